This design comes from an exercise in tuning for small area, a short achievable clock period and few clock cycles per item on the open sky130 flow, not from production work.
Where RTL was checked, it was by simulation tests only, not by an equivalence proof against the original.
The runs stand in the order in which they began. Some may have run side by side, so a run need not build on the results above it, and the first need not be the original design.
Some runs may be left out. An edit can pass the tests and still lose a function that they never use.
No functional check of the RTL was part of runs 5 to 11, 13 to 15, 26, 27, 43, 44, 49 and 55.
The clock cells of runs 53 to 63 come from the design's own scripts or RTL, not from TritonCTS.
No driver is modelled on the clock port, so clock power and skew are understated where the tree is cut down; a real chip needs a root buffer or a tree.
Power is estimated from default activity; no workload was simulated.

==> flow/design.v <==
package msg_format_pkg;
    localparam int msg_word_width = 128;
    localparam int msg_len_width = 16;
    localparam int word_bytes = 16;
    localparam int word_idx_width = msg_len_width - $clog2(word_bytes) + 1;   
    localparam logic [7:0] pad_byte = 8'h80;
    localparam int len_field_width = 64;
    localparam int len_limit_bytes = 56;   
    localparam logic [1:0] fetch_idle = 2'd0;
    localparam logic [1:0] fetch_info_wait = 2'd1;
    localparam logic [1:0] fetch_burst = 2'd2;
    typedef union packed {
        struct packed {
            logic [msg_len_width-$clog2(word_bytes)-1:0] word_cnt;
            logic [$clog2(word_bytes)-1:0]               tail_bytes;
        } words;
        struct packed {
            logic [9:0] block_cnt;
            logic [5:0] block_off;
        } blocks;
    } msg_len_t;
    function automatic logic [word_idx_width-1:0] word_count(msg_len_t len);
        word_count = {1'b0, len.words.word_cnt} + {{(word_idx_width-1){1'b0}}, |len.words.tail_bytes};
    endfunction
endpackage
package block_out_pkg;
    localparam int block_width = 512;
    localparam int words_per_block = 4;
    localparam int block_cnt_width = 11;
    localparam int tag_width = 14;
    localparam int chan_width = 6;
    localparam int block_idx_width = 6;
    localparam int addr_width = chan_width + block_idx_width;   
    localparam int info_width = 16;
endpackage
`timescale 1ns/10ps
module msg_fetch_ctrl (
    input  logic                                        sys_clk,
    input  logic                                        sys_rst,
    input  logic                                        msg_cal_channel_ready,
    input  logic                                        msg_info_fifo_empty,
    input  msg_format_pkg::msg_len_t                    msg_info,
    input  logic [block_out_pkg::chan_width-1:0]        msg_channel_num,
    input  logic [msg_format_pkg::msg_word_width-1:0]   msg_data,
    input  logic                                        busy,
    output logic                                        msg_info_rd_en,
    output logic                                        msg_data_rd_en,
    output logic                                        msg_start,
    output msg_format_pkg::msg_len_t                    msg_len,
    output logic [block_out_pkg::chan_width-1:0]        chan,
    output logic                                        word_valid,
    output logic [msg_format_pkg::msg_word_width-1:0]   word
);
    logic [1:0]                                  state;
    logic [msg_format_pkg::word_idx_width-1:0]   rd_cnt;
    logic [msg_format_pkg::word_idx_width-1:0]   n_words;
    logic                                        info_here;
    logic                                        data_due;
    assign info_here = (state == msg_format_pkg::fetch_info_wait) && !msg_info_rd_en;
    always_ff @(posedge sys_clk) begin
        if (sys_rst) begin
            state <= msg_format_pkg::fetch_idle;
            msg_info_rd_en <= 1'b0;
            msg_data_rd_en <= 1'b0;
            msg_start <= 1'b0;
            rd_cnt <= '0;
        end else begin
            msg_info_rd_en <= 1'b0;
            msg_start <= 1'b0;
            case (state)
                msg_format_pkg::fetch_idle: begin
                    if (!busy && !msg_info_fifo_empty && msg_cal_channel_ready) begin
                        msg_info_rd_en <= 1'b1;
                        state <= msg_format_pkg::fetch_info_wait;
                    end
                end
                msg_format_pkg::fetch_info_wait: begin
                    if (info_here) begin
                        msg_start <= 1'b1;
                        rd_cnt <= {{(msg_format_pkg::word_idx_width-1){1'b0}}, 1'b1};
                        if (msg_format_pkg::word_count(msg_info) != '0) begin
                            msg_data_rd_en <= 1'b1;
                            state <= msg_format_pkg::fetch_burst;
                        end else begin
                            state <= msg_format_pkg::fetch_idle;   
                        end
                    end
                end
                msg_format_pkg::fetch_burst: begin
                    if (rd_cnt == n_words) begin
                        msg_data_rd_en <= 1'b0;
                        state <= msg_format_pkg::fetch_idle;
                    end else begin
                        rd_cnt <= rd_cnt + 1'b1;
                    end
                end
                default: state <= msg_format_pkg::fetch_idle;
            endcase
        end
    end
    always_ff @(posedge sys_clk) begin
        if (info_here) begin
            msg_len <= msg_info;
            chan <= msg_channel_num;
            n_words <= msg_format_pkg::word_count(msg_info);
        end
    end
    always_ff @(posedge sys_clk) begin
        if (sys_rst) begin
            data_due <= 1'b0;
            word_valid <= 1'b0;
        end else begin
            data_due <= msg_data_rd_en;
            word_valid <= data_due;
        end
    end
    always_ff @(posedge sys_clk) begin
        if (data_due) begin
            word <= msg_data;
        end
    end
endmodule
`timescale 1ns/10ps
module pad_word_former (
    input  logic                                         sys_clk,
    input  logic                                         sys_rst,
    input  logic                                         msg_start,
    input  msg_format_pkg::msg_len_t                     msg_len,
    input  logic [block_out_pkg::chan_width-1:0]         chan,
    input  logic                                         word_valid,
    input  logic [msg_format_pkg::msg_word_width-1:0]    word,
    output logic                                         busy,
    output logic                                         pad_valid,
    output logic                                         pad_first,
    output logic                                         pad_last,
    output logic [msg_format_pkg::msg_word_width-1:0]    pad_word,
    output logic [block_out_pkg::block_cnt_width-1:0]    pad_blocks,
    output logic [block_out_pkg::chan_width-1:0]         pad_chan
);
    logic                                          active;
    msg_format_pkg::msg_len_t                      len_q;
    logic [msg_format_pkg::word_idx_width-1:0]     idx;
    logic [msg_format_pkg::word_idx_width-1:0]     data_words;
    logic [msg_format_pkg::word_idx_width-1:0]     pad_pos;
    logic [msg_format_pkg::word_idx_width-1:0]     last_idx;
    logic [block_out_pkg::block_cnt_width-1:0]     blocks;
    logic [msg_format_pkg::len_field_width-1:0]    bit_len;
    logic [msg_format_pkg::msg_word_width-1:0]     keep_mask;
    logic [msg_format_pkg::msg_word_width-1:0]     pad_bits;
    logic [msg_format_pkg::msg_word_width-1:0]     next_word;
    logic                                          step;
    assign blocks = {1'b0, msg_len.blocks.block_cnt}
                  + ((msg_len.blocks.block_off >= msg_format_pkg::len_limit_bytes) ? 11'd2 : 11'd1);
    assign pad_pos = {1'b0, len_q.words.word_cnt};   
    assign last_idx = {pad_blocks, 2'b00} - 1'b1;
    assign bit_len = {{(msg_format_pkg::len_field_width - msg_format_pkg::msg_len_width - 3){1'b0}},
                      len_q, 3'b000};
    assign step = active && (word_valid || (idx >= data_words));
    assign busy = active || msg_start || pad_last;
    always_comb begin
        keep_mask = ~({msg_format_pkg::msg_word_width{1'b1}} >> {len_q.words.tail_bytes, 3'b000});
        pad_bits = {msg_format_pkg::pad_byte, {(msg_format_pkg::msg_word_width-8){1'b0}}}
                   >> {len_q.words.tail_bytes, 3'b000};
        if (idx < pad_pos) begin
            next_word = word;
        end else if (idx == pad_pos) begin
            next_word = (word & keep_mask) | pad_bits;   
        end else begin
            next_word = '0;
        end
        if (idx == last_idx) begin
            next_word[msg_format_pkg::len_field_width-1:0] =
                next_word[msg_format_pkg::len_field_width-1:0] | bit_len;
        end
    end
    always_ff @(posedge sys_clk) begin
        if (sys_rst) begin
            active <= 1'b0;
            idx <= '0;
            pad_valid <= 1'b0;
            pad_first <= 1'b0;
            pad_last <= 1'b0;
        end else begin
            pad_valid <= step;
            pad_first <= step && (idx == '0);
            pad_last <= step && (idx == last_idx);
            if (msg_start) begin
                active <= 1'b1;
                idx <= '0;
            end else if (step) begin
                idx <= idx + 1'b1;
                if (idx == last_idx) begin
                    active <= 1'b0;
                end
            end
        end
    end
    always_ff @(posedge sys_clk) begin
        if (msg_start) begin
            len_q <= msg_len;
            pad_chan <= chan;
            pad_blocks <= blocks;
            data_words <= msg_format_pkg::word_count(msg_len);
        end
        if (step) begin
            pad_word <= next_word;
        end
    end
endmodule
`timescale 1ns/10ps
module block_packer (
    input  logic                                         sys_clk,
    input  logic                                         sys_rst,
    input  logic                                         pad_valid,
    input  logic                                         pad_first,
    input  logic                                         pad_last,
    input  logic [msg_format_pkg::msg_word_width-1:0]    pad_word,
    input  logic [block_out_pkg::block_cnt_width-1:0]    pad_blocks,
    input  logic [block_out_pkg::chan_width-1:0]         pad_chan,
    output logic                                         msg_filled_data_valid,
    output logic                                         msg_filled_data_sop,
    output logic                                         msg_filled_data_eop,
    output logic [block_out_pkg::block_width-1:0]        msg_filled_data,
    output logic                                         msg_filled_info_valid,
    output logic [block_out_pkg::info_width-1:0]         msg_filled_info,
    output logic [block_out_pkg::tag_width-1:0]          msg_filled_tag,
    output logic [block_out_pkg::addr_width-1:0]         msg_filled_addr
);
    logic [block_out_pkg::block_width-msg_format_pkg::msg_word_width-1:0]  held;
    logic [$clog2(block_out_pkg::words_per_block)-1:0]                     word_sel;
    logic                                                                   first_held;
    logic [block_out_pkg::block_idx_width-1:0]                              blk_idx;
    logic [block_out_pkg::block_idx_width-1:0]                              cur_idx;
    logic                                                                   blk_done;
    assign blk_done = pad_valid && (word_sel == block_out_pkg::words_per_block - 1);
    assign cur_idx = first_held ? {block_out_pkg::block_idx_width{1'b0}} : blk_idx;
    always_ff @(posedge sys_clk) begin
        if (sys_rst) begin
            word_sel <= '0;
            first_held <= 1'b0;
            blk_idx <= '0;
            msg_filled_data_valid <= 1'b0;
            msg_filled_data_sop <= 1'b0;
            msg_filled_data_eop <= 1'b0;
            msg_filled_info_valid <= 1'b0;
            msg_filled_tag <= '1;   
        end else begin
            msg_filled_data_valid <= blk_done;
            msg_filled_data_sop <= blk_done && first_held;
            msg_filled_data_eop <= blk_done && pad_last;
            msg_filled_info_valid <= blk_done && first_held;
            if (pad_valid) begin
                word_sel <= word_sel + 1'b1;
                if (word_sel == '0) begin
                    first_held <= pad_first;   
                end
            end
            if (blk_done) begin
                blk_idx <= cur_idx + 1'b1;
                if (first_held) begin
                    msg_filled_tag <= msg_filled_tag + 1'b1;
                end
            end
        end
    end
    always_ff @(posedge sys_clk) begin
        if (pad_valid) begin
            held <= {held[block_out_pkg::block_width-2*msg_format_pkg::msg_word_width-1:0],
                     pad_word};
        end
        if (blk_done) begin
            msg_filled_data <= {held, pad_word};   
            msg_filled_info <= {{(block_out_pkg::info_width-block_out_pkg::block_cnt_width){1'b0}},
                                pad_blocks};
            msg_filled_addr <= {pad_chan, cur_idx};
        end
    end
endmodule
`timescale 1ns/10ps
module sha1_pad_top (
    input  logic                                         sys_clk,
    input  logic                                         sys_rst,
    input  logic                                         msg_cal_channel_ready,
    input  logic                                         msg_info_fifo_empty,
    input  msg_format_pkg::msg_len_t                     msg_info,
    input  logic [block_out_pkg::chan_width-1:0]         msg_channel_num,
    output logic                                         msg_info_rd_en,
    output logic                                         msg_data_rd_en,
    input  logic [msg_format_pkg::msg_word_width-1:0]    msg_data,
    output logic                                         msg_filled_data_valid,
    output logic                                         msg_filled_data_sop,
    output logic                                         msg_filled_data_eop,
    output logic [block_out_pkg::block_width-1:0]        msg_filled_data,
    output logic                                         msg_filled_info_valid,
    output logic [block_out_pkg::info_width-1:0]         msg_filled_info,
    output logic [block_out_pkg::tag_width-1:0]          msg_filled_tag,
    output logic [block_out_pkg::addr_width-1:0]         msg_filled_addr
);
    logic                                         msg_start;
    msg_format_pkg::msg_len_t                     msg_len;
    logic [block_out_pkg::chan_width-1:0]         chan;
    logic                                         word_valid;
    logic [msg_format_pkg::msg_word_width-1:0]    word;
    logic                                         busy;
    logic                                         pad_valid;
    logic                                         pad_first;
    logic                                         pad_last;
    logic [msg_format_pkg::msg_word_width-1:0]    pad_word;
    logic [block_out_pkg::block_cnt_width-1:0]    pad_blocks;
    logic [block_out_pkg::chan_width-1:0]         pad_chan;
    msg_fetch_ctrl i_msg_fetch_ctrl (
        .sys_clk               (sys_clk),
        .sys_rst               (sys_rst),
        .msg_cal_channel_ready (msg_cal_channel_ready),
        .msg_info_fifo_empty   (msg_info_fifo_empty),
        .msg_info              (msg_info),
        .msg_channel_num       (msg_channel_num),
        .msg_data              (msg_data),
        .busy                  (busy),
        .msg_info_rd_en        (msg_info_rd_en),
        .msg_data_rd_en        (msg_data_rd_en),
        .msg_start             (msg_start),
        .msg_len               (msg_len),
        .chan                  (chan),
        .word_valid            (word_valid),
        .word                  (word)
    );
    pad_word_former i_pad_word_former (
        .sys_clk    (sys_clk),
        .sys_rst    (sys_rst),
        .msg_start  (msg_start),
        .msg_len    (msg_len),
        .chan       (chan),
        .word_valid (word_valid),
        .word       (word),
        .busy       (busy),
        .pad_valid  (pad_valid),
        .pad_first  (pad_first),
        .pad_last   (pad_last),
        .pad_word   (pad_word),
        .pad_blocks (pad_blocks),
        .pad_chan   (pad_chan)
    );
    block_packer i_block_packer (
        .sys_clk               (sys_clk),
        .sys_rst               (sys_rst),
        .pad_valid             (pad_valid),
        .pad_first             (pad_first),
        .pad_last              (pad_last),
        .pad_word              (pad_word),
        .pad_blocks            (pad_blocks),
        .pad_chan              (pad_chan),
        .msg_filled_data_valid (msg_filled_data_valid),
        .msg_filled_data_sop   (msg_filled_data_sop),
        .msg_filled_data_eop   (msg_filled_data_eop),
        .msg_filled_data       (msg_filled_data),
        .msg_filled_info_valid (msg_filled_info_valid),
        .msg_filled_info       (msg_filled_info),
        .msg_filled_tag        (msg_filled_tag),
        .msg_filled_addr       (msg_filled_addr)
    );
endmodule
==> flow/run.sh <==
#!/bin/bash
# synth_recipe.tcl (not shown) runs the flow's synth.tcl, then flattens the netlist and writes it again
# the make line also repeats each setting of config.mk as NAME=value (left out here)
make -C /OpenROAD-flow-scripts/flow DESIGN_CONFIG=/design/flow/config.mk WORK_HOME=/design/flow/orfs CLKGATE_MAP_FILE= SYNTH_SCRIPT=/design/flow/synth_recipe.tcl finish
==> flow/config.mk <==
export PLATFORM = sky130hd
export DESIGN_NAME = sha1_pad_top
export DESIGN_NICKNAME = sha1_pad_top
export VERILOG_FILES = /design/flow/design.v
export SDC_FILE = /design/flow/constraint.sdc
export NUM_CORES = 4
export LEC_CHECK = 0
export CAP_MARGIN = 20
export CORE_MARGIN = 2
export CORE_UTILIZATION = 40
export SLEW_MARGIN = 20
==> flow/constraint.sdc <==
create_clock -name core_clock -period 5.0 [get_ports {sys_clk}]
set_input_delay 1.0000 -clock core_clock [delete_from_list [all_inputs] [get_ports {sys_clk}]]
set_output_delay 1.0000 -clock core_clock [all_outputs]
set_load 0.01 [all_outputs]
==> impl_summary.txt, run 1 <==
----------------------------------------------------
[Floorplanning]
  CORE AREA ... 109000 µm²
  Row Count ... 121
  Horizontal die dimension ... 334 µm
  Die area ... 112000 µm²
  Initial core utilization ... 40.2%
  Die boundary height ... 334 µm
  Count of boundary I/O pins ... 714

[CTS]
  Clock slew at reported path FFs ... 0.06 ns
  Maximum buffer depth of the clock tree ... 3
  Post-cts hold buffer count ... 0
  Clock root buffer master ... sky130_fd_sc_hd__clkbuf_16
  Number of clock buffers inserted by TritonCTS ... 134
  Post-cts repair resize count ... 0
  Insertion delay to the later sink of the worst-skew pair ... 0.73 ns
  Clock sinks ... 1319
  Clock tree from TritonCTS ... done
  Post-CTS repair timing setup buffer count ... 0
  Number of H-tree levels ... 4

[Detailed routing]
  Routed Wire Length ... 103000 µm
  Routed wl met3 ... 7390 µm
  DR iter-0 viols ... 1554
  Routed length on met2 ... 53100 µm
  Detailed-route via count ... 21300
  Residual DRC count ... 0
  Highest routing layer actually used ... met5
  First-pass DRT Iterations ... 5
  Average wire length per cell after detail routing ... 23.2 µm
  Average vias per placed instance ... 4.81
  Number of nets with antenna violations after detailed routing ... 0
  Met1 WL ... 38700 µm

[Synth]
  Synth Instances ... 2077
  Mean Syn Cell Area ... 21.0 µm²
  Combined area of all synthesized cells ... 43700 µm²
  Share of synthesized registers carrying an async set or reset ... 0%
  Part of the Yosys area used for sequential elements ... 89.2%
  Cells taking the most area after synthesis ... sky130_fd_sc_hd__edfxtp_1 (86%), sky130_fd_sc_hd__dfxtp_1 (2.9%), sky130_fd_sc_hd__and2_1 (1.3%)
  Leading cell type by number of instances after synthesis ... sky130_fd_sc_hd__edfxtp_1
  Share of Yosys cell area claimed by the top area cell type ... 86.3%
  Cell variety after synth ... 69
  Yosys reg bits ... 1319
  Commonest register cell after synthesis ... sky130_fd_sc_hd__edfxtp_1
  EDFF count, synth ... 1256
  Largest area contributor in the netlist ... sky130_fd_sc_hd__edfxtp_1
  Most numerous cell types in the synthesized netlist ... sky130_fd_sc_hd__edfxtp_1 (1256), sky130_fd_sc_hd__and2_1 (94), sky130_fd_sc_hd__nand2_1 (83)
  YS warnings ... 3

[Cells and area]
  Area growth, synth to finish ... 30.0%
  Total non-filler cell area in the finished layout ... 56800 µm²
  Fraction of layout cells with a size suffix above 1 ... 7.39%
  Net count reported at finish ... 3105
  Layout Utilization ... 52.3%

[Global routing]
  Largest net degree at the start of global routing ... 176
  Global-route wire length before repair ... 146000 µm
  Total GRT Usage ... 18.1%
  Number of antenna violations at the first check in global routing ... 15
  Residual overflow from global routing ... 0
  Vias in the first global route ... 21500

[Worst hold path]
  Hold path startpoint ... i_block_packer.held[264]
  WHS Endpoint ... i_block_packer.msg_filled_data[392]
  Type of the most critical hold path ... register to register
  Cell depth of the worst hold path ... 0

[Worst setup path]
  Critical path start-end classification ... register to register
  Data required time at the worst endpoint ... 5.54 ns
  Category of the worst setup path launch point ... register
  Critical register-to-register path startpoint ... i_pad_word_former.idx[7]
  CP arrival ... 4.20 ns
  Kind of capture point of the worst setup path ... register
  Depth of the most critical reg-to-reg path ... 7
  Maximum fanout along the worst path ... 9
  Crit Reg-Reg Endpoint ... i_pad_word_former.pad_word[15]
  Reg2Reg Setup Slack ... 1.34 ns

[Run]
  Count of max-cap constraint violations ... 0

[Timing]
  Unrepaired setup endpoints after global routing ... no
  Clock skew ... 0.0286 ns
  Final Max Slew Viols ... 0
  Final hold violations ... 0
  Highest Clock Rate ... 273 MHz
  Worst slew margin ... 29.9%
  Worst-margin pin slew ... 1.05 ns
  Setup violations, final ... 0
  Share of the cycle needed by the critical path after routing ... 73.2%
  Min cycle time layout ... 3.66 ns

[Placement]
  Final weighted congestion in routability-driven placement ... 0.854
  IO Port Bufs ... 708
  HPWL after detailed placement ... 72100 µm
  Post-placement cell area ... 52700 µm²

[Power and ir drop]
  Overall power consumption ... 0.0220 W
  Leakage Power ... 18.7 nW
  Power density over the cells ... 387 nW/µm²
  Peak ir drop on the vdd network ... 419 µV

[Status]
  Outcome ... timing/DRC/antenna clean

----------------------------------------------------
## cells in the final DEF, fill, tap and decap left out, types with 5 or more instances in the layout
cell,instances
sky130_fd_sc_hd__o31ai_1,5
sky130_fd_sc_hd__conb_1,5
sky130_fd_sc_hd__xnor2_1,34
sky130_fd_sc_hd__clkinvlp_4,5
sky130_fd_sc_hd__nand2_1,83
sky130_fd_sc_hd__or3_1,12
sky130_fd_sc_hd__nor2_1,61
sky130_fd_sc_hd__edfxtp_1,1256
sky130_fd_sc_hd__clkbuf_1,31
sky130_fd_sc_hd__buf_12,5
sky130_fd_sc_hd__o21ai_0,31
sky130_fd_sc_hd__inv_6,7
sky130_fd_sc_hd__a21o_1,8
sky130_fd_sc_hd__dfxtp_1,60
sky130_fd_sc_hd__a21oi_1,41
sky130_fd_sc_hd__clkdlybuf4s50_1,708
sky130_fd_sc_hd__o21ai_1,23
sky130_fd_sc_hd__nor3_1,20
sky130_fd_sc_hd__o21a_1,5
sky130_fd_sc_hd__clkinv_2,21
sky130_fd_sc_hd__nor2b_1,18
sky130_fd_sc_hd__clkbuf_16,137
sky130_fd_sc_hd__and2_1,94
sky130_fd_sc_hd__ha_1,42
sky130_fd_sc_hd__and4_1,6
sky130_fd_sc_hd__xor2_1,45
sky130_fd_sc_hd__nand4_1,16
sky130_fd_sc_hd__buf_4,13
sky130_fd_sc_hd__nand2b_1,5
sky130_fd_sc_hd__nand3_1,30
sky130_fd_sc_hd__and3_1,19
sky130_fd_sc_hd__or4_1,6
sky130_fd_sc_hd__inv_1,49
sky130_fd_sc_hd__a22o_1,5
sky130_fd_sc_hd__nor4_1,7
sky130_fd_sc_hd__clkinv_1,33
## registers in the layout, indices dropped and copies added, names as in the netlist, 14 cells and up
name,count
i_pad_word_former.pad_word,128
i_msg_fetch_ctrl.word,128
i_msg_fetch_ctrl.msg_len,16
i_block_packer.msg_filled_tag,14
i_block_packer.msg_filled_data,512
i_pad_word_former.len_q,16
i_block_packer.held,384
## power breakdown
group          switching [W]  internal, W  total, W
Clock                0.00402      0.00532   0.00934
Sequential         0.0000812       0.0121    0.0122
Combinational       0.000199     0.000196  0.000395
## cell type report
type / count / area [µm²]
fillers: 8488 / 51800
flip-flops and latches: 1319 / 39000
repair buffers: 726 / 7280
multi-input cells: 676 / 4390
clock buffers: 172 / 3600
well taps: 1414 / 1770
clock inverters: 74 / 520
inverters: 51 / 223
diodes: 4 / 10.0
## critical path: stages, from the launching register on
cell and delay [ns]:
sky130_fd_sc_hd__dfxtp_1 0.59, sky130_fd_sc_hd__ha_1 0.23, sky130_fd_sc_hd__nand4_1 0.24, sky130_fd_sc_hd__nor4_2 0.84
sky130_fd_sc_hd__nand2_1 0.40, sky130_fd_sc_hd__o21ai_1 0.81, sky130_fd_sc_hd__o21ai_0 0.23, sky130_fd_sc_hd__o21ai_1 0.12
## worst max path at each step
stage,from,end,slack [ns]
after floorplan,i_pad_word_former.pad_valid,i_block_packer.blk_idx[5],-0.87
after global placement,msg_info[1],i_msg_fetch_ctrl.msg_data_rd_en,0.93
after detailed placement,msg_info[1],i_msg_fetch_ctrl.msg_data_rd_en,0.89
after CTS,i_pad_word_former.idx[7],i_pad_word_former.pad_word[15],1.17
after global routing,i_pad_word_former.idx[7],i_pad_word_former.pad_word[15],0.99
final,i_pad_word_former.idx[7],i_pad_word_former.pad_word[15],1.34
## metrics by stage
step           setup TNS, ns  hold slack, ns  std cells  worst slack (ns)
2_1_floorplan        -279.38           0.400       2081            -0.872
4_1_cts                    0           0.408       4432              1.17
3_5_place_dp               0           0.405       4186             0.888
3_3_place_gp               0           0.401       4186             0.930
6_report                   0           0.399       4436              1.34
5_1_grt                    0           0.414       4433             0.988
## kinds of logic after synthesis
| logic type | after synthesis | share of synthesized area [%] |
|---|---|---|
| muxes | 7 | 0.180 |
| other | 1 | 0.00858 |
| buffers and inverters | 86 | 0.822 |
| xor gates and xnor gates | 79 | 1.58 |
| and+or+nand+nor | 392 | 4.82 |
| adders and majority gates | 43 | 1.25 |
| DFF | 1319 | 89.2 |
| AOI/OAI and AO/OA | 150 | 2.11 |
## routing by layer
layer  track usage (%)  up-vias
met1              21.0    10700
li1                  -     9690
met3              5.49      187
met2              31.4      713
met4              7.22       26
met5                 0        -
Testbench counts, summed over its fixed seeds: cycles 24,119, messages 800.
==> run 2, diff against run 1 <==
==> flow/design.v (replaced) <==
`timescale 1ns/10ps
module sha1_pad_top (
    input  logic           sys_clk,
    input  logic           sys_rst,
    input  logic           msg_cal_channel_ready,
    input  logic           msg_info_fifo_empty,
    input  logic [15:0]    msg_info,
    input  logic [5:0]     msg_channel_num,
    output logic           msg_info_rd_en,
    output logic           msg_data_rd_en,
    input  logic [127:0]   msg_data,
    output logic           msg_filled_data_valid,
    output logic           msg_filled_data_sop,
    output logic           msg_filled_data_eop,
    output logic [511:0]   msg_filled_data,
    output logic           msg_filled_info_valid,
    output logic [15:0]    msg_filled_info,
    output logic [13:0]    msg_filled_tag,
    output logic [11:0]    msg_filled_addr
);
    logic          info_pend;       
    logic          nxt_v;
    logic [15:0]   nxt_len;
    logic [5:0]    nxt_ch;
    logic          consume;
    always_ff @(posedge sys_clk) begin
        if (sys_rst) begin
            msg_info_rd_en <= 1'b0;
            info_pend <= 1'b0;
            nxt_v <= 1'b0;
        end else begin
            msg_info_rd_en <= !msg_info_fifo_empty && msg_cal_channel_ready && !msg_info_rd_en
                              && !info_pend && !nxt_v;
            info_pend <= msg_info_rd_en;
            if (info_pend) begin
                nxt_v <= 1'b1;
            end else if (consume) begin
                nxt_v <= 1'b0;
            end
        end
    end
    always_ff @(posedge sys_clk) begin
        if (info_pend) begin
            nxt_len <= msg_info;
            nxt_ch <= msg_channel_num;
        end
    end
    logic          act;             
    logic [11:0]   cnt;             
    logic          padp;            
    logic          padrd;           
    logic          ext;             
    logic          fst;             
    logic [1:0]    pos;             
    logic          cnz;
    logic          s_full;
    logic          s_pad;
    logic          s_p3;
    logic          s_last;
    assign cnz = |cnt;
    assign s_full = act && cnz;
    assign s_pad = act && !cnz && padp;
    assign s_p3 = act && (pos == 2'd3);
    assign s_last = s_p3 && !cnz && !ext;
    assign consume = nxt_v && (!act || s_last);
    always_ff @(posedge sys_clk) begin
        if (sys_rst) begin
            act <= 1'b0;
            pos <= 2'd0;
        end else begin
            if (act) begin
                pos <= pos + 1'b1;
                if (cnz) begin
                    cnt <= cnt - 1'b1;
                end else begin
                    padp <= 1'b0;
                end
                fst <= 1'b0;
                if (s_p3 && !cnz) begin
                    ext <= 1'b0;
                end
                if (s_last && !nxt_v) begin
                    act <= 1'b0;
                end
            end
            if (consume) begin
                act <= 1'b1;
                cnt <= nxt_len[15:4];
                padp <= 1'b1;
                padrd <= |nxt_len[3:0];
                ext <= (nxt_len[5:0] >= 6'd56);
                fst <= 1'b1;
            end
        end
    end
    logic          full_a, pad_a, last_a, p3_a, first_a;
    logic          full_b, pad_b, last_b, p3_b, first_b;
    always_ff @(posedge sys_clk) begin
        if (sys_rst) begin
            msg_data_rd_en <= 1'b0;
            last_a <= 1'b0;
            p3_a <= 1'b0;
            first_a <= 1'b0;
            last_b <= 1'b0;
            p3_b <= 1'b0;
            first_b <= 1'b0;
        end else begin
            msg_data_rd_en <= s_full || (s_pad && padrd);
            last_a <= s_last;
            p3_a <= s_p3;
            first_a <= act && fst;
            last_b <= last_a;
            p3_b <= p3_a;
            first_b <= first_a;
        end
    end
    always_ff @(posedge sys_clk) begin
        full_a <= s_full;
        pad_a <= s_pad;
        full_b <= full_a;
        pad_b <= pad_a;
    end
    logic [15:0]   out_len;
    always_ff @(posedge sys_clk) begin
        if (first_a) begin
            out_len <= nxt_len;
        end
    end
    logic [15:0]   keep;
    logic [15:0]   padb;
    logic [127:0]  in_word;
    logic [127:0]  s0, s1, s2, s3;
    always_comb begin
        for (int j = 0; j < 16; j++) begin
            keep[j] = full_b || (pad_b && (4'(j) < out_len[3:0]));
            padb[j] = pad_b && (4'(j) == out_len[3:0]);
            in_word[127-8*j -: 8] = (msg_data[127-8*j -: 8] & {8{keep[j]}}) | {padb[j], 7'b0};
        end
        if (last_b) begin
            in_word[18:3] = in_word[18:3] | out_len;
        end
    end
    always_ff @(posedge sys_clk) begin
        s0 <= s1;
        s1 <= s2;
        s2 <= s3;
        s3 <= in_word;
    end
    assign msg_filled_data = {s0, s1, s2, s3};
    logic          at_first;        
    logic [5:0]    blk_idx;
    logic [10:0]   blocks;
    assign blocks = {1'b0, nxt_len[15:6]} + ((nxt_len[5:0] >= 6'd56) ? 11'd2 : 11'd1);
    always_ff @(posedge sys_clk) begin
        if (sys_rst) begin
            msg_filled_data_valid <= 1'b0;
            msg_filled_data_sop <= 1'b0;
            msg_filled_data_eop <= 1'b0;
            at_first <= 1'b0;
            blk_idx <= 6'd0;
            msg_filled_tag <= 14'd0;
        end else begin
            msg_filled_data_valid <= p3_b;
            msg_filled_data_sop <= p3_b && at_first;
            msg_filled_data_eop <= last_b;
            if (first_b) begin
                at_first <= 1'b1;
            end else if (p3_b) begin
                at_first <= 1'b0;
            end
            if (msg_filled_data_valid) begin
                blk_idx <= msg_filled_data_eop ? 6'd0 : blk_idx + 1'b1;
                if (msg_filled_data_eop) begin
                    msg_filled_tag <= msg_filled_tag + 1'b1;
                end
            end
        end
    end
    logic [5:0]    out_ch;
    logic [10:0]   out_blocks;
    always_ff @(posedge sys_clk) begin
        if (first_b) begin
            out_ch <= nxt_ch;
            out_blocks <= blocks;
        end
    end
    assign msg_filled_info_valid = msg_filled_data_sop;
    assign msg_filled_info = {5'd0, out_blocks};
    assign msg_filled_addr = {out_ch, blk_idx};
endmodule
==> run 2 against run 1 <==
Compared with the run above:
- global-route usage rose by 12 points
- power fell by 53%
- clock skew fell by 0.017 ns
- register-to-register slack improved by 0.86 ns
- clock power fell by 47%
- non-clock buffer count fell by 14
- first-iteration DRC count fell by 66%
- critical endpoint is now msg_filled_data_valid
- largest power group unchanged
==> impl_summary.txt, run 2 <==
----------------------------------------------------
[CTS]
  Post-CTS repair timing setup buffer count ... 0 (unchanged)
  Clock root buffer master ... sky130_fd_sc_hd__clkbuf_16
  Maximum buffer depth of the clock tree ... 3 (unchanged)
  Clock sinks ... 624 (-53%)
  Post-cts repair resize count ... 0 (unchanged)

[Cells and area]
  Most frequent cells in the layout ... sky130_fd_sc_hd__clkdlybuf4s50_1 (708), sky130_fd_sc_hd__dfxtp_1 (553), sky130_fd_sc_hd__edfxtp_1 (71)

[Synth]
  YS warnings ... 1 (-2)
  Part of the Yosys area used for sequential elements ... 83.7% (-5.5 points)
  Largest area contributor in the netlist ... sky130_fd_sc_hd__dfxtp_1
  Cell variety after synth ... 54 (-22%)
  EDFF count, synth ... 71 (-94%)
  Cells taking the most area after synthesis ... sky130_fd_sc_hd__dfxtp_1 (70%), sky130_fd_sc_hd__edfxtp_1 (14%), sky130_fd_sc_hd__and2_1 (2.5%)
  Share of Yosys cell area claimed by the top area cell type ... 70.2% (-16 points)
  Synthesized-area fraction occupied by and/or/nand/nor cells ... 8.60% (+3.8 points)
  Mux cell area share after synthesis ... 1.27% (+1.1 points)
  Share of synthesized registers carrying an async set or reset ... 0% (unchanged)
  Mean Syn Cell Area ... 15.3 µm² (-27%)

[Placement]
  IO Port Bufs ... 708 (unchanged)

[Detailed routing]
  Residual DRC count ... 0 (unchanged)
  Average vias per placed instance ... 4.45 (-7.4%)
  Average wire length per cell after detail routing ... 26.8 µm (+16%)
  First-pass DRT Iterations ... 5 (unchanged)
  Routed Wire Length ... 63100 µm (-39%)

[Global routing]
  Largest net degree at the start of global routing ... 34 (-81%)
  Met3 Track Usage GR ... 16.2% (+11 points)
  Total GRT Usage ... 30.1% (+12 points)
  Number of antenna violations at the first check in global routing ... 8 (-7)
  Global-route wire length before repair ... 84800 µm (-42%)

[Timing]
  Final hold violations ... 0 (unchanged)
  Setup TNS ... 0 ns (unchanged)
  Clock skew ... 0.0111 ns (-0.0175 ns)
  Worst hold-check slack ... 0.326 ns (-0.0727 ns)
  Highest Clock Rate ... 353 MHz (+29%)
  Worst-margin pin slew ... 1.03 ns (-0.0185 ns)
  Share of the cycle needed by the critical path after routing ... 56.6% (-17 points)
  Final Max Slew Viols ... 0 (unchanged)
  Setup violations, final ... 0 (unchanged)
  Worst slew margin ... 30.4% (+0.50 points)
  Min cycle time layout ... 2.83 ns (-0.827 ns)

[Floorplanning]
  Row Count ... 72 (-40%)
  Initial core utilization ... 40.6% (+0.38 points)
  Die area ... 41000 µm² (-63%)
  Count of boundary I/O pins ... 714 (unchanged)
  Horizontal die dimension ... 203 µm (-39%)

[Worst setup path]
  Worst path buffer plus inverter count ... 1 (+1)
  Slowest cell on the critical path ... sky130_fd_sc_hd__clkdlybuf4s50_1
  Critical-path cell list ... clkdlybuf4s50_1

[Status]
  Outcome ... timing/DRC/antenna clean

[Power and ir drop]
  Power density over the cells ... 406 nW/µm² (+5.0%)

----------------------------------------------------
==> run 2: final timing paths <==
| kind | start | end | slack, ns | cells after the start |
|---|---|---|---|---|
| setup / recovery | msg_filled_data_valid | msg_filled_data_valid | 2.17 | 1 |
| hold / removal | pad_a | pad_b | 0.33 | 0 |
| setup reg to reg | cnt[0] | cnt[6] | 2.20 | 6 |
| hold reg to reg | pad_a | pad_b | 0.33 | 0 |
==> run 2: metrics by stage <==
| stage | utilization [%] | instances | setup WS, ns |
|---|---|---|---|
| floorplan | - | 1032 | 2.41 |
| global placement | 60.3 | 2236 | 1.96 |
| detailed placement | 60.3 | 2236 | 1.83 |
| CTS | 65.9 | 2349 | 1.81 |
| global route | 65.9 | 2350 | 2.03 |
| finish | 65.9 | 2353 | 2.17 |
==> run 2: cell type report <==
type / count / area [µm²] / area share (%)
Sequential cell: 624 / 13200 / 51.6
Timing Repair Buffer: 712 / 7120 / 27.8
Multi-Input combinational cell: 363 / 2370 / 9.27
Clock buffer: 76 / 1660 / 6.50
Tap cell: 518 / 648 / 2.53
Clock inverter: 37 / 500 / 1.96
Inverter: 19 / 71.3 / 0.279
Antenna cell: 4 / 10.0 / 0.0391
==> run 2: per-layer routing <==
layer	share of wire (%)	vias up
li1	-	4894
met1	41	5048
met2	45	461
met3	12	67
met4	1.5	10
met5	0.10	-
==> run 2: power by group <==
part / total, W / switching, W / internal [W]
Sequential: 0.00516 / 0.0000409 / 0.00512
Clock: 0.00491 / 0.00194 / 0.00297
Combinational: 0.000315 / 0.000109 / 0.000206
Total: 0.0104 / 0.00209 / 0.00829
==> run 2: worst register-to-register path: cells and delay by family, from the launching register on <==
family                     cells  cell delay, ns
adders and majority gates      1            0.18
buffers and inverters          1            0.10
AOI/OAI and AO/OA              2            1.15
and+or+nand+nor                2            0.59
DFF                            1            0.40
Testbench counts for the RTL of run 2, summed over its fixed seeds: cycles 19,299, messages 800.
==> run 3, diff against run 2 <==
--- a/flow/design.v
+++ b/flow/design.v
@@ -48,3 +48,3 @@
     logic          act;             
-    logic [11:0]   cnt;             
+    logic [12:0]   cnt;             
     logic          padp;            
@@ -54,3 +54,3 @@
     logic [1:0]    pos;             
-    logic          cnz;
+    logic          cnz;             
     logic          s_full;
@@ -59,3 +59,3 @@
     logic          s_last;
-    assign cnz = |cnt;
+    assign cnz = !cnt[12];
     assign s_full = act && cnz;
@@ -72,5 +72,4 @@
                 pos <= pos + 1'b1;
-                if (cnz) begin
-                    cnt <= cnt - 1'b1;
-                end else begin
+                cnt <= cnt - 1'b1;   
+                if (!cnz) begin
                     padp <= 1'b0;
@@ -87,3 +86,3 @@
                 act <= 1'b1;
-                cnt <= nxt_len[15:4];
+                cnt <= {1'b0, nxt_len[15:4]} - 1'b1;
                 padp <= 1'b1;
--- a/flow/config.mk
+++ b/flow/config.mk
@@ -7,2 +7,3 @@
 export LEC_CHECK = 0
+export ABC_CLOCK_PERIOD_IN_PS = 2000
 export CAP_MARGIN = 20
@@ -10,2 +11,3 @@
 export CORE_UTILIZATION = 40
+export SETUP_SLACK_MARGIN = 3.0
 export SLEW_MARGIN = 20
==> run 3 against run 2 <==
Compared with the run above:
- combinational power shrank 15%
- flip-flop and latch count increased by 1
- core utilization rose by 4.7 points
- via count is 7.6% higher
- hold slack about the same
- synthesized area increased by 0.80%
- largest cell class unchanged
- largest power group unchanged
- highest routed layer unchanged
==> impl_summary.txt, run 3 <==
----------------------------------------------------
[Power and ir drop]
  Reported clock group power ... 0.00469 W (-4.5%)
  Sequential-cell power consumption ... 0.00512 W (-0.8%)
  Power attributed to combinational cells ... 0.000269 W (-15%)
  Main power group ... sequential cells
  Switching portion of total power ... 19.8% (-0.32 points)
  Power density over the cells ... 362 nW/µm² (-11%)
  Clock Power Share ... 46.5% (-0.8 points)
  Sequential fraction of design power ... 50.8% (+1.1 points)
  Proportion of power drawn by combinational gates ... 2.7% (-0.3 points)
  Switch Pwr ... 0.00200 W (-4.5%)

[Global routing]
  Total GRT Usage ... 29.8% (-0.29 points)
  Largest net degree at the start of global routing ... 25 (-26%)
  Number of antenna violations at the first check in global routing ... 14 (+6)
  Global-route wire length before repair ... 85100 µm (+0.44%)

[Synth]
  Synthesized-area fraction occupied by and/or/nand/nor cells ... 9.22% (+0.62 points)
  Part of the Yosys area used for sequential elements ... 83.2% (-0.48 points)
  Post-synthesis share of cell area spent on full adders, half adders and majority gates ... 0.598%
  Cells taking the most area after synthesis ... sky130_fd_sc_hd__dfxtp_1 (70%), sky130_fd_sc_hd__edfxtp_1 (14%), sky130_fd_sc_hd__and2_1 (2.5%)
  Cell variety after synth ... 53 (-1.9%)
  Share of Yosys cell area claimed by the top area cell type ... 69.6% (-0.56 points)
  Largest area contributor in the netlist ... sky130_fd_sc_hd__dfxtp_1
  Mux cell area share after synthesis ... 0.693% (-0.58 points)

[Timing]
  Share of the cycle needed by the critical path after routing ... 52.1% (-4.5 points)
  Worst slew margin ... 44.6% (+14 points)
  Highest Clock Rate ... 384 MHz (+8.7%)
  Setup TNS ... 0 ns (unchanged)
  Setup violations, final ... 0 (unchanged)
  Final hold violations ... 0 (unchanged)
  Final Max Slew Viols ... 0 (unchanged)
  Clock skew ... 0.0105 ns (-0.000597 ns)
  Min cycle time layout ... 2.61 ns (-0.226 ns)

[Floorplanning]
  Horizontal die dimension ... 203 µm (+0.39%)
  Initial core utilization ... 40.3% (-0.33 points)
  Die area ... 41400 µm² (+0.78%)
  Row Count ... 73 (+1.4%)

[Status]
  Outcome ... timing/DRC/antenna clean

[Worst setup path]
  Worst path buffer plus inverter count ... 1 (unchanged)
  Critical register-to-register path startpoint ... pos[0]
  CP startpoint ... pos[0]
  Stages on worst setup path ... 10 (+9)
  Reg2Reg Setup Slack ... 2.39 ns (+0.19 ns)
  Crit Reg-Reg Endpoint ... cnt[12]
  Worst Setup EP ... cnt[12]

[CTS]
  Maximum buffer depth of the clock tree ... 3 (unchanged)
  Clock sinks ... 625 (+0.16%)

[Detailed routing]
  Average wire length per cell after detail routing ... 25.5 µm (-4.9%)
  Residual DRC count ... 0 (unchanged)
  Average vias per placed instance ... 4.52 (+1.4%)

[Placement]
  IO Port Bufs ... 708 (unchanged)

----------------------------------------------------
[run 3: changes by cell type in the layout (fill, tap and decap cells not counted), moves of 47 or more]
cell | before | now
sky130_fd_sc_hd__clkdlybuf4s50_1 | 708 | 152
sky130_fd_sc_hd__buf_4 | 4 | 120
sky130_fd_sc_hd__dfxtp_2 | 0 | 465
sky130_fd_sc_hd__dfxtp_1 | 553 | 41
sky130_fd_sc_hd__dfxtp_4 | 0 | 47
sky130_fd_sc_hd__buf_6 | 0 | 510
[run 3: area by class of cell]
cell class / count / area, µm² / area share, %
diodes: 5 / 12.5 / 0.0449
inverters: 15 / 63.8 / 0.229
multi-input cells: 388 / 2650 / 9.51
clock buffers: 90 / 1820 / 6.52
repair buffers: 830 / 8420 / 30.2
clock inverters: 19 / 249 / 0.894
flip-flops and latches: 625 / 14000 / 50.2
well taps: 525 / 657 / 2.36
[run 3: metrics by stage]
step                setup WS [ns]  std cells  utilization, %
floorplan                    2.37       1058               -
global placement             2.03       2263            59.8
detailed placement           1.94       2263            59.8
CTS                          2.40       2472            69.5
global route                 2.33       2496            70.6
finish                       2.39       2497            70.6
[run 3: worst min path at each step]
stage | start | to | slack (ns) | cells past startpoint
final | full_a | full_b | 0.33 | 0
after global routing | full_a | full_b | 0.33 | 0
after CTS | full_a | full_b | 0.33 | 0
after detailed placement | full_a | full_b | 0.31 | 0
after global placement | full_a | full_b | 0.31 | 0
after floorplan | full_a | full_b | 0.31 | 0
[run 3: what timing repair did]
action,4_1_cts,5_1_grt
setup endpoints to repair,650,602
resized for setup,3470,78
setup buffers,100,20
pin swaps,11,6
[run 3: routing by layer]
metal	vias to the layer above	track usage [%]	share of wire (%)
met1	5427	33.6	37
met5	-	0	0.14
li1	5239	-	-
met2	496	46.2	45
met3	98	18.8	14
met4	14	9.38	3.0
Testbench counts for the RTL of run 3, summed over its fixed seeds: cycles 19,299, messages 800.
==> run 4, diff against run 3 <==
==> flow/flow/run.sh (new file) <==
#!/bin/bash
# Standard layout, with the port buffers given as buf_2 cells
cp standard.sh standard_sh.txt; cp synth_recipe.tcl synth_recipe_tcl.txt; cp config.mk config_mk.txt
export BUFFER_PORTS_ARGS="-buffer_cell sky130_fd_sc_hd__buf_2"
bash standard.sh > standard.log 2>&1
==> flow/standard.sh (new file) <==
#!/bin/bash
# synth_recipe.tcl (not shown) runs the flow's synth.tcl, then flattens the netlist and writes it again
# the make line also repeats each setting of config.mk as NAME=value (left out here)
make -C /OpenROAD-flow-scripts/flow DESIGN_CONFIG=/design/flow/config.mk WORK_HOME=/design/flow/orfs CLKGATE_MAP_FILE= SYNTH_SCRIPT=/design/flow/synth_recipe.tcl "${@:-finish}"
--- a/flow/config.mk
+++ b/flow/config.mk
@@ -7,3 +7,2 @@
 export LEC_CHECK = 0
-export ABC_CLOCK_PERIOD_IN_PS = 2000
 export CAP_MARGIN = 20
@@ -11,3 +10,2 @@
 export CORE_UTILIZATION = 40
-export SETUP_SLACK_MARGIN = 3.0
 export SLEW_MARGIN = 20
removed: flow/run.sh
==> run 4 against run 3 <==
Compared with the run above:
- sequential share of layout area increased by 10 points
- critical path depth unchanged
- largest power group unchanged
- clock skew increased by 0.0091 ns
- synthesized area unchanged
- critical endpoint is now cnt[6]
==> impl_summary.txt, run 4 <==
----------------------------------------------------
[Status]
  Outcome ... timing/DRC/antenna clean

[Global routing]
  Highest-utilization routing layer at the global route stage ... met2
  Global-route wire length before repair ... 76400 µm (-10%)
  Largest net degree at the start of global routing ... 37 (+48%)
  Global-route track usage on met1 ... 33.5% (-0.17 points)
  Met2 track demand over resource in global routing ... 39.1% (-7.0 points)
  Number of antenna violations at the first check in global routing ... 19 (+5)
  Total GRT Usage ... 26.5% (-3.3 points)
  Met3 Track Usage GR ... 14.8% (-4.0 points)

[CTS]
  Clock sinks ... 625 (unchanged)
  Post-cts repair resize count ... 0 (-100%)
  Maximum buffer depth of the clock tree ... 3 (unchanged)

[Cells and area]
  Layout Utilization ... 55.5% (-15 points)
  Filler-free cell count of the finished design ... 2373 (-5.0%)
  Most common cell after layout, fill and taps aside ... sky130_fd_sc_hd__buf_2
  Most frequent cells in the layout ... sky130_fd_sc_hd__buf_2 (708), sky130_fd_sc_hd__dfxtp_1 (552), sky130_fd_sc_hd__edfxtp_1 (72)

[Power and ir drop]
  Reported clock group power ... 0.00439 W (-6.4%)
  Switching portion of total power ... 20.1% (+0.26 points)
  Power density over the cells ... 442 nW/µm² (+22%)
  Sequential-cell power consumption ... 0.00514 W (about the same)
  Main power group ... sequential cells
  Clock Power Share ... 45.4% (-1.1 points)
  Sequential fraction of design power ... 53.0% (+2.2 points)
  Switch Pwr ... 0.00195 W (-2.7%)
  Proportion of power drawn by combinational gates ... 1.6% (-1.1 points)

[Timing]
  Final Max Slew Viols ... 0 (unchanged)
  Clock skew ... 0.0196 ns (+0.00911 ns)
  Setup violations, final ... 0 (unchanged)
  Min cycle time layout ... 3.40 ns (+0.793 ns)
  Worst-margin pin slew ... 0.943 ns
  Worst slew margin ... 37.0% (-7.6 points)
  Highest Clock Rate ... 294 MHz (-23%)
  Final setup slack of the worst path ... 1.60 ns (-0.793 ns)
  Share of the cycle needed by the critical path after routing ... 68.0% (+16 points)

[Floorplanning]
  Initial core utilization ... 40.3% (unchanged)
  Die area ... 41400 µm² (unchanged)
  Horizontal die dimension ... 203 µm (unchanged)

[Worst setup path]
  Reg2Reg Setup Slack ... 1.60 ns (-0.79 ns)
  Maximum fanout along the worst path ... 16

[Placement]
  IO Port Bufs ... 708 (unchanged)
  Worst slack at placement ... 1.67 ns (-0.268 ns)

[Detailed routing]
  Average wire length per cell after detail routing ... 24.0 µm (-5.7%)
  Average vias per placed instance ... 4.51 (-0.19%)
  Residual DRC count ... 0 (unchanged)

[Synth]
  Share of Yosys cell area claimed by the top area cell type ... 69.6% (unchanged)
  Cells taking the most area after synthesis ... sky130_fd_sc_hd__dfxtp_1 (70%), sky130_fd_sc_hd__edfxtp_1 (14%), sky130_fd_sc_hd__and2_1 (2.5%)
  Cell variety after synth ... 53 (unchanged)
  Largest area contributor in the netlist ... sky130_fd_sc_hd__dfxtp_1
  Part of the Yosys area used for sequential elements ... 83.2% (unchanged)

----------------------------------------------------
run 4: cell count changes in the layout (fill, tap and decap cells not counted), moves of 3 or more:
| cell | change |
|---|---|
| sky130_fd_sc_hd__clkbuf_1 | +4 |
| sky130_fd_sc_hd__dfxtp_4 | -47 |
| sky130_fd_sc_hd__buf_6 | -510 |
| sky130_fd_sc_hd__dfxtp_2 | -464 |
| sky130_fd_sc_hd__ha_1 | +3 |
| sky130_fd_sc_hd__buf_4 | -119 |
| sky130_fd_sc_hd__clkbuf_8 | -5 |
| sky130_fd_sc_hd__bufinv_16 | -3 |
| sky130_fd_sc_hd__nor2_4 | -3 |
| sky130_fd_sc_hd__clkdlybuf4s50_1 | -152 |
| sky130_fd_sc_hd__buf_2 | +662 |
| sky130_fd_sc_hd__dfxtp_1 | +511 |
run 4: cell families (layout without fill, tap and decap cells):
group	Yosys count	count (layout)	synth area share, %
DFF	625	625	83.2
AOI/OAI and AO/OA	64	64	2.75
buffers and inverters	45	828	1.29
muxes	11	11	0.693
adders and majority gates	7	7	0.598
other	1	12	0.0236
and+or+nand+nor	261	261	9.22
xor gates and xnor gates	40	40	2.20
run 4: area by class of cell:
cell class / instances / area [µm²] / area share (%)
antenna: 7 / 17.5 / 0.0799
clock buffer: 89 / 1740 / 7.96
clock inverter: 15 / 168 / 0.765
inverter: 15 / 56.3 / 0.257
multi-input combinational: 388 / 2480 / 11.3
sequential: 625 / 13200 / 60.4
tap: 525 / 657 / 3.00
timing repair buffer: 709 / 3550 / 16.2
run 4: worst paths after layout:
path / from / to / depth (start not counted)
setup reg to reg: pos[0] / cnt[6] / 10
hold / removal: full_a / full_b / 0
hold reg to reg: full_a / full_b / 0
setup / recovery: pos[0] / cnt[6] / 10
run 4: routing by layer:
layer  vias up  share of wire [%]
li1       4987                  -
met1      5110                 40
met2       505                 44
met3        78                 14
met4        14                1.9
met5         -               0.16
==> run 5, diff against run 4 <==
--- a/flow/design.v
+++ b/flow/design.v
@@ -54,2 +54,3 @@
     logic [1:0]    pos;             
+    logic          last_q;          
     logic          cnz;             
@@ -59,2 +60,15 @@
     logic          s_last;
+    logic [12:0]   cnt_dec;
+    logic [12:0]   cnt_load;
+    logic          cnt_zero;
+    always_comb begin
+        logic below_zero;
+        below_zero = 1'b1;
+        for (int i = 0; i < 13; i++) begin
+            cnt_dec[i] = cnt[i] ^ below_zero;
+            below_zero = below_zero & !cnt[i];
+        end
+    end
+    assign cnt_load = {1'b0, nxt_len[15:4]} - 1'b1;
+    assign cnt_zero = (cnt == 13'd0);
     assign cnz = !cnt[12];
@@ -63,4 +77,4 @@
     assign s_p3 = act && (pos == 2'd3);
-    assign s_last = s_p3 && !cnz && !ext;
-    assign consume = nxt_v && (!act || s_last);
+    assign s_last = act && last_q;
+    assign consume = nxt_v && (!act || last_q);
     always_ff @(posedge sys_clk) begin
@@ -69,6 +83,7 @@
             pos <= 2'd0;
-        end else begin
+            last_q <= 1'b0;
+        end else begin
+            last_q <= act && !last_q && (pos == 2'd2) && (cnt[12] || cnt_zero) && !ext;
             if (act) begin
                 pos <= pos + 1'b1;
-                cnt <= cnt - 1'b1;   
                 if (!cnz) begin
@@ -80,3 +95,3 @@
                 end
-                if (s_last && !nxt_v) begin
+                if (last_q) begin
                     act <= 1'b0;
@@ -86,3 +101,2 @@
                 act <= 1'b1;
-                cnt <= {1'b0, nxt_len[15:4]} - 1'b1;
                 padp <= 1'b1;
@@ -93,2 +107,5 @@
         end
+    end
+    always_ff @(posedge sys_clk) begin
+        cnt <= consume ? cnt_load : cnt_dec;   
     end
==> flow/run.sh (new file) <==
#!/bin/bash
# synth_recipe.tcl (not shown) runs the flow's synth.tcl, then flattens the netlist and writes it again
# the make line also repeats each setting of config.mk as NAME=value (left out here)
make -C /OpenROAD-flow-scripts/flow DESIGN_CONFIG=/design/flow/config.mk WORK_HOME=/design/flow/orfs CLKGATE_MAP_FILE= SYNTH_SCRIPT=/design/flow/synth_recipe.tcl finish
removed: flow/flow/run.sh
removed: flow/standard.sh
==> run 5 against run 4 <==
Compared with the run above:
- still clean
- global-route usage is 4.0 points higher
- largest cell class unchanged
- worst setup slack gained 0.56 ns
- combinational power rose to 2.7 times the previous value
- highest routed layer unchanged
- non-clock buffer count up 1
==> impl_summary.txt, run 5 <==
----------------------------------------------------
[Cells and area]
  Most common cell after layout, fill and taps aside ... sky130_fd_sc_hd__clkdlybuf4s50_1
  Most frequent cells in the layout ... sky130_fd_sc_hd__clkdlybuf4s50_1 (708), sky130_fd_sc_hd__dfxtp_1 (567), sky130_fd_sc_hd__nor2b_1 (95)
  Filler-free cell count of the finished design ... 2411 (+1.6%)
  Layout Utilization ... 64.7% (+9.2 points)
  Area growth, synth to finish ... 60.1%

[Floorplanning]
  Horizontal die dimension ... 204 µm (+0.51%)
  Initial core utilization ... 40.4% (+0.14 points)
  Die area ... 41800 µm² (+1.0%)

[Power and ir drop]
  Internal power ... 0.00819 W
  Switch Pwr ... 0.00211 W (+8.5%)
  Switching portion of total power ... 20.5% (+0.40 points)
  Sequential fraction of design power ... 50.7% (-2.3 points)
  Power density over the cells ... 401 nW/µm² (-9.3%)
  Clock Power Share ... 45.3% (about the same)

[Detailed routing]
  Average vias per placed instance ... 4.61 (+2.3%)
  Residual DRC count ... 0 (unchanged)
  First-pass DRT Iterations ... 5
  Routed wl met3 ... 9280 µm (+15%)
  Highest routing layer actually used ... met5
  Average wire length per cell after detail routing ... 27.0 µm (+12%)

[Synth]
  Cells taking the most area after synthesis ... sky130_fd_sc_hd__dfxtp_1 (71%), sky130_fd_sc_hd__edfxtp_1 (11%), sky130_fd_sc_hd__nor2b_1 (3.7%)
  Share of Yosys cell area claimed by the top area cell type ... 70.7% (+1.0 points)
  Largest area contributor in the netlist ... sky130_fd_sc_hd__dfxtp_1
  Leading cell type by number of instances after synthesis ... sky130_fd_sc_hd__dfxtp_1
  Cell variety after synth ... 57 (+7.5%)
  Part of the Yosys area used for sequential elements ... 81.7% (-1.5 points)

[Worst setup path]
  Kind of capture point of the worst setup path ... output pin
  Maximum fanout along the worst path ... 1 (-15)
  Reg2Reg Setup Slack ... 2.20 ns (+0.60 ns)

[Timing]
  Min cycle time layout ... 2.84 ns (-0.555 ns)
  Final Max Slew Viols ... 0 (unchanged)
  Worst-margin pin slew ... 1.20 ns (+0.256 ns)
  Highest Clock Rate ... 352 MHz (+20%)
  Clock skew ... 0.0158 ns (-0.00384 ns)
  Worst slew margin ... 20.1% (-17 points)
  Setup violations, final ... 0 (unchanged)
  Share of the cycle needed by the critical path after routing ... 56.9% (-11 points)

[Global routing]
  Total GRT Usage ... 30.5% (+4.0 points)
  Global-route track usage on met1 ... 37.7% (+4.2 points)
  Met3 Track Usage GR ... 17.9% (+3.1 points)
  Met2 track demand over resource in global routing ... 44.4% (+5.2 points)
  Largest net degree at the start of global routing ... 30 (-19%)
  Global-route wire length before repair ... 86400 µm (+13%)
  Highest-utilization routing layer at the global route stage ... met2

[CTS]
  Clock slew at reported path FFs ... 0.06 ns
  Clock sinks ... 626 (+0.16%)
  Post-cts repair resize count ... 0 (unchanged)

[Placement]
  Worst slack at placement ... 2.14 ns (+0.468 ns)

[Status]
  Outcome ... timing/DRC/antenna clean

----------------------------------------------------
==> run 5: changes by cell type in the layout (fill, tap and decap cells not counted), sizes merged, moves of 15 or more <==
cell | previous run | this run
a21boi | 0 | 15
a21oi | 13 | 28
and2 | 65 | 12
buf | 709 | 2
clkdlybuf4s50 | 0 | 708
inv | 16 | 35
nor2 | 46 | 29
nor2b | 42 | 95
==> run 5: kinds of logic (layout without fill, tap and decap cells) <==
family,after synthesis,after routing,synth area share [%]
AO/OA/AOI/OAI,110,110,4.60
XOR/XNOR,17,17,0.927
adder cells (fa/ha/maj),20,20,1.60
buffers and inverters,69,853,1.97
flip-flops,626,626,81.7
multiplexers,11,11,0.717
other,1,14,0.0233
AND/OR/NAND/NOR,235,235,8.47
==> run 5: power by group through the flow <==
| stage | registers, W | logic, W | clock network [W] |
|---|---|---|---|
| after detailed placement | 0.00534 | 0.000412 | 0 |
| after CTS | 0.00523 | 0.000415 | 0.00472 |
| after global placement | 0.00534 | 0.000412 | 0 |
| after global routing | 0.00523 | 0.000451 | 0.00492 |
| after floorplan | 0.00533 | 0.000125 | 0 |
| final | 0.00523 | 0.000412 | 0.00466 |
==> run 5: final timing paths <==
kind,endpoint,from,depth (start not counted)
max,msg_filled_data[445],s0[61],1
min,pad_b,pad_a,0
max reg2reg,cnt[11],cnt[0],14
min reg2reg,pad_b,pad_a,0
==> run 5: cell type report <==
class | count | area, µm² | area share, %
timing repair buffer | 710 | 7100 | 27.6
multi-input combinational | 398 | 2640 | 10.3
clock inverter | 24 | 297 | 1.15
tap | 525 | 657 | 2.55
clock buffer | 86 | 1740 | 6.78
antenna | 9 | 22.5 | 0.0876
sequential | 626 | 13100 | 51.0
inverter | 33 | 124 | 0.482
==> run 6, diff against run 5 <==
==> flow/flow/run.sh (new file) <==
#!/bin/bash
# Standard layout, with the port buffers given as buf_1 cells
bash standard.sh BUFFER_PORTS_ARGS="-buffer_cell sky130_fd_sc_hd__buf_1" SETUP_SLACK_MARGIN=3.0 finish > standard.log 2>&1
==> flow/standard.sh (new file) <==
#!/bin/bash
# synth_recipe.tcl (not shown) runs the flow's synth.tcl, then flattens the netlist and writes it again
# the make line also repeats each setting of config.mk as NAME=value (left out here)
make -C /OpenROAD-flow-scripts/flow DESIGN_CONFIG=/design/flow/config.mk WORK_HOME=/design/flow/orfs CLKGATE_MAP_FILE= SYNTH_SCRIPT=/design/flow/synth_recipe.tcl "${@:-finish}"
removed: flow/run.sh
==> run 6 against run 5 <==
Compared with the run above:
- cell count is 6.6% higher
- clock skew up 0.011 ns
- worst setup slack better by 0.36 ns
- fmax up 15%
- non-clock buffer count grew 164
- die area unchanged
- synthesized area stayed put
- hold slack got worse by 0.0048 ns
- critical path depth is 13 higher
- critical endpoint is now cnt[11]
- highest routed layer unchanged
==> impl_summary.txt, run 6 <==
----------------------------------------------------
[Status]
  Outcome ... timing/DRC/antenna clean

[Synth]
  Post-synthesis share of cell area spent on full adders, half adders and majority gates ... 1.60% (unchanged)
  Fraction of synthesized cell area in xor and xnor cells ... 0.927% (unchanged)
  Dominant combinational cell family by area after synthesis ... simple AND/OR/NAND/NOR gates
  Largest area contributor in the netlist ... sky130_fd_sc_hd__dfxtp_1
  Cells taking the most area after synthesis ... sky130_fd_sc_hd__dfxtp_1 (71%), sky130_fd_sc_hd__edfxtp_1 (11%), sky130_fd_sc_hd__nor2b_1 (3.7%)
  Share of Yosys cell area claimed by the top area cell type ... 70.7% (unchanged)
  Post-synthesis compound-gate area fraction ... 4.60% (unchanged)
  Leading cell type by number of instances after synthesis ... sky130_fd_sc_hd__dfxtp_1
  Synthesized-area fraction occupied by and/or/nand/nor cells ... 8.47% (unchanged)
  Part of the Yosys area used for sequential elements ... 81.7% (unchanged)
  Cell variety after synth ... 57 (unchanged)

[Worst hold path]
  WHS Endpoint ... full_b
  Cell depth of the worst hold path ... 0 (unchanged)
  Hold path startpoint ... full_a

[Timing]
  Worst slew margin ... 29.1% (+9.1 points)
  Unrepaired setup endpoints after global routing ... yes
  Setup TNS ... 0 ns
  Highest Clock Rate ... 403 MHz (+15%)
  Setup violations, final ... 0 (unchanged)
  Final Max Slew Viols ... 0 (unchanged)
  Share of the cycle needed by the critical path after routing ... 49.6% (-7.2 points)
  Worst-margin pin slew ... 1.06 ns (-0.137 ns)
  Clock skew ... 0.0264 ns (+0.0107 ns)

[Detailed routing]
  First-pass DRT Iterations ... 5 (unchanged)
  Residual DRC count ... 0 (unchanged)
  Number of nets with antenna violations after detailed routing ... 0
  Average vias per placed instance ... 4.77 (+3.4%)
  Average wire length per cell after detail routing ... 27.2 µm (+0.42%)
  Detailed-route via count ... 12300

[Worst setup path]
  Crit Reg-Reg Endpoint ... cnt[11]
  Depth of the most critical reg-to-reg path ... 14 (unchanged)
  Maximum fanout along the worst path ... 2 (+1)
  Kind of capture point of the worst setup path ... register
  Reg2Reg Setup Slack ... 2.52 ns (+0.32 ns)
  Critical register-to-register path startpoint ... cnt[0]

[Floorplanning]
  Initial core utilization ... 40.4% (unchanged)
  Horizontal die dimension ... 204 µm (unchanged)
  Die area ... 41800 µm² (unchanged)

[CTS]
  Clock sinks ... 626 (unchanged)
  Clock slew at reported path FFs ... 0.06 ns (about the same)

[Cells and area]
  Most common cell after layout, fill and taps aside ... sky130_fd_sc_hd__buf_6
  Multi-input gate area in the final layout ... 2910 µm² (+10%)
  Layout Utilization ... 69.0% (+4.3 points)
  Area growth, synth to finish ... 70.7%
  Register cell area after layout ... 13900 µm² (+6.1%)

[Global routing]
  Largest net degree at the start of global routing ... 40 (+33%)
  Total GRT Usage ... 30.9% (+0.37 points)

[Power and ir drop]
  Power density over the cells ... 371 nW/µm² (-7.4%)

----------------------------------------------------
[run 6: cell type report]
cell class,instances,share of cell area (%)
clock inverters,27,0.917
inverters,33,0.465
clock buffers,84,6.17
multi-input cells,398,10.6
well taps,525,2.40
flip-flops and latches,626,50.8
repair buffers,874,28.6
diodes,3,0.0274
[run 6: kinds of logic (layout without fill, tap and decap cells)]
group,after synthesis,in the layout
adders and majority gates,20,20
AOI/OAI and AO/OA,110,110
xor gates and xnor gates,17,17
buffers and inverters,69,1018
muxes,11,11
other,1,8
and+or+nand+nor,235,235
DFF,626,626
[run 6: worst max-delay path by stage]
stage                       from      end  depth (start not counted)
after global placement    cnt[1]  cnt[11]                         14
final                     cnt[0]  cnt[11]                         14
after floorplan           cnt[1]  cnt[11]                         14
after detailed placement  cnt[0]  cnt[11]                         14
after CTS                 cnt[0]  cnt[11]                         14
after global routing      cnt[0]  cnt[11]                         14
[run 6: where the power goes]
group / switching (W) / internal [W]
clock: 0.00198 / 0.00253
sequential: 0.0000826 / 0.00514
combinational: 0.000201 / 0.000237
total: 0.00227 / 0.00790
[run 6: stage by stage]
step | instances | setup WS [ns] | instance area, µm²
CTS | 2513 | 2.51 | 26600
detailed placement | 2292 | 2.46 | 19400
floorplan | 1093 | 2.58 | 16200
finish | 2570 | 2.52 | 27400
global placement | 2292 | 2.49 | 19400
global route | 2567 | 2.46 | 27400
[run 6: repair_timing]
item | in CTS | in global routing
setup buffers | 110 | 54
pin swaps | 8 | 5
gates resized for setup | 1678 | 97
endpoints found under the hold margin | 0 | 0
setup endpoints to repair | 610 | 619
[run 6: layer usage]
layer	GRT usage, %	vias to the layer above	wire, µm
met1	35.1	6061	25400
met4	10.4	8	2490
li1	-	5435	-
met5	0	-	59
met3	19.9	144	10100
met2	47.0	612	31800
==> run 7, diff against run 6 <==
--- a/flow/design.v
+++ b/flow/design.v
@@ -48,3 +48,4 @@
     logic          act;             
-    logic [12:0]   cnt;             
+    logic [11:0]   cnt;             
+    logic          nz;              
     logic          padp;            
@@ -55,3 +56,2 @@
     logic          last_q;          
-    logic          cnz;             
     logic          s_full;
@@ -59,21 +59,15 @@
     logic          s_p3;
-    logic          s_last;
-    logic [12:0]   cnt_dec;
-    logic [12:0]   cnt_load;
-    logic          cnt_zero;
-    always_comb begin
-        logic below_zero;
-        below_zero = 1'b1;
-        for (int i = 0; i < 13; i++) begin
-            cnt_dec[i] = cnt[i] ^ below_zero;
-            below_zero = below_zero & !cnt[i];
-        end
-    end
-    assign cnt_load = {1'b0, nxt_len[15:4]} - 1'b1;
-    assign cnt_zero = (cnt == 13'd0);
-    assign cnz = !cnt[12];
-    assign s_full = act && cnz;
-    assign s_pad = act && !cnz && padp;
+    logic [11:0]   cnt_dec;
+    logic          cnt_one;
+    for (genvar i = 0; i < 12; i++) begin : g_dec
+        if (i == 0) begin : g_lsb
+            assign cnt_dec[i] = !cnt[i];
+        end else begin : g_bit
+            assign cnt_dec[i] = cnt[i] ^ !(|cnt[i-1:0]);
+        end
+    end
+    assign cnt_one = (cnt == 12'd1);
+    assign s_full = act && nz;
+    assign s_pad = act && !nz && padp;
     assign s_p3 = act && (pos == 2'd3);
-    assign s_last = act && last_q;
     assign consume = nxt_v && (!act || last_q);
@@ -85,6 +79,6 @@
         end else begin
-            last_q <= act && !last_q && (pos == 2'd2) && (cnt[12] || cnt_zero) && !ext;
+            last_q <= act && !last_q && (pos == 2'd2) && (!nz || cnt_one) && !ext;
             if (act) begin
                 pos <= pos + 1'b1;
-                if (!cnz) begin
+                if (!nz) begin
                     padp <= 1'b0;
@@ -92,3 +86,3 @@
                 fst <= 1'b0;
-                if (s_p3 && !cnz) begin
+                if (s_p3 && !nz) begin
                     ext <= 1'b0;
@@ -109,3 +103,9 @@
     always_ff @(posedge sys_clk) begin
-        cnt <= consume ? cnt_load : cnt_dec;   
+        if (consume) begin
+            cnt <= nxt_len[15:4];
+            nz <= |nxt_len[15:4];
+        end else begin
+            cnt <= cnt_dec;
+            nz <= nz && !cnt_one;
+        end
     end
@@ -124,3 +124,3 @@
             msg_data_rd_en <= s_full || (s_pad && padrd);
-            last_a <= s_last;
+            last_a <= act && last_q;
             p3_a <= s_p3;
@@ -168,3 +168,37 @@
     logic [10:0]   blocks;
-    assign blocks = {1'b0, nxt_len[15:6]} + ((nxt_len[5:0] >= 6'd56) ? 11'd2 : 11'd1);
+    logic [10:0]   blk_plus1;
+    logic [10:0]   blk_plus2;
+    logic [5:0]    idx_inc;
+    logic [13:0]   tag_inc;
+    for (genvar i = 0; i < 11; i++) begin : g_blk
+        if (i == 0) begin : g_b0
+            assign blk_plus1[i] = !nxt_len[6];
+            assign blk_plus2[i] = nxt_len[6];
+        end else if (i < 10) begin : g_bm
+            assign blk_plus1[i] = nxt_len[6+i] ^ (&nxt_len[6+i-1:6]);
+            if (i == 1) begin : g_b1
+                assign blk_plus2[i] = !nxt_len[7];
+            end else begin : g_bn
+                assign blk_plus2[i] = nxt_len[6+i] ^ (&nxt_len[6+i-1:7]);
+            end
+        end else begin : g_btop
+            assign blk_plus1[i] = &nxt_len[15:6];
+            assign blk_plus2[i] = &nxt_len[15:7];
+        end
+    end
+    for (genvar i = 0; i < 6; i++) begin : g_idx
+        if (i == 0) begin : g_i0
+            assign idx_inc[i] = !blk_idx[i];
+        end else begin : g_in
+            assign idx_inc[i] = blk_idx[i] ^ (&blk_idx[i-1:0]);
+        end
+    end
+    for (genvar i = 0; i < 14; i++) begin : g_tag
+        if (i == 0) begin : g_t0
+            assign tag_inc[i] = !msg_filled_tag[i];
+        end else begin : g_tn
+            assign tag_inc[i] = msg_filled_tag[i] ^ (&msg_filled_tag[i-1:0]);
+        end
+    end
+    assign blocks = (nxt_len[5:0] >= 6'd56) ? blk_plus2 : blk_plus1;
     always_ff @(posedge sys_clk) begin
@@ -187,5 +221,5 @@
             if (msg_filled_data_valid) begin
-                blk_idx <= msg_filled_data_eop ? 6'd0 : blk_idx + 1'b1;
+                blk_idx <= msg_filled_data_eop ? 6'd0 : idx_inc;
                 if (msg_filled_data_eop) begin
-                    msg_filled_tag <= msg_filled_tag + 1'b1;
+                    msg_filled_tag <= tag_inc;
                 end
==> flow/flow/run.sh (replaced) <==
#!/bin/bash
# Standard layout, with the port buffers given as buf_1 cells
bash standard.sh BUFFER_PORTS_ARGS="-buffer_cell sky130_fd_sc_hd__buf_1" finish > standard.log 2>&1
--- a/flow/config.mk
+++ b/flow/config.mk
@@ -9,3 +9,4 @@
 export CORE_MARGIN = 2
-export CORE_UTILIZATION = 40
+export CORE_UTILIZATION = 65
+export CTS_CLUSTER_SIZE = 30
 export SLEW_MARGIN = 20
==> run 7 against run 6 <==
Compared with the run above:
- the run now fails in I/O pin placement
- synthesized area decreased by 2.1%
- synthesized cell count decreased by 3.0%
==> impl_summary.txt, run 7 <==
----------------------------------------------------
[Synth]
  Synth Instances ... 1056
  Share of Yosys cell area claimed by the top area cell type ... 72.2% (+1.5 points)
  Cells taking the most area after synthesis ... sky130_fd_sc_hd__dfxtp_1 (72%), sky130_fd_sc_hd__edfxtp_1 (11%), sky130_fd_sc_hd__and2_1 (2.5%)
  Commonest register cell after synthesis ... sky130_fd_sc_hd__dfxtp_1
  Dominant combinational cell family by area after synthesis ... simple AND/OR/NAND/NOR gates
  Yosys reg bits ... 626
  Post-synthesis share of cell area spent on full adders, half adders and majority gates ... 1.27% (-0.33 points)
  Cell variety after synth ... 53 (-7.0%)
  YS warnings ... 1
  Mux cell area share after synthesis ... 0.262%
  Most numerous cell types in the synthesized netlist ... sky130_fd_sc_hd__dfxtp_1 (567), sky130_fd_sc_hd__and2_1 (62), sky130_fd_sc_hd__edfxtp_1 (59)
  Synthesized-area fraction occupied by and/or/nand/nor cells ... 8.84% (+0.37 points)
  EDFF count, synth ... 59
  Share of synthesized registers carrying an async set or reset ... 0%
  Mean Syn Cell Area ... 14.9 µm²
  Combined area of all synthesized cells ... 15700 µm²
  Fraction of synthesized cell area in xor and xnor cells ... 1.22% (+0.30 points)
  Leading cell type by number of instances after synthesis ... sky130_fd_sc_hd__dfxtp_1
  Largest area contributor in the netlist ... sky130_fd_sc_hd__dfxtp_1
  Post-synthesis compound-gate area fraction ... 3.48% (-1.1 points)
  Part of the Yosys area used for sequential elements ... 83.4% (+1.7 points)

[Status]
  Outcome ... aborted with a tool error
  Tool error ... [ERROR PPL-0024] Number of IO pins (714) exceeds maximum number of available positions (570). Increase the die perimeter from 638.28um to 971.04um.
  Stage where the flow stopped ... I/O pin placement

[Floorplanning]
  Die boundary height ... 160 µm
  Row Count ... 56
  Initial core utilization ... 66.6% (+26 points)
  Horizontal die dimension ... 160 µm (-22%)

----------------------------------------------------
[run 7: changes by cell type after synthesis, moves of 7 or more]
cell and change:
sky130_fd_sc_hd__xnor2_1 +9, sky130_fd_sc_hd__a21boi_0 -15, sky130_fd_sc_hd__inv_1 -12, sky130_fd_sc_hd__nor2b_1 -41, sky130_fd_sc_hd__and2_1 +50, sky130_fd_sc_hd__clkbuf_1 -14, sky130_fd_sc_hd__buf_2 +7, sky130_fd_sc_hd__nor2_1 +24
sky130_fd_sc_hd__nand2_1 +12, sky130_fd_sc_hd__or4_1 -11, sky130_fd_sc_hd__o31ai_1 -7
[run 7: cell families after synthesis]
logic type / after synthesis
AOI/OAI and AO/OA: 83
xor gates and xnor gates: 22
adders and majority gates: 16
buffers and inverters: 50
DFF: 626
muxes: 4
other: 1
and+or+nand+nor: 254
==> run 8, diff against run 7 <==
==> flow/run.sh (new file) <==
#!/bin/bash
# synth_recipe.tcl (not shown) runs the flow's synth.tcl, then flattens the netlist and writes it again
# the make line also repeats each setting of config.mk as NAME=value (left out here)
make -C /OpenROAD-flow-scripts/flow DESIGN_CONFIG=/design/flow/config.mk WORK_HOME=/design/flow/orfs CLKGATE_MAP_FILE= SYNTH_SCRIPT=/design/flow/synth_recipe.tcl finish
--- a/flow/config.mk
+++ b/flow/config.mk
@@ -9,4 +9,3 @@
 export CORE_MARGIN = 2
-export CORE_UTILIZATION = 65
-export CTS_CLUSTER_SIZE = 30
+export CORE_UTILIZATION = 40
 export SLEW_MARGIN = 20
removed: flow/flow/run.sh
removed: flow/standard.sh
==> run 8 against run 7 <==
Compared with the run above:
- now clean on timing, DRC and antenna
- synthesized cell count stayed put
- synthesized area unchanged
==> impl_summary.txt, run 8 <==
----------------------------------------------------
[Status]
  Outcome ... timing/DRC/antenna clean

[Detailed routing]
  Residual DRC count ... 0
  First-pass DRT Iterations ... 5
  Average vias per placed instance ... 4.44
  DR iter-0 viols ... 592
  Average wire length per cell after detail routing ... 26.4 µm
  Detailed-route via count ... 10600
  Number of nets with antenna violations after detailed routing ... 0

[Worst setup path]
  Maximum fanout along the worst path ... 11
  Largest incremental delay on the critical path ... 0.63 ns
  CP startpoint ... msg_filled_data_valid
  Reg2Reg Setup Slack ... 2.49 ns
  CP arrival ... 1.81 ns
  Worst path buffer plus inverter count ... 1
  Dominant delay contributor by cell family on the critical path ... buffers and inverters
  Critical-path cell list ... clkdlybuf4s50_1
  Critical register-to-register path startpoint ... out_len[3]
  Worst Setup EP ... msg_filled_data_valid
  Category of the worst setup path launch point ... register
  Stages on worst setup path ... 1
  Slowest cell on the critical path ... sky130_fd_sc_hd__clkdlybuf4s50_1
  Critical path start-end classification ... register to output pin
  Crit Reg-Reg Endpoint ... s3[77]

[Timing]
  Final setup slack of the worst path ... 2.19 ns
  Share of the cycle needed by the critical path after routing ... 56.1%
  Worst-margin pin slew ... 1.05 ns
  Setup violations, final ... 0
  Worst slew margin ... 29.8%

[Power and ir drop]
  Power density over the cells ... 407 nW/µm²

[Synth]
  Part of the Yosys area used for sequential elements ... 83.4% (unchanged)
  YS warnings ... 1 (unchanged)
  Most numerous cell types in the synthesized netlist ... sky130_fd_sc_hd__dfxtp_1 (567), sky130_fd_sc_hd__and2_1 (62), sky130_fd_sc_hd__edfxtp_1 (59)
  Largest area contributor in the netlist ... sky130_fd_sc_hd__dfxtp_1
  Synth Instances ... 1056 (unchanged)
  Cell variety after synth ... 53 (unchanged)
  Share of synthesized registers carrying an async set or reset ... 0% (unchanged)
  Share of Yosys cell area claimed by the top area cell type ... 72.2% (unchanged)
  Cells taking the most area after synthesis ... sky130_fd_sc_hd__dfxtp_1 (72%), sky130_fd_sc_hd__edfxtp_1 (11%), sky130_fd_sc_hd__and2_1 (2.5%)
  Combined area of all synthesized cells ... 15700 µm² (unchanged)
  Mean Syn Cell Area ... 14.9 µm² (unchanged)
  EDFF count, synth ... 59 (unchanged)
  Yosys reg bits ... 626 (unchanged)
  Commonest register cell after synthesis ... sky130_fd_sc_hd__dfxtp_1
  Leading cell type by number of instances after synthesis ... sky130_fd_sc_hd__dfxtp_1

[CTS]
  Number of clock buffers inserted by TritonCTS ... 59
  Clock root buffer master ... sky130_fd_sc_hd__clkbuf_16
  Post-CTS repair timing setup buffer count ... 0
  Clock tree from TritonCTS ... done
  Clock slew at reported path FFs ... 0.06 ns
  Clock sinks ... 626
  Post-cts hold buffer count ... 0

[Cells and area]
  Most frequent cells in the layout ... sky130_fd_sc_hd__clkdlybuf4s50_1 (708), sky130_fd_sc_hd__dfxtp_1 (567), sky130_fd_sc_hd__clkbuf_16 (63)
  Filler-free cell count of the finished design ... 2376
  Net count reported at finish ... 1973
  Fraction of layout cells with a size suffix above 1 ... 6.27%
  Area growth, synth to finish ... 61.9%

[Worst hold path]
  Type of the most critical hold path ... register to register

[Placement]
  IO Port Bufs ... 708
  HPWL after detailed placement ... 51000 µm
  Inst Count DP ... 2260
  Worst slack at placement ... 2.17 ns
  Final weighted congestion in routability-driven placement ... 0.942

[Floorplanning]
  Row Count ... 72 (+29%)
  Die boundary height ... 202 µm (+27%)
  Initial core utilization ... 40.6% (-26 points)
  Horizontal die dimension ... 202 µm (+27%)
  CORE AREA ... 38700 µm²

[Global routing]
  Global-route wire length before repair ... 83800 µm
  Largest net degree at the start of global routing ... 31
  Vias in the first global route ... 10500
  Number of antenna violations at the first check in global routing ... 12

----------------------------------------------------
run 8: area by class of cell:
cell class	instances	area (µm²)	area share, %
clock buffers	90	1880	7.37
clock inverters	19	220	0.865
repair buffers	711	7110	27.9
flip-flops and latches	626	13100	51.5
diodes	7	17.5	0.0688
multi-input cells	384	2390	9.39
well taps	518	648	2.55
inverters	21	78.8	0.310
run 8: worst min path at each step:
stage           start     end  slack, ns
5_1_grt        full_a  full_b       0.35
2_1_floorplan  full_a  full_b       0.31
3_5_place_dp   full_a  full_b       0.31
3_3_place_gp   full_a  full_b       0.31
6_report       full_a  full_b       0.33
4_1_cts        full_a  full_b       0.33
run 8: power breakdown:
group | total [W] | internal (W) | switching, W | leakage (nW)
clock network | 0.00471 | 0.00283 | 0.00187 | 1.05
logic | 0.000407 | 0.000254 | 0.000154 | 3.53
registers | 0.00525 | 0.00516 | 0.0000846 | 5.11
run 8: cells by family (layout without fill, tap and decap cells):
family                     count (synthesis)  count (layout)  synth area share (%)
DFF                                      626             626                  83.4
and+or+nand+nor                          254             254                  8.84
AOI/OAI and AO/OA                         83              83                  3.48
buffers and inverters                     50             841                  1.48
xor gates and xnor gates                  22              22                  1.22
adders and majority gates                 16              16                  1.27
muxes                                      4               4                 0.262
other                                      1              12                0.0238
run 8: stage by stage:
| stage | cell area (µm²) | power [W] | util (%) |
|---|---|---|---|
| 2_1_floorplan | 15700 | 0.00547 | - |
| 3_3_place_gp | 23300 | 0.00575 | 60.3 |
| 5_1_grt | 25500 | 0.0107 | 65.7 |
| 3_5_place_dp | 23300 | 0.00576 | 60.3 |
| 4_1_cts | 25400 | 0.0104 | 65.7 |
| 6_report | 25500 | 0.0104 | 65.7 |
run 8: per-layer routing:
layer,part of all wire [%],up-vias,GRT usage [%]
met3,13,71,17.8
met4,1.7,6,6.73
li1,-,4952,-
met2,45,456,45.9
met5,0.065,-,0
met1,40,5074,36.0
==> run 9, diff against run 8 <==
==> flow/flow/run.sh (new file) <==
#!/bin/bash
bash standard.sh BUFFER_PORTS_ARGS="-buffer_cell sky130_fd_sc_hd__buf_1" finish > standard.log 2>&1
==> flow/standard.sh (new file) <==
#!/bin/bash
# synth_recipe.tcl (not shown) runs the flow's synth.tcl, then flattens the netlist and writes it again
# the make line also repeats each setting of config.mk as NAME=value (left out here)
make -C /OpenROAD-flow-scripts/flow DESIGN_CONFIG=/design/flow/config.mk WORK_HOME=/design/flow/orfs CLKGATE_MAP_FILE= SYNTH_SCRIPT=/design/flow/synth_recipe.tcl "${@:-finish}"
removed: flow/run.sh
==> run 9 against run 8 <==
Compared with the run above:
- via count fell by 0.12%
- global-route usage fell by 2.3 points
- count of clock-buffer cells in the layout fell by 10
- hold slack got worse by 0.0012 ns
- sequential power barely moved
- combinational power fell by 36%
- final area fell by 18%
- flip-flop and latch count did not move
- synthesized cell count did not move
- synthesized area did not move
- first-iteration DRC count rose by 11%
- largest cell class unchanged
- largest power group unchanged
==> impl_summary.txt, run 9 <==
----------------------------------------------------
[Status]
  Outcome ... timing/DRC/antenna clean

[Cells and area]
  Fraction of layout cells with a size suffix above 1 ... 6.38% (+0.11 points)
  Total non-filler cell area in the finished layout ... 21000 µm² (-18%)
  Net count reported at finish ... 1973 (unchanged)
  Area growth, synth to finish ... 33.3%

[Synth]
  Share of synthesized registers carrying an async set or reset ... 0% (unchanged)
  YS warnings ... 1 (unchanged)
  Commonest register cell after synthesis ... sky130_fd_sc_hd__dfxtp_1
  Mean Syn Cell Area ... 14.9 µm² (unchanged)
  EDFF count, synth ... 59 (unchanged)
  Combined area of all synthesized cells ... 15700 µm² (unchanged)
  Cell variety after synth ... 53 (unchanged)
  Cells taking the most area after synthesis ... sky130_fd_sc_hd__dfxtp_1 (72%), sky130_fd_sc_hd__edfxtp_1 (11%), sky130_fd_sc_hd__and2_1 (2.5%)
  Part of the Yosys area used for sequential elements ... 83.4% (unchanged)
  Leading cell type by number of instances after synthesis ... sky130_fd_sc_hd__dfxtp_1
  Yosys reg bits ... 626 (unchanged)
  Largest area contributor in the netlist ... sky130_fd_sc_hd__dfxtp_1

[Detailed routing]
  Detailed-route via count ... 10500 (-0.12%)
  Residual DRC count ... 0 (unchanged)
  DR iter-0 viols ... 658 (+11%)
  Number of nets with antenna violations after detailed routing ... 0 (unchanged)
  First-pass DRT Iterations ... 5 (unchanged)

[CTS]
  Clock slew at reported path FFs ... 0.06 ns (about the same)
  Number of clock buffers inserted by TritonCTS ... 59 (unchanged)
  Post-CTS repair timing setup buffer count ... 0 (unchanged)

[Floorplanning]
  Row Count ... 72 (unchanged)
  CORE AREA ... 38700 µm² (unchanged)
  Initial core utilization ... 40.6% (unchanged)

[Timing]
  Worst-margin pin slew ... 1.07 ns (+0.0204 ns)
  Worst slew margin ... 27.8% (-2.0 points)
  Setup violations, final ... 0 (unchanged)
  Share of the cycle needed by the critical path after routing ... 48.3% (-7.8 points)

[Worst setup path]
  Crit Reg-Reg Endpoint ... s3[74]
  CP arrival ... 1.42 ns (-0.39 ns)
  Slowest cell on the critical path ... sky130_fd_sc_hd__buf_1
  Maximum fanout along the worst path ... 2 (-9)
  Dominant delay contributor by cell family on the critical path ... buffers and inverters
  Critical path start-end classification ... register to output pin
  Largest incremental delay on the critical path ... 0.43 ns (-0.20 ns)
  Worst path buffer plus inverter count ... 1 (unchanged)
  Reg2Reg Setup Slack ... 2.63 ns (+0.14 ns)

[Power and ir drop]
  Switch Pwr ... 0.00216 W (+2.3%)
  Internal power ... 0.00794 W (-3.8%)
  Proportion of power drawn by combinational gates ... 2.6% (-1.3 points)
  Power density over the cells ... 482 nW/µm² (+18%)
  Switching portion of total power ... 21.4% (+1.0 points)

[Placement]
  Final weighted congestion in routability-driven placement ... 0.998 (+5.9%)
  HPWL after detailed placement ... 47700 µm (-6.5%)

[Worst hold path]
  Hold path startpoint ... full_a

----------------------------------------------------
## run 9: cell counts after synthesis
No cell type changed its count.
## run 9: layout make-up
cell class / count / area, µm² / area share, %
repair buffers: 711 / 2680 / 12.8
multi-input cells: 384 / 2390 / 11.4
clock buffers: 80 / 1750 / 8.34
inverters: 21 / 78.8 / 0.376
well taps: 518 / 648 / 3.09
diodes: 6 / 15.0 / 0.0716
flip-flops and latches: 626 / 13100 / 62.6
clock inverters: 27 / 277 / 1.32
## run 9: cells by family after synthesis
family	synth area share (%)
other	0.0238
buffers and inverters	1.48
AO/OA/AOI/OAI	3.48
AND/OR/NAND/NOR	8.84
XOR/XNOR	1.22
adder cells (fa/ha/maj)	1.27
flip-flops	83.4
multiplexers	0.262
## run 9: power groups by stage
stage | Clock, W | Combinational, W | Sequential, W
2_1_floorplan | 0 | 0.000115 | 0.00536
6_report | 0.00459 | 0.000262 | 0.00525
5_1_grt | 0.00486 | 0.000294 | 0.00526
3_3_place_gp | 0 | 0.000259 | 0.00535
4_1_cts | 0.00465 | 0.000264 | 0.00525
3_5_place_dp | 0 | 0.000262 | 0.00536
## run 9: stage by stage
step	cells	utilization (%)	worst slack (ns)	hold slack [ns]
after CTS	2367	54.1	2.18	0.330
final	2373	54.1	2.58	0.331
after floorplan	1060	-	3.07	0.310
after detailed placement	2260	48.8	2.20	0.314
after global placement	2260	48.8	2.24	0.311
after global routing	2368	54.1	2.50	0.345
## run 9: worst min path at each step
stage | cells after the start | end
6_report | 0 | full_b
3_5_place_dp | 0 | full_b
4_1_cts | 0 | full_b
3_3_place_gp | 0 | full_b
2_1_floorplan | 0 | full_b
5_1_grt | 0 | full_b
## run 9: per-layer routing
metal	track usage [%]	routed length, µm	vias to the layer above
met5	0	47	-
met4	7.77	1250	6
met3	19.0	9480	70
met2	40.0	25200	499
met1	32.8	22700	5009
li1	-	-	4962
==> run 10, diff against run 9 <==
==> flow/flow/run.sh (replaced) <==
#!/bin/bash
bash standard.sh BUFFER_PORTS_ARGS="-buffer_cell sky130_fd_sc_hd__buf_2" finish > standard.log 2>&1
--- a/flow/config.mk
+++ b/flow/config.mk
@@ -10,2 +10,4 @@
 export CORE_UTILIZATION = 40
+export CTS_CLUSTER_DIAMETER = 100
+export CTS_CLUSTER_SIZE = 30
 export SLEW_MARGIN = 20
==> run 10 against run 9 <==
Compared with the run above:
- global-route usage fell by 0.54 points
- power shrank 21%
- final area down 2.3%
- critical path depth did not move
- core utilization shrank 1.2 points
- fmax up 1.3%
- hold slack worse by 0.019 ns
- via count fell by 1.7%
- register-to-register slack improved by 0.22 ns
- flip-flop and latch count did not move
- sequential power about the same
- still clean on timing, DRC and antenna
- clock skew up 0.027 ns
==> impl_summary.txt, run 10 <==
----------------------------------------------------
[CTS]
  Post-CTS repair timing setup buffer count ... 0 (unchanged)
  Clock sinks ... 626
  Number of clock buffers inserted by TritonCTS ... 24 (-59%)
  Clock slew at reported path FFs ... 0.12 ns (+0.06 ns)

[Floorplanning]
  Row Count ... 72 (unchanged)
  CORE AREA ... 38700 µm² (unchanged)
  Initial core utilization ... 40.6% (unchanged)

[Cells and area]
  Fraction of layout cells with a size suffix above 1 ... 42.1% (+36 points)
  Area growth, synth to finish ... 30.2%
  Multi-input gate area in the final layout ... 2390 µm² (-0.16%)
  Net count reported at finish ... 1937 (-1.8%)
  Most common cell after layout, fill and taps aside ... sky130_fd_sc_hd__buf_2

[Synth]
  Largest area contributor in the netlist ... sky130_fd_sc_hd__dfxtp_1
  Dominant combinational cell family by area after synthesis ... simple AND/OR/NAND/NOR gates
  Post-synthesis share of cell area spent on full adders, half adders and majority gates ... 1.27% (unchanged)
  Cell variety after synth ... 53 (unchanged)
  Share of synthesized registers carrying an async set or reset ... 0% (unchanged)
  Fraction of synthesized cell area in xor and xnor cells ... 1.22% (unchanged)
  Mean Syn Cell Area ... 14.9 µm² (unchanged)
  Yosys reg bits ... 626 (unchanged)
  Cells taking the most area after synthesis ... sky130_fd_sc_hd__dfxtp_1 (72%), sky130_fd_sc_hd__edfxtp_1 (11%), sky130_fd_sc_hd__and2_1 (2.5%)
  Synthesized-area fraction occupied by and/or/nand/nor cells ... 8.84% (unchanged)
  Leading cell type by number of instances after synthesis ... sky130_fd_sc_hd__dfxtp_1
  Combined area of all synthesized cells ... 15700 µm² (unchanged)
  EDFF count, synth ... 59 (unchanged)
  YS warnings ... 1 (unchanged)

[Worst setup path]
  Dominant delay contributor by cell family on the critical path ... flip-flops
  Critical path start-end classification ... register to output pin
  Largest incremental delay on the critical path ... 0.58 ns (+0.15 ns)
  Maximum fanout along the worst path ... 11 (+9)
  Worst path buffer plus inverter count ... 1 (unchanged)
  Slowest cell on the critical path ... sky130_fd_sc_hd__dfxtp_1

[Global routing]
  Global-route track usage on met1 ... 34.9% (+2.1 points)
  Met2 track demand over resource in global routing ... 40.3% (+0.32 points)
  Highest-utilization routing layer at the global route stage ... met2
  Met3 Track Usage GR ... 15.4% (-3.6 points)

[Placement]
  Final weighted congestion in routability-driven placement ... 0.997 (-0.14%)
  HPWL after detailed placement ... 47700 µm (about the same)
  Worst slack at placement ... 2.66 ns (+0.461 ns)

[Detailed routing]
  Number of nets with antenna violations after detailed routing ... 0 (unchanged)
  First-pass DRT Iterations ... 5 (unchanged)
  Detailed-route via count ... 10400 (-1.7%)
  Residual DRC count ... 0 (unchanged)
  DR iter-0 viols ... 797 (+21%)

[Status]
  Outcome ... timing/DRC/antenna clean

[Power and ir drop]
  Power density over the cells ... 390 nW/µm² (-19%)

[Timing]
  Worst-margin pin slew ... 1.04 ns (-0.0342 ns)
  Worst slew margin ... 30.7% (+2.9 points)
  Setup violations, final ... 0 (unchanged)

----------------------------------------------------
==> run 10: cell counts after synthesis <==
Identical to the previous run, type by type.
==> run 10: through the flow <==
stage / instance area [µm²] / cells / power [W] / hold slack [ns] / utilization, %
floorplan: 15700 / 1060 / 0.00547 / 0.310 / -
global placement: 19800 / 2259 / 0.00564 / 0.310 / 51.1
detailed placement: 19800 / 2259 / 0.00565 / 0.312 / 51.1
CTS: 20500 / 2291 / 0.00803 / 0.308 / 52.9
global route: 20500 / 2291 / 0.00826 / 0.328 / 52.9
finish: 20500 / 2296 / 0.00799 / 0.312 / 52.9
==> run 10: cell type report <==
cell class,instances,share of cell area (%)
Timing Repair Buffer,710,17.4
Clock buffer,31,3.16
Multi-Input combinational cell,384,11.7
Antenna cell,5,0.0611
Clock inverter,1,0.147
Inverter,21,0.385
Sequential cell,626,64.0
Tap cell,518,3.16
==> run 10: path summary, 6_finish.rpt <==
path | startpoint | endpoint | slack (ns) | cells past startpoint
worst max-delay path | msg_filled_data_valid | msg_filled_data_valid | 2.62 | 1
worst min-delay path | s3[34] | s2[34] | 0.31 | 0
worst max register to register | out_len[3] | s3[111] | 2.85 | 4
worst min register to register | s3[34] | s2[34] | 0.31 | 0
==> run 10: report_power, final <==
part	total [W]	internal, W	leakage, nW	switching, W
Sequential	0.00524	0.00516	5.11	0.0000820
Clock	0.00245	0.000974	0.329	0.00148
Combinational	0.000290	0.000141	4.70	0.000149
Total	0.00799	0.00628	10.1	0.00171
==> run 10: metal layers <==
layer	up-vias	wire length, µm
met5	-	72
met4	10	739
met3	44	7890
met2	424	25100
met1	5048	24000
li1	4837	-
==> run 11, diff against run 10 <==
--- a/flow/design.v
+++ b/flow/design.v
@@ -147,3 +147,3 @@
     logic [127:0]  in_word;
-    logic [127:0]  s0, s1, s2, s3;
+    logic [127:0]  s0, s1, s2;
     always_comb begin
@@ -161,6 +161,5 @@
         s1 <= s2;
-        s2 <= s3;
-        s3 <= in_word;
-    end
-    assign msg_filled_data = {s0, s1, s2, s3};
+        s2 <= in_word;
+    end
+    assign msg_filled_data = {s0, s1, s2, in_word};
     logic          at_first;        
@@ -210,15 +209,15 @@
             blk_idx <= 6'd0;
-            msg_filled_tag <= 14'd0;
-        end else begin
-            msg_filled_data_valid <= p3_b;
-            msg_filled_data_sop <= p3_b && at_first;
-            msg_filled_data_eop <= last_b;
-            if (first_b) begin
+            msg_filled_tag <= '1;   
+        end else begin
+            msg_filled_data_valid <= p3_a;
+            msg_filled_data_sop <= p3_a && at_first;
+            msg_filled_data_eop <= last_a;
+            if (first_a) begin
                 at_first <= 1'b1;
-            end else if (p3_b) begin
+            end else if (p3_a) begin
                 at_first <= 1'b0;
             end
-            if (msg_filled_data_valid) begin
-                blk_idx <= msg_filled_data_eop ? 6'd0 : idx_inc;
-                if (msg_filled_data_eop) begin
+            if (p3_a) begin
+                blk_idx <= at_first ? 6'd0 : idx_inc;
+                if (at_first) begin
                     msg_filled_tag <= tag_inc;
@@ -231,3 +230,3 @@
     always_ff @(posedge sys_clk) begin
-        if (first_b) begin
+        if (first_a) begin
             out_ch <= nxt_ch;
==> run 11 against run 10 <==
Compared with the run above:
- the flow now stops in I/O pin placement
- synthesized cell count shrank 13%
- synthesized area shrank 17%
==> impl_summary.txt, run 11 <==
----------------------------------------------------
[Synth]
  Yosys reg bits ... 495 (-21%)
  Commonest register cell after synthesis ... sky130_fd_sc_hd__dfxtp_1
  Mean Syn Cell Area ... 14.2 µm² (-4.4%)
  Largest area contributor in the netlist ... sky130_fd_sc_hd__dfxtp_1
  Part of the Yosys area used for sequential elements ... 80.1%
  Cells taking the most area after synthesis ... sky130_fd_sc_hd__dfxtp_1 (67%), sky130_fd_sc_hd__edfxtp_1 (14%), sky130_fd_sc_hd__and2_1 (2.9%)
  Synth Instances ... 921
  Cell variety after synth ... 57 (+7.5%)
  YS warnings ... 1 (unchanged)
  Combined area of all synthesized cells ... 13100 µm² (-17%)
  Share of synthesized registers carrying an async set or reset ... 0% (unchanged)
  Leading cell type by number of instances after synthesis ... sky130_fd_sc_hd__dfxtp_1
  Share of Yosys cell area claimed by the top area cell type ... 66.6%
  Most numerous cell types in the synthesized netlist ... sky130_fd_sc_hd__dfxtp_1 (436), sky130_fd_sc_hd__and2_1 (61), sky130_fd_sc_hd__edfxtp_1 (59)
  EDFF count, synth ... 59 (unchanged)

[Status]
  Stage where the flow stopped ... I/O pin placement
  Outcome ... aborted with a tool error
  Tool error ... [ERROR PPL-0024] Number of IO pins (714) exceeds maximum number of available positions (662). Increase the die perimeter from 740.16um to 971.04um.

[Floorplanning]
  Initial core utilization ... 40.5% (-0.11 points)
  Die boundary height ... 185 µm
  Horizontal die dimension ... 185 µm
  Row Count ... 66 (-8.3%)

----------------------------------------------------
==> run 11: changes by cell type after synthesis, moves of 3 or more <==
cell,change
sky130_fd_sc_hd__a22oi_1,+3
sky130_fd_sc_hd__nor2b_1,-6
sky130_fd_sc_hd__and3_1,+3
sky130_fd_sc_hd__nor2_1,-6
sky130_fd_sc_hd__o21ai_1,+3
sky130_fd_sc_hd__a21oi_1,-13
sky130_fd_sc_hd__dfxtp_1,-131
sky130_fd_sc_hd__nand2_1,+5
sky130_fd_sc_hd__or3_1,-4
sky130_fd_sc_hd__nand3_1,+10
==> run 11: kinds of logic after synthesis <==
kind of cell | Yosys count | share of synthesized area, %
other cells | 1 | 0.0286
flops | 495 | 80.1
compound gates | 77 | 4.12
buf+inv | 50 | 1.73
fa+ha+maj | 16 | 1.53
mux | 3 | 0.334
xor+xnor | 20 | 1.34
simple gates | 259 | 10.8
==> run 12, diff against run 11 <==
--- a/flow/design.v
+++ b/flow/design.v
@@ -147,3 +147,3 @@
     logic [127:0]  in_word;
-    logic [127:0]  s0, s1, s2;
+    logic [127:0]  s0, s1, s2, s3;
     always_comb begin
@@ -161,5 +161,6 @@
         s1 <= s2;
-        s2 <= in_word;
-    end
-    assign msg_filled_data = {s0, s1, s2, in_word};
+        s2 <= s3;
+        s3 <= in_word;
+    end
+    assign msg_filled_data = {s0, s1, s2, s3};
     logic          at_first;        
@@ -211,11 +212,11 @@
         end else begin
-            msg_filled_data_valid <= p3_a;
-            msg_filled_data_sop <= p3_a && at_first;
-            msg_filled_data_eop <= last_a;
-            if (first_a) begin
+            msg_filled_data_valid <= p3_b;
+            msg_filled_data_sop <= p3_b && at_first;
+            msg_filled_data_eop <= last_b;
+            if (first_b) begin
                 at_first <= 1'b1;
-            end else if (p3_a) begin
+            end else if (p3_b) begin
                 at_first <= 1'b0;
             end
-            if (p3_a) begin
+            if (p3_b) begin
                 blk_idx <= at_first ? 6'd0 : idx_inc;
@@ -230,3 +231,3 @@
     always_ff @(posedge sys_clk) begin
-        if (first_a) begin
+        if (first_b) begin
             out_ch <= nxt_ch;
==> run 12 against run 11 <==
Compared with the run above:
- the run now finishes clean
- synthesized area grew 20%
- synthesized cell count grew 14%
==> impl_summary.txt, run 12 <==
----------------------------------------------------
[Power and ir drop]
  Power attributed to combinational cells ... 0.000288 W
  Power density over the cells ... 389 nW/µm²
  Clock Power Share ... 30.7%
  Internal power ... 0.00627 W
  Main power group ... sequential cells
  Peak ir drop on the vdd network ... 295 µV
  Switching portion of total power ... 21.3%
  Leakage Power ... 10.1 nW
  Switch Pwr ... 0.00170 W
  Sequential fraction of design power ... 65.7%

[Synth]
  Mean Syn Cell Area ... 15.0 µm² (+5.1%)
  EDFF count, synth ... 59 (unchanged)
  Yosys reg bits ... 626 (+26%)
  YS warnings ... 1 (unchanged)
  Part of the Yosys area used for sequential elements ... 83.4% (+3.3 points)
  Synth Instances ... 1051 (+14%)
  Leading cell type by number of instances after synthesis ... sky130_fd_sc_hd__dfxtp_1
  Commonest register cell after synthesis ... sky130_fd_sc_hd__dfxtp_1
  Share of synthesized registers carrying an async set or reset ... 0% (unchanged)
  Share of Yosys cell area claimed by the top area cell type ... 72.2% (+5.6 points)
  Combined area of all synthesized cells ... 15700 µm² (+20%)
  Largest area contributor in the netlist ... sky130_fd_sc_hd__dfxtp_1
  Most numerous cell types in the synthesized netlist ... sky130_fd_sc_hd__dfxtp_1 (567), sky130_fd_sc_hd__and2_1 (61), sky130_fd_sc_hd__edfxtp_1 (59)
  Cells taking the most area after synthesis ... sky130_fd_sc_hd__dfxtp_1 (72%), sky130_fd_sc_hd__edfxtp_1 (11%), sky130_fd_sc_hd__and2_1 (2.4%)
  Cell variety after synth ... 55 (-3.5%)

[Worst setup path]
  Largest incremental delay on the critical path ... 0.50 ns
  Category of the worst setup path launch point ... register
  Slowest cell on the critical path ... sky130_fd_sc_hd__dfxtp_1
  Worst path buffer plus inverter count ... 1
  Critical-path cell list ... buf_2
  CP arrival ... 1.28 ns
  Reg2Reg Setup Slack ... 2.80 ns
  Critical path start-end classification ... register to output pin
  Data required time at the worst endpoint ... 4.00 ns
  Kind of capture point of the worst setup path ... output pin

[Global routing]
  Residual overflow from global routing ... 0
  Global-route wire length before repair ... 75400 µm
  Largest net degree at the start of global routing ... 32

[Placement]
  IO Port Bufs ... 708
  Final weighted congestion in routability-driven placement ... 0.968
  HPWL after detailed placement ... 47000 µm

[Cells and area]
  Most frequent cells in the layout ... sky130_fd_sc_hd__buf_2 (708), sky130_fd_sc_hd__dfxtp_1 (567), sky130_fd_sc_hd__and2_1 (61)
  Fill cell count ... 3440
  Most common cell after layout, fill and taps aside ... sky130_fd_sc_hd__buf_2
  Net count reported at finish ... 1929
  Area growth, synth to finish ... 30.2%
  Total non-filler cell area in the finished layout ... 20500 µm²
  Multi-input gate area in the final layout ... 2390 µm²
  Filler-free cell count of the finished design ... 2288

[Floorplanning]
  CORE AREA ... 38700 µm²
  Initial core utilization ... 40.6% (+0.11 points)
  Die boundary height ... 202 µm (+9.3%)
  Die area ... 40900 µm²
  Row Count ... 72 (+9.1%)
  Horizontal die dimension ... 202 µm (+9.3%)

[Timing]
  Worst hold-check slack ... 0.313 ns
  Final Max Slew Viols ... 0
  Setup violations, final ... 0
  Setup TNS ... 0 ns
  Min cycle time layout ... 2.28 ns
  Final hold violations ... 0

[Detailed routing]
  Average wire length per cell after detail routing ... 24.8 µm
  Average vias per placed instance ... 4.50
  First-pass DRT Iterations ... 5

[CTS]
  Clock tree from TritonCTS ... done
  Insertion delay to the later sink of the worst-skew pair ... 0.59 ns
  Clock slew at reported path FFs ... 0.12 ns
  Number of H-tree levels ... 1
  Maximum buffer depth of the clock tree ... 3

[Worst hold path]
  Type of the most critical hold path ... register to register

[Status]
  Outcome ... timing/DRC/antenna clean

----------------------------------------------------
==> run 12: changes by cell type after synthesis, moves of 2 or more <==
cell                       before  now
sky130_fd_sc_hd__mux2i_1        1    3
sky130_fd_sc_hd__nand2_1       43   33
sky130_fd_sc_hd__or3b_1         2    0
sky130_fd_sc_hd__o21ai_0       13    9
sky130_fd_sc_hd__nand2b_1       2    4
sky130_fd_sc_hd__nor4_1         6    3
sky130_fd_sc_hd__nor2b_1       48   50
sky130_fd_sc_hd__a21oi_1       18   23
sky130_fd_sc_hd__nor2_1        47   51
sky130_fd_sc_hd__dfxtp_1      436  567
sky130_fd_sc_hd__buf_2          8   10
==> run 12: stage by stage <==
stage / util, % / worst slack [ns]
floorplan: - / 3.13
detailed placement: 51.1 / 2.84
finish: 52.9 / 2.72
CTS: 52.8 / 2.67
global route: 52.9 / 2.64
global placement: 51.1 / 2.90
==> run 12: layout make-up <==
type                       instances  area share [%]
antenna                            5          0.0611
clock inverter                     1           0.147
sequential                       626            64.1
multi-input combinational        378            11.7
tap                              518            3.17
timing repair buffer             708            17.3
inverter                          21           0.385
clock buffer                      31            3.17
==> run 12: final timing paths <==
kind / from / to / cells past startpoint
worst max register to register: full_b / s3[61] / 3
worst min-delay path: full_a / full_b / 0
worst max-delay path: s2[95] / msg_filled_data[223] / 1
worst min register to register: full_a / full_b / 0
==> run 12: logic make-up after synthesis <==
group           after synthesis  share of synthesized area [%]
mux                           4                          0.262
fa+ha+maj                    16                           1.27
compound gates               77                           3.42
flops                       626                           83.4
buf+inv                      51                           1.48
xor+xnor                     21                           1.17
simple gates                255                           8.95
other cells                   1                         0.0238
==> run 12: metal layers <==
metal  track usage [%]  share of wire (%)  vias to the layer above
met2              40.0                 44                      440
met4              9.78                3.5                       10
li1                  -                  -                     4842
met1              31.1                 38                     4934
met3              15.2                 14                       80
met5                 0               0.10                        -
Testbench counts for the RTL of run 12, summed over its fixed seeds: cycles 19,299, messages 800.
==> run 13, diff against run 12 <==
--- a/flow/design.v
+++ b/flow/design.v
@@ -147,3 +147,3 @@
     logic [127:0]  in_word;
-    logic [127:0]  s0, s1, s2, s3;
+    logic [127:0]  s0, s1, s2;
     always_comb begin
@@ -161,6 +161,5 @@
         s1 <= s2;
-        s2 <= s3;
-        s3 <= in_word;
-    end
-    assign msg_filled_data = {s0, s1, s2, s3};
+        s2 <= in_word;
+    end
+    assign msg_filled_data = {s0, s1, s2, in_word};
     logic          at_first;        
@@ -212,11 +211,11 @@
         end else begin
-            msg_filled_data_valid <= p3_b;
-            msg_filled_data_sop <= p3_b && at_first;
-            msg_filled_data_eop <= last_b;
-            if (first_b) begin
+            msg_filled_data_valid <= p3_a;
+            msg_filled_data_sop <= p3_a && at_first;
+            msg_filled_data_eop <= last_a;
+            if (first_a) begin
                 at_first <= 1'b1;
-            end else if (p3_b) begin
+            end else if (p3_a) begin
                 at_first <= 1'b0;
             end
-            if (p3_b) begin
+            if (p3_a) begin
                 blk_idx <= at_first ? 6'd0 : idx_inc;
@@ -231,3 +230,3 @@
     always_ff @(posedge sys_clk) begin
-        if (first_b) begin
+        if (first_a) begin
             out_ch <= nxt_ch;
--- a/flow/config.mk
+++ b/flow/config.mk
@@ -8,6 +8,6 @@
 export CAP_MARGIN = 20
-export CORE_MARGIN = 2
-export CORE_UTILIZATION = 40
+export CORE_AREA = 5 5 245 245
 export CTS_CLUSTER_DIAMETER = 100
 export CTS_CLUSTER_SIZE = 30
+export DIE_AREA = 0 0 250 250
 export SLEW_MARGIN = 20
==> run 13 against run 12 <==
Compared with the run above:
- still clean on timing, DRC and antenna
- core utilization fell by 21 points
- worst setup slack got worse by 1.7 ns
- synthesized cell count fell by 12%
- fmax fell by 43%
- sequential power fell by about 20%
- clock power fell by 4%
- hold slack improved by 0.0099 ns
- via count fell by 6.6%
- synthesized area fell by 17%
- largest power group unchanged
==> impl_summary.txt, run 13 <==
----------------------------------------------------
[Status]
  Outcome ... timing/DRC/antenna clean

[Synth]
  Combined area of all synthesized cells ... 13100 µm² (-17%)
  Mean Syn Cell Area ... 14.2 µm² (-4.9%)
  Synth Instances ... 921 (-12%)
  Share of synthesized registers carrying an async set or reset ... 0% (unchanged)
  Most numerous cell types in the synthesized netlist ... sky130_fd_sc_hd__dfxtp_1 (436), sky130_fd_sc_hd__and2_1 (61), sky130_fd_sc_hd__edfxtp_1 (59)
  Cell variety after synth ... 57 (+3.6%)
  Largest area contributor in the netlist ... sky130_fd_sc_hd__dfxtp_1
  Yosys reg bits ... 495 (-21%)
  Cells taking the most area after synthesis ... sky130_fd_sc_hd__dfxtp_1 (67%), sky130_fd_sc_hd__edfxtp_1 (14%), sky130_fd_sc_hd__and2_1 (2.9%)

[Placement]
  Worst slack at placement ... 1.57 ns (-1.27 ns)
  HPWL after detailed placement ... 48700 µm (+3.6%)
  Final weighted congestion in routability-driven placement ... 1.03 (+6.4%)

[Worst setup path]
  Crit Reg-Reg Endpoint ... s2[47]
  Critical register-to-register path startpoint ... out_len[2]
  Category of the worst setup path launch point ... register
  Reg2Reg Setup Slack ... 2.58 ns (-0.22 ns)
  Depth of the most critical reg-to-reg path ... 4 (+1)
  Worst Setup EP ... msg_filled_data[47]

[Worst hold path]
  Type of the most critical hold path ... register to register
  Hold path startpoint ... s1[77]
  Cell depth of the worst hold path ... 0 (unchanged)

[Power and ir drop]
  Sequential fraction of design power ... 61.1% (-4.6 points)
  Peak ir drop on the vdd network ... 235 µV (-21%)
  Main power group ... sequential cells
  Clock Power Share ... 34.2% (+3.5 points)
  Power density over the cells ... 374 nW/µm² (-4.0%)
  Leakage Power ... 9.15 nW (-9.7%)
  Internal power ... 0.00521 W (-17%)
  Switching portion of total power ... 24.0% (+2.6 points)

[CTS]
  Maximum buffer depth of the clock tree ... 3 (unchanged)
  Number of H-tree levels ... 1 (unchanged)
  Clock slew at reported path FFs ... 0.11 ns (about the same)
  Clock tree from TritonCTS ... done

[Floorplanning]
  Row Count ... 88 (+22%)
  Die area ... 62500 µm² (+53%)
  Horizontal die dimension ... 250 µm (+24%)

[Timing]
  Final Max Slew Viols ... 0 (unchanged)
  Setup TNS ... 0 ns (unchanged)
  Min cycle time layout ... 4.01 ns (+1.74 ns)
  Setup violations, final ... 0 (unchanged)

[Cells and area]
  Area growth, synth to finish ... 39.6%
  Fill cell count ... 5883 (+71%)
  Most common cell after layout, fill and taps aside ... sky130_fd_sc_hd__buf_2
  Net count reported at finish ... 1804 (-6.5%)

[Detailed routing]
  First-pass DRT Iterations ... 5 (unchanged)
  Average wire length per cell after detail routing ... 24.0 µm (-3.2%)
  Average vias per placed instance ... 3.99 (-12%)

[Global routing]
  Largest net degree at the start of global routing ... 32 (unchanged)

----------------------------------------------------
[run 13: changes by cell type after synthesis, sizes merged, moves of 2 or more]
cell	change
dfxtp	-131
nand2	+11
a21oi	-5
nor2	-4
o21ai	+4
buf	-2
nand2b	-2
nor2b	-2
nor3	+2
nor4	+2
[run 13: worst max-delay path, cell delays in order (launching register included)]
cell,delay [ns]
sky130_fd_sc_hd__edfxtp_1,0.57
sky130_fd_sc_hd__a31oi_2,0.80
sky130_fd_sc_hd__o21ai_1,0.56
sky130_fd_sc_hd__nand2_1,0.19
sky130_fd_sc_hd__o21ai_0,0.13
sky130_fd_sc_hd__buf_2,0.18
[run 13: stage by stage]
step | cell area [µm²] | instances | util, % | total power, W
after detailed placement | 17500 | 2373 | 30.5 | 0.00460
after global placement | 17500 | 2373 | 30.5 | 0.00459
final | 18300 | 2414 | 31.9 | 0.00685
after global routing | 18300 | 2411 | 31.9 | 0.00712
after floorplan | 13100 | 925 | - | 0.00441
after CTS | 18300 | 2408 | 31.9 | 0.00693
[run 13: area by class of cell]
type	count	area share, %
Clock buffer	26	3.32
Clock inverter	9	0.964
Tap cell	765	5.23
Sequential cell	495	57.4
Multi-Input combinational cell	380	13.1
Inverter	22	0.451
Antenna cell	6	0.0820
Timing Repair Buffer	711	19.5
[run 13: routing by layer]
metal	share of wire, %	routed length [µm]	up-vias	global-route usage (%)
met5	0.057	33	-	0
met3	8.8	5110	70	6.09
met1	40	23100	4700	20.6
li1	-	-	4467	-
met4	2.6	1500	6	4.63
met2	49	28100	379	29.2
[run 13: cell families after synthesis]
family	after synthesis	share of synthesized area, %
DFF	495	80.1
and+or+nand+nor	259	10.8
xor gates and xnor gates	20	1.34
other	1	0.0286
buffers and inverters	50	1.73
AOI/OAI and AO/OA	77	4.12
adders and majority gates	16	1.53
muxes	3	0.334
==> run 14, diff against run 13 <==
--- a/flow/design.v
+++ b/flow/design.v
@@ -51,3 +51,3 @@
     logic          padp;            
-    logic          padrd;           
+    logic [3:0]    tail;            
     logic          ext;             
@@ -96,3 +96,3 @@
                 padp <= 1'b1;
-                padrd <= |nxt_len[3:0];
+                tail <= nxt_len[3:0];
                 ext <= (nxt_len[5:0] >= 6'd56);
@@ -112,3 +112,6 @@
     logic          full_a, pad_a, last_a, p3_a, first_a;
-    logic          full_b, pad_b, last_b, p3_b, first_b;
+    logic [3:0]    tail_a;
+    logic          last_b, p3_b, first_b;
+    logic [15:0]   keep;            
+    logic [15:0]   padb;            
     always_ff @(posedge sys_clk) begin
@@ -123,3 +126,3 @@
         end else begin
-            msg_data_rd_en <= s_full || (s_pad && padrd);
+            msg_data_rd_en <= s_full || (s_pad && (|tail));
             last_a <= act && last_q;
@@ -135,4 +138,7 @@
         pad_a <= s_pad;
-        full_b <= full_a;
-        pad_b <= pad_a;
+        tail_a <= tail;
+        for (int j = 0; j < 16; j++) begin
+            keep[j] <= full_a || (pad_a && (4'(j) < tail_a));
+            padb[j] <= pad_a && (4'(j) == tail_a);
+        end
     end
@@ -144,4 +150,2 @@
     end
-    logic [15:0]   keep;
-    logic [15:0]   padb;
     logic [127:0]  in_word;
@@ -150,4 +154,2 @@
         for (int j = 0; j < 16; j++) begin
-            keep[j] = full_b || (pad_b && (4'(j) < out_len[3:0]));
-            padb[j] = pad_b && (4'(j) == out_len[3:0]);
             in_word[127-8*j -: 8] = (msg_data[127-8*j -: 8] & {8{keep[j]}}) | {padb[j], 7'b0};
==> run 14 against run 13 <==
Compared with the run above:
- still clean on timing, DRC and antenna
- worst setup slack better by 0.91 ns
- critical path depth is 3 lower
- power is 4.9% higher
- non-clock buffer count is 2 lower
- clock skew is 0.013 ns lower
- clock power is 3% higher
- first-iteration DRC count is 20% lower
- cell count is 0.75% higher
- core utilization is 1.4 points higher
- die area stayed put
- sequential power is 7.4% higher
- critical endpoint is now msg_filled_data[12]
==> impl_summary.txt, run 14 <==
----------------------------------------------------
[Cells and area]
  Layout Utilization ... 33.3% (+1.4 points)
  Total non-filler cell area in the finished layout ... 19100 µm² (+4.3%)
  Filler-free cell count of the finished design ... 2432 (+0.75%)
  Area growth, synth to finish ... 37.5%
  Most common cell after layout, fill and taps aside ... sky130_fd_sc_hd__buf_2

[Timing]
  Setup violations, final ... 0 (unchanged)
  Min cycle time layout ... 3.11 ns (-0.905 ns)
  Setup TNS ... 0 ns (unchanged)

[Power and ir drop]
  Sequential fraction of design power ... 62.5% (+1.4 points)
  Internal power ... 0.00556 W (+6.8%)
  Switching portion of total power ... 22.6% (-1.4 points)
  Peak ir drop on the vdd network ... 312 µV (+33%)
  Leakage Power ... 9.67 nW (+5.7%)
  Power density over the cells ... 376 nW/µm² (+0.63%)
  Clock Power Share ... 33.6% (-0.6 points)

[CTS]
  Clock tree from TritonCTS ... done
  Clock sinks ... 532
  Clock slew at reported path FFs ... 0.12 ns (about the same)
  Maximum buffer depth of the clock tree ... 3 (unchanged)

[Worst setup path]
  Worst path buffer plus inverter count ... 1 (unchanged)
  Slowest cell on the critical path ... sky130_fd_sc_hd__dfxtp_1
  Dominant delay contributor by cell family on the critical path ... flip-flops
  Critical-path cell list ... a22o_1 -> buf_2

[Synth]
  Synthesized-area fraction occupied by and/or/nand/nor cells ... 9.97% (-0.87 points)
  Mean Syn Cell Area ... 14.8 µm² (+4.2%)
  Fraction of synthesized cell area in xor and xnor cells ... 1.39% (+0.052 points)
  Most numerous cell types in the synthesized netlist ... sky130_fd_sc_hd__dfxtp_1 (470), sky130_fd_sc_hd__and2_1 (104), sky130_fd_sc_hd__edfxtp_1 (62)
  Post-synthesis compound-gate area fraction ... 4.39% (+0.27 points)
  Cells taking the most area after synthesis ... sky130_fd_sc_hd__dfxtp_1 (68%), sky130_fd_sc_hd__edfxtp_1 (13%), sky130_fd_sc_hd__and2_1 (4.7%)
  Share of synthesized registers carrying an async set or reset ... 0% (unchanged)
  Cell variety after synth ... 55 (-3.5%)
  Synth Instances ... 936 (+1.6%)
  Mux cell area share after synthesis ... 0.243% (-0.091 points)
  Combined area of all synthesized cells ... 13900 µm² (+5.9%)
  Dominant combinational cell family by area after synthesis ... simple AND/OR/NAND/NOR gates

[Placement]
  HPWL after detailed placement ... 45800 µm (-5.9%)
  Inst Count DP ... 2388 (+0.63%)
  Post-placement cell area ... 18300 µm² (+4.4%)
  Final weighted congestion in routability-driven placement ... 0.989 (-4.0%)

[Status]
  Outcome ... timing/DRC/antenna clean

[Floorplanning]
  Die area ... 62500 µm² (unchanged)
  Row Count ... 88 (unchanged)
  Horizontal die dimension ... 250 µm (unchanged)
  Initial core utilization ... 24.2%

[Detailed routing]
  Average wire length per cell after detail routing ... 22.7 µm (-5.4%)
  First-pass DRT Iterations ... 4 (-1)
  Average vias per placed instance ... 3.98 (-0.26%)

[Worst hold path]
  Type of the most critical hold path ... register to register

[Global routing]
  Largest net degree at the start of global routing ... 36 (+13%)

----------------------------------------------------
-- run 14: changes by cell type in the layout (fill, tap and decap cells not counted), moves of 9 or more --
cell	previous run	this run
sky130_fd_sc_hd__nand3_1	18	9
sky130_fd_sc_hd__and2_1	61	104
sky130_fd_sc_hd__a21o_1	1	21
sky130_fd_sc_hd__o21ai_0	13	4
sky130_fd_sc_hd__nand2b_1	2	14
sky130_fd_sc_hd__dfxtp_1	435	468
sky130_fd_sc_hd__nand2_1	43	14
sky130_fd_sc_hd__nor2b_1	48	6
-- run 14: final cells by class --
class | instances | area, µm²
fillers | 5758 | 38300
flip-flops and latches | 532 | 11300
repair buffers | 709 | 3550
multi-input cells | 367 | 2440
well taps | 765 | 957
clock buffers | 28 | 638
clock inverters | 11 | 161
inverters | 15 | 56.3
diodes | 5 | 12.5
-- run 14: worst reg2reg max path: cells and delay by family (launching register included) --
| family | cells | cell delay, ns |
|---|---|---|
| DFF | 1 | 0.52 |
| and+or+nand+nor | 3 | 1.36 |
| AOI/OAI and AO/OA | 1 | 0.25 |
-- run 14: worst paths after layout --
kind | from | to | slack (ns) | cells after the start
max | last_b | msg_filled_data[12] | 1.89 | 2
min | s1[21] | s0[21] | 0.34 | 0
max reg2reg | act | ext | 2.67 | 4
min reg2reg | s1[21] | s0[21] | 0.34 | 0
-- run 14: per-layer routing --
layer / track usage, % / part of all wire (%) / routed length (µm) / up-vias
met5: 0 / 0 / 0 / -
met4: 4.23 / 2.6 / 1450 / 0
met3: 6.70 / 11 / 5940 / 48
met2: 26.9 / 47 / 25900 / 432
met1: 20.1 / 40 / 21900 / 4658
li1: - / - / - / 4531
-- run 14: power groups by stage --
stage               clock (W)  sequential, W  combinational, W
global placement            0        0.00458          0.000279
detailed placement          0        0.00459          0.000286
CTS                   0.00250        0.00449          0.000287
finish                0.00241        0.00449          0.000284
floorplan                   0        0.00458          0.000125
global route          0.00265        0.00450          0.000315
==> run 15, diff against run 14 <==
==> flow/flow/run.sh (replaced) <==
#!/bin/bash
bash standard.sh BUFFER_PORTS_ARGS="-buffer_cell sky130_fd_sc_hd__buf_1" finish > standard.log 2>&1
==> run 15 against run 14 <==
Compared with the run above:
- still clean
- core utilization decreased by 1.6 points
- fmax rose by 1.7%
- wire length rose by 0.36%
- critical path type unchanged
==> impl_summary.txt, run 15 <==
----------------------------------------------------
[Placement]
  Final weighted congestion in routability-driven placement ... 1.00 (+1.5%)
  HPWL after detailed placement ... 45700 µm (-0.27%)
  Post-placement cell area ... 17400 µm² (-4.8%)
  Inst Count DP ... 2389 (+0.042%)

[Timing]
  Min cycle time layout ... 3.05 ns (-0.0520 ns)
  Setup violations, final ... 0 (unchanged)
  Setup TNS ... 0 ns (unchanged)
  Worst-margin pin slew ... 1.03 ns

[Worst setup path]
  Data required time at the worst endpoint ... 4.00 ns
  Reg2Reg Setup Slack ... 2.67 ns (about the same)
  Kind of capture point of the worst setup path ... output pin

[Synth]
  Most numerous cell types in the synthesized netlist ... sky130_fd_sc_hd__dfxtp_1 (470), sky130_fd_sc_hd__and2_1 (104), sky130_fd_sc_hd__edfxtp_1 (62)
  Share of synthesized registers carrying an async set or reset ... 0% (unchanged)
  Synth Instances ... 936 (unchanged)
  Share of Yosys cell area claimed by the top area cell type ... 67.8%
  Combined area of all synthesized cells ... 13900 µm² (unchanged)
  Cells taking the most area after synthesis ... sky130_fd_sc_hd__dfxtp_1 (68%), sky130_fd_sc_hd__edfxtp_1 (13%), sky130_fd_sc_hd__and2_1 (4.7%)
  Cell variety after synth ... 55 (unchanged)
  Mean Syn Cell Area ... 14.8 µm² (unchanged)

[Floorplanning]
  Horizontal die dimension ... 250 µm (unchanged)
  CORE AREA ... 57400 µm²
  Die area ... 62500 µm² (unchanged)
  Row Count ... 88 (unchanged)
  Initial core utilization ... 24.2% (unchanged)

[Cells and area]
  Fraction of layout cells with a size suffix above 1 ... 3.01%
  Total non-filler cell area in the finished layout ... 18200 µm² (-4.8%)
  Multi-input gate area in the final layout ... 2440 µm² (unchanged)
  Registers with the highest flip-flop counts ... s0 x128, s1 x128, s2 x128
  Filler-free cell count of the finished design ... 2426 (-0.25%)
  Area growth, synth to finish ... 30.9%
  Register cell area after layout ... 11300 µm² (unchanged)
  Most common cell after layout, fill and taps aside ... sky130_fd_sc_hd__buf_1
  Layout Utilization ... 31.7% (-1.6 points)
  Fill cell count ... 5944 (+3.2%)

[Detailed routing]
  Average wire length per cell after detail routing ... 22.8 µm (+0.61%)
  First-pass DRT Iterations ... 5 (+1)
  Average vias per placed instance ... 4.03 (+1.2%)

[CTS]
  Clock tree from TritonCTS ... done
  Maximum buffer depth of the clock tree ... 3 (unchanged)
  Clock sinks ... 532 (unchanged)
  Clock root buffer master ... sky130_fd_sc_hd__clkbuf_16
  Clock slew at reported path FFs ... 0.12 ns (about the same)

[Power and ir drop]
  Leakage Power ... 6.87 nW (-29%)
  Power density over the cells ... 392 nW/µm² (+4.1%)
  Peak ir drop on the vdd network ... 323 µV (+3.8%)

[Global routing]
  Largest net degree at the start of global routing ... 35 (-2.8%)
  Total GRT Usage ... 16.5%

[Status]
  Outcome ... timing/DRC/antenna clean

[Worst hold path]
  Type of the most critical hold path ... register to register

----------------------------------------------------
## run 15: where the power goes
| part | switching [W] | internal, W | leakage [nW] | total [W] |
|---|---|---|---|---|
| clock | 0.00142 | 0.000953 | 0.365 | 0.00237 |
| sequential | 0.0000859 | 0.00440 | 4.36 | 0.00449 |
| combinational | 0.000147 | 0.000114 | 2.14 | 0.000260 |
| total | 0.00165 | 0.00547 | 6.87 | 0.00712 |
## run 15: kinds of logic (layout without fill, tap and decap cells)
family                     count (synthesis)  count (layout)  synth area share [%]
and+or+nand+nor                          238             238                  9.97
other                                      1               6                0.0270
xor gates and xnor gates                  22              22                  1.39
DFF                                      532             532                  81.2
AOI/OAI and AO/OA                         83              83                  4.39
muxes                                      3               3                 0.243
adders and majority gates                 16              16                  1.44
buffers and inverters                     41             761                  1.38
## run 15: per-layer routing
metal | part of all wire, % | GRT usage (%) | vias up | wire (µm)
met2 | 47 | 27.1 | 415 | 26200
met5 | 0 | 0 | - | 0
met1 | 40 | 20.5 | 4773 | 22400
met4 | 2.6 | 4.01 | 0 | 1470
li1 | - | - | 4526 | -
met3 | 9.6 | 6.27 | 51 | 5340
## run 15: worst paths after layout
path | start | to | depth (start not counted)
worst max register to register | act | ext | 4
worst min register to register | s1[16] | s0[16] | 0
worst max-delay path | last_b | msg_filled_data[12] | 2
worst min-delay path | s1[16] | s0[16] | 0
## run 15: critical path, cell delays in order (launching register included)
cell and delay (ns):
sky130_fd_sc_hd__dfxtp_1 0.97, sky130_fd_sc_hd__a22o_1 0.31, sky130_fd_sc_hd__buf_1 0.17
## run 15: cell type report
| type | instances | area share [%] |
|---|---|---|
| sequential | 532 | 62.0 |
| timing repair buffer | 710 | 14.7 |
| multi-input combinational | 367 | 13.4 |
| tap | 765 | 5.27 |
| clock buffer | 29 | 3.46 |
| clock inverter | 7 | 0.778 |
| inverter | 15 | 0.310 |
| antenna | 1 | 0.0138 |
==> run 16, diff against run 15 <==
==> flow/design.v: back to that of run 12 <==
==> run 16 against run 15 <==
Compared with the run above:
- wire length grew 4.4%
- power up 14%
- sequential power up 17%
- register-to-register slack improved by 0.20 ns
- synthesized area increased by 13%
- combinational power increased by 3%
- still clean on timing, DRC and antenna
- hold slack better by 0.018 ns
- critical path depth down 1
- cell count rose by 4.7%
- non-clock buffer count did not move
- worst setup slack improved by 0.61 ns
- fmax grew 25%
- critical endpoint is now msg_filled_data[85]
==> impl_summary.txt, run 16 <==
----------------------------------------------------
[Synth]
  Post-synthesis share of cell area spent on full adders, half adders and majority gates ... 1.27% (-0.17 points)
  Fraction of synthesized cell area in xor and xnor cells ... 1.17% (-0.22 points)
  Most numerous cell types in the synthesized netlist ... sky130_fd_sc_hd__dfxtp_1 (567), sky130_fd_sc_hd__and2_1 (61), sky130_fd_sc_hd__edfxtp_1 (59)
  Mux cell area share after synthesis ... 0.262% (+0.019 points)
  Post-synthesis compound-gate area fraction ... 3.42% (-0.97 points)
  Synthesized-area fraction occupied by and/or/nand/nor cells ... 8.95% (-1.0 points)
  Mean Syn Cell Area ... 15.0 µm² (+0.89%)
  Share of synthesized registers carrying an async set or reset ... 0% (unchanged)
  Combined area of all synthesized cells ... 15700 µm² (+13%)
  Cell variety after synth ... 55 (unchanged)
  Cells taking the most area after synthesis ... sky130_fd_sc_hd__dfxtp_1 (72%), sky130_fd_sc_hd__edfxtp_1 (11%), sky130_fd_sc_hd__and2_1 (2.4%)

[Floorplanning]
  Row Count ... 88 (unchanged)
  Die area ... 62500 µm² (unchanged)
  Horizontal die dimension ... 250 µm (unchanged)
  CORE AREA ... 57400 µm² (unchanged)
  Initial core utilization ... 27.4% (+3.2 points)

[Cells and area]
  Area growth, synth to finish ... 27.4%
  Multi-input gate area in the final layout ... 2390 µm² (-2.0%)
  Fill cell count ... 5777 (-2.8%)
  Total non-filler cell area in the finished layout ... 20000 µm² (+10%)
  Most common cell after layout, fill and taps aside ... sky130_fd_sc_hd__buf_1
  Register cell area after layout ... 13100 µm² (+16%)

[Worst setup path]
  Critical-path cell list ... buf_1
  Slowest cell on the critical path ... sky130_fd_sc_hd__buf_1
  Data required time at the worst endpoint ... 4.00 ns (about the same)
  Largest incremental delay on the critical path ... 0.49 ns (-0.48 ns)
  Dominant delay contributor by cell family on the critical path ... buffers and inverters
  Kind of capture point of the worst setup path ... output pin

[CTS]
  Clock sinks ... 626 (+18%)
  Clock tree from TritonCTS ... done
  Maximum buffer depth of the clock tree ... 3 (unchanged)
  Clock root buffer master ... sky130_fd_sc_hd__clkbuf_16
  Clock slew at reported path FFs ... 0.11 ns (about the same)

[Power and ir drop]
  Peak ir drop on the vdd network ... 289 µV (-11%)
  Leakage Power ... 7.43 nW (+8.2%)
  Power density over the cells ... 406 nW/µm² (+3.7%)

[Placement]
  Post-placement cell area ... 19200 µm² (+10%)
  Final weighted congestion in routability-driven placement ... 0.971 (-3.4%)
  HPWL after detailed placement ... 48200 µm (+5.6%)

[Timing]
  Setup violations, final ... 0 (unchanged)
  Worst-margin pin slew ... 1.02 ns (-0.00522 ns)
  Setup TNS ... 0 ns (unchanged)

[Global routing]
  Total GRT Usage ... 17.4% (+0.91 points)
  Largest net degree at the start of global routing ... 32 (-8.6%)

[Detailed routing]
  Average wire length per cell after detail routing ... 22.7 µm (-0.33%)
  First-pass DRT Iterations ... 5 (unchanged)
  Average vias per placed instance ... 4.07 (+1.1%)

[Status]
  Outcome ... timing/DRC/antenna clean

[Worst hold path]
  Type of the most critical hold path ... register to register

----------------------------------------------------
-- run 16: metrics by stage --
| stage | power (W) | hold WS [ns] | util, % | instances | worst slack, ns |
|---|---|---|---|---|---|
| after floorplan | 0.00547 | 0.310 | - | 1055 | 3.13 |
| after global placement | 0.00561 | 0.333 | 33.5 | 2500 | 2.91 |
| after detailed placement | 0.00563 | 0.333 | 33.5 | 2500 | 2.81 |
| after CTS | 0.00824 | 0.350 | 34.9 | 2538 | 2.53 |
| after global routing | 0.00845 | 0.359 | 34.9 | 2538 | 2.46 |
| final | 0.00814 | 0.352 | 34.9 | 2541 | 2.55 |
-- run 16: logic make-up after synthesis --
group | Yosys count
compound gates | 77
xor+xnor | 21
fa+ha+maj | 16
buf+inv | 51
flops | 626
mux | 4
other cells | 1
simple gates | 255
-- run 16: layout make-up --
type,instances,share of cell area [%]
inverters,21,0.393
multi-input cells,378,11.9
diodes,3,0.0375
repair buffers,710,13.3
well taps,765,4.78
clock buffers,29,3.41
flip-flops and latches,626,65.5
clock inverters,9,0.612
-- run 16: metal layers --
layer / vias to the layer above / part of all wire [%] / track usage (%)
li1: 4847 / - / -
met1: 5026 / 41 / 21.6
met2: 384 / 47 / 28.4
met3: 81 / 8.6 / 6.13
met4: 4 / 3.4 / 5.55
met5: - / 0.048 / 0
-- run 16: final timing paths --
| path | from | to | slack, ns | depth (start not counted) |
|---|---|---|---|---|
| worst max-delay path | s3[85] | msg_filled_data[85] | 2.55 | 1 |
| worst min-delay path | s2[94] | s1[94] | 0.35 | 0 |
| worst max register to register | full_b | s3[60] | 2.87 | 4 |
| worst min register to register | s2[94] | s1[94] | 0.35 | 0 |
-- run 16: where the power goes --
group | switching [W] | leakage [nW] | internal [W]
Sequential | 0.0000823 | 5.12 | 0.00516
Combinational | 0.000153 | 1.92 | 0.000114
Clock | 0.00160 | 0.394 | 0.00103
Total | 0.00184 | 7.43 | 0.00631
Testbench counts for the RTL of run 16, summed over its fixed seeds: cycles 19,299, messages 800.
==> run 17, diff against run 16 <==
==> flow/flow/run.sh (replaced) <==
#!/bin/bash
bash standard.sh BUFFER_PORTS_ARGS="-buffer_cell sky130_fd_sc_hd__buf_1" SETUP_SLACK_MARGIN=2.9 finish > standard.log 2>&1
==> run 17 against run 16 <==
Compared with the run above:
- highest routed layer unchanged
- core utilization increased by 9.0 points
- first-iteration DRC count decreased by 3.7%
- critical path type unchanged
- still clean
- worst setup slack improved by 0.28 ns
- flip-flop and latch count unchanged
- clock power increased by 2%
- global-route usage increased by 1.0 points
==> impl_summary.txt, run 17 <==
----------------------------------------------------
[Status]
  Outcome ... timing/DRC/antenna clean

[Power and ir drop]
  Sequential-cell power consumption ... 0.00523 W (about the same)
  Clock Power Share ... 32.4% (about the same)
  Main power group ... sequential cells
  Internal power ... 0.00636 W (+0.93%)
  Switch Pwr ... 0.00189 W (+2.9%)
  Peak ir drop on the vdd network ... 281 µV (-2.9%)
  Leakage Power ... 10.9 nW (+47%)
  Power attributed to combinational cells ... 0.000352 W (+32%)
  Sequential fraction of design power ... 63.4% (-1.0 points)
  Proportion of power drawn by combinational gates ... 4.3% (+1.0 points)
  Switching portion of total power ... 22.9% (+0.34 points)
  Reported clock group power ... 0.00267 W (+2%)

[Placement]
  Final weighted congestion in routability-driven placement ... 0.971 (unchanged)
  HPWL after detailed placement ... 48200 µm (unchanged)

[Timing]
  Unrepaired setup endpoints after global routing ... yes
  Setup violations, final ... 0 (unchanged)
  Worst-margin pin slew ... 0.947 ns (-0.0774 ns)
  Worst hold-check slack ... 0.353 ns (+0.000985 ns)
  Setup TNS ... 0 ns (unchanged)

[Synth]
  Combined area of all synthesized cells ... 15700 µm² (unchanged)
  Leading cell type by number of instances after synthesis ... sky130_fd_sc_hd__dfxtp_1
  Cell variety after synth ... 55 (unchanged)
  Share of synthesized registers carrying an async set or reset ... 0% (unchanged)

[Cells and area]
  Layout Utilization ... 43.9% (+9.0 points)
  Fill cell count ... 5038 (-13%)
  Area growth, synth to finish ... 60.3%
  Most common cell after layout, fill and taps aside ... sky130_fd_sc_hd__buf_6

[Worst setup path]
  Critical-path cell list ... clkbuf_2
  Kind of capture point of the worst setup path ... output pin
  Slowest cell on the critical path ... sky130_fd_sc_hd__edfxtp_1
  Data required time at the worst endpoint ... 4.00 ns (about the same)
  Largest incremental delay on the critical path ... 0.42 ns (-0.07 ns)
  Dominant delay contributor by cell family on the critical path ... flip-flops

[Floorplanning]
  Die area ... 62500 µm² (unchanged)
  Initial core utilization ... 27.4% (unchanged)
  Row Count ... 88 (unchanged)
  CORE AREA ... 57400 µm² (unchanged)
  Horizontal die dimension ... 250 µm (unchanged)

[CTS]
  Clock tree from TritonCTS ... done
  Clock sinks ... 626 (unchanged)
  Clock root buffer master ... sky130_fd_sc_hd__clkbuf_16
  Clock slew at reported path FFs ... 0.11 ns (about the same)

[Global routing]
  Total GRT Usage ... 18.4% (+1.0 points)

[Detailed routing]
  Residual DRC count ... 0
  Detailed-route via count ... 10900
  Average wire length per cell after detail routing ... 23.7 µm (+4.3%)
  Average vias per placed instance ... 4.10 (+0.78%)

[Worst hold path]
  Type of the most critical hold path ... register to register

----------------------------------------------------
==> run 17: logic make-up after synthesis <==
kind of cell	count (synthesis)	synth area share (%)
flip-flops	626	83.4
XOR/XNOR	21	1.17
other	1	0.0238
multiplexers	4	0.262
adder cells (fa/ha/maj)	16	1.27
AO/OA/AOI/OAI	77	3.42
buffers and inverters	51	1.48
AND/OR/NAND/NOR	255	8.95
==> run 17: metal layers <==
metal | GRT usage [%] | vias up | part of all wire [%]
met5 | 0 | - | 0.054
met4 | 6.28 | 6 | 3.9
met3 | 6.33 | 107 | 8.6
met2 | 31.2 | 421 | 49
met1 | 21.9 | 5288 | 39
li1 | - | 5060 | -
==> run 17: layout make-up <==
type	instances	area (µm²)	area share (%)
timing repair buffer	822	7120	28.2
clock inverter	9	123	0.486
inverter	21	78.8	0.313
tap	765	957	3.80
clock buffer	29	683	2.71
sequential	626	13800	54.9
multi-input combinational	378	2410	9.54
antenna	3	7.51	0.0298
==> run 17: path summary, 6_finish.rpt <==
kind         slack [ns]            endpoint  depth (start not counted)           from
max                2.84  msg_filled_info[8]                          1  out_blocks[8]
min                0.35              s0[43]                          0         s1[43]
max reg2reg        3.01              s3[93]                          4     out_len[2]
min reg2reg        0.35              s0[43]                          0         s1[43]
==> run 17: through the flow <==
step / total power (W) / instances / worst slack [ns] / cell area [µm²]
finish: 0.00825 / 2653 / 2.84 / 25200
global route: 0.00853 / 2651 / 2.78 / 25200
floorplan: 0.00547 / 1055 / 3.13 / 15700
detailed placement: 0.00563 / 2500 / 2.81 / 19200
CTS: 0.00830 / 2622 / 2.77 / 24400
global placement: 0.00561 / 2500 / 2.91 / 19200
==> run 17: timing repair <==
action / CTS / global route
setup endpoints to repair: 577 / 415
resized for setup: 1498 / 152
hold buffers: 0 / 0
setup buffers: 84 / 28
==> run 18, diff against run 17 <==
==> flow/flow/run.sh (replaced) <==
#!/bin/bash
# Standard layout with buf_2 port buffers; after CTS the clock tree's root
# buffer is taken out so the port drives the tree's first level directly.
set -e
ARGS=(BUFFER_PORTS_ARGS="-buffer_cell sky130_fd_sc_hd__buf_2")
bash standard.sh "${ARGS[@]}" cts > standard_cts.log 2>&1
CTS_DB=$PWD/orfs/results/sky130hd/sha1_pad_top/base/4_cts.odb openroad -no_init -exit flow/trim_clock_root.tcl > trim_clock_root.log 2>&1
bash standard.sh "${ARGS[@]}" finish > standard_finish.log 2>&1
==> flow/flow/trim_clock_root.tcl (new file) <==
# Take out the clock tree's root buffer: the clock port then drives the
# first level of the tree directly (a couple of buffers), one buffer delay
# less between the port and every flip-flop.
set db_file $::env(CTS_DB)
read_db $db_file
set block [ord::get_db_block]
set port_net [$block findNet sys_clk]
set loads {}
foreach it [$port_net getITerms] { lappend loads $it }
if {[llength $loads] != 1} {
  puts "trim: clock port drives [llength $loads] pins, left as is"
  exit 0
}
set root [[lindex $loads 0] getInst]
set master [[$root getMaster] getName]
if {![string match "sky130_fd_sc_hd__clkbuf_*" $master]} {
  puts "trim: clock port drives $master, left as is"
  exit 0
}
set out_net ""
foreach it [$root getITerms] {
  if {[$it isOutputSignal]} { set out_net [$it getNet] }
}
set moved {}
foreach it [$out_net getITerms] {
  if {[$it getInst] eq $root} { continue }
  lappend moved $it
}
if {[llength $moved] > 4} {
  puts "trim: root buffer drives [llength $moved] pins, left as is"
  exit 0
}
foreach it $moved {
  $it disconnect
  $it connect $port_net
}
puts "trim: removed [$root getName] ($master); clock port now drives [llength $moved] pins"
odb::dbInst_destroy $root
odb::dbNet_destroy $out_net
write_db $db_file
==> run 18 against run 17 <==
Compared with the run above:
- core utilization shrank 7.5 points
- fmax decreased by 0.14%
- sequential share of layout area grew 7.9 points
==> impl_summary.txt, run 18 <==
----------------------------------------------------
[Worst setup path]
  Critical-path cell list ... buf_2
  Depth of the most critical reg-to-reg path ... 4 (unchanged)
  CP startpoint ... s3[55]
  Data required time at the worst endpoint ... 4.00 ns (about the same)
  Reg2Reg Setup Slack ... 2.89 ns (-0.12 ns)
  Critical register-to-register path startpoint ... out_len[3]
  Stages on worst setup path ... 1 (unchanged)
  Crit Reg-Reg Endpoint ... s3[111]
  Kind of capture point of the worst setup path ... output pin
  Largest incremental delay on the critical path ... 0.50 ns (+0.08 ns)
  Worst Setup EP ... msg_filled_data[55]

[Detailed routing]
  Highest routing layer actually used ... met5
  Average vias per placed instance ... 4.03 (-1.7%)
  Residual DRC count ... 0 (unchanged)
  Detailed-route via count ... 10200 (-5.9%)
  Routed wl met3 ... 4870 µm (-9.6%)
  Average wire length per cell after detail routing ... 22.6 µm (-4.9%)
  Met1 WL ... 23300 µm (-4.1%)

[Timing]
  Worst hold-check slack ... 0.326 ns (-0.0268 ns)
  Clock skew ... 0.0308 ns
  Setup TNS ... 0 ns (unchanged)
  Final setup slack of the worst path ... 2.83 ns (-0.00314 ns)
  Setup violations, final ... 0 (unchanged)
  Unrepaired setup endpoints after global routing ... no
  Worst-margin pin slew ... 1.06 ns (+0.113 ns)

[Placement]
  Worst slack at placement ... 2.86 ns (+0.0576 ns)
  Inst Count DP ... 2499 (-0.040%)
  Post-placement cell area ... 20100 µm² (+4.6%)
  Final weighted congestion in routability-driven placement ... 0.947 (-2.4%)
  HPWL after detailed placement ... 47700 µm (-1.0%)

[Cells and area]
  Count of buffers not belonging to the clock network in the layout ... 709 (-14%)
  Clock buffers and inverters, area share ... 3.75% (+0.56 points)
  Multi-input gate area in the final layout ... 2390 µm² (-0.68%)
  Area growth, synth to finish ... 32.8%
  Most common cell after layout, fill and taps aside ... sky130_fd_sc_hd__buf_2
  Dominant kind of cell ... flip-flops and latches
  Buffer share of cell area ... 17.0% (-11 points)
  Number of signal-net inverters in the final layout ... 21 (unchanged)
  Fill cell count ... 5622 (+12%)
  Number of sequential cells ... 626 (unchanged)
  Layout Utilization ... 36.4% (-7.5 points)
  Multi-input gate share of total cell area ... 11.4% (+1.9 points)
  Register cell area after layout ... 13100 µm² (-5.1%)
  Clock buffers ... 30 (+3.4%)
  Filler-free cell count of the finished design ... 2538 (-4.3%)
  Number of antenna cells inserted ... 3 (unchanged)

[Synth]
  Leading cell type by number of instances after synthesis ... sky130_fd_sc_hd__dfxtp_1
  Combined area of all synthesized cells ... 15700 µm² (unchanged)
  Cell variety after synth ... 55 (unchanged)
  Share of synthesized registers carrying an async set or reset ... 0% (unchanged)

[CTS]
  Clock sinks ... 626 (unchanged)
  Post-cts repair resize count ... 0 (-100%)
  Number of H-tree levels ... 1
  Clock tree from TritonCTS ... done
  Post-CTS repair timing setup buffer count ... 0 (-100%)
  Post-cts hold buffer count ... 0 (unchanged)
  Clock slew at reported path FFs ... 0.11 ns (about the same)

[Status]
  Outcome ... timing/DRC/antenna clean

[Power and ir drop]
  Leakage Power ... 10.2 nW (-6.9%)
  Overall power consumption ... 0.00809 W (-2.0%)
  Peak ir drop on the vdd network ... 245 µV (-13%)

[Floorplanning]
  Die area ... 62500 µm² (unchanged)
  CORE AREA ... 57400 µm² (unchanged)
  Number of tap cells inserted ... 765 (unchanged)
  Initial core utilization ... 27.4% (unchanged)
  Row Count ... 88 (unchanged)
  Horizontal die dimension ... 250 µm (unchanged)

[Worst hold path]
  WHS Endpoint ... s1[73]
  Cell depth of the worst hold path ... 0 (unchanged)
  Type of the most critical hold path ... register to register

[Global routing]
  Total GRT Usage ... 17.2% (-1.2 points)

----------------------------------------------------
==> run 18: changes by cell type in the layout (fill, tap and decap cells not counted), moves of 2 or more <==
| cell | before | now |
|---|---|---|
| sky130_fd_sc_hd__buf_4 | 116 | 1 |
| sky130_fd_sc_hd__buf_1 | 156 | 0 |
| sky130_fd_sc_hd__buf_6 | 457 | 0 |
| sky130_fd_sc_hd__dfxtp_4 | 48 | 0 |
| sky130_fd_sc_hd__dfxtp_2 | 426 | 2 |
| sky130_fd_sc_hd__inv_8 | 2 | 0 |
| sky130_fd_sc_hd__clkbuf_1 | 2 | 4 |
| sky130_fd_sc_hd__dfxtp_1 | 93 | 565 |
| sky130_fd_sc_hd__clkbuf_2 | 10 | 0 |
| sky130_fd_sc_hd__buf_2 | 78 | 708 |
| sky130_fd_sc_hd__buf_8 | 5 | 0 |
==> run 18: per-layer routing <==
layer  vias up  GRT usage [%]
met5         -              0
li1       4838              -
met1      4941           21.5
met4         4           5.41
met3        68           5.74
met2       385           28.2
==> run 18: cell families (layout without fill, tap and decap cells) <==
| kind of cell | count (synthesis) | in the layout | share of synthesized area [%] |
|---|---|---|---|
| DFF | 626 | 626 | 83.4 |
| and+or+nand+nor | 255 | 255 | 8.95 |
| AOI/OAI and AO/OA | 77 | 77 | 3.42 |
| buffers and inverters | 51 | 766 | 1.48 |
| xor gates and xnor gates | 21 | 21 | 1.17 |
| adders and majority gates | 16 | 16 | 1.27 |
| muxes | 4 | 4 | 0.262 |
| other | 1 | 8 | 0.0238 |
==> run 18: report_power, final <==
| part | switching, W | internal [W] | total (W) |
|---|---|---|---|
| Clock | 0.00156 | 0.000999 | 0.00256 |
| Sequential | 0.0000805 | 0.00516 | 0.00524 |
| Combinational | 0.000154 | 0.000143 | 0.000297 |
==> run 19, diff against run 18 <==
==> flow/flow/run.sh (replaced) <==
#!/bin/bash
bash standard.sh BUFFER_PORTS_ARGS="-buffer_cell sky130_fd_sc_hd__buf_2" finish > standard.log 2>&1
removed: flow/flow/trim_clock_root.tcl
==> run 19 against run 18 <==
Compared with the run above:
- first-iteration DRC count fell by 3.6%
- hold slack barely moved
- sequential share of layout area fell by 0.075 points
- cell count barely moved
- via count fell by 0.41%
- clock power rose by 2%
- largest cell class unchanged
- largest power group unchanged
- combinational power barely moved
- final area rose by 0.12%
- count of clock-buffer cells in the layout rose by 1
- global-route usage barely moved
- clock skew rose by 0.00062 ns
==> impl_summary.txt, run 19 <==
----------------------------------------------------
[Status]
  Outcome ... timing/DRC/antenna clean

[Worst setup path]
  Critical-path cell list ... buf_2
  Depth of the most critical reg-to-reg path ... 3 (-1)
  Reg2Reg Setup Slack ... 2.84 ns (-0.05 ns)
  Kind of capture point of the worst setup path ... output pin
  Worst Setup EP ... msg_filled_data[85]
  Category of the worst setup path launch point ... register
  Crit Reg-Reg Endpoint ... s3[42]
  Data required time at the worst endpoint ... 4.00 ns (about the same)
  Critical register-to-register path startpoint ... out_len[2]
  Largest incremental delay on the critical path ... 0.40 ns (-0.10 ns)
  CP startpoint ... s3[85]
  Stages on worst setup path ... 1 (unchanged)
  Worst path buffer plus inverter count ... 1

[Timing]
  Clock skew ... 0.0314 ns (+0.000621 ns)
  Final hold violations ... 0
  Setup violations, final ... 0 (unchanged)
  Final setup slack of the worst path ... 2.71 ns (-0.119 ns)
  Unrepaired setup endpoints after global routing ... no
  Min cycle time layout ... 2.29 ns
  Setup TNS ... 0 ns (unchanged)
  Worst slew margin ... 29.9%
  Highest Clock Rate ... 438 MHz
  Worst-margin pin slew ... 1.05 ns (-0.00788 ns)
  Worst hold-check slack ... 0.326 ns (-0.000223 ns)

[Synth]
  Yosys reg bits ... 626
  Mean Syn Cell Area ... 15.0 µm²
  Most numerous cell types in the synthesized netlist ... sky130_fd_sc_hd__dfxtp_1 (567), sky130_fd_sc_hd__and2_1 (61), sky130_fd_sc_hd__edfxtp_1 (59)
  Combined area of all synthesized cells ... 15700 µm² (unchanged)
  Cell variety after synth ... 55 (unchanged)
  EDFF count, synth ... 59
  Share of synthesized registers carrying an async set or reset ... 0% (unchanged)
  Commonest register cell after synthesis ... sky130_fd_sc_hd__dfxtp_1
  Leading cell type by number of instances after synthesis ... sky130_fd_sc_hd__dfxtp_1

[Placement]
  Worst slack at placement ... 2.86 ns (unchanged)
  Final weighted congestion in routability-driven placement ... 0.947 (unchanged)
  HPWL after detailed placement ... 47700 µm (unchanged)
  Inst Count DP ... 2499 (unchanged)

[CTS]
  Post-cts repair resize count ... 0 (unchanged)
  Post-CTS repair timing setup buffer count ... 0 (unchanged)
  Post-cts hold buffer count ... 0 (unchanged)
  Insertion delay to the later sink of the worst-skew pair ... 0.60 ns
  Number of H-tree levels ... 1 (unchanged)
  Clock sinks ... 626 (unchanged)
  Clock slew at reported path FFs ... 0.11 ns (about the same)
  Clock tree from TritonCTS ... done
  Maximum buffer depth of the clock tree ... 3

[Detailed routing]
  Average vias per placed instance ... 4.01 (-0.45%)
  DR iter-0 viols ... 533
  Number of nets with antenna violations after detailed routing ... 0
  Residual DRC count ... 0 (unchanged)
  Detailed-route via count ... 10200 (-0.41%)
  Average wire length per cell after detail routing ... 22.6 µm (about the same)

[Cells and area]
  Layout Utilization ... 36.5% (+0.044 points)
  Most common cell after layout, fill and taps aside ... sky130_fd_sc_hd__buf_2
  Filler-free cell count of the finished design ... 2539 (+0.039%)
  Area growth, synth to finish ... 33.0%

[Floorplanning]
  Horizontal die dimension ... 250 µm (unchanged)
  Count of boundary I/O pins ... 714
  CORE AREA ... 57400 µm² (unchanged)
  Initial core utilization ... 27.4% (unchanged)
  Die area ... 62500 µm² (unchanged)
  Row Count ... 88 (unchanged)

[Global routing]
  Global-route wire length before repair ... 78900 µm
  Residual overflow from global routing ... 0
  Largest net degree at the start of global routing ... 32
  Total GRT Usage ... 17.2% (+0.046 points)

[Power and ir drop]
  Leakage Power ... 10.2 nW (+0.12%)
  Peak ir drop on the vdd network ... 245 µV (-0.15%)

[Worst hold path]
  Type of the most critical hold path ... register to register
  Cell depth of the worst hold path ... 0 (unchanged)

----------------------------------------------------
-- run 19: cell counts after synthesis --
Identical to the previous run, type by type.
-- run 19: kinds of logic after synthesis --
family / after synthesis / synth area share, %
flops: 626 / 83.4
simple gates: 255 / 8.95
compound gates: 77 / 3.42
buf+inv: 51 / 1.48
xor+xnor: 21 / 1.17
fa+ha+maj: 16 / 1.27
mux: 4 / 0.262
other cells: 1 / 0.0238
-- run 19: report_power, final --
| part | switching (W) | internal, W |
|---|---|---|
| clock network | 0.00158 | 0.00103 |
| registers | 0.0000804 | 0.00516 |
| logic | 0.000154 | 0.000143 |
-- run 19: final cells by class --
cell class	instances	area (µm²)
antenna	3	7.51
clock buffer	31	691
clock inverter	6	119
fill	5620	36400
inverter	21	78.8
multi-input combinational	378	2390
sequential	626	13100
tap	765	957
timing repair buffer	709	3550
-- run 19: stage by stage --
step                power (W)  instance area [µm²]
global route          0.00846                20900
CTS                   0.00824                20900
floorplan             0.00547                15700
finish                0.00815                20900
detailed placement    0.00565                20100
global placement      0.00564                20100
-- run 19: how the worst min path moves through the flow --
stage,start,end,slack (ns)
after CTS,s2[73],s1[73],0.33
after detailed placement,full_a,full_b,0.31
final,s2[73],s1[73],0.33
after global placement,full_a,full_b,0.31
after floorplan,full_a,full_b,0.31
after global routing,s2[73],s1[73],0.34
-- run 19: routing by layer --
layer / GRT usage, % / part of all wire, % / vias to the layer above
li1: - / - / 4842
met1: 21.5 / 41 / 4896
met2: 28.2 / 47 / 381
met3: 5.71 / 8.5 / 71
met4: 5.79 / 3.4 / 4
met5: 0 / 0.047 / -
==> run 20, diff against run 19 <==
==> flow/flow/run.sh (replaced) <==
#!/bin/bash
# Standard layout with buf_2 port buffers. Before CTS, flip-flops that drive
# output buffers get drive strength 2; after CTS the clock tree's root buffer
# is taken out so the port drives the tree's first level directly.
set -e
ARGS=(BUFFER_PORTS_ARGS="-buffer_cell sky130_fd_sc_hd__buf_2" PRE_CTS_TCL=$PWD/flow/upsize_out_flops.tcl)
bash standard.sh "${ARGS[@]}" cts > standard_cts.log 2>&1
CTS_DB=$PWD/orfs/results/sky130hd/sha1_pad_top/base/4_cts.odb openroad -no_init -exit flow/trim_clock_root.tcl > trim_clock_root.log 2>&1
bash standard.sh "${ARGS[@]}" finish > standard_finish.log 2>&1
==> flow/flow/trim_clock_root.tcl (new file) <==
# Take out the clock tree's root buffer: the clock port then drives the
# first level of the tree directly (a couple of buffers), one buffer delay
# less between the port and every flip-flop.
set db_file $::env(CTS_DB)
read_db $db_file
set block [ord::get_db_block]
set port_net [$block findNet sys_clk]
set loads {}
foreach it [$port_net getITerms] { lappend loads $it }
if {[llength $loads] != 1} {
  puts "trim: clock port drives [llength $loads] pins, left as is"
  exit 0
}
set root [[lindex $loads 0] getInst]
set master [[$root getMaster] getName]
if {![string match "sky130_fd_sc_hd__clkbuf_*" $master]} {
  puts "trim: clock port drives $master, left as is"
  exit 0
}
set out_net ""
foreach it [$root getITerms] {
  if {[$it isOutputSignal]} { set out_net [$it getNet] }
}
set moved {}
foreach it [$out_net getITerms] {
  if {[$it getInst] eq $root} { continue }
  lappend moved $it
}
if {[llength $moved] > 4} {
  puts "trim: root buffer drives [llength $moved] pins, left as is"
  exit 0
}
foreach it $moved {
  $it disconnect
  $it connect $port_net
}
puts "trim: removed [$root getName] ($master); clock port now drives [llength $moved] pins"
odb::dbInst_destroy $root
odb::dbNet_destroy $out_net
write_db $db_file
==> flow/flow/upsize_out_flops.tcl (new file) <==
# Give each flip-flop that drives an output port's buffer the next drive
# strength up (same function and register, stronger output stage).
set block [ord::get_db_block]
set n 0
foreach bterm [$block getBTerms] {
  if {[$bterm getIoType] ne "OUTPUT"} { continue }
  set net [$bterm getNet]
  if {$net eq "NULL"} { continue }
  set buf ""
  foreach it [$net getITerms] {
    if {[$it isOutputSignal]} { set buf [$it getInst] }
  }
  if {$buf eq ""} { continue }
  if {![string match "sky130_fd_sc_hd__buf_*" [[$buf getMaster] getName]]} { continue }
  foreach it [$buf getITerms] {
    if {![$it isInputSignal]} { continue }
    set in_net [$it getNet]
    foreach drv [$in_net getITerms] {
      if {![$drv isOutputSignal]} { continue }
      set inst [$drv getInst]
      set master [[$inst getMaster] getName]
      if {$master eq "sky130_fd_sc_hd__dfxtp_1"} {
        replace_cell [$inst getName] sky130_fd_sc_hd__dfxtp_2
        incr n
      }
    }
  }
}
puts "upsize_out_flops: $n flip-flops driving output buffers now dfxtp_2"
==> run 20 against run 19 <==
Compared with the run above:
- worst setup slack improved by 0.18 ns
- sequential power about the same
- clock power is 2% lower
- power decreased by 0.46%
- count of clock-buffer cells in the layout decreased by 1
- clock skew grew 0.0010 ns
- combinational power about the same
- hold slack worse by 0.0014 ns
- highest routed layer unchanged
==> impl_summary.txt, run 20 <==
----------------------------------------------------
[Status]
  Outcome ... timing/DRC/antenna clean

[Synth]
  Leading cell type by number of instances after synthesis ... sky130_fd_sc_hd__dfxtp_1
  Commonest register cell after synthesis ... sky130_fd_sc_hd__dfxtp_1
  Most numerous cell types in the synthesized netlist ... sky130_fd_sc_hd__dfxtp_1 (567), sky130_fd_sc_hd__and2_1 (61), sky130_fd_sc_hd__edfxtp_1 (59)
  Yosys reg bits ... 626 (unchanged)
  Combined area of all synthesized cells ... 15700 µm² (unchanged)
  Cell variety after synth ... 55 (unchanged)

[Global routing]
  Global-route wire length before repair ... 79500 µm (+0.65%)
  Global-route track usage on met1 ... 21.4% (-0.097 points)
  Residual overflow from global routing ... 0 (unchanged)
  Largest net degree at the start of global routing ... 32 (unchanged)
  Total GRT Usage ... 17.3% (+0.062 points)
  Highest-utilization routing layer at the global route stage ... met2

[Detailed routing]
  Average vias per placed instance ... 4.01 (-0.14%)
  Routed wl met3 ... 5010 µm (+2.9%)
  Detailed-route via count ... 10200 (-0.098%)
  Average wire length per cell after detail routing ... 22.7 µm (+0.55%)
  Residual DRC count ... 0 (unchanged)
  Number of nets with antenna violations after detailed routing ... 0 (unchanged)

[Timing]
  Min cycle time layout ... 2.11 ns (-0.179 ns)
  Unrepaired setup endpoints after global routing ... no
  Worst-margin pin slew ... 1.05 ns (-0.000156 ns)
  Final hold violations ... 0 (unchanged)
  Clock skew ... 0.0324 ns (+0.00103 ns)
  Worst slew margin ... 29.9% (about the same)

[CTS]
  Post-CTS repair timing setup buffer count ... 0 (unchanged)
  Post-cts hold buffer count ... 0 (unchanged)
  Insertion delay to the later sink of the worst-skew pair ... 0.46 ns (-0.14 ns)
  Clock slew at reported path FFs ... 0.11 ns (about the same)
  Clock tree from TritonCTS ... done

[Worst setup path]
  Kind of capture point of the worst setup path ... output pin
  Category of the worst setup path launch point ... register
  Critical-path cell list ... buf_2
  Data required time at the worst endpoint ... 4.00 ns (about the same)

[Cells and area]
  Total non-filler cell area in the finished layout ... 21600 µm² (+3.1%)
  Area growth, synth to finish ... 37.1%
  Register cell area after layout ... 13800 µm² (+5.1%)
  Fill cell count ... 5555 (-1.2%)

[Floorplanning]
  Initial core utilization ... 27.4% (unchanged)
  Count of boundary I/O pins ... 714 (unchanged)
  CORE AREA ... 57400 µm² (unchanged)
  Horizontal die dimension ... 250 µm (unchanged)
  Row Count ... 88 (unchanged)
  Die area ... 62500 µm² (unchanged)

[Power and ir drop]
  Overall power consumption ... 0.00811 W (-0.46%)
  Leakage Power ... 10.4 nW (+2.4%)
  Peak ir drop on the vdd network ... 257 µV (+4.8%)

[Placement]
  HPWL after detailed placement ... 47700 µm (unchanged)
  Post-placement cell area ... 20100 µm² (unchanged)

----------------------------------------------------
==> run 20: cell counts after synthesis <==
Identical to the previous run, type by type.
==> run 20: path summary, 6_finish.rpt <==
path,from,endpoint,slack (ns),cells past startpoint
worst max-delay path,s3[85],msg_filled_data[85],2.89,1
worst min-delay path,s2[73],s1[73],0.32,0
worst max register to register,out_len[3],s3[111],2.91,4
worst min register to register,s2[73],s1[73],0.32,0
==> run 20: kinds of logic (layout without fill, tap and decap cells) <==
family	after synthesis	in the layout	share of synthesized area (%)
compound gates	77	77	3.42
xor+xnor	21	21	1.17
fa+ha+maj	16	16	1.27
buf+inv	51	766	1.48
flops	626	626	83.4
mux	4	4	0.262
other cells	1	10	0.0238
simple gates	255	255	8.95
==> run 20: metrics by stage <==
stage               hold WS [ns]  std cells  setup slack [ns]  utilization [%]
finish                     0.324       2540              2.89             37.6
global route               0.329       2539              2.77             37.6
CTS                        0.332       2536              2.73             37.6
detailed placement         0.312       2499              2.86             35.0
global placement           0.312       2499              2.89             35.0
floorplan                  0.310       1055              3.13                -
==> run 20: layout make-up <==
| type | count | area share (%) |
|---|---|---|
| clock inverters | 6 | 0.551 |
| inverters | 21 | 0.365 |
| diodes | 5 | 0.0580 |
| clock buffers | 30 | 3.09 |
| well taps | 765 | 4.44 |
| repair buffers | 709 | 16.5 |
| flip-flops and latches | 626 | 64.0 |
| multi-input cells | 378 | 11.1 |
==> run 20: power breakdown <==
part / internal (W) / switching [W] / total [W]
sequential: 0.00516 / 0.0000808 / 0.00524
combinational: 0.000143 / 0.000154 / 0.000298
clock: 0.000999 / 0.00157 / 0.00257
total: 0.00631 / 0.00180 / 0.00811
==> run 21, diff against run 20 <==
--- a/flow/flow/run.sh
+++ b/flow/flow/run.sh
@@ -5,3 +5,3 @@
 set -e
-ARGS=(BUFFER_PORTS_ARGS="-buffer_cell sky130_fd_sc_hd__buf_2" PRE_CTS_TCL=$PWD/flow/upsize_out_flops.tcl)
+ARGS=(BUFFER_PORTS_ARGS="-buffer_cell sky130_fd_sc_hd__buf_2" PRE_CTS_TCL=$PWD/flow/upsize_out_flops.tcl SETUP_SLACK_MARGIN=2.9)
 bash standard.sh "${ARGS[@]}" cts > standard_cts.log 2>&1
==> run 21 against run 20 <==
Compared with the run above:
- cell count grew 3.2%
- power grew 0.39%
- hold slack is essentially flat
- worst setup slack gained 0.049 ns
- clock skew is essentially flat
- still clean on timing, DRC and antenna
- flip-flop and latch count is the same
- combinational power grew 14%
- fmax grew 2.4%
- largest power group unchanged
- critical path type unchanged
- non-clock buffer count grew 84
- synthesized area is the same
- synthesized cell count is the same
==> impl_summary.txt, run 21 <==
----------------------------------------------------
[Cells and area]
  Fill cell count ... 5204 (-6.3%)
  Area growth, synth to finish ... 53.1%
  Filler-free cell count of the finished design ... 2622 (+3.2%)
  Layout Utilization ... 42.0% (+4.4 points)
  Total non-filler cell area in the finished layout ... 24100 µm² (+12%)

[Worst setup path]
  Stages on worst setup path ... 1 (unchanged)
  CP startpoint ... out_blocks[9]
  Worst Setup EP ... msg_filled_info[9]
  Kind of capture point of the worst setup path ... output pin
  Category of the worst setup path launch point ... register
  Critical register-to-register path startpoint ... out_len[0]
  Crit Reg-Reg Endpoint ... s3[12]
  Depth of the most critical reg-to-reg path ... 4 (unchanged)

[Status]
  Outcome ... timing/DRC/antenna clean

[Placement]
  Post-placement cell area ... 20100 µm² (unchanged)
  Worst slack at placement ... 2.86 ns (unchanged)
  Inst Count DP ... 2499 (unchanged)

[Detailed routing]
  Number of nets with antenna violations after detailed routing ... 0 (unchanged)
  Average vias per placed instance ... 4.03 (+0.49%)
  Detailed-route via count ... 10600 (+3.7%)
  Average wire length per cell after detail routing ... 22.6 µm (-0.28%)

[Floorplanning]
  Horizontal die dimension ... 250 µm (unchanged)
  Row Count ... 88 (unchanged)
  Count of boundary I/O pins ... 714 (unchanged)
  Die area ... 62500 µm² (unchanged)

[Synth]
  Yosys reg bits ... 626 (unchanged)
  Most numerous cell types in the synthesized netlist ... sky130_fd_sc_hd__dfxtp_1 (567), sky130_fd_sc_hd__and2_1 (61), sky130_fd_sc_hd__edfxtp_1 (59)
  Leading cell type by number of instances after synthesis ... sky130_fd_sc_hd__dfxtp_1
  Combined area of all synthesized cells ... 15700 µm² (unchanged)
  Share of synthesized registers carrying an async set or reset ... 0%
  Commonest register cell after synthesis ... sky130_fd_sc_hd__dfxtp_1
  Cell variety after synth ... 55 (unchanged)

[Timing]
  Final hold violations ... 0 (unchanged)
  Unrepaired setup endpoints after global routing ... no
  Worst slew margin ... 38.5% (+8.6 points)
  Final setup slack of the worst path ... 2.94 ns (+0.0493 ns)
  Min cycle time layout ... 2.06 ns (-0.0493 ns)
  Clock skew ... 0.0329 ns (+0.000462 ns)
  Worst hold-check slack ... 0.324 ns (-0.0000470 ns)
  Worst-margin pin slew ... 0.922 ns (-0.130 ns)

[CTS]
  Clock tree from TritonCTS ... done
  Insertion delay to the later sink of the worst-skew pair ... 0.47 ns (about the same)
  Clock slew at reported path FFs ... 0.11 ns (about the same)

[Global routing]
  Largest net degree at the start of global routing ... 32 (unchanged)
  Total GRT Usage ... 17.9% (+0.60 points)
  Residual overflow from global routing ... 0 (unchanged)

[Power and ir drop]
  Leakage Power ... 11.1 nW (+6.3%)
  Peak ir drop on the vdd network ... 255 µV (-0.64%)
  Overall power consumption ... 0.00814 W (+0.39%)

----------------------------------------------------
run 21: logic make-up (layout without fill, tap and decap cells):
| logic type | Yosys count | after routing | synth area share [%] |
|---|---|---|---|
| adder cells (fa/ha/maj) | 16 | 16 | 1.27 |
| multiplexers | 4 | 4 | 0.262 |
| buffers and inverters | 51 | 850 | 1.48 |
| AND/OR/NAND/NOR | 255 | 255 | 8.95 |
| AO/OA/AOI/OAI | 77 | 77 | 3.42 |
| XOR/XNOR | 21 | 21 | 1.17 |
| other | 1 | 8 | 0.0238 |
| flip-flops | 626 | 626 | 83.4 |
run 21: final cells by class:
| cell class | instances | area [µm²] | share of cell area, % |
|---|---|---|---|
| flip-flops and latches | 626 | 13900 | 57.6 |
| inverters | 21 | 78.8 | 0.327 |
| multi-input cells | 378 | 2420 | 10.1 |
| clock inverters | 6 | 119 | 0.493 |
| well taps | 765 | 957 | 3.97 |
| repair buffers | 793 | 5950 | 24.7 |
| diodes | 3 | 7.51 | 0.0312 |
| clock buffers | 30 | 666 | 2.76 |
run 21: worst min-delay path by stage:
stage / depth (start not counted) / from / endpoint
finish: 0 / s2[73] / s1[73]
global route: 0 / s2[73] / s1[73]
CTS: 0 / s2[73] / s1[73]
detailed placement: 0 / full_a / full_b
global placement: 0 / full_a / full_b
floorplan: 0 / full_a / full_b
run 21: what timing repair did:
item / 4_1_cts / 5_1_grt
setup buffers: 84 / 0
gates resized for setup: 433 / 6
setup endpoints to repair: 352 / 38
hold buffers: 0 / 0
run 21: routing by layer:
metal	vias up	track usage, %	part of all wire, %
met5	-	0	0.093
met4	8	6.00	3.8
met3	77	6.11	8.1
met2	383	30.1	48
met1	5077	21.5	40
li1	5019	-	-
run 21: report_power, final:
group | switching, W | total (W) | internal, W
Combinational | 0.000159 | 0.000341 | 0.000181
Sequential | 0.0000852 | 0.00523 | 0.00515
Clock | 0.00157 | 0.00257 | 0.000999
Total | 0.00182 | 0.00814 | 0.00633
==> run 22, diff against run 21 <==
--- a/flow/flow/run.sh
+++ b/flow/flow/run.sh
@@ -5,3 +5,3 @@
 set -e
-ARGS=(BUFFER_PORTS_ARGS="-buffer_cell sky130_fd_sc_hd__buf_2" PRE_CTS_TCL=$PWD/flow/upsize_out_flops.tcl SETUP_SLACK_MARGIN=2.9)
+ARGS=(BUFFER_PORTS_ARGS="-buffer_cell sky130_fd_sc_hd__buf_2" PRE_CTS_TCL=$PWD/flow/upsize_out_flops.tcl SETUP_SLACK_MARGIN=3.0)
 bash standard.sh "${ARGS[@]}" cts > standard_cts.log 2>&1
==> run 22 against run 21 <==
Compared with the run above:
- synthesized area unchanged
- non-clock buffer count rose by 20
- sequential share of layout area is 3.9 points lower
- final area rose by 7.5%
- highest routed layer unchanged
- hold slack better by 0.0075 ns
- cell count increased by 0.84%
==> impl_summary.txt, run 22 <==
----------------------------------------------------
[Power and ir drop]
  Leakage Power ... 11.4 nW (+2.5%)

[CTS]
  Clock tree from TritonCTS ... done
  Clock sinks ... 626
  Clock slew at reported path FFs ... 0.11 ns (about the same)
  Insertion delay to the later sink of the worst-skew pair ... 0.47 ns (about the same)

[Cells and area]
  Fill cell count ... 4942 (-5.0%)
  Layout Utilization ... 45.1% (+3.1 points)
  Net count reported at finish ... 2036
  Most frequent cells in the layout ... sky130_fd_sc_hd__buf_6 (530), sky130_fd_sc_hd__dfxtp_2 (497), sky130_fd_sc_hd__buf_2 (170)
  Area growth, synth to finish ... 64.6%

[Worst setup path]
  Worst path buffer plus inverter count ... 1
  Depth of the most critical reg-to-reg path ... 4 (unchanged)
  Worst Setup EP ... msg_filled_info[9]
  Category of the worst setup path launch point ... register
  Crit Reg-Reg Endpoint ... s3[60]
  Stages on worst setup path ... 1 (unchanged)
  Kind of capture point of the worst setup path ... output pin
  Critical register-to-register path startpoint ... out_len[0]
  CP startpoint ... out_blocks[9]

[Global routing]
  Total GRT Usage ... 18.9% (+0.97 points)
  Largest net degree at the start of global routing ... 32 (unchanged)
  Residual overflow from global routing ... 0 (unchanged)

[Synth]
  Yosys reg bits ... 626 (unchanged)
  Combined area of all synthesized cells ... 15700 µm² (unchanged)
  Leading cell type by number of instances after synthesis ... sky130_fd_sc_hd__dfxtp_1
  Cell variety after synth ... 55 (unchanged)
  Share of synthesized registers carrying an async set or reset ... 0% (unchanged)
  Most numerous cell types in the synthesized netlist ... sky130_fd_sc_hd__dfxtp_1 (567), sky130_fd_sc_hd__and2_1 (61), sky130_fd_sc_hd__edfxtp_1 (59)

[Detailed routing]
  Average vias per placed instance ... 4.08 (+1.2%)
  Average wire length per cell after detail routing ... 23.8 µm (+5.2%)
  Detailed-route via count ... 10800 (+2.1%)

[Worst hold path]
  WHS Endpoint ... s1[73]
  Cell depth of the worst hold path ... 0 (unchanged)
  Hold path startpoint ... s2[73]

[Timing]
  Highest Clock Rate ... 485 MHz
  Min cycle time layout ... 2.06 ns (+0.00588 ns)
  Worst-margin pin slew ... 0.884 ns (-0.0380 ns)
  Final hold violations ... 0 (unchanged)
  Unrepaired setup endpoints after global routing ... yes
  Final setup slack of the worst path ... 2.94 ns (-0.00588 ns)
  Worst slew margin ... 41.0% (+2.5 points)
  Clock skew ... 0.0455 ns (+0.0126 ns)

[Floorplanning]
  Row Count ... 88 (unchanged)
  CORE AREA ... 57400 µm²
  Horizontal die dimension ... 250 µm (unchanged)
  Count of boundary I/O pins ... 714 (unchanged)
  Die area ... 62500 µm² (unchanged)

[Placement]
  Worst slack at placement ... 2.86 ns (unchanged)

[Status]
  Outcome ... timing/DRC/antenna clean

----------------------------------------------------
[run 22: cell type report]
cell class	instances	area (µm²)	share of cell area [%]
Sequential cell	626	13900	53.7
Timing Repair Buffer	813	7730	29.9
Multi-Input combinational cell	378	2420	9.35
Tap cell	765	957	3.70
Clock buffer	30	666	2.57
Clock inverter	6	119	0.459
Inverter	21	78.8	0.304
Antenna cell	5	12.5	0.0483
[run 22: power breakdown]
part | total [W] | internal (W) | switching (W)
clock | 0.00259 | 0.00100 | 0.00159
sequential | 0.00524 | 0.00514 | 0.0000933
combinational | 0.000375 | 0.000212 | 0.000163
[run 22: stage by stage]
step	cells	instance area [µm²]	hold WS (ns)
finish	2644	25900	0.332
global route	2641	25900	0.340
CTS	2631	25800	0.335
detailed placement	2499	20100	0.312
global placement	2499	20100	0.312
floorplan	1055	15700	0.310
[run 22: what timing repair did]
item,4_1_cts,5_1_grt
gates resized for setup,718,18
hold buffers,0,0
setup buffers,95,9
endpoints found under the setup margin,601,79
[run 22: kinds of logic (layout without fill, tap and decap cells)]
logic type	Yosys count	after routing	synth area share [%]
xor+xnor	21	21	1.17
fa+ha+maj	16	16	1.27
flops	626	626	83.4
buf+inv	51	870	1.48
compound gates	77	77	3.42
mux	4	4	0.262
other cells	1	10	0.0238
simple gates	255	255	8.95
[run 22: per-layer routing]
| metal | track usage [%] | part of all wire (%) | vias to the layer above |
|---|---|---|---|
| li1 | - | - | 5047 |
| met1 | 22.1 | 38 | 5210 |
| met2 | 32.6 | 49 | 426 |
| met3 | 6.13 | 8.5 | 95 |
| met4 | 6.60 | 3.7 | 6 |
| met5 | 0 | 0.067 | - |
==> run 23, diff against run 22 <==
==> flow/flow/run.sh (replaced) <==
#!/bin/bash
# Standard layout with buf_2 port buffers; after CTS the clock tree's root
# buffer is taken out so the port drives the tree's first level directly.
set -e
ARGS=(BUFFER_PORTS_ARGS="-buffer_cell sky130_fd_sc_hd__buf_2" PLACE_PINS_ARGS="-min_distance 1 -min_distance_in_tracks")
bash standard.sh "${ARGS[@]}" cts > standard_cts.log 2>&1
CTS_DB=$PWD/orfs/results/sky130hd/sha1_pad_top/base/4_cts.odb openroad -no_init -exit flow/trim_clock_root.tcl > trim_clock_root.log 2>&1
bash standard.sh "${ARGS[@]}" finish > standard_finish.log 2>&1
--- a/flow/config.mk
+++ b/flow/config.mk
@@ -8,6 +8,6 @@
 export CAP_MARGIN = 20
-export CORE_AREA = 5 5 245 245
+export CORE_AREA = 5 5 195 195
 export CTS_CLUSTER_DIAMETER = 100
 export CTS_CLUSTER_SIZE = 30
-export DIE_AREA = 0 0 250 250
+export DIE_AREA = 0 0 200 200
 export SLEW_MARGIN = 20
removed: flow/flow/upsize_out_flops.tcl
==> run 23 against run 22 <==
Compared with the run above:
- still clean on timing, DRC and antenna
- power shrank 4.4%
- worst setup slack lost 0.036 ns
- die area shrank 36%
- cell count shrank 15%
- synthesized area is the same
- first-iteration DRC count shrank 21%
- count of clock-buffer cells in the layout is the same
- via count shrank 3.7%
- sequential share of layout area grew 11 points
- clock skew shrank 0.034 ns
- largest power group unchanged
==> impl_summary.txt, run 23 <==
----------------------------------------------------
[Timing]
  Final hold violations ... 0 (unchanged)
  Final setup slack of the worst path ... 2.90 ns (-0.0364 ns)
  Unrepaired setup endpoints after global routing ... no
  Worst-margin pin slew ... 0.866 ns (-0.0177 ns)
  Highest Clock Rate ... 476 MHz (-1.7%)
  Clock skew ... 0.0119 ns (-0.0336 ns)
  Min cycle time layout ... 2.10 ns (+0.0364 ns)

[Global routing]
  Residual overflow from global routing ... 0 (unchanged)
  Largest net degree at the start of global routing ... 32 (unchanged)
  Met3 Track Usage GR ... 7.00% (+0.87 points)
  Highest-utilization routing layer at the global route stage ... met2
  Met2 track demand over resource in global routing ... 35.0% (+2.4 points)
  Global-route track usage on met1 ... 22.6% (+0.49 points)
  Total GRT Usage ... 21.2% (+2.3 points)

[Power and ir drop]
  Sequential-cell power consumption ... 0.00523 W (about the same)
  Proportion of power drawn by combinational gates ... 3.6% (-1.0 points)
  Leakage Power ... 10.1 nW (-11%)
  Main power group ... sequential cells
  Sequential fraction of design power ... 66.7% (+2.9 points)
  Switching portion of total power ... 20.5% (-2.1 points)
  Reported clock group power ... 0.00233 W (-10%)
  Internal power ... 0.00624 W (-1.9%)

[Placement]
  Worst slack at placement ... 2.84 ns (-0.0282 ns)

[CTS]
  Clock slew at reported path FFs ... 0.12 ns (about the same)
  Post-cts hold buffer count ... 0 (unchanged)
  Insertion delay to the later sink of the worst-skew pair ... 0.44 ns (-0.03 ns)
  Clock sinks ... 626 (unchanged)

[Detailed routing]
  Average vias per placed instance ... 4.62 (+13%)
  Average wire length per cell after detail routing ... 20.7 µm (-13%)

[Cells and area]
  Most frequent cells in the layout ... sky130_fd_sc_hd__buf_2 (708), sky130_fd_sc_hd__dfxtp_1 (566), sky130_fd_sc_hd__and2_1 (61)
  Layout Utilization ... 57.4% (+12 points)
  Area growth, synth to finish ... 29.9%
  Net count reported at finish ... 1928 (-5.3%)
  Fill cell count ... 3043 (-38%)

[Floorplanning]
  CORE AREA ... 35600 µm² (-38%)
  Count of boundary I/O pins ... 714 (unchanged)
  Horizontal die dimension ... 200 µm (-20%)
  Row Count ... 69 (-22%)
  Die area ... 40000 µm² (-36%)

[Worst hold path]
  Hold path startpoint ... full_a
  Cell depth of the worst hold path ... 0 (unchanged)

[Synth]
  Cell variety after synth ... 55 (unchanged)
  Share of synthesized registers carrying an async set or reset ... 0% (unchanged)

[Worst setup path]
  Depth of the most critical reg-to-reg path ... 4 (unchanged)
  Kind of capture point of the worst setup path ... output pin
  Critical register-to-register path startpoint ... out_len[3]
  Crit Reg-Reg Endpoint ... s3[111]
  Worst path buffer plus inverter count ... 1 (unchanged)

[Status]
  Outcome ... timing/DRC/antenna clean

----------------------------------------------------
-- run 23: how the worst max path moves through the flow --
| stage | start | end | slack (ns) | cells after the start |
|---|---|---|---|---|
| finish | s3[23] | msg_filled_data[23] | 2.90 | 1 |
| global route | out_len[3] | s3[87] | 2.78 | 3 |
| CTS | s3[23] | msg_filled_data[23] | 2.74 | 1 |
| detailed placement | sys_rst | msg_filled_data_sop | 2.84 | 3 |
| global placement | sys_rst | msg_filled_data_sop | 2.84 | 3 |
| floorplan | sys_rst | ext | 3.13 | 3 |
-- run 23: area by class of cell --
type	instances	area [µm²]	share of cell area, %
Inverter	21	78.8	0.386
Clock buffer	30	623	3.05
Antenna cell	23	57.6	0.282
Clock inverter	1	30.0	0.147
Sequential cell	626	13100	64.3
Multi-Input combinational cell	378	2390	11.7
Timing Repair Buffer	708	3540	17.3
Tap cell	461	577	2.82
-- run 23: routing by layer --
metal | routed length [µm] | vias to the layer above
met4 | 3890 | 14
li1 | - | 4833
met2 | 21900 | 546
met3 | 4550 | 187
met1 | 16000 | 4803
met5 | 103 | -
-- run 23: cell families (layout without fill, tap and decap cells) --
kind of cell	Yosys count	after routing	synth area share [%]
AOI/OAI and AO/OA	77	77	3.42
xor gates and xnor gates	21	21	1.17
adders and majority gates	16	16	1.27
buffers and inverters	51	760	1.48
DFF	626	626	83.4
muxes	4	4	0.262
other	1	28	0.0238
and+or+nand+nor	255	255	8.95
-- run 23: through the flow --
step	instances	hold slack, ns	area [µm²]
after floorplan	1055	0.310	15700
final	2248	0.342	20400
after detailed placement	2194	0.314	19700
after global routing	2248	0.354	20400
after global placement	2194	0.313	19700
after CTS	2226	0.341	20400
==> run 24, diff against run 23 <==
--- a/flow/config.mk
+++ b/flow/config.mk
@@ -8,6 +8,6 @@
 export CAP_MARGIN = 20
-export CORE_AREA = 5 5 195 195
+export CORE_AREA = 5 5 160 160
 export CTS_CLUSTER_DIAMETER = 100
 export CTS_CLUSTER_SIZE = 30
-export DIE_AREA = 0 0 200 200
+export DIE_AREA = 0 0 165 165
 export SLEW_MARGIN = 20
==> run 24 against run 23 <==
Compared with the run above:
- flip-flop and latch count unchanged
- sequential power about the same
- critical endpoint is now msg_filled_data[284]
- synthesized cell count unchanged
==> impl_summary.txt, run 24 <==
----------------------------------------------------
[Power and ir drop]
  Sequential fraction of design power ... 66.7% (about the same)
  Proportion of power drawn by combinational gates ... 3.7% (about the same)
  Internal power ... 0.00621 W (-0.39%)
  Leakage Power ... 10.1 nW (about the same)
  Switching portion of total power ... 20.9% (+0.38 points)

[Status]
  Outcome ... timing/DRC/antenna clean

[Timing]
  Worst-margin pin slew ... 1.05 ns (+0.180 ns)
  Min cycle time layout ... 2.12 ns (+0.0215 ns)
  Clock skew ... 0.0275 ns (+0.0156 ns)
  Unrepaired setup endpoints after global routing ... no
  Highest Clock Rate ... 472 MHz (-1.0%)
  Final setup slack of the worst path ... 2.88 ns (-0.0215 ns)
  Final hold violations ... 0 (unchanged)
  Worst hold-check slack ... 0.339 ns (-0.00293 ns)

[Floorplanning]
  Row Count ... 56 (-19%)
  CORE AREA ... 23500 µm² (-34%)
  Die area ... 27200 µm² (-32%)
  Count of boundary I/O pins ... 714 (unchanged)
  Horizontal die dimension ... 165 µm (-18%)

[Cells and area]
  Total non-filler cell area in the finished layout ... 20300 µm² (-0.85%)
  Most frequent cells in the layout ... sky130_fd_sc_hd__buf_2 (708), sky130_fd_sc_hd__dfxtp_1 (567), sky130_fd_sc_hd__and2_1 (61)
  Net count reported at finish ... 1928 (unchanged)
  Layout Utilization ... 86.0% (+29 points)
  Area growth, synth to finish ... 28.8%

[Worst hold path]
  Cell depth of the worst hold path ... 0 (unchanged)

[CTS]
  Clock sinks ... 626 (unchanged)
  Post-cts hold buffer count ... 0 (unchanged)
  Insertion delay to the later sink of the worst-skew pair ... 0.45 ns (about the same)

[Synth]
  Share of synthesized registers carrying an async set or reset ... 0% (unchanged)
  Commonest register cell after synthesis ... sky130_fd_sc_hd__dfxtp_1
  Cell variety after synth ... 55 (unchanged)
  Largest area contributor in the netlist ... sky130_fd_sc_hd__dfxtp_1

[Detailed routing]
  Highest routing layer actually used ... met5
  Routed wl met3 ... 5270 µm (+16%)
  First-pass DRT Iterations ... 5
  Average wire length per cell after detail routing ... 23.6 µm (+14%)
  Number of nets with antenna violations after detailed routing ... 0
  Met1 WL ... 15300 µm (-4.3%)
  Average vias per placed instance ... 5.22 (+13%)
  Routed length on met2 ... 24900 µm (+13%)

[Worst setup path]
  Worst path buffer plus inverter count ... 1 (unchanged)
  Kind of capture point of the worst setup path ... output pin
  Stages on worst setup path ... 1 (unchanged)
  Depth of the most critical reg-to-reg path ... 3 (-1)

[Placement]
  Post-placement cell area ... 19500 µm² (-0.90%)
  Worst slack at placement ... 2.92 ns (+0.0834 ns)

[Global routing]
  Total GRT Usage ... 33.5% (+12 points)
  Residual overflow from global routing ... 0 (unchanged)
  Largest net degree at the start of global routing ... 32 (unchanged)

----------------------------------------------------
-- run 24: cell count changes in the layout (fill, tap and decap cells not counted), sizes merged --
cell,delta
diode,+7
clkinv,+1
clkbuf,-1
-- run 24: final timing paths --
kind | slack [ns] | from | to
min | 0.34 | pad_a | pad_b
min reg2reg | 0.34 | pad_a | pad_b
max | 2.88 | s1[28] | msg_filled_data[284]
max reg2reg | 2.94 | full_b | s3[61]
-- run 24: per-layer routing --
metal | up-vias | track usage [%]
met5 | - | 0
met4 | 28 | 25.4
met3 | 294 | 14.9
met2 | 708 | 56.2
met1 | 5148 | 32.1
li1 | 4862 | -
-- run 24: kinds of logic (layout without fill, tap and decap cells) --
logic type | after synthesis | count (layout) | synth area share [%]
flip-flops | 626 | 626 | 83.4
AND/OR/NAND/NOR | 255 | 255 | 8.95
AO/OA/AOI/OAI | 77 | 77 | 3.42
buffers and inverters | 51 | 760 | 1.48
XOR/XNOR | 21 | 21 | 1.17
adder cells (fa/ha/maj) | 16 | 16 | 1.27
multiplexers | 4 | 4 | 0.262
other | 1 | 35 | 0.0238
-- run 24: final cells by class --
class	instances	area, µm²
clock buffer	29	598
fill	1283	3290
antenna	30	75.1
timing repair buffer	708	3540
multi-input combinational	378	2390
sequential	626	13100
clock inverter	2	46.3
inverter	21	78.8
tap	319	399
-- run 24: metrics by stage --
step	total power, W	cells
final	0.00785	2113
after floorplan	0.00547	1055
after detailed placement	0.00563	2052
after global routing	0.00809	2109
after CTS	0.00787	2084
after global placement	0.00561	2052
-- run 24: power by group through the flow --
stage / clock network, W / registers [W] / logic [W]
2_1_floorplan: 0 / 0.00536 / 0.000117
3_3_place_gp: 0 / 0.00534 / 0.000270
3_5_place_dp: 0 / 0.00534 / 0.000283
4_1_cts: 0.00235 / 0.00523 / 0.000288
5_1_grt: 0.00252 / 0.00525 / 0.000317
6_report: 0.00233 / 0.00523 / 0.000291
==> run 25, diff against run 24 <==
--- a/flow/config.mk
+++ b/flow/config.mk
@@ -8,6 +8,6 @@
 export CAP_MARGIN = 20
-export CORE_AREA = 5 5 160 160
+export CORE_AREA = 4 4 151 151
 export CTS_CLUSTER_DIAMETER = 100
 export CTS_CLUSTER_SIZE = 30
-export DIE_AREA = 0 0 165 165
+export DIE_AREA = 0 0 155 155
 export SLEW_MARGIN = 20
==> run 25 against run 24 <==
Compared with the run above:
- the run now fails in global routing
- synthesized area stayed put
- synthesized cell count stayed put
==> impl_summary.txt, run 25 <==
----------------------------------------------------
[Status]
  Stage where the flow stopped ... global routing
  Tool error ... [ERROR GRT-0232] Routing congestion too high. Check the congestion heatmap in the GUI.
  Outcome ... aborted with a tool error

[CTS]
  Post-CTS repair timing setup buffer count ... 0
  Clock root buffer master ... sky130_fd_sc_hd__clkbuf_16
  Post-cts hold buffer count ... 0 (unchanged)
  Number of H-tree levels ... 1
  Post-cts repair resize count ... 0
  Number of clock buffers inserted by TritonCTS ... 24
  Clock sinks ... 626 (unchanged)
  Maximum buffer depth of the clock tree ... 3

[Floorplanning]
  Die boundary height ... 155 µm
  Initial core utilization ... 74.4%
  Horizontal die dimension ... 155 µm (-6.1%)
  Row Count ... 53 (-5.4%)
  Count of boundary I/O pins ... 714 (unchanged)

[Synth]
  Mean Syn Cell Area ... 15.0 µm²
  Leading cell type by number of instances after synthesis ... sky130_fd_sc_hd__dfxtp_1
  Most numerous cell types in the synthesized netlist ... sky130_fd_sc_hd__dfxtp_1 (567), sky130_fd_sc_hd__and2_1 (61), sky130_fd_sc_hd__edfxtp_1 (59)
  Part of the Yosys area used for sequential elements ... 83.4%
  Yosys reg bits ... 626
  Share of Yosys cell area claimed by the top area cell type ... 72.2%
  Share of synthesized registers carrying an async set or reset ... 0% (unchanged)
  Cell variety after synth ... 55 (unchanged)
  Synth Instances ... 1051
  Commonest register cell after synthesis ... sky130_fd_sc_hd__dfxtp_1
  Combined area of all synthesized cells ... 15700 µm²
  EDFF count, synth ... 59
  YS warnings ... 1
  Cells taking the most area after synthesis ... sky130_fd_sc_hd__dfxtp_1 (72%), sky130_fd_sc_hd__edfxtp_1 (11%), sky130_fd_sc_hd__and2_1 (2.4%)
  Largest area contributor in the netlist ... sky130_fd_sc_hd__dfxtp_1

[Global routing]
  Total GRT Usage ... 73.0%
  Largest net degree at the start of global routing ... 32
  Number of antenna violations at the first check in global routing ... 37
  Residual overflow from global routing ... 19

[Placement]
  Post-placement cell area ... 19500 µm² (-0.28%)
  HPWL after detailed placement ... 43700 µm
  IO Port Bufs ... 708
  Final weighted congestion in routability-driven placement ... 1.01

----------------------------------------------------
==> run 25: cell counts after synthesis <==
No cell type changed its count.
==> run 25: power by group through the flow <==
stage / clock [W] / sequential, W / combinational, W
after global placement: 0 / 0.00534 / 0.000269
after CTS: 0.00241 / 0.00525 / 0.000335
after detailed placement: 0 / 0.00535 / 0.000302
after floorplan: 0 / 0.00536 / 0.000117
==> run 25: worst min path at each step <==
stage	depth (start not counted)	to	start
3_5_place_dp	0	full_b	full_a
2_1_floorplan	0	full_b	full_a
3_3_place_gp	0	pad_b	pad_a
4_1_cts	0	s1[43]	s2[43]
==> run 25: routing by layer <==
layer | track usage (%) | overflow
met5 | 15.7 | 0
met4 | 78.0 | 13
met3 | 59.2 | 0
met1 | 66.5 | 0
met2 | 93.5 | 6
==> run 25: cell families after synthesis <==
kind of cell	share of synthesized area, %
compound gates	3.42
xor+xnor	1.17
fa+ha+maj	1.27
buf+inv	1.48
flops	83.4
mux	0.262
other cells	0.0238
simple gates	8.95
==> run 25: through the flow <==
stage	hold WS (ns)	instances	power [W]	utilization (%)	setup WS, ns
4_1_cts	0.356	2039	0.00799	95.3	2.65
3_5_place_dp	0.312	2008	0.00565	92.1	2.90
3_3_place_gp	0.313	2008	0.00560	92.1	2.94
2_1_floorplan	0.310	1055	0.00547	-	3.13
==> run 26, diff against run 25 <==
==> flow/design.v: back to that of run 14 <==
==> flow/flow/run.sh (replaced) <==
#!/bin/bash
# Standard layout with buf_2 port buffers and pins one track apart. After CTS
# (flow/post_cts.tcl) the clock tree's root buffer is taken out, then the
# timing repair runs.
set -e
bash standard.sh BUFFER_PORTS_ARGS="-buffer_cell sky130_fd_sc_hd__buf_2" \
  PLACE_PINS_ARGS="-min_distance 1 -min_distance_in_tracks" \
  SKIP_CTS_REPAIR_TIMING=1 POST_CTS_TCL=$PWD/flow/post_cts.tcl \
  SETUP_SLACK_MARGIN=2.6 finish > standard.log 2>&1
==> flow/flow/post_cts.tcl (new file) <==
# After CTS: take out the clock tree's root buffer, so the clock port drives
# the tree's first level (a couple of buffers) directly, one buffer delay less
# to every flip-flop; then run the timing repair that CTS would have run.
set block [ord::get_db_block]
set port_net [$block findNet sys_clk]
set loads {}
foreach it [$port_net getITerms] { lappend loads $it }
set root ""
if {[llength $loads] == 1} {
  set root [[lindex $loads 0] getInst]
  if {![string match "sky130_fd_sc_hd__clkbuf_*" [[$root getMaster] getName]]} { set root "" }
}
if {$root ne ""} {
  set out_net ""
  foreach it [$root getITerms] {
    if {[$it isOutputSignal]} { set out_net [$it getNet] }
  }
  set moved {}
  foreach it [$out_net getITerms] {
    if {[$it getInst] ne $root} { lappend moved $it }
  }
  if {[llength $moved] <= 4} {
    foreach it $moved {
      $it disconnect
      $it connect $port_net
    }
    puts "post_cts: removed [$root getName]; clock port now drives [llength $moved] pins"
    odb::dbInst_destroy $root
    odb::dbNet_destroy $out_net
  } else {
    puts "post_cts: root buffer drives [llength $moved] pins, left as is"
  }
} else {
  puts "post_cts: clock port drives [llength $loads] pins, left as is"
}
estimate_parasitics -placement
repair_timing_helper
detailed_placement
check_placement -verbose
--- a/flow/config.mk
+++ b/flow/config.mk
@@ -8,6 +8,6 @@
 export CAP_MARGIN = 20
-export CORE_AREA = 4 4 151 151
+export CORE_AREA = 5 5 170 170
 export CTS_CLUSTER_DIAMETER = 100
 export CTS_CLUSTER_SIZE = 30
-export DIE_AREA = 0 0 155 155
+export DIE_AREA = 0 0 175 175
 export SLEW_MARGIN = 20
removed: flow/flow/trim_clock_root.tcl
==> run 26 against run 25 <==
Compared with the run above:
- now clean on timing, DRC and antenna
- synthesized area fell by 12%
- synthesized cell count fell by 11%
==> impl_summary.txt, run 26 <==
----------------------------------------------------
[Placement]
  Final weighted congestion in routability-driven placement ... 0.991 (-1.5%)
  Post-placement cell area ... 17700 µm² (-8.9%)
  Worst slack at placement ... 2.41 ns (-0.491 ns)
  IO Port Bufs ... 708 (unchanged)
  HPWL after detailed placement ... 34700 µm (-21%)

[Cells and area]
  Fill cell count ... 2055
  Most common cell after layout, fill and taps aside ... sky130_fd_sc_hd__buf_2
  Area growth, synth to finish ... 36.5%
  Layout Utilization ... 70.5%
  Net count reported at finish ... 1815
  Register cell area after layout ... 11300 µm²
  Total non-filler cell area in the finished layout ... 18900 µm²
  Fraction of layout cells with a size suffix above 1 ... 50.6%

[Synth]
  Combined area of all synthesized cells ... 13900 µm² (-12%)
  Share of synthesized registers carrying an async set or reset ... 0% (unchanged)
  Most numerous cell types in the synthesized netlist ... sky130_fd_sc_hd__dfxtp_1 (470), sky130_fd_sc_hd__and2_1 (104), sky130_fd_sc_hd__edfxtp_1 (62)
  Share of Yosys cell area claimed by the top area cell type ... 67.8% (-4.4 points)
  YS warnings ... 1 (unchanged)
  Yosys reg bits ... 532 (-15%)
  EDFF count, synth ... 62 (+5.1%)
  Leading cell type by number of instances after synthesis ... sky130_fd_sc_hd__dfxtp_1
  Mean Syn Cell Area ... 14.8 µm² (-0.88%)
  Cells taking the most area after synthesis ... sky130_fd_sc_hd__dfxtp_1 (68%), sky130_fd_sc_hd__edfxtp_1 (13%), sky130_fd_sc_hd__and2_1 (4.7%)
  Synth Instances ... 936 (-11%)
  Commonest register cell after synthesis ... sky130_fd_sc_hd__dfxtp_1
  Largest area contributor in the netlist ... sky130_fd_sc_hd__dfxtp_1
  Cell variety after synth ... 55 (unchanged)
  Part of the Yosys area used for sequential elements ... 81.2% (-2.3 points)

[Detailed routing]
  Routed Wire Length ... 43300 µm
  DR iter-0 viols ... 449
  Average vias per placed instance ... 4.94
  Detailed-route via count ... 9872
  Average wire length per cell after detail routing ... 21.7 µm
  Number of nets with antenna violations after detailed routing ... 0
  First-pass DRT Iterations ... 4

[Timing]
  Setup TNS ... 0 ns
  Clock skew ... 0.0106 ns
  Share of the cycle needed by the critical path after routing ... 51.8%
  Final Max Slew Viols ... 0
  Final hold violations ... 0
  Final setup slack of the worst path ... 2.41 ns
  Setup violations, final ... 0
  Unrepaired setup endpoints after global routing ... yes
  Worst slew margin ... 44.4%

[Worst setup path]
  Stages on worst setup path ... 3
  Depth of the most critical reg-to-reg path ... 4
  Slowest cell on the critical path ... sky130_fd_sc_hd__a221o_1
  CP arrival ... 1.59 ns
  Critical path start-end classification ... primary input to output pin
  Worst path buffer plus inverter count ... 2
  Category of the worst setup path launch point ... primary input
  Critical path's most frequent cell ... sky130_fd_sc_hd__buf_2
  Largest incremental delay on the critical path ... 0.33 ns

[Status]
  Outcome ... timing/DRC/antenna clean

[Floorplanning]
  Horizontal die dimension ... 175 µm (+13%)
  Row Count ... 60 (+13%)
  CORE AREA ... 26900 µm²
  Initial core utilization ... 51.7% (-23 points)
  Die boundary height ... 175 µm (+13%)
  Count of boundary I/O pins ... 714 (unchanged)
  Die area ... 30600 µm²

[Global routing]
  Number of antenna violations at the first check in global routing ... 7
  Largest net degree at the start of global routing ... 36
  Residual overflow from global routing ... 0
  Total GRT Usage ... 26.3%
  Vias in the first global route ... 9700

[CTS]
  Clock sinks ... 532 (-15%)
  Insertion delay to the later sink of the worst-skew pair ... 0.41 ns

[Worst hold path]
  Cell depth of the worst hold path ... 0

[Power and ir drop]
  Power density over the cells ... 355 nW/µm²

[Run]
  Count of max-cap constraint violations ... 0

----------------------------------------------------
-- run 26: stage by stage --
| step | power [W] | std cells |
|---|---|---|
| after floorplan | 0.00470 | 940 |
| after global placement | 0.00484 | 1963 |
| after detailed placement | 0.00485 | 1963 |
| after global routing | 0.00698 | 1999 |
| final | 0.00672 | 1999 |
-- run 26: final cells by class --
| type | count | area share (%) |
|---|---|---|
| flip-flops and latches | 532 | 59.5 |
| repair buffers | 709 | 21.0 |
| multi-input cells | 367 | 14.0 |
| clock buffers | 27 | 2.78 |
| well taps | 341 | 2.25 |
| inverters | 15 | 0.297 |
| diodes | 7 | 0.0924 |
| clock inverters | 1 | 0.0462 |
-- run 26: final timing paths --
path,from,endpoint,slack [ns]
worst max-delay path,msg_data[7],msg_filled_data[7],2.41
worst min-delay path,s1[83],s0[83],0.35
worst max register to register,act,ext,3.09
worst min register to register,s1[83],s0[83],0.35
-- run 26: routing by layer --
metal	GRT usage, %	vias up	share of wire (%)
met5	0	-	0
met4	23.5	0	10
met3	8.01	231	8.0
met2	42.8	574	47
met1	27.4	4549	34
li1	-	4518	-
-- run 26: cells by family after synthesis --
kind of cell	synth area share (%)
compound gates	4.39
other cells	0.0270
xor+xnor	1.39
flops	81.2
fa+ha+maj	1.44
buf+inv	1.38
simple gates	9.97
mux	0.243
-- run 26: report_power, final --
part / switching [W] / internal [W] / total (W)
combinational: 0.000144 / 0.000165 / 0.000308
clock: 0.00118 / 0.000753 / 0.00193
sequential: 0.0000773 / 0.00440 / 0.00448
==> run 27, diff against run 26 <==
--- a/flow/flow/run.sh
+++ b/flow/flow/run.sh
@@ -8,2 +8,2 @@
   SKIP_CTS_REPAIR_TIMING=1 POST_CTS_TCL=$PWD/flow/post_cts.tcl \
-  SETUP_SLACK_MARGIN=2.6 finish > standard.log 2>&1
+  finish > standard.log 2>&1
==> run 27 against run 26 <==
Compared with the run above:
- still clean
- fmax down 5.9%
- wire length down 1.2%
- power down 0.45%
- final area down 3.5%
- core utilization down 2.4 points
- die area unchanged
- sequential power about the same
- critical path depth down 1
- register-to-register slack about the same
- critical path type is now register to output pin
==> impl_summary.txt, run 27 <==
----------------------------------------------------
[Synth]
  Leading cell type by number of instances after synthesis ... sky130_fd_sc_hd__dfxtp_1
  Mean Syn Cell Area ... 14.8 µm² (unchanged)
  Part of the Yosys area used for sequential elements ... 81.2% (unchanged)
  Commonest register cell after synthesis ... sky130_fd_sc_hd__dfxtp_1
  EDFF count, synth ... 62 (unchanged)
  Combined area of all synthesized cells ... 13900 µm² (unchanged)
  Cells taking the most area after synthesis ... sky130_fd_sc_hd__dfxtp_1 (68%), sky130_fd_sc_hd__edfxtp_1 (13%), sky130_fd_sc_hd__and2_1 (4.7%)
  Cell variety after synth ... 55 (unchanged)
  Share of Yosys cell area claimed by the top area cell type ... 67.8% (unchanged)
  Yosys reg bits ... 532 (unchanged)

[Cells and area]
  Net count reported at finish ... 1814 (-0.055%)
  Area growth, synth to finish ... 31.7%
  Most common cell after layout, fill and taps aside ... sky130_fd_sc_hd__buf_2
  Fill cell count ... 2141 (+4.2%)

[Detailed routing]
  First-pass DRT Iterations ... 5 (+1)
  DR iter-0 viols ... 514 (+14%)
  Number of nets with antenna violations after detailed routing ... 0 (unchanged)
  Detailed-route via count ... 9820 (-0.53%)

[Power and ir drop]
  Internal power ... 0.00530 W (-0.45%)
  Overall power consumption ... 0.00669 W (-0.45%)
  Main power group ... sequential cells
  Power density over the cells ... 366 nW/µm² (+3.1%)
  Sequential fraction of design power ... 66.9% (+0.3 points)
  Switch Pwr ... 0.00140 W (-0.45%)
  Proportion of power drawn by combinational gates ... 4.2% (-0.4 points)

[Worst setup path]
  Crit Reg-Reg Endpoint ... ext
  Critical register-to-register path startpoint ... act
  Category of the worst setup path launch point ... register
  Critical path start-end classification ... register to output pin
  CP startpoint ... last_b

[CTS]
  Insertion delay to the later sink of the worst-skew pair ... 0.41 ns (about the same)

[Timing]
  Unrepaired setup endpoints after global routing ... no
  Clock skew ... 0.0115 ns (+0.000965 ns)
  Setup violations, final ... 0 (unchanged)
  Final hold violations ... 0 (unchanged)
  Worst slew margin ... 41.5% (-2.9 points)

[Floorplanning]
  CORE AREA ... 26900 µm² (unchanged)
  Row Count ... 60 (unchanged)
  Die area ... 30600 µm² (unchanged)

[Worst hold path]
  Cell depth of the worst hold path ... 0 (unchanged)

[Status]
  Outcome ... timing/DRC/antenna clean

[Placement]
  Worst slack at placement ... 2.41 ns (unchanged)
  HPWL after detailed placement ... 34700 µm (unchanged)

[Global routing]
  Largest net degree at the start of global routing ... 36 (unchanged)
  Vias in the first global route ... 9599 (-1.0%)
  Number of antenna violations at the first check in global routing ... 8 (+1)
  Residual overflow from global routing ... 0 (unchanged)
  Total GRT Usage ... 26.1% (-0.20 points)

[Run]
  Count of max-cap constraint violations ... 0 (unchanged)

----------------------------------------------------
-- run 27: critical path, cell delays in order, from the launching register on --
cell and delay (ns):
sky130_fd_sc_hd__dfxtp_1 0.91, sky130_fd_sc_hd__a221o_1 0.29, sky130_fd_sc_hd__buf_2 0.15
-- run 27: kinds of logic after synthesis --
| logic type | count (synthesis) | share of synthesized area [%] |
|---|---|---|
| XOR/XNOR | 22 | 1.39 |
| buffers and inverters | 41 | 1.38 |
| other | 1 | 0.0270 |
| adder cells (fa/ha/maj) | 16 | 1.44 |
| AO/OA/AOI/OAI | 83 | 4.39 |
| AND/OR/NAND/NOR | 238 | 9.97 |
| flip-flops | 532 | 81.2 |
| multiplexers | 3 | 0.243 |
-- run 27: worst min path at each step --
stage,slack (ns),to,start
detailed placement,0.33,s1[18],s2[18]
global placement,0.33,s1[114],s2[114]
global route,0.35,s0[51],s1[51]
floorplan,0.35,tail_a[1],tail[1]
finish,0.34,s0[83],s1[83]
-- run 27: per-layer routing --
metal,vias to the layer above,part of all wire [%],global-route usage (%)
li1,4524,-,-
met1,4510,35,27.5
met2,550,48,43.0
met3,232,8.1,7.72
met4,4,9.5,22.0
met5,-,0.063,0
-- run 27: stage by stage --
stage	cell area, µm²	cells	utilization, %
finish	18300	1997	68.1
global route	18300	1997	68.1
detailed placement	17700	1963	66.0
global placement	17700	1963	66.0
floorplan	13900	940	-
-- run 27: layout make-up --
cell class | count | area share (%)
inverter | 15 | 0.308
multi-input combinational | 367 | 13.3
sequential | 532 | 61.6
antenna | 6 | 0.0821
tap | 341 | 2.33
timing repair buffer | 708 | 19.4
clock buffer | 27 | 2.88
clock inverter | 1 | 0.0479
==> run 28, diff against run 27 <==
==> flow/design.v: back to that of run 12 <==
==> flow/flow/run.sh (replaced) <==
#!/bin/bash
# Standard layout with buf_2 port buffers; after CTS the clock tree's root
# buffer is taken out so the port drives the tree's first level directly.
set -e
ARGS=(BUFFER_PORTS_ARGS="-buffer_cell sky130_fd_sc_hd__buf_2" PLACE_PINS_ARGS="-min_distance 1 -min_distance_in_tracks")
bash standard.sh "${ARGS[@]}" cts > standard_cts.log 2>&1
CTS_DB=$PWD/orfs/results/sky130hd/sha1_pad_top/base/4_cts.odb openroad -no_init -exit flow/trim_clock_root.tcl > trim_clock_root.log 2>&1
bash standard.sh "${ARGS[@]}" finish > standard_finish.log 2>&1
==> flow/flow/trim_clock_root.tcl (new file) <==
# Take out the clock tree's root buffer: the clock port then drives the
# first level of the tree directly (a couple of buffers), one buffer delay
# less between the port and every flip-flop.
set db_file $::env(CTS_DB)
read_db $db_file
set block [ord::get_db_block]
set port_net [$block findNet sys_clk]
set loads {}
foreach it [$port_net getITerms] { lappend loads $it }
if {[llength $loads] != 1} {
  puts "trim: clock port drives [llength $loads] pins, left as is"
  exit 0
}
set root [[lindex $loads 0] getInst]
set master [[$root getMaster] getName]
if {![string match "sky130_fd_sc_hd__clkbuf_*" $master]} {
  puts "trim: clock port drives $master, left as is"
  exit 0
}
set out_net ""
foreach it [$root getITerms] {
  if {[$it isOutputSignal]} { set out_net [$it getNet] }
}
set moved {}
foreach it [$out_net getITerms] {
  if {[$it getInst] eq $root} { continue }
  lappend moved $it
}
if {[llength $moved] > 4} {
  puts "trim: root buffer drives [llength $moved] pins, left as is"
  exit 0
}
foreach it $moved {
  $it disconnect
  $it connect $port_net
}
puts "trim: removed [$root getName] ($master); clock port now drives [llength $moved] pins"
odb::dbInst_destroy $root
odb::dbNet_destroy $out_net
write_db $db_file
removed: flow/flow/post_cts.tcl
==> run 28 against run 27 <==
Compared with the run above:
- still clean on timing, DRC and antenna
- worst setup slack better by 0.71 ns
- first-iteration DRC count is 6.2% higher
- synthesized cell count rose by 12%
- non-clock buffer count did not move
- die area unchanged
- cell count grew 6.7%
- synthesized area up 13%
- final area grew 11%
- sequential power up 17%
- via count is 6.5% higher
- fmax rose by 35%
- critical endpoint is now msg_filled_data[71]
==> impl_summary.txt, run 28 <==
----------------------------------------------------
[Status]
  Outcome ... timing/DRC/antenna clean

[Cells and area]
  Filler-free cell count of the finished design ... 2131 (+6.7%)
  Net count reported at finish ... 1928 (+6.3%)
  Most common cell after layout, fill and taps aside ... sky130_fd_sc_hd__buf_2
  Fill cell count ... 1919 (-10%)
  Area growth, synth to finish ... 28.9%

[Synth]
  EDFF count, synth ... 59 (-4.8%)
  Leading cell type by number of instances after synthesis ... sky130_fd_sc_hd__dfxtp_1
  Part of the Yosys area used for sequential elements ... 83.4% (+2.3 points)
  Cell variety after synth ... 55 (unchanged)
  Yosys reg bits ... 626 (+18%)
  Share of Yosys cell area claimed by the top area cell type ... 72.2% (+4.4 points)
  Mean Syn Cell Area ... 15.0 µm² (+0.89%)
  Cells taking the most area after synthesis ... sky130_fd_sc_hd__dfxtp_1 (72%), sky130_fd_sc_hd__edfxtp_1 (11%), sky130_fd_sc_hd__and2_1 (2.4%)

[Global routing]
  Global-route track usage on met1 ... 27.9% (+0.45 points)
  Number of antenna violations at the first check in global routing ... 40 (+32)
  Met2 track demand over resource in global routing ... 47.6% (+4.6 points)
  Largest net degree at the start of global routing ... 32 (-11%)
  Highest-utilization routing layer at the global route stage ... met2
  Total GRT Usage ... 27.9% (+1.8 points)
  Vias in the first global route ... 10100 (+5.4%)
  Met3 Track Usage GR ... 10.3% (+2.5 points)

[Worst setup path]
  Slowest cell on the critical path ... sky130_fd_sc_hd__dfxtp_1
  Critical register-to-register path startpoint ... out_len[3]
  Dominant delay contributor by cell family on the critical path ... flip-flops
  Worst path buffer plus inverter count ... 1 (unchanged)
  Largest incremental delay on the critical path ... 0.43 ns (-0.48 ns)
  Critical-path cell list ... buf_2
  Critical path start-end classification ... register to output pin
  CP startpoint ... s3[71]
  Category of the worst setup path launch point ... register

[Timing]
  Setup violations, final ... 0 (unchanged)
  Clock skew ... 0.0256 ns (+0.0141 ns)
  Unrepaired setup endpoints after global routing ... no
  Worst slew margin ... 33.9% (-7.6 points)

[Detailed routing]
  Highest routing layer actually used ... met5
  Detailed-route via count ... 10500 (+6.5%)
  First-pass DRT Iterations ... 4 (-1)
  Routed wl met3 ... 4220 µm (+22%)
  Routed length on met2 ... 22600 µm (+11%)
  DR iter-0 viols ... 546 (+6.2%)
  Number of nets with antenna violations after detailed routing ... 0 (unchanged)

[Floorplanning]
  CORE AREA ... 26900 µm² (unchanged)
  Die area ... 30600 µm² (unchanged)
  Row Count ... 60 (unchanged)

[Worst hold path]
  Hold path startpoint ... pad_a

[Placement]
  Inst Count DP ... 2074 (+5.7%)

[CTS]
  Insertion delay to the later sink of the worst-skew pair ... 0.44 ns (+0.03 ns)

[Run]
  Count of max-cap constraint violations ... 0 (unchanged)

----------------------------------------------------
run 28: per-stage QoR:
step / total power [W] / utilization (%) / setup slack [ns] / hold WS, ns / area [µm²]
after floorplan: 0.00547 / - / 3.13 / 0.310 / 15700
after global placement: 0.00561 / 72.8 / 2.90 / 0.311 / 19600
after detailed placement: 0.00562 / 72.8 / 2.87 / 0.312 / 19600
after CTS: 0.00788 / 75.3 / 2.81 / 0.337 / 20200
after global routing: 0.00808 / 75.4 / 2.77 / 0.352 / 20300
final: 0.00779 / 75.4 / 2.95 / 0.338 / 20300
run 28: where the power goes:
part | internal, W | switching [W] | total (W)
clock network | 0.000910 | 0.00137 | 0.00228
registers | 0.00516 | 0.0000741 | 0.00523
logic | 0.000141 | 0.000139 | 0.000280
total | 0.00621 | 0.00159 | 0.00779
run 28: final cells by class:
class | instances | area share (%)
Clock inverter | 2 | 0.228
Timing Repair Buffer | 708 | 17.5
Inverter | 21 | 0.389
Tap cell | 341 | 2.10
Clock buffer | 29 | 2.95
Antenna cell | 26 | 0.321
Sequential cell | 626 | 64.7
Multi-Input combinational cell | 378 | 11.8
run 28: kinds of logic after synthesis:
family / after synthesis / share of synthesized area, %
other: 1 / 0.0238
XOR/XNOR: 21 / 1.17
multiplexers: 4 / 0.262
adder cells (fa/ha/maj): 16 / 1.27
buffers and inverters: 51 / 1.48
AND/OR/NAND/NOR: 255 / 8.95
AO/OA/AOI/OAI: 77 / 3.42
flip-flops: 626 / 83.4
run 28: final timing paths:
check                                           end  slack [ns]  depth (start not counted)
worst max-delay path            msg_filled_data[71]        2.95                          1
worst min-delay path                          pad_b        0.34                          0
worst max register to register              s3[111]        2.98                          4
worst min register to register                pad_b        0.34                          0
Testbench counts for the RTL of run 28, summed over its fixed seeds: cycles 19,299, messages 800.
==> run 29, diff against run 28 <==
==> flow/flow/run.sh (replaced) <==
#!/bin/bash
# Standard layout with buf_2 port buffers and pins one track apart. After CTS
# (flow/post_cts.tcl) the clock tree's root buffer is taken out, then the
# timing repair runs, aiming at a 2.0 ns period.
set -e
bash standard.sh BUFFER_PORTS_ARGS="-buffer_cell sky130_fd_sc_hd__buf_2" \
  PLACE_PINS_ARGS="-min_distance 1 -min_distance_in_tracks" \
  SKIP_CTS_REPAIR_TIMING=1 POST_CTS_TCL=$PWD/flow/post_cts.tcl \
  SETUP_SLACK_MARGIN=3.0 finish > standard.log 2>&1
==> flow/flow/post_cts.tcl (new file) <==
# After CTS: take out the clock tree's root buffer, so the clock port drives
# the tree's first level (a couple of buffers) directly, one buffer delay less
# to every flip-flop; then run the timing repair that CTS would have run.
set block [ord::get_db_block]
set port_net [$block findNet sys_clk]
set loads {}
foreach it [$port_net getITerms] { lappend loads $it }
set root ""
if {[llength $loads] == 1} {
  set root [[lindex $loads 0] getInst]
  if {![string match "sky130_fd_sc_hd__clkbuf_*" [[$root getMaster] getName]]} { set root "" }
}
if {$root ne ""} {
  set out_net ""
  foreach it [$root getITerms] {
    if {[$it isOutputSignal]} { set out_net [$it getNet] }
  }
  set moved {}
  foreach it [$out_net getITerms] {
    if {[$it getInst] ne $root} { lappend moved $it }
  }
  if {[llength $moved] <= 4} {
    foreach it $moved {
      $it disconnect
      $it connect $port_net
    }
    puts "post_cts: removed [$root getName]; clock port now drives [llength $moved] pins"
    odb::dbInst_destroy $root
    odb::dbNet_destroy $out_net
  } else {
    puts "post_cts: root buffer drives [llength $moved] pins, left as is"
  }
} else {
  puts "post_cts: clock port drives [llength $loads] pins, left as is"
}
estimate_parasitics -placement
repair_timing_helper
detailed_placement
check_placement -verbose
removed: flow/flow/trim_clock_root.tcl
==> run 29 against run 28 <==
Compared with the run above:
- hold slack worse by 0.0012 ns
- flip-flop and latch count unchanged
- core utilization increased by 0.44 points
- critical path depth unchanged
- critical endpoint is now msg_filled_data[278]
- synthesized area is the same
- largest cell class unchanged
- fmax up 3.6%
- clock power about the same
- cell count up 0.14%
- combinational power barely moved
- clock skew increased by 0.00053 ns
- sequential share of layout area fell by 0.054 points
- wire length up 0.37%
==> impl_summary.txt, run 29 <==
----------------------------------------------------
[Status]
  Outcome ... timing/DRC/antenna clean

[Worst setup path]
  Category of the worst setup path launch point ... register
  Largest incremental delay on the critical path ... 0.39 ns (-0.04 ns)
  Slowest cell on the critical path ... sky130_fd_sc_hd__dfxtp_1
  Critical path start-end classification ... register to output pin
  Dominant delay contributor by cell family on the critical path ... flip-flops
  Data required time at the worst endpoint ... 4.00 ns
  Critical-path cell list ... buf_2
  Worst path buffer plus inverter count ... 1 (unchanged)

[Timing]
  Worst slew margin ... 41.1% (+7.2 points)
  Final setup slack of the worst path ... 3.03 ns (+0.0711 ns)
  Unrepaired setup endpoints after global routing ... yes
  Highest Clock Rate ... 506 MHz
  Clock skew ... 0.0262 ns (+0.000532 ns)
  Min cycle time layout ... 1.97 ns
  Setup violations, final ... 0 (unchanged)

[Cells and area]
  Total non-filler cell area in the finished layout ... 20400 µm² (+0.58%)
  Filler-free cell count of the finished design ... 2134 (+0.14%)
  Most frequent cells in the layout ... sky130_fd_sc_hd__buf_2 (703), sky130_fd_sc_hd__dfxtp_1 (524), sky130_fd_sc_hd__and2_1 (60)
  Most common cell after layout, fill and taps aside ... sky130_fd_sc_hd__buf_2
  Area growth, synth to finish ... 29.6%
  Net count reported at finish ... 1931 (+0.16%)

[Synth]
  Part of the Yosys area used for sequential elements ... 83.4% (unchanged)
  Cell variety after synth ... 55 (unchanged)
  Cells taking the most area after synthesis ... sky130_fd_sc_hd__dfxtp_1 (72%), sky130_fd_sc_hd__edfxtp_1 (11%), sky130_fd_sc_hd__and2_1 (2.4%)
  Share of Yosys cell area claimed by the top area cell type ... 72.2% (unchanged)
  Leading cell type by number of instances after synthesis ... sky130_fd_sc_hd__dfxtp_1
  EDFF count, synth ... 59 (unchanged)
  Mean Syn Cell Area ... 15.0 µm² (unchanged)
  Yosys reg bits ... 626 (unchanged)

[Floorplanning]
  CORE AREA ... 26900 µm² (unchanged)
  Row Count ... 60 (unchanged)

[CTS]
  Clock slew at reported path FFs ... 0.11 ns
  Insertion delay to the later sink of the worst-skew pair ... 0.44 ns (about the same)
  Clock sinks ... 626

[Global routing]
  Global-route wire length before repair ... 64400 µm
  Vias in the first global route ... 10100 (+0.069%)
  Number of antenna violations at the first check in global routing ... 40 (unchanged)

[Placement]
  Post-placement cell area ... 19600 µm² (unchanged)
  IO Port Bufs ... 708
  Inst Count DP ... 2074 (unchanged)
  Worst slack at placement ... 2.87 ns (unchanged)

[Detailed routing]
  Number of nets with antenna violations after detailed routing ... 0 (unchanged)
  DR iter-0 viols ... 538 (-1.5%)
  Detailed-route via count ... 10500 (+0.37%)
  First-pass DRT Iterations ... 5 (+1)
  Routed Wire Length ... 45900 µm

[Run]
  Count of max-cap constraint violations ... 0 (unchanged)

[Power and ir drop]
  Overall power consumption ... 0.00780 W (about the same)

----------------------------------------------------
-- run 29: through the flow --
step	hold WS [ns]	utilization [%]
detailed placement	0.312	72.8
global placement	0.311	72.8
finish	0.337	75.9
floorplan	0.310	-
global route	0.348	75.9
-- run 29: cell families after synthesis --
kind of cell	synth area share, %
xor gates and xnor gates	1.17
other	0.0238
buffers and inverters	1.48
adders and majority gates	1.27
AOI/OAI and AO/OA	3.42
muxes	0.262
DFF	83.4
and+or+nand+nor	8.95
-- run 29: worst paths after layout --
| kind | from | endpoint | slack, ns | cells after the start |
|---|---|---|---|---|
| setup reg to reg | pad_b | s3[29] | 3.09 | 3 |
| hold / removal | s3[47] | s2[47] | 0.34 | 0 |
| hold reg to reg | s3[47] | s2[47] | 0.34 | 0 |
| setup / recovery | s1[22] | msg_filled_data[278] | 3.03 | 1 |
-- run 29: area by class of cell --
| type | instances | area, µm² |
|---|---|---|
| well taps | 341 | 427 |
| clock inverters | 2 | 46.3 |
| flip-flops and latches | 626 | 13200 |
| multi-input cells | 378 | 2410 |
| fillers | 1895 | 6490 |
| diodes | 26 | 65.1 |
| repair buffers | 711 | 3580 |
| inverters | 21 | 78.8 |
| clock buffers | 29 | 598 |
-- run 29: power breakdown --
part	internal (W)	leakage [nW]	switching, W
logic	0.000142	4.70	0.000139
clock network	0.000910	0.312	0.00138
registers	0.00515	5.13	0.0000740
total	0.00621	10.1	0.00159
-- run 29: layer usage --
metal	wire (µm)	share of wire (%)	track usage [%]	vias up
met1	15100	33	28.0	4805
met3	4180	9.1	10.2	220
met4	3700	8.1	20.5	26
met2	22700	50	47.6	594
met5	168	0.37	0	-
li1	-	-	-	4852
==> run 30, diff against run 29 <==
--- a/flow/flow/run.sh
+++ b/flow/flow/run.sh
@@ -3,3 +3,3 @@
 # (flow/post_cts.tcl) the clock tree's root buffer is taken out, then the
-# timing repair runs, aiming at a 2.0 ns period.
+# timing repair runs, aiming at a 1.95 ns period.
 set -e
@@ -8,2 +8,2 @@
   SKIP_CTS_REPAIR_TIMING=1 POST_CTS_TCL=$PWD/flow/post_cts.tcl \
-  SETUP_SLACK_MARGIN=3.0 finish > standard.log 2>&1
+  SETUP_SLACK_MARGIN=3.05 finish > standard.log 2>&1
==> run 30 against run 29 <==
Compared with the run above:
- still clean on timing, DRC and antenna
- clock power about the same
- final area increased by 5.7%
- die area unchanged
- combinational power increased by 6%
- via count increased by 2.6%
- register-to-register slack about the same
- sequential power about the same
- core utilization increased by 4.3 points
- non-clock buffer count increased by 17
- synthesized area unchanged
- clock skew increased by 0.00065 ns
- critical path type unchanged
- critical endpoint is now msg_filled_addr[10]
- largest power group unchanged
==> impl_summary.txt, run 30 <==
----------------------------------------------------
[Timing]
  Highest Clock Rate ... 507 MHz (+0.21%)
  Unrepaired setup endpoints after global routing ... yes
  Setup violations, final ... 0 (unchanged)
  Final setup slack of the worst path ... 3.03 ns (+0.00406 ns)
  Worst hold-check slack ... 0.329 ns (-0.00728 ns)

[Cells and area]
  Multi-input gate share of total cell area ... 11.2% (-0.63 points)
  Clock buffers and inverters, area share ... 2.99% (-0.17 points)
  Count of buffers not belonging to the clock network in the layout ... 728 (+2.4%)
  Area growth, synth to finish ... 37.0%
  Net count reported at finish ... 1948 (+0.88%)
  Multi-input gate area in the final layout ... 2410 µm² (unchanged)
  Fraction of area in registers ... 62.7% (-2.0 points)
  Number of antenna cells inserted ... 28 (+7.7%)
  Register cell area after layout ... 13500 µm² (+2.4%)
  Multi-Input Combinational ... 378 (unchanged)
  Number of signal-net inverters in the final layout ... 21 (unchanged)
  Dominant kind of cell ... flip-flops and latches
  Number of sequential cells ... 626 (unchanged)

[Placement]
  IO Port Bufs ... 708 (unchanged)
  Worst slack at placement ... 2.87 ns (unchanged)

[Worst setup path]
  Critical-path cell list ... buf_2
  Crit Reg-Reg Endpoint ... s3[44]
  Critical path start-end classification ... register to output pin
  Dominant delay contributor by cell family on the critical path ... flip-flops
  Depth of the most critical reg-to-reg path ... 3 (unchanged)
  Critical register-to-register path startpoint ... out_len[2]
  Worst path buffer plus inverter count ... 1 (unchanged)
  Stages on worst setup path ... 1 (unchanged)
  Slowest cell on the critical path ... sky130_fd_sc_hd__edfxtp_1

[Worst hold path]
  Hold path startpoint ... s3[47]
  WHS Endpoint ... s2[47]
  Cell depth of the worst hold path ... 0 (unchanged)

[Synth]
  Share of Yosys cell area claimed by the top area cell type ... 72.2% (unchanged)
  Cells taking the most area after synthesis ... sky130_fd_sc_hd__dfxtp_1 (72%), sky130_fd_sc_hd__edfxtp_1 (11%), sky130_fd_sc_hd__and2_1 (2.4%)
  Yosys reg bits ... 626 (unchanged)
  EDFF count, synth ... 59 (unchanged)

[Power and ir drop]
  Switch Pwr ... 0.00160 W (+0.80%)
  Overall power consumption ... 0.00782 W (+0.34%)
  Sequential fraction of design power ... 66.9% (-0.2 points)
  Internal power ... 0.00622 W (+0.22%)
  Clock Power Share ... 29.3% (about the same)

[Floorplanning]
  Number of tap cells inserted ... 341 (unchanged)

[Detailed routing]
  Number of nets with antenna violations after detailed routing ... 0 (unchanged)
  Routed Wire Length ... 48100 µm (+4.9%)

[CTS]
  Insertion delay to the later sink of the worst-skew pair ... 0.44 ns (about the same)
  Clock sinks ... 626 (unchanged)

[Status]
  Outcome ... timing/DRC/antenna clean

[Global routing]
  Number of antenna violations at the first check in global routing ... 40 (unchanged)
  Vias in the first global route ... 10300 (+1.4%)

----------------------------------------------------
-- run 30: layer usage --
| layer | part of all wire, % | global-route usage, % |
|---|---|---|
| met1 | 32 | 27.7 |
| met2 | 51 | 49.0 |
| met3 | 9.2 | 10.8 |
| met4 | 7.3 | 20.6 |
| met5 | 0.35 | 0 |
-- run 30: worst register-to-register path: stages (launching register included) --
cell and delay (ns):
sky130_fd_sc_hd__edfxtp_1 0.59, sky130_fd_sc_hd__a31oi_2 0.58, sky130_fd_sc_hd__o21ai_1 0.38, sky130_fd_sc_hd__and2_1 0.27
-- run 30: power by group through the flow --
stage / clock network (W) / logic [W] / registers, W
2_1_floorplan: 0 / 0.000117 / 0.00536
3_3_place_gp: 0 / 0.000272 / 0.00534
3_5_place_dp: 0 / 0.000279 / 0.00535
5_1_grt: 0.00252 / 0.000323 / 0.00525
6_report: 0.00229 / 0.000297 / 0.00523
-- run 30: cells by family (layout without fill, tap and decap cells) --
| kind of cell | after synthesis | in the layout | synth area share (%) |
|---|---|---|---|
| simple gates | 255 | 255 | 8.95 |
| compound gates | 77 | 77 | 3.42 |
| flops | 626 | 626 | 83.4 |
| xor+xnor | 21 | 21 | 1.17 |
| other cells | 1 | 33 | 0.0238 |
| mux | 4 | 4 | 0.262 |
| fa+ha+maj | 16 | 16 | 1.27 |
| buf+inv | 51 | 780 | 1.48 |
-- run 30: worst max-delay path by stage --
stage                    start                  end  slack [ns]
floorplan              sys_rst                  ext        3.13
global placement       sys_rst  msg_filled_data_sop        2.90
detailed placement     sys_rst  msg_filled_data_sop        2.87
global route        out_len[2]               s3[47]        2.96
finish               out_ch[4]  msg_filled_addr[10]        3.03
-- run 30: per-stage QoR --
step / cell area [µm²] / utilization, % / std cells
global placement: 19600 / 72.8 / 2074
floorplan: 15700 / - / 1055
finish: 21500 / 80.2 / 2153
global route: 21500 / 80.1 / 2152
detailed placement: 19600 / 72.8 / 2074
==> run 31, diff against run 30 <==
==> flow/flow/run.sh (replaced) <==
#!/bin/bash
# Standard layout with buf_2 port buffers and pins one track apart. After CTS
# (flow/post_cts_tree.tcl) the top of the clock tree is rebuilt as four
# branch buffers driven by the clock port, then the timing repair runs.
set -e
bash standard.sh BUFFER_PORTS_ARGS="-buffer_cell sky130_fd_sc_hd__buf_2" \
  PLACE_PINS_ARGS="-min_distance 1 -min_distance_in_tracks" \
  SKIP_CTS_REPAIR_TIMING=1 POST_CTS_TCL=$PWD/flow/post_cts_tree.tcl \
  finish > standard.log 2>&1
==> flow/flow/post_cts_tree.tcl (new file) <==
# After CTS: rebuild the top of the clock tree. CTS gives port -> root buffer
# -> a few branch buffers -> leaf buffers -> flip-flops. Here the root and
# branch buffers are replaced by four branch buffers, each at the centre of
# one quarter of the leaf buffers, driven by the clock port directly. Every
# flip-flop still gets the clock through two buffers. Then the timing repair
# that CTS would have run.
set block [ord::get_db_block]
set port_net [$block findNet sys_clk]

proc out_net {inst} {
  foreach it [$inst getITerms] {
    if {[$it isOutputSignal]} { return [$it getNet] }
  }
  return ""
}
proc loads {net} {
  set r {}
  foreach it [$net getITerms] {
    if {[$it isInputSignal]} { lappend r $it }
  }
  return $r
}
proc is_clkbuf {inst} {
  return [string match "sky130_fd_sc_hd__clkbuf_*" [[$inst getMaster] getName]]
}

# Walk down from the port through buffers until the level whose loads are
# flip-flops (the leaf buffers).
set upper {}
set level [loads $port_net]
set leaves {}
set ok 1
for {set depth 0} {$depth < 6} {incr depth} {
  set insts {}
  foreach it $level { lappend insts [$it getInst] }
  set all_buf 1
  foreach inst $insts { if {![is_clkbuf $inst]} { set all_buf 0 } }
  if {!$all_buf} { set ok 0; break }
  # Are the next loads all non-buffers (flip-flops)? Then these are leaves.
  set next {}
  set next_all_buf 1
  foreach inst $insts {
    foreach it [loads [out_net $inst]] {
      lappend next $it
      if {![is_clkbuf [$it getInst]]} { set next_all_buf 0 }
    }
  }
  if {!$next_all_buf} { set leaves $insts; break }
  set upper [concat $upper $insts]
  set level $next
}
puts "post_cts_tree: [llength $upper] upper buffers, [llength $leaves] leaf buffers"

if {$ok && [llength $leaves] >= 8 && [llength $upper] >= 1} {
  # Split the leaves in four: by x at the median, then each half by y.
  set pts {}
  foreach leaf $leaves {
    set bb [$leaf getBBox]
    lappend pts [list $leaf [expr {([$bb xMin] + [$bb xMax]) / 2}] [expr {([$bb yMin] + [$bb yMax]) / 2}]]
  }
  set pts [lsort -integer -index 1 $pts]
  set h [expr {[llength $pts] / 2}]
  set groups {}
  foreach half [list [lrange $pts 0 [expr {$h - 1}]] [lrange $pts $h end]] {
    set half [lsort -integer -index 2 $half]
    set q [expr {[llength $half] / 2}]
    lappend groups [lrange $half 0 [expr {$q - 1}]] [lrange $half $q end]
  }
  set master [[ord::get_db] findMaster sky130_fd_sc_hd__clkbuf_16]
  # Take out the old upper tree.
  foreach inst $upper {
    set n [out_net $inst]
    foreach it [$inst getITerms] { if {[$it getNet] ne "NULL"} { $it disconnect } }
    odb::dbInst_destroy $inst
    if {$n ne "" && $n ne "NULL"} { odb::dbNet_destroy $n }
  }
  foreach it [loads $port_net] { $it disconnect }
  set k 0
  foreach g $groups {
    set sx 0; set sy 0
    foreach p $g { incr sx [lindex $p 1]; incr sy [lindex $p 2] }
    set cx [expr {$sx / [llength $g]}]
    set cy [expr {$sy / [llength $g]}]
    set buf [odb::dbInst_create $block $master "clkbuf_top_$k"]
    $buf setLocation [expr {$cx - 4000}] $cy
    $buf setPlacementStatus PLACED
    set net [odb::dbNet_create $block "clknet_top_$k"]
    $net setSigType CLOCK
    [$buf findITerm A] connect $port_net
    [$buf findITerm X] connect $net
    foreach p $g {
      set leaf [lindex $p 0]
      [$leaf findITerm A] disconnect
      [$leaf findITerm A] connect $net
    }
    puts "post_cts_tree: clkbuf_top_$k at ($cx, $cy) drives [llength $g] leaf buffers"
    incr k
  }
} else {
  puts "post_cts_tree: tree left as is"
}
detailed_placement
estimate_parasitics -placement
repair_timing_helper
detailed_placement
check_placement -verbose
removed: flow/flow/post_cts.tcl
==> run 31 against run 30 <==
Compared with the run above:
- still clean on timing, DRC and antenna
- worst setup slack worse by 0.21 ns
- hold slack better by 0.0045 ns
- die area is the same
- cell count fell by 0.98%
- sequential share of layout area rose by 2.0 points
- flip-flop and latch count unchanged
- power grew 0.20%
- fmax fell by 9.5%
- critical path depth unchanged
- core utilization down 4.6 points
- sequential power is essentially flat
- global-route usage shrank 0.37 points
==> impl_summary.txt, run 31 <==
----------------------------------------------------
[Timing]
  Final setup slack of the worst path ... 2.82 ns (-0.206 ns)
  Share of the cycle needed by the critical path after routing ... 43.5%
  Setup violations, final ... 0 (unchanged)
  Highest Clock Rate ... 459 MHz (-9.5%)

[CTS]
  Insertion delay to the later sink of the worst-skew pair ... 0.57 ns (+0.13 ns)
  Clock slew at reported path FFs ... 0.11 ns
  Clock sinks ... 626 (unchanged)

[Global routing]
  Highest-utilization routing layer at the global route stage ... met2
  Global-route track usage on met1 ... 28.0% (+0.28 points)
  Met3 Track Usage GR ... 10.5% (-0.39 points)
  Met2 track demand over resource in global routing ... 47.4% (-1.5 points)
  Number of antenna violations at the first check in global routing ... 40 (unchanged)

[Synth]
  Cells taking the most area after synthesis ... sky130_fd_sc_hd__dfxtp_1 (72%), sky130_fd_sc_hd__edfxtp_1 (11%), sky130_fd_sc_hd__and2_1 (2.4%)
  Mean Syn Cell Area ... 15.0 µm²
  Share of Yosys cell area claimed by the top area cell type ... 72.2% (unchanged)
  Part of the Yosys area used for sequential elements ... 83.4%
  Share of synthesized registers carrying an async set or reset ... 0%
  EDFF count, synth ... 59 (unchanged)
  Yosys reg bits ... 626 (unchanged)

[Detailed routing]
  Met1 WL ... 15100 µm (-2.2%)
  Routed wl met3 ... 4170 µm (-6.1%)
  Highest routing layer actually used ... met5
  Routed length on met2 ... 22600 µm (-7.8%)
  Number of nets with antenna violations after detailed routing ... 0 (unchanged)
  Routed Wire Length ... 45700 µm (-5.0%)
  First-pass DRT Iterations ... 4

[Power and ir drop]
  Internal power ... 0.00624 W (+0.36%)
  Clock Power Share ... 29.7% (+0.4 points)
  Sequential fraction of design power ... 66.7% (-0.2 points)
  Overall power consumption ... 0.00784 W (+0.20%)
  Peak ir drop on the vdd network ... 274 µV
  Switch Pwr ... 0.00160 W (-0.40%)

[Cells and area]
  Multi-input gate area in the final layout ... 2390 µm² (-0.73%)
  Net count reported at finish ... 1929 (-0.98%)
  Area growth, synth to finish ... 29.0%
  Most frequent cells in the layout ... sky130_fd_sc_hd__buf_2 (708), sky130_fd_sc_hd__dfxtp_1 (566), sky130_fd_sc_hd__and2_1 (61)
  Most common cell after layout, fill and taps aside ... sky130_fd_sc_hd__buf_2
  Register cell area after layout ... 13100 µm² (-2.8%)

[Worst setup path]
  Critical path start-end classification ... register to output pin
  Depth of the most critical reg-to-reg path ... 4 (+1)
  Critical-path cell list ... buf_2
  Worst path buffer plus inverter count ... 1 (unchanged)
  Stages on worst setup path ... 1 (unchanged)
  Dominant delay contributor by cell family on the critical path ... flip-flops

[Placement]
  IO Port Bufs ... 708 (unchanged)
  Worst slack at placement ... 2.87 ns (unchanged)

[Status]
  Outcome ... timing/DRC/antenna clean

[Worst hold path]
  Cell depth of the worst hold path ... 0 (unchanged)
  Type of the most critical hold path ... register to register

----------------------------------------------------
-- run 31: cell counts after synthesis --
No cell type changed its count.
-- run 31: worst register-to-register path, cell delays in order, from the launching register on --
cell and delay (ns):
sky130_fd_sc_hd__edfxtp_1 0.62, sky130_fd_sc_hd__or2_1 0.38, sky130_fd_sc_hd__a21oi_4 0.35, sky130_fd_sc_hd__and2_1 0.41, sky130_fd_sc_hd__o22ai_1 0.14
-- run 31: through the flow --
stage / utilization [%] / instance area (µm²) / hold slack (ns) / cells
finish: 75.5 / 20300 / 0.334 / 2132
floorplan: - / 15700 / 0.310 / 1055
detailed placement: 72.8 / 19600 / 0.312 / 2074
global route: 75.5 / 20300 / 0.352 / 2130
global placement: 72.8 / 19600 / 0.311 / 2074
-- run 31: cells by family after synthesis --
family	after synthesis	share of synthesized area, %
buffers and inverters	51	1.48
other	1	0.0238
and+or+nand+nor	255	8.95
AOI/OAI and AO/OA	77	3.42
DFF	626	83.4
muxes	4	0.262
adders and majority gates	16	1.27
xor gates and xnor gates	21	1.17
-- run 31: cell type report, clock buffers not listed --
class | count | area share (%)
clock inverter | 2 | 0.228
tap | 341 | 2.10
sequential | 626 | 64.7
antenna | 26 | 0.321
timing repair buffer | 708 | 17.5
multi-input combinational | 378 | 11.8
inverter | 21 | 0.388
-- run 31: final timing paths --
check | startpoint | endpoint | slack [ns]
max | s3[71] | msg_filled_data[71] | 2.82
min | s3[47] | s2[47] | 0.33
max reg2reg | out_len[3] | s3[111] | 2.98
min reg2reg | s3[47] | s2[47] | 0.33
-- run 31: power by group through the flow --
stage	Combinational [W]	Clock, W	Sequential (W)
2_1_floorplan	0.000117	0	0.00536
3_3_place_gp	0.000272	0	0.00534
3_5_place_dp	0.000279	0	0.00535
5_1_grt	0.000306	0.00258	0.00525
6_report	0.000280	0.00233	0.00523
==> run 32, diff against run 31 <==
--- a/flow/flow/post_cts_tree.tcl
+++ b/flow/flow/post_cts_tree.tcl
@@ -26,28 +26,31 @@
 
-# Walk down from the port through buffers until the level whose loads are
-# flip-flops (the leaf buffers).
+# Walk down from the port: a clock buffer whose loads include flip-flops is
+# a leaf buffer; the clock buffers above the leaves are the upper tree. Cells
+# with no output (CTS's balancing loads) on the upper tree's nets go with it.
 set upper {}
-set level [loads $port_net]
 set leaves {}
+set dummies {}
 set ok 1
-for {set depth 0} {$depth < 6} {incr depth} {
-  set insts {}
-  foreach it $level { lappend insts [$it getInst] }
-  set all_buf 1
-  foreach inst $insts { if {![is_clkbuf $inst]} { set all_buf 0 } }
-  if {!$all_buf} { set ok 0; break }
-  # Are the next loads all non-buffers (flip-flops)? Then these are leaves.
-  set next {}
-  set next_all_buf 1
-  foreach inst $insts {
-    foreach it [loads [out_net $inst]] {
-      lappend next $it
-      if {![is_clkbuf [$it getInst]]} { set next_all_buf 0 }
+set frontier [list $port_net]
+while {[llength $frontier] > 0} {
+  set net [lindex $frontier 0]
+  set frontier [lrange $frontier 1 end]
+  foreach it [loads $net] {
+    set inst [$it getInst]
+    set onet [out_net $inst]
+    if {$onet eq "" || $onet eq "NULL"} { lappend dummies $inst; continue }
+    if {![is_clkbuf $inst]} { set ok 0; continue }
+    set has_ff 0
+    foreach l [loads $onet] {
+      if {[[[$l getInst] getMaster] isSequential]} { set has_ff 1 }
+    }
+    if {$has_ff} {
+      lappend leaves $inst
+    } else {
+      lappend upper $inst
+      lappend frontier $onet
     }
   }
-  if {!$next_all_buf} { set leaves $insts; break }
-  set upper [concat $upper $insts]
-  set level $next
 }
-puts "post_cts_tree: [llength $upper] upper buffers, [llength $leaves] leaf buffers"
+puts "post_cts_tree: [llength $upper] upper buffers, [llength $leaves] leaf buffers, [llength $dummies] loads without output on the upper tree"
 
@@ -70,2 +73,6 @@
   # Take out the old upper tree.
+  foreach inst $dummies {
+    foreach it [$inst getITerms] { if {[$it getNet] ne "NULL"} { $it disconnect } }
+    odb::dbInst_destroy $inst
+  }
   foreach inst $upper {
==> run 32 against run 31 <==
Compared with the run above:
- still clean
- combinational power hardly changed
- final area hardly changed
- sequential share of layout area hardly changed
- cell count stayed put
- global-route usage is 0.11 points higher
- clock power hardly changed
- power hardly changed
- critical path type is now register to register
==> impl_summary.txt, run 32 <==
----------------------------------------------------
[Worst setup path]
  Critical register-to-register path startpoint ... full_b
  Kind of capture point of the worst setup path ... register
  Critical path start-end classification ... register to register
  Depth of the most critical reg-to-reg path ... 3 (-1)
  CP startpoint ... full_b
  Maximum fanout along the worst path ... 20

[Detailed routing]
  DR iter-0 viols ... 514
  Number of nets with antenna violations after detailed routing ... 0 (unchanged)
  Residual DRC count ... 0
  Average wire length per cell after detail routing ... 21.5 µm
  Routed Wire Length ... 45800 µm (+0.21%)
  First-pass DRT Iterations ... 4 (unchanged)

[Status]
  Outcome ... timing/DRC/antenna clean

[Placement]
  Inst Count DP ... 2074 (unchanged)
  Final weighted congestion in routability-driven placement ... 0.922
  IO Port Bufs ... 708 (unchanged)
  HPWL after detailed placement ... 36900 µm

[Cells and area]
  Fill cell count ... 1908
  Most frequent cells in the layout ... sky130_fd_sc_hd__buf_2 (708), sky130_fd_sc_hd__dfxtp_1 (566), sky130_fd_sc_hd__and2_1 (61)
  Filler-free cell count of the finished design ... 2132 (unchanged)
  Area growth, synth to finish ... 29.1% (about the same)
  Net count reported at finish ... 1930 (+0.052%)
  Most common cell after layout, fill and taps aside ... sky130_fd_sc_hd__buf_2

[Timing]
  Final hold violations ... 0
  Setup violations, final ... 0 (unchanged)
  Final Max Slew Viols ... 0
  Min cycle time layout ... 2.00 ns
  Worst-margin pin slew ... 0.983 ns
  Share of the cycle needed by the critical path after routing ... 40.0% (-3.6 points)
  Highest Clock Rate ... 500 MHz (+9.0%)
  Clock skew ... 0.0234 ns
  Worst hold-check slack ... 0.334 ns (-0.000314 ns)
  Worst slew margin ... 34.5%

[Power and ir drop]
  Clock Power Share ... 29.7% (about the same)
  Peak ir drop on the vdd network ... 274 µV (about the same)
  Switching portion of total power ... 19.9%
  Sequential fraction of design power ... 66.7% (about the same)
  Power density over the cells ... 386 nW/µm²
  Switch Pwr ... 0.00156 W (-2.4%)
  Internal power ... 0.00628 W (+0.62%)
  Proportion of power drawn by combinational gates ... 3.6%

[Floorplanning]
  CORE AREA ... 26900 µm²
  Die area ... 30600 µm²
  Horizontal die dimension ... 175 µm
  Initial core utilization ... 58.5%
  Row Count ... 60

[Synth]
  Share of synthesized registers carrying an async set or reset ... 0% (unchanged)
  Cell variety after synth ... 55
  Share of Yosys cell area claimed by the top area cell type ... 72.2% (unchanged)
  EDFF count, synth ... 59 (unchanged)
  Largest area contributor in the netlist ... sky130_fd_sc_hd__dfxtp_1
  Post-synthesis compound-gate area fraction ... 3.42% (unchanged)
  Mean Syn Cell Area ... 15.0 µm² (unchanged)
  Dominant combinational cell family by area after synthesis ... simple AND/OR/NAND/NOR gates
  Fraction of synthesized cell area in xor and xnor cells ... 1.17% (unchanged)
  Post-synthesis share of cell area spent on full adders, half adders and majority gates ... 1.27% (unchanged)
  Mux cell area share after synthesis ... 0.262% (unchanged)
  Yosys reg bits ... 626 (unchanged)
  Synthesized-area fraction occupied by and/or/nand/nor cells ... 8.95% (unchanged)
  YS warnings ... 1
  Part of the Yosys area used for sequential elements ... 83.4% (unchanged)
  Cells taking the most area after synthesis ... sky130_fd_sc_hd__dfxtp_1 (72%), sky130_fd_sc_hd__edfxtp_1 (11%), sky130_fd_sc_hd__and2_1 (2.4%)

[Worst hold path]
  Type of the most critical hold path ... register to register
  Cell depth of the worst hold path ... 0 (unchanged)
  Hold path startpoint ... s3[70]

[CTS]
  Insertion delay to the later sink of the worst-skew pair ... 0.36 ns (-0.21 ns)
  Clock sinks ... 626 (unchanged)
  Clock slew at reported path FFs ... 0.11 ns (about the same)

[Global routing]
  Vias in the first global route ... 10100
  Largest net degree at the start of global routing ... 32
  Number of antenna violations at the first check in global routing ... 36 (-10%)

----------------------------------------------------
-- run 32: metrics by stage --
stage                     total power (W)  setup WS [ns]  area [µm²]  util (%)
after floorplan                   0.00547           3.13       15700         -
after global placement            0.00561           2.90       19600      72.8
after detailed placement          0.00562           2.87       19600      72.8
after global routing              0.00813           2.77       20300      75.5
final                             0.00784           3.00       20300      75.6
-- run 32: layer usage --
metal / track usage, % / vias to the layer above / wire, µm
li1: - / 4847 / -
met1: 28.2 / 4805 / 15100
met2: 47.8 / 589 / 22700
met3: 10.5 / 212 / 4310
met4: 20.6 / 22 / 3560
met5: 0 / - / 141
-- run 32: power groups by stage --
stage          logic, W  clock network (W)  registers, W
3_5_place_dp   0.000279                  0       0.00535
3_3_place_gp   0.000272                  0       0.00534
6_report       0.000280            0.00233       0.00523
5_1_grt        0.000306            0.00258       0.00525
2_1_floorplan  0.000117                  0       0.00536
-- run 32: final timing paths --
path	end	slack, ns
min	s2[70]	0.33
max	s3[61]	3.00
max reg2reg	s3[61]	3.00
min reg2reg	s2[70]	0.33
-- run 32: cell type report, clock buffers not listed --
type | instances | area [µm²] | area share, %
flip-flops and latches | 626 | 13100 | 64.6
inverters | 21 | 78.8 | 0.388
clock inverters | 1 | 30.0 | 0.148
diodes | 26 | 65.1 | 0.320
well taps | 341 | 427 | 2.10
multi-input cells | 378 | 2390 | 11.8
plain buffers | 4 | 100 | 0.493
repair buffers | 708 | 3540 | 17.5
-- run 32: critical path: stages (launching register included) --
cell                      delay [ns]
sky130_fd_sc_hd__dfxtp_1        0.81
sky130_fd_sc_hd__a21oi_2        0.26
sky130_fd_sc_hd__a31oi_1        0.65
sky130_fd_sc_hd__and2_1         0.22
==> run 33, diff against run 32 <==
--- a/flow/flow/run.sh
+++ b/flow/flow/run.sh
@@ -3,3 +3,3 @@
 # (flow/post_cts_tree.tcl) the top of the clock tree is rebuilt as four
-# branch buffers driven by the clock port, then the timing repair runs.
+# branch buffers driven by the clock port, then the timing repair runs, aiming at a 2.0 ns period.
 set -e
@@ -8,2 +8,2 @@
   SKIP_CTS_REPAIR_TIMING=1 POST_CTS_TCL=$PWD/flow/post_cts_tree.tcl \
-  finish > standard.log 2>&1
+  SETUP_SLACK_MARGIN=3.0 finish > standard.log 2>&1
==> run 33 against run 32 <==
Compared with the run above:
- fmax is 2.4% higher
- critical endpoint is now msg_filled_data[71]
- global-route usage is essentially flat
- power is essentially flat
- synthesized cell count unchanged
- clock power hardly changed
- still clean
- flip-flop and latch count is the same
- largest cell class unchanged
==> impl_summary.txt, run 33 <==
----------------------------------------------------
[Worst setup path]
  Critical path start-end classification ... register to output pin
  Stages on worst setup path ... 1 (-2)
  Critical-path cell list ... buf_2
  Critical register-to-register path startpoint ... out_len[2]
  Crit Reg-Reg Endpoint ... s3[43]
  Slowest cell on the critical path ... sky130_fd_sc_hd__dfxtp_1
  Kind of capture point of the worst setup path ... output pin
  Dominant delay contributor by cell family on the critical path ... flip-flops
  Depth of the most critical reg-to-reg path ... 3 (unchanged)
  Reg2Reg Setup Slack ... 3.06 ns (+0.06 ns)

[Global routing]
  Number of antenna violations at the first check in global routing ... 36 (unchanged)
  Met2 track demand over resource in global routing ... 47.8% (about the same)
  Highest-utilization routing layer at the global route stage ... met2
  Global-route track usage on met1 ... 28.2% (-0.043 points)
  Met3 Track Usage GR ... 10.5% (unchanged)
  Largest net degree at the start of global routing ... 32 (unchanged)

[Synth]
  Cell variety after synth ... 55 (unchanged)
  Share of synthesized registers carrying an async set or reset ... 0% (unchanged)
  Yosys reg bits ... 626 (unchanged)
  YS warnings ... 1 (unchanged)
  Mean Syn Cell Area ... 15.0 µm² (unchanged)
  EDFF count, synth ... 59 (unchanged)
  Largest area contributor in the netlist ... sky130_fd_sc_hd__dfxtp_1

[Detailed routing]
  Number of nets with antenna violations after detailed routing ... 0 (unchanged)
  DR iter-0 viols ... 510 (-0.78%)
  Residual DRC count ... 0 (unchanged)
  Routed Wire Length ... 45900 µm (+0.17%)

[Cells and area]
  Net count reported at finish ... 1933 (+0.16%)
  Filler-free cell count of the finished design ... 2135 (+0.14%)
  Most common cell after layout, fill and taps aside ... sky130_fd_sc_hd__buf_2

[Status]
  Outcome ... timing/DRC/antenna clean

[Placement]
  IO Port Bufs ... 708 (unchanged)
  Inst Count DP ... 2074 (unchanged)

[Worst hold path]
  Type of the most critical hold path ... register to register
  Cell depth of the worst hold path ... 0 (unchanged)

[Timing]
  Final hold violations ... 0 (unchanged)
  Share of the cycle needed by the critical path after routing ... 39.0% (-0.92 points)
  Worst hold-check slack ... 0.333 ns (-0.000535 ns)
  Final Max Slew Viols ... 0 (unchanged)
  Setup violations, final ... 0 (unchanged)
  Min cycle time layout ... 1.95 ns (-0.0460 ns)
  Highest Clock Rate ... 512 MHz (+2.4%)
  Worst slew margin ... 41.6% (+7.2 points)
  Clock skew ... 0.0218 ns (-0.00156 ns)

[Power and ir drop]
  Power density over the cells ... 385 nW/µm² (-0.21%)
  Peak ir drop on the vdd network ... 274 µV (-0.18%)

[CTS]
  Clock sinks ... 626 (unchanged)

[Floorplanning]
  Die area ... 30600 µm² (unchanged)
  CORE AREA ... 26900 µm² (unchanged)

----------------------------------------------------
[run 33: cell counts after synthesis]
No cell type changed its count.
[run 33: report_power, final]
| group | switching [W] | internal [W] |
|---|---|---|
| clock network | 0.00134 | 0.000983 |
| logic | 0.000139 | 0.000141 |
| registers | 0.0000743 | 0.00516 |
[run 33: per-stage QoR]
stage               setup WS [ns]  total power, W  utilization, %  cell area (µm²)
global route                 2.93         0.00813            75.7            20300
floorplan                    3.13         0.00547               -            15700
detailed placement           2.87         0.00562            72.8            19600
global placement             2.90         0.00561            72.8            19600
finish                       3.05         0.00784            75.7            20300
[run 33: area by class of cell, clock buffers not listed]
| cell class | count | area [µm²] |
|---|---|---|
| antenna | 26 | 65.1 |
| buffer | 4 | 100 |
| clock inverter | 1 | 30.0 |
| fill | 1901 | 6530 |
| inverter | 21 | 78.8 |
| multi-input combinational | 378 | 2410 |
| sequential | 626 | 13100 |
| tap | 341 | 427 |
| timing repair buffer | 711 | 3570 |
[run 33: kinds of logic (layout without fill, tap and decap cells)]
| group | Yosys count | count (layout) | share of synthesized area [%] |
|---|---|---|---|
| other | 1 | 31 | 0.0238 |
| adder cells (fa/ha/maj) | 16 | 16 | 1.27 |
| multiplexers | 4 | 4 | 0.262 |
| XOR/XNOR | 21 | 21 | 1.17 |
| AND/OR/NAND/NOR | 255 | 255 | 8.95 |
| AO/OA/AOI/OAI | 77 | 77 | 3.42 |
| flip-flops | 626 | 626 | 83.4 |
| buffers and inverters | 51 | 764 | 1.48 |
[run 33: metal layers]
layer  routed length [µm]  share of wire [%]
met5                  141               0.31
met4                 3570                7.8
met1                15000                 33
met3                 4400                9.6
met2                22700                 50
[run 33: worst max-delay path by stage]
stage / end / slack [ns]
after floorplan: ext / 3.13
after global placement: msg_filled_data_sop / 2.90
after detailed placement: msg_filled_data_sop / 2.87
after global routing: s3[47] / 2.93
final: msg_filled_data[71] / 3.05
==> run 34, diff against run 33 <==
==> flow/flow/run.sh (replaced) <==
#!/bin/bash
# Standard layout with buf_2 port buffers and pins one track apart. After CTS
# (flow/post_cts_tree.tcl) the top of the clock tree is rebuilt as four
# branch buffers driven by the clock port, then the timing repair runs, aiming at a 1.9 ns period.
set -e
bash standard.sh BUFFER_PORTS_ARGS="-buffer_cell sky130_fd_sc_hd__buf_2" \
  PLACE_PINS_ARGS="-min_distance 1 -min_distance_in_tracks" \
  SKIP_CTS_REPAIR_TIMING=1 POST_CTS_TCL=$PWD/flow/post_cts_tree.tcl \
  SETUP_SLACK_MARGIN=3.1 finish > standard.log 2>&1
==> run 34 against run 33 <==
Compared with the run above:
- first-iteration DRC count down 2.9%
- synthesized area unchanged
- power about the same
- via count up 0.34%
- largest cell class unchanged
==> impl_summary.txt, run 34 <==
----------------------------------------------------
[Timing]
  Worst hold-check slack ... 0.329 ns (-0.00369 ns)
  Worst slew margin ... 41.3% (-0.31 points)
  Share of the cycle needed by the critical path after routing ... 37.8% (-1.3 points)
  Final hold violations ... 0 (unchanged)
  Highest Clock Rate ... 529 MHz (+3.4%)
  Clock skew ... 0.0227 ns (+0.000900 ns)
  Setup violations, final ... 0 (unchanged)
  Min cycle time layout ... 1.89 ns (-0.0633 ns)
  Final Max Slew Viols ... 0 (unchanged)

[Worst setup path]
  Critical register-to-register path startpoint ... out_len[1]
  Critical path start-end classification ... register to output pin
  Stages on worst setup path ... 1 (unchanged)
  Dominant delay contributor by cell family on the critical path ... flip-flops
  Depth of the most critical reg-to-reg path ... 3 (unchanged)
  Reg2Reg Setup Slack ... 3.29 ns (+0.23 ns)
  Worst Setup EP ... msg_filled_addr[10]
  Crit Reg-Reg Endpoint ... s3[59]
  Kind of capture point of the worst setup path ... output pin
  Largest incremental delay on the critical path ... 0.39 ns
  Critical-path cell list ... buf_2

[Synth]
  YS warnings ... 1 (unchanged)
  Cell variety after synth ... 55 (unchanged)
  Largest area contributor in the netlist ... sky130_fd_sc_hd__dfxtp_1
  Yosys reg bits ... 626 (unchanged)
  Share of synthesized registers carrying an async set or reset ... 0% (unchanged)
  Mean Syn Cell Area ... 15.0 µm² (unchanged)
  EDFF count, synth ... 59 (unchanged)

[Placement]
  IO Port Bufs ... 708 (unchanged)

[Status]
  Outcome ... timing/DRC/antenna clean

[CTS]
  Clock tree from TritonCTS ... done
  Clock sinks ... 626 (unchanged)

[Detailed routing]
  DR iter-0 viols ... 495 (-2.9%)
  Residual DRC count ... 0 (unchanged)
  Routed Wire Length ... 46100 µm (+0.37%)
  Number of nets with antenna violations after detailed routing ... 0 (unchanged)

[Power and ir drop]
  Proportion of power drawn by combinational gates ... 3.6% (about the same)
  Power density over the cells ... 382 nW/µm² (-0.75%)
  Peak ir drop on the vdd network ... 274 µV (+0.17%)
  Switch Pwr ... 0.00156 W (+0.40%)
  Internal power ... 0.00628 W (about the same)
  Switching portion of total power ... 19.9% (+0.068 points)

[Cells and area]
  Total non-filler cell area in the finished layout ... 20500 µm² (+0.82%)
  Net count reported at finish ... 1938 (+0.26%)
  Layout Utilization ... 76.3% (+0.62 points)
  Fill cell count ... 1873 (-1.5%)

[Floorplanning]
  Die area ... 30600 µm² (unchanged)

[Worst hold path]
  Type of the most critical hold path ... register to register

[Global routing]
  Largest net degree at the start of global routing ... 32 (unchanged)
  Number of antenna violations at the first check in global routing ... 37 (+2.8%)

----------------------------------------------------
==> run 34: cell families after synthesis <==
kind of cell / Yosys count / synth area share (%)
AO/OA/AOI/OAI: 77 / 3.42
XOR/XNOR: 21 / 1.17
adder cells (fa/ha/maj): 16 / 1.27
buffers and inverters: 51 / 1.48
flip-flops: 626 / 83.4
multiplexers: 4 / 0.262
other: 1 / 0.0238
AND/OR/NAND/NOR: 255 / 8.95
==> run 34: worst min-delay path by stage <==
stage,from,to,slack [ns],depth (start not counted)
2_1_floorplan,full_a,full_b,0.31,0
3_3_place_gp,full_a,full_b,0.31,0
3_5_place_dp,pad_a,pad_b,0.31,0
5_1_grt,s3[70],s2[70],0.33,0
6_report,s2[54],s1[54],0.33,0
==> run 34: area by class of cell, clock buffers not listed <==
cell class	instances	area, µm²	area share, %
clock inverters	1	30.0	0.146
well taps	341	427	2.08
inverters	21	78.8	0.384
repair buffers	716	3630	17.7
flip-flops and latches	626	13200	64.4
plain buffers	4	100	0.488
multi-input cells	378	2420	11.8
diodes	29	72.6	0.354
==> run 34: power groups by stage <==
stage	clock (W)	combinational, W	sequential (W)
floorplan	0	0.000117	0.00536
global placement	0	0.000272	0.00534
detailed placement	0	0.000279	0.00535
global route	0.00258	0.000308	0.00524
finish	0.00233	0.000282	0.00523
==> run 34: per-stage QoR <==
step                setup slack [ns]  std cells
floorplan                       3.13       1055
global placement                2.90       2074
detailed placement              2.87       2074
global route                    3.06       2137
finish                          3.11       2143
==> run 34: metal layers <==
| layer | global-route usage, % | share of wire [%] |
|---|---|---|
| met4 | 20.6 | 7.8 |
| met5 | 0 | 0.32 |
| met2 | 47.9 | 50 |
| met3 | 10.4 | 9.6 |
| met1 | 28.1 | 33 |
==> run 35, diff against run 34 <==
==> flow/flow/run.sh (replaced) <==
#!/bin/bash
# Standard layout with buf_2 port buffers and pins one track apart. After CTS
# (flow/post_cts_tree.tcl) the top of the clock tree is rebuilt as four
# branch buffers driven by the clock port, then the timing repair runs, aiming at a 1.85 ns period.
set -e
bash standard.sh BUFFER_PORTS_ARGS="-buffer_cell sky130_fd_sc_hd__buf_2" \
  PLACE_PINS_ARGS="-min_distance 1 -min_distance_in_tracks" \
  SKIP_CTS_REPAIR_TIMING=1 POST_CTS_TCL=$PWD/flow/post_cts_tree.tcl \
  SETUP_SLACK_MARGIN=3.15 finish > standard.log 2>&1
==> run 35 against run 34 <==
Compared with the run above:
- wire length grew 11%
- largest cell class unchanged
- hold slack gained 0.0031 ns
- power grew 1.1%
- cell count grew 1.2%
- still clean
- final area grew 9.0%
- flip-flop and latch count is the same
- highest routed layer unchanged
- worst setup slack gained 0.0055 ns
- via count grew 5.6%
==> impl_summary.txt, run 35 <==
----------------------------------------------------
[CTS]
  Clock tree from TritonCTS ... done
  Clock sinks ... 626 (unchanged)

[Worst setup path]
  Critical-path cell list ... buf_2
  CP arrival ... 0.88 ns
  Stages on worst setup path ... 1 (unchanged)
  Largest incremental delay on the critical path ... 0.39 ns (about the same)
  Dominant delay contributor by cell family on the critical path ... flip-flops
  Critical path start-end classification ... register to output pin
  Worst path buffer plus inverter count ... 1
  Kind of capture point of the worst setup path ... output pin
  Depth of the most critical reg-to-reg path ... 3 (unchanged)

[Status]
  Outcome ... timing/DRC/antenna clean

[Timing]
  Clock skew ... 0.0280 ns (+0.00534 ns)
  Final hold violations ... 0 (unchanged)
  Highest Clock Rate ... 531 MHz (+0.30%)
  Setup violations, final ... 0 (unchanged)
  Worst slew margin ... 42.4% (+1.1 points)
  Share of the cycle needed by the critical path after routing ... 37.7% (-0.11 points)
  Min cycle time layout ... 1.88 ns (-0.00555 ns)
  Final Max Slew Viols ... 0 (unchanged)

[Placement]
  IO Port Bufs ... 708 (unchanged)
  Post-placement cell area ... 19600 µm²

[Synth]
  Yosys reg bits ... 626 (unchanged)
  Cell variety after synth ... 55 (unchanged)
  EDFF count, synth ... 59 (unchanged)
  YS warnings ... 1 (unchanged)
  Largest area contributor in the netlist ... sky130_fd_sc_hd__dfxtp_1
  Share of synthesized registers carrying an async set or reset ... 0% (unchanged)
  Mean Syn Cell Area ... 15.0 µm² (unchanged)

[Detailed routing]
  Residual DRC count ... 0 (unchanged)
  First-pass DRT Iterations ... 6
  Number of nets with antenna violations after detailed routing ... 0 (unchanged)
  Routed Wire Length ... 51100 µm (+11%)
  DR iter-0 viols ... 762 (+54%)
  Detailed-route via count ... 11100

[Cells and area]
  Net count reported at finish ... 1968 (+1.5%)
  Total non-filler cell area in the finished layout ... 22400 µm² (+9.0%)
  Fill cell count ... 1484 (-21%)
  Multi-input gate area in the final layout ... 2420 µm² (+0.10%)
  Fraction of layout cells with a size suffix above 1 ... 63.8%
  Register cell area after layout ... 13600 µm² (+3.1%)

[Global routing]
  Global-route wire length before repair ... 66200 µm
  Largest net degree at the start of global routing ... 32 (unchanged)
  Number of antenna violations at the first check in global routing ... 39 (+5.4%)

[Power and ir drop]
  Peak ir drop on the vdd network ... 293 µV (+6.9%)
  Power density over the cells ... 354 nW/µm² (-7.3%)

[Worst hold path]
  Type of the most critical hold path ... register to register
  Cell depth of the worst hold path ... 0 (unchanged)

[Floorplanning]
  Die area ... 30600 µm² (unchanged)

----------------------------------------------------
-- run 35: report_power, final --
part	leakage (nW)	internal, W	switching (W)
sequential	5.29	0.00515	0.0000806
clock	0.329	0.000985	0.00139
combinational	4.99	0.000167	0.000146
-- run 35: worst paths after layout --
| kind | from | end | slack, ns |
|---|---|---|---|
| worst min register to register | full_a | full_b | 0.33 |
| worst max register to register | full_b | s3[56] | 3.27 |
| worst min-delay path | full_a | full_b | 0.33 |
| worst max-delay path | out_ch[2] | msg_filled_addr[8] | 3.12 |
-- run 35: stage by stage --
step | hold slack (ns) | setup slack (ns) | power, W | instances | util [%]
6_report | 0.332 | 3.12 | 0.00793 | 2169 | 83.2
2_1_floorplan | 0.310 | 3.15 | 0.00547 | 1055 | -
3_3_place_gp | 0.314 | 2.90 | 0.00561 | 2074 | 72.8
3_5_place_dp | 0.312 | 2.88 | 0.00562 | 2074 | 72.8
5_1_grt | 0.336 | 3.06 | 0.00818 | 2165 | 83.2
-- run 35: logic make-up (layout without fill, tap and decap cells) --
group	Yosys count	after routing	synth area share, %
and+or+nand+nor	255	255	8.95
buffers and inverters	51	799	1.48
DFF	626	626	83.4
AOI/OAI and AO/OA	77	77	3.42
muxes	4	4	0.262
adders and majority gates	16	16	1.27
xor gates and xnor gates	21	21	1.17
other	1	30	0.0238
-- run 35: cell type report, clock buffers not listed --
type / count / area share, %
tap: 341 / 1.91
buffer: 4 / 0.448
sequential: 626 / 60.9
antenna: 25 / 0.280
multi-input combinational: 378 / 10.8
inverter: 21 / 0.352
clock inverter: 1 / 0.134
timing repair buffer: 746 / 22.7
-- run 35: metal layers --
layer  routed length [µm]  global-route usage (%)
met5                  180                       0
met4                 3880                    20.5
met3                 5140                    11.5
met2                25600                    48.7
met1                16300                    28.7
==> run 36, diff against run 35 <==
==> flow/flow/run.sh (replaced) <==
#!/bin/bash
# Standard layout with buf_2 port buffers and pins one track apart; CTS adds
# no balancing loads. After CTS (flow/post_cts_tree.tcl) the top of the clock
# tree is rebuilt as four branch buffers driven by the clock port, input port
# buffers become buf_1 (flow/inputs_small.tcl), then the timing repair runs,
# aiming at a 1.9 ns period.
set -e
export SMALL_INPUT_BUFFERS=$PWD/flow/inputs_small.tcl
bash standard.sh BUFFER_PORTS_ARGS="-buffer_cell sky130_fd_sc_hd__buf_2" \
  PLACE_PINS_ARGS="-min_distance 1 -min_distance_in_tracks" \
  CTS_ARGS="-sink_clustering_enable -repair_clock_nets -sink_clustering_size 30 -sink_clustering_max_diameter 100 -dont_use_dummy_load" \
  SKIP_CTS_REPAIR_TIMING=1 POST_CTS_TCL=$PWD/flow/post_cts_tree.tcl \
  SETUP_SLACK_MARGIN=3.1 finish > standard.log 2>&1
==> flow/flow/inputs_small.tcl (new file) <==
# Input ports have timing to spare: their port buffers get the smallest
# buffer (buf_1); the repair that follows may size any of them back up.
proc small_input_buffers {} {
  set block [ord::get_db_block]
  set n 0
  foreach bterm [$block getBTerms] {
    if {[$bterm getIoType] ne "INPUT"} { continue }
    if {[$bterm getName] eq "sys_clk"} { continue }
    set net [$bterm getNet]
    if {$net eq "NULL"} { continue }
    foreach it [$net getITerms] {
      set inst [$it getInst]
      if {[[$inst getMaster] getName] eq "sky130_fd_sc_hd__buf_2"} {
        replace_cell [$inst getName] sky130_fd_sc_hd__buf_1
        incr n
      }
    }
  }
  puts "small_input_buffers: $n input port buffers now buf_1"
}
small_input_buffers
--- a/flow/flow/post_cts_tree.tcl
+++ b/flow/flow/post_cts_tree.tcl
@@ -108,2 +108,3 @@
 }
+if {[info exists ::env(SMALL_INPUT_BUFFERS)]} { source $::env(SMALL_INPUT_BUFFERS) }
 detailed_placement
--- a/flow/config.mk
+++ b/flow/config.mk
@@ -8,6 +8,6 @@
 export CAP_MARGIN = 20
-export CORE_AREA = 5 5 170 170
+export CORE_AREA = 5 5 180 180
 export CTS_CLUSTER_DIAMETER = 100
 export CTS_CLUSTER_SIZE = 30
-export DIE_AREA = 0 0 175 175
+export DIE_AREA = 0 0 185 185
 export SLEW_MARGIN = 20
==> run 36 against run 35 <==
Compared with the run above:
- first-iteration DRC count down 37%
- core utilization down 16 points
- fmax down 0.71%
- cell count up 0.37%
- via count down 6.5%
- sequential power about the same
- final area down 9.0%
- critical path type unchanged
==> impl_summary.txt, run 36 <==
----------------------------------------------------
[Synth]
  Share of synthesized registers carrying an async set or reset ... 0% (unchanged)
  Cell variety after synth ... 55 (unchanged)
  Dominant combinational cell family by area after synthesis ... simple AND/OR/NAND/NOR gates
  EDFF count, synth ... 59 (unchanged)
  Largest area contributor in the netlist ... sky130_fd_sc_hd__dfxtp_1
  Mux cell area share after synthesis ... 0.262% (unchanged)
  Synthesized-area fraction occupied by and/or/nand/nor cells ... 8.95% (unchanged)
  YS warnings ... 1 (unchanged)
  Fraction of synthesized cell area in xor and xnor cells ... 1.17% (unchanged)
  Post-synthesis share of cell area spent on full adders, half adders and majority gates ... 1.27% (unchanged)

[Worst setup path]
  Dominant delay contributor by cell family on the critical path ... flip-flops
  Critical path start-end classification ... register to output pin
  CP arrival ... 0.90 ns (+0.02 ns)
  Worst path buffer plus inverter count ... 1 (unchanged)
  Depth of the most critical reg-to-reg path ... 3 (unchanged)
  Critical-path cell list ... buf_6
  Kind of capture point of the worst setup path ... output pin
  Largest incremental delay on the critical path ... 0.41 ns (+0.02 ns)

[Timing]
  Final setup slack of the worst path ... 3.10 ns (-0.0134 ns)
  Final Max Slew Viols ... 0 (unchanged)
  Min cycle time layout ... 1.90 ns (+0.0134 ns)
  Final hold violations ... 0 (unchanged)
  Worst slew margin ... 32.8% (-9.6 points)
  Share of the cycle needed by the critical path after routing ... 37.9% (+0.27 points)

[Global routing]
  Largest net degree at the start of global routing ... 32 (unchanged)
  Met3 Track Usage GR ... 10.1% (-1.4 points)
  Global-route wire length before repair ... 63100 µm (-4.6%)
  Global-route track usage on met1 ... 26.3% (-2.4 points)
  Number of antenna violations at the first check in global routing ... 21 (-46%)
  Met2 track demand over resource in global routing ... 39.9% (-8.8 points)

[Placement]
  Worst slack at placement ... 2.88 ns (-0.00128 ns)
  IO Port Bufs ... 708 (unchanged)

[Cells and area]
  Register cell area after layout ... 13200 µm² (-2.8%)
  Fraction of layout cells with a size suffix above 1 ... 38.4% (-25 points)
  Net count reported at finish ... 1936 (-1.6%)

[Detailed routing]
  Residual DRC count ... 0 (unchanged)
  Routed wl met3 ... 4910 µm (-4.4%)
  Highest routing layer actually used ... met5
  Routed length on met2 ... 21600 µm (-16%)
  Met1 WL ... 16000 µm (-1.5%)
  Detailed-route via count ... 10400 (-6.5%)
  Number of nets with antenna violations after detailed routing ... 0 (unchanged)
  DR iter-0 viols ... 482 (-37%)

[Worst hold path]
  Type of the most critical hold path ... register to register
  WHS Endpoint ... pad_b

[Power and ir drop]
  Power density over the cells ... 381 nW/µm² (+7.6%)
  Peak ir drop on the vdd network ... 274 µV (-6.6%)

[CTS]
  Clock sinks ... 626 (unchanged)

[Status]
  Outcome ... timing/DRC/antenna clean

----------------------------------------------------
==> run 36: cell count changes in the layout (fill, tap and decap cells not counted), moves of 6 or more <==
cell                       change
sky130_fd_sc_hd__buf_1       +152
sky130_fd_sc_hd__buf_2        +52
sky130_fd_sc_hd__buf_4        -53
sky130_fd_sc_hd__buf_6       -183
sky130_fd_sc_hd__clkbuf_1      -6
sky130_fd_sc_hd__dfxtp_1     +288
sky130_fd_sc_hd__dfxtp_2     -280
sky130_fd_sc_hd__dfxtp_4       -8
sky130_fd_sc_hd__diode_2       -8
==> run 36: cell type report, clock buffers not listed <==
class | instances | share of cell area (%)
antenna | 17 | 0.209
inverter | 21 | 0.387
multi-input combinational | 378 | 11.9
tap | 396 | 2.43
sequential | 626 | 65.0
timing repair buffer | 714 | 17.0
buffer | 4 | 0.492
==> run 36: per-stage QoR <==
| stage | instance area, µm² | instances | util, % | hold WS, ns |
|---|---|---|---|---|
| finish | 20400 | 2177 | 66.9 | 0.325 |
| global route | 20300 | 2175 | 66.9 | 0.343 |
| detailed placement | 19600 | 2129 | 64.5 | 0.312 |
| global placement | 19600 | 2129 | 64.5 | 0.313 |
| floorplan | 15700 | 1055 | - | 0.310 |
==> run 36: worst max-delay path by stage <==
stage / end / slack [ns] / cells past startpoint
detailed placement: msg_filled_data_sop / 2.88 / 3
floorplan: ext / 3.13 / 3
global placement: msg_filled_data_sop / 2.89 / 3
global route: msg_filled_info[5] / 3.05 / 1
finish: msg_filled_info[5] / 3.10 / 1
==> run 36: cell families after synthesis <==
group | Yosys count
xor+xnor | 21
other cells | 1
simple gates | 255
mux | 4
fa+ha+maj | 16
buf+inv | 51
flops | 626
compound gates | 77
==> run 36: where the power goes <==
group	total (W)	switching, W	internal, W	leakage (nW)
logic	0.000271	0.000142	0.000129	4.30
clock network	0.00226	0.00135	0.000912	0.308
registers	0.00523	0.0000738	0.00515	5.14
==> run 37, diff against run 36 <==
--- a/flow/flow/run.sh
+++ b/flow/flow/run.sh
@@ -10,3 +10,3 @@
   PLACE_PINS_ARGS="-min_distance 1 -min_distance_in_tracks" \
-  CTS_ARGS="-sink_clustering_enable -repair_clock_nets -sink_clustering_size 30 -sink_clustering_max_diameter 100 -dont_use_dummy_load" \
+  CTS_ARGS="-sink_clustering_enable -repair_clock_nets -sink_clustering_size 24 -sink_clustering_max_diameter 100 -dont_use_dummy_load" \
   SKIP_CTS_REPAIR_TIMING=1 POST_CTS_TCL=$PWD/flow/post_cts_tree.tcl \
--- a/flow/config.mk
+++ b/flow/config.mk
@@ -8,6 +8,6 @@
 export CAP_MARGIN = 20
-export CORE_AREA = 5 5 180 180
+export CORE_AREA = 5 5 170 170
 export CTS_CLUSTER_DIAMETER = 100
 export CTS_CLUSTER_SIZE = 30
-export DIE_AREA = 0 0 185 185
+export DIE_AREA = 0 0 175 175
 export SLEW_MARGIN = 20
==> run 37 against run 36 <==
Compared with the run above:
- clock power rose by 11%
- still clean on timing, DRC and antenna
- global-route usage rose by 3.6 points
- flip-flop and latch count did not move
- power rose by 3.0%
==> impl_summary.txt, run 37 <==
----------------------------------------------------
[Worst setup path]
  Largest incremental delay on the critical path ... 0.39 ns (-0.02 ns)
  Stages on worst setup path ... 1 (unchanged)
  Critical-path cell list ... buf_2
  Depth of the most critical reg-to-reg path ... 4 (+1)
  Dominant delay contributor by cell family on the critical path ... flip-flops
  Kind of capture point of the worst setup path ... output pin
  Worst path buffer plus inverter count ... 1 (unchanged)
  Critical path start-end classification ... register to output pin
  CP arrival ... 0.90 ns (about the same)
  Slowest cell on the critical path ... sky130_fd_sc_hd__edfxtp_1
  Data required time at the worst endpoint ... 4.00 ns

[Power and ir drop]
  Power density over the cells ... 392 nW/µm² (+2.7%)
  Overall power consumption ... 0.00799 W
  Peak ir drop on the vdd network ... 350 µV (+28%)

[Cells and area]
  Filler-free cell count of the finished design ... 2125 (-2.4%)
  Net count reported at finish ... 1944 (+0.41%)
  Total non-filler cell area in the finished layout ... 20400 µm² (+0.29%)
  Area growth, synth to finish ... 29.8%
  Fraction of layout cells with a size suffix above 1 ... 37.4% (-1.0 points)
  Layout Utilization ... 75.9% (+9.1 points)
  Fill cell count ... 1947
  Most frequent cells in the layout ... sky130_fd_sc_hd__buf_2 (537), sky130_fd_sc_hd__dfxtp_1 (514), sky130_fd_sc_hd__buf_1 (152)

[Floorplanning]
  Row Count ... 60
  CORE AREA ... 26900 µm²
  Initial core utilization ... 58.5%
  Horizontal die dimension ... 175 µm
  Count of boundary I/O pins ... 714

[Synth]
  EDFF count, synth ... 59 (unchanged)
  Share of synthesized registers carrying an async set or reset ... 0% (unchanged)
  Most numerous cell types in the synthesized netlist ... sky130_fd_sc_hd__dfxtp_1 (567), sky130_fd_sc_hd__and2_1 (61), sky130_fd_sc_hd__edfxtp_1 (59)
  Cell variety after synth ... 55 (unchanged)
  Cells taking the most area after synthesis ... sky130_fd_sc_hd__dfxtp_1 (72%), sky130_fd_sc_hd__edfxtp_1 (11%), sky130_fd_sc_hd__and2_1 (2.4%)
  Leading cell type by number of instances after synthesis ... sky130_fd_sc_hd__dfxtp_1
  Combined area of all synthesized cells ... 15700 µm²
  Synth Instances ... 1051
  Commonest register cell after synthesis ... sky130_fd_sc_hd__dfxtp_1
  YS warnings ... 1 (unchanged)
  Largest area contributor in the netlist ... sky130_fd_sc_hd__dfxtp_1
  Share of Yosys cell area claimed by the top area cell type ... 72.2%
  Yosys reg bits ... 626

[Placement]
  Inst Count DP ... 2074 (-2.6%)
  Worst slack at placement ... 2.87 ns (-0.0111 ns)
  IO Port Bufs ... 708 (unchanged)
  Post-placement cell area ... 19600 µm² (-0.35%)

[CTS]
  Clock sinks ... 626 (unchanged)
  Clock slew at reported path FFs ... 0.09 ns

[Timing]
  Worst hold-check slack ... 0.295 ns (-0.0301 ns)
  Setup TNS ... 0 ns
  Min cycle time layout ... 1.90 ns (+0.00550 ns)
  Share of the cycle needed by the critical path after routing ... 38.0% (+0.11 points)
  Final Max Slew Viols ... 0 (unchanged)
  Worst-margin pin slew ... 0.863 ns
  Setup violations, final ... 0
  Final setup slack of the worst path ... 3.10 ns (-0.00550 ns)
  Final hold violations ... 0 (unchanged)
  Worst slew margin ... 42.4% (+9.5 points)

[Global routing]
  Global-route wire length before repair ... 65200 µm (+3.3%)
  Largest net degree at the start of global routing ... 32 (unchanged)
  Total GRT Usage ... 28.4%
  Number of antenna violations at the first check in global routing ... 17 (-19%)

[Worst hold path]
  Type of the most critical hold path ... register to register
  Cell depth of the worst hold path ... 0

[Status]
  Outcome ... timing/DRC/antenna clean

[Run]
  Count of max-cap constraint violations ... 0

[Detailed routing]
  Detailed-route via count ... 10600 (+1.6%)
  Residual DRC count ... 0 (unchanged)
  DR iter-0 viols ... 548 (+14%)
  Average wire length per cell after detail routing ... 21.7 µm
  Average vias per placed instance ... 4.98
  Routed Wire Length ... 46100 µm
  Number of nets with antenna violations after detailed routing ... 0 (unchanged)

----------------------------------------------------
## run 37: cell counts after synthesis
Identical to the previous run, type by type.
## run 37: worst reg2reg max path, cell delays in order, from the launching register on
cell and delay [ns]:
sky130_fd_sc_hd__edfxtp_1 0.51, sky130_fd_sc_hd__or2_1 0.33, sky130_fd_sc_hd__a21oi_4 0.35, sky130_fd_sc_hd__and2_2 0.33, sky130_fd_sc_hd__o22ai_1 0.11
## run 37: logic make-up after synthesis
logic type,Yosys count,synth area share (%)
adder cells (fa/ha/maj),16,1.27
buffers and inverters,51,1.48
XOR/XNOR,21,1.17
AND/OR/NAND/NOR,255,8.95
other,1,0.0238
AO/OA/AOI/OAI,77,3.42
flip-flops,626,83.4
multiplexers,4,0.262
## run 37: where the power goes
part           internal, W  leakage [nW]  switching (W)
Sequential         0.00515          5.13      0.0000736
Clock              0.00111         0.382        0.00138
Combinational     0.000129          4.31       0.000140
Total              0.00640          9.83        0.00160
## run 37: path summary, 6_finish.rpt
path	slack, ns	end	from
max	3.10	msg_filled_addr[10]	out_ch[4]
min	0.30	s2[77]	s3[77]
max reg2reg	3.26	s3[111]	out_len[3]
min reg2reg	0.30	s2[77]	s3[77]
## run 37: layout make-up, clock buffers not listed
type                       instances  area [µm²]  area share, %
timing repair buffer             716        3480           17.0
tap                              341         427           2.09
antenna                           12        30.0          0.147
sequential                       626       13200           64.7
inverter                          21        78.8          0.386
buffer                             4         100          0.490
multi-input combinational        378        2420           11.9
## run 37: per-layer routing
layer	global-route usage [%]	wire, µm
met1	27.7	15000
met2	47.6	22300
met3	12.1	4610
met4	21.7	4040
met5	0	70
==> run 38, diff against run 37 <==
--- a/flow/flow/run.sh
+++ b/flow/flow/run.sh
@@ -5,3 +5,3 @@
 # buffers become buf_1 (flow/inputs_small.tcl), then the timing repair runs,
-# aiming at a 1.9 ns period.
+# aiming at a 1.95 ns period.
 set -e
@@ -10,4 +10,4 @@
   PLACE_PINS_ARGS="-min_distance 1 -min_distance_in_tracks" \
-  CTS_ARGS="-sink_clustering_enable -repair_clock_nets -sink_clustering_size 24 -sink_clustering_max_diameter 100 -dont_use_dummy_load" \
+  CTS_ARGS="-sink_clustering_enable -repair_clock_nets -sink_clustering_size 30 -sink_clustering_max_diameter 100 -dont_use_dummy_load" \
   SKIP_CTS_REPAIR_TIMING=1 POST_CTS_TCL=$PWD/flow/post_cts_tree.tcl \
-  SETUP_SLACK_MARGIN=3.1 finish > standard.log 2>&1
+  SETUP_SLACK_MARGIN=3.05 finish > standard.log 2>&1
==> run 38 against run 37 <==
Compared with the run above:
- synthesized area did not move
- worst setup slack got worse by 0.022 ns
- first-iteration DRC count fell by 12%
- critical endpoint is now msg_filled_data[192]
- wire length fell by 0.79%
- final area fell by 1.5%
==> impl_summary.txt, run 38 <==
----------------------------------------------------
[Global routing]
  Largest net degree at the start of global routing ... 32 (unchanged)
  Total GRT Usage ... 28.0% (-0.40 points)

[Timing]
  Worst hold-check slack ... 0.332 ns (+0.0374 ns)
  Share of the cycle needed by the critical path after routing ... 38.5% (+0.43 points)
  Final setup slack of the worst path ... 3.08 ns (-0.0217 ns)
  Worst slew margin ... 41.5% (-0.89 points)
  Min cycle time layout ... 1.92 ns (+0.0217 ns)
  Final Max Slew Viols ... 0 (unchanged)

[Floorplanning]
  Horizontal die dimension ... 175 µm (unchanged)
  CORE AREA ... 26900 µm² (unchanged)
  Initial core utilization ... 58.5% (unchanged)
  Count of boundary I/O pins ... 714 (unchanged)

[Synth]
  Largest area contributor in the netlist ... sky130_fd_sc_hd__dfxtp_1
  YS warnings ... 1 (unchanged)
  Synth Instances ... 1051 (unchanged)
  Post-synthesis share of cell area spent on full adders, half adders and majority gates ... 1.27% (unchanged)
  Commonest register cell after synthesis ... sky130_fd_sc_hd__dfxtp_1
  Synthesized-area fraction occupied by and/or/nand/nor cells ... 8.95% (unchanged)
  Post-synthesis compound-gate area fraction ... 3.42% (unchanged)
  Fraction of synthesized cell area in xor and xnor cells ... 1.17% (unchanged)
  Cells taking the most area after synthesis ... sky130_fd_sc_hd__dfxtp_1 (72%), sky130_fd_sc_hd__edfxtp_1 (11%), sky130_fd_sc_hd__and2_1 (2.4%)
  Share of Yosys cell area claimed by the top area cell type ... 72.2% (unchanged)
  EDFF count, synth ... 59 (unchanged)
  Combined area of all synthesized cells ... 15700 µm² (unchanged)

[Detailed routing]
  Detailed-route via count ... 10500 (-1.1%)
  Average vias per placed instance ... 4.95 (-0.61%)
  Residual DRC count ... 0 (unchanged)
  Number of nets with antenna violations after detailed routing ... 0 (unchanged)
  Routed Wire Length ... 45700 µm (-0.79%)

[Status]
  Outcome ... timing/DRC/antenna clean

[Power and ir drop]
  Overall power consumption ... 0.00774 W (-3.2%)
  Peak ir drop on the vdd network ... 291 µV (-17%)
  Power density over the cells ... 385 nW/µm² (-1.8%)

[Placement]
  Post-placement cell area ... 19600 µm² (unchanged)
  IO Port Bufs ... 708 (unchanged)

[Cells and area]
  Area growth, synth to finish ... 27.8%
  Total non-filler cell area in the finished layout ... 20100 µm² (-1.5%)
  Net count reported at finish ... 1936 (-0.41%)
  Fraction of layout cells with a size suffix above 1 ... 34.8% (-2.7 points)

[Worst setup path]
  Critical register-to-register path startpoint ... out_len[1]
  Dominant delay contributor by cell family on the critical path ... flip-flops
  CP startpoint ... s2[64]
  Reg2Reg Setup Slack ... 3.27 ns (about the same)
  Largest incremental delay on the critical path ... 0.40 ns (about the same)
  Worst path buffer plus inverter count ... 1 (unchanged)

[CTS]
  Clock slew at reported path FFs ... 0.11 ns (+0.02 ns)
  Clock sinks ... 626 (unchanged)

[Worst hold path]
  Type of the most critical hold path ... register to register
  Hold path startpoint ... pad_a

----------------------------------------------------
==> run 38: changes by cell type in the layout (fill, tap and decap cells not counted) <==
cell	change
sky130_fd_sc_hd__dfxtp_2	-36
sky130_fd_sc_hd__dfxtp_4	-6
sky130_fd_sc_hd__buf_6	-4
sky130_fd_sc_hd__clkbuf_4	-1
sky130_fd_sc_hd__diode_2	-2
sky130_fd_sc_hd__buf_4	-16
sky130_fd_sc_hd__buf_2	+19
sky130_fd_sc_hd__clkbuf_16	-6
sky130_fd_sc_hd__dfxtp_1	+42
==> run 38: report_power, final <==
group | total (W) | switching, W | internal [W]
combinational | 0.000266 | 0.000139 | 0.000127
sequential | 0.00523 | 0.0000739 | 0.00516
clock | 0.00224 | 0.00133 | 0.000911
==> run 38: how the worst min path moves through the flow <==
| stage | endpoint | slack [ns] | cells past startpoint |
|---|---|---|---|
| 2_1_floorplan | full_b | 0.31 | 0 |
| 3_3_place_gp | full_b | 0.31 | 0 |
| 3_5_place_dp | pad_b | 0.31 | 0 |
| 5_1_grt | s2[70] | 0.34 | 0 |
| 6_report | pad_b | 0.33 | 0 |
==> run 38: kinds of logic after synthesis <==
family / count (synthesis)
AOI/OAI and AO/OA: 77
xor gates and xnor gates: 21
adders and majority gates: 16
buffers and inverters: 51
DFF: 626
muxes: 4
other: 1
and+or+nand+nor: 255
==> run 38: final cells by class, clock buffers not listed <==
type,instances,area (µm²)
Multi-Input combinational cell,378,2420
Timing Repair Buffer,714,3400
Fill cell,1990,6770
Sequential cell,626,13100
Inverter,21,78.8
Antenna cell,10,25.0
Tap cell,341,427
Buffer,4,100
==> run 38: routing by layer <==
layer | vias up | part of all wire, % | routed length (µm) | global-route usage, %
li1 | 4832 | - | - | -
met1 | 4829 | 33 | 15200 | 28.1
met2 | 575 | 49 | 22600 | 47.6
met3 | 214 | 9.3 | 4230 | 10.5
met4 | 14 | 7.9 | 3620 | 20.4
met5 | - | 0.19 | 88 | 0
==> run 39, diff against run 38 <==
--- a/flow/flow/run.sh
+++ b/flow/flow/run.sh
@@ -5,3 +5,3 @@
 # buffers become buf_1 (flow/inputs_small.tcl), then the timing repair runs,
-# aiming at a 1.95 ns period.
+# aiming at a 1.87 ns period.
 set -e
@@ -12,2 +12,2 @@
   SKIP_CTS_REPAIR_TIMING=1 POST_CTS_TCL=$PWD/flow/post_cts_tree.tcl \
-  SETUP_SLACK_MARGIN=3.05 finish > standard.log 2>&1
+  SETUP_SLACK_MARGIN=3.13 finish > standard.log 2>&1
==> run 39 against run 38 <==
Compared with the run above:
- still clean
- via count rose by 2.1%
- worst setup slack better by 0.045 ns
- die area unchanged
- combinational power rose by 3%
- synthesized area unchanged
- wire length up 1.4%
- clock power about the same
- hold slack about the same
- first-iteration DRC count up 28%
- power hardly changed
- cell count grew 0.80%
- critical endpoint is now msg_filled_addr[8]
==> impl_summary.txt, run 39 <==
----------------------------------------------------
[Synth]
  Share of Yosys cell area claimed by the top area cell type ... 72.2% (unchanged)
  Largest area contributor in the netlist ... sky130_fd_sc_hd__dfxtp_1
  YS warnings ... 1 (unchanged)
  Synth Instances ... 1051 (unchanged)
  Combined area of all synthesized cells ... 15700 µm² (unchanged)
  Cells taking the most area after synthesis ... sky130_fd_sc_hd__dfxtp_1 (72%), sky130_fd_sc_hd__edfxtp_1 (11%), sky130_fd_sc_hd__and2_1 (2.4%)
  Commonest register cell after synthesis ... sky130_fd_sc_hd__dfxtp_1
  EDFF count, synth ... 59 (unchanged)

[Floorplanning]
  Horizontal die dimension ... 175 µm (unchanged)
  Row Count ... 60
  Count of boundary I/O pins ... 714 (unchanged)
  CORE AREA ... 26900 µm² (unchanged)
  Initial core utilization ... 58.5% (unchanged)

[Detailed routing]
  Residual DRC count ... 0 (unchanged)
  Average wire length per cell after detail routing ... 21.7 µm
  Detailed-route via count ... 10700 (+2.1%)
  Number of nets with antenna violations after detailed routing ... 0 (unchanged)
  Routed Wire Length ... 46400 µm (+1.4%)
  Average vias per placed instance ... 5.01 (+1.3%)

[CTS]
  Clock slew at reported path FFs ... 0.10 ns (about the same)
  Clock sinks ... 626 (unchanged)

[Worst hold path]
  Type of the most critical hold path ... register to register

[Timing]
  Worst-margin pin slew ... 0.860 ns
  Worst slew margin ... 42.6% (+1.1 points)
  Final Max Slew Viols ... 0 (unchanged)
  Final setup slack of the worst path ... 3.12 ns (+0.0450 ns)
  Min cycle time layout ... 1.88 ns (-0.0450 ns)
  Share of the cycle needed by the critical path after routing ... 37.6% (-0.90 points)
  Worst hold-check slack ... 0.332 ns (-0.0000130 ns)

[Worst setup path]
  Slowest cell on the critical path ... sky130_fd_sc_hd__edfxtp_1
  Worst path buffer plus inverter count ... 1 (unchanged)
  CP arrival ... 0.88 ns
  Dominant delay contributor by cell family on the critical path ... flip-flops
  Largest incremental delay on the critical path ... 0.39 ns (about the same)

[Cells and area]
  Fill cell count ... 1835 (-7.8%)
  Area growth, synth to finish ... 32.3%
  Net count reported at finish ... 1954 (+0.93%)
  Fraction of layout cells with a size suffix above 1 ... 45.6% (+11 points)

[Global routing]
  Largest net degree at the start of global routing ... 32 (unchanged)
  Vias in the first global route ... 10500
  Residual overflow from global routing ... 0
  Total GRT Usage ... 28.3% (+0.32 points)

[Placement]
  IO Port Bufs ... 708 (unchanged)

[Power and ir drop]
  Leakage Power ... 9.90 nW
  Power density over the cells ... 372 nW/µm² (-3.3%)
  Peak ir drop on the vdd network ... 286 µV (-1.9%)
  Overall power consumption ... 0.00774 W (about the same)

[Run]
  Count of max-cap constraint violations ... 0

[Status]
  Outcome ... timing/DRC/antenna clean

----------------------------------------------------
run 39: cell type report, clock buffers not listed:
| cell class | count | area (µm²) | share of cell area, % |
|---|---|---|---|
| diodes | 9 | 22.5 | 0.108 |
| repair buffers | 732 | 3850 | 18.5 |
| plain buffers | 4 | 100 | 0.481 |
| inverters | 21 | 78.8 | 0.379 |
| multi-input cells | 378 | 2420 | 11.6 |
| flip-flops and latches | 626 | 13400 | 64.3 |
| well taps | 341 | 427 | 2.05 |
run 39: worst paths after layout:
| path | depth (start not counted) | endpoint | startpoint | slack [ns] |
|---|---|---|---|---|
| setup / recovery | 1 | msg_filled_addr[8] | out_ch[2] | 3.12 |
| hold / removal | 0 | pad_b | pad_a | 0.33 |
| setup reg to reg | 3 | s3[58] | out_len[1] | 3.29 |
| hold reg to reg | 0 | pad_b | pad_a | 0.33 |
run 39: power breakdown:
group          internal (W)  switching [W]
combinational      0.000135       0.000140
clock              0.000911        0.00133
sequential          0.00515      0.0000751
run 39: layer usage:
metal	global-route usage (%)	share of wire (%)	up-vias
met5	0	0.20	-
met4	20.5	8.5	18
met3	11.7	9.8	230
met2	47.5	49	622
met1	28.3	33	4939
li1	-	-	4874
run 39: kinds of logic after synthesis:
family          share of synthesized area, %
mux                                    0.262
xor+xnor                                1.17
buf+inv                                 1.48
compound gates                          3.42
fa+ha+maj                               1.27
flops                                   83.4
simple gates                            8.95
other cells                           0.0238
run 39: per-stage QoR:
stage	instances	instance area (µm²)
after floorplan	1055	15700
after global placement	2074	19600
after detailed placement	2074	19600
after global routing	2131	20800
final	2132	20800
==> run 40, diff against run 39 <==
--- a/flow/flow/run.sh
+++ b/flow/flow/run.sh
@@ -5,3 +5,3 @@
 # buffers become buf_1 (flow/inputs_small.tcl), then the timing repair runs,
-# aiming at a 1.87 ns period.
+# aiming at a 1.9 ns period.
 set -e
@@ -12,2 +12,2 @@
   SKIP_CTS_REPAIR_TIMING=1 POST_CTS_TCL=$PWD/flow/post_cts_tree.tcl \
-  SETUP_SLACK_MARGIN=3.13 finish > standard.log 2>&1
+  SETUP_SLACK_MARGIN=3.1 finish > standard.log 2>&1
--- a/flow/config.mk
+++ b/flow/config.mk
@@ -7,2 +7,3 @@
 export LEC_CHECK = 0
+export ABC_AREA = 1
 export CAP_MARGIN = 20
==> run 40 against run 39 <==
Compared with the run above:
- still clean
- fmax about the same
- sequential power about the same
- final area down 1.7%
- sequential share of layout area up 0.23 points
- worst setup slack worse by 0.0011 ns
- cell count up 8.1%
- critical path type unchanged
- wire length up 0.21%
- power about the same
- first-iteration DRC count up 18%
- core utilization down 1.3 points
- global-route usage up 0.62 points
==> impl_summary.txt, run 40 <==
----------------------------------------------------
[Worst setup path]
  Dominant delay contributor by cell family on the critical path ... flip-flops
  Worst Setup EP ... msg_filled_data[360]
  Depth of the most critical reg-to-reg path ... 6 (+3)
  Crit Reg-Reg Endpoint ... s3[45]
  CP startpoint ... s1[104]
  Slowest cell on the critical path ... sky130_fd_sc_hd__dfxtp_1
  Stages on worst setup path ... 1 (unchanged)
  Largest incremental delay on the critical path ... 0.38 ns (about the same)
  Reg2Reg Setup Slack ... 3.30 ns (about the same)
  CP arrival ... 0.88 ns (about the same)
  Worst path buffer plus inverter count ... 1 (unchanged)
  Critical register-to-register path startpoint ... full_b

[Floorplanning]
  Horizontal die dimension ... 175 µm (unchanged)
  Count of boundary I/O pins ... 714 (unchanged)
  Row Count ... 60 (unchanged)
  CORE AREA ... 26900 µm² (unchanged)

[Global routing]
  Total GRT Usage ... 28.9% (+0.62 points)
  Highest-utilization routing layer at the global route stage ... met2
  Met2 track demand over resource in global routing ... 47.8% (+0.36 points)
  Met3 Track Usage GR ... 12.7% (+0.97 points)
  Global-route track usage on met1 ... 29.5% (+1.2 points)

[Detailed routing]
  Average vias per placed instance ... 4.81 (-4.0%)
  Average wire length per cell after detail routing ... 20.2 µm (-7.3%)
  Number of nets with antenna violations after detailed routing ... 0 (unchanged)
  Residual DRC count ... 0 (unchanged)
  Routed Wire Length ... 46500 µm (+0.21%)

[Cells and area]
  Fraction of layout cells with a size suffix above 1 ... 34.2% (-11 points)
  Total non-filler cell area in the finished layout ... 20500 µm² (-1.7%)
  Multi-input gate area in the final layout ... 2120 µm² (-12%)
  Register cell area after layout ... 13200 µm² (-1.4%)
  Net count reported at finish ... 2127 (+8.9%)

[Synth]
  Share of Yosys cell area claimed by the top area cell type ... 71.2% (-0.97 points)
  Combined area of all synthesized cells ... 15900 µm² (+1.4%)
  Commonest register cell after synthesis ... sky130_fd_sc_hd__dfxtp_1
  Cells taking the most area after synthesis ... sky130_fd_sc_hd__dfxtp_1 (71%), sky130_fd_sc_hd__edfxtp_1 (11%), sky130_fd_sc_hd__inv_1 (3.7%)
  YS warnings ... 1 (unchanged)
  Synth Instances ... 1233 (+17%)
  EDFF count, synth ... 59 (unchanged)

[Timing]
  Final Max Slew Viols ... 0 (unchanged)
  Min cycle time layout ... 1.88 ns (+0.00106 ns)
  Worst slew margin ... 29.3% (-13 points)
  Worst-margin pin slew ... 1.06 ns (+0.199 ns)
  Share of the cycle needed by the critical path after routing ... 37.6% (about the same)

[Power and ir drop]
  Leakage Power ... 10.4 nW (+4.8%)

[CTS]
  Clock sinks ... 626 (unchanged)
  Clock slew at reported path FFs ... 0.11 ns (about the same)

[Worst hold path]
  Cell depth of the worst hold path ... 0 (unchanged)

[Status]
  Outcome ... timing/DRC/antenna clean

[Placement]
  IO Port Bufs ... 708 (unchanged)

----------------------------------------------------
run 40: metal layers:
| layer | part of all wire, % | routed length, µm | up-vias |
|---|---|---|---|
| li1 | - | - | 5226 |
| met1 | 34 | 15600 | 4975 |
| met2 | 48 | 22300 | 623 |
| met3 | 10 | 4750 | 234 |
| met4 | 7.8 | 3630 | 28 |
| met5 | 0.38 | 176 | - |
run 40: where the power goes:
part	internal [W]	switching (W)
Combinational	0.000124	0.000167
Sequential	0.00515	0.0000631
Clock	0.000911	0.00133
Total	0.00619	0.00156
run 40: cell families (layout without fill, tap and decap cells):
logic type / after synthesis / in the layout / synth area share, %
other cells: 1 / 14 / 0.0235
simple gates: 317 / 318 / 8.12
flops: 626 / 626 / 82.3
compound gates: 80 / 80 / 3.14
buf+inv: 182 / 899 / 4.55
fa+ha+maj: 16 / 16 / 1.26
xor+xnor: 11 / 11 / 0.604
run 40: how the worst min path moves through the flow:
stage | from | end | slack [ns]
2_1_floorplan | full_a | full_b | 0.31
5_1_grt | full_a | full_b | 0.35
6_report | s3[65] | s2[65] | 0.34
3_5_place_dp | full_a | full_b | 0.31
3_3_place_gp | full_a | full_b | 0.31
run 40: layout make-up, clock buffers not listed:
cell class	instances	area share (%)
Timing Repair Buffer	711	16.8
Inverter	163	3.01
Antenna cell	9	0.110
Multi-Input combinational cell	430	10.4
Buffer	4	0.489
Sequential cell	626	64.6
Tap cell	341	2.09
run 40: metrics by stage:
stage / power, W / hold slack [ns] / instances
after floorplan: 0.00548 / 0.310 / 1237
after global placement: 0.00562 / 0.310 / 2267
after detailed placement: 0.00564 / 0.312 / 2267
after global routing: 0.00805 / 0.347 / 2303
final: 0.00775 / 0.339 / 2305
==> run 41, diff against run 40 <==
--- a/flow/config.mk
+++ b/flow/config.mk
@@ -7,3 +7,2 @@
 export LEC_CHECK = 0
-export ABC_AREA = 1
 export CAP_MARGIN = 20
@@ -13,2 +12,3 @@
 export DIE_AREA = 0 0 175 175
+export PLACE_DENSITY = 0.75
 export SLEW_MARGIN = 20
==> run 41 against run 40 <==
Compared with the run above:
- wire length fell by 1.3%
- clock power barely moved
- synthesized cell count fell by 15%
- power barely moved
- highest routed layer unchanged
==> impl_summary.txt, run 41 <==
----------------------------------------------------
[Worst hold path]
  WHS Endpoint ... s2[0]
  Cell depth of the worst hold path ... 0 (unchanged)
  Hold path startpoint ... s3[0]

[Timing]
  Unrepaired setup endpoints after global routing ... yes
  Final Max Slew Viols ... 0 (unchanged)
  Worst slew margin ... 31.2% (+1.9 points)
  Min cycle time layout ... 1.89 ns (+0.00632 ns)
  Share of the cycle needed by the critical path after routing ... 37.7% (+0.13 points)
  Worst-margin pin slew ... 1.03 ns (-0.0284 ns)

[Floorplanning]
  CORE AREA ... 26900 µm² (unchanged)
  Row Count ... 60 (unchanged)
  Horizontal die dimension ... 175 µm (unchanged)
  Count of boundary I/O pins ... 714 (unchanged)
  Die area ... 30600 µm²

[Status]
  Outcome ... timing/DRC/antenna clean

[Placement]
  Post-placement cell area ... 19600 µm²
  IO Port Bufs ... 708 (unchanged)

[Worst setup path]
  Category of the worst setup path launch point ... register
  Depth of the most critical reg-to-reg path ... 5 (-1)
  Crit Reg-Reg Endpoint ... out_blocks[7]
  Largest incremental delay on the critical path ... 0.39 ns (about the same)
  Critical register-to-register path startpoint ... nxt_len[7]
  CP arrival ... 0.89 ns (about the same)
  Slowest cell on the critical path ... sky130_fd_sc_hd__dfxtp_2
  Worst path buffer plus inverter count ... 1 (unchanged)
  Reg2Reg Setup Slack ... 3.25 ns (-0.05 ns)
  Dominant delay contributor by cell family on the critical path ... flip-flops

[Synth]
  EDFF count, synth ... 59 (unchanged)
  Cells taking the most area after synthesis ... sky130_fd_sc_hd__dfxtp_1 (72%), sky130_fd_sc_hd__edfxtp_1 (11%), sky130_fd_sc_hd__and2_1 (2.4%)
  YS warnings ... 1 (unchanged)
  Share of synthesized registers carrying an async set or reset ... 0%
  Synth Instances ... 1051 (-15%)
  Share of Yosys cell area claimed by the top area cell type ... 72.2% (+0.97 points)
  Commonest register cell after synthesis ... sky130_fd_sc_hd__dfxtp_1
  Combined area of all synthesized cells ... 15700 µm² (-1.3%)

[Detailed routing]
  Residual DRC count ... 0 (unchanged)
  Routed Wire Length ... 45900 µm (-1.3%)
  Number of nets with antenna violations after detailed routing ... 0 (unchanged)
  Average vias per placed instance ... 5.01 (+4.3%)
  Average wire length per cell after detail routing ... 21.7 µm (+7.5%)

[Power and ir drop]
  Leakage Power ... 9.76 nW (-5.9%)

[Global routing]
  Number of antenna violations at the first check in global routing ... 12
  Largest net degree at the start of global routing ... 32

[CTS]
  Clock slew at reported path FFs ... 0.11 ns (about the same)
  Insertion delay to the later sink of the worst-skew pair ... 0.36 ns
  Clock sinks ... 626 (unchanged)

[Cells and area]
  Fraction of layout cells with a size suffix above 1 ... 37.8% (+3.6 points)
  Net count reported at finish ... 1938 (-8.9%)
  Total non-filler cell area in the finished layout ... 20300 µm² (-0.97%)

----------------------------------------------------
==> run 41: changes by cell type after synthesis, sizes merged, moves of 6 or more <==
cell,delta
inv,-143
nor2,-106
nand2,-84
and2,+61
nor2b,+50
o21ai,-23
clkbuf,+9
a22o,+7
and3,+7
xnor2,+7
nand3,-6
==> run 41: how the worst max path moves through the flow <==
stage | startpoint | endpoint | slack (ns) | cells past startpoint
after floorplan | sys_rst | ext | 3.13 | 3
after global placement | sys_rst | msg_filled_data_sop | 2.89 | 3
after detailed placement | sys_rst | msg_filled_data_sop | 2.87 | 3
after global routing | out_blocks[10] | msg_filled_info[10] | 3.06 | 1
final | s3[95] | msg_filled_data[95] | 3.11 | 1
==> run 41: power by group <==
part	switching, W	internal, W
Sequential	0.0000733	0.00515
Combinational	0.000140	0.000129
Clock	0.00134	0.000911
Total	0.00155	0.00619
==> run 41: routing by layer <==
layer  wire (µm)  GRT usage, %  vias to the layer above
met3        4530          11.0                      228
met5          92             0                        -
met4        3870          20.3                       14
li1            -             -                     4858
met1       15500          29.7                     4877
met2       21800          46.8                      634
==> run 41: area by class of cell, clock buffers not listed <==
class	instances	area, µm²
flip-flops and latches	626	13200
fillers	1863	6610
repair buffers	716	3460
multi-input cells	378	2430
well taps	341	427
plain buffers	4	100
inverters	21	78.8
diodes	9	22.5
==> run 41: kinds of logic after synthesis <==
family	count (synthesis)	share of synthesized area (%)
flops	626	83.4
simple gates	255	8.95
compound gates	77	3.42
buf+inv	51	1.48
xor+xnor	21	1.17
fa+ha+maj	16	1.27
mux	4	0.262
other cells	1	0.0238
==> run 41: through the flow <==
stage               power, W  hold slack [ns]  utilization (%)  std cells
finish               0.00775            0.328             75.4       2116
global placement     0.00561            0.317             72.8       2074
global route         0.00803            0.337             75.3       2110
floorplan            0.00547            0.310                -       1055
detailed placement   0.00562            0.318             72.8       2074
==> run 42, diff against run 41 <==
--- a/flow/config.mk
+++ b/flow/config.mk
@@ -12,3 +12,2 @@
 export DIE_AREA = 0 0 175 175
-export PLACE_DENSITY = 0.75
 export SLEW_MARGIN = 20
==> run 42 against run 41 <==
Compared with the run above:
- synthesized cell count unchanged
- sequential power about the same
- synthesized area unchanged
- worst setup slack got worse by 0.0047 ns
- sequential share of layout area up 0.13 points
- cell count is the same
- hold slack worse by 0.0025 ns
- clock skew up 0.0053 ns
- power is essentially flat
- core utilization down 0.22 points
- register-to-register slack improved by 0.04 ns
- critical path depth did not move
==> impl_summary.txt, run 42 <==
----------------------------------------------------
[Detailed routing]
  Residual DRC count ... 0 (unchanged)
  Routed Wire Length ... 45800 µm (-0.11%)
  Number of nets with antenna violations after detailed routing ... 0 (unchanged)
  Average vias per placed instance ... 4.95 (-1.2%)

[Power and ir drop]
  Leakage Power ... 9.74 nW (-0.17%)
  Switch Pwr ... 0.00155 W (-0.29%)
  Internal power ... 0.00619 W (about the same)
  Proportion of power drawn by combinational gates ... 3.4% (about the same)
  Sequential fraction of design power ... 67.5% (about the same)
  Clock Power Share ... 29.0% (about the same)

[Timing]
  Final Max Slew Viols ... 0 (unchanged)
  Worst slew margin ... 40.6% (+9.4 points)
  Min cycle time layout ... 1.89 ns (+0.00474 ns)
  Unrepaired setup endpoints after global routing ... yes
  Share of the cycle needed by the critical path after routing ... 37.8% (+0.095 points)
  Worst hold-check slack ... 0.326 ns (-0.00251 ns)
  Worst-margin pin slew ... 0.890 ns (-0.140 ns)

[Cells and area]
  Fill cell count ... 1977 (+6.1%)
  Fraction of layout cells with a size suffix above 1 ... 37.2% (-0.64 points)
  Fraction of area in registers ... 65.3% (+0.13 points)
  Dominant kind of cell ... flip-flops and latches
  Number of sequential cells ... 626 (unchanged)
  Register cell area after layout ... 13200 µm² (about the same)
  Layout Utilization ... 75.2% (-0.22 points)
  Multi-input gate share of total cell area ... 12.0% (-0.021 points)

[Worst setup path]
  Category of the worst setup path launch point ... register
  Depth of the most critical reg-to-reg path ... 3 (-2)
  Largest incremental delay on the critical path ... 0.40 ns (about the same)
  Reg2Reg Setup Slack ... 3.29 ns (+0.04 ns)
  CP arrival ... 0.89 ns (about the same)
  CP startpoint ... out_ch[4]
  Slowest cell on the critical path ... sky130_fd_sc_hd__edfxtp_1
  Worst path buffer plus inverter count ... 1 (unchanged)

[Floorplanning]
  Die area ... 30600 µm² (unchanged)
  Count of boundary I/O pins ... 714 (unchanged)
  Number of tap cells inserted ... 341 (unchanged)

[Synth]
  Post-synthesis compound-gate area fraction ... 3.42% (unchanged)
  Share of Yosys cell area claimed by the top area cell type ... 72.2% (unchanged)
  Synth Instances ... 1051 (unchanged)
  Combined area of all synthesized cells ... 15700 µm² (unchanged)
  Share of synthesized registers carrying an async set or reset ... 0% (unchanged)
  Cells taking the most area after synthesis ... sky130_fd_sc_hd__dfxtp_1 (72%), sky130_fd_sc_hd__edfxtp_1 (11%), sky130_fd_sc_hd__and2_1 (2.4%)
  Dominant combinational cell family by area after synthesis ... simple AND/OR/NAND/NOR gates

[Worst hold path]
  Hold path startpoint ... s3[70]

[Global routing]
  Largest net degree at the start of global routing ... 32 (unchanged)
  Number of antenna violations at the first check in global routing ... 17 (+5)

[CTS]
  Clock slew at reported path FFs ... 0.10 ns (about the same)
  Insertion delay to the later sink of the worst-skew pair ... 0.35 ns (about the same)

[Status]
  Outcome ... timing/DRC/antenna clean

----------------------------------------------------
[run 42: cell count changes in the layout (fill, tap and decap cells not counted), moves of 2 or more]
cell and delta:
sky130_fd_sc_hd__buf_6 -3, sky130_fd_sc_hd__buf_2 +6, sky130_fd_sc_hd__dfxtp_2 -9, sky130_fd_sc_hd__diode_2 +2, sky130_fd_sc_hd__dfxtp_1 +9, sky130_fd_sc_hd__buf_4 -4
[run 42: worst max path at each step]
| stage | slack (ns) | cells after the start | to |
|---|---|---|---|
| after global routing | 3.06 | 1 | msg_filled_info[10] |
| after detailed placement | 2.87 | 3 | msg_filled_data_sop |
| after global placement | 2.90 | 3 | msg_filled_data_sop |
| after floorplan | 3.13 | 3 | ext |
| final | 3.11 | 1 | msg_filled_addr[10] |
[run 42: layer usage]
layer / routed length, µm / part of all wire, % / track usage (%) / vias up
li1: - / - / - / 4837
met5: 83 / 0.18 / 0 / -
met1: 15200 / 33 / 28.0 / 4827
met2: 22600 / 49 / 47.6 / 597
met3: 4290 / 9.4 / 10.4 / 208
met4: 3600 / 7.9 / 20.4 / 14
[run 42: cell families after synthesis]
| kind of cell | Yosys count |
|---|---|
| muxes | 4 |
| DFF | 626 |
| AOI/OAI and AO/OA | 77 |
| adders and majority gates | 16 |
| xor gates and xnor gates | 21 |
| other | 1 |
| buffers and inverters | 51 |
| and+or+nand+nor | 255 |
[run 42: power by group through the flow]
stage	clock, W	sequential (W)	combinational (W)
2_1_floorplan	0	0.00536	0.000117
3_3_place_gp	0	0.00534	0.000272
6_report	0.00225	0.00523	0.000267
5_1_grt	0.00249	0.00524	0.000293
3_5_place_dp	0	0.00535	0.000279
[run 42: per-stage QoR]
stage	cell area, µm²	total power, W
after floorplan	15700	0.00547
after global placement	19600	0.00561
after detailed placement	19600	0.00562
after global routing	20200	0.00802
final	20200	0.00774
==> run 43, diff against run 42 <==
--- a/flow/design.v
+++ b/flow/design.v
@@ -231,3 +231,6 @@
     always_ff @(posedge sys_clk) begin
-        if (first_b) begin
+        if (sys_rst) begin
+            out_ch <= 6'd0;
+            out_blocks <= 11'd0;
+        end else if (first_b) begin
             out_ch <= nxt_ch;
==> run 43 against run 42 <==
Compared with the run above:
- power down 0.23%
- sequential power is 0.8% lower
- largest cell class unchanged
- still clean on timing, DRC and antenna
- first-iteration DRC count grew 29%
- critical path depth unchanged
- wire length grew 4.4%
- sequential share of layout area shrank 1.1 points
- fmax rose by 0.51%
- critical endpoint is now msg_filled_data[27]
- flip-flop and latch count stayed put
==> impl_summary.txt, run 43 <==
----------------------------------------------------
[Detailed routing]
  Detailed-route via count ... 10900
  Residual DRC count ... 0 (unchanged)
  Routed Wire Length ... 47800 µm (+4.4%)
  Number of nets with antenna violations after detailed routing ... 0 (unchanged)
  Average vias per placed instance ... 5.06 (+2.2%)

[Power and ir drop]
  Sequential fraction of design power ... 67.3% (-0.2 points)
  Peak ir drop on the vdd network ... 287 µV
  Proportion of power drawn by combinational gates ... 3.6% (+0.2 points)
  Internal power ... 0.00617 W (-0.33%)
  Switch Pwr ... 0.00155 W (+0.17%)
  Overall power consumption ... 0.00772 W (-0.23%)
  Leakage Power ... 9.78 nW (+0.44%)
  Clock Power Share ... 29.2% (+0.2 points)

[Cells and area]
  Total non-filler cell area in the finished layout ... 20300 µm² (+0.48%)
  Layout Utilization ... 75.5% (+0.36 points)
  Filler-free cell count of the finished design ... 2152
  Fraction of layout cells with a size suffix above 1 ... 36.8% (-0.37 points)

[Floorplanning]
  Die area ... 30600 µm² (unchanged)
  Count of boundary I/O pins ... 714 (unchanged)

[Placement]
  Post-placement cell area ... 19600 µm² (+0.28%)
  HPWL after detailed placement ... 38300 µm

[CTS]
  Insertion delay to the later sink of the worst-skew pair ... 0.35 ns (about the same)
  Clock slew at reported path FFs ... 0.10 ns (about the same)

[Worst setup path]
  Critical path start-end classification ... register to output pin
  Maximum fanout along the worst path ... 2
  Category of the worst setup path launch point ... register
  Worst path buffer plus inverter count ... 1 (unchanged)
  Slowest cell on the critical path ... sky130_fd_sc_hd__dfxtp_1
  CP arrival ... 0.88 ns (about the same)
  Largest incremental delay on the critical path ... 0.37 ns (-0.03 ns)

[Synth]
  Cells taking the most area after synthesis ... sky130_fd_sc_hd__dfxtp_1 (74%), sky130_fd_sc_hd__edfxtp_1 (8.0%), sky130_fd_sc_hd__and2_1 (2.5%)
  Share of synthesized registers carrying an async set or reset ... 0% (unchanged)
  Combined area of all synthesized cells ... 15800 µm² (+0.60%)
  Synth Instances ... 1095 (+4.2%)
  Most numerous cell types in the synthesized netlist ... sky130_fd_sc_hd__dfxtp_1 (584), sky130_fd_sc_hd__and2_1 (63), sky130_fd_sc_hd__nor2_1 (60)
  Leading cell type by number of instances after synthesis ... sky130_fd_sc_hd__dfxtp_1
  Largest area contributor in the netlist ... sky130_fd_sc_hd__dfxtp_1
  EDFF count, synth ... 42
  Share of Yosys cell area claimed by the top area cell type ... 73.9% (+1.7 points)

[Timing]
  Worst-margin pin slew ... 0.735 ns (-0.155 ns)
  Share of the cycle needed by the critical path after routing ... 37.6% (-0.19 points)
  Min cycle time layout ... 1.88 ns (-0.00967 ns)
  Worst slew margin ... 50.8% (+10 points)
  Unrepaired setup endpoints after global routing ... no
  Highest Clock Rate ... 532 MHz
  Final Max Slew Viols ... 0 (unchanged)

[Status]
  Outcome ... timing/DRC/antenna clean

[Global routing]
  Largest net degree at the start of global routing ... 42 (+31%)
  Number of antenna violations at the first check in global routing ... 16 (-1)

----------------------------------------------------
-- run 43: layer usage --
layer	share of wire, %	GRT usage [%]
met3	12	13.4
met4	7.1	17.3
met2	47	47.8
met5	0.27	0
met1	34	32.0
-- run 43: per-stage QoR --
step           worst slack, ns  hold slack, ns
6_report                  3.12           0.336
5_1_grt                   3.10           0.339
3_5_place_dp              2.08           0.317
3_3_place_gp              2.12           0.312
2_1_floorplan             3.15           0.310
-- run 43: layout make-up, clock buffers not listed --
class | count | area [µm²]
Antenna cell | 5 | 12.5
Buffer | 4 | 100
Fill cell | 1926 | 6570
Inverter | 23 | 88.8
Multi-Input combinational cell | 418 | 2640
Sequential cell | 626 | 13000
Tap cell | 341 | 427
Timing Repair Buffer | 714 | 3470
-- run 43: power groups by stage --
stage          logic, W  registers (W)  clock network, W
2_1_floorplan  0.000117        0.00533                 0
3_3_place_gp   0.000275        0.00531                 0
3_5_place_dp   0.000284        0.00531                 0
5_1_grt        0.000304        0.00521           0.00248
6_report       0.000275        0.00519           0.00225
-- run 43: logic make-up (layout without fill, tap and decap cells) --
family / after synthesis / count (layout) / share of synthesized area [%]
AOI/OAI and AO/OA: 93 / 93 / 4.07
xor gates and xnor gates: 14 / 14 / 0.775
adders and majority gates: 16 / 16 / 1.27
buffers and inverters: 55 / 762 / 1.77
DFF: 626 / 626 / 81.8
muxes: 12 / 12 / 0.854
other: 1 / 10 / 0.0237
and+or+nand+nor: 278 / 278 / 9.39
-- run 43: worst paths after layout --
path	startpoint	to	slack (ns)	cells past startpoint
setup reg to reg	nxt_len[5]	out_blocks[8]	3.20	4
hold reg to reg	full_a	full_b	0.34	0
setup / recovery	s3[27]	msg_filled_data[27]	3.12	1
hold / removal	full_a	full_b	0.34	0
==> run 44, diff against run 43 <==
--- a/flow/flow/run.sh
+++ b/flow/flow/run.sh
@@ -5,3 +5,3 @@
 # buffers become buf_1 (flow/inputs_small.tcl), then the timing repair runs,
-# aiming at a 1.9 ns period.
+# aiming at a 1.85 ns period.
 set -e
@@ -12,2 +12,2 @@
   SKIP_CTS_REPAIR_TIMING=1 POST_CTS_TCL=$PWD/flow/post_cts_tree.tcl \
-  SETUP_SLACK_MARGIN=3.1 finish > standard.log 2>&1
+  SETUP_SLACK_MARGIN=3.15 finish > standard.log 2>&1
==> run 44 against run 43 <==
Compared with the run above:
- still clean
- wire length rose by 9.9%
- combinational power rose by about 10%
- power rose by 0.74%
- fmax fell by 2.9%
- sequential power barely moved
- core utilization rose by 6.8 points
- critical path depth did not move
- die area did not move
- global-route usage rose by 0.64 points
- via count rose by 4.0%
- largest power group unchanged
- highest routed layer unchanged
==> impl_summary.txt, run 44 <==
----------------------------------------------------
[Timing]
  Worst-margin pin slew ... 0.741 ns (+0.00593 ns)
  Highest Clock Rate ... 516 MHz (-2.9%)
  Share of the cycle needed by the critical path after routing ... 38.7% (+1.1 points)
  Worst hold-check slack ... 0.336 ns (-0.0000270 ns)
  Final setup slack of the worst path ... 3.06 ns (-0.0554 ns)
  Final Max Slew Viols ... 0 (unchanged)
  Min cycle time layout ... 1.94 ns (+0.0554 ns)

[Synth]
  Cells taking the most area after synthesis ... sky130_fd_sc_hd__dfxtp_1 (74%), sky130_fd_sc_hd__edfxtp_1 (8.0%), sky130_fd_sc_hd__and2_1 (2.5%)
  YS warnings ... 1
  Leading cell type by number of instances after synthesis ... sky130_fd_sc_hd__dfxtp_1
  Combined area of all synthesized cells ... 15800 µm² (unchanged)
  Most numerous cell types in the synthesized netlist ... sky130_fd_sc_hd__dfxtp_1 (584), sky130_fd_sc_hd__and2_1 (63), sky130_fd_sc_hd__nor2_1 (60)
  Synth Instances ... 1095 (unchanged)
  EDFF count, synth ... 42 (unchanged)
  Largest area contributor in the netlist ... sky130_fd_sc_hd__dfxtp_1
  Share of Yosys cell area claimed by the top area cell type ... 73.9% (unchanged)

[Floorplanning]
  Die area ... 30600 µm² (unchanged)

[Detailed routing]
  Routed Wire Length ... 52500 µm (+9.9%)
  Residual DRC count ... 0 (unchanged)
  Average vias per placed instance ... 5.20 (+2.7%)
  Number of nets with antenna violations after detailed routing ... 0 (unchanged)
  Detailed-route via count ... 11300 (+4.0%)

[Worst setup path]
  Largest incremental delay on the critical path ... 0.40 ns (+0.03 ns)
  Slowest cell on the critical path ... sky130_fd_sc_hd__dfxtp_1
  Critical-path cell list ... buf_2
  Reg2Reg Setup Slack ... 3.24 ns (+0.04 ns)
  Maximum fanout along the worst path ... 1 (-1)
  CP arrival ... 0.94 ns (+0.06 ns)
  Category of the worst setup path launch point ... register
  Worst path buffer plus inverter count ... 1 (unchanged)

[Global routing]
  Largest net degree at the start of global routing ... 42 (unchanged)
  Number of antenna violations at the first check in global routing ... 17 (+1)

[Power and ir drop]
  Proportion of power drawn by combinational gates ... 3.9% (+0.3 points)
  Leakage Power ... 10.2 nW (+4.4%)
  Internal power ... 0.00620 W (+0.42%)
  Overall power consumption ... 0.00778 W (+0.74%)
  Sequential fraction of design power ... 66.9% (-0.4 points)
  Switch Pwr ... 0.00158 W (+2.0%)
  Clock Power Share ... 29.2% (about the same)

[Placement]
  Worst slack at placement ... 2.08 ns (unchanged)
  HPWL after detailed placement ... 38300 µm (unchanged)
  Final weighted congestion in routability-driven placement ... 0.919

[Cells and area]
  Total non-filler cell area in the finished layout ... 22100 µm² (+9.1%)
  Layout Utilization ... 82.4% (+6.8 points)
  Fraction of layout cells with a size suffix above 1 ... 55.4% (+19 points)
  Filler-free cell count of the finished design ... 2181 (+1.3%)

[CTS]
  Clock slew at reported path FFs ... 0.11 ns (about the same)
  Insertion delay to the later sink of the worst-skew pair ... 0.36 ns (about the same)

[Status]
  Outcome ... timing/DRC/antenna clean

----------------------------------------------------
## run 44: cell types whose count changed in the layout (fill, tap and decap cells not counted), sizes merged
cell / previous run / this run
clkbuf: 28 / 25
clkinv: 1 / 2
buf: 711 / 741
diode: 5 / 7
inv: 22 / 21
## run 44: metal layers
layer  part of all wire, %  wire [µm]  up-vias  global-route usage (%)
met4                   7.0       3700       20                    17.7
met1                    33      17200     5305                    32.2
li1                      -          -     5054                       -
met2                    48      25500      721                    49.0
met3                    11       6020      239                    14.1
met5                  0.23        123        -                       0
## run 44: path summary, 6_finish.rpt
path / start / to / cells past startpoint
hold reg to reg: full_a / full_b / 0
setup / recovery: s0[80] / msg_filled_data[464] / 1
setup reg to reg: msg_filled_tag[1] / msg_filled_tag[11] / 8
hold / removal: full_a / full_b / 0
## run 44: cell families after synthesis
family | after synthesis | share of synthesized area [%]
DFF | 626 | 81.8
and+or+nand+nor | 278 | 9.39
AOI/OAI and AO/OA | 93 | 4.07
buffers and inverters | 55 | 1.77
adders and majority gates | 16 | 1.27
xor gates and xnor gates | 14 | 0.775
muxes | 12 | 0.854
other | 1 | 0.0237
## run 44: cell type report, clock buffers not listed
class                   count  area (µm²)
inverters                  23        91.3
multi-input cells         418        2660
diodes                      7        17.5
flip-flops and latches    626       13400
fillers                  1496        4730
repair buffers            741        4870
plain buffers               4         100
well taps                 341         427
## run 44: power by group through the flow
| stage | sequential, W | combinational, W | clock, W |
|---|---|---|---|
| finish | 0.00520 | 0.000303 | 0.00227 |
| detailed placement | 0.00531 | 0.000284 | 0 |
| floorplan | 0.00533 | 0.000117 | 0 |
| global placement | 0.00531 | 0.000275 | 0 |
| global route | 0.00522 | 0.000330 | 0.00250 |
==> run 45, diff against run 44 <==
--- a/flow/design.v
+++ b/flow/design.v
@@ -231,6 +231,3 @@
     always_ff @(posedge sys_clk) begin
-        if (sys_rst) begin
-            out_ch <= 6'd0;
-            out_blocks <= 11'd0;
-        end else if (first_b) begin
+        if (first_b) begin
             out_ch <= nxt_ch;
==> flow/flow/run.sh (replaced) <==
#!/bin/bash
# Standard layout with buf_1 port buffers and pins one track apart; CTS adds
# no balancing loads. After CTS (flow/post_cts_tree.tcl) the top of the clock
# tree is rebuilt as four branch buffers driven by the clock port, input port
# buffers become buf_1 (flow/inputs_small.tcl), then the timing repair runs,
# aiming at a 1.9 ns period.
set -e
export SMALL_INPUT_BUFFERS=$PWD/flow/inputs_small.tcl
bash standard.sh BUFFER_PORTS_ARGS="-buffer_cell sky130_fd_sc_hd__buf_1" \
  PLACE_PINS_ARGS="-min_distance 1 -min_distance_in_tracks" \
  CTS_ARGS="-sink_clustering_enable -repair_clock_nets -sink_clustering_size 30 -sink_clustering_max_diameter 100 -dont_use_dummy_load" \
  SKIP_CTS_REPAIR_TIMING=1 POST_CTS_TCL=$PWD/flow/post_cts_tree.tcl \
  SETUP_SLACK_MARGIN=3.1 finish > standard.log 2>&1
==> run 45 against run 44 <==
Compared with the run above:
- cell count shrank 2.9%
- clock skew shrank 0.0068 ns
- die area is the same
- power shrank 0.58%
- critical endpoint is now msg_filled_data[28]
- wire length shrank 14%
- flip-flop and latch count is the same
- hold slack lost 0.0029 ns
- first-iteration DRC count shrank 33%
==> impl_summary.txt, run 45 <==
----------------------------------------------------
[Status]
  Outcome ... timing/DRC/antenna clean

[Detailed routing]
  Number of nets with antenna violations after detailed routing ... 0 (unchanged)
  Average vias per placed instance ... 4.99 (-3.9%)
  Detailed-route via count ... 10600 (-6.7%)
  Residual DRC count ... 0 (unchanged)
  Routed Wire Length ... 45300 µm (-14%)

[Placement]
  Final weighted congestion in routability-driven placement ... 0.957 (+4.1%)
  HPWL after detailed placement ... 36100 µm (-5.9%)
  Post-placement cell area ... 18700 µm²

[Worst hold path]
  Hold path startpoint ... pad_a
  Type of the most critical hold path ... register to register

[Synth]
  Cells taking the most area after synthesis ... sky130_fd_sc_hd__dfxtp_1 (72%), sky130_fd_sc_hd__edfxtp_1 (11%), sky130_fd_sc_hd__and2_1 (2.4%)
  EDFF count, synth ... 59 (+40%)
  Mean Syn Cell Area ... 15.0 µm²
  Share of Yosys cell area claimed by the top area cell type ... 72.2% (-1.7 points)
  Combined area of all synthesized cells ... 15700 µm² (-0.60%)
  Largest area contributor in the netlist ... sky130_fd_sc_hd__dfxtp_1
  Synth Instances ... 1051 (-4.0%)
  Leading cell type by number of instances after synthesis ... sky130_fd_sc_hd__dfxtp_1
  YS warnings ... 1 (unchanged)

[Power and ir drop]
  Proportion of power drawn by combinational gates ... 3.3% (-0.6 points)
  Internal power ... 0.00619 W (-0.16%)
  Leakage Power ... 8.46 nW (-17%)
  Sequential fraction of design power ... 67.6% (+0.7 points)
  Clock Power Share ... 29.1% (about the same)
  Switch Pwr ... 0.00155 W (-2.3%)

[CTS]
  Clock slew at reported path FFs ... 0.11 ns (about the same)
  Insertion delay to the later sink of the worst-skew pair ... 0.35 ns (about the same)

[Timing]
  Final Max Slew Viols ... 0 (unchanged)
  Share of the cycle needed by the critical path after routing ... 37.7% (-1.1 points)
  Worst-margin pin slew ... 0.873 ns (+0.132 ns)
  Highest Clock Rate ... 531 MHz (+2.8%)
  Min cycle time layout ... 1.88 ns (-0.0536 ns)

[Global routing]
  Number of antenna violations at the first check in global routing ... 17 (unchanged)
  Largest net degree at the start of global routing ... 32 (-24%)

[Worst setup path]
  Critical path start-end classification ... register to output pin
  Category of the worst setup path launch point ... register
  Critical-path cell list ... buf_1
  Maximum fanout along the worst path ... 2 (+1)
  CP arrival ... 0.88 ns (-0.06 ns)
  Dominant delay contributor by cell family on the critical path ... flip-flops
  CP startpoint ... s3[28]
  Slowest cell on the critical path ... sky130_fd_sc_hd__dfxtp_1
  Largest incremental delay on the critical path ... 0.36 ns (-0.04 ns)
  Critical register-to-register path startpoint ... out_len[3]

[Cells and area]
  Fraction of layout cells with a size suffix above 1 ... 22.7% (-33 points)
  Total non-filler cell area in the finished layout ... 19900 µm² (-10%)

[Floorplanning]
  CORE AREA ... 26900 µm²
  Die area ... 30600 µm² (unchanged)

----------------------------------------------------
[run 45: cell type report, clock buffers not listed]
cell class,instances,area (µm²)
fillers,1892,6970
well taps,341,427
diodes,11,27.5
inverters,21,78.8
multi-input cells,378,2420
flip-flops and latches,626,13200
plain buffers,4,100
repair buffers,715,3110
[run 45: logic make-up (layout without fill, tap and decap cells)]
kind of cell    after synthesis  count (layout)  synth area share (%)
compound gates               77              77                  3.42
xor+xnor                     21              21                  1.17
fa+ha+maj                    16              16                  1.27
buf+inv                      51             761                  1.48
flops                       626             626                  83.4
mux                           4               4                 0.262
other cells                   1              16                0.0238
simple gates                255             255                  8.95
[run 45: per-layer routing]
metal	share of wire, %	track usage [%]	up-vias
li1	-	-	4838
met1	33	28.1	4870
met2	48	45.7	631
met3	10	11.6	219
met4	8.2	20.4	16
met5	0.22	0	-
[run 45: power groups by stage]
stage | logic (W) | registers [W] | clock network, W
global placement | 0.000242 | 0.00534 | 0
finish | 0.000259 | 0.00523 | 0.00225
floorplan | 0.000117 | 0.00536 | 0
detailed placement | 0.000249 | 0.00535 | 0
global route | 0.000288 | 0.00524 | 0.00247
[run 45: worst paths after layout]
| path | to | slack, ns | cells after the start |
|---|---|---|---|
| hold / removal | pad_b | 0.33 | 0 |
| setup / recovery | msg_filled_data[28] | 3.12 | 1 |
| setup reg to reg | s3[111] | 3.15 | 5 |
| hold reg to reg | pad_b | 0.33 | 0 |
[run 45: per-stage QoR]
stage                     util [%]  hold WS (ns)  total power, W  worst slack (ns)  cells
after floorplan                  -         0.310         0.00547              3.13   1055
after global placement        69.5         0.313         0.00558              2.96   2075
after detailed placement      69.5         0.312         0.00559              2.95   2075
after global routing          74.0         0.338         0.00800              3.07   2114
final                         74.1         0.333         0.00774              3.12   2117
Testbench counts for the RTL of run 45, summed over its fixed seeds: cycles 19,299, messages 800.
==> run 46, diff against run 45 <==
--- a/flow/flow/run.sh
+++ b/flow/flow/run.sh
@@ -5,3 +5,3 @@
 # buffers become buf_1 (flow/inputs_small.tcl), then the timing repair runs,
-# aiming at a 1.9 ns period.
+# aiming at a 1.95 ns period.
 set -e
@@ -12,2 +12,2 @@
   SKIP_CTS_REPAIR_TIMING=1 POST_CTS_TCL=$PWD/flow/post_cts_tree.tcl \
-  SETUP_SLACK_MARGIN=3.1 finish > standard.log 2>&1
+  SETUP_SLACK_MARGIN=3.05 finish > standard.log 2>&1
==> run 46 against run 45 <==
Compared with the run above:
- wire length is 1.0% lower
- core utilization down 1.6 points
- combinational power fell by 3%
- final area is 2.1% lower
- first-iteration DRC count down 16%
- synthesized area unchanged
==> impl_summary.txt, run 46 <==
----------------------------------------------------
[Status]
  Outcome ... timing/DRC/antenna clean

[Synth]
  Post-synthesis compound-gate area fraction ... 3.42% (unchanged)
  Dominant combinational cell family by area after synthesis ... simple AND/OR/NAND/NOR gates
  Mean Syn Cell Area ... 15.0 µm² (unchanged)
  Largest area contributor in the netlist ... sky130_fd_sc_hd__dfxtp_1
  Synth Instances ... 1051 (unchanged)
  Fraction of synthesized cell area in xor and xnor cells ... 1.17% (unchanged)
  Combined area of all synthesized cells ... 15700 µm² (unchanged)
  Post-synthesis share of cell area spent on full adders, half adders and majority gates ... 1.27% (unchanged)
  Synthesized-area fraction occupied by and/or/nand/nor cells ... 8.95% (unchanged)
  YS warnings ... 1 (unchanged)
  EDFF count, synth ... 59 (unchanged)
  Cells taking the most area after synthesis ... sky130_fd_sc_hd__dfxtp_1 (72%), sky130_fd_sc_hd__edfxtp_1 (11%), sky130_fd_sc_hd__and2_1 (2.4%)
  Leading cell type by number of instances after synthesis ... sky130_fd_sc_hd__dfxtp_1

[Cells and area]
  Fraction of layout cells with a size suffix above 1 ... 6.65% (-16 points)
  Multi-input gate area in the final layout ... 2420 µm² (unchanged)
  Filler-free cell count of the finished design ... 2113 (-0.19%)
  Register cell area after layout ... 13200 µm² (-0.46%)

[Worst setup path]
  Critical-path cell list ... buf_1
  Reg2Reg Setup Slack ... 3.11 ns (-0.04 ns)
  Depth of the most critical reg-to-reg path ... 4 (-1)
  Critical register-to-register path startpoint ... out_len[2]
  CP arrival ... 0.94 ns (+0.06 ns)
  Dominant delay contributor by cell family on the critical path ... flip-flops
  Category of the worst setup path launch point ... register
  Crit Reg-Reg Endpoint ... s3[111]
  Slowest cell on the critical path ... sky130_fd_sc_hd__dfxtp_1
  Largest incremental delay on the critical path ... 0.35 ns (about the same)

[Detailed routing]
  Number of nets with antenna violations after detailed routing ... 0 (unchanged)
  Residual DRC count ... 0 (unchanged)
  Routed Wire Length ... 44900 µm (-1.0%)
  Detailed-route via count ... 10500 (-0.79%)

[Global routing]
  Number of antenna violations at the first check in global routing ... 18 (+1)
  Largest net degree at the start of global routing ... 32 (unchanged)

[Floorplanning]
  Die area ... 30600 µm² (unchanged)
  CORE AREA ... 26900 µm² (unchanged)

[Worst hold path]
  Type of the most critical hold path ... register to register
  Cell depth of the worst hold path ... 0 (unchanged)
  Hold path startpoint ... pad_a
  WHS Endpoint ... pad_b

[Timing]
  Worst-margin pin slew ... 0.867 ns (-0.00583 ns)
  Final setup slack of the worst path ... 3.06 ns (-0.0551 ns)
  Highest Clock Rate ... 516 MHz (-2.8%)
  Final Max Slew Viols ... 0 (unchanged)
  Share of the cycle needed by the critical path after routing ... 38.8% (+1.1 points)

[Placement]
  Final weighted congestion in routability-driven placement ... 0.957 (unchanged)
  Worst slack at placement ... 2.95 ns (unchanged)
  HPWL after detailed placement ... 36100 µm (unchanged)

[CTS]
  Clock slew at reported path FFs ... 0.11 ns (about the same)

----------------------------------------------------
## run 46: cell counts after synthesis
No cell type changed its count.
## run 46: final cells by class, clock buffers not listed
| type | count | area share (%) |
|---|---|---|
| antenna | 12 | 0.154 |
| buffer | 4 | 0.514 |
| inverter | 21 | 0.405 |
| multi-input combinational | 378 | 12.4 |
| sequential | 626 | 67.5 |
| tap | 341 | 2.19 |
| timing repair buffer | 710 | 14.1 |
## run 46: layer usage
metal / GRT usage (%) / routed length (µm)
met1: 28.0 / 15100
met2: 45.6 / 21400
met3: 11.5 / 4560
met4: 20.4 / 3750
met5: 0 / 96
## run 46: per-stage QoR
stage,total power (W),util (%)
2_1_floorplan,0.00547,-
3_3_place_gp,0.00558,69.5
3_5_place_dp,0.00559,69.5
5_1_grt,0.00799,72.5
6_report,0.00773,72.5
## run 46: cell families (layout without fill, tap and decap cells)
family,count (synthesis),count (layout)
adders and majority gates,16,16
DFF,626,626
and+or+nand+nor,255,255
xor gates and xnor gates,21,21
muxes,4,4
buffers and inverters,51,756
other,1,17
AOI/OAI and AO/OA,77,77
## run 46: power by group
group,switching [W],internal [W]
Clock,0.00133,0.000911
Combinational,0.000137,0.000115
Sequential,0.0000739,0.00516
Total,0.00155,0.00618
## run 46: worst max-delay path by stage
stage,start,endpoint,slack [ns],cells past startpoint
final,s2[86],msg_filled_data[214],3.06,1
after global routing,s1[2],msg_filled_data[258],3.05,1
after detailed placement,sys_rst,msg_info_rd_en,2.95,4
after global placement,sys_rst,msg_info_rd_en,2.96,4
after floorplan,sys_rst,ext,3.13,3
==> run 47, diff against run 46 <==
--- a/flow/flow/run.sh
+++ b/flow/flow/run.sh
@@ -5,3 +5,3 @@
 # buffers become buf_1 (flow/inputs_small.tcl), then the timing repair runs,
-# aiming at a 1.95 ns period.
+# aiming at a 1.87 ns period.
 set -e
@@ -12,2 +12,2 @@
   SKIP_CTS_REPAIR_TIMING=1 POST_CTS_TCL=$PWD/flow/post_cts_tree.tcl \
-  SETUP_SLACK_MARGIN=3.05 finish > standard.log 2>&1
+  SETUP_SLACK_MARGIN=3.13 finish > standard.log 2>&1
==> run 47 against run 46 <==
Compared with the run above:
- clock power about the same
- register-to-register slack improved by 0.19 ns
- first-iteration DRC count rose by 24%
- critical path depth is the same
- synthesized cell count is the same
- die area stayed put
- final area rose by 6.7%
- global-route usage is 0.32 points higher
- critical path type unchanged
- largest cell class unchanged
==> impl_summary.txt, run 47 <==
----------------------------------------------------
[Worst setup path]
  Category of the worst setup path launch point ... register
  Largest incremental delay on the critical path ... 0.39 ns (+0.04 ns)
  Dominant delay contributor by cell family on the critical path ... flip-flops
  Critical-path cell list ... buf_2
  Slowest cell on the critical path ... sky130_fd_sc_hd__edfxtp_1
  CP arrival ... 0.90 ns (-0.04 ns)

[Synth]
  EDFF count, synth ... 59 (unchanged)
  Post-synthesis share of cell area spent on full adders, half adders and majority gates ... 1.27% (unchanged)
  Largest area contributor in the netlist ... sky130_fd_sc_hd__dfxtp_1
  Combined area of all synthesized cells ... 15700 µm² (unchanged)
  Dominant combinational cell family by area after synthesis ... simple AND/OR/NAND/NOR gates
  YS warnings ... 1 (unchanged)
  Fraction of synthesized cell area in xor and xnor cells ... 1.17% (unchanged)
  Synth Instances ... 1051 (unchanged)
  Synthesized-area fraction occupied by and/or/nand/nor cells ... 8.95% (unchanged)
  Commonest register cell after synthesis ... sky130_fd_sc_hd__dfxtp_1
  Mean Syn Cell Area ... 15.0 µm² (unchanged)
  Post-synthesis compound-gate area fraction ... 3.42% (unchanged)

[Floorplanning]
  CORE AREA ... 26900 µm² (unchanged)
  Row Count ... 60
  Initial core utilization ... 58.5%
  Die area ... 30600 µm² (unchanged)

[Detailed routing]
  Residual DRC count ... 0 (unchanged)
  Routed Wire Length ... 46300 µm (+3.3%)
  Average wire length per cell after detail routing ... 21.7 µm
  Detailed-route via count ... 10700 (+1.8%)
  Number of nets with antenna violations after detailed routing ... 0 (unchanged)

[Power and ir drop]
  Switch Pwr ... 0.00157 W (+1.4%)
  Proportion of power drawn by combinational gates ... 3.6% (+0.3 points)
  Switching portion of total power ... 20.2% (+0.18 points)
  Sequential fraction of design power ... 67.3% (-0.4 points)
  Clock Power Share ... 29.1% (about the same)
  Peak ir drop on the vdd network ... 339 µV

[Worst hold path]
  Type of the most critical hold path ... register to register

[Timing]
  Final Max Slew Viols ... 0 (unchanged)
  Unrepaired setup endpoints after global routing ... yes
  Highest Clock Rate ... 527 MHz (+2.1%)
  Share of the cycle needed by the critical path after routing ... 38.0% (-0.79 points)
  Worst-margin pin slew ... 1.04 ns (+0.176 ns)

[Global routing]
  Vias in the first global route ... 10300
  Number of antenna violations at the first check in global routing ... 20 (+2)

[Cells and area]
  Fraction of layout cells with a size suffix above 1 ... 41.5% (+35 points)
  Most frequent cells in the layout ... sky130_fd_sc_hd__dfxtp_1 (354), sky130_fd_sc_hd__buf_1 (246), sky130_fd_sc_hd__buf_2 (199)
  Layout Utilization ... 77.4% (+4.9 points)

[Placement]
  IO Port Bufs ... 708
  HPWL after detailed placement ... 36200 µm (+0.42%)
  Final weighted congestion in routability-driven placement ... 0.936 (-2.2%)

[Status]
  Outcome ... timing/DRC/antenna clean

[CTS]
  Clock slew at reported path FFs ... 0.11 ns (about the same)

----------------------------------------------------
[run 47: changes by cell type in the layout (fill, tap and decap cells not counted), sizes merged]
cell,before,now
diode,12,10
buf,669,561
clkbuf,66,196
[run 47: kinds of logic (layout without fill, tap and decap cells)]
kind of cell,after synthesis,in the layout
AO/OA/AOI/OAI,77,77
XOR/XNOR,21,21
adder cells (fa/ha/maj),16,16
buffers and inverters,51,778
flip-flops,626,626
multiplexers,4,4
other,1,15
AND/OR/NAND/NOR,255,255
[run 47: worst paths after layout]
kind                      start                 end  cells past startpoint  slack (ns)
hold reg to reg           pad_a               pad_b                      0        0.33
setup reg to reg     out_len[1]              s3[15]                      4        3.30
hold / removal            pad_a               pad_b                      0        0.33
setup / recovery  out_blocks[6]  msg_filled_info[6]                      1        3.10
[run 47: cell type report, clock buffers not listed]
class	count	area [µm²]	share of cell area, %
Timing Repair Buffer	732	3770	18.1
Buffer	4	100	0.481
Sequential cell	626	13400	64.6
Tap cell	341	427	2.05
Multi-Input combinational cell	378	2430	11.7
Antenna cell	10	25.0	0.120
Inverter	21	78.8	0.379
[run 47: power groups by stage]
stage               Clock, W  Combinational [W]  Sequential [W]
floorplan                  0           0.000117         0.00536
global placement           0           0.000243         0.00534
detailed placement         0           0.000254         0.00535
global route         0.00249           0.000309         0.00524
finish               0.00226           0.000277         0.00523
[run 47: metal layers]
layer | wire length, µm | global-route usage, %
met1 | 15600 | 28.9
met2 | 22100 | 45.8
met3 | 4360 | 11.0
met4 | 4110 | 21.1
met5 | 112 | 0
[run 47: metrics by stage]
step	worst slack [ns]	power, W	hold WS, ns	cells
after detailed placement	2.93	0.00560	0.312	2075
after global placement	2.97	0.00558	0.314	2075
after global routing	3.05	0.00804	0.336	2132
after floorplan	3.15	0.00547	0.310	1055
final	3.10	0.00776	0.332	2133
==> run 48, diff against run 47 <==
--- a/flow/flow/run.sh
+++ b/flow/flow/run.sh
@@ -5,3 +5,3 @@
 # buffers become buf_1 (flow/inputs_small.tcl), then the timing repair runs,
-# aiming at a 1.87 ns period.
+# aiming at a 1.92 ns period.
 set -e
@@ -12,2 +12,2 @@
   SKIP_CTS_REPAIR_TIMING=1 POST_CTS_TCL=$PWD/flow/post_cts_tree.tcl \
-  SETUP_SLACK_MARGIN=3.13 finish > standard.log 2>&1
+  SETUP_SLACK_MARGIN=3.08 finish > standard.log 2>&1
==> run 48 against run 47 <==
Compared with the run above:
- largest cell class unchanged
- die area unchanged
- flip-flop and latch count unchanged
- cell count is 0.80% lower
- hold slack is essentially flat
- largest power group unchanged
- clock power is essentially flat
- critical endpoint is now msg_filled_data[69]
- still clean on timing, DRC and antenna
- synthesized cell count unchanged
- combinational power is 7.9% lower
==> impl_summary.txt, run 48 <==
----------------------------------------------------
[Placement]
  Final weighted congestion in routability-driven placement ... 0.957 (+2.2%)
  Worst slack at placement ... 2.95 ns (+0.0195 ns)
  IO Port Bufs ... 708 (unchanged)
  Inst Count DP ... 2075 (unchanged)
  HPWL after detailed placement ... 36100 µm (-0.42%)

[Timing]
  Final Max Slew Viols ... 0 (unchanged)
  Highest Clock Rate ... 524 MHz (-0.50%)
  Unrepaired setup endpoints after global routing ... yes
  Final setup slack of the worst path ... 3.09 ns (-0.00954 ns)

[Cells and area]
  Fraction of layout cells with a size suffix above 1 ... 14.0% (-28 points)
  Filler-free cell count of the finished design ... 2116 (-0.80%)
  Most frequent cells in the layout ... sky130_fd_sc_hd__buf_1 (546), sky130_fd_sc_hd__dfxtp_1 (528), sky130_fd_sc_hd__clkbuf_2 (108)

[Synth]
  YS warnings ... 1 (unchanged)
  Commonest register cell after synthesis ... sky130_fd_sc_hd__dfxtp_1
  Combined area of all synthesized cells ... 15700 µm² (unchanged)
  Post-synthesis compound-gate area fraction ... 3.42% (unchanged)
  Post-synthesis share of cell area spent on full adders, half adders and majority gates ... 1.27% (unchanged)
  Largest area contributor in the netlist ... sky130_fd_sc_hd__dfxtp_1
  Dominant combinational cell family by area after synthesis ... simple AND/OR/NAND/NOR gates
  Fraction of synthesized cell area in xor and xnor cells ... 1.17% (unchanged)
  Mean Syn Cell Area ... 15.0 µm² (unchanged)

[Worst hold path]
  Type of the most critical hold path ... register to register
  Hold path startpoint ... pad_a

[Worst setup path]
  Category of the worst setup path launch point ... register
  Critical-path cell list ... buf_1
  Slowest cell on the critical path ... sky130_fd_sc_hd__dfxtp_1
  Critical register-to-register path startpoint ... out_len[3]
  Largest incremental delay on the critical path ... 0.35 ns (-0.04 ns)
  CP arrival ... 0.91 ns (about the same)
  Depth of the most critical reg-to-reg path ... 5 (+1)
  Reg2Reg Setup Slack ... 3.16 ns (-0.14 ns)
  Dominant delay contributor by cell family on the critical path ... flip-flops
  Crit Reg-Reg Endpoint ... s3[111]

[Detailed routing]
  Residual DRC count ... 0 (unchanged)
  Highest routing layer actually used ... met5
  Detailed-route via count ... 10500 (-1.4%)
  Number of nets with antenna violations after detailed routing ... 0 (unchanged)
  Routed wl met3 ... 4530 µm (+3.9%)
  Routed length on met2 ... 21600 µm (-2.2%)
  Average wire length per cell after detail routing ... 21.3 µm (-2.1%)
  Met1 WL ... 15100 µm (-3.2%)

[Power and ir drop]
  Sequential fraction of design power ... 67.6% (+0.3 points)
  Peak ir drop on the vdd network ... 283 µV (-17%)
  Proportion of power drawn by combinational gates ... 3.3% (-0.3 points)

[Floorplanning]
  Die area ... 30600 µm² (unchanged)
  Initial core utilization ... 58.5% (unchanged)
  CORE AREA ... 26900 µm² (unchanged)

[Status]
  Outcome ... timing/DRC/antenna clean

[Global routing]
  Vias in the first global route ... 10100 (-1.9%)

----------------------------------------------------
run 48: cell types whose count changed in the layout (fill, tap and decap cells not counted), sizes merged:
cell	before	now
buf	561	604
clkbuf	196	134
diode	10	12
run 48: routing by layer:
layer | vias to the layer above | track usage (%)
li1 | 4839 | -
met1 | 4864 | 28.1
met2 | 599 | 45.6
met3 | 207 | 11.5
met4 | 16 | 20.4
met5 | - | 0
run 48: area by class of cell, clock buffers not listed:
type                    instances  area (µm²)
repair buffers                713        2920
plain buffers                   4         100
well taps                     341         427
flip-flops and latches        626       13200
multi-input cells             378        2420
diodes                         12        30.0
inverters                      21        78.8
fillers                      1932        7200
run 48: kinds of logic (layout without fill, tap and decap cells):
kind of cell	Yosys count	count (layout)
muxes	4	4
buffers and inverters	51	759
AOI/OAI and AO/OA	77	77
adders and majority gates	16	16
DFF	626	626
and+or+nand+nor	255	255
other	1	17
xor gates and xnor gates	21	21
run 48: worst max path at each step:
stage	from	end	slack [ns]	cells after the start
floorplan	sys_rst	ext	3.13	3
global placement	sys_rst	msg_info_rd_en	2.96	4
detailed placement	sys_rst	msg_info_rd_en	2.95	4
global route	at_first	msg_filled_tag[13]	3.06	4
finish	s3[69]	msg_filled_data[69]	3.09	1
run 48: power groups by stage:
stage / Sequential [W] / Combinational (W) / Clock, W
after detailed placement: 0.00535 / 0.000249 / 0
after floorplan: 0.00536 / 0.000117 / 0
after global placement: 0.00534 / 0.000242 / 0
final: 0.00523 / 0.000255 / 0.00225
after global routing: 0.00525 / 0.000284 / 0.00247
run 48: metrics by stage:
stage	power, W	utilization, %
floorplan	0.00547	-
global placement	0.00558	69.5
detailed placement	0.00559	69.5
global route	0.00800	73.2
finish	0.00774	73.2
==> run 49, diff against run 48 <==
--- a/flow/design.v
+++ b/flow/design.v
@@ -231,3 +231,6 @@
     always_ff @(posedge sys_clk) begin
-        if (first_b) begin
+        if (sys_rst) begin
+            out_ch <= 6'd0;
+            out_blocks <= 11'd0;
+        end else if (first_b) begin
             out_ch <= nxt_ch;
==> run 49 against run 48 <==
Compared with the run above:
- fmax barely moved
- register-to-register slack improved by 0.04 ns
- clock skew rose by 0.0073 ns
- critical path type unchanged
- synthesized area rose by 0.60%
==> impl_summary.txt, run 49 <==
----------------------------------------------------
[CTS]
  Insertion delay to the later sink of the worst-skew pair ... 0.35 ns
  Clock slew at reported path FFs ... 0.11 ns
  Clock sinks ... 626

[Worst setup path]
  Slowest cell on the critical path ... sky130_fd_sc_hd__dfxtp_1
  Crit Reg-Reg Endpoint ... s3[87]
  Critical-path cell list ... clkbuf_2
  Worst path buffer plus inverter count ... 1
  Critical register-to-register path startpoint ... out_len[3]
  Critical path start-end classification ... register to output pin
  Depth of the most critical reg-to-reg path ... 4 (-1)
  Dominant delay contributor by cell family on the critical path ... flip-flops
  Largest incremental delay on the critical path ... 0.39 ns (+0.04 ns)
  Reg2Reg Setup Slack ... 3.20 ns (+0.04 ns)
  CP arrival ... 0.91 ns (about the same)
  Category of the worst setup path launch point ... register

[Run]
  Count of max-cap constraint violations ... 0

[Cells and area]
  Filler-free cell count of the finished design ... 2150 (+1.6%)
  Most common cell after layout, fill and taps aside ... sky130_fd_sc_hd__dfxtp_1
  Most frequent cells in the layout ... sky130_fd_sc_hd__dfxtp_1 (541), sky130_fd_sc_hd__buf_1 (508), sky130_fd_sc_hd__clkbuf_2 (112)
  Fraction of layout cells with a size suffix above 1 ... 16.4% (+2.5 points)

[Timing]
  Unrepaired setup endpoints after global routing ... no
  Setup violations, final ... 0
  Worst hold-check slack ... 0.333 ns
  Highest Clock Rate ... 524 MHz (about the same)
  Worst slew margin ... 27.6%
  Final hold violations ... 0
  Min cycle time layout ... 1.91 ns
  Share of the cycle needed by the critical path after routing ... 38.2%
  Final Max Slew Viols ... 0 (unchanged)

[Floorplanning]
  Count of boundary I/O pins ... 714
  Die area ... 30600 µm² (unchanged)
  Initial core utilization ... 58.9% (+0.35 points)
  Row Count ... 60
  Horizontal die dimension ... 175 µm
  Die boundary height ... 175 µm
  CORE AREA ... 26900 µm² (unchanged)

[Synth]
  EDFF count, synth ... 42
  YS warnings ... 1 (unchanged)
  Dominant combinational cell family by area after synthesis ... simple AND/OR/NAND/NOR gates
  Largest area contributor in the netlist ... sky130_fd_sc_hd__dfxtp_1
  Fraction of synthesized cell area in xor and xnor cells ... 0.775% (-0.39 points)
  Combined area of all synthesized cells ... 15800 µm² (+0.60%)
  Post-synthesis compound-gate area fraction ... 4.07% (+0.65 points)
  Mean Syn Cell Area ... 14.5 µm² (-3.4%)
  Cells taking the most area after synthesis ... sky130_fd_sc_hd__dfxtp_1 (74%), sky130_fd_sc_hd__edfxtp_1 (8.0%), sky130_fd_sc_hd__and2_1 (2.5%)
  Post-synthesis share of cell area spent on full adders, half adders and majority gates ... 1.27% (-0.0076 points)
  Leading cell type by number of instances after synthesis ... sky130_fd_sc_hd__dfxtp_1
  Cell variety after synth ... 58
  Commonest register cell after synthesis ... sky130_fd_sc_hd__dfxtp_1
  Synth Instances ... 1095
  Mux cell area share after synthesis ... 0.854%
  Share of Yosys cell area claimed by the top area cell type ... 73.9%

[Worst hold path]
  Type of the most critical hold path ... register to register
  WHS Endpoint ... full_b
  Hold path startpoint ... full_a

[Detailed routing]
  Residual DRC count ... 0 (unchanged)
  Detailed-route via count ... 10800 (+3.0%)
  Number of nets with antenna violations after detailed routing ... 0 (unchanged)
  Routed Wire Length ... 46000 µm
  Average wire length per cell after detail routing ... 21.4 µm (+0.60%)
  DR iter-0 viols ... 604

[Status]
  Outcome ... timing/DRC/antenna clean

[Global routing]
  Total GRT Usage ... 28.2%
  Largest net degree at the start of global routing ... 42
  Vias in the first global route ... 10500 (+3.4%)

[Placement]
  HPWL after detailed placement ... 37000 µm (+2.4%)
  Final weighted congestion in routability-driven placement ... 0.923 (-3.6%)
  Inst Count DP ... 2116 (+2.0%)
  IO Port Bufs ... 708 (unchanged)

[Power and ir drop]
  Overall power consumption ... 0.00772 W (-0.22%)
  Peak ir drop on the vdd network ... 289 µV (+2.0%)

----------------------------------------------------
-- run 49: layout make-up, clock buffers not listed --
class / count / area [µm²]
inverters: 23 / 87.6
flip-flops and latches: 626 / 13000
plain buffers: 4 / 100
diodes: 3 / 7.51
fillers: 2022 / 7080
multi-input cells: 418 / 2660
well taps: 341 / 427
repair buffers: 714 / 2980
-- run 49: power by group --
part	switching [W]	total, W	internal, W	leakage (nW)
Sequential	0.0000642	0.00520	0.00514	5.11
Combinational	0.000143	0.000260	0.000117	2.73
Clock	0.00135	0.00226	0.000912	0.308
-- run 49: worst max path at each step --
stage | cells after the start | endpoint | start | slack [ns]
after floorplan | 2 | msg_info_rd_en | sys_rst | 3.15
after global placement | 4 | out_blocks[2] | sys_rst | 2.01
after detailed placement | 4 | out_blocks[2] | sys_rst | 1.99
after global routing | 1 | msg_filled_addr[1] | blk_idx[1] | 3.08
final | 1 | msg_filled_data[279] | s1[23] | 3.09
-- run 49: cell families (layout without fill, tap and decap cells) --
family                     Yosys count  count (layout)
AOI/OAI and AO/OA                   93              93
and+or+nand+nor                    278             278
xor gates and xnor gates            14              14
DFF                                626             626
other                                1               8
buffers and inverters               55             762
muxes                               12              12
adders and majority gates           16              16
-- run 49: metal layers --
metal  global-route usage (%)  share of wire [%]  vias up  wire length, µm
li1                         -                  -     4980                -
met1                     29.7                 35     4980            16100
met2                     45.7                 47      642            21400
met3                     13.7                 11      217             5220
met4                     17.3                6.7       24             3080
met5                        0               0.32        -              147
-- run 49: metrics by stage --
stage                     worst slack (ns)  utilization [%]
after global routing                  3.08             73.7
after detailed placement              1.99             69.7
after floorplan                       3.15                -
final                                 3.09             73.7
after global placement                2.01             69.7
==> run 50, diff against run 49 <==
--- a/flow/design.v
+++ b/flow/design.v
@@ -231,6 +231,3 @@
     always_ff @(posedge sys_clk) begin
-        if (sys_rst) begin
-            out_ch <= 6'd0;
-            out_blocks <= 11'd0;
-        end else if (first_b) begin
+        if (first_b) begin
             out_ch <= nxt_ch;
--- a/flow/config.mk
+++ b/flow/config.mk
@@ -12,2 +12,3 @@
 export DIE_AREA = 0 0 175 175
+export GPL_TIMING_DRIVEN = 0
 export SLEW_MARGIN = 20
==> run 50 against run 49 <==
Compared with the run above:
- still clean
- clock power about the same
- combinational power grew 3%
- worst setup slack better by 0.0055 ns
- critical path type unchanged
- largest cell class unchanged
==> impl_summary.txt, run 50 <==
----------------------------------------------------
[Timing]
  Worst slew margin ... 43.0% (+15 points)
  Final hold violations ... 0 (unchanged)
  Highest Clock Rate ... 526 MHz (+0.29%)
  Unrepaired setup endpoints after global routing ... yes
  Min cycle time layout ... 1.90 ns (-0.00551 ns)
  Final Max Slew Viols ... 0 (unchanged)
  Share of the cycle needed by the critical path after routing ... 38.0% (-0.11 points)
  Setup violations, final ... 0 (unchanged)

[Worst hold path]
  Hold path startpoint ... s2[112]

[Synth]
  YS warnings ... 1 (unchanged)
  Post-synthesis share of cell area spent on full adders, half adders and majority gates ... 1.27% (+0.0076 points)
  Synth Instances ... 1051 (-4.0%)
  Cells taking the most area after synthesis ... sky130_fd_sc_hd__dfxtp_1 (72%), sky130_fd_sc_hd__edfxtp_1 (11%), sky130_fd_sc_hd__and2_1 (2.4%)
  Commonest register cell after synthesis ... sky130_fd_sc_hd__dfxtp_1
  Share of Yosys cell area claimed by the top area cell type ... 72.2% (-1.7 points)
  Combined area of all synthesized cells ... 15700 µm² (-0.60%)
  Fraction of synthesized cell area in xor and xnor cells ... 1.17% (+0.39 points)
  Mean Syn Cell Area ... 15.0 µm² (+3.6%)
  Post-synthesis compound-gate area fraction ... 3.42% (-0.65 points)
  Cell variety after synth ... 55 (-5.2%)

[Detailed routing]
  Detailed-route via count ... 10600 (-2.6%)
  Residual DRC count ... 0 (unchanged)
  DR iter-0 viols ... 586 (-3.0%)
  Average wire length per cell after detail routing ... 21.2 µm (-0.74%)
  Number of nets with antenna violations after detailed routing ... 0 (unchanged)

[Floorplanning]
  Count of boundary I/O pins ... 714 (unchanged)
  Die boundary height ... 175 µm (unchanged)
  Die area ... 30600 µm² (unchanged)
  Row Count ... 60 (unchanged)
  CORE AREA ... 26900 µm² (unchanged)
  Horizontal die dimension ... 175 µm (unchanged)

[Cells and area]
  Fraction of layout cells with a size suffix above 1 ... 14.8% (-1.6 points)
  Most common cell after layout, fill and taps aside ... sky130_fd_sc_hd__buf_1
  Most frequent cells in the layout ... sky130_fd_sc_hd__buf_1 (534), sky130_fd_sc_hd__dfxtp_1 (533), sky130_fd_sc_hd__clkbuf_2 (135)
  Layout Utilization ... 73.6% (-0.10 points)
  Fill cell count ... 1984 (-1.9%)
  Multi-input gate area in the final layout ... 2400 µm² (-9.5%)
  Register cell area after layout ... 13200 µm² (+1.2%)

[Status]
  Outcome ... timing/DRC/antenna clean

[Placement]
  Final weighted congestion in routability-driven placement ... 0.912 (-1.1%)
  IO Port Bufs ... 707 (-0.14%)

[Power and ir drop]
  Overall power consumption ... 0.00775 W (+0.38%)

[Worst setup path]
  Critical path start-end classification ... register to output pin
  Critical-path cell list ... buf_2
  Worst path buffer plus inverter count ... 1 (unchanged)
  CP arrival ... 0.90 ns (about the same)

[CTS]
  Insertion delay to the later sink of the worst-skew pair ... 0.35 ns (about the same)
  Clock slew at reported path FFs ... 0.10 ns (about the same)

[Global routing]
  Largest net degree at the start of global routing ... 31 (-26%)

----------------------------------------------------
## run 50: cell count changes after synthesis, sizes merged, moves of 4 or more
cell    previous run  this run
nand2             40        33
nor2              60        51
dfxtp            584       567
and2              65        61
mux2i             10         3
a21oi             30        26
edfxtp            42        59
xor2               4         9
## run 50: cells by family after synthesis
family	count (synthesis)
compound gates	77
other cells	1
fa+ha+maj	16
xor+xnor	21
buf+inv	51
mux	4
simple gates	255
flops	626
## run 50: worst paths after layout
check,end,slack (ns),depth (start not counted)
setup / recovery,msg_filled_info[6],3.10,1
hold / removal,s1[112],0.34,0
setup reg to reg,s3[111],3.19,5
hold reg to reg,s1[112],0.34,0
## run 50: area by class of cell, clock buffers not listed
class	instances	area share, %
sequential	626	66.6
antenna	7	0.0886
inverter	21	0.399
tap	341	2.16
buffer	34	1.31
timing repair buffer	707	14.6
multi-input combinational	378	12.2
## run 50: routing by layer
layer | GRT usage [%] | part of all wire, %
met2 | 46.9 | 49
met4 | 20.9 | 8.2
met3 | 11.0 | 10
met5 | 0 | 0.24
met1 | 27.7 | 33
## run 50: stage by stage
| step | setup WS, ns | hold WS, ns |
|---|---|---|
| 2_1_floorplan | 3.13 | 0.310 |
| 3_3_place_gp | 2.78 | 0.312 |
| 3_5_place_dp | 2.79 | 0.314 |
| 5_1_grt | 3.06 | 0.343 |
| 6_report | 3.10 | 0.339 |
## run 50: power breakdown
group	internal, W	total, W	switching, W
Combinational	0.000122	0.000269	0.000147
Clock	0.000911	0.00225	0.00134
Sequential	0.00516	0.00523	0.0000717
Total	0.00619	0.00775	0.00156
Testbench counts for the RTL of run 50, summed over its fixed seeds: cycles 19,299, messages 800.
==> run 51, diff against run 50 <==
--- a/flow/config.mk
+++ b/flow/config.mk
@@ -8,7 +8,6 @@
 export CAP_MARGIN = 20
-export CORE_AREA = 5 5 170 170
+export CORE_AREA = 5 5 175 175
 export CTS_CLUSTER_DIAMETER = 100
 export CTS_CLUSTER_SIZE = 30
-export DIE_AREA = 0 0 175 175
-export GPL_TIMING_DRIVEN = 0
+export DIE_AREA = 0 0 180 180
 export SLEW_MARGIN = 20
==> run 51 against run 50 <==
Compared with the run above:
- still clean
- flip-flop and latch count did not move
- first-iteration DRC count fell by 3.2%
- worst setup slack got worse by 0.0025 ns
- register-to-register slack got worse by 0.05 ns
- power barely moved
- clock power barely moved
- via count fell by 1.8%
- critical endpoint is now msg_filled_data[113]
- largest power group unchanged
==> impl_summary.txt, run 51 <==
----------------------------------------------------
[Status]
  Outcome ... timing/DRC/antenna clean

[Timing]
  Worst slew margin ... 31.1% (-12 points)
  Min cycle time layout ... 1.90 ns (+0.00255 ns)
  Setup violations, final ... 0 (unchanged)
  Final hold violations ... 0 (unchanged)
  Worst hold-check slack ... 0.330 ns (-0.00927 ns)
  Share of the cycle needed by the critical path after routing ... 38.1% (+0.051 points)

[Cells and area]
  Fill cell count ... 2238 (+13%)
  Most frequent cells in the layout ... sky130_fd_sc_hd__buf_1 (534), sky130_fd_sc_hd__dfxtp_1 (529), sky130_fd_sc_hd__clkbuf_2 (118)
  Most common cell after layout, fill and taps aside ... sky130_fd_sc_hd__buf_1

[Power and ir drop]
  Sequential-cell power consumption ... 0.00523 W (about the same)
  Power attributed to combinational cells ... 0.000256 W (-5%)
  Proportion of power drawn by combinational gates ... 3.3% (-0.2 points)
  Internal power ... 0.00619 W (about the same)
  Overall power consumption ... 0.00774 W (about the same)
  Sequential fraction of design power ... 67.5% (about the same)
  Clock Power Share ... 29.2% (about the same)
  Switch Pwr ... 0.00156 W (about the same)
  Main power group ... sequential cells

[Detailed routing]
  Routed wl met3 ... 4560 µm (-0.15%)
  Highest routing layer actually used ... met5
  Routed length on met2 ... 20800 µm (-5.5%)
  Number of nets with antenna violations after detailed routing ... 0 (unchanged)
  Met1 WL ... 15900 µm (+6.7%)
  Residual DRC count ... 0 (unchanged)
  Detailed-route via count ... 10400 (-1.8%)
  DR iter-0 viols ... 567 (-3.2%)

[Worst setup path]
  Critical-path cell list ... buf_1
  Critical path start-end classification ... register to output pin
  Depth of the most critical reg-to-reg path ... 4 (-1)
  Worst path buffer plus inverter count ... 1 (unchanged)
  Crit Reg-Reg Endpoint ... s3[111]
  Reg2Reg Setup Slack ... 3.14 ns (-0.05 ns)

[Worst hold path]
  Hold path startpoint ... pad_a

[Synth]
  Combined area of all synthesized cells ... 15700 µm² (unchanged)
  Mean Syn Cell Area ... 15.0 µm² (unchanged)
  Share of Yosys cell area claimed by the top area cell type ... 72.2% (unchanged)
  Cells taking the most area after synthesis ... sky130_fd_sc_hd__dfxtp_1 (72%), sky130_fd_sc_hd__edfxtp_1 (11%), sky130_fd_sc_hd__and2_1 (2.4%)
  Commonest register cell after synthesis ... sky130_fd_sc_hd__dfxtp_1

[Global routing]
  Largest net degree at the start of global routing ... 32 (+3.2%)

[CTS]
  Insertion delay to the later sink of the worst-skew pair ... 0.36 ns (about the same)
  Clock slew at reported path FFs ... 0.11 ns (about the same)

[Placement]
  IO Port Bufs ... 708 (+0.14%)
  Final weighted congestion in routability-driven placement ... 0.939 (+2.9%)

[Floorplanning]
  Die area ... 32400 µm² (+5.8%)
  Count of boundary I/O pins ... 714 (unchanged)
  CORE AREA ... 28600 µm² (+6.5%)
  Horizontal die dimension ... 180 µm (+2.9%)
  Die boundary height ... 180 µm (+2.9%)

----------------------------------------------------
[run 51: changes by cell type in the layout (fill, tap and decap cells not counted), moves of 2 or more]
cell                       previous run  this run
sky130_fd_sc_hd__clkbuf_2           135       118
sky130_fd_sc_hd__diode_2              7        17
sky130_fd_sc_hd__clkbuf_1             9         0
sky130_fd_sc_hd__dfxtp_2             32        37
sky130_fd_sc_hd__dfxtp_1            533       529
sky130_fd_sc_hd__buf_2               46        49
sky130_fd_sc_hd__buf_4                9        12
sky130_fd_sc_hd__buf_6                2         0
[run 51: cells by family after synthesis]
| kind of cell | share of synthesized area (%) |
|---|---|
| other cells | 0.0238 |
| compound gates | 3.42 |
| fa+ha+maj | 1.27 |
| mux | 0.262 |
| xor+xnor | 1.17 |
| flops | 83.4 |
| simple gates | 8.95 |
| buf+inv | 1.48 |
[run 51: area by class of cell, clock buffers not listed]
cell class	instances	area, µm²	area share (%)
sequential	626	13200	66.6
timing repair buffer	716	2970	15.0
multi-input combinational	378	2420	12.2
tap	384	480	2.43
buffer	4	100	0.506
inverter	21	78.8	0.398
antenna	17	42.5	0.215
[run 51: layer usage]
| metal | vias to the layer above | GRT usage [%] |
|---|---|---|
| met4 | 12 | 21.4 |
| met2 | 591 | 41.4 |
| li1 | 4856 | - |
| met3 | 219 | 11.1 |
| met5 | - | 1.48 |
| met1 | 4699 | 28.2 |
[run 51: worst max-delay path by stage]
stage	endpoint	depth (start not counted)	slack [ns]	from
final	msg_filled_data[113]	1	3.10	s3[113]
after global routing	msg_filled_info[10]	1	3.06	out_blocks[10]
after detailed placement	ext	5	2.95	sys_rst
after global placement	msg_info_rd_en	4	2.96	sys_rst
after floorplan	ext	3	3.13	sys_rst
[run 51: metrics by stage]
step | util (%) | area, µm² | worst slack, ns
floorplan | - | 15700 | 3.13
global placement | 65.5 | 18700 | 2.96
detailed placement | 65.5 | 18700 | 2.95
global route | 69.1 | 19800 | 3.06
finish | 69.1 | 19800 | 3.10
==> run 52, diff against run 51 <==
==> flow/flow/run.sh (replaced) <==
#!/bin/bash
# The standard layout (standard.sh: standard synthesis, floorplan, place,
# CTS, route), with these changes:
#  - every port gets a buf_1 port buffer (the timing repair sizes up the ones
#    that need it);
#  - I/O pins may sit one routing track apart, so the die can be small;
#  - CTS adds no balancing loads;
#  - after CTS, flow/post_cts_tree.tcl rebuilds the top of the clock tree as
#    four branch buffers driven by the clock port, each feeding a quarter of
#    the leaf buffers, then runs the timing repair CTS would have run;
#  - the timing repair aims at 1.92 ns (SETUP_SLACK_MARGIN 3.08 at the 5 ns
#    clock).
# All output goes to standard.log here; ORFS keeps each step's log under orfs/logs.
set -e
bash standard.sh BUFFER_PORTS_ARGS="-buffer_cell sky130_fd_sc_hd__buf_1" \
  PLACE_PINS_ARGS="-min_distance 1 -min_distance_in_tracks" \
  CTS_ARGS="-sink_clustering_enable -repair_clock_nets -sink_clustering_size 30 -sink_clustering_max_diameter 100 -dont_use_dummy_load" \
  SKIP_CTS_REPAIR_TIMING=1 POST_CTS_TCL=$PWD/flow/post_cts_tree.tcl \
  SETUP_SLACK_MARGIN=3.08 finish > standard.log 2>&1
--- a/flow/flow/post_cts_tree.tcl
+++ b/flow/flow/post_cts_tree.tcl
@@ -108,3 +108,2 @@
 }
-if {[info exists ::env(SMALL_INPUT_BUFFERS)]} { source $::env(SMALL_INPUT_BUFFERS) }
 detailed_placement
--- a/flow/config.mk
+++ b/flow/config.mk
@@ -8,6 +8,6 @@
 export CAP_MARGIN = 20
-export CORE_AREA = 5 5 175 175
+export CORE_AREA = 5 5 170 170
 export CTS_CLUSTER_DIAMETER = 100
 export CTS_CLUSTER_SIZE = 30
-export DIE_AREA = 0 0 180 180
+export DIE_AREA = 0 0 175 175
 export SLEW_MARGIN = 20
removed: flow/flow/inputs_small.tcl
==> run 52 against run 51 <==
Compared with the run above:
- sequential power about the same
- final area is 0.58% lower
- synthesized area stayed put
- clock power hardly changed
- core utilization up 4.1 points
- hold slack better by 0.0031 ns
- critical path depth unchanged
- global-route usage grew 1.1 points
- combinational power about the same
- worst setup slack lost 0.0036 ns
- critical endpoint is now msg_filled_data[69]
==> impl_summary.txt, run 52 <==
----------------------------------------------------
[Floorplanning]
  Count of boundary I/O pins ... 714 (unchanged)
  Horizontal die dimension ... 175 µm (-2.8%)
  CORE AREA ... 26900 µm² (-6.1%)
  Die area ... 30600 µm² (-5.5%)
  Die boundary height ... 175 µm (-2.8%)

[Global routing]
  Global-route wire length before repair ... 63600 µm
  Largest net degree at the start of global routing ... 32 (unchanged)
  Vias in the first global route ... 10100
  Residual overflow from global routing ... 0
  Total GRT Usage ... 27.6%

[Detailed routing]
  DR iter-0 viols ... 503 (-11%)
  Residual DRC count ... 0 (unchanged)
  Number of nets with antenna violations after detailed routing ... 0 (unchanged)
  Detailed-route via count ... 10500 (+1.4%)
  Routed Wire Length ... 45000 µm
  First-pass DRT Iterations ... 5

[Cells and area]
  Most frequent cells in the layout ... sky130_fd_sc_hd__buf_1 (546), sky130_fd_sc_hd__dfxtp_1 (528), sky130_fd_sc_hd__clkbuf_2 (108)
  Most common cell after layout, fill and taps aside ... sky130_fd_sc_hd__buf_1
  Register cell area after layout ... 13200 µm² (about the same)
  Total non-filler cell area in the finished layout ... 19700 µm² (-0.58%)
  Fill cell count ... 1932 (-14%)
  Multi-input gate area in the final layout ... 2420 µm² (-0.10%)

[CTS]
  Clock slew at reported path FFs ... 0.11 ns (about the same)
  Insertion delay to the later sink of the worst-skew pair ... 0.35 ns (about the same)
  Clock sinks ... 626

[Worst setup path]
  Category of the worst setup path launch point ... register
  Data required time at the worst endpoint ... 4.00 ns
  Critical path start-end classification ... register to output pin
  Critical-path cell list ... buf_1
  Worst path buffer plus inverter count ... 1 (unchanged)

[Timing]
  Worst slew margin ... 41.9% (+11 points)
  Final hold violations ... 0 (unchanged)
  Setup violations, final ... 0 (unchanged)
  Min cycle time layout ... 1.91 ns (+0.00356 ns)
  Share of the cycle needed by the critical path after routing ... 38.2% (+0.071 points)
  Worst hold-check slack ... 0.333 ns (+0.00310 ns)

[Status]
  Outcome ... timing/DRC/antenna clean

[Synth]
  Combined area of all synthesized cells ... 15700 µm² (unchanged)
  Mean Syn Cell Area ... 15.0 µm² (unchanged)
  Share of Yosys cell area claimed by the top area cell type ... 72.2% (unchanged)
  Largest area contributor in the netlist ... sky130_fd_sc_hd__dfxtp_1
  Cell variety after synth ... 55
  Most numerous cell types in the synthesized netlist ... sky130_fd_sc_hd__dfxtp_1 (567), sky130_fd_sc_hd__and2_1 (61), sky130_fd_sc_hd__edfxtp_1 (59)
  Synth Instances ... 1051
  Commonest register cell after synthesis ... sky130_fd_sc_hd__dfxtp_1
  Cells taking the most area after synthesis ... sky130_fd_sc_hd__dfxtp_1 (72%), sky130_fd_sc_hd__edfxtp_1 (11%), sky130_fd_sc_hd__and2_1 (2.4%)

[Placement]
  Final weighted congestion in routability-driven placement ... 0.957 (+1.9%)
  IO Port Bufs ... 708 (unchanged)
  Post-placement cell area ... 18700 µm² (-0.29%)

----------------------------------------------------
## run 52: cells by family (layout without fill, tap and decap cells)
group	after synthesis	after routing	share of synthesized area, %
buffers and inverters	51	759	1.48
flip-flops	626	626	83.4
adder cells (fa/ha/maj)	16	16	1.27
multiplexers	4	4	0.262
AO/OA/AOI/OAI	77	77	3.42
other	1	17	0.0238
XOR/XNOR	21	21	1.17
AND/OR/NAND/NOR	255	255	8.95
## run 52: stage by stage
stage / util (%) / power (W) / setup WS (ns) / instances
finish: 73.2 / 0.00774 / 3.09 / 2116
global route: 73.2 / 0.00800 / 3.06 / 2112
detailed placement: 69.5 / 0.00559 / 2.95 / 2075
global placement: 69.5 / 0.00558 / 2.96 / 2075
floorplan: - / 0.00547 / 3.13 / 1055
## run 52: layout make-up, clock buffers not listed
class | instances | area share (%)
flip-flops and latches | 626 | 67.0
multi-input cells | 378 | 12.3
repair buffers | 713 | 14.8
diodes | 12 | 0.153
inverters | 21 | 0.401
well taps | 341 | 2.17
plain buffers | 4 | 0.509
## run 52: where the power goes
| part | switching, W | internal (W) |
|---|---|---|
| Clock | 0.00134 | 0.000911 |
| Combinational | 0.000136 | 0.000118 |
| Sequential | 0.0000742 | 0.00516 |
## run 52: final timing paths
check / end / cells after the start / slack (ns) / start
min: pad_b / 0 / 0.33 / pad_a
max reg2reg: s3[111] / 5 / 3.16 / out_len[3]
max: msg_filled_data[69] / 1 / 3.09 / s3[69]
min reg2reg: pad_b / 0 / 0.33 / pad_a
## run 52: routing by layer
metal	GRT usage [%]	up-vias	wire length (µm)
li1	-	4839	-
met1	28.1	4864	15100
met2	45.6	599	21600
met3	11.5	207	4530
met4	20.4	16	3600
met5	0	-	88
==> run 53, diff against run 52 <==
--- a/flow/flow/run.sh
+++ b/flow/flow/run.sh
@@ -14,2 +14,3 @@
 set -e
+export CLK_LEAF_CELL=sky130_fd_sc_hd__clkinv_16
 bash standard.sh BUFFER_PORTS_ARGS="-buffer_cell sky130_fd_sc_hd__buf_1" \
@@ -17,3 +18,3 @@
   CTS_ARGS="-sink_clustering_enable -repair_clock_nets -sink_clustering_size 30 -sink_clustering_max_diameter 100 -dont_use_dummy_load" \
-  SKIP_CTS_REPAIR_TIMING=1 POST_CTS_TCL=$PWD/flow/post_cts_tree.tcl \
+  SKIP_CTS_REPAIR_TIMING=1 POST_CTS_TCL=$PWD/flow/post_cts_inv.tcl \
   SETUP_SLACK_MARGIN=3.08 finish > standard.log 2>&1
==> flow/flow/post_cts_inv.tcl (new file) <==
# After CTS: rebuild the clock tree with inverters. CTS gives port -> root
# buffer -> a few branch buffers -> leaf buffers -> flip-flops. Here the root
# and branch buffers are replaced by four large clock inverters, each at the
# centre of one quarter of the leaf buffers and driven by the clock port
# directly, and each leaf buffer by a clock inverter in its place. Every
# flip-flop gets the clock through two inverters (no net inversion). Then the
# timing repair that CTS would have run.
set block [ord::get_db_block]
set port_net [$block findNet sys_clk]

proc out_net {inst} {
  foreach it [$inst getITerms] {
    if {[$it isOutputSignal]} { return [$it getNet] }
  }
  return ""
}
proc loads {net} {
  set r {}
  foreach it [$net getITerms] {
    if {[$it isInputSignal]} { lappend r $it }
  }
  return $r
}
proc is_clkbuf {inst} {
  return [string match "sky130_fd_sc_hd__clkbuf_*" [[$inst getMaster] getName]]
}

# Walk down from the port: a clock buffer whose loads include flip-flops is
# a leaf buffer; the clock buffers above the leaves are the upper tree. Cells
# with no output (CTS's balancing loads) on the upper tree's nets go with it.
set upper {}
set leaves {}
set dummies {}
set ok 1
set frontier [list $port_net]
while {[llength $frontier] > 0} {
  set net [lindex $frontier 0]
  set frontier [lrange $frontier 1 end]
  foreach it [loads $net] {
    set inst [$it getInst]
    set onet [out_net $inst]
    if {$onet eq "" || $onet eq "NULL"} { lappend dummies $inst; continue }
    if {![is_clkbuf $inst]} { set ok 0; continue }
    set has_ff 0
    foreach l [loads $onet] {
      if {[[[$l getInst] getMaster] isSequential]} { set has_ff 1 }
    }
    if {$has_ff} {
      lappend leaves $inst
    } else {
      lappend upper $inst
      lappend frontier $onet
    }
  }
}
puts "post_cts_tree: [llength $upper] upper buffers, [llength $leaves] leaf buffers, [llength $dummies] loads without output on the upper tree"

set top_cell sky130_fd_sc_hd__clkinv_16
set leaf_cell sky130_fd_sc_hd__clkinv_8
if {[info exists ::env(CLK_TOP_CELL)]} { set top_cell $::env(CLK_TOP_CELL) }
if {[info exists ::env(CLK_LEAF_CELL)]} { set leaf_cell $::env(CLK_LEAF_CELL) }

if {$ok && [llength $leaves] >= 8 && [llength $upper] >= 1} {
  # Split the leaves in four: by x at the median, then each half by y.
  set pts {}
  foreach leaf $leaves {
    set bb [$leaf getBBox]
    lappend pts [list $leaf [expr {([$bb xMin] + [$bb xMax]) / 2}] [expr {([$bb yMin] + [$bb yMax]) / 2}]]
  }
  set pts [lsort -integer -index 1 $pts]
  set h [expr {[llength $pts] / 2}]
  set groups {}
  foreach half [list [lrange $pts 0 [expr {$h - 1}]] [lrange $pts $h end]] {
    set half [lsort -integer -index 2 $half]
    set q [expr {[llength $half] / 2}]
    lappend groups [lrange $half 0 [expr {$q - 1}]] [lrange $half $q end]
  }
  set db [ord::get_db]
  set top_master [$db findMaster $top_cell]
  set leaf_master [$db findMaster $leaf_cell]
  # Take out the old upper tree.
  foreach inst $dummies {
    foreach it [$inst getITerms] { if {[$it getNet] ne "NULL"} { $it disconnect } }
    odb::dbInst_destroy $inst
  }
  foreach inst $upper {
    set n [out_net $inst]
    foreach it [$inst getITerms] { if {[$it getNet] ne "NULL"} { $it disconnect } }
    odb::dbInst_destroy $inst
    if {$n ne "" && $n ne "NULL"} { odb::dbNet_destroy $n }
  }
  foreach it [loads $port_net] { $it disconnect }
  set k 0
  foreach g $groups {
    set sx 0; set sy 0
    foreach p $g { incr sx [lindex $p 1]; incr sy [lindex $p 2] }
    set cx [expr {$sx / [llength $g]}]
    set cy [expr {$sy / [llength $g]}]
    set top [odb::dbInst_create $block $top_master "clkinv_top_$k"]
    $top setLocation [expr {$cx - 4000}] $cy
    $top setPlacementStatus PLACED
    set net [odb::dbNet_create $block "clknet_top_$k"]
    $net setSigType CLOCK
    [$top findITerm A] connect $port_net
    [$top findITerm Y] connect $net
    # Each leaf buffer becomes an inverter in its place: two inversions
    # between the port and every flip-flop.
    set j 0
    foreach p $g {
      set leaf [lindex $p 0]
      set loc [$leaf getLocation]
      set lnet [out_net $leaf]
      foreach it [$leaf getITerms] { if {[$it getNet] ne "NULL"} { $it disconnect } }
      odb::dbInst_destroy $leaf
      set inv [odb::dbInst_create $block $leaf_master "clkinv_leaf_${k}_$j"]
      $inv setLocation [lindex $loc 0] [lindex $loc 1]
      $inv setPlacementStatus PLACED
      [$inv findITerm A] connect $net
      [$inv findITerm Y] connect $lnet
      incr j
    }
    puts "post_cts_tree: $top_cell clkinv_top_$k at ($cx, $cy) drives [llength $g] $leaf_cell leaves"
    incr k
  }
} else {
  puts "post_cts_tree: tree left as is"
}
detailed_placement
estimate_parasitics -placement
repair_timing_helper
detailed_placement
check_placement -verbose
removed: flow/flow/post_cts_tree.tcl
==> run 53 against run 52 <==
Compared with the run above:
- register-to-register slack is essentially flat
- combinational power shrank 2%
- global-route usage shrank 0.068 points
- critical path depth is the same
- via count shrank 0.46%
- clock power shrank 5%
- first-iteration DRC count grew 0.80%
- synthesized cell count is the same
- worst setup slack gained 0.034 ns
- largest power group unchanged
- highest routed layer unchanged
- flip-flop and latch count is the same
- cell count is essentially flat
- largest cell class unchanged
==> impl_summary.txt, run 53 <==
----------------------------------------------------
[Status]
  Outcome ... timing/DRC/antenna clean

[Detailed routing]
  DR iter-0 viols ... 507 (+0.80%)
  Residual DRC count ... 0 (unchanged)
  Routed Wire Length ... 44600 µm (-0.91%)
  Number of nets with antenna violations after detailed routing ... 0 (unchanged)

[Cells and area]
  Most frequent cells in the layout ... sky130_fd_sc_hd__buf_1 (705), sky130_fd_sc_hd__dfxtp_1 (564), sky130_fd_sc_hd__and2_1 (60)
  Filler-free cell count of the finished design ... 2114 (-0.095%)
  Total non-filler cell area in the finished layout ... 19500 µm² (-0.71%)
  Multi-input gate area in the final layout ... 2420 µm² (unchanged)
  Fill cell count ... 1931 (-0.052%)
  Most common cell after layout, fill and taps aside ... sky130_fd_sc_hd__buf_1
  Register cell area after layout ... 13100 µm² (-0.36%)

[Worst setup path]
  Category of the worst setup path launch point ... register
  Crit Reg-Reg Endpoint ... s3[111]
  Depth of the most critical reg-to-reg path ... 5 (unchanged)
  Data required time at the worst endpoint ... 4.00 ns (about the same)
  Critical-path cell list ... buf_1
  Critical path start-end classification ... register to output pin

[Synth]
  Combined area of all synthesized cells ... 15700 µm² (unchanged)
  Post-synthesis share of cell area spent on full adders, half adders and majority gates ... 1.27% (unchanged)
  Synth Instances ... 1051 (unchanged)
  Fraction of synthesized cell area in xor and xnor cells ... 1.17% (unchanged)
  Cells taking the most area after synthesis ... sky130_fd_sc_hd__dfxtp_1 (72%), sky130_fd_sc_hd__edfxtp_1 (11%), sky130_fd_sc_hd__and2_1 (2.4%)
  Share of Yosys cell area claimed by the top area cell type ... 72.2% (unchanged)
  Mux cell area share after synthesis ... 0.262% (unchanged)
  Most numerous cell types in the synthesized netlist ... sky130_fd_sc_hd__dfxtp_1 (567), sky130_fd_sc_hd__and2_1 (61), sky130_fd_sc_hd__edfxtp_1 (59)
  Synthesized-area fraction occupied by and/or/nand/nor cells ... 8.95% (unchanged)
  Largest area contributor in the netlist ... sky130_fd_sc_hd__dfxtp_1
  Cell variety after synth ... 55 (unchanged)
  Commonest register cell after synthesis ... sky130_fd_sc_hd__dfxtp_1
  Mean Syn Cell Area ... 15.0 µm² (unchanged)
  Dominant combinational cell family by area after synthesis ... simple AND/OR/NAND/NOR gates

[Worst hold path]
  Cell depth of the worst hold path ... 0 (unchanged)
  WHS Endpoint ... s2[49]
  Hold path startpoint ... s3[49]

[CTS]
  Insertion delay to the later sink of the worst-skew pair ... 0.26 ns (-0.09 ns)
  Clock slew at reported path FFs ... 0.08 ns (-0.03 ns)
  Clock sinks ... 626 (unchanged)

[Floorplanning]
  Count of boundary I/O pins ... 714 (unchanged)
  Die boundary height ... 175 µm (unchanged)
  Die area ... 30600 µm² (unchanged)

[Global routing]
  Total GRT Usage ... 27.6% (-0.068 points)
  Residual overflow from global routing ... 0 (unchanged)
  Largest net degree at the start of global routing ... 32 (unchanged)

[Power and ir drop]
  Overall power consumption ... 0.00762 W (-1.5%)

[Timing]
  Worst slew margin ... 41.9% (about the same)
  Final hold violations ... 0 (unchanged)
  Min cycle time layout ... 1.87 ns (-0.0343 ns)

[Placement]
  Final weighted congestion in routability-driven placement ... 0.957 (unchanged)

----------------------------------------------------
==> run 53: metal layers <==
layer	track usage, %	routed length (µm)	up-vias
li1	-	-	4832
met1	27.8	14700	4831
met2	45.8	21500	590
met3	11.2	4570	210
met4	20.6	3710	14
met5	0	82	-
==> run 53: logic make-up (layout without fill, tap and decap cells) <==
logic type / Yosys count / in the layout
AOI/OAI and AO/OA: 77 / 77
other: 1 / 16
buffers and inverters: 51 / 758
DFF: 626 / 626
muxes: 4 / 4
adders and majority gates: 16 / 16
and+or+nand+nor: 255 / 255
xor gates and xnor gates: 21 / 21
==> run 53: stage by stage <==
step | utilization, % | setup WS [ns] | hold slack, ns
2_1_floorplan | - | 3.13 | 0.310
3_3_place_gp | 69.5 | 2.96 | 0.313
3_5_place_dp | 69.5 | 2.95 | 0.312
5_1_grt | 72.7 | 3.09 | 0.333
6_report | 72.7 | 3.13 | 0.320
==> run 53: worst max path at each step <==
stage	cells past startpoint	from	to	slack [ns]
2_1_floorplan	3	sys_rst	ext	3.13
3_5_place_dp	4	sys_rst	msg_info_rd_en	2.95
5_1_grt	4	at_first	msg_filled_tag[10]	3.09
3_3_place_gp	4	sys_rst	msg_info_rd_en	2.96
6_report	1	s3[1]	msg_filled_data[1]	3.13
==> run 53: report_power, final <==
part           switching (W)  internal (W)
clock                0.00176      0.000373
combinational       0.000137      0.000114
sequential         0.0000737       0.00516
==> run 53: layout make-up <==
cell class | count | area share [%]
flip-flops and latches | 626 | 67.2
repair buffers | 712 | 13.8
multi-input cells | 378 | 12.4
inverters | 46 | 4.25
well taps | 341 | 2.18
diodes | 11 | 0.141
==> run 54, diff against run 53 <==
--- a/flow/flow/run.sh
+++ b/flow/flow/run.sh
@@ -14,3 +14,2 @@
 set -e
-export CLK_LEAF_CELL=sky130_fd_sc_hd__clkinv_16
 bash standard.sh BUFFER_PORTS_ARGS="-buffer_cell sky130_fd_sc_hd__buf_1" \
==> run 54 against run 53 <==
Compared with the run above:
- wire length grew 0.54%
- core utilization shrank 1.1 points
- die area is the same
- sequential power is essentially flat
- clock power shrank 17%
- flip-flop and latch count is the same
- critical path type is now register to register
- critical endpoint is now s3[111]
==> impl_summary.txt, run 54 <==
----------------------------------------------------
[Status]
  Outcome ... timing/DRC/antenna clean

[Synth]
  Commonest register cell after synthesis ... sky130_fd_sc_hd__dfxtp_1
  Share of Yosys cell area claimed by the top area cell type ... 72.2% (unchanged)
  Most numerous cell types in the synthesized netlist ... sky130_fd_sc_hd__dfxtp_1 (567), sky130_fd_sc_hd__and2_1 (61), sky130_fd_sc_hd__edfxtp_1 (59)
  Cell variety after synth ... 55 (unchanged)
  Mean Syn Cell Area ... 15.0 µm² (unchanged)
  Combined area of all synthesized cells ... 15700 µm² (unchanged)
  Synth Instances ... 1051 (unchanged)
  Largest area contributor in the netlist ... sky130_fd_sc_hd__dfxtp_1
  Cells taking the most area after synthesis ... sky130_fd_sc_hd__dfxtp_1 (72%), sky130_fd_sc_hd__edfxtp_1 (11%), sky130_fd_sc_hd__and2_1 (2.4%)

[Power and ir drop]
  Clock Power Share ... 24.5% (-3.5 points)
  Proportion of power drawn by combinational gates ... 3.5% (+0.2 points)
  Sequential fraction of design power ... 72.1% (+3.4 points)
  Internal power ... 0.00553 W (-2.1%)
  Overall power consumption ... 0.00726 W (-4.7%)
  Switching portion of total power ... 23.9% (-2.0 points)

[Worst setup path]
  Critical-path cell list ... buf_12 -> or2_1 -> a21oi_4 -> and2_2 -> o22ai_1
  Critical path start-end classification ... register to register
  Crit Reg-Reg Endpoint ... s3[111]
  Largest incremental delay on the critical path ... 0.45 ns
  CP startpoint ... out_len[3]
  Depth of the most critical reg-to-reg path ... 5 (unchanged)
  Category of the worst setup path launch point ... register
  Data required time at the worst endpoint ... 5.09 ns (+1.09 ns)
  CP arrival ... 1.94 ns

[Timing]
  Worst hold-check slack ... 0.328 ns (+0.00812 ns)
  Min cycle time layout ... 1.85 ns (-0.0220 ns)
  Final hold violations ... 0 (unchanged)
  Setup TNS ... 0 ns

[CTS]
  Insertion delay to the later sink of the worst-skew pair ... 0.22 ns (-0.04 ns)
  Clock sinks ... 626 (unchanged)
  Clock slew at reported path FFs ... 0.11 ns (+0.03 ns)

[Floorplanning]
  Die boundary height ... 175 µm (unchanged)
  Horizontal die dimension ... 175 µm
  Count of boundary I/O pins ... 714 (unchanged)
  Die area ... 30600 µm² (unchanged)

[Detailed routing]
  Detailed-route via count ... 10600
  Routed Wire Length ... 44800 µm (+0.54%)
  Number of nets with antenna violations after detailed routing ... 0 (unchanged)

[Cells and area]
  Most frequent cells in the layout ... sky130_fd_sc_hd__buf_1 (706), sky130_fd_sc_hd__dfxtp_1 (564), sky130_fd_sc_hd__and2_1 (60)
  Most common cell after layout, fill and taps aside ... sky130_fd_sc_hd__buf_1
  Multi-input gate area in the final layout ... 2420 µm² (unchanged)
  Fill cell count ... 1982 (+2.6%)
  Layout Utilization ... 71.6% (-1.1 points)

[Worst hold path]
  Hold path startpoint ... s3[49]
  WHS Endpoint ... s2[49]

[Global routing]
  Largest net degree at the start of global routing ... 32 (unchanged)
  Residual overflow from global routing ... 0 (unchanged)

[Placement]
  Final weighted congestion in routability-driven placement ... 0.957 (unchanged)

----------------------------------------------------
run 54: routing by layer:
| layer | vias to the layer above | part of all wire (%) | track usage, % |
|---|---|---|---|
| li1 | 4833 | - | - |
| met1 | 4880 | 34 | 28.1 |
| met2 | 621 | 48 | 45.7 |
| met3 | 216 | 10 | 11.0 |
| met4 | 14 | 8.5 | 20.4 |
| met5 | - | 0.18 | 0 |
run 54: power by group through the flow:
| stage | clock [W] | combinational [W] | sequential, W |
|---|---|---|---|
| final | 0.00178 | 0.000251 | 0.00523 |
| after global routing | 0.00200 | 0.000280 | 0.00525 |
| after detailed placement | 0 | 0.000249 | 0.00535 |
| after global placement | 0 | 0.000242 | 0.00534 |
| after floorplan | 0 | 0.000117 | 0.00536 |
run 54: area by class of cell:
class,count,area share [%]
Tap cell,341,2.22
Inverter,46,2.81
Multi-Input combinational cell,378,12.6
Sequential cell,626,68.2
Timing Repair Buffer,712,14.0
Antenna cell,9,0.117
run 54: cell families (layout without fill, tap and decap cells):
kind of cell               after synthesis  after routing  synth area share, %
AOI/OAI and AO/OA                       77             77                 3.42
and+or+nand+nor                        255            255                 8.95
other                                    1             14               0.0238
DFF                                    626            626                 83.4
adders and majority gates               16             16                 1.27
buffers and inverters                   51            758                 1.48
muxes                                    4              4                0.262
xor gates and xnor gates                21             21                 1.17
run 54: metrics by stage:
stage	instance area [µm²]	setup WS [ns]	std cells
floorplan	15700	3.13	1055
global placement	18700	2.96	2075
detailed placement	18700	2.95	2075
global route	19200	3.08	2110
finish	19200	3.15	2112
run 54: how the worst max path moves through the flow:
stage	endpoint	cells after the start	slack (ns)
after floorplan	ext	3	3.13
after global placement	msg_info_rd_en	4	2.96
after detailed placement	msg_info_rd_en	4	2.95
after global routing	msg_filled_tag[10]	4	3.08
final	s3[111]	5	3.15
==> run 55, diff against run 54 <==
--- a/flow/design.v
+++ b/flow/design.v
@@ -51,3 +51,3 @@
     logic          padp;            
-    logic          padrd;           
+    logic [3:0]    tail;            
     logic          ext;             
@@ -96,3 +96,3 @@
                 padp <= 1'b1;
-                padrd <= |nxt_len[3:0];
+                tail <= nxt_len[3:0];
                 ext <= (nxt_len[5:0] >= 6'd56);
@@ -113,2 +113,3 @@
     logic          full_b, pad_b, last_b, p3_b, first_b;
+    logic [3:0]    tail_a, tail_b;   
     always_ff @(posedge sys_clk) begin
@@ -123,3 +124,3 @@
         end else begin
-            msg_data_rd_en <= s_full || (s_pad && padrd);
+            msg_data_rd_en <= s_full || (s_pad && (|tail));
             last_a <= act && last_q;
@@ -137,2 +138,4 @@
         pad_b <= pad_a;
+        tail_a <= tail;
+        tail_b <= tail_a;
     end
@@ -150,4 +153,4 @@
         for (int j = 0; j < 16; j++) begin
-            keep[j] = full_b || (pad_b && (4'(j) < out_len[3:0]));
-            padb[j] = pad_b && (4'(j) == out_len[3:0]);
+            keep[j] = full_b || (pad_b && (4'(j) < tail_b));
+            padb[j] = pad_b && (4'(j) == tail_b);
             in_word[127-8*j -: 8] = (msg_data[127-8*j -: 8] & {8{keep[j]}}) | {padb[j], 7'b0};
--- a/flow/flow/run.sh
+++ b/flow/flow/run.sh
@@ -18,2 +18,2 @@
   SKIP_CTS_REPAIR_TIMING=1 POST_CTS_TCL=$PWD/flow/post_cts_inv.tcl \
-  SETUP_SLACK_MARGIN=3.08 finish > standard.log 2>&1
+  SETUP_SLACK_MARGIN=3.2 finish > standard.log 2>&1
==> run 55 against run 54 <==
Compared with the run above:
- power increased by 1.9%
- sequential share of layout area is 0.37 points lower
- via count shrank 1.2%
- die area did not move
==> impl_summary.txt, run 55 <==
----------------------------------------------------
[Status]
  Outcome ... timing/DRC/antenna clean

[Synth]
  Commonest register cell after synthesis ... sky130_fd_sc_hd__dfxtp_1
  Combined area of all synthesized cells ... 16000 µm² (+1.6%)
  Cell variety after synth ... 56 (+1.8%)
  Cells taking the most area after synthesis ... sky130_fd_sc_hd__dfxtp_1 (72%), sky130_fd_sc_hd__edfxtp_1 (12%), sky130_fd_sc_hd__and2_1 (2.3%)
  Largest area contributor in the netlist ... sky130_fd_sc_hd__dfxtp_1
  Most numerous cell types in the synthesized netlist ... sky130_fd_sc_hd__dfxtp_1 (575), sky130_fd_sc_hd__edfxtp_1 (62), sky130_fd_sc_hd__and2_1 (60)
  Mean Syn Cell Area ... 15.1 µm² (+0.58%)
  Share of Yosys cell area claimed by the top area cell type ... 72.0% (-0.16 points)
  Synth Instances ... 1062 (+1.0%)
  EDFF count, synth ... 62
  Yosys reg bits ... 637

[Power and ir drop]
  Internal power ... 0.00563 W (+2.0%)
  Sequential fraction of design power ... 72.0% (about the same)
  Proportion of power drawn by combinational gates ... 3.5% (about the same)
  Clock Power Share ... 24.4% (about the same)
  Switching portion of total power ... 23.8% (-0.056 points)

[Floorplanning]
  Horizontal die dimension ... 175 µm (unchanged)
  Die boundary height ... 175 µm (unchanged)
  Die area ... 30600 µm² (unchanged)
  CORE AREA ... 26900 µm²

[CTS]
  Clock sinks ... 637 (+1.8%)
  Insertion delay to the later sink of the worst-skew pair ... 0.22 ns (about the same)
  Clock slew at reported path FFs ... 0.10 ns (about the same)

[Detailed routing]
  Routed Wire Length ... 44500 µm (-0.75%)
  Detailed-route via count ... 10400 (-1.2%)
  Number of nets with antenna violations after detailed routing ... 0 (unchanged)

[Timing]
  Worst hold-check slack ... 0.336 ns (+0.00869 ns)
  Final hold violations ... 0 (unchanged)
  Clock skew ... 0.0726 ns
  Final Max Slew Viols ... 0
  Min cycle time layout ... 1.78 ns (-0.0744 ns)

[Placement]
  Final weighted congestion in routability-driven placement ... 0.913 (-4.6%)
  Post-placement cell area ... 18900 µm² (+1.4%)

[Worst setup path]
  Largest incremental delay on the critical path ... 0.35 ns (-0.10 ns)
  Critical path start-end classification ... register to output pin
  CP arrival ... 0.78 ns (-1.16 ns)
  Critical-path cell list ... buf_1
  Data required time at the worst endpoint ... 4.00 ns (-1.09 ns)
  Category of the worst setup path launch point ... register

[Cells and area]
  Most common cell after layout, fill and taps aside ... sky130_fd_sc_hd__buf_1
  Most frequent cells in the layout ... sky130_fd_sc_hd__buf_1 (583), sky130_fd_sc_hd__dfxtp_1 (541), sky130_fd_sc_hd__clkbuf_2 (102)
  Total non-filler cell area in the finished layout ... 19800 µm² (+2.8%)

[Global routing]
  Highest-utilization routing layer at the global route stage ... met2
  Met2 track demand over resource in global routing ... 46.2% (+0.49 points)
  Global-route track usage on met1 ... 27.9% (-0.12 points)
  Largest net degree at the start of global routing ... 32 (unchanged)
  Residual overflow from global routing ... 0 (unchanged)
  Met3 Track Usage GR ... 10.3% (-0.67 points)

----------------------------------------------------
==> run 55: routing by layer <==
metal | share of wire, % | vias up | wire, µm
met4 | 8.0 | 10 | 3560
met1 | 33 | 4792 | 14900
met5 | 0.16 | - | 69
li1 | - | 4879 | -
met3 | 8.9 | 197 | 3970
met2 | 49 | 560 | 22000
==> run 55: cells by family (layout without fill, tap and decap cells) <==
kind of cell,after synthesis,in the layout,share of synthesized area (%)
AO/OA/AOI/OAI,77,77,3.32
XOR/XNOR,21,21,1.15
adder cells (fa/ha/maj),16,16,1.25
buffers and inverters,51,759,1.46
flip-flops,637,637,83.7
multiplexers,4,4,0.258
other,1,19,0.0235
AND/OR/NAND/NOR,255,255,8.89
==> run 55: cell type report <==
cell class	count	area, µm²
tap	341	427
fill	1977	7110
multi-input combinational	378	2450
timing repair buffer	712	2880
inverter	47	557
sequential	637	13400
antenna	14	35.0
==> run 55: through the flow <==
stage / util, % / instances / power (W) / setup WS (ns)
detailed placement: 70.5 / 2086 / 0.00569 / 2.63
global placement: 70.5 / 2086 / 0.00568 / 2.68
finish: 73.6 / 2129 / 0.00740 / 3.22
global route: 73.5 / 2125 / 0.00769 / 3.19
floorplan: - / 1066 / 0.00557 / 3.14
==> run 55: worst paths after layout <==
kind	startpoint	to	slack [ns]	depth (start not counted)
worst max-delay path	s3[112]	msg_filled_data[112]	3.22	1
worst min-delay path	s2[37]	s1[37]	0.34	0
worst max register to register	cnt[0]	cnt[9]	3.35	7
worst min register to register	s2[37]	s1[37]	0.34	0
==> run 55: power by group through the flow <==
stage               clock network [W]  registers, W  logic, W
floorplan                           0       0.00545  0.000118
global placement                    0       0.00543  0.000246
detailed placement                  0       0.00544  0.000251
global route                  0.00206       0.00534  0.000287
finish                        0.00181       0.00533  0.000262
==> run 56, diff against run 55 <==
--- a/flow/design.v
+++ b/flow/design.v
@@ -51,3 +51,3 @@
     logic          padp;            
-    logic [3:0]    tail;            
+    logic          padrd;           
     logic          ext;             
@@ -96,3 +96,3 @@
                 padp <= 1'b1;
-                tail <= nxt_len[3:0];
+                padrd <= |nxt_len[3:0];
                 ext <= (nxt_len[5:0] >= 6'd56);
@@ -113,3 +113,2 @@
     logic          full_b, pad_b, last_b, p3_b, first_b;
-    logic [3:0]    tail_a, tail_b;   
     always_ff @(posedge sys_clk) begin
@@ -124,3 +123,3 @@
         end else begin
-            msg_data_rd_en <= s_full || (s_pad && (|tail));
+            msg_data_rd_en <= s_full || (s_pad && padrd);
             last_a <= act && last_q;
@@ -138,4 +137,2 @@
         pad_b <= pad_a;
-        tail_a <= tail;
-        tail_b <= tail_a;
     end
@@ -153,4 +150,4 @@
         for (int j = 0; j < 16; j++) begin
-            keep[j] = full_b || (pad_b && (4'(j) < tail_b));
-            padb[j] = pad_b && (4'(j) == tail_b);
+            keep[j] = full_b || (pad_b && (4'(j) < out_len[3:0]));
+            padb[j] = pad_b && (4'(j) == out_len[3:0]);
             in_word[127-8*j -: 8] = (msg_data[127-8*j -: 8] & {8{keep[j]}}) | {padb[j], 7'b0};
--- a/flow/flow/run.sh
+++ b/flow/flow/run.sh
@@ -18,2 +18,2 @@
   SKIP_CTS_REPAIR_TIMING=1 POST_CTS_TCL=$PWD/flow/post_cts_inv.tcl \
-  SETUP_SLACK_MARGIN=3.2 finish > standard.log 2>&1
+  SETUP_SLACK_MARGIN=3.25 finish > standard.log 2>&1
==> run 56 against run 55 <==
Compared with the run above:
- still clean
- sequential share of layout area fell by 1.9 points
- core utilization increased by 1.5 points
- register-to-register slack lost 0.02 ns
- cell count unchanged
- combinational power grew 7%
- largest cell class unchanged
- highest routed layer unchanged
==> impl_summary.txt, run 56 <==
----------------------------------------------------
[Worst setup path]
  Reg2Reg Setup Slack ... 3.33 ns (-0.02 ns)
  CP startpoint ... sys_rst
  Critical-path cell list ... buf_2 -> buf_8 -> or4b_1 -> nor3_1
  Largest incremental delay on the critical path ... 0.51 ns (+0.16 ns)
  Critical path start-end classification ... primary input to register
  Critical register-to-register path startpoint ... out_len[3]
  CP arrival ... 1.88 ns (+1.10 ns)
  Stages on worst setup path ... 4 (+3)
  Depth of the most critical reg-to-reg path ... 5 (-2)
  Crit Reg-Reg Endpoint ... s3[111]

[Status]
  Outcome ... timing/DRC/antenna clean

[Cells and area]
  Most common cell after layout, fill and taps aside ... sky130_fd_sc_hd__dfxtp_1
  Fraction of layout cells with a size suffix above 1 ... 31.7%
  Filler-free cell count of the finished design ... 2129 (unchanged)
  Most frequent cells in the layout ... sky130_fd_sc_hd__dfxtp_1 (441), sky130_fd_sc_hd__buf_1 (335), sky130_fd_sc_hd__clkbuf_2 (197)

[Floorplanning]
  Die area ... 30600 µm² (unchanged)
  CORE AREA ... 26900 µm² (unchanged)
  Horizontal die dimension ... 175 µm (unchanged)
  Die boundary height ... 175 µm (unchanged)

[Synth]
  Largest area contributor in the netlist ... sky130_fd_sc_hd__dfxtp_1
  Post-synthesis share of cell area spent on full adders, half adders and majority gates ... 1.27% (+0.020 points)
  Synthesized-area fraction occupied by and/or/nand/nor cells ... 8.95% (+0.057 points)
  Fraction of synthesized cell area in xor and xnor cells ... 1.17% (+0.019 points)
  Yosys reg bits ... 626 (-1.7%)
  Post-synthesis compound-gate area fraction ... 3.42% (+0.10 points)
  Combined area of all synthesized cells ... 15700 µm² (-1.6%)
  Commonest register cell after synthesis ... sky130_fd_sc_hd__dfxtp_1
  Mux cell area share after synthesis ... 0.262% (+0.0042 points)
  Cells taking the most area after synthesis ... sky130_fd_sc_hd__dfxtp_1 (72%), sky130_fd_sc_hd__edfxtp_1 (11%), sky130_fd_sc_hd__and2_1 (2.4%)
  Synth Instances ... 1051 (-1.0%)
  Cell variety after synth ... 55 (-1.8%)

[Detailed routing]
  Routed Wire Length ... 45300 µm (+1.9%)
  DR iter-0 viols ... 512
  Number of nets with antenna violations after detailed routing ... 0 (unchanged)
  Detailed-route via count ... 10600 (+1.5%)

[Global routing]
  Residual overflow from global routing ... 0 (unchanged)
  Largest net degree at the start of global routing ... 32 (unchanged)

[Timing]
  Final Max Slew Viols ... 0 (unchanged)
  Final hold violations ... 0 (unchanged)
  Clock skew ... 0.0193 ns (-0.0533 ns)
  Min cycle time layout ... 1.75 ns (-0.0228 ns)

[Worst hold path]
  Cell depth of the worst hold path ... 0 (unchanged)
  WHS Endpoint ... pad_b
  Hold path startpoint ... pad_a

[CTS]
  Clock slew at reported path FFs ... 0.11 ns (about the same)
  Clock sinks ... 626 (-1.7%)
  Insertion delay to the later sink of the worst-skew pair ... 0.21 ns (about the same)

[Placement]
  Inst Count DP ... 2075 (-0.53%)
  Final weighted congestion in routability-driven placement ... 0.899 (-1.6%)

----------------------------------------------------
run 56: cell types whose count changed in the layout (fill, tap and decap cells not counted), sizes merged:
cell and change:
dfxtp -8, clkinv -1, edfxtp -3, buf -81, and2b -2, clkbuf +94, diode -1, nor2b +2
run 56: how the worst max path moves through the flow:
stage / end / slack (ns)
floorplan: msg_info_rd_en / 3.18
global placement: msg_info_rd_en / 2.96
detailed placement: msg_info_rd_en / 2.95
global route: msg_filled_info[0] / 3.21
finish: msg_info_rd_en / 3.25
run 56: metal layers:
layer | global-route usage, % | up-vias | wire (µm)
met4 | 21.6 | 18 | 3850
met1 | 28.0 | 4897 | 15100
met5 | 0 | - | 106
met3 | 10.0 | 220 | 4330
li1 | - | 4861 | -
met2 | 45.5 | 597 | 21900
run 56: report_power, final:
| part | leakage, nW | total (W) | internal [W] | switching (W) |
|---|---|---|---|---|
| Clock | 0.190 | 0.00177 | 0.000254 | 0.00151 |
| Combinational | 3.43 | 0.000281 | 0.000137 | 0.000144 |
| Sequential | 5.17 | 0.00523 | 0.00516 | 0.0000736 |
run 56: per-stage QoR:
stage	util [%]	area, µm²	setup slack (ns)	hold slack (ns)
finish	75.1	20200	3.25	0.331
global route	75.0	20200	3.21	0.334
detailed placement	69.5	18700	2.95	0.312
global placement	69.5	18700	2.96	0.314
floorplan	-	15800	3.18	0.310
run 56: logic make-up (layout without fill, tap and decap cells):
logic type / Yosys count / count (layout)
multiplexers: 4 / 4
flip-flops: 626 / 626
adder cells (fa/ha/maj): 16 / 16
AO/OA/AOI/OAI: 77 / 77
buffers and inverters: 51 / 771
XOR/XNOR: 21 / 21
other: 1 / 18
AND/OR/NAND/NOR: 255 / 255
run 56: final cells by class:
cell class,count,area [µm²]
fillers,1873,6710
well taps,341,427
diodes,13,32.5
multi-input cells,378,2470
flip-flops and latches,626,13300
repair buffers,725,3400
inverters,46,541
Testbench counts for the RTL of run 56, summed over its fixed seeds: cycles 19,299, messages 800.
==> run 57, diff against run 56 <==
--- a/flow/flow/run.sh
+++ b/flow/flow/run.sh
@@ -18,2 +18,2 @@
   SKIP_CTS_REPAIR_TIMING=1 POST_CTS_TCL=$PWD/flow/post_cts_inv.tcl \
-  SETUP_SLACK_MARGIN=3.25 finish > standard.log 2>&1
+  SETUP_SLACK_MARGIN=3.3 finish > standard.log 2>&1
==> run 57 against run 56 <==
Compared with the run above:
- hold slack about the same
- clock skew is 0.016 ns higher
- sequential share of layout area is 6.5 points lower
- still clean on timing, DRC and antenna
- wire length grew 23%
- power rose by 1.9%
- first-iteration DRC count rose by 65%
- flip-flop and latch count unchanged
- synthesized cell count unchanged
- register-to-register slack barely moved
==> impl_summary.txt, run 57 <==
----------------------------------------------------
[Status]
  Outcome ... timing/DRC/antenna clean

[Synth]
  Largest area contributor in the netlist ... sky130_fd_sc_hd__dfxtp_1
  Part of the Yosys area used for sequential elements ... 83.4%
  Combined area of all synthesized cells ... 15700 µm² (unchanged)
  Cells taking the most area after synthesis ... sky130_fd_sc_hd__dfxtp_1 (72%), sky130_fd_sc_hd__edfxtp_1 (11%), sky130_fd_sc_hd__and2_1 (2.4%)
  Commonest register cell after synthesis ... sky130_fd_sc_hd__dfxtp_1
  Share of Yosys cell area claimed by the top area cell type ... 72.2%
  YS warnings ... 1
  Yosys reg bits ... 626 (unchanged)
  Synth Instances ... 1051 (unchanged)
  EDFF count, synth ... 59
  Cell variety after synth ... 55 (unchanged)

[Cells and area]
  Most common cell after layout, fill and taps aside ... sky130_fd_sc_hd__dfxtp_2
  Net count reported at finish ... 1993
  Total non-filler cell area in the finished layout ... 23100 µm² (+14%)
  Most frequent cells in the layout ... sky130_fd_sc_hd__dfxtp_2 (415), sky130_fd_sc_hd__buf_6 (317), sky130_fd_sc_hd__buf_1 (165)
  Fraction of layout cells with a size suffix above 1 ... 59.6% (+28 points)
  Multi-input gate area in the final layout ... 2470 µm² (about the same)
  Register cell area after layout ... 13700 µm² (+3.0%)
  Fill cell count ... 1232 (-34%)

[Floorplanning]
  Horizontal die dimension ... 175 µm (unchanged)
  Die area ... 30600 µm² (unchanged)
  Die boundary height ... 175 µm (unchanged)
  CORE AREA ... 26900 µm² (unchanged)

[Worst setup path]
  CP arrival ... 0.80 ns (-1.08 ns)
  Critical path start-end classification ... register to output pin
  Critical-path cell list ... clkbuf_2
  Maximum fanout along the worst path ... 1
  Largest incremental delay on the critical path ... 0.42 ns (-0.09 ns)

[CTS]
  Insertion delay to the later sink of the worst-skew pair ... 0.23 ns (+0.02 ns)
  Clock slew at reported path FFs ... 0.12 ns (about the same)
  Clock sinks ... 626 (unchanged)

[Placement]
  Post-placement cell area ... 18700 µm² (about the same)
  Final weighted congestion in routability-driven placement ... 0.929 (+3.3%)
  IO Port Bufs ... 708

[Run]
  Count of max-cap constraint violations ... 0

[Detailed routing]
  Detailed-route via count ... 11400 (+7.4%)
  Number of nets with antenna violations after detailed routing ... 0 (unchanged)
  Routed Wire Length ... 56000 µm (+23%)
  Average vias per placed instance ... 5.23
  Residual DRC count ... 0
  DR iter-0 viols ... 845 (+65%)

[Timing]
  Final Max Slew Viols ... 0 (unchanged)
  Min cycle time layout ... 1.80 ns (+0.0445 ns)
  Clock skew ... 0.0354 ns (+0.0161 ns)
  Final hold violations ... 0 (unchanged)

[Power and ir drop]
  Overall power consumption ... 0.00742 W

[Global routing]
  Largest net degree at the start of global routing ... 32 (unchanged)
  Residual overflow from global routing ... 0 (unchanged)

----------------------------------------------------
run 57: cell counts after synthesis:
Identical to the previous run, type by type.
run 57: logic make-up (layout without fill, tap and decap cells):
| kind of cell | Yosys count | after routing | share of synthesized area (%) |
|---|---|---|---|
| fa+ha+maj | 16 | 16 | 1.27 |
| xor+xnor | 21 | 21 | 1.17 |
| flops | 626 | 626 | 83.4 |
| other cells | 1 | 19 | 0.0238 |
| mux | 4 | 4 | 0.262 |
| compound gates | 77 | 77 | 3.42 |
| buf+inv | 51 | 817 | 1.48 |
| simple gates | 255 | 255 | 8.95 |
run 57: report_power, final:
group,leakage (nW),switching [W],internal [W]
Sequential,5.32,0.0000881,0.00516
Clock,0.190,0.00158,0.000255
Combinational,4.69,0.000154,0.000178
run 57: final cells by class:
| type | instances | share of cell area [%] |
|---|---|---|
| sequential | 626 | 59.4 |
| timing repair buffer | 771 | 25.5 |
| multi-input combinational | 378 | 10.7 |
| inverter | 46 | 2.36 |
| tap | 341 | 1.85 |
| antenna | 14 | 0.152 |
run 57: final timing paths:
check              from                   end  cells after the start  slack, ns
max               s0[0]  msg_filled_data[384]                      1       3.20
min             s3[123]               s2[123]                      0       0.33
max reg2reg  out_len[1]                s3[57]                      5       3.33
min reg2reg     s3[123]               s2[123]                      0       0.33
run 57: through the flow:
stage / utilization, % / hold slack [ns] / std cells / setup slack [ns]
floorplan: - / 0.310 / 1055 / 3.18
global placement: 69.5 / 0.317 / 2075 / 2.97
detailed placement: 69.5 / 0.312 / 2075 / 2.93
global route: 85.8 / 0.334 / 2173 / 3.19
finish: 85.8 / 0.331 / 2176 / 3.20
run 57: metal layers:
layer  up-vias  GRT usage (%)  share of wire [%]
met3       290           11.6                9.9
met4        14           20.8                8.6
met1      5355           28.3                 31
met2       764           48.1                 50
li1       4958              -                  -
met5         -              0               0.14
==> run 58, diff against run 57 <==
--- a/flow/flow/run.sh
+++ b/flow/flow/run.sh
@@ -18,2 +18,2 @@
   SKIP_CTS_REPAIR_TIMING=1 POST_CTS_TCL=$PWD/flow/post_cts_inv.tcl \
-  SETUP_SLACK_MARGIN=3.3 finish > standard.log 2>&1
+  SETUP_SLACK_MARGIN=3.2 finish > standard.log 2>&1
==> run 58 against run 57 <==
Compared with the run above:
- fmax rose by 1.0%
- still clean on timing, DRC and antenna
- worst setup slack improved by 0.018 ns
- critical path depth did not move
- via count fell by 7.7%
==> impl_summary.txt, run 58 <==
----------------------------------------------------
[Status]
  Outcome ... timing/DRC/antenna clean

[Cells and area]
  Fill cell count ... 1992 (+62%)
  Most common cell after layout, fill and taps aside ... sky130_fd_sc_hd__buf_1
  Total non-filler cell area in the finished layout ... 19500 µm² (-16%)
  Layout Utilization ... 72.4% (-13 points)
  Net count reported at finish ... 1939 (-2.7%)
  Most frequent cells in the layout ... sky130_fd_sc_hd__buf_1 (611), sky130_fd_sc_hd__dfxtp_1 (535), sky130_fd_sc_hd__clkbuf_2 (76)
  Fraction of layout cells with a size suffix above 1 ... 10.2% (-49 points)

[Synth]
  Yosys reg bits ... 626 (unchanged)
  EDFF count, synth ... 59 (unchanged)
  Part of the Yosys area used for sequential elements ... 83.4% (unchanged)
  Share of Yosys cell area claimed by the top area cell type ... 72.2% (unchanged)
  Leading cell type by number of instances after synthesis ... sky130_fd_sc_hd__dfxtp_1
  Cells taking the most area after synthesis ... sky130_fd_sc_hd__dfxtp_1 (72%), sky130_fd_sc_hd__edfxtp_1 (11%), sky130_fd_sc_hd__and2_1 (2.4%)
  Cell variety after synth ... 55 (unchanged)
  Synth Instances ... 1051 (unchanged)
  Largest area contributor in the netlist ... sky130_fd_sc_hd__dfxtp_1
  YS warnings ... 1 (unchanged)
  Commonest register cell after synthesis ... sky130_fd_sc_hd__dfxtp_1
  Combined area of all synthesized cells ... 15700 µm² (unchanged)

[Worst setup path]
  Critical path start-end classification ... register to output pin
  Largest incremental delay on the critical path ... 0.34 ns (-0.08 ns)
  Reg2Reg Setup Slack ... 3.30 ns (-0.03 ns)
  Critical-path cell list ... buf_1
  Data required time at the worst endpoint ... 4.00 ns
  Maximum fanout along the worst path ... 2 (+1)

[Detailed routing]
  Number of nets with antenna violations after detailed routing ... 0 (unchanged)
  Routed Wire Length ... 44500 µm (-21%)
  Average vias per placed instance ... 4.96 (-5.3%)
  Residual DRC count ... 0 (unchanged)
  Detailed-route via count ... 10500 (-7.7%)

[Timing]
  Min cycle time layout ... 1.78 ns (-0.0181 ns)
  Final Max Slew Viols ... 0 (unchanged)
  Clock skew ... 0.0181 ns (-0.0173 ns)

[Global routing]
  Largest net degree at the start of global routing ... 32 (unchanged)
  Number of antenna violations at the first check in global routing ... 22
  Global-route wire length before repair ... 62900 µm
  Residual overflow from global routing ... 0 (unchanged)

[Placement]
  Worst slack at placement ... 2.95 ns (+0.0196 ns)
  Post-placement cell area ... 18700 µm² (about the same)
  IO Port Bufs ... 708 (unchanged)
  Final weighted congestion in routability-driven placement ... 0.899 (-3.2%)

[Floorplanning]
  CORE AREA ... 26900 µm² (unchanged)
  Die boundary height ... 175 µm (unchanged)
  Die area ... 30600 µm² (unchanged)

[CTS]
  Insertion delay to the later sink of the worst-skew pair ... 0.21 ns (-0.02 ns)
  Clock slew at reported path FFs ... 0.10 ns (-0.02 ns)

[Run]
  Count of max-cap constraint violations ... 0 (unchanged)

[Worst hold path]
  Type of the most critical hold path ... register to register

----------------------------------------------------
## run 58: routing by layer
layer	global-route usage [%]	wire length [µm]	vias to the layer above
met2	45.2	21400	594
met4	20.1	3700	20
met3	10.6	4340	224
li1	-	-	4837
met1	27.9	14900	4835
met5	0	113	-
## run 58: cell type report
class / count / area (µm²) / area share [%]
antenna: 13 / 32.5 / 0.167
inverter: 46 / 541 / 2.78
multi-input combinational: 378 / 2450 / 12.6
sequential: 626 / 13200 / 67.6
tap: 341 / 427 / 2.19
timing repair buffer: 717 / 2850 / 14.6
## run 58: cells by family (layout without fill, tap and decap cells)
kind of cell / Yosys count / in the layout / synth area share [%]
flip-flops: 626 / 626 / 83.4
AND/OR/NAND/NOR: 255 / 255 / 8.95
AO/OA/AOI/OAI: 77 / 77 / 3.42
buffers and inverters: 51 / 763 / 1.48
XOR/XNOR: 21 / 21 / 1.17
adder cells (fa/ha/maj): 16 / 16 / 1.27
multiplexers: 4 / 4 / 0.262
other: 1 / 18 / 0.0238
## run 58: report_power, final
part	internal, W	switching [W]
clock	0.000254	0.00151
sequential	0.00516	0.0000736
combinational	0.000117	0.000139
total	0.00553	0.00172
## run 58: path summary, 6_finish.rpt
| path | to | startpoint | cells past startpoint |
|---|---|---|---|
| min reg2reg | pad_b | pad_a | 0 |
| min | pad_b | pad_a | 0 |
| max reg2reg | cnt[9] | cnt[0] | 7 |
| max | msg_filled_data[87] | s3[87] | 1 |
## run 58: through the flow
stage / power, W / hold slack, ns / cells
final: 0.00725 / 0.332 / 2121
after floorplan: 0.00547 / 0.310 / 1055
after detailed placement: 0.00560 / 0.312 / 2075
after global placement: 0.00559 / 0.314 / 2075
after global routing: 0.00754 / 0.335 / 2120
==> run 59, diff against run 58 <==
--- a/flow/flow/run.sh
+++ b/flow/flow/run.sh
@@ -16,3 +16,3 @@
   PLACE_PINS_ARGS="-min_distance 1 -min_distance_in_tracks" \
-  CTS_ARGS="-sink_clustering_enable -repair_clock_nets -sink_clustering_size 30 -sink_clustering_max_diameter 100 -dont_use_dummy_load" \
+  CTS_ARGS="-sink_clustering_enable -repair_clock_nets -sink_clustering_size 20 -sink_clustering_max_diameter 100 -dont_use_dummy_load" \
   SKIP_CTS_REPAIR_TIMING=1 POST_CTS_TCL=$PWD/flow/post_cts_inv.tcl \
==> run 59 against run 58 <==
Compared with the run above:
- die area unchanged
- still clean on timing, DRC and antenna
- largest power group unchanged
- flip-flop and latch count unchanged
- highest routed layer unchanged
- critical path depth unchanged
- sequential share of layout area down 0.97 points
- combinational power up 2%
- clock skew up 0.018 ns
- wire length up 1.3%
==> impl_summary.txt, run 59 <==
----------------------------------------------------
[Worst setup path]
  Largest incremental delay on the critical path ... 0.31 ns (-0.03 ns)
  Stages on worst setup path ... 1 (unchanged)
  Critical-path cell list ... buf_1
  Depth of the most critical reg-to-reg path ... 4 (-3)
  Critical path start-end classification ... register to output pin
  Data required time at the worst endpoint ... 4.00 ns (about the same)
  Reg2Reg Setup Slack ... 3.30 ns (about the same)
  Maximum fanout along the worst path ... 1 (-1)

[Placement]
  Final weighted congestion in routability-driven placement ... 0.899 (unchanged)
  IO Port Bufs ... 708 (unchanged)

[CTS]
  Insertion delay to the later sink of the worst-skew pair ... 0.23 ns (+0.02 ns)
  Clock slew at reported path FFs ... 0.08 ns (-0.02 ns)

[Floorplanning]
  Die area ... 30600 µm² (unchanged)
  CORE AREA ... 26900 µm² (unchanged)
  Row Count ... 60
  Die boundary height ... 175 µm (unchanged)

[Synth]
  Commonest register cell after synthesis ... sky130_fd_sc_hd__dfxtp_1
  Cell variety after synth ... 55 (unchanged)
  Part of the Yosys area used for sequential elements ... 83.4% (unchanged)
  EDFF count, synth ... 59 (unchanged)
  Leading cell type by number of instances after synthesis ... sky130_fd_sc_hd__dfxtp_1
  Yosys reg bits ... 626 (unchanged)
  Most numerous cell types in the synthesized netlist ... sky130_fd_sc_hd__dfxtp_1 (567), sky130_fd_sc_hd__and2_1 (61), sky130_fd_sc_hd__edfxtp_1 (59)
  Share of Yosys cell area claimed by the top area cell type ... 72.2% (unchanged)
  Combined area of all synthesized cells ... 15700 µm² (unchanged)
  Cells taking the most area after synthesis ... sky130_fd_sc_hd__dfxtp_1 (72%), sky130_fd_sc_hd__edfxtp_1 (11%), sky130_fd_sc_hd__and2_1 (2.4%)
  Largest area contributor in the netlist ... sky130_fd_sc_hd__dfxtp_1
  Synth Instances ... 1051 (unchanged)
  YS warnings ... 1 (unchanged)

[Cells and area]
  Multi-input gate area in the final layout ... 2460 µm² (+0.36%)
  Fill cell count ... 1960 (-1.6%)
  Most common cell after layout, fill and taps aside ... sky130_fd_sc_hd__buf_1
  Register cell area after layout ... 13200 µm² (about the same)
  Layout Utilization ... 73.4% (+1.0 points)
  Fraction of layout cells with a size suffix above 1 ... 13.2% (+3.0 points)
  Net count reported at finish ... 1954 (+0.77%)

[Detailed routing]
  Number of nets with antenna violations after detailed routing ... 0 (unchanged)
  Residual DRC count ... 0 (unchanged)
  Average vias per placed instance ... 4.96 (+0.14%)

[Worst hold path]
  Type of the most critical hold path ... register to register
  Cell depth of the worst hold path ... 0 (unchanged)

[Global routing]
  Largest net degree at the start of global routing ... 32 (unchanged)
  Number of antenna violations at the first check in global routing ... 16 (-27%)
  Residual overflow from global routing ... 0 (unchanged)
  Global-route wire length before repair ... 64100 µm (+1.8%)

[Timing]
  Clock skew ... 0.0357 ns (+0.0176 ns)
  Min cycle time layout ... 1.78 ns (-0.00478 ns)

[Run]
  Count of max-cap constraint violations ... 0 (unchanged)

[Status]
  Outcome ... timing/DRC/antenna clean

----------------------------------------------------
run 59: layer usage:
layer / vias to the layer above / global-route usage (%) / wire (µm)
met3: 213 / 9.13 / 4140
li1: 4886 / - / -
met2: 608 / 46.3 / 22000
met1: 4872 / 28.7 / 15200
met4: 10 / 21.2 / 3630
met5: - / 0 / 72
run 59: area by class of cell:
cell class	count	share of cell area, %
multi-input cells	378	12.4
inverters	57	3.66
repair buffers	721	14.9
well taps	341	2.16
diodes	11	0.139
flip-flops and latches	626	66.7
run 59: cell families (layout without fill, tap and decap cells):
family | Yosys count | in the layout | synth area share, %
AOI/OAI and AO/OA | 77 | 77 | 3.42
xor gates and xnor gates | 21 | 21 | 1.17
adders and majority gates | 16 | 16 | 1.27
buffers and inverters | 51 | 778 | 1.48
DFF | 626 | 626 | 83.4
muxes | 4 | 4 | 0.262
other | 1 | 16 | 0.0238
and+or+nand+nor | 255 | 255 | 8.95
run 59: final timing paths:
kind              start                    to
min               pad_a                 pad_b
max reg2reg  out_len[3]               s3[111]
max              s0[55]  msg_filled_data[439]
min reg2reg       pad_a                 pad_b
run 59: through the flow:
step,instance area [µm²],hold slack [ns],setup WS [ns],total power (W),std cells
after detailed placement,18700,0.312,2.95,0.00560,2075
after global routing,19700,0.330,3.19,0.00781,2134
after floorplan,15800,0.310,3.18,0.00547,1055
final,19700,0.330,3.22,0.00750,2134
after global placement,18700,0.314,2.96,0.00559,2075
run 59: power breakdown:
group / switching, W / internal [W] / leakage, nW
sequential: 0.0000741 / 0.00516 / 5.12
clock: 0.00169 / 0.000319 / 0.266
combinational: 0.000141 / 0.000122 / 2.49
total: 0.00190 / 0.00560 / 7.88
==> run 60, diff against run 59 <==
--- a/flow/flow/run.sh
+++ b/flow/flow/run.sh
@@ -14,2 +14,3 @@
 set -e
+export CLK_LEAF_CELL=sky130_fd_sc_hd__clkinv_4
 bash standard.sh BUFFER_PORTS_ARGS="-buffer_cell sky130_fd_sc_hd__buf_1" \
==> run 60 against run 59 <==
Compared with the run above:
- still clean on timing, DRC and antenna
- sequential share of layout area up 1.0 points
- core utilization decreased by 1.0 points
- combinational power fell by 2%
- fmax is 0.15% lower
- worst setup slack lost 0.0027 ns
- largest cell class unchanged
==> impl_summary.txt, run 60 <==
----------------------------------------------------
[Status]
  Outcome ... timing/DRC/antenna clean

[CTS]
  Clock slew at reported path FFs ... 0.12 ns (+0.04 ns)
  Insertion delay to the later sink of the worst-skew pair ... 0.20 ns (-0.03 ns)

[Worst setup path]
  Depth of the most critical reg-to-reg path ... 4 (unchanged)
  Critical register-to-register path startpoint ... out_len[3]
  Reg2Reg Setup Slack ... 3.28 ns (-0.02 ns)
  Worst Setup EP ... msg_filled_data[118]
  Critical-path cell list ... buf_1
  Data required time at the worst endpoint ... 4.00 ns (about the same)
  Maximum fanout along the worst path ... 2 (+1)
  Stages on worst setup path ... 1 (unchanged)
  CP startpoint ... s3[118]
  Critical path start-end classification ... register to output pin

[Placement]
  Worst slack at placement ... 2.95 ns (unchanged)
  IO Port Bufs ... 708 (unchanged)

[Power and ir drop]
  Internal power ... 0.00550 W (-1.7%)
  Switching portion of total power ... 23.4% (-2.0 points)
  Sequential fraction of design power ... 72.9% (+3.1 points)
  Switch Pwr ... 0.00168 W (-12%)
  Overall power consumption ... 0.00718 W (-4.2%)
  Clock Power Share ... 23.5% (-3.2 points)
  Proportion of power drawn by combinational gates ... 3.6% (about the same)

[Synth]
  Synth Instances ... 1051 (unchanged)
  Cell variety after synth ... 55 (unchanged)
  EDFF count, synth ... 59 (unchanged)
  Most numerous cell types in the synthesized netlist ... sky130_fd_sc_hd__dfxtp_1 (567), sky130_fd_sc_hd__and2_1 (61), sky130_fd_sc_hd__edfxtp_1 (59)
  Combined area of all synthesized cells ... 15700 µm² (unchanged)
  Largest area contributor in the netlist ... sky130_fd_sc_hd__dfxtp_1
  Commonest register cell after synthesis ... sky130_fd_sc_hd__dfxtp_1
  Yosys reg bits ... 626 (unchanged)
  YS warnings ... 1 (unchanged)
  Share of Yosys cell area claimed by the top area cell type ... 72.2% (unchanged)

[Timing]
  Clock skew ... 0.0539 ns (+0.0182 ns)
  Worst hold-check slack ... 0.340 ns (+0.00987 ns)

[Global routing]
  Number of antenna violations at the first check in global routing ... 16 (unchanged)
  Largest net degree at the start of global routing ... 32 (unchanged)
  Residual overflow from global routing ... 0 (unchanged)

[Floorplanning]
  Die area ... 30600 µm² (unchanged)
  CORE AREA ... 26900 µm² (unchanged)
  Row Count ... 60 (unchanged)

[Worst hold path]
  Hold path startpoint ... pad_a

[Cells and area]
  Net count reported at finish ... 1950 (-0.20%)
  Filler-free cell count of the finished design ... 2130 (-0.19%)
  Total non-filler cell area in the finished layout ... 19500 µm² (-1.4%)
  Layout Utilization ... 72.4% (-1.0 points)
  Most common cell after layout, fill and taps aside ... sky130_fd_sc_hd__buf_1

[Detailed routing]
  Average vias per placed instance ... 4.97 (+0.24%)
  Residual DRC count ... 0 (unchanged)

[Run]
  Count of max-cap constraint violations ... 0 (unchanged)

----------------------------------------------------
run 60: worst min path at each step:
stage | slack (ns) | cells after the start | end
floorplan | 0.31 | 0 | full_b
global placement | 0.31 | 0 | full_b
detailed placement | 0.31 | 0 | pad_b
global route | 0.33 | 0 | pad_b
finish | 0.34 | 0 | pad_b
run 60: logic make-up (layout without fill, tap and decap cells):
kind of cell | after synthesis | count (layout) | share of synthesized area (%)
DFF | 626 | 626 | 83.4
adders and majority gates | 16 | 16 | 1.27
and+or+nand+nor | 255 | 255 | 8.95
muxes | 4 | 4 | 0.262
AOI/OAI and AO/OA | 77 | 77 | 3.42
xor gates and xnor gates | 21 | 21 | 1.17
buffers and inverters | 51 | 774 | 1.48
other | 1 | 16 | 0.0238
run 60: worst register-to-register path, delay by kind of cell, from the launching register on:
| kind | cells | cell delay (ns) |
|---|---|---|
| DFF | 1 | 0.51 |
| and+or+nand+nor | 2 | 0.66 |
| AOI/OAI and AO/OA | 2 | 0.43 |
run 60: layout make-up:
type	count	area, µm²
Multi-Input combinational cell	378	2460
Inverter	57	479
Antenna cell	11	27.5
Sequential cell	626	13200
Tap cell	341	427
Fill cell	1968	7410
Timing Repair Buffer	717	2900
run 60: power by group through the flow:
| stage | combinational [W] | sequential, W | clock (W) |
|---|---|---|---|
| after floorplan | 0.000118 | 0.00536 | 0 |
| final | 0.000258 | 0.00524 | 0.00169 |
| after global placement | 0.000245 | 0.00534 | 0 |
| after detailed placement | 0.000250 | 0.00535 | 0 |
| after global routing | 0.000289 | 0.00525 | 0.00194 |
run 60: metal layers:
layer	vias to the layer above	part of all wire, %	global-route usage [%]	wire [µm]
met5	-	0.15	0	66
met4	10	7.7	21.2	3470
met3	204	9.3	9.17	4190
met2	629	49	46.3	22100
met1	4883	34	28.7	15200
li1	4869	-	-	-
==> run 61, diff against run 60 <==
--- a/flow/flow/run.sh
+++ b/flow/flow/run.sh
@@ -14,6 +14,5 @@
 set -e
-export CLK_LEAF_CELL=sky130_fd_sc_hd__clkinv_4
 bash standard.sh BUFFER_PORTS_ARGS="-buffer_cell sky130_fd_sc_hd__buf_1" \
   PLACE_PINS_ARGS="-min_distance 1 -min_distance_in_tracks" \
-  CTS_ARGS="-sink_clustering_enable -repair_clock_nets -sink_clustering_size 20 -sink_clustering_max_diameter 100 -dont_use_dummy_load" \
+  CTS_ARGS="-sink_clustering_enable -repair_clock_nets -sink_clustering_size 30 -sink_clustering_max_diameter 100 -dont_use_dummy_load" \
   SKIP_CTS_REPAIR_TIMING=1 POST_CTS_TCL=$PWD/flow/post_cts_inv.tcl \
--- a/flow/config.mk
+++ b/flow/config.mk
@@ -8,6 +8,6 @@
 export CAP_MARGIN = 20
-export CORE_AREA = 5 5 170 170
+export CORE_AREA = 5 5 160 160
 export CTS_CLUSTER_DIAMETER = 100
 export CTS_CLUSTER_SIZE = 30
-export DIE_AREA = 0 0 175 175
+export DIE_AREA = 0 0 165 165
 export SLEW_MARGIN = 20
==> run 61 against run 60 <==
Compared with the run above:
- still clean
- first-iteration DRC count grew 76%
- flip-flop and latch count stayed put
- fmax down 0.82%
- core utilization increased by 10 points
- cell count decreased by 1.8%
- register-to-register slack barely moved
- global-route usage increased by 3.4 points
- die area down 11%
- wire length up 1.3%
- highest routed layer unchanged
==> impl_summary.txt, run 61 <==
----------------------------------------------------
[Power and ir drop]
  Peak ir drop on the vdd network ... 256 µV
  Power density over the cells ... 376 nW/µm²
  Overall power consumption ... 0.00729 W (+1.5%)
  Leakage Power ... 7.59 nW

[CTS]
  Insertion delay to the later sink of the worst-skew pair ... 0.22 ns (+0.02 ns)
  Clock slew at reported path FFs ... 0.11 ns (about the same)
  Clock sinks ... 626

[Detailed routing]
  Residual DRC count ... 0 (unchanged)
  DR iter-0 viols ... 808
  Detailed-route via count ... 10700
  Routed Wire Length ... 45600 µm
  Average vias per placed instance ... 5.10 (+2.5%)

[Timing]
  Highest Clock Rate ... 557 MHz
  Min cycle time layout ... 1.79 ns
  Setup violations, final ... 0
  Final Max Slew Viols ... 0
  Worst slew margin ... 30.2%
  Share of the cycle needed by the critical path after routing ... 35.9%
  Clock skew ... 0.0260 ns (-0.0279 ns)
  Setup TNS ... 0 ns
  Worst-margin pin slew ... 1.05 ns

[Floorplanning]
  Count of boundary I/O pins ... 714
  Die area ... 27200 µm² (-11%)
  CORE AREA ... 23500 µm² (-12%)
  Die boundary height ... 165 µm
  Row Count ... 56 (-6.7%)
  Initial core utilization ... 66.8%
  Horizontal die dimension ... 165 µm

[Cells and area]
  Filler-free cell count of the finished design ... 2092 (-1.8%)
  Most frequent cells in the layout ... sky130_fd_sc_hd__buf_1 (613), sky130_fd_sc_hd__dfxtp_1 (544), sky130_fd_sc_hd__clkbuf_2 (78)
  Net count reported at finish ... 1936 (-0.72%)
  Layout Utilization ... 82.4% (+10 points)
  Most common cell after layout, fill and taps aside ... sky130_fd_sc_hd__buf_1
  Fill cell count ... 1390 (-29%)

[Global routing]
  Residual overflow from global routing ... 0 (unchanged)
  Total GRT Usage ... 31.1%
  Largest net degree at the start of global routing ... 32 (unchanged)
  Highest-utilization routing layer at the global route stage ... met2
  Met2 track demand over resource in global routing ... 52.6% (+6.3 points)
  Met3 Track Usage GR ... 11.4% (+2.3 points)
  Global-route track usage on met1 ... 31.5% (+2.8 points)
  Number of antenna violations at the first check in global routing ... 12 (-4)

[Worst hold path]
  Type of the most critical hold path ... register to register
  Hold path startpoint ... pad_a

[Synth]
  Synth Instances ... 1051 (unchanged)
  Share of Yosys cell area claimed by the top area cell type ... 72.2% (unchanged)
  Yosys reg bits ... 626 (unchanged)
  EDFF count, synth ... 59 (unchanged)
  YS warnings ... 1 (unchanged)
  Commonest register cell after synthesis ... sky130_fd_sc_hd__dfxtp_1
  Cell variety after synth ... 55 (unchanged)
  Part of the Yosys area used for sequential elements ... 83.4%
  Most numerous cell types in the synthesized netlist ... sky130_fd_sc_hd__dfxtp_1 (567), sky130_fd_sc_hd__and2_1 (61), sky130_fd_sc_hd__edfxtp_1 (59)
  Largest area contributor in the netlist ... sky130_fd_sc_hd__dfxtp_1
  Combined area of all synthesized cells ... 15700 µm² (unchanged)
  Leading cell type by number of instances after synthesis ... sky130_fd_sc_hd__dfxtp_1
  Share of synthesized registers carrying an async set or reset ... 0%

[Worst setup path]
  CP arrival ... 0.79 ns
  CP startpoint ... s1[55]
  Worst path buffer plus inverter count ... 1
  Critical register-to-register path startpoint ... msg_filled_tag[0]
  Kind of capture point of the worst setup path ... output pin
  Critical-path cell list ... buf_2
  Maximum fanout along the worst path ... 2 (unchanged)
  Critical path start-end classification ... register to output pin
  Largest incremental delay on the critical path ... 0.41 ns
  Data required time at the worst endpoint ... 4.00 ns (about the same)

[Placement]
  Final weighted congestion in routability-driven placement ... 0.940
  IO Port Bufs ... 708 (unchanged)

[Run]
  Count of max-cap constraint violations ... 0 (unchanged)

[Status]
  Outcome ... timing/DRC/antenna clean

----------------------------------------------------
run 61: cell counts after synthesis:
No cell type changed its count.
run 61: worst paths after layout:
check | endpoint | slack [ns] | depth (start not counted)
max | msg_filled_data[311] | 3.21 | 1
min | pad_b | 0.33 | 0
max reg2reg | msg_filled_tag[13] | 3.29 | 5
min reg2reg | pad_b | 0.33 | 0
run 61: area by class of cell:
cell class / instances / area, µm² / share of cell area [%]
flip-flops and latches: 626 / 13200 / 67.8
repair buffers: 714 / 2840 / 14.6
multi-input cells: 378 / 2440 / 12.6
inverters: 46 / 541 / 2.79
well taps: 319 / 399 / 2.06
diodes: 9 / 22.5 / 0.116
run 61: through the flow:
stage	hold slack, ns	instance area, µm²	setup WS, ns
floorplan	0.310	15800	3.18
global route	0.341	19400	3.12
finish	0.328	19400	3.21
global placement	0.312	18700	2.98
detailed placement	0.312	18700	2.94
run 61: layer usage:
layer  vias to the layer above  wire length, µm
met5                         -               73
met2                       668            22800
met3                       239             4690
li1                       4839                -
met4                        10             3690
met1                      4914            14400
run 61: logic make-up after synthesis:
| kind of cell | synth area share [%] |
|---|---|
| AOI/OAI and AO/OA | 3.42 |
| DFF | 83.4 |
| other | 0.0238 |
| muxes | 0.262 |
| and+or+nand+nor | 8.95 |
| adders and majority gates | 1.27 |
| xor gates and xnor gates | 1.17 |
| buffers and inverters | 1.48 |
run 61: report_power, final:
| group | total [W] | switching, W | internal, W |
|---|---|---|---|
| logic | 0.000268 | 0.000147 | 0.000121 |
| registers | 0.00524 | 0.0000754 | 0.00516 |
| clock network | 0.00178 | 0.00153 | 0.000254 |
| total | 0.00729 | 0.00175 | 0.00554 |
==> run 62, diff against run 61 <==
--- a/flow/config.mk
+++ b/flow/config.mk
@@ -8,6 +8,6 @@
 export CAP_MARGIN = 20
-export CORE_AREA = 5 5 160 160
+export CORE_AREA = 5 5 165 165
 export CTS_CLUSTER_DIAMETER = 100
 export CTS_CLUSTER_SIZE = 30
-export DIE_AREA = 0 0 165 165
+export DIE_AREA = 0 0 170 170
 export SLEW_MARGIN = 20
==> run 62 against run 61 <==
Compared with the run above:
- clock skew is essentially flat
- combinational power is 1% lower
- cell count rose by 0.72%
- synthesized area unchanged
- wire length hardly changed
- fmax up 0.80%
- critical endpoint is now msg_filled_data[81]
==> impl_summary.txt, run 62 <==
----------------------------------------------------
[Worst setup path]
  Largest incremental delay on the critical path ... 0.39 ns (-0.02 ns)
  Kind of capture point of the worst setup path ... output pin
  Data required time at the worst endpoint ... 4.00 ns (about the same)
  Maximum fanout along the worst path ... 2 (unchanged)
  Worst path buffer plus inverter count ... 1 (unchanged)
  Critical-path cell list ... clkbuf_2
  Critical path start-end classification ... register to output pin

[CTS]
  Clock sinks ... 626 (unchanged)
  Clock slew at reported path FFs ... 0.10 ns (about the same)
  Insertion delay to the later sink of the worst-skew pair ... 0.22 ns (about the same)

[Timing]
  Setup violations, final ... 0 (unchanged)
  Final Max Slew Viols ... 0 (unchanged)
  Share of the cycle needed by the critical path after routing ... 35.6% (-0.28 points)
  Clock skew ... 0.0257 ns (-0.000273 ns)
  Min cycle time layout ... 1.78 ns (-0.0142 ns)
  Setup TNS ... 0 ns (unchanged)
  Worst slew margin ... 44.9% (+15 points)
  Worst hold-check slack ... 0.331 ns (+0.00229 ns)

[Floorplanning]
  Horizontal die dimension ... 170 µm (+3.0%)
  CORE AREA ... 25200 µm² (+7.0%)
  Die boundary height ... 170 µm (+3.0%)
  Row Count ... 58 (+3.6%)
  Initial core utilization ... 62.5% (-4.3 points)

[Synth]
  Yosys reg bits ... 626 (unchanged)
  Largest area contributor in the netlist ... sky130_fd_sc_hd__dfxtp_1
  Cell variety after synth ... 55 (unchanged)
  Most numerous cell types in the synthesized netlist ... sky130_fd_sc_hd__dfxtp_1 (567), sky130_fd_sc_hd__and2_1 (61), sky130_fd_sc_hd__edfxtp_1 (59)
  Share of synthesized registers carrying an async set or reset ... 0% (unchanged)
  Commonest register cell after synthesis ... sky130_fd_sc_hd__dfxtp_1
  EDFF count, synth ... 59 (unchanged)
  Share of Yosys cell area claimed by the top area cell type ... 72.2% (unchanged)
  Part of the Yosys area used for sequential elements ... 83.4% (unchanged)
  Combined area of all synthesized cells ... 15700 µm² (unchanged)

[Cells and area]
  Most common cell after layout, fill and taps aside ... sky130_fd_sc_hd__buf_1
  Most frequent cells in the layout ... sky130_fd_sc_hd__buf_1 (606), sky130_fd_sc_hd__dfxtp_1 (546), sky130_fd_sc_hd__clkbuf_2 (82)

[Detailed routing]
  Residual DRC count ... 0 (unchanged)
  Detailed-route via count ... 10600 (-0.66%)
  Routed Wire Length ... 45700 µm (about the same)
  DR iter-0 viols ... 733 (-9.3%)

[Global routing]
  Residual overflow from global routing ... 0 (unchanged)
  Total GRT Usage ... 30.0% (-1.1 points)
  Largest net degree at the start of global routing ... 32 (unchanged)
  Number of antenna violations at the first check in global routing ... 14 (+2)

[Status]
  Outcome ... timing/DRC/antenna clean

[Run]
  Count of max-cap constraint violations ... 0 (unchanged)

[Power and ir drop]
  Leakage Power ... 7.64 nW (+0.63%)
  Peak ir drop on the vdd network ... 285 µV (+11%)

[Placement]
  Post-placement cell area ... 18700 µm² (about the same)
  IO Port Bufs ... 708 (unchanged)

----------------------------------------------------
## run 62: path summary, 6_finish.rpt
path	start	to	slack (ns)	cells past startpoint
setup / recovery	s3[81]	msg_filled_data[81]	3.22	1
hold / removal	s3[53]	s2[53]	0.33	0
setup reg to reg	out_len[3]	s3[111]	3.30	4
hold reg to reg	s3[53]	s2[53]	0.33	0
## run 62: metrics by stage
step / utilization [%] / setup WS (ns) / cells
3_5_place_dp: 74.1 / 2.94 / 2064
6_report: 77.3 / 3.22 / 2107
3_3_place_gp: 74.1 / 2.97 / 2064
2_1_floorplan: - / 3.18 / 1055
5_1_grt: 77.2 / 3.18 / 2104
## run 62: per-layer routing
metal | vias to the layer above | global-route usage (%) | wire length, µm
li1 | 4843 | - | -
met1 | 4934 | 30.3 | 15000
met2 | 605 | 50.6 | 22600
met3 | 200 | 13.5 | 4720
met4 | 18 | 18.6 | 3180
met5 | - | 0 | 94
## run 62: final cells by class
cell class	count	area (µm²)
Sequential cell	626	13100
Fill cell	1700	5720
Timing Repair Buffer	719	2880
Multi-Input combinational cell	378	2450
Inverter	46	544
Tap cell	330	413
Antenna cell	8	20.0
## run 62: cell families after synthesis
family	Yosys count	share of synthesized area (%)
AOI/OAI and AO/OA	77	3.42
and+or+nand+nor	255	8.95
xor gates and xnor gates	21	1.17
muxes	4	0.262
other	1	0.0238
adders and majority gates	16	1.27
buffers and inverters	51	1.48
DFF	626	83.4
## run 62: where the power goes
group	total [W]	internal, W	leakage [nW]	switching [W]
Sequential	0.00524	0.00516	5.12	0.0000753
Clock	0.00178	0.000253	0.190	0.00153
Combinational	0.000264	0.000120	2.33	0.000144
Total	0.00728	0.00553	7.64	0.00175
==> run 63, diff against run 62 <==
--- a/flow/flow/run.sh
+++ b/flow/flow/run.sh
@@ -7,6 +7,9 @@
 #  - CTS adds no balancing loads;
-#  - after CTS, flow/post_cts_tree.tcl rebuilds the top of the clock tree as
-#    four branch buffers driven by the clock port, each feeding a quarter of
-#    the leaf buffers, then runs the timing repair CTS would have run;
-#  - the timing repair aims at 1.92 ns (SETUP_SLACK_MARGIN 3.08 at the 5 ns
+#  - after CTS, flow/post_cts_inv.tcl rebuilds the clock tree from clock
+#    inverters: four clkinv_16 driven by the clock port, each feeding a
+#    quarter of the leaves, and a clkinv_8 in place of each leaf buffer, so
+#    every flip-flop gets the clock through two inversions with no net
+#    inversion and the same depth; then it runs the timing repair CTS would
+#    have run;
+#  - the timing repair aims at 1.8 ns (SETUP_SLACK_MARGIN 3.2 at the 5 ns
 #    clock).
--- a/flow/flow/post_cts_inv.tcl
+++ b/flow/flow/post_cts_inv.tcl
@@ -55,3 +55,3 @@
 }
-puts "post_cts_tree: [llength $upper] upper buffers, [llength $leaves] leaf buffers, [llength $dummies] loads without output on the upper tree"
+puts "post_cts_inv: [llength $upper] upper buffers, [llength $leaves] leaf buffers, [llength $dummies] loads without output on the upper tree"
 
@@ -121,3 +121,3 @@
     }
-    puts "post_cts_tree: $top_cell clkinv_top_$k at ($cx, $cy) drives [llength $g] $leaf_cell leaves"
+    puts "post_cts_inv: $top_cell clkinv_top_$k at ($cx, $cy) drives [llength $g] $leaf_cell leaves"
     incr k
@@ -125,3 +125,3 @@
 } else {
-  puts "post_cts_tree: tree left as is"
+  puts "post_cts_inv: tree left as is"
 }
--- a/flow/config.mk
+++ b/flow/config.mk
@@ -8,6 +8,6 @@
 export CAP_MARGIN = 20
-export CORE_AREA = 5 5 165 165
+export CORE_AREA = 5 5 170 170
 export CTS_CLUSTER_DIAMETER = 100
 export CTS_CLUSTER_SIZE = 30
-export DIE_AREA = 0 0 170 170
+export DIE_AREA = 0 0 175 175
 export SLEW_MARGIN = 20
==> run 63 against run 62 <==
Compared with the run above:
- synthesized area unchanged
- fmax about the same
- clock power hardly changed
- worst setup slack got worse by 0.0016 ns
- final area is essentially flat
- power decreased by 0.41%
- register-to-register slack is essentially flat
- combinational power fell by 3%
- global-route usage shrank 2.7 points
- critical path type unchanged
- largest power group unchanged
==> impl_summary.txt, run 63 <==
----------------------------------------------------
[Status]
  Outcome ... timing/DRC/antenna clean

[Placement]
  Post-placement cell area ... 18700 µm² (about the same)
  IO Port Bufs ... 708 (unchanged)

[Power and ir drop]
  Clock Power Share ... 24.3% (-0.2 points)
  Internal power ... 0.00553 W (about the same)
  Switching portion of total power ... 23.7% (-0.28 points)
  Proportion of power drawn by combinational gates ... 3.5% (about the same)
  Peak ir drop on the vdd network ... 244 µV (-14%)
  Switch Pwr ... 0.00172 W (-1.6%)
  Sequential fraction of design power ... 72.2% (+0.3 points)

[Worst setup path]
  Critical-path cell list ... buf_1
  Largest incremental delay on the critical path ... 0.34 ns (-0.05 ns)
  Data required time at the worst endpoint ... 4.00 ns (about the same)
  Critical path start-end classification ... register to output pin
  Worst path buffer plus inverter count ... 1 (unchanged)

[Synth]
  Commonest register cell after synthesis ... sky130_fd_sc_hd__dfxtp_1
  EDFF count, synth ... 59 (unchanged)
  Share of synthesized registers carrying an async set or reset ... 0% (unchanged)
  Yosys reg bits ... 626 (unchanged)
  Cell variety after synth ... 55 (unchanged)
  YS warnings ... 1
  Most numerous cell types in the synthesized netlist ... sky130_fd_sc_hd__dfxtp_1 (567), sky130_fd_sc_hd__and2_1 (61), sky130_fd_sc_hd__edfxtp_1 (59)
  Largest area contributor in the netlist ... sky130_fd_sc_hd__dfxtp_1
  Share of Yosys cell area claimed by the top area cell type ... 72.2% (unchanged)
  Part of the Yosys area used for sequential elements ... 83.4% (unchanged)

[Timing]
  Setup violations, final ... 0 (unchanged)
  Clock skew ... 0.0181 ns (-0.00767 ns)
  Worst slew margin ... 42.6% (-2.3 points)
  Share of the cycle needed by the critical path after routing ... 35.6% (about the same)
  Setup TNS ... 0 ns (unchanged)
  Worst hold-check slack ... 0.332 ns (+0.00138 ns)
  Final Max Slew Viols ... 0 (unchanged)
  Min cycle time layout ... 1.78 ns (+0.00160 ns)

[Floorplanning]
  CORE AREA ... 26900 µm² (+6.7%)
  Initial core utilization ... 58.5% (-3.9 points)
  Horizontal die dimension ... 175 µm (+2.9%)
  Die boundary height ... 175 µm (+2.9%)

[CTS]
  Clock sinks ... 626 (unchanged)
  Clock slew at reported path FFs ... 0.10 ns (about the same)

[Run]
  Count of max-cap constraint violations ... 0 (unchanged)

[Cells and area]
  Most frequent cells in the layout ... sky130_fd_sc_hd__buf_1 (611), sky130_fd_sc_hd__dfxtp_1 (535), sky130_fd_sc_hd__clkbuf_2 (76)
  Most common cell after layout, fill and taps aside ... sky130_fd_sc_hd__buf_1

[Detailed routing]
  DR iter-0 viols ... 481 (-34%)
  Residual DRC count ... 0 (unchanged)
  Routed Wire Length ... 44500 µm (-2.6%)
  Detailed-route via count ... 10500 (-0.85%)

[Global routing]
  Residual overflow from global routing ... 0 (unchanged)
  Number of antenna violations at the first check in global routing ... 22 (+8)
  Largest net degree at the start of global routing ... 32 (unchanged)

----------------------------------------------------
-- run 63: power by group through the flow --
stage	logic, W	registers [W]	clock network, W
6_report	0.000257	0.00523	0.00176
2_1_floorplan	0.000118	0.00536	0
3_3_place_gp	0.000245	0.00534	0
3_5_place_dp	0.000250	0.00535	0
5_1_grt	0.000286	0.00525	0.00201
-- run 63: cell families after synthesis --
| kind of cell | after synthesis | share of synthesized area, % |
|---|---|---|
| adders and majority gates | 16 | 1.27 |
| DFF | 626 | 83.4 |
| xor gates and xnor gates | 21 | 1.17 |
| and+or+nand+nor | 255 | 8.95 |
| other | 1 | 0.0238 |
| muxes | 4 | 0.262 |
| AOI/OAI and AO/OA | 77 | 3.42 |
| buffers and inverters | 51 | 1.48 |
-- run 63: final timing paths --
path / end / slack (ns) / depth (start not counted) / from
min reg2reg: pad_b / 0.33 / 0 / pad_a
max reg2reg: cnt[9] / 3.30 / 7 / cnt[0]
min: pad_b / 0.33 / 0 / pad_a
max: msg_filled_data[87] / 3.22 / 1 / s3[87]
-- run 63: cell type report --
cell class	count	area, µm²
Fill cell	1992	7410
Tap cell	341	427
Multi-Input combinational cell	378	2450
Inverter	46	541
Timing Repair Buffer	717	2850
Sequential cell	626	13200
Antenna cell	13	32.5
-- run 63: routing by layer --
metal | up-vias | part of all wire, % | routed length (µm) | track usage, %
met4 | 20 | 8.3 | 3700 | 20.1
li1 | 4837 | - | - | -
met3 | 224 | 9.8 | 4340 | 10.6
met5 | - | 0.25 | 113 | 0
met2 | 594 | 48 | 21400 | 45.2
met1 | 4835 | 34 | 14900 | 27.9
-- run 63: stage by stage --
stage | setup WS [ns] | utilization (%) | instances | power [W]
finish | 3.22 | 72.4 | 2121 | 0.00725
global route | 3.19 | 72.4 | 2120 | 0.00754
detailed placement | 2.95 | 69.5 | 2075 | 0.00560
global placement | 2.96 | 69.5 | 2075 | 0.00559
floorplan | 3.18 | - | 1055 | 0.00547

port drivers added, routing unchanged:
How much do the figures lean on ideal ports? The routed layouts below were timed once more, with nothing changed but the port constraints.
Step 1 assumes that a clkbuf_16 drives the clock port and a buf_2 every other input.
Step 2 adds t to the input delays and takes it off the output delays; t is the mean of the earliest and latest rising clock arrival at the registers after step 1. Input paths then give back, and output paths get back, about the clock's delay inside the block.
Slacks: ideal ports / drivers / drivers and shift; pairs: ideal ports / drivers.
run | shift t [ns] | setup slack, ns | worst register clock-pin slew, ns | worst slew at a driven data input, ns | cell pins on the clock port's net
run 1 | 0.776 | 1.342 / 1.342 / 0.865 | 0.07 / 0.07 | 0.18 | 1
run 2 | 0.665 | 2.169 / 2.113 / 2.201 | 0.07 / 0.07 | 0.15 | 1
run 3 | 0.655 | 2.395 / 2.395 / 2.395 | 0.06 / 0.06 | 0.15 | 1
run 4 | 0.640 | 1.602 / 1.602 / 1.602 | 0.07 / 0.07 | 0.15 | 1
run 5 | 0.659 | 2.157 / 2.102 / 2.114 | 0.06 / 0.06 | 0.15 | 1
run 6 | 0.660 | 2.518 / 2.518 / 2.518 | 0.07 / 0.07 | 0.15 | 1
run 8 | 0.659 | 2.194 / 2.135 / 2.173 | 0.07 / 0.07 | 0.15 | 1
run 9 | 0.669 | 2.584 / 2.526 / 2.633 | 0.07 / 0.07 | 0.14 | 1
run 10 | 0.643 | 2.615 / 2.553 / 2.706 | 0.12 / 0.12 | 0.14 | 1
run 12 | 0.631 | 2.723 / 2.668 / 2.801 | 0.12 / 0.12 | 0.15 | 1
run 13 | 0.631 | 0.988 / 0.930 / 1.560 | 0.12 / 0.12 | 0.12 | 1
run 14 | 0.627 | 1.893 / 1.839 / 2.388 | 0.12 / 0.12 | 0.13 | 1
run 15 | 0.633 | 1.945 / 1.890 / 2.147 | 0.12 / 0.12 | 0.13 | 1
run 16 | 0.637 | 2.555 / 2.501 / 2.875 | 0.12 / 0.12 | 0.14 | 1
run 17 | 0.646 | 2.836 / 2.780 / 2.912 | 0.11 / 0.11 | 0.14 | 1
run 18 | 0.520 | 2.833 / 2.762 / 2.892 | 0.12 / 0.12 | 0.15 | 2
run 19 | 0.641 | 2.714 / 2.657 / 2.843 | 0.12 / 0.12 | 0.14 | 1
run 20 | 0.522 | 2.894 / 2.821 / 2.908 | 0.12 / 0.12 | 0.17 | 2
run 21 | 0.522 | 2.943 / 2.872 / 2.897 | 0.12 / 0.12 | 0.16 | 2
run 22 | 0.526 | 2.937 / 2.865 / 2.873 | 0.12 / 0.12 | 0.15 | 2
run 23 | 0.490 | 2.901 / 2.841 / 2.851 | 0.12 / 0.12 | 0.14 | 2
run 24 | 0.493 | 2.879 / 2.818 / 2.876 | 0.12 / 0.12 | 0.13 | 2
run 26 | 0.466 | 2.411 / 2.387 / 2.387 | 0.11 / 0.11 | 0.15 | 2
run 27 | 0.466 | 2.247 / 2.183 / 2.388 | 0.11 / 0.11 | 0.13 | 2
run 28 | 0.488 | 2.954 / 2.892 / 2.866 | 0.11 / 0.11 | 0.13 | 2
run 29 | 0.487 | 3.025 / 2.964 / 2.862 | 0.11 / 0.11 | 0.13 | 2
run 30 | 0.490 | 3.029 / 2.967 / 2.854 | 0.11 / 0.11 | 0.14 | 2
run 31 | 0.611 | 2.823 / 2.770 / 2.866 | 0.11 / 0.11 | 0.14 | 1
run 32 | 0.445 | 3.002 / 2.946 / 2.870 | 0.11 / 0.11 | 0.12 | 4
run 33 | 0.445 | 3.048 / 2.945 / 2.865 | 0.11 / 0.11 | 0.12 | 4
run 34 | 0.444 | 3.111 / 3.010 / 2.861 | 0.11 / 0.11 | 0.12 | 4
run 35 | 0.448 | 3.117 / 3.015 / 2.864 | 0.12 / 0.12 | 0.12 | 4
run 36 | 0.450 | 3.103 / 2.995 / 2.897 | 0.11 / 0.11 | 0.13 | 4
run 37 | 0.425 | 3.098 / 2.993 / 2.896 | 0.09 / 0.09 | 0.13 | 4
run 38 | 0.441 | 3.076 / 2.974 / 2.875 | 0.11 / 0.11 | 0.13 | 4
run 39 | 0.441 | 3.121 / 3.018 / 2.860 | 0.11 / 0.11 | 0.11 | 4
run 40 | 0.445 | 3.120 / 3.016 / 2.901 | 0.11 / 0.11 | 0.12 | 4
run 41 | 0.445 | 3.114 / 3.011 / 2.891 | 0.11 / 0.11 | 0.16 | 4
run 42 | 0.442 | 3.109 / 3.007 / 2.867 | 0.11 / 0.11 | 0.13 | 4
run 43 | 0.440 | 3.119 / 3.018 / 2.823 | 0.11 / 0.11 | 0.13 | 4
run 44 | 0.446 | 3.063 / 2.959 / 2.869 | 0.11 / 0.11 | 0.14 | 4
run 45 | 0.451 | 3.117 / 3.011 / 2.950 | 0.11 / 0.11 | 0.13 | 4
run 46 | 0.450 | 3.062 / 2.956 / 2.958 | 0.11 / 0.11 | 0.12 | 4
run 47 | 0.447 | 3.101 / 2.997 / 2.883 | 0.11 / 0.11 | 0.13 | 4
run 48 | 0.450 | 3.092 / 2.986 / 2.959 | 0.11 / 0.11 | 0.13 | 4
run 49 | 0.444 | 3.092 / 2.992 / 2.841 | 0.11 / 0.11 | 0.12 | 4
run 50 | 0.446 | 3.098 / 2.994 / 2.848 | 0.11 / 0.11 | 0.14 | 4
run 51 | 0.448 | 3.095 / 2.991 / 2.928 | 0.11 / 0.11 | 0.14 | 4
run 52 | 0.450 | 3.092 / 2.986 / 2.959 | 0.11 / 0.11 | 0.13 | 4
run 53 | 0.475 | 3.126 / 2.898 / 2.939 | 0.08 / 0.08 | 0.13 | 4
run 54 | 0.440 | 3.148 / 2.922 / 2.942 | 0.11 / 0.11 | 0.13 | 4
run 55 | 0.420 | 3.222 / 2.982 / 3.026 | 0.11 / 0.11 | 0.13 | 4
run 56 | 0.438 | 3.245 / 3.018 / 3.007 | 0.11 / 0.11 | 0.12 | 4
run 57 | 0.455 | 3.201 / 2.959 / 2.988 | 0.12 / 0.12 | 0.14 | 4
run 58 | 0.440 | 3.219 / 2.984 / 2.994 | 0.10 / 0.11 | 0.12 | 4
run 59 | 0.442 | 3.224 / 2.989 / 3.005 | 0.08 / 0.08 | 0.12 | 4
run 60 | 0.410 | 3.221 / 2.989 / 3.022 | 0.12 / 0.12 | 0.12 | 4
run 61 | 0.442 | 3.206 / 2.971 / 2.966 | 0.11 / 0.11 | 0.13 | 4
run 62 | 0.442 | 3.220 / 2.985 / 2.988 | 0.11 / 0.11 | 0.14 | 4
run 63 | 0.440 | 3.219 / 2.984 / 2.994 | 0.10 / 0.11 | 0.12 | 4
After both steps every run listed still meets setup and hold. For run 1, which loses most, drivers alone change the setup slack by 0.000 ns; drivers and shift together by -0.477 ns.
